Context: an optimization exercise on an open-source flow, tuned for small area, a short achievable clock period and few clock cycles per item. The choices shown serve that exercise and are no tape-out recipe. In this exercise RTL edits were held to simulation tests only and were not proved equivalent to the original. Runs are listed by start time; runs that overlapped did not see each other's results, and the first one shown may already differ from the original design. The series may have gaps, and a smaller design here may also do less where the tests do not look. Power and IR drop assume default switching activity.

File: design/flow/run.sh
#!/bin/bash
# synth_recipe.tcl (not shown) runs the flow's synth.tcl, then flattens the netlist and writes it again
# the make line also repeats each setting of config.mk as NAME=value (left out here)
make -C /OpenROAD-flow-scripts/flow DESIGN_CONFIG=/design/flow/config.mk WORK_HOME=/design/flow/orfs CLKGATE_MAP_FILE= SYNTH_SCRIPT=/design/flow/synth_recipe.tcl finish
File: design/flow/config.mk
export PLATFORM = sky130hd
export DESIGN_NAME = sprite_blit_colour_key_clip
export DESIGN_NICKNAME = sprite_blit_colour_key_clip
export VERILOG_FILES = /design/flow/design.v
export SDC_FILE = /design/flow/constraint.sdc
export NUM_CORES = 4
export LEC_CHECK = 0
export CAP_MARGIN = 20
export CORE_MARGIN = 2
export CORE_UTILIZATION = 40
export SLEW_MARGIN = 20
File: design/flow/constraint.sdc
create_clock -name core_clock -period 7.0 [get_ports {clock}]
set_input_delay 1.4000 -clock core_clock [delete_from_list [all_inputs] [get_ports {clock}]]
set_output_delay 1.4000 -clock core_clock [all_outputs]
set_load 0.01 [all_outputs]
File: design/flow/design.v
package sbck_pkg;
   localparam int MAX_SPRITE_DIM = 1024;
   localparam int MAX_SCREEN_DIM = 2048;
   localparam logic [15:0] KEY_COLOUR = 16'd63519;
   localparam int DIM_W   = 12;      
   localparam int CNT_W   = 10;      
   localparam int POS_W   = 14;      
   localparam int COORD_W = 11;      
   localparam int DEST_W  = 22;
   localparam int PIX_W   = 16;
   localparam int QDEPTH  = 4;
   localparam int QPTR_W  = $clog2(QDEPTH);
   localparam int QCNT_W  = $clog2(QDEPTH + 1);
   localparam logic [2:0] REG_SPRITE_WIDTH  = 3'd0;
   localparam logic [2:0] REG_SPRITE_HEIGHT = 3'd1;
   localparam logic [2:0] REG_POS_X         = 3'd2;
   localparam logic [2:0] REG_POS_Y         = 3'd3;
   localparam logic [2:0] REG_ALIGNMENT     = 3'd4;
   localparam logic [2:0] REG_OPERATION     = 3'd5;
   localparam logic [2:0] REG_SCREEN_WIDTH  = 3'd6;
   localparam logic [2:0] REG_SCREEN_HEIGHT = 3'd7;
   localparam logic [1:0] ALIGN_LEFT   = 2'd0;
   localparam logic [1:0] ALIGN_CENTRE = 2'd1;
   localparam logic [1:0] ALIGN_END    = 2'd2;
   localparam logic [1:0] OP_KEY_DISPLAY = 2'd0;
   localparam logic [1:0] OP_KEY_BACK    = 2'd1;
   localparam logic [1:0] OP_OPAQUE      = 2'd2;
   localparam logic [1:0] OP_COLLIDE     = 2'd3;
   localparam logic [1:0] BUF_THIRD = 2'd2;
   typedef struct packed {
      logic [10:0]       sprite_width;
      logic [10:0]       sprite_height;
      logic signed [11:0] pos_x;
      logic signed [11:0] pos_y;
      logic [1:0]        alignment;
      logic [1:0]        operation;
      logic [11:0]       screen_width;
      logic [11:0]       screen_height;
   } cfg_type;
   typedef struct packed {
      logic               visible;
      logic [COORD_W-1:0] row;
      logic [COORD_W-1:0] col;
      logic               write_enable;
      logic [1:0]         buffer_id;
      logic [PIX_W-1:0]   pixel;
      logic               hit;         
      logic               first;       
      logic               off_screen;
      logic               last;
   } entry_type;
   localparam int ENTRY_W = 46;    
   function automatic logic [DIM_W-1:0] clamp_dim(input logic [DIM_W-1:0] v,
                                                  input logic [DIM_W-1:0] limit);
      logic [DIM_W-1:0] r;
      if (v == '0)
         r = DIM_W'(1);
      else if (v > limit)
         r = limit;
      else
         r = v;
      clamp_dim = r;
   endfunction
endpackage
module sbck_front (
   input  logic                clock,
   input  logic                reset,
   input  sbck_pkg::cfg_type   cfg,
   input  logic                accept,
   input  logic [15:0]         sprite_pixel,
   input  logic [15:0]         background_pixel,
   output sbck_pkg::entry_type entry
);
   logic [sbck_pkg::CNT_W-1:0] col_cnt_ff, col_cnt_in;
   logic [sbck_pkg::CNT_W-1:0] row_cnt_ff, row_cnt_in;
   logic [sbck_pkg::DIM_W-1:0] w, h, sw, sh, shift;
   logic signed [sbck_pkg::POS_W-1:0] x, y, ws, hs, sws, shs, col, row;
   logic visible, off, spr_opaque, bg_opaque, col_wrap, row_wrap, last;
   always_comb begin
      w  = sbck_pkg::clamp_dim({1'b0, cfg.sprite_width},
                               sbck_pkg::DIM_W'(sbck_pkg::MAX_SPRITE_DIM));
      h  = sbck_pkg::clamp_dim({1'b0, cfg.sprite_height},
                               sbck_pkg::DIM_W'(sbck_pkg::MAX_SPRITE_DIM));
      sw = sbck_pkg::clamp_dim(cfg.screen_width,
                               sbck_pkg::DIM_W'(sbck_pkg::MAX_SCREEN_DIM));
      sh = sbck_pkg::clamp_dim(cfg.screen_height,
                               sbck_pkg::DIM_W'(sbck_pkg::MAX_SCREEN_DIM));
      ws  = $signed({2'b00, w});
      hs  = $signed({2'b00, h});
      sws = $signed({2'b00, sw});
      shs = $signed({2'b00, sh});
      shift = '0;
      if (cfg.operation != sbck_pkg::OP_COLLIDE) begin
         if (cfg.alignment == sbck_pkg::ALIGN_CENTRE)
            shift = w >> 1;
         else if (cfg.alignment == sbck_pkg::ALIGN_END)
            shift = w;
      end
      x = sbck_pkg::POS_W'(cfg.pos_x) - $signed({2'b00, shift});
      y = sbck_pkg::POS_W'(cfg.pos_y);
      off = (x + ws <= 0) || (x >= sws) || (y + hs <= 0) || (y >= shs);
      col = x + $signed({4'b0000, col_cnt_ff});
      row = y + hs - sbck_pkg::POS_W'(1) - $signed({4'b0000, row_cnt_ff});
      visible = !col[sbck_pkg::POS_W-1] && (col < sws) &&
                !row[sbck_pkg::POS_W-1] && (row < shs);
      spr_opaque = sprite_pixel != sbck_pkg::KEY_COLOUR;
      bg_opaque  = background_pixel != sbck_pkg::KEY_COLOUR;
      col_wrap = {2'b00, col_cnt_ff} >= (w - sbck_pkg::DIM_W'(1));
      row_wrap = {2'b00, row_cnt_ff} >= (h - sbck_pkg::DIM_W'(1));
      last     = col_wrap && row_wrap;
      col_cnt_in = col_cnt_ff;
      row_cnt_in = row_cnt_ff;
      if (col_wrap) begin
         col_cnt_in = '0;
         row_cnt_in = row_wrap ? '0 : row_cnt_ff + sbck_pkg::CNT_W'(1);
      end else begin
         col_cnt_in = col_cnt_ff + sbck_pkg::CNT_W'(1);
      end
      entry.visible    = visible;
      entry.row        = row[sbck_pkg::COORD_W-1:0];
      entry.col        = col[sbck_pkg::COORD_W-1:0];
      entry.pixel      = sprite_pixel;
      entry.first      = (col_cnt_ff == '0) && (row_cnt_ff == '0);
      entry.off_screen = off;
      entry.last       = last;
      entry.hit        = 1'b0;
      case (cfg.operation)
         sbck_pkg::OP_COLLIDE: begin
            entry.write_enable = 1'b0;
            entry.hit          = visible && spr_opaque && bg_opaque;
         end
         sbck_pkg::OP_OPAQUE: entry.write_enable = visible;
         default:             entry.write_enable = visible && spr_opaque;
      endcase
      entry.buffer_id = (cfg.operation >= sbck_pkg::OP_OPAQUE) ? sbck_pkg::BUF_THIRD
                                                               : cfg.operation;
   end
   always_ff @(posedge clock) begin
      if (reset) begin
         col_cnt_ff <= '0;
         row_cnt_ff <= '0;
      end else if (accept) begin
         col_cnt_ff <= col_cnt_in;
         row_cnt_ff <= row_cnt_in;
      end
   end
endmodule
module sbck_queue (
   input  logic                clock,
   input  logic                reset,
   input  logic                push,
   input  sbck_pkg::entry_type push_data,
   output logic                full,
   input  logic                pop,
   output logic                empty,
   output sbck_pkg::entry_type head
);
   logic [sbck_pkg::ENTRY_W-1:0] store_ff [sbck_pkg::QDEPTH];
   logic [sbck_pkg::QPTR_W-1:0] wr_ptr_ff, rd_ptr_ff;
   logic [sbck_pkg::QCNT_W-1:0] count_ff, count_in;
   assign full  = count_ff == sbck_pkg::QCNT_W'(sbck_pkg::QDEPTH);
   assign empty = count_ff == '0;
   assign head  = store_ff[rd_ptr_ff];
   always_comb begin
      count_in = count_ff;
      if (push && !pop)
         count_in = count_ff + sbck_pkg::QCNT_W'(1);
      else if (pop && !push)
         count_in = count_ff - sbck_pkg::QCNT_W'(1);
   end
   always_ff @(posedge clock) begin
      if (push)
         store_ff[wr_ptr_ff] <= push_data;
   end
   always_ff @(posedge clock) begin
      if (reset) begin
         wr_ptr_ff <= '0;
         rd_ptr_ff <= '0;
         count_ff  <= '0;
      end else begin
         if (push)
            wr_ptr_ff <= wr_ptr_ff + sbck_pkg::QPTR_W'(1);
         if (pop)
            rd_ptr_ff <= rd_ptr_ff + sbck_pkg::QPTR_W'(1);
         count_ff <= count_in;
      end
   end
endmodule
module sbck_back (
   input  logic                        clock,
   input  logic                        reset,
   input  logic [11:0]                 screen_width,
   input  logic                        q_empty,
   input  sbck_pkg::entry_type         q_head,
   output logic                        q_pop,
   output logic                        rsp_tvalid,
   input  logic                        rsp_tready,
   output logic [47:0]                 rsp_tdata,
   output logic [1:0]                  rsp_tuser,
   output logic                        rsp_tlast
);
   logic [sbck_pkg::DIM_W-1:0] sw;
   logic [sbck_pkg::DEST_W:0]  prod;
   logic [sbck_pkg::DEST_W-1:0] dest_in;
   logic hit_ff, hit_in;
   logic        valid_ff;
   logic        we_ff, off_ff, last_ff;
   logic [1:0]  buf_ff;
   logic [sbck_pkg::DEST_W-1:0] dest_ff;
   logic [sbck_pkg::PIX_W-1:0]  pix_ff;
   assign q_pop = !q_empty && (!valid_ff || rsp_tready);
   always_comb begin
      sw   = sbck_pkg::clamp_dim(screen_width, sbck_pkg::DIM_W'(sbck_pkg::MAX_SCREEN_DIM));
      prod = (sbck_pkg::DEST_W+1)'(q_head.row * sw) +
             (sbck_pkg::DEST_W+1)'(q_head.col);
      dest_in = q_head.visible ? prod[sbck_pkg::DEST_W-1:0] : '0;
      hit_in = (q_head.first ? 1'b0 : hit_ff) | q_head.hit;
   end
   always_ff @(posedge clock) begin
      if (reset) begin
         valid_ff <= 1'b0;
         hit_ff   <= 1'b0;
      end else begin
         if (q_pop) begin
            valid_ff <= 1'b1;
            hit_ff   <= hit_in;
         end else if (rsp_tready) begin
            valid_ff <= 1'b0;
         end
      end
   end
   always_ff @(posedge clock) begin
      if (q_pop) begin
         we_ff   <= q_head.write_enable;
         buf_ff  <= q_head.buffer_id;
         dest_ff <= dest_in;
         pix_ff  <= q_head.pixel;
         off_ff  <= q_head.off_screen;
         last_ff <= q_head.last;
      end
   end
   assign rsp_tvalid = valid_ff;
   assign rsp_tdata  = {7'd0, off_ff, hit_ff, pix_ff, dest_ff, we_ff};
   assign rsp_tuser  = buf_ff;
   assign rsp_tlast  = last_ff;
endmodule
module sprite_blit_colour_key_clip (
   input  logic        clock,
   input  logic        reset,
   input  logic        req_tvalid,
   output logic        req_tready,
   input  logic [31:0] req_tdata,    
   output logic        rsp_tvalid,
   input  logic        rsp_tready,
   output logic [47:0] rsp_tdata,    
   output logic [1:0]  rsp_tuser,    
   output logic        rsp_tlast,
   input  logic        csr_we,
   input  logic [2:0]  csr_index,
   input  logic [11:0] csr_wdata
);
   sbck_pkg::cfg_type   cfg_ff;
   sbck_pkg::entry_type fe_entry, q_head;
   logic q_full, q_empty, q_pop, accept;
   always_ff @(posedge clock) begin
      if (reset) begin
         cfg_ff.sprite_width  <= 11'd1;
         cfg_ff.sprite_height <= 11'd1;
         cfg_ff.pos_x         <= '0;
         cfg_ff.pos_y         <= '0;
         cfg_ff.alignment     <= sbck_pkg::ALIGN_LEFT;
         cfg_ff.operation     <= sbck_pkg::OP_KEY_DISPLAY;
         cfg_ff.screen_width  <= 12'd1024;
         cfg_ff.screen_height <= 12'd768;
      end else if (csr_we) begin
         case (csr_index)
            sbck_pkg::REG_SPRITE_WIDTH:  cfg_ff.sprite_width  <= csr_wdata[10:0];
            sbck_pkg::REG_SPRITE_HEIGHT: cfg_ff.sprite_height <= csr_wdata[10:0];
            sbck_pkg::REG_POS_X:         cfg_ff.pos_x         <= $signed(csr_wdata);
            sbck_pkg::REG_POS_Y:         cfg_ff.pos_y         <= $signed(csr_wdata);
            sbck_pkg::REG_ALIGNMENT:     cfg_ff.alignment     <= csr_wdata[1:0];
            sbck_pkg::REG_OPERATION:     cfg_ff.operation     <= csr_wdata[1:0];
            sbck_pkg::REG_SCREEN_WIDTH:  cfg_ff.screen_width  <= csr_wdata;
            sbck_pkg::REG_SCREEN_HEIGHT: cfg_ff.screen_height <= csr_wdata;
            default: ;
         endcase
      end
   end
   assign req_tready = !q_full;
   assign accept     = req_tvalid && !q_full;
   sbck_front u_front (
      .clock            (clock),
      .reset            (reset),
      .cfg              (cfg_ff),
      .accept           (accept),
      .sprite_pixel     (req_tdata[15:0]),
      .background_pixel (req_tdata[31:16]),
      .entry            (fe_entry)
   );
   sbck_queue u_queue (
      .clock     (clock),
      .reset     (reset),
      .push      (accept),
      .push_data (fe_entry),
      .full      (q_full),
      .pop       (q_pop),
      .empty     (q_empty),
      .head      (q_head)
   );
   sbck_back u_back (
      .clock        (clock),
      .reset        (reset),
      .screen_width (cfg_ff.screen_width),
      .q_empty      (q_empty),
      .q_head       (q_head),
      .q_pop        (q_pop),
      .rsp_tvalid   (rsp_tvalid),
      .rsp_tready   (rsp_tready),
      .rsp_tdata    (rsp_tdata),
      .rsp_tuser    (rsp_tuser),
      .rsp_tlast    (rsp_tlast)
   );
endmodule
==> flow_summary_export.csv, run 1 <==
group,metric,value,unit
synthesis,synth_area,21800,um2
worst_setup_path,path_cells,"mux2_2 > o21ai_1 > buf_4 > inv_1 > nand2_1 > fa_1 > fa_1 > inv_1 > fa_1 > inv_1 > fa_1 > inv_1 > fa_1 > ha_1 > and3_1 > a21boi_0 > o31a_1 > o211ai_1 > or3b_1 > a2111o_1 > o21ai_1",
worst_setup_path,worstSetupEndpointType,"flop",
place,numPortBuffers,97,
worst_setup_path,cpLargestDelayFamily,"adder cells",
worst_setup_path,slowest_stage,"dfxtp_2",
place,placed_cell_area,23600,um2
synthesis,synthFlopType,"edfxtp_1",
synthesis,async_flop_share,0,%
final_layout,instances_no_fill,2903,
detailed_routing,ant_nets,0,
final_layout,fin_util,46.0,%
place,gp_congestion,0.923,
place,dp_hpwl,42400,um
detailed_routing,wl_per_cell,19.2,um
final_layout,nets,2539,
run_status,status,"finished clean",
synthesis,synthSimpleGateAreaFrac,14.3,%
timing,fin_tns_setup,0,ns
timing,slew_headroom,35.9,%
worst_setup_path,critPathKind,"flop to flop",
clocking,cts.sinks,332,
detailed_routing,via_per_inst,5.42,
clocking,clk_pin_slew,0.06,ns
detailed_routing,firstDrtPassIters,5,
synthesis,yosysSeqAreaShare,40.8,%
synthesis,synth_area_per_cell,10.4,um2
synthesis,synth-warning-count,4,
synthesis,synth_edf_count,227,
floorplanning,dieHeight,238,um
worst_setup_path,cp.arrival,6.86,ns
run,drv_cap,0,
clocking,insertion_delay,0.57,ns
worst_setup_path,worstRegToRegCells,21,
final_layout,final_cell_area,24800,um2
synthesis,synth.distinct_cells,73,
global_routing,antenna_found_initial,0,
clocking,postCtsSetupBuffers,0,
floorplanning,start_util,40.5,%
clocking,cts_buffers,38,
synthesis,synth_xor_area_share,3.01,%
pwr,p_leak,10.1,nW
timing,slew_viol_final,0,
detailed_routing,vias,15700,
worst_setup_path,cp-start-kind,"flop",
worst_setup_path,cp_data_required_time,7.42,ns
final_layout,layout_commonest_cell,"nand2_1",
synthesis,synth_fa_ha_area_share,21.5,%
timing,setup_viol,0,
final_layout,syn2layout_area_growth,13.5,%
floorplanning,rows,85,
global_routing,overflow,0,
synthesis,synth_top_area_share,31.2,%
final_layout,drive_gt1_share,7.16,%
min_path,min_path_type,"flop to flop",
timing,clock_skew,0.0122,ns
detailed_routing,routed_wl,55800,um
synthesis,synth_top_cell_by_area,"edfxtp_1",
min_path,hold_depth,2,
clocking,cts_buffer_depth,3,
synthesis,synth_cells,2094,
synthesis,synth_compound_area_share,9.73,%
timing,fmax,0.155,GHz
worst_setup_path,cp.depth,21,
clocking,root_buffer,"clkbuf_16",
detailed_routing,drc_errors,0,
detailed_routing,drt_iter0_markers,813,
timing,final.min_clock_period,6.44,ns
floorplanning,placeableCoreArea,53900,um2
worst_setup_path,critPathMaxStageDelay,0.67,ns
worst_setup_path,worst_path_most_repeated_cell,"fa_1",
floorplanning,die_x,238,um
worst_setup_path,cp_max_fo,20,
final_layout,n_antenna_cell,0,
global_routing,grt_max_degree,84,
timing,timing.final.crit_share,92.0,%
global_routing,track_usage,19.9,%
synthesis,synth-seq-cells,332,
place,placed_cells,2836,
synthesis,yosys-top-cells-area,"edfxtp_1 31%, ha_1 11%, fa_1 11%",
floorplanning,die_area,56500,um2
timing,hold_viol,0,
timing,worst_pin_slew,0.954,ns
pwr,p_total,0.00715,W
synthesis,synthMuxAreaShare,5.10,%
floorplanning,num_io_pins,105,
clocking,tritoncts,"built",
clocking,cts_max_level,2,
global_routing,grt_pass1_vias,15600,
synthesis,synth_comb_area_leader,"adder cells",
timing,rsz0062_at_grt,"false",
pwr,power_density,288,nW/um2
global_routing,grt_pass1_wl,87500,um
final_layout,layout_common_cells,"326 x nand2_1, 227 x edfxtp_1, 221 x inv_1",
pwr,peakVddDrop,0.169,mV
worst_setup_path,cp_num_buf_inv,5,
## layout make-up
class	instances	area (um2)
fillers	4965	29100
well taps	696	871
clock buffers	47	995
multi-input cells	1460	11800
repair buffers	127	1190
clock inverters	20	176
inverters	221	830
flip-flops and latches	332	8920
## sequential cells by signal, indices dropped and copies added, names as in the netlist, named ones only
signal and count:
cfg_ff 74, u_back.dest_ff 22, u_queue.wr_ptr_ff 2, u_queue.store_ff 184
u_front.row_cnt_ff 10, u_front.col_cnt_ff 10, u_back.valid_ff 1, u_back.buf_ff 2
u_back.last_ff 1, u_back.hit_ff 1, u_back.pix_ff 16, u_queue.rd_ptr_ff 2
u_queue.count_ff 3, u_back.off_ff 1, u_back.we_ff 1
## worst reg2reg max path: cells and delay by family (launching register included)
family	cells	cell delay, ns
AND/OR/NAND/NOR	3	0.73
multiplexers	1	0.40
buffers and inverters	5	0.46
flip-flops	1	0.67
adder cells (fa/ha/maj)	6	2.80
AO/OA/AOI/OAI	6	1.22
## timing repair
action                                  in CTS  in global routing
gates resized for setup                      0                  2
hold buffers                                 0                  0
endpoints found under the setup margin       0                  8
## cell usage after synthesis, drive strengths merged (6+ instances only)
library cell,number
edfxtp,227
nand2,326
dfxtp,105
o31ai,8
xnor2,36
nor3,39
nand2b,17
mux2i,10
clkbuf,70
xor2,39
inv,221
o21a,29
ha,192
o211ai,7
nor2,127
a21o,24
mux2,6
nor2b,33
o22ai,15
buf,17
o21ai,43
nor4,21
nand4,17
nand3,30
and3,17
a211oi,13
mux4,42
or3,9
fa,115
a21oi,129
a31oi,13
and2,23
## power breakdown
part | leakage [nW] | total, W | switching, W | internal [W]
logic | 6.57 | 0.00260 | 0.00147 | 0.00112
clock network | 0.565 | 0.00189 | 0.000827 | 0.00106
registers | 2.97 | 0.00266 | 0.000135 | 0.00252
## worst paths after layout
check	from	slack [ns]	endpoint
min	cfg_ff[40]	0.46	cfg_ff[40]
max	flop	0.56	u_back.dest_ff[21]
min reg2reg	cfg_ff[40]	0.46	cfg_ff[40]
max reg2reg	flop	0.56	u_back.dest_ff[21]
## through the flow
step	setup WS, ns	hold WS (ns)
2_1_floorplan	0.592	0.436
3_3_place_gp	0.643	0.445
3_5_place_dp	0.422	0.450
4_1_cts	0.421	0.460
5_1_grt	0.0232	0.486
6_report	0.559	0.458
## cells by family (layout without fill, tap and decap cells)
family / Yosys count / after routing
AOI/OAI and AO/OA: 328 / 328
and+or+nand+nor: 685 / 685
other: 1 / 7
DFF: 332 / 332
buffers and inverters: 308 / 415
adders and majority gates: 307 / 307
xor gates and xnor gates: 75 / 75
muxes: 58 / 58
## metal layers
layer  GRT usage, %  wire [um]
met1           27.0      24900
met2           33.3      26900
met4           4.78       1050
met3           3.19       3010
met5              0          0
Testbench counts, summed over its fixed seeds: cycles 41,288, items 40,504.
==> run 2, diff against run 1 <==
==> design/flow/design.v (replaced) <==
module sprite_blit_colour_key_clip (
   input  logic        clock,
   input  logic        reset,
   input  logic        req_tvalid,
   output logic        req_tready,
   input  logic [31:0] req_tdata,
   output logic        rsp_tvalid,
   input  logic        rsp_tready,
   output logic [47:0] rsp_tdata,
   output logic [1:0]  rsp_tuser,
   output logic        rsp_tlast,
   input  logic        csr_we,
   input  logic [2:0]  csr_index,
   input  logic [11:0] csr_wdata
);
   localparam logic [15:0] KEY = 16'hF81F;
   logic [9:0]  wm1, hm1;           
   logic [11:0] px, py;             
   logic [1:0]  al, op;
   logic [11:0] sw, sh;             
   logic signed [12:0] xe;          
   logic signed [12:0] rowv;        
   logic [21:0]        pb;          
   logic               off_ff;
   logic [3:0]         mcnt;        
   logic               rdy_ff;
   logic [9:0]  c, r;
   logic        hit;
   logic        o_valid, o_we, o_last;
   logic [21:0] o_dest;
   logic [15:0] o_pix;
   function automatic logic [9:0] clamp_s_m1(input logic [10:0] v);
      if (v == 11'd0)      clamp_s_m1 = 10'd0;
      else if (v[10])      clamp_s_m1 = 10'd1023;
      else                 clamp_s_m1 = v[9:0] - 10'd1;
   endfunction
   function automatic logic [11:0] clamp_f(input logic [11:0] v);
      if (v == 12'd0)                 clamp_f = 12'd1;
      else if (v[11] && |v[10:0])     clamp_f = 12'd2048;
      else                            clamp_f = v;
   endfunction
   always_ff @(posedge clock) begin
      if (reset) begin
         wm1 <= 10'd0;
         hm1 <= 10'd0;
         px  <= 12'd0;
         py  <= 12'd0;
         al  <= 2'd0;
         op  <= 2'd0;
         sw  <= 12'd1024;
         sh  <= 12'd768;
      end else if (csr_we) begin
         case (csr_index)
            3'd0: wm1 <= clamp_s_m1(csr_wdata[10:0]);
            3'd1: hm1 <= clamp_s_m1(csr_wdata[10:0]);
            3'd2: px  <= csr_wdata;
            3'd3: py  <= csr_wdata;
            3'd4: al  <= csr_wdata[1:0];
            3'd5: op  <= csr_wdata[1:0];
            3'd6: sw  <= clamp_f(csr_wdata);
            default: sh <= clamp_f(csr_wdata);
         endcase
      end
   end
   logic signed [12:0] col;
   logic        colvis, rowvis, vis, first, col_wrap, row_wrap;
   logic        spr_ok, bg_ok, can_out, accept;
   logic [21:0] dest;
   assign col      = xe + $signed({3'b000, c});
   assign colvis   = !col[12] && (col[11:0] < sw);
   assign rowvis   = !rowv[12] && (rowv[11:0] < sh);
   assign vis      = colvis && rowvis;
   assign dest     = pb + {{9{col[12]}}, col};
   assign first    = (c == 10'd0) && (r == 10'd0);
   assign col_wrap = c >= wm1;
   assign row_wrap = r >= hm1;
   assign spr_ok   = req_tdata[15:0] != KEY;
   assign bg_ok    = req_tdata[31:16] != KEY;
   assign can_out    = !o_valid || rsp_tready;
   assign req_tready = rdy_ff && can_out;
   assign accept     = req_tvalid && req_tready;
   always_ff @(posedge clock) begin
      if (reset) begin
         c       <= 10'd0;
         r       <= 10'd0;
         hit     <= 1'b0;
         o_valid <= 1'b0;
      end else begin
         if (accept) begin
            o_valid <= 1'b1;
            hit     <= (first ? 1'b0 : hit) |
                       ((op == 2'd3) && vis && spr_ok && bg_ok);
            if (col_wrap) begin
               c <= 10'd0;
               r <= row_wrap ? 10'd0 : r + 10'd1;
            end else begin
               c <= c + 10'd1;
            end
         end else if (rsp_tready) begin
            o_valid <= 1'b0;
         end
      end
   end
   always_ff @(posedge clock) begin
      if (accept) begin
         o_we   <= vis && (op == 2'd2 || (!op[1] && spr_ok));
         o_dest <= vis ? dest : 22'd0;
         o_pix  <= req_tdata[15:0];
         o_last <= col_wrap && row_wrap;
      end
   end
   logic signed [12:0] shift_neg;    
   logic [3:0]  bidx;
   logic        mbit, restart;
   logic [21:0] pb_a, pb_b;
   logic [15:0] swx;
   assign swx = {4'd0, sw};
   always_comb begin
      shift_neg = 13'sd0;
      if (op != 2'd3) begin
         if (al == 2'd1)      shift_neg = -$signed({3'b000, ({1'b0, wm1} + 11'd1) >> 1});
         else if (al == 2'd2) shift_neg = ~$signed({3'b000, wm1});    
      end
      bidx = 4'd13 - mcnt;
      mbit = swx[bidx];
      if (mcnt == 4'd0) begin
         pb_a = pb;
         pb_b = ~{10'd0, sw} + 22'd1;
      end else begin
         pb_a = {pb[20:0], 1'b0};
         pb_b = mbit ? {{9{rowv[12]}}, rowv} : 22'd0;
      end
      restart = (csr_we && (csr_index == 3'd1 || csr_index == 3'd3 || csr_index == 3'd6)) ||
                (accept && col_wrap && row_wrap);
   end
   always_ff @(posedge clock) begin
      if (reset) begin
         xe     <= 13'sd0;
         rowv   <= 13'sd0;
         pb     <= 22'd0;
         off_ff <= 1'b0;
         mcnt   <= 4'd0;
         rdy_ff <= 1'b1;
      end else begin
         xe     <= $signed({px[11], px}) + shift_neg;
         off_ff <= (xe + $signed({3'b000, wm1}) < 0) || (xe >= $signed({1'b0, sw})) ||
                   ($signed({py[11], py}) + $signed({3'b000, hm1}) < 0) ||
                   ($signed(py) >= $signed({1'b0, sh}));
         if (mcnt == 4'd1) begin
            rowv <= $signed({py[11], py}) + $signed({3'b000, hm1}) - $signed({3'b000, r});
            pb   <= 22'd0;
         end else if (mcnt != 4'd0 || (accept && col_wrap)) begin
            pb <= pb_a + pb_b;
            if (mcnt == 4'd0)
               rowv <= rowv - 13'sd1;
         end
         if (restart)
            mcnt <= 4'd1;
         else if (mcnt == 4'd13)
            mcnt <= 4'd0;
         else if (mcnt != 4'd0)
            mcnt <= mcnt + 4'd1;
         rdy_ff <= !restart && !csr_we && !(mcnt != 4'd0 && mcnt != 4'd13);
      end
   end
   assign rsp_tvalid = o_valid;
   assign rsp_tdata  = {7'd0, off_ff, hit, o_pix, o_dest, o_we};
   assign rsp_tuser  = {op[1], op[0] & !op[1]};
   assign rsp_tlast  = o_last;
endmodule
==> run 2 against run 1 <==
Compared with the run above:
- non-clock buffer count down 25
- die area down 34%
- via count down 19%
- global-route usage up 2.0 points
- sequential power down 48%
- clock skew up 0.0023 ns
- critical path type unchanged
- largest power group is now combinational cells
- highest routed layer unchanged
==> flow_summary_export.csv, run 2 <==
group,metric,value,unit
run_status,status,"finished clean",
final_layout,layout_commonest_cell,"nand2_1",
synthesis,synth-warning-count,1,
floorplanning,placeableCoreArea,35400,um2
pwr,pwr-share-clk,24.9,%
synthesis,async_flop_share,0,%
detailed_routing,drc_errors,0,
synthesis,synth_area,14300,um2
pwr,p_sw,0.00159,W
final_layout,largest_registers,"o_dest (22), pb (22), o_pix (16)",
timing,final.min_clock_period,4.55,ns
worst_setup_path,critPathKind,"flop to flop",
synthesis,synth_edf_count,40,
place,dp_hpwl,31600,um
worst_setup_path,critPathMaxStageDelay,0.52,ns
pwr,p_total,0.00394,W
pwr,pwr-share-seq,34.9,%
synthesis,synth.distinct_cells,75,
timing,worst_pin_slew,1.02,ns
detailed_routing,vias,12700,
timing,timing.final.crit_share,64.9,%
worst_setup_path,cpLargestDelayFamily,"compound AO/OA/AOI/OAI gates",
worst_setup_path,cp_max_fo,13,
final_layout,layout_common_cells,"309 x nand2_1, 178 x ha_1, 176 x a21oi_1",
timing,slew_viol_final,0,
detailed_routing,via_per_inst,5.46,
synthesis,synthTopCellsByCount,"309 x nand2_1, 178 x ha_1, 176 x a21oi_1",
place,gp_congestion,0.934,
pwr,internal_power,0.00235,W
clocking,cts_buffer_depth,2,
worst_setup_path,cp_data_required_time,7.29,ns
synthesis,synthFlopType,"dfxtp_1",
min_path,min_path_type,"flop to flop",
pwr,combPwrFrac,40.2,%
final_layout,syn2layout_area_growth,13.2,%
worst_setup_path,cp-start-kind,"flop",
timing,fin_tns_setup,0,ns
timing,slew_headroom,31.7,%
clocking,cts_max_level,4,
timing,setup_viol,0,
worst_setup_path,cp.arrival,4.84,ns
final_layout,fillers,3537,
worst_setup_path,path_cells,"inv_1 > ha_1 > mux4_2 > nand2_1 > a31o_2 > nor2b_1 > nor2_1 > nor2_1 > ha_1 > a21o_1 > a21oi_1 > nor2_1 > a2111oi_0 > a21oi_1 > a21oi_1 > mux2i_1 > a21oi_1",
synthesis,yosys-top-cells-area,"dfxtp_1 21%, ha_1 16%, edfxtp_1 8.4%",
final_layout,nets,2095,
timing,rsz0062_at_grt,"false",
clocking,hold_buffers,0,
detailed_routing,routed_wl,40500,um
detailed_routing,drt_iter0_markers,863,
pwr,p_leak,6.69,nW
clocking,root_buffer,"clkbuf_16",
place,numPortBuffers,97,
floorplanning,num_io_pins,105,
global_routing,antenna_found_initial,0,
floorplanning,start_util,40.4,%
clocking,postCtsSetupBuffers,0,
synthesis,synth_most_common_cell,"nand2_1",
timing,hold_viol,0,
synthesis,synth_top_cell_by_area,"dfxtp_1",
global_routing,track_usage,21.9,%
run,drv_cap,0,
final_layout,regArea,4160,um2
worst_setup_path,cp_num_buf_inv,1,
detailed_routing,wl_per_cell,17.4,um
clocking,cts_resized,0,
pwr,peakVddDrop,0.181,mV
worst_setup_path,worstSetupEndpointType,"flop",
floorplanning,die_x,193,um
synthesis,yosysSeqAreaShare,29.1,%
detailed_routing,ant_nets,0,
global_routing,grt_pass1_wl,63700,um
global_routing,grt_max_degree,53,
synthesis,synth_cells,1791,
floorplanning,dieHeight,193,um
final_layout,n_antenna_cell,0,
global_routing,grt_pass1_vias,12000,
floorplanning,die_area,37200,um2
detailed_routing,firstDrtPassIters,5,
final_layout,multi_input_area,9430,um2
synthesis,synth-seq-cells,188,
worst_setup_path,slowest_stage,"mux4_2",
clocking,insertion_delay,0.46,ns
pwr,power_density,244,nW/um2
clocking,cts_buffers,17,
final_layout,fin_util,45.7,%
floorplanning,rows,69,
pwr,switching_share,40.4,%
worst_setup_path,worst_path_most_repeated_cell,"a21oi_1",
timing,clock_skew,0.0146,ns
synthesis,synth_top_area_share,20.7,%
synthesis,synth_area_per_cell,7.98,um2
clocking,tritoncts,"built",
timing,fmax,0.220,GHz
final_layout,drive_gt1_share,3.54,%
global_routing,overflow,0,
clocking,clk_pin_slew,0.08,ns
clocking,cts.sinks,188,
## run 2: logic make-up (layout without fill, tap and decap cells)
kind of cell / count (synthesis) / after routing / synth area share (%)
AO/OA/AOI/OAI: 399 / 399 / 17.3
XOR/XNOR: 119 / 119 / 7.30
adder cells (fa/ha/maj): 192 / 192 / 17.6
buffers and inverters: 178 / 245 / 5.05
flip-flops: 188 / 188 / 29.1
multiplexers: 8 / 8 / 0.841
other: 1 / 7 / 0.0263
AND/OR/NAND/NOR: 706 / 706 / 22.8
## run 2: power groups by stage
stage	Combinational (W)	Clock [W]	Sequential, W
2_1_floorplan	0.00116	0	0.00136
5_1_grt	0.00177	0.00105	0.00139
3_5_place_dp	0.00156	0	0.00140
6_report	0.00158	0.000980	0.00138
3_3_place_gp	0.00155	0	0.00140
4_1_cts	0.00157	0.00101	0.00138
## run 2: worst min-delay path: cells and delay by family, from the launching register on
family	cells	cell delay (ns)
AND/OR/NAND/NOR	1	0.05
AO/OA/AOI/OAI	1	0.05
flip-flops	1	0.32
## run 2: final cells by class
type	count	share of cell area [%]
clock buffer	17	2.63
clock inverter	15	0.928
inverter	111	2.58
multi-input combinational	1431	58.3
sequential	188	25.7
tap	461	3.57
timing repair buffer	102	6.24
## run 2: metal layers
layer  share of wire [%]  track usage, %
met5                   0               0
met4                 3.5            8.36
met3                 3.9            3.06
met2                  47            36.3
met1                  46            28.9
## run 2: through the flow
stage                     area (um2)  worst slack [ns]  hold slack, ns  instances
after global routing           16200              2.17           0.484       2325
after CTS                      16200              2.48           0.461       2324
after detailed placement       15600              2.51           0.449       2292
after global placement         15600              2.59           0.441       2292
after floorplan                14300              3.06           0.436       1797
final                          16200              2.45           0.460       2325
## run 2: path summary, 6_finish.rpt
kind / start / end / slack, ns / cells after the start
worst max register to register: mcnt[1] / pb[20] / 2.45 / 17
worst max-delay path: mcnt[1] / pb[20] / 2.45 / 17
worst min-delay path: sh[2] / sh[2] / 0.46 / 2
worst min register to register: sh[2] / sh[2] / 0.46 / 2
Testbench counts for the RTL of run 2, summed over its fixed seeds: cycles 42,716, items 40,504.
==> run 3, diff against run 2 <==
--- a/design/flow/config.mk
+++ b/design/flow/config.mk
@@ -8,4 +8,5 @@
 export CAP_MARGIN = 20
 export CORE_MARGIN = 2
 export CORE_UTILIZATION = 40
+export SETUP_SLACK_MARGIN = 3.0
 export SLEW_MARGIN = 20
==> run 3 against run 2 <==
Compared with the run above:
- still clean on timing, DRC and antenna
- non-clock buffer count grew 17
- routed wire length increased by 2.9%
- register-to-register slack improved by 0.62 ns
- power increased by 2.6%
- via count grew 1.3%
- first-iteration DRC count increased by 8.5%
- design area grew 3.2%
- clock skew about the same
- critical path depth shrank 2
- critical path type unchanged
- critical endpoint is now o_dest[18]
==> flow_summary_export.csv, run 3 <==
group,metric,value,unit
timing,worst_pin_slew,1.05,ns
timing,hold_viol,0,
floorplanning,rows,69,
detailed_routing,ant_nets,0,
final_layout,syn2layout_area_growth,16.9,%
clocking,tritoncts,"built",
detailed_routing,firstDrtPassIters,5,
clocking,insertion_delay,0.46,ns
final_layout,drive_gt1_share,7.59,%
worst_setup_path,cp_max_fo,6,
pwr,peakVddDrop,0.182,mV
clocking,cts.sinks,188,
clocking,hold_buffers,0,
pwr,p_leak,6.82,nW
synthesis,synth-warning-count,1,
synthesis,synth_area_per_cell,7.98,um2
timing,slew_headroom,30.0,%
place,dp_hpwl,31600,um
synthesis,synth_cells,1791,
global_routing,grt_max_degree,53,
final_layout,layout_commonest_cell,"nand2_1",
place,placed_cell_area,15600,um2
synthesis,synth_top_area_share,20.7,%
worst_setup_path,r2r_setup_slack,3.07,ns
run_status,status,"finished clean",
timing,final.min_clock_period,3.93,ns
clocking,clk_pin_slew,0.08,ns
detailed_routing,vias,12900,
timing,rsz0062_at_grt,"false",
timing,timing.final.crit_share,56.1,%
synthesis,synth_fa_ha_area_share,17.6,%
detailed_routing,routed_wl,41600,um
global_routing,grt_pass1_vias,12100,
synthesis,synth_xor_area_share,7.30,%
clocking,cts_buffer_depth,2,
synthesis,synthTopCellsByCount,"309 x nand2_1, 178 x ha_1, 176 x a21oi_1",
min_path,hold_end,"sh[2]",
worst_setup_path,critPathKind,"flop to flop",
floorplanning,num_io_pins,105,
floorplanning,dieHeight,193,um
worst_setup_path,timing.rr.start,"c[2]",
pwr,p_total,0.00405,W
final_layout,n_antenna_cell,0,
worst_setup_path,cp-start-kind,"flop",
worst_setup_path,r2r_end,"o_dest[18]",
clocking,cts_buffers,17,
min_path,min_path_type,"flop to flop",
global_routing,grt_pass1_wl,64600,um
synthesis,synthFlopType,"dfxtp_1",
min_path,min-delay-start,"sh[2]",
pwr,power_density,242,nW/um2
clocking,root_buffer,"clkbuf_16",
floorplanning,start_util,40.4,%
place,gp_congestion,0.934,
worst_setup_path,worstRegToRegCells,15,
synthesis,synth_edf_count,40,
synthesis,synth.distinct_cells,75,
worst_setup_path,cp_data_required_time,7.22,ns
global_routing,track_usage,22.2,%
synthesis,yosys-top-cells-area,"dfxtp_1 21%, ha_1 16%, edfxtp_1 8.4%",
synthesis,synthMuxAreaShare,0.841,%
synthesis,synth_most_common_cell,"nand2_1",
timing,fmax,0.255,GHz
global_routing,antenna_found_initial,0,
final_layout,layout_common_cells,"304 x nand2_1, 170 x ha_1, 169 x a21oi_1",
synthesis,synth-seq-cells,188,
worst_setup_path,worstSetupEndpointType,"flop",
final_layout,fillers,3509,
floorplanning,die_x,193,um
worst_setup_path,cp.arrival,4.15,ns
floorplanning,placeableCoreArea,35400,um2
final_layout,multi_input_area,9810,um2
final_layout,regArea,4180,um2
place,numPortBuffers,97,
clocking,cts_max_level,4,
synthesis,synthSimpleGateAreaFrac,22.8,%
timing,fin_tns_setup,0,ns
detailed_routing,drt_iter0_markers,936,
detailed_routing,drc_errors,0,
synthesis,synth_area,14300,um2
floorplanning,die_area,37200,um2
final_layout,final_cell_area,16700,um2
detailed_routing,wl_per_cell,17.8,um
min_path,hold_depth,2,
timing,setup_viol,0,
synthesis,synth_comb_area_leader,"simple AND/OR/NAND/NOR gates",
synthesis,synth_top_cell_by_area,"dfxtp_1",
detailed_routing,via_per_inst,5.49,
global_routing,overflow,0,
synthesis,async_flop_share,0,%
final_layout,nets,2114,
run,drv_cap,0,
synthesis,synth_compound_area_share,17.3,%
timing,clock_skew,0.0141,ns
synthesis,yosysSeqAreaShare,29.1,%
final_layout,largest_registers,"o_dest (22), pb (22), o_pix (16)",
timing,slew_viol_final,0,
## run 3: cell counts after synthesis
No cell type changed its count.
## run 3: timing repair
action / 4_1_cts / 5_1_grt
gates cloned: 1 / 1
endpoints found under the setup margin: 33 / 38
pin swaps: 9 / 36
setup buffers: 9 / 9
gates resized for setup: 23 / 63
## run 3: logic make-up (layout without fill, tap and decap cells)
logic type,count (synthesis),count (layout)
AND/OR/NAND/NOR,706,707
AO/OA/AOI/OAI,399,400
XOR/XNOR,119,119
adder cells (fa/ha/maj),192,192
other,1,7
flip-flops,188,188
buffers and inverters,178,262
multiplexers,8,8
## run 3: area by class of cell
type                    instances  share of cell area [%]
clock inverters                15                   0.899
multi-input cells            1433                    58.8
clock buffers                  17                    2.55
inverters                     111                    2.50
flip-flops and latches        188                    25.0
repair buffers                119                    6.78
well taps                     461                    3.45
## run 3: worst max-delay path, cell delays in order (launching register included)
cell	delay (ns)
dfxtp_2	0.37
ha_1	0.36
a21oi_2	0.19
nor2b_1	0.07
o21a_1	0.21
or3_4	0.38
a31oi_4	0.25
xnor2_4	0.18
ha_4	0.25
and2_4	0.14
a221o_1	0.40
a41oi_2	0.30
o211ai_1	0.19
a21oi_1	0.19
xor2_1	0.16
nor2_1	0.05
## run 3: stage by stage
stage               hold WS, ns  instances  util (%)  setup slack [ns]
floorplan                 0.436       1797         -              3.06
global placement          0.441       2292      44.0              2.59
detailed placement        0.449       2292      44.0              2.51
CTS                       0.461       2334      46.1              2.99
global route              0.484       2344      47.2              2.92
finish                    0.460       2344      47.2              3.07
## run 3: worst max path at each step
stage          slack [ns]         end  startpoint  cells past startpoint
3_5_place_dp         2.51      pb[20]     mcnt[1]                     17
2_1_floorplan        3.06       pb[3]  rsp_tready                      9
4_1_cts              2.99      pb[20]     mcnt[1]                     17
6_report             3.07  o_dest[18]        c[2]                     15
5_1_grt              2.92  o_dest[18]        c[2]                     15
3_3_place_gp         2.59      pb[20]     mcnt[1]                     17
## run 3: per-layer routing
| metal | GRT usage, % | vias to the layer above | wire length [um] |
|---|---|---|---|
| li1 | - | 6453 | - |
| met5 | 0 | - | 0 |
| met1 | 29.2 | 6036 | 18900 |
| met4 | 8.42 | 0 | 1520 |
| met2 | 37.1 | 314 | 19400 |
| met3 | 3.11 | 70 | 1760 |
## run 3: power by group
group	internal, W	switching [W]	leakage, nW
Combinational	0.000694	0.000991	4.95
Sequential	0.00123	0.000145	1.59
Clock	0.000476	0.000505	0.284
Total	0.00240	0.00164	6.82
==> run 4, diff against run 3 <==
--- a/design/flow/design.v
+++ b/design/flow/design.v
@@ -14,16 +14,26 @@
    input  logic [11:0] csr_wdata
 );
    localparam logic [15:0] KEY = 16'hF81F;
+   function automatic logic geu(input logic [12:0] a, input logic [12:0] b);
+      logic cy;
+      cy = 1'b1;
+      for (int i = 0; i < 13; i++)
+         cy = (a[i] & ~b[i]) | (cy & (a[i] | ~b[i]));
+      geu = cy;
+   endfunction
+   function automatic logic ges(input logic [12:0] a, input logic [12:0] b);
+      ges = geu({~a[12], a[11:0]}, {~b[12], b[11:0]});
+   endfunction
    logic [9:0]  wm1, hm1;           
    logic [11:0] px, py;             
    logic [1:0]  al, op;
    logic [11:0] sw, sh;             
-   logic signed [12:0] xe;          
-   logic signed [12:0] rowv;        
-   logic [21:0]        pb;          
-   logic               off_ff;
-   logic [3:0]         mcnt;        
-   logic               rdy_ff;
+   logic [12:0] xe;                 
+   logic [12:0] rowv;               
+   logic [21:0] pb;                 
+   logic        off_ff;
+   logic [4:0]  ms;                 
+   logic        rdy_ff;
    logic [9:0]  c, r;
    logic        hit;
    logic        o_valid, o_we, o_last;
@@ -62,18 +72,20 @@
          endcase
       end
    end
-   logic signed [12:0] col;
+   logic [12:0] col;
+   logic [11:0] dlo;
+   logic [21:0] dest;
    logic        colvis, rowvis, vis, first, col_wrap, row_wrap;
    logic        spr_ok, bg_ok, can_out, accept;
-   logic [21:0] dest;
-   assign col      = xe + $signed({3'b000, c});
+   assign col      = xe + {3'b000, c};
    assign colvis   = !col[12] && (col[11:0] < sw);
-   assign rowvis   = !rowv[12] && (rowv[11:0] < sh);
+   assign rowvis   = !rowv[12] && !geu({1'b0, rowv[11:0]}, {1'b0, sh});
    assign vis      = colvis && rowvis;
-   assign dest     = pb + {{9{col[12]}}, col};
+   assign dlo      = {1'b0, pb[10:0]} + {1'b0, col[10:0]};
+   assign dest     = {dlo[11] ? pb[21:11] + 11'd1 : pb[21:11], dlo[10:0]};
    assign first    = (c == 10'd0) && (r == 10'd0);
-   assign col_wrap = c >= wm1;
-   assign row_wrap = r >= hm1;
+   assign col_wrap = geu({3'b000, c}, {3'b000, wm1});
+   assign row_wrap = geu({3'b000, r}, {3'b000, hm1});
    assign spr_ok   = req_tdata[15:0] != KEY;
    assign bg_ok    = req_tdata[31:16] != KEY;
    assign can_out    = !o_valid || rsp_tready;
@@ -109,62 +121,72 @@
          o_last <= col_wrap && row_wrap;
       end
    end
-   logic signed [12:0] shift_neg;    
-   logic [3:0]  bidx;
-   logic        mbit, restart;
-   logic [21:0] pb_a, pb_b;
-   logic [15:0] swx;
-   assign swx = {4'd0, sw};
+   logic [12:0] xb;
+   logic        xci;
+   logic [21:0] add_a, add_b, sum;
+   logic        add_ci, restart;
+   logic [4:0]  ms_n;
    always_comb begin
-      shift_neg = 13'sd0;
+      xb  = 13'd0;
+      xci = 1'b0;
       if (op != 2'd3) begin
-         if (al == 2'd1)      shift_neg = -$signed({3'b000, ({1'b0, wm1} + 11'd1) >> 1});
-         else if (al == 2'd2) shift_neg = ~$signed({3'b000, wm1});    
+         if (al == 2'd1) begin             
+            xb  = ~{4'b0000, wm1[9:1]};
+            xci = !wm1[0];
+         end else if (al == 2'd2) begin    
+            xb  = ~{3'b000, wm1};
+         end
       end
-      bidx = 4'd13 - mcnt;
-      mbit = swx[bidx];
-      if (mcnt == 4'd0) begin
-         pb_a = pb;
-         pb_b = ~{10'd0, sw} + 22'd1;
-      end else begin
-         pb_a = {pb[20:0], 1'b0};
-         pb_b = mbit ? {{9{rowv[12]}}, rowv} : 22'd0;
+      add_a  = pb;                         
+      add_b  = ~{10'd0, sw};
+      add_ci = 1'b1;
+      if (ms[4]) begin                     
+         add_a  = {pb[20:0], 1'b0};
+         add_b  = sw[ms[3:0]] ? {{9{rowv[12]}}, rowv} : 22'd0;
+         add_ci = 1'b0;
+      end else if (ms[0]) begin            
+         add_a  = {{10{py[11]}}, py};
+         add_b  = {12'd0, hm1};
+         add_ci = 1'b0;
+      end else if (ms[1]) begin            
+         add_b  = ~{12'd0, r};
       end
+      sum = add_a + add_b + {21'd0, add_ci};
       restart = (csr_we && (csr_index == 3'd1 || csr_index == 3'd3 || csr_index == 3'd6)) ||
                 (accept && col_wrap && row_wrap);
+      if (restart)            ms_n = 5'd1;
+      else if (ms == 5'd2)    ms_n = 5'd27;
+      else if (ms == 5'd16)   ms_n = 5'd0;
+      else if (ms[4])         ms_n = ms - 5'd1;
+      else if (ms == 5'd1)    ms_n = 5'd2;
+      else                    ms_n = 5'd0;
+   end
+   always_ff @(posedge clock) begin
+      xe     <= {px[11], px} + xb + {12'd0, xci};
+      off_ff <= ges(~{3'b000, wm1}, xe) ||                   
+                ges(xe, {1'b0, sw}) ||                       
+                ges(~{3'b000, hm1}, {py[11], py}) ||         
+                ges({py[11], py}, {1'b0, sh});               
+      if (ms[4] || ms[0] || (accept && col_wrap && !row_wrap))
+         pb <= sum;
+      else if (ms[1])
+         pb <= 22'd0;
+      if (!ms[4] && ms[1])
+         rowv <= sum[12:0];
+      else if (accept && col_wrap && !row_wrap)
+         rowv <= rowv - 13'd1;
    end
    always_ff @(posedge clock) begin
       if (reset) begin
-         xe     <= 13'sd0;
-         rowv   <= 13'sd0;
-         pb     <= 22'd0;
-         off_ff <= 1'b0;
-         mcnt   <= 4'd0;
-         rdy_ff <= 1'b1;
+         ms     <= 5'd1;
+         rdy_ff <= 1'b0;
       end else begin
-         xe     <= $signed({px[11], px}) + shift_neg;
-         off_ff <= (xe + $signed({3'b000, wm1}) < 0) || (xe >= $signed({1'b0, sw})) ||
-                   ($signed({py[11], py}) + $signed({3'b000, hm1}) < 0) ||
-                   ($signed(py) >= $signed({1'b0, sh}));
-         if (mcnt == 4'd1) begin
-            rowv <= $signed({py[11], py}) + $signed({3'b000, hm1}) - $signed({3'b000, r});
-            pb   <= 22'd0;
-         end else if (mcnt != 4'd0 || (accept && col_wrap)) begin
-            pb <= pb_a + pb_b;
-            if (mcnt == 4'd0)
-               rowv <= rowv - 13'sd1;
-         end
-         if (restart)
-            mcnt <= 4'd1;
-         else if (mcnt == 4'd13)
-            mcnt <= 4'd0;
-         else if (mcnt != 4'd0)
-            mcnt <= mcnt + 4'd1;
-         rdy_ff <= !restart && !csr_we && !(mcnt != 4'd0 && mcnt != 4'd13);
+         ms     <= ms_n;
+         rdy_ff <= ms_n == 5'd0 && !csr_we;
       end
    end
    assign rsp_tvalid = o_valid;
    assign rsp_tdata  = {7'd0, off_ff, hit, o_pix, o_dest, o_we};
-   assign rsp_tuser  = {op[1], op[0] & !op[1]};
+   assign rsp_tuser  = {op[1], op[0] && !op[1]};
    assign rsp_tlast  = o_last;
 endmodule
--- a/design/flow/config.mk
+++ b/design/flow/config.mk
@@ -8,5 +8,4 @@
 export CAP_MARGIN = 20
 export CORE_MARGIN = 2
 export CORE_UTILIZATION = 40
-export SETUP_SLACK_MARGIN = 3.0
 export SLEW_MARGIN = 20
==> run 4 against run 3 <==
Compared with the run above:
- critical endpoint is now pb[20]
- critical path type unchanged
- synthesized area fell by 14%
- count of clock-buffer cells in the layout rose by 1
- flip-flop and latch count rose by 1
- sequential share of layout area rose by 7.1 points
- via count fell by 16%
- die area fell by 14%
- still clean on timing, DRC and antenna
==> flow_summary_export.csv, run 4 <==
group,metric,value,unit
worst_setup_path,r2r_setup_slack,1.74,ns
synthesis,synth_area_per_cell,8.26,um2
synthesis,yosys-top-cells-area,"dfxtp_1 19%, edfxtp_1 18%, ha_1 7.6%",
global_routing,overflow,0,
synthesis,synth.distinct_cells,77,
clocking,cts_resized,0,
synthesis,async_flop_share,0,%
worst_setup_path,slowest_stage,"dfxtp_1",
floorplanning,placeableCoreArea,30400,um2
worst_setup_path,cp.arrival,5.46,ns
final_layout,syn2layout_area_growth,14.4,%
synthesis,synth_area,12300,um2
place,numPortBuffers,97,
final_layout,nets,1673,
global_routing,grt_pass1_wl,55400,um
final_layout,drive_gt1_share,4.64,%
worst_setup_path,cp-start-kind,"flop",
run_status,status,"finished clean",
timing,rsz0062_at_grt,"false",
detailed_routing,drc_errors,0,
timing,slew_viol_final,0,
clocking,cts_buffer_depth,2,
clocking,root_buffer,"clkbuf_16",
detailed_routing,drt_iter0_markers,918,
clocking,insertion_delay,0.44,ns
final_layout,layout_commonest_cell,"nand2_1",
worst_setup_path,worstRegToRegCells,18,
worst_setup_path,r2r_end,"pb[20]",
worst_setup_path,critPathMaxStageDelay,0.94,ns
detailed_routing,vias,10900,
timing,clock_skew,0.0109,ns
synthesis,synth-seq-cells,189,
clocking,postCtsSetupBuffers,0,
synthesis,synth_top_cell_by_area,"dfxtp_1",
clocking,clk_pin_slew,0.08,ns
worst_setup_path,timing.rr.start,"ms[1]",
global_routing,grt_pass1_vias,9952,
detailed_routing,wl_per_cell,18.0,um
synthesis,yosysSeqAreaShare,36.8,%
synthesis,synthTopCellsByCount,"223 x nand2_1, 152 x a21oi_1, 138 x nor2_1",
detailed_routing,ant_nets,0,
min_path,hold_depth,2,
timing,setup_viol,0,
detailed_routing,routed_wl,35200,um
clocking,cts_max_level,4,
pwr,power_density,223,nW/um2
floorplanning,start_util,40.5,%
global_routing,grt_max_degree,86,
timing,slew_headroom,31.1,%
clocking,tritoncts,"built",
floorplanning,num_io_pins,105,
final_layout,n_antenna_cell,0,
worst_setup_path,path_cells,"mux4_2 > nand2_1 > a21oi_1 > a21oi_1 > buf_4 > o22ai_1 > fa_1 > inv_1 > fa_1 > nor2b_1 > o21a_1 > o21ai_0 > a21boi_0 > o21ai_0 > a31oi_1 > or3_1 > a41oi_1 > mux2_2",
clocking,cts.sinks,189,
synthesis,synth-warning-count,1,
pwr,peakVddDrop,0.133,mV
final_layout,largest_registers,"o_dest (22), pb (22), o_pix (16)",
place,gp_congestion,0.936,
clocking,hold_buffers,0,
place,placed_cell_area,13500,um2
synthesis,synthFlopType,"dfxtp_1",
final_layout,fillers,3020,
worst_setup_path,cp_data_required_time,7.20,ns
synthesis,synth_cells,1490,
synthesis,synth_most_common_cell,"nand2_1",
global_routing,track_usage,21.6,%
timing,final.min_clock_period,5.26,ns
global_routing,antenna_found_initial,1,
final_layout,layout_common_cells,"223 x nand2_1, 152 x a21oi_1, 138 x nor2_1",
min_path,min-delay-start,"px[10]",
worst_setup_path,cpLargestDelayFamily,"compound AO/OA/AOI/OAI gates",
clocking,cts_buffers,17,
run,drv_cap,0,
worst_setup_path,worstSetupEndpointType,"flop",
floorplanning,dieHeight,179,um
synthesis,synth_edf_count,75,
synthesis,synth_top_area_share,18.5,%
pwr,p_leak,5.41,nW
final_layout,instances_no_fill,1949,
worst_setup_path,cp_max_fo,30,
timing,timing.final.crit_share,75.1,%
final_layout,final_cell_area,14100,um2
floorplanning,rows,64,
timing,fin_tns_setup,0,ns
worst_setup_path,critPathKind,"flop to flop",
place,placed_cells,1917,
timing,hold_viol,0,
floorplanning,die_x,179,um
detailed_routing,via_per_inst,5.58,
timing,worst_pin_slew,1.03,ns
worst_setup_path,cp_num_buf_inv,2,
pwr,p_total,0.00314,W
min_path,min_path_type,"flop to flop",
floorplanning,die_area,32200,um2
timing,fmax,0.190,GHz
place,dp_hpwl,27000,um
detailed_routing,firstDrtPassIters,5,
min_path,hold_end,"px[10]",
## run 4: cell types whose count changed in the layout (fill, tap and decap cells not counted), sizes merged, moves of 16 or more
cell and change:
inv -25, a211oi -16, ha -103, nand3 -20, maj3 +17, buf -16, dfxtp -34, nand2 -86
a21oi -24, xor2 -18, edfxtp +35, xnor2 -20
## run 4: cells by family after synthesis
group           Yosys count  share of synthesized area [%]
xor+xnor                 81                           5.76
mux                      21                           1.93
compound gates          365                           18.5
fa+ha+maj                98                           10.1
flops                   189                           36.8
simple gates            569                           21.5
buf+inv                 166                           5.41
other cells               1                         0.0305
## run 4: per-stage QoR
stage	setup WS, ns	utilization (%)	hold slack [ns]
after floorplan	2.21	-	0.441
after global placement	1.97	44.4	0.454
after detailed placement	1.87	44.4	0.458
after CTS	1.84	46.3	0.471
after global routing	1.39	46.3	0.504
final	1.74	46.3	0.468
## run 4: power breakdown
group | total [W] | switching [W] | internal (W)
Combinational | 0.000780 | 0.000454 | 0.000326
Sequential | 0.00139 | 0.000131 | 0.00126
Clock | 0.000962 | 0.000490 | 0.000471
Total | 0.00314 | 0.00107 | 0.00206
## run 4: how the worst max path moves through the flow
stage                          start      to  slack, ns  cells past startpoint
after floorplan           rsp_tready   pb[0]       2.21                      9
after global placement         ms[1]  pb[20]       1.97                     18
after detailed placement       ms[1]  pb[20]       1.87                     18
after CTS                      ms[1]  pb[20]       1.84                     18
after global routing           ms[1]  pb[20]       1.39                     18
final                          ms[1]  pb[20]       1.74                     18
## run 4: area by class of cell
| type | instances | area (um2) | area share (%) |
|---|---|---|---|
| Tap cell | 396 | 495 | 3.52 |
| Inverter | 88 | 330 | 2.34 |
| Clock buffer | 18 | 429 | 3.05 |
| Clock inverter | 14 | 134 | 0.950 |
| Multi-Input combinational cell | 1141 | 7160 | 50.8 |
| Timing Repair Buffer | 103 | 1010 | 7.17 |
| Sequential cell | 189 | 4540 | 32.2 |
## run 4: metal layers
| metal | wire [um] | track usage (%) | up-vias | share of wire, % |
|---|---|---|---|---|
| li1 | - | - | 5339 | - |
| met1 | 17600 | 32.3 | 5137 | 50 |
| met2 | 14800 | 32.4 | 356 | 42 |
| met3 | 2110 | 2.78 | 38 | 6.0 |
| met4 | 642 | 6.02 | 0 | 1.8 |
| met5 | 0 | 0 | - | 0 |
## run 4: tightest hold or removal path: stages (launching register included)
cell	delay [ns]
dfxtp_1	0.32
nand2_1	0.05
a21oi_1	0.05
Testbench counts for the RTL of run 4, summed over its fixed seeds: cycles 42,848, items 40,504.
==> run 5, diff against run 4 <==
--- a/design/flow/config.mk
+++ b/design/flow/config.mk
@@ -8,4 +8,5 @@
 export CAP_MARGIN = 20
 export CORE_MARGIN = 2
 export CORE_UTILIZATION = 40
+export SETUP_SLACK_MARGIN = 3.5
 export SLEW_MARGIN = 20
==> run 5 against run 4 <==
Compared with the run above:
- clock power increased by 6%
- die area unchanged
- sequential share of layout area decreased by 2.5 points
- global-route usage increased by 1.5 points
- synthesized area unchanged
- critical path depth decreased by 1
- critical path type unchanged
- largest power group unchanged
- highest routed layer unchanged
==> flow_summary_export.csv, run 5 <==
group,metric,value,unit
global_routing,track_usage,23.0,%
final_layout,n_antenna_cell,0,
global_routing,grt_pass1_wl,58800,um
detailed_routing,drt_iter0_markers,970,
place,numPortBuffers,97,
synthesis,synth_most_common_cell,"nand2_1",
pwr,pwr-share-seq,41.3,%
clocking,cts_max_level,4,
worst_setup_path,worst_path_most_repeated_cell,"a21o_1",
timing,hold_viol,0,
pwr,pwr-share-clk,30.0,%
floorplanning,num_io_pins,105,
synthesis,synthMuxAreaShare,1.93,%
detailed_routing,ant_nets,0,
min_path,min_path_type,"flop to flop",
clocking,cts_buffer_depth,2,
pwr,power_density,221,nW/um2
pwr,p_sw,0.00122,W
worst_setup_path,cp-start-kind,"flop",
timing,timing.final.crit_share,56.1,%
timing,setup_viol,0,
synthesis,synth_comb_area_leader,"simple AND/OR/NAND/NOR gates",
detailed_routing,wl_per_cell,19.0,um
synthesis,synth_cells,1490,
synthesis,synth_area_per_cell,8.26,um2
synthesis,synth-warning-count,1,
final_layout,layout_commonest_cell,"nand2_1",
synthesis,synthFlopType,"dfxtp_1",
clocking,insertion_delay,0.46,ns
run_status,status,"finished clean",
synthesis,synthSimpleGateAreaFrac,21.5,%
synthesis,synth_fa_ha_area_share,10.1,%
synthesis,synth_compound_area_share,18.5,%
place,gp_congestion,0.905,
synthesis,synth.distinct_cells,77,
global_routing,antenna_found_initial,1,
worst_setup_path,worstSetupEndpointType,"flop",
timing,slew_headroom,35.7,%
timing,slew_viol_final,0,
synthesis,synth_edf_count,75,
detailed_routing,via_per_inst,5.61,
synthesis,async_flop_share,0,%
timing,fmax,0.255,GHz
timing,clock_skew,0.0192,ns
pwr,combPwrFrac,28.7,%
final_layout,drive_gt1_share,15.0,%
clocking,root_buffer,"clkbuf_16",
clocking,cts.sinks,189,
place,place_ws,2.28,ns
synthesis,yosysSeqAreaShare,36.8,%
floorplanning,rows,64,
clocking,cts_buffers,17,
synthesis,synth_xor_area_share,5.76,%
detailed_routing,vias,11200,
final_layout,layout_common_cells,"215 x nand2_1, 134 x a21oi_1, 117 x nor2_1",
synthesis,synthTopCellsByCount,"223 x nand2_1, 152 x a21oi_1, 138 x nor2_1",
place,dp_hpwl,27600,um
timing,rsz0062_at_grt,"true",
floorplanning,die_area,32200,um2
timing,fin_tns_setup,0,ns
floorplanning,dieHeight,179,um
worst_setup_path,cp.arrival,4.23,ns
pwr,switching_share,36.0,%
pwr,p_leak,5.85,nW
synthesis,synth_top_area_share,18.5,%
min_path,hold_depth,2,
detailed_routing,firstDrtPassIters,5,
final_layout,largest_registers,"o_dest (22), pb (22), o_pix (16)",
pwr,peakVddDrop,0.179,mV
final_layout,nets,1723,
worst_setup_path,critPathKind,"flop to flop",
worst_setup_path,cp_max_fo,6,
detailed_routing,routed_wl,38100,um
worst_setup_path,cp_data_required_time,7.31,ns
run,drv_cap,0,
global_routing,overflow,0,
clocking,tritoncts,"built",
final_layout,fillers,2936,
worst_setup_path,worstRegToRegCells,17,
final_layout,syn2layout_area_growth,24.9,%
global_routing,grt_pass1_vias,10500,
timing,final.min_clock_period,3.92,ns
timing,worst_pin_slew,0.964,ns
timing,setup_slack,3.08,ns
synthesis,synth-seq-cells,189,
clocking,clk_pin_slew,0.08,ns
synthesis,yosys-top-cells-area,"dfxtp_1 19%, edfxtp_1 18%, ha_1 7.6%",
worst_setup_path,critPathMaxStageDelay,0.41,ns
pwr,internal_power,0.00217,W
global_routing,grt_max_degree,86,
floorplanning,start_util,40.5,%
detailed_routing,drc_errors,0,
worst_setup_path,path_cells,"buf_4 > fa_2 > a21oi_4 > o2111ai_2 > a21o_1 > a21o_1 > a311oi_4 > xnor2_2 > ha_1 > nor2b_4 > o21ai_2 > nand2_2 > a2111oi_4 > o21ai_4 > buf_12 > buf_16 > nor2_1",
floorplanning,placeableCoreArea,30400,um2
floorplanning,die_x,179,um
synthesis,synth_area,12300,um2
worst_setup_path,slowest_stage,"fa_2",
synthesis,synth_top_cell_by_area,"dfxtp_1",
run 5: cell counts after synthesis:
No cell type changed its count.
run 5: worst max-delay path: cells and delay by family, from the launching register on:
family | cells | cell delay, ns
and+or+nand+nor | 3 | 0.32
xor gates and xnor gates | 1 | 0.13
buffers and inverters | 3 | 0.46
DFF | 1 | 0.37
adders and majority gates | 2 | 0.74
AOI/OAI and AO/OA | 8 | 1.74
run 5: power by group through the flow:
stage / clock [W] / sequential, W / combinational (W)
final: 0.00102 / 0.00140 / 0.000977
after global routing: 0.00108 / 0.00141 / 0.00107
after CTS: 0.00103 / 0.00140 / 0.000891
after detailed placement: 0 / 0.00143 / 0.000799
after global placement: 0 / 0.00142 / 0.000798
after floorplan: 0 / 0.00135 / 0.000612
run 5: cell type report:
class                           instances  area (um2)  share of cell area [%]
Clock buffer                           18         439                    2.86
Inverter                               88         347                    2.25
Multi-Input combinational cell       1141        7860                    51.1
Tap cell                              396         495                    3.22
Timing Repair inverter                  1        5.00                  0.0325
Timing Repair Buffer                  152        1500                    9.78
Sequential cell                       189        4560                    29.7
Clock inverter                         14         168                    1.09
run 5: per-layer routing:
metal  vias up  part of all wire (%)  global-route usage [%]
met4         0                   1.5                    6.02
met1      5363                    47                    33.1
met5         -                     0                       0
met3        35                   6.2                    3.89
li1       5445                     -                       -
met2       362                    45                    35.8
run 5: stage by stage:
| step | cell area, um2 | power, W | util (%) | hold slack, ns | cells |
|---|---|---|---|---|---|
| after global routing | 15400 | 0.00356 | 50.5 | 0.482 | 1999 |
| final | 15400 | 0.00340 | 50.5 | 0.472 | 1999 |
| after CTS | 14900 | 0.00332 | 48.9 | 0.469 | 1978 |
| after global placement | 13700 | 0.00222 | 44.9 | 0.454 | 1917 |
| after detailed placement | 13700 | 0.00223 | 44.9 | 0.455 | 1917 |
| after floorplan | 12500 | 0.00196 | - | 0.441 | 1496 |
run 5: repair_timing:
item,CTS,global route
endpoints found under the hold margin,0,0
pin swaps,38,39
endpoints found under the setup margin,109,95
gates resized for setup,81,83
hold buffers,0,0
gates cloned,3,1
setup buffers,26,20
run 5: cell families after synthesis:
logic type	count (synthesis)
AO/OA/AOI/OAI	365
XOR/XNOR	81
adder cells (fa/ha/maj)	98
buffers and inverters	166
flip-flops	189
multiplexers	21
other	1
AND/OR/NAND/NOR	569
run 5: path summary, 6_finish.rpt:
kind           endpoint  slack (ns)  startpoint
max          o_dest[11]        3.08        c[1]
min               px[9]        0.47       px[9]
max reg2reg  o_dest[11]        3.08        c[1]
min reg2reg       px[9]        0.47       px[9]
==> run 6, diff against run 5 <==
--- a/design/flow/design.v
+++ b/design/flow/design.v
@@ -29,11 +29,14 @@
    logic [1:0]  al, op;
    logic [11:0] sw, sh;             
    logic [12:0] xe;                 
+   logic [12:0] colv;               
    logic [12:0] rowv;               
    logic [21:0] pb;                 
    logic        off_ff;
    logic [4:0]  ms;                 
-   logic        rdy_ff;
+   logic        rdy_ff, wr_ff;
+   logic        s_valid, s_bgok;
+   logic [15:0] s_pix;
    logic [9:0]  c, r;
    logic        hit;
    logic        o_valid, o_we, o_last;
@@ -72,25 +75,29 @@
          endcase
       end
    end
-   logic [12:0] col;
+   logic [9:0]  c_n;
    logic [11:0] dlo;
    logic [21:0] dest;
    logic        colvis, rowvis, vis, first, col_wrap, row_wrap;
-   logic        spr_ok, bg_ok, can_out, accept;
-   assign col      = xe + {3'b000, c};
-   assign colvis   = !col[12] && (col[11:0] < sw);
+   logic        spr_ok, bg_ok, can_out, in_acc, accept, s_valid_n;
+   logic [15:0] pix;
+   assign colvis   = !colv[12] && (colv[11:0] < sw);
    assign rowvis   = !rowv[12] && !geu({1'b0, rowv[11:0]}, {1'b0, sh});
    assign vis      = colvis && rowvis;
-   assign dlo      = {1'b0, pb[10:0]} + {1'b0, col[10:0]};
+   assign dlo      = {1'b0, pb[10:0]} + {1'b0, colv[10:0]};
    assign dest     = {dlo[11] ? pb[21:11] + 11'd1 : pb[21:11], dlo[10:0]};
    assign first    = (c == 10'd0) && (r == 10'd0);
    assign col_wrap = geu({3'b000, c}, {3'b000, wm1});
    assign row_wrap = geu({3'b000, r}, {3'b000, hm1});
-   assign spr_ok   = req_tdata[15:0] != KEY;
-   assign bg_ok    = req_tdata[31:16] != KEY;
+   assign pix      = s_valid ? s_pix : req_tdata[15:0];
+   assign spr_ok   = pix != KEY;
+   assign bg_ok    = s_valid ? s_bgok : req_tdata[31:16] != KEY;
    assign can_out    = !o_valid || rsp_tready;
-   assign req_tready = rdy_ff && can_out;
-   assign accept     = req_tvalid && req_tready;
+   assign req_tready = rdy_ff;
+   assign in_acc     = req_tvalid && rdy_ff;
+   assign accept     = can_out && (s_valid ? ms == 5'd0 : in_acc);
+   assign s_valid_n  = s_valid ? !accept : in_acc && !accept;
+   assign c_n        = !accept ? c : col_wrap ? 10'd0 : c + 10'd1;
    always_ff @(posedge clock) begin
       if (reset) begin
          c       <= 10'd0;
@@ -102,12 +109,9 @@
             o_valid <= 1'b1;
             hit     <= (first ? 1'b0 : hit) |
                        ((op == 2'd3) && vis && spr_ok && bg_ok);
-            if (col_wrap) begin
-               c <= 10'd0;
+            c <= c_n;
+            if (col_wrap)
                r <= row_wrap ? 10'd0 : r + 10'd1;
-            end else begin
-               c <= c + 10'd1;
-            end
          end else if (rsp_tready) begin
             o_valid <= 1'b0;
          end
@@ -117,7 +121,7 @@
       if (accept) begin
          o_we   <= vis && (op == 2'd2 || (!op[1] && spr_ok));
          o_dest <= vis ? dest : 22'd0;
-         o_pix  <= req_tdata[15:0];
+         o_pix  <= pix;
          o_last <= col_wrap && row_wrap;
       end
    end
@@ -126,6 +130,7 @@
    logic [21:0] add_a, add_b, sum;
    logic        add_ci, restart;
    logic [4:0]  ms_n;
+   logic        mbit;
    always_comb begin
       xb  = 13'd0;
       xci = 1'b0;
@@ -142,7 +147,7 @@
       add_ci = 1'b1;
       if (ms[4]) begin                     
          add_a  = {pb[20:0], 1'b0};
-         add_b  = sw[ms[3:0]] ? {{9{rowv[12]}}, rowv} : 22'd0;
+         add_b  = mbit ? {{9{rowv[12]}}, rowv} : 22'd0;
          add_ci = 1'b0;
       end else if (ms[0]) begin            
          add_a  = {{10{py[11]}}, py};
@@ -163,6 +168,12 @@
    end
    always_ff @(posedge clock) begin
       xe     <= {px[11], px} + xb + {12'd0, xci};
+      colv   <= !accept ? xe + {3'b000, c} : col_wrap ? xe : colv + 13'd1;
+      if (in_acc && !accept) begin
+         s_pix  <= req_tdata[15:0];
+         s_bgok <= req_tdata[31:16] != KEY;
+      end
+      mbit   <= sw[ms_n[3:0]];
       off_ff <= ges(~{3'b000, wm1}, xe) ||                   
                 ges(xe, {1'b0, sw}) ||                       
                 ges(~{3'b000, hm1}, {py[11], py}) ||         
@@ -180,9 +191,13 @@
       if (reset) begin
          ms     <= 5'd1;
          rdy_ff <= 1'b0;
+         wr_ff  <= 1'b0;
+         s_valid <= 1'b0;
       end else begin
          ms     <= ms_n;
-         rdy_ff <= ms_n == 5'd0 && !csr_we;
+         wr_ff  <= csr_we;
+         s_valid <= s_valid_n;
+         rdy_ff <= ms_n == 5'd0 && !csr_we && !wr_ff && !s_valid_n;
       end
    end
    assign rsp_tvalid = o_valid;
--- a/design/flow/config.mk
+++ b/design/flow/config.mk
@@ -8,5 +8,5 @@
 export CAP_MARGIN = 20
 export CORE_MARGIN = 2
 export CORE_UTILIZATION = 40
-export SETUP_SLACK_MARGIN = 3.5
+export SETUP_SLACK_MARGIN = 4.0
 export SLEW_MARGIN = 20
==> run 6 against run 5 <==
Compared with the run above:
- largest power group unchanged
- setup slack better by 0.59 ns
- still clean
- global-route usage is 0.75 points lower
- power increased by 19%
- cell count rose by 14%
- sequential power increased by 18%
- non-clock buffer count up 17
==> flow_summary_export.csv, run 6 <==
group,metric,value,unit
detailed_routing,ant_nets,0,
worst_setup_path,cp.arrival,3.60,ns
floorplanning,dieHeight,191,um
timing,fin_tns_setup,0,ns
clocking,root_buffer,"clkbuf_16",
worst_setup_path,cp_max_fo,6,
worst_setup_path,critPathMaxStageDelay,0.45,ns
final_layout,nets,1931,
clocking,hold_buffers,0,
synthesis,synth_cells,1676,
final_layout,layout_common_cells,"230 x nand2_1, 189 x nor2_1, 134 x a21oi_1",
final_layout,layout_commonest_cell,"nand2_1",
pwr,combPwrFrac,25.9,%
pwr,pwr-share-seq,40.8,%
synthesis,synth_area_per_cell,8.34,um2
detailed_routing,via_per_inst,5.51,
synthesis,synthFlopType,"dfxtp_1",
worst_setup_path,worstSetupEndpointType,"flop",
place,gp_congestion,0.853,
global_routing,antenna_found_initial,0,
run_status,status,"finished clean",
detailed_routing,vias,12500,
synthesis,async_flop_share,0,%
detailed_routing,routed_wl,42100,um
pwr,peakVddDrop,0.215,mV
pwr,pwr-share-clk,33.3,%
worst_setup_path,slowest_stage,"dfxtp_4",
timing,slew_headroom,36.7,%
detailed_routing,drt_iter0_markers,899,
timing,hold_viol,0,
global_routing,overflow,0,
floorplanning,die_x,191,um
global_routing,grt_pass1_vias,11600,
synthesis,synth_most_common_cell,"nand2_1",
place,place_ws,2.34,ns
clocking,clk_pin_slew,0.07,ns
worst_setup_path,cp_num_buf_inv,4,
min_path,min-delay-start,"sh[3]",
global_routing,grt_pass1_wl,63700,um
final_layout,drive_gt1_share,14.0,%
floorplanning,placeableCoreArea,34500,um2
final_layout,syn2layout_area_growth,22.8,%
worst_setup_path,r2r_setup_slack,3.66,ns
min_path,min_path_type,"flop to flop",
clocking,tritoncts,"built",
final_layout,fillers,3290,
worst_setup_path,cp-start-kind,"flop",
global_routing,track_usage,22.3,%
synthesis,yosysSeqAreaShare,38.4,%
synthesis,synth_area,14000,um2
timing,slew_viol_final,0,
final_layout,largest_registers,"o_dest (22), pb (22)",
timing,worst_pin_slew,0.949,ns
synthesis,synth.distinct_cells,82,
global_routing,grt_max_degree,85,
run,drv_cap,0,
timing,rsz0062_at_grt,"true",
detailed_routing,wl_per_cell,18.5,um
final_layout,n_antenna_cell,0,
synthesis,synth_top_cell_by_area,"edfxtp_1",
floorplanning,die_area,36500,um2
pwr,p_sw,0.00129,W
place,placed_cells,2152,
detailed_routing,firstDrtPassIters,5,
timing,holdWs,0.458,ns
floorplanning,num_io_pins,105,
synthesis,synthTopCellsByCount,"236 x nand2_1, 194 x nor2_1, 156 x a21oi_1",
timing,fmax,0.299,GHz
worst_setup_path,critPathKind,"flop to flop",
worst_setup_path,worstRegToRegCells,16,
pwr,p_leak,6.58,nW
synthesis,synth_top_area_share,19.8,%
floorplanning,rows,68,
clocking,cts_max_level,1,
detailed_routing,drc_errors,0,
timing,setup_slack,3.66,ns
timing,timing.final.crit_share,47.7,%
clocking,cts_buffer_depth,3,
clocking,cts_buffers,26,
clocking,insertion_delay,0.54,ns
pwr,p_total,0.00404,W
synthesis,synth_edf_count,92,
clocking,cts.sinks,222,
timing,clock_skew,0.0100,ns
pwr,power_density,235,nW/um2
timing,final.min_clock_period,3.34,ns
worst_setup_path,timing.rr.start,"ms[0]",
pwr,internal_power,0.00275,W
worst_setup_path,path_cells,"mux2i_1 > nor2_1 > fa_2 > inv_2 > fa_2 > nor2b_1 > o21ai_1 > a21boi_1 > o41a_1 > buf_4 > buf_6 > a21oi_4 > buf_4 > nor2b_4 > xor2_2 > o21ai_1",
place,numPortBuffers,97,
worst_setup_path,cpLargestDelayFamily,"compound AO/OA/AOI/OAI gates",
synthesis,synth-warning-count,1,
timing,setup_viol,0,
synthesis,yosys-top-cells-area,"edfxtp_1 20%, dfxtp_1 19%, ha_1 6.8%",
worst_setup_path,r2r_end,"rowv[10]",
min_path,hold_end,"sh[3]",
worst_setup_path,cp_data_required_time,7.26,ns
final_layout,instances_no_fill,2271,
place,dp_hpwl,29600,um
min_path,hold_depth,2,
synthesis,synth-seq-cells,222,
floorplanning,start_util,40.6,%
pwr,switching_share,32.0,%
[run 6: area by class of cell]
type                    count  area (um2)  area share (%)
inverters                  86         344            2.00
clock inverters            12        90.1           0.525
well taps                 455         569            3.32
multi-input cells        1291        8440            49.2
flip-flops and latches    222        5400            31.4
clock buffers              35         766            4.46
repair buffers            169        1550            9.01
repair inverters            1        8.76          0.0510
[run 6: worst reg2reg max path, stage by stage, from the launching register on]
cell and delay, ns:
dfxtp_4 0.45, mux2i_1 0.23, nor2_1 0.08, fa_2 0.40, inv_2 0.06, fa_2 0.19, nor2b_1 0.05, o21ai_1 0.16
a21boi_1 0.12, o41a_1 0.37, buf_4 0.16, buf_6 0.12, a21oi_4 0.13, buf_4 0.12, nor2b_4 0.14, xor2_2 0.20
o21ai_1 0.08
[run 6: cell families after synthesis]
family / share of synthesized area, %
simple gates: 21.7
compound gates: 17.9
flops: 38.4
buf+inv: 5.09
xor+xnor: 5.76
fa+ha+maj: 8.35
mux: 2.79
other cells: 0.0268
[run 6: power by group through the flow]
stage | combinational [W] | clock (W) | sequential (W)
after global placement | 0.000835 | 0 | 0.00168
after floorplan | 0.000673 | 0 | 0.00159
after detailed placement | 0.000849 | 0 | 0.00168
final | 0.00105 | 0.00135 | 0.00165
after global routing | 0.00116 | 0.00142 | 0.00166
after CTS | 0.000962 | 0.00137 | 0.00164
[run 6: repair_timing]
item | 4_1_cts | 5_1_grt
cloned | 3 | 1
setup buffers | 39 | 29
setup endpoints to repair | 170 | 84
resized for setup | 99 | 57
pin swaps | 37 | 40
[run 6: metrics by stage]
step / area, um2 / utilization [%]
finish: 17200 / 49.8
global route: 17200 / 49.8
CTS: 16800 / 48.6
detailed placement: 15300 / 44.4
global placement: 15300 / 44.4
floorplan: 14300 / -
[run 6: worst max path at each step]
stage          slack [ns]  cells past startpoint        to       start
2_1_floorplan        3.85                     17    pb[16]       ms[0]
3_3_place_gp         2.32                      9    pb[12]  req_tvalid
3_5_place_dp         2.34                      9    pb[15]  req_tvalid
4_1_cts              3.62                     13  rowv[12]       ms[0]
5_1_grt              3.52                     16    pb[20]       ms[0]
6_report             3.66                     16  rowv[10]       ms[0]
[run 6: layer usage]
layer  up-vias  wire [um]  share of wire [%]  track usage [%]
met1      5831      19900                 47             31.7
met5         -          0                  0                0
met4         0       1310                3.1             7.27
met2       435      17800                 42             34.3
met3        84       3100                7.3             3.71
li1       6157          -                  -                -
Testbench counts for the RTL of run 6, summed over its fixed seeds: cycles 43,016, items 40,504.
==> run 7, diff against run 6 <==
--- a/design/flow/design.v
+++ b/design/flow/design.v
@@ -39,6 +39,7 @@
    logic [15:0] s_pix;
    logic [9:0]  c, r;
    logic        hit;
+   logic        cw_ff, rw_ff;       
    logic        o_valid, o_we, o_last;
    logic [21:0] o_dest;
    logic [15:0] o_pix;
@@ -87,8 +88,8 @@
    assign dlo      = {1'b0, pb[10:0]} + {1'b0, colv[10:0]};
    assign dest     = {dlo[11] ? pb[21:11] + 11'd1 : pb[21:11], dlo[10:0]};
    assign first    = (c == 10'd0) && (r == 10'd0);
-   assign col_wrap = geu({3'b000, c}, {3'b000, wm1});
-   assign row_wrap = geu({3'b000, r}, {3'b000, hm1});
+   assign col_wrap = cw_ff;
+   assign row_wrap = rw_ff;
    assign pix      = s_valid ? s_pix : req_tdata[15:0];
    assign spr_ok   = pix != KEY;
    assign bg_ok    = s_valid ? s_bgok : req_tdata[31:16] != KEY;
@@ -169,6 +170,18 @@
    always_ff @(posedge clock) begin
       xe     <= {px[11], px} + xb + {12'd0, xci};
       colv   <= !accept ? xe + {3'b000, c} : col_wrap ? xe : colv + 13'd1;
+      if (!accept)
+         cw_ff <= geu({3'b000, c}, {3'b000, wm1});
+      else if (cw_ff)
+         cw_ff <= wm1 == 10'd0;
+      else
+         cw_ff <= geu({2'b00, c + 11'd1}, {3'b000, wm1});
+      if (!accept || !cw_ff)
+         rw_ff <= geu({3'b000, r}, {3'b000, hm1});
+      else if (rw_ff)
+         rw_ff <= hm1 == 10'd0;
+      else
+         rw_ff <= geu({2'b00, r + 11'd1}, {3'b000, hm1});
       if (in_acc && !accept) begin
          s_pix  <= req_tdata[15:0];
          s_bgok <= req_tdata[31:16] != KEY;
==> run 7 against run 6 <==
Compared with the run above:
- synthesized cell count increased by 4.7%
- sequential power increased by 2%
- largest power group unchanged
- utilization is 0.43 points lower
- design area grew 4.6%
- highest routed layer unchanged
- largest cell class unchanged
- fmax fell by 5.2%
- critical endpoint is now pb[21]
==> flow_summary_export.csv, run 7 <==
group,metric,value,unit
final_layout,layout_common_cells,"235 x nand2_1, 161 x nor2_1, 153 x a21oi_1",
timing,timing.final.crit_share,50.3,%
synthesis,synth_top_area_share,18.9,%
worst_setup_path,timing.rr.start,"ms[0]",
floorplanning,dieHeight,195,um
synthesis,synth_edf_count,92,
global_routing,antenna_found_initial,0,
min_path,min-delay-start,"px[10]",
floorplanning,die_x,195,um
timing,fin_tns_setup,0,ns
worst_setup_path,cp-start-kind,"flop",
place,gp_congestion,0.926,
worst_setup_path,worstSetupEndpointType,"flop",
final_layout,final_cell_area,18000,um2
synthesis,synth.distinct_cells,90,
worst_setup_path,cpLargestDelayFamily,"compound AO/OA/AOI/OAI gates",
clocking,cts_buffers,26,
final_layout,largest_registers,"o_dest (22), pb (22)",
detailed_routing,ant_nets,0,
pwr,power_density,233,nW/um2
synthesis,synthFlopType,"dfxtp_1",
worst_setup_path,path_cells,"buf_8 > buf_12 > mux2i_1 > o21ai_0 > ha_2 > nor4_4 > o21ai_2 > a32o_2 > or4b_4 > a311oi_4 > a21oi_2 > xnor2_1 > and2_1",
floorplanning,start_util,40.3,%
timing,rsz0062_at_grt,"true",
detailed_routing,drc_errors,0,
clocking,cts_max_level,1,
worst_setup_path,r2r_end,"pb[21]",
place,dp_hpwl,31900,um
synthesis,yosys-top-cells-area,"edfxtp_1 19%, dfxtp_1 18%, ha_1 6.6%",
detailed_routing,routed_wl,45200,um
final_layout,n_antenna_cell,0,
final_layout,syn2layout_area_growth,22.6,%
clocking,hold_buffers,0,
worst_setup_path,cp_max_fo,14,
global_routing,overflow,0,
global_routing,track_usage,23.0,%
worst_setup_path,worstRegToRegCells,13,
synthesis,synth_most_common_cell,"nand2_1",
min_path,min_path_type,"flop to flop",
place,numPortBuffers,97,
worst_setup_path,cp_data_required_time,7.29,ns
worst_setup_path,cp.depth,13,
run_status,status,"finished clean",
worst_setup_path,r2r_setup_slack,3.48,ns
detailed_routing,wl_per_cell,19.3,um
clocking,root_buffer,"clkbuf_16",
synthesis,synth-warning-count,1,
worst_setup_path,cp_num_buf_inv,2,
synthesis,synth_cells,1755,
timing,slew_viol_final,0,
synthesis,synth-seq-cells,224,
synthesis,synth_area,14600,um2
timing,final.min_clock_period,3.52,ns
floorplanning,num_io_pins,105,
worst_setup_path,cp.arrival,3.81,ns
synthesis,yosysSeqAreaShare,36.9,%
global_routing,grt_max_degree,100,
synthesis,async_flop_share,0,%
synthesis,synthTopCellsByCount,"240 x nand2_1, 170 x nor2_1, 168 x a21oi_1",
final_layout,layout_commonest_cell,"nand2_1",
synthesis,synth_top_cell_by_area,"edfxtp_1",
timing,fmax,0.284,GHz
floorplanning,rows,70,
global_routing,grt_pass1_vias,12200,
timing,worst_pin_slew,1.10,ns
synthesis,synth_area_per_cell,8.34,um2
worst_setup_path,critPathKind,"flop to flop",
worst_setup_path,critPathMaxStageDelay,0.51,ns
clocking,cts.sinks,224,
timing,clock_skew,0.00903,ns
place,placed_cell_area,16000,um2
final_layout,drive_gt1_share,14.4,%
timing,slew_headroom,26.6,%
timing,setup_viol,0,
floorplanning,die_area,38100,um2
detailed_routing,firstDrtPassIters,7,
clocking,insertion_delay,0.54,ns
pwr,peakVddDrop,0.222,mV
detailed_routing,drt_iter0_markers,1211,
timing,hold_viol,0,
detailed_routing,vias,13200,
clocking,tritoncts,"built",
min_path,hold_end,"px[10]",
clocking,clk_pin_slew,0.06,ns
final_layout,nets,1991,
run,drv_cap,0,
global_routing,grt_pass1_wl,69800,um
floorplanning,placeableCoreArea,36300,um2
min_path,hold_depth,2,
worst_setup_path,slowest_stage,"or4b_4",
detailed_routing,via_per_inst,5.65,
clocking,cts_buffer_depth,3,
pwr,p_leak,6.74,nW
## run 7: cell count changes after synthesis, moves of 10 or more
cell      delta
maj3_1      +22
a21oi_1     +12
clkbuf_1    +19
o21ai_0     -19
a211oi_1    +10
o21ai_1     +33
nor2_1      -24
## run 7: worst min-delay path, cell delays in order, from the launching register on
cell and delay [ns]:
dfxtp_1 0.31, nand2_1 0.05, a21oi_1 0.05
## run 7: report_power, final
| part | leakage, nW | internal [W] | total [W] | switching, W |
|---|---|---|---|---|
| combinational | 4.33 | 0.000494 | 0.00109 | 0.000599 |
| clock | 0.430 | 0.000838 | 0.00140 | 0.000565 |
| sequential | 1.99 | 0.00150 | 0.00169 | 0.000186 |
## run 7: cells by family after synthesis
logic type      Yosys count  share of synthesized area, %
mux                      46                          3.29
flops                   224                          36.9
buf+inv                 193                          5.65
compound gates          427                          18.1
other cells               1                        0.0256
simple gates            662                          21.2
fa+ha+maj               115                          9.64
xor+xnor                 87                          5.21
## run 7: worst max path at each step
stage	to	from
2_1_floorplan	pb[21]	ms[0]
4_1_cts	pb[21]	ms[1]
3_3_place_gp	colv[12]	req_tvalid
6_report	pb[21]	ms[0]
3_5_place_dp	colv[12]	req_tvalid
5_1_grt	pb[19]	ms[0]
## run 7: per-stage QoR
step | power [W] | util (%) | setup WS (ns) | std cells | hold WS, ns
6_report | 0.00418 | 49.4 | 3.48 | 2344 | 0.464
3_5_place_dp | 0.00262 | 44.0 | 2.58 | 2235 | 0.452
3_3_place_gp | 0.00261 | 43.9 | 2.63 | 2234 | 0.451
2_1_floorplan | 0.00234 | - | 3.67 | 1761 | 0.441
4_1_cts | 0.00412 | 48.3 | 3.63 | 2316 | 0.463
5_1_grt | 0.00438 | 49.4 | 3.37 | 2344 | 0.482
## run 7: routing by layer
layer	global-route usage, %	routed length, um	share of wire, %
met5	0	0	0
met4	5.85	1140	2.5
met3	4.20	3480	7.7
met2	36.0	19700	44
met1	32.8	20900	46
## run 7: cell type report
cell class / count / area (um2)
Fill cell: 3436 / 18400
Clock buffer: 33 / 719
Multi-Input combinational cell: 1347 / 9000
Inverter: 93 / 373
Tap cell: 468 / 586
Timing Repair Buffer: 164 / 1670
Clock inverter: 15 / 156
Sequential cell: 224 / 5450
## run 7: what timing repair did
item                       CTS  global route
gates cloned                 5             2
setup buffers               28            26
setup endpoints to repair  218            99
pin swaps                   27            37
gates resized for setup    105            52
Testbench counts for the RTL of run 7, summed over its fixed seeds: cycles 43,016, items 40,504.
==> run 8, diff against run 7 <==
--- a/design/flow/design.v
+++ b/design/flow/design.v
@@ -131,32 +131,21 @@
    logic [21:0] add_a, add_b, sum;
    logic        add_ci, restart;
    logic [4:0]  ms_n;
-   logic        mbit;
+   logic        m_i, m_1, m_2, m_h, m_hb;    
+   logic        sel_c, sel_e;                
+   logic        off_x, off_y, wr2_ff;
    always_comb begin
-      xb  = 13'd0;
-      xci = 1'b0;
-      if (op != 2'd3) begin
-         if (al == 2'd1) begin             
-            xb  = ~{4'b0000, wm1[9:1]};
-            xci = !wm1[0];
-         end else if (al == 2'd2) begin    
-            xb  = ~{3'b000, wm1};
-         end
-      end
-      add_a  = pb;                         
-      add_b  = ~{10'd0, sw};
-      add_ci = 1'b1;
-      if (ms[4]) begin                     
-         add_a  = {pb[20:0], 1'b0};
-         add_b  = mbit ? {{9{rowv[12]}}, rowv} : 22'd0;
-         add_ci = 1'b0;
-      end else if (ms[0]) begin            
-         add_a  = {{10{py[11]}}, py};
-         add_b  = {12'd0, hm1};
-         add_ci = 1'b0;
-      end else if (ms[1]) begin            
-         add_b  = ~{12'd0, r};
-      end
+      xb  = ({13{sel_c}} & ~{4'b0000, wm1[9:1]}) |
+            ({13{sel_e}} & ~{3'b000, wm1});
+      xci = sel_c && !wm1[0];
+      add_a  = ({22{m_h}} & {pb[20:0], 1'b0}) |
+               ({22{m_1}} & {{10{py[11]}}, py}) |
+               ({22{!m_h && !m_1}} & pb);
+      add_b  = ({22{m_i}} & ~{10'd0, sw}) |
+               ({22{m_1}} & {12'd0, hm1}) |
+               ({22{m_2}} & ~{12'd0, r}) |
+               ({22{m_hb}} & {{9{rowv[12]}}, rowv});
+      add_ci = m_i || m_2;
       sum = add_a + add_b + {21'd0, add_ci};
       restart = (csr_we && (csr_index == 3'd1 || csr_index == 3'd3 || csr_index == 3'd6)) ||
                 (accept && col_wrap && row_wrap);
@@ -186,16 +175,18 @@
          s_pix  <= req_tdata[15:0];
          s_bgok <= req_tdata[31:16] != KEY;
       end
-      mbit   <= sw[ms_n[3:0]];
-      off_ff <= ges(~{3'b000, wm1}, xe) ||                   
-                ges(xe, {1'b0, sw}) ||                       
-                ges(~{3'b000, hm1}, {py[11], py}) ||         
+      sel_c  <= op != 2'd3 && al == 2'd1;
+      sel_e  <= op != 2'd3 && al == 2'd2;
+      off_x  <= ges(~{3'b000, wm1}, xe) ||                   
+                ges(xe, {1'b0, sw});                         
+      off_y  <= ges(~{3'b000, hm1}, {py[11], py}) ||         
                 ges({py[11], py}, {1'b0, sh});               
-      if (ms[4] || ms[0] || (accept && col_wrap && !row_wrap))
+      off_ff <= off_x || off_y;
+      if (m_h || m_1 || (accept && col_wrap && !row_wrap))
          pb <= sum;
-      else if (ms[1])
+      else if (m_2)
          pb <= 22'd0;
-      if (!ms[4] && ms[1])
+      if (m_2)
          rowv <= sum[12:0];
       else if (accept && col_wrap && !row_wrap)
          rowv <= rowv - 13'd1;
@@ -203,14 +194,26 @@
    always_ff @(posedge clock) begin
       if (reset) begin
          ms     <= 5'd1;
+         m_i    <= 1'b0;
+         m_1    <= 1'b1;
+         m_2    <= 1'b0;
+         m_h    <= 1'b0;
+         m_hb   <= 1'b0;
          rdy_ff <= 1'b0;
          wr_ff  <= 1'b0;
+         wr2_ff <= 1'b0;
          s_valid <= 1'b0;
       end else begin
          ms     <= ms_n;
+         m_i    <= ms_n == 5'd0;
+         m_1    <= ms_n == 5'd1;
+         m_2    <= ms_n == 5'd2;
+         m_h    <= ms_n[4];
+         m_hb   <= ms_n[4] && sw[ms_n[3:0]];
          wr_ff  <= csr_we;
+         wr2_ff <= wr_ff;
          s_valid <= s_valid_n;
-         rdy_ff <= ms_n == 5'd0 && !csr_we && !wr_ff && !s_valid_n;
+         rdy_ff <= ms_n == 5'd0 && !csr_we && !wr_ff && !wr2_ff && !s_valid_n;
       end
    end
    assign rsp_tvalid = o_valid;
==> run 8 against run 7 <==
Compared with the run above:
- global-route usage is 0.070 points lower
- via count is 0.87% lower
- fmax grew 1.6%
- sequential share of layout area up 1.0 points
- largest power group unchanged
- first-iteration DRC count decreased by 4.8%
- critical path type unchanged
- highest routed layer unchanged
==> flow_summary_export.csv, run 8 <==
group,metric,value,unit
final_layout,layout_commonest_cell,"nand2_1",
final_layout,layout_common_cells,"215 x nand2_1, 145 x a21oi_1, 143 x nor2_1",
worst_setup_path,cp_max_fo,3,
synthesis,synth_area,14500,um2
global_routing,grt_max_degree,71,
worst_setup_path,cp_num_buf_inv,1,
synthesis,yosysSeqAreaShare,38.4,%
worst_setup_path,timing.rr.start,"m_2",
timing,slew_headroom,22.8,%
floorplanning,die_area,37800,um2
synthesis,synth_area_per_cell,8.54,um2
detailed_routing,ant_nets,0,
timing,hold_viol,0,
detailed_routing,routed_wl,45100,um
clocking,cts.sinks,232,
synthesis,async_flop_share,0,%
place,numPortBuffers,97,
detailed_routing,wl_per_cell,19.6,um
global_routing,grt_pass1_wl,68800,um
place,dp_hpwl,30900,um
clocking,clk_pin_slew,0.06,ns
final_layout,nets,1945,
worst_setup_path,r2r_end,"pb[20]",
run_status,status,"finished clean",
floorplanning,die_x,194,um
timing,fin_tns_setup,0,ns
detailed_routing,drc_errors,0,
min_path,min_path_type,"flop to flop",
clocking,root_buffer,"clkbuf_16",
timing,rsz0062_at_grt,"true",
timing,setup_viol,0,
global_routing,track_usage,23.0,%
synthesis,synth_cells,1697,
synthesis,synth_most_common_cell,"nand2_1",
worst_setup_path,critPathKind,"flop to flop",
timing,clock_skew,0.0153,ns
detailed_routing,firstDrtPassIters,26,
global_routing,antenna_found_initial,0,
final_layout,syn2layout_area_growth,23.5,%
worst_setup_path,path_cells,"buf_12 > a221o_1 > fa_2 > fa_2 > a21o_1 > a21oi_2 > o211a_1 > o31ai_4 > a41o_1 > a211oi_2 > nor2_2 > nor4bb_1 > or3_1",
floorplanning,dieHeight,194,um
synthesis,synth_top_area_share,19.3,%
pwr,peakVddDrop,0.173,mV
synthesis,synth_top_cell_by_area,"dfxtp_1",
global_routing,overflow,0,
timing,timing.final.crit_share,49.5,%
worst_setup_path,r2r_setup_slack,3.53,ns
floorplanning,num_io_pins,105,
synthesis,synth-warning-count,1,
worst_setup_path,cp-start-kind,"flop",
worst_setup_path,cp_data_required_time,7.29,ns
min_path,hold_depth,1,
detailed_routing,via_per_inst,5.72,
global_routing,grt_pass1_vias,12000,
min_path,min-delay-start,"al[1]",
final_layout,largest_registers,"o_dest (22), pb (22)",
synthesis,synth_edf_count,92,
clocking,insertion_delay,0.55,ns
floorplanning,start_util,40.6,%
timing,fmax,0.288,GHz
timing,holdWs,0.440,ns
synthesis,synthFlopType,"dfxtp_1",
worst_setup_path,worstSetupEndpointType,"flop",
worst_setup_path,cp.arrival,3.76,ns
pwr,p_leak,6.68,nW
synthesis,synthTopCellsByCount,"218 x nand2_1, 153 x a21oi_1, 151 x nor2_1",
synthesis,yosys-top-cells-area,"dfxtp_1 19%, edfxtp_1 19%, ha_1 6.4%",
worst_setup_path,critPathMaxStageDelay,0.37,ns
timing,slew_viol_final,0,
detailed_routing,vias,13100,
final_layout,drive_gt1_share,14.1,%
place,gp_congestion,0.933,
clocking,cts_buffer_depth,3,
run,drv_cap,0,
synthesis,synth-seq-cells,232,
clocking,cts_max_level,1,
final_layout,n_antenna_cell,0,
timing,final.min_clock_period,3.47,ns
worst_setup_path,worstRegToRegCells,13,
pwr,power_density,254,nW/um2
worst_setup_path,worst_path_most_repeated_cell,"fa_2",
floorplanning,placeableCoreArea,35700,um2
timing,worst_pin_slew,1.16,ns
min_path,hold_end,"sel_c",
detailed_routing,drt_iter0_markers,1153,
clocking,tritoncts,"built",
worst_setup_path,cpLargestDelayFamily,"compound AO/OA/AOI/OAI gates",
worst_setup_path,slowest_stage,"fa_2",
synthesis,synth.distinct_cells,79,
floorplanning,rows,69,
clocking,cts_buffers,28,
[run 8: cell types whose count changed in the layout (fill, tap and decap cells not counted), sizes merged, moves of 8 or more]
cell,before,now
inv,91,99
nor2,170,151
a21oi,168,153
a221o,3,23
dfxtp,132,140
nand2b,35,49
o22ai,3,12
mux2i,29,12
nand2,243,218
a22oi,3,15
o21ai,101,76
[run 8: area by class of cell]
cell class	count	area (um2)
fill	3384	17800
multi-input combinational	1291	8620
sequential	232	5620
timing repair buffer	164	1700
clock buffer	36	793
tap	461	577
inverter	96	370
clock inverter	16	220
[run 8: worst max path at each step]
stage                     from     end  slack (ns)  depth (start not counted)
finish                     m_2  pb[20]        3.53                         13
global route               m_2  pb[20]        3.45                         13
CTS                        m_2  pb[20]        3.45                         13
detailed placement  req_tvalid  pb[16]        2.36                         10
global placement    req_tvalid  pb[15]        2.40                         10
floorplan                 r[0]  pb[20]        3.63                         14
[run 8: through the flow]
stage               setup WS [ns]  area (um2)  cells  util, %  power (W)
finish                       3.53       17900   2296     50.2    0.00455
global route                 3.45       17900   2296     50.2    0.00476
CTS                          3.45       17500   2269     49.0    0.00447
detailed placement           2.36       15800   2180     44.4    0.00275
global placement             2.40       15800   2179     44.4    0.00274
floorplan                    3.63       14700   1703        -    0.00245
[run 8: cell families (layout without fill, tap and decap cells)]
family          after synthesis  after routing  share of synthesized area (%)
simple gates                635            638                           21.0
compound gates              412            414                           18.1
flops                       232            232                           38.4
buf+inv                     185            312                           5.18
fa+ha+maj                   114            114                           9.66
xor+xnor                     87             87                           5.26
mux                          31             31                           2.38
other cells                   1              7                         0.0259
[run 8: repair_timing]
action,CTS,global route
setup buffers,30,24
setup endpoints to repair,223,107
hold buffers,0,0
cloned,7,3
pin swaps,36,44
resized for setup,76,72
[run 8: routing by layer]
metal  global-route usage [%]  wire length (um)  vias to the layer above
met5                        0                 0                        -
met4                     5.70              1030                        0
met3                     3.49              3670                       62
met2                     35.3             19600                      530
met1                     33.7             20800                     6234
li1                         -                 -                     6307
[run 8: power by group]
part           switching, W  total (W)  internal [W]
logic              0.000653    0.00122      0.000568
clock network      0.000605    0.00159      0.000986
registers          0.000184    0.00174       0.00156
Testbench counts for the RTL of run 8, summed over its fixed seeds: cycles 43,016, items 40,504.
==> run 9, diff against run 8 <==
--- a/design/flow/design.v
+++ b/design/flow/design.v
@@ -39,7 +39,6 @@
    logic [15:0] s_pix;
    logic [9:0]  c, r;
    logic        hit;
-   logic        cw_ff, rw_ff;       
    logic        o_valid, o_we, o_last;
    logic [21:0] o_dest;
    logic [15:0] o_pix;
@@ -88,8 +87,8 @@
    assign dlo      = {1'b0, pb[10:0]} + {1'b0, colv[10:0]};
    assign dest     = {dlo[11] ? pb[21:11] + 11'd1 : pb[21:11], dlo[10:0]};
    assign first    = (c == 10'd0) && (r == 10'd0);
-   assign col_wrap = cw_ff;
-   assign row_wrap = rw_ff;
+   assign col_wrap = geu({3'b000, c}, {3'b000, wm1});
+   assign row_wrap = geu({3'b000, r}, {3'b000, hm1});
    assign pix      = s_valid ? s_pix : req_tdata[15:0];
    assign spr_ok   = pix != KEY;
    assign bg_ok    = s_valid ? s_bgok : req_tdata[31:16] != KEY;
@@ -159,18 +158,6 @@
    always_ff @(posedge clock) begin
       xe     <= {px[11], px} + xb + {12'd0, xci};
       colv   <= !accept ? xe + {3'b000, c} : col_wrap ? xe : colv + 13'd1;
-      if (!accept)
-         cw_ff <= geu({3'b000, c}, {3'b000, wm1});
-      else if (cw_ff)
-         cw_ff <= wm1 == 10'd0;
-      else
-         cw_ff <= geu({2'b00, c + 11'd1}, {3'b000, wm1});
-      if (!accept || !cw_ff)
-         rw_ff <= geu({3'b000, r}, {3'b000, hm1});
-      else if (rw_ff)
-         rw_ff <= hm1 == 10'd0;
-      else
-         rw_ff <= geu({2'b00, r + 11'd1}, {3'b000, hm1});
       if (in_acc && !accept) begin
          s_pix  <= req_tdata[15:0];
          s_bgok <= req_tdata[31:16] != KEY;
==> run 9 against run 8 <==
Compared with the run above:
- worst hold slack lost 0.014 ns
- combinational power decreased by 6%
- sequential share of layout area increased by 1.1 points
- synthesized area is 3.7% lower
- utilization fell by 0.61 points
- register-to-register slack gained 0.03 ns
- clock power shrank 15%
- critical path depth rose by 1
- synthesized cell count shrank 4.5%
- sequential power is essentially flat
- global-route usage is 0.76 points lower
- clock skew up 0.0079 ns
- critical endpoint is now pb[16]
==> flow_summary_export.csv, run 9 <==
group,metric,value,unit
final_layout,syn2layout_area_growth,22.4,%
synthesis,async_flop_share,0,%
clocking,tritoncts,"built",
final_layout,layout_common_cells,"221 x nand2_1, 129 x nor2_1, 124 x a21oi_1",
detailed_routing,firstDrtPassIters,7,
final_layout,largest_registers,"o_dest (22), pb (22)",
synthesis,synth_most_common_cell,"nand2_1",
final_layout,n_antenna_cell,0,
worst_setup_path,path_cells,"buf_8 > a22o_1 > fa_2 > fa_2 > a21o_1 > a21oi_2 > o21bai_1 > a31o_2 > a211oi_4 > buf_6 > o211ai_1 > a21oi_1 > xnor2_1 > nor2_1",
place,numPortBuffers,97,
timing,final.min_clock_period,3.44,ns
detailed_routing,met3WireLength,3050,um
detailed_routing,routed_wl,41200,um
worst_setup_path,cp-start-kind,"flop",
floorplanning,rows,68,
clocking,cts_buffer_depth,3,
run,drv_cap,0,
floorplanning,die_x,191,um
synthesis,synthFlopType,"dfxtp_1",
worst_setup_path,r2r_setup_slack,3.56,ns
timing,slew_headroom,37.3,%
worst_setup_path,worstRegToRegCells,14,
min_path,hold_depth,1,
detailed_routing,vias,12400,
timing,slew_viol_final,0,
detailed_routing,via_per_inst,5.60,
synthesis,synthTopCellsByCount,"226 x nand2_1, 138 x dfxtp_1, 135 x a21oi_1",
detailed_routing,ant_nets,0,
synthesis,synth_cells,1620,
detailed_routing,wl_per_cell,18.6,um
min_path,min_path_type,"flop to flop",
pwr,p_leak,6.34,nW
timing,fin_tns_setup,0,ns
final_layout,fin_util,49.6,%
detailed_routing,wl_met2,17500,um
place,placed_cell_area,15300,um2
clocking,root_buffer,"clkbuf_16",
worst_setup_path,critPathMaxStageDelay,0.40,ns
global_routing,antenna_found_initial,0,
floorplanning,die_area,36400,um2
floorplanning,dieHeight,191,um
clocking,cts.sinks,230,
synthesis,synth_area,14000,um2
synthesis,synth_edf_count,92,
place,gp_congestion,0.914,
worst_setup_path,cp_data_required_time,7.30,ns
global_routing,grt_pass1_vias,11600,
synthesis,synth_top_cell_by_area,"dfxtp_1",
final_layout,layout_commonest_cell,"nand2_1",
floorplanning,start_util,40.5,%
timing,holdWs,0.426,ns
clocking,cts_buffers,26,
min_path,min-delay-start,"off_y",
run_status,status,"finished clean",
synthesis,synth-seq-cells,230,
timing,fmax,0.291,GHz
timing,hold_viol,0,
floorplanning,num_io_pins,105,
worst_setup_path,r2r_end,"pb[16]",
synthesis,yosysSeqAreaShare,39.6,%
detailed_routing,drt_iter0_markers,1070,
min_path,hold_end,"off_ff",
pwr,peakVddDrop,0.160,mV
synthesis,synth.distinct_cells,81,
final_layout,nets,1869,
worst_setup_path,slowest_stage,"fa_2",
timing,setup_slack,3.56,ns
timing,rsz0062_at_grt,"true",
synthesis,synth-warning-count,1,
global_routing,grt_max_degree,86,
synthesis,synth_top_area_share,19.8,%
floorplanning,placeableCoreArea,34500,um2
worst_setup_path,worst_path_most_repeated_cell,"fa_2",
global_routing,overflow,0,
global_routing,grt_pass1_wl,63600,um
worst_setup_path,timing.rr.start,"m_1",
clocking,cts_max_level,1,
place,dp_hpwl,30000,um
worst_setup_path,critPathKind,"flop to flop",
synthesis,yosys-top-cells-area,"dfxtp_1 20%, edfxtp_1 20%, ha_1 6.6%",
place,place_ws,2.67,ns
clocking,insertion_delay,0.55,ns
timing,worst_pin_slew,0.940,ns
worst_setup_path,worstSetupEndpointType,"flop",
detailed_routing,drc_errors,0,
final_layout,final_cell_area,17100,um2
worst_setup_path,cp.arrival,3.74,ns
timing,timing.final.crit_share,49.2,%
final_layout,drive_gt1_share,13.3,%
worst_setup_path,cp_max_fo,6,
detailed_routing,highest_layer,"met4",
timing,setup_viol,0,
final_layout,fillers,3224,
global_routing,track_usage,22.2,%
timing,clock_skew,0.0232,ns
pwr,power_density,246,nW/um2
synthesis,synth_area_per_cell,8.61,um2
detailed_routing,met1Wirelength,19200,um
clocking,clk_pin_slew,0.07,ns
==> run 9: changes by cell type after synthesis, moves of 14 or more <==
cell	delta
nor3_1	+16
o21ai_0	-14
nor2_1	-18
maj3_1	-15
a21oi_1	-18
nand2b_1	-16
==> run 9: cell families after synthesis <==
family / Yosys count / synth area share, %
fa+ha+maj: 98 / 8.88
other cells: 1 / 0.0269
buf+inv: 176 / 5.07
simple gates: 603 / 20.2
mux: 25 / 2.04
flops: 230 / 39.6
xor+xnor: 85 / 5.33
compound gates: 402 / 18.9
==> run 9: layer usage <==
layer	global-route usage (%)	vias to the layer above
met3	2.96	90
met4	7.48	0
met1	31.7	5772
met5	0	-
li1	-	6054
met2	34.4	473
==> run 9: repair_timing <==
item	in CTS	in global routing
gates cloned	1	1
setup endpoints to repair	181	124
pin swaps	36	28
hold buffers	0	0
resized for setup	63	74
setup buffers	36	16
==> run 9: per-stage QoR <==
stage          total power (W)  instances
2_1_floorplan          0.00238       1626
3_3_place_gp           0.00268       2110
3_5_place_dp           0.00269       2110
4_1_cts                0.00413       2195
5_1_grt                0.00441       2212
6_report               0.00421       2212
==> run 9: worst max path at each step <==
| stage | start | end | slack (ns) | depth (start not counted) |
|---|---|---|---|---|
| 4_1_cts | m_1 | pb[20] | 3.61 | 14 |
| 3_5_place_dp | req_tvalid | r[6] | 2.67 | 10 |
| 2_1_floorplan | m_h | pb[20] | 3.64 | 15 |
| 5_1_grt | m_1 | pb[14] | 3.49 | 13 |
| 3_3_place_gp | req_tvalid | r[6] | 2.71 | 10 |
| 6_report | m_1 | pb[16] | 3.56 | 14 |
==> run 9: cell type report <==
type | count | area, um2 | area share (%)
Sequential cell | 230 | 5560 | 32.5
Tap cell | 455 | 569 | 3.33
Timing Repair Buffer | 155 | 1520 | 8.91
Clock inverter | 11 | 91.3 | 0.535
Clock buffer | 37 | 753 | 4.41
Multi-Input combinational cell | 1221 | 8200 | 48.0
Inverter | 103 | 398 | 2.33
==> run 9: worst max-delay path, delay by kind of cell, from the launching register on <==
| family | cells | cell delay (ns) |
|---|---|---|
| simple gates | 1 | 0.05 |
| compound gates | 8 | 1.55 |
| flops | 1 | 0.39 |
| fa+ha+maj | 2 | 0.76 |
| buf+inv | 2 | 0.29 |
| xor+xnor | 1 | 0.14 |
==> run 9: power breakdown <==
part | total [W] | switching, W | internal, W
combinational | 0.00115 | 0.000637 | 0.000518
sequential | 0.00171 | 0.000168 | 0.00154
clock | 0.00135 | 0.000563 | 0.000786
total | 0.00421 | 0.00137 | 0.00284
Testbench counts for the RTL of run 9, summed over its fixed seeds: cycles 43,016, items 40,504.
==> run 10, diff against run 9 <==
--- a/design/flow/design.v
+++ b/design/flow/design.v
@@ -128,6 +128,8 @@
    logic [12:0] xb;
    logic        xci;
    logic [21:0] add_a, add_b, sum;
+   logic [22:0] sum_x;
+   logic [13:0] xe_x;
    logic        add_ci, restart;
    logic [4:0]  ms_n;
    logic        m_i, m_1, m_2, m_h, m_hb;    
@@ -137,6 +139,7 @@
       xb  = ({13{sel_c}} & ~{4'b0000, wm1[9:1]}) |
             ({13{sel_e}} & ~{3'b000, wm1});
       xci = sel_c && !wm1[0];
+      xe_x = {px[11], px, xci} + {xb, xci};
       add_a  = ({22{m_h}} & {pb[20:0], 1'b0}) |
                ({22{m_1}} & {{10{py[11]}}, py}) |
                ({22{!m_h && !m_1}} & pb);
@@ -145,7 +148,8 @@
                ({22{m_2}} & ~{12'd0, r}) |
                ({22{m_hb}} & {{9{rowv[12]}}, rowv});
       add_ci = m_i || m_2;
-      sum = add_a + add_b + {21'd0, add_ci};
+      sum_x = {add_a, add_ci} + {add_b, add_ci};
+      sum   = sum_x[22:1];
       restart = (csr_we && (csr_index == 3'd1 || csr_index == 3'd3 || csr_index == 3'd6)) ||
                 (accept && col_wrap && row_wrap);
       if (restart)            ms_n = 5'd1;
@@ -156,7 +160,7 @@
       else                    ms_n = 5'd0;
    end
    always_ff @(posedge clock) begin
-      xe     <= {px[11], px} + xb + {12'd0, xci};
+      xe     <= xe_x[13:1];
       colv   <= !accept ? xe + {3'b000, c} : col_wrap ? xe : colv + 13'd1;
       if (in_acc && !accept) begin
          s_pix  <= req_tdata[15:0];
==> run 10 against run 9 <==
Compared with the run above:
- flip-flop and latch count stayed put
- worst hold slack better by 0.016 ns
- sequential power hardly changed
==> flow_summary_export.csv, run 10 <==
group,metric,value,unit
run_status,status,"finished clean",
worst_setup_path,cp_data_required_time,7.29,ns
worst_setup_path,critPathKind,"flop to flop",
global_routing,track_usage,22.4,%
global_routing,antenna_found_initial,0,
synthesis,synthMuxAreaShare,2.28,%
detailed_routing,via_per_inst,5.58,
pwr,switching_share,31.4,%
pwr,combPwrFrac,27.7,%
final_layout,n_antenna_cell,0,
floorplanning,die_area,36400,um2
worst_setup_path,timing.rr.start,"m_2",
worst_setup_path,cp.depth,13,
synthesis,synthFlopType,"dfxtp_1",
detailed_routing,drc_errors,0,
worst_setup_path,r2r_end,"pb[21]",
detailed_routing,routed_wl,41700,um
synthesis,synth_compound_area_share,19.5,%
worst_setup_path,critPathMaxStageDelay,0.35,ns
synthesis,synthSimpleGateAreaFrac,19.7,%
detailed_routing,vias,12300,
detailed_routing,wl_per_cell,18.9,um
pwr,p_leak,6.36,nW
timing,slew_headroom,36.3,%
synthesis,synth_comb_area_leader,"simple AND/OR/NAND/NOR gates",
clocking,cts_max_level,1,
detailed_routing,drt_iter0_markers,996,
clocking,cts_buffer_depth,3,
place,dp_hpwl,29900,um
floorplanning,num_io_pins,105,
worst_setup_path,worstRegToRegCells,13,
synthesis,synthTopCellsByCount,"234 x nand2_1, 156 x nor2_1, 141 x a21oi_1",
worst_setup_path,cp.arrival,3.35,ns
final_layout,nets,1862,
pwr,peakVddDrop,0.187,mV
final_layout,regArea,5570,um2
timing,hold_viol,0,
worst_setup_path,cp_num_buf_inv,2,
synthesis,synth_area,14000,um2
synthesis,synth_cells,1620,
floorplanning,dieHeight,191,um
synthesis,yosysSeqAreaShare,39.6,%
clocking,cts.sinks,230,
final_layout,fin_util,50.0,%
place,gp_congestion,0.902,
synthesis,synth-seq-cells,230,
worst_setup_path,slowest_stage,"dfxtp_4",
synthesis,synth_fa_ha_area_share,8.81,%
global_routing,grt_pass1_wl,64300,um
global_routing,grt_max_degree,82,
timing,setup_viol,0,
min_path,min_path_type,"flop to flop",
clocking,insertion_delay,0.55,ns
clocking,root_buffer,"clkbuf_16",
clocking,tritoncts,"built",
final_layout,layout_common_cells,"232 x nand2_1, 151 x nor2_1, 129 x a21oi_1",
synthesis,synth_area_per_cell,8.62,um2
pwr,p_sw,0.00139,W
pwr,internal_power,0.00303,W
synthesis,synth.distinct_cells,86,
worst_setup_path,worstSetupEndpointType,"flop",
final_layout,syn2layout_area_growth,23.3,%
final_layout,multi_input_area,8290,um2
pwr,pwr-share-seq,38.7,%
synthesis,yosys-top-cells-area,"dfxtp_1 20%, edfxtp_1 20%, ha_1 6.8%",
worst_setup_path,crit_end,"pb[21]",
floorplanning,start_util,40.5,%
run,drv_cap,0,
floorplanning,rows,68,
worst_setup_path,cp-start-kind,"flop",
timing,worst_pin_slew,0.954,ns
final_layout,drive_gt1_share,13.1,%
synthesis,synth_top_cell_by_area,"dfxtp_1",
clocking,clk_pin_slew,0.06,ns
final_layout,largest_registers,"o_dest (22), pb (22)",
pwr,power_density,257,nW/um2
synthesis,async_flop_share,0,%
final_layout,layout_commonest_cell,"nand2_1",
clocking,cts_buffers,27,
floorplanning,die_x,191,um
global_routing,overflow,0,
synthesis,synth_xor_area_share,5.27,%
place,numPortBuffers,97,
global_routing,grt_pass1_vias,11600,
floorplanning,placeableCoreArea,34500,um2
synthesis,synth_edf_count,92,
timing,fin_tns_setup,0,ns
synthesis,synth-warning-count,1,
timing,final.min_clock_period,3.06,ns
min_path,hold_depth,1,
timing,fmax,0.327,GHz
detailed_routing,ant_nets,0,
worst_setup_path,startpoint,"m_2",
pwr,pwr-share-clk,33.7,%
detailed_routing,firstDrtPassIters,8,
timing,timing.final.crit_share,43.7,%
timing,rsz0062_at_grt,"true",
timing,clock_skew,0.0198,ns
worst_setup_path,path_cells,"buf_4 > bufbuf_16 > a221o_1 > ha_4 > o21a_1 > o21ai_0 > nand2b_1 > a21boi_2 > a41oi_2 > o21ai_2 > a31o_2 > mux2i_1 > nor2_1",
final_layout,fillers,3295,
synthesis,synth_top_area_share,19.8,%
worst_setup_path,cp_max_fo,10,
synthesis,synth_most_common_cell,"nand2_1",
timing,slew_viol_final,0,
worst_setup_path,r2r_setup_slack,3.94,ns
worst_setup_path,cpLargestDelayFamily,"compound AO/OA/AOI/OAI gates",
## run 10: what timing repair did
item                                    CTS  global route
setup buffers                            24            13
endpoints found under the hold margin     0             0
endpoints found under the setup margin  189            91
resized for setup                        68            71
pin swaps                                14            36
cloned                                    8             1
hold buffers                              0             0
## run 10: worst min-delay path by stage
stage / from / endpoint / slack [ns]
6_report: al[1] / sel_c / 0.44
5_1_grt: al[0] / sel_e / 0.46
4_1_cts: al[1] / sel_c / 0.44
3_5_place_dp: al[1] / sel_c / 0.43
3_3_place_gp: al[0] / sel_e / 0.42
2_1_floorplan: off_x / off_ff / 0.39
## run 10: power groups by stage
stage | clock network, W | registers, W | logic (W)
3_3_place_gp | 0 | 0.00173 | 0.00100
5_1_grt | 0.00157 | 0.00172 | 0.00135
4_1_cts | 0.00152 | 0.00171 | 0.00112
6_report | 0.00149 | 0.00171 | 0.00122
2_1_floorplan | 0 | 0.00165 | 0.000781
3_5_place_dp | 0 | 0.00174 | 0.00101
## run 10: kinds of logic after synthesis
| group | after synthesis |
|---|---|
| adder cells (fa/ha/maj) | 99 |
| other | 1 |
| AND/OR/NAND/NOR | 597 |
| multiplexers | 27 |
| AO/OA/AOI/OAI | 414 |
| buffers and inverters | 168 |
| flip-flops | 230 |
| XOR/XNOR | 84 |
## run 10: stage by stage
step	hold WS (ns)	setup slack (ns)	total power, W	instances	area [um2]
detailed placement	0.430	2.37	0.00275	2110	15400
CTS	0.443	3.86	0.00435	2192	16900
finish	0.442	3.94	0.00443	2206	17200
floorplan	0.389	3.77	0.00243	1626	14100
global placement	0.421	2.40	0.00273	2110	15300
global route	0.459	3.84	0.00464	2206	17200
## run 10: worst register-to-register path: stages, from the launching register on
cell,delay (ns)
dfxtp_4,0.35
buf_4,0.15
bufbuf_16,0.27
a221o_1,0.33
ha_4,0.27
o21a_1,0.18
o21ai_0,0.16
nand2b_1,0.10
a21boi_2,0.17
a41oi_2,0.22
o21ai_2,0.12
a31o_2,0.29
mux2i_1,0.15
nor2_1,0.05
## run 10: area by class of cell
class / count / area share [%]
multi-input cells: 1232 / 48.1
flip-flops and latches: 230 / 32.3
repair buffers: 146 / 8.74
clock buffers: 35 / 4.10
well taps: 455 / 3.31
inverters: 93 / 2.06
clock inverters: 15 / 1.34
## run 10: routing by layer
layer / wire length (um) / vias to the layer above / part of all wire [%] / global-route usage, %
met2: 18600 / 445 / 45 / 36.4
met5: 0 / - / 0 / 0
met3: 3130 / 65 / 7.5 / 2.80
li1: - / 6023 / - / -
met1: 19100 / 5772 / 46 / 31.5
met4: 925 / 0 / 2.2 / 5.72
Testbench counts for the RTL of run 10, summed over its fixed seeds: cycles 43,016, items 40,504.
==> run 11, diff against run 10 <==
--- a/design/flow/config.mk
+++ b/design/flow/config.mk
@@ -7,6 +7,7 @@
 export LEC_CHECK = 0
 export CAP_MARGIN = 20
 export CORE_MARGIN = 2
-export CORE_UTILIZATION = 40
+export CORE_UTILIZATION = 60
+export PLACE_DENSITY = 0.75
 export SETUP_SLACK_MARGIN = 4.0
 export SLEW_MARGIN = 20
==> run 11 against run 10 <==
Compared with the run above:
- synthesized cell count is the same
- global-route usage grew 11 points
- via count grew 3.8%
- power grew 0.46%
- count of clock-buffer cells in the layout shrank 6
- synthesized area is the same
- cell count shrank 5.9%
- sequential share of layout area grew 0.051 points
- design area shrank 0.23%
- combinational power grew 7%
- routed wire length grew 0.92%
- die area shrank 33%
- largest cell class unchanged
==> flow_summary_export.csv, run 11 <==
group,metric,value,unit
run_status,status,"finished clean",
timing,holdWs,0.441,ns
worst_setup_path,cp_data_required_time,7.29,ns
synthesis,synth_top_cell_by_area,"dfxtp_1",
synthesis,synth_area_per_cell,8.62,um2
place,place_ws,2.86,ns
timing,fin_tns_setup,0,ns
pwr,power_density,259,nW/um2
global_routing,grt_pass1_wl,64500,um
synthesis,synth.distinct_cells,86,
timing,rsz0062_at_grt,"true",
final_layout,drive_gt1_share,14.4,%
final_layout,largest_registers,"o_dest (22), pb (22)",
detailed_routing,via_per_inst,6.15,
clocking,cts_buffers,26,
detailed_routing,met1Wirelength,17100,um
detailed_routing,routed_wl,42100,um
pwr,combPwrFrac,29.4,%
floorplanning,die_area,24500,um2
worst_setup_path,cpLargestDelayFamily,"compound AO/OA/AOI/OAI gates",
clocking,clk_pin_slew,0.07,ns
global_routing,grt_pass1_vias,12000,
detailed_routing,highest_layer,"met4",
synthesis,synth_edf_count,92,
synthesis,synthFlopType,"dfxtp_1",
pwr,pwr-share-seq,38.5,%
timing,slew_viol_final,0,
timing,hold_viol,0,
detailed_routing,ant_nets,0,
detailed_routing,drc_errors,0,
worst_setup_path,r2r_setup_slack,3.84,ns
pwr,pwr-share-clk,32.1,%
pwr,p_leak,6.44,nW
detailed_routing,vias,12800,
clocking,root_buffer,"clkbuf_16",
floorplanning,placeableCoreArea,22800,um2
floorplanning,die_x,157,um
final_layout,instances_no_fill,2075,
synthesis,synth_most_common_cell,"nand2_1",
worst_setup_path,cp_max_fo,3,
clocking,tritoncts,"built",
global_routing,overflow,0,
clocking,cts_max_level,1,
place,numPortBuffers,97,
detailed_routing,wl_per_cell,20.3,um
floorplanning,dieHeight,157,um
min_path,hold_end,"off_ff",
place,dp_hpwl,28800,um
pwr,p_sw,0.00147,W
synthesis,synth_cells,1620,
worst_setup_path,r2r_end,"pb[19]",
place,gp_congestion,0.920,
min_path,min_path_type,"flop to flop",
final_layout,regArea,5570,um2
worst_setup_path,worstRegToRegCells,11,
pwr,peakVddDrop,0.210,mV
worst_setup_path,critPathMaxStageDelay,0.46,ns
timing,setup_slack,3.84,ns
global_routing,track_usage,33.6,%
pwr,internal_power,0.00298,W
timing,final.min_clock_period,3.16,ns
final_layout,n_antenna_cell,0,
timing,fmax,0.316,GHz
worst_setup_path,slowest_stage,"edfxtp_1",
detailed_routing,wl_met2,19800,um
worst_setup_path,path_cells,"a221o_1 > fa_2 > a21o_1 > a21oi_2 > o21ai_2 > a221o_1 > a41oi_2 > o21ai_2 > a31o_2 > xnor2_2 > nor2_1",
min_path,hold_depth,1,
synthesis,synthTopCellsByCount,"234 x nand2_1, 156 x nor2_1, 141 x a21oi_1",
worst_setup_path,cp.arrival,3.45,ns
clocking,cts_buffer_depth,3,
timing,worst_pin_slew,0.914,ns
final_layout,syn2layout_area_growth,23.0,%
worst_setup_path,worstSetupEndpointType,"flop",
synthesis,synth_top_area_share,19.8,%
detailed_routing,firstDrtPassIters,6,
final_layout,multi_input_area,8350,um2
floorplanning,num_io_pins,105,
run,drv_cap,0,
final_layout,fillers,1691,
synthesis,async_flop_share,0,%
synthesis,yosys-top-cells-area,"dfxtp_1 20%, edfxtp_1 20%, ha_1 6.8%",
final_layout,layout_commonest_cell,"nand2_1",
detailed_routing,drt_iter0_markers,1364,
final_layout,layout_common_cells,"231 x nand2_1, 146 x nor2_1, 130 x a21oi_1",
global_routing,antenna_found_initial,0,
synthesis,synth-seq-cells,230,
timing,timing.final.crit_share,45.2,%
floorplanning,start_util,61.3,%
floorplanning,rows,55,
global_routing,grt_max_degree,65,
worst_setup_path,cp_num_buf_inv,0,
clocking,hold_buffers,0,
final_layout,nets,1875,
place,placed_cells,1968,
synthesis,synth-warning-count,1,
timing,clock_skew,0.0150,ns
synthesis,synth_area,14000,um2
detailed_routing,met3WireLength,3540,um
worst_setup_path,timing.rr.start,"rowv[0]",
clocking,insertion_delay,0.54,ns
synthesis,yosysSeqAreaShare,39.6,%
worst_setup_path,critPathKind,"flop to flop",
final_layout,fin_util,75.4,%
pwr,switching_share,33.0,%
timing,slew_headroom,39.0,%
clocking,cts.sinks,230,
worst_setup_path,cp-start-kind,"flop",
timing,setup_viol,0,
min_path,min-delay-start,"off_x",
## run 11: timing repair
action / in CTS / in global routing
resized for setup: 57 / 96
cloned: 7 / 2
setup buffers: 31 / 20
endpoints found under the setup margin: 197 / 103
pin swaps: 19 / 36
## run 11: worst max-delay path by stage
stage / slack (ns) / start / to / depth (start not counted)
after global routing: 3.76 / m_1 / pb[19] / 11
after detailed placement: 2.86 / req_tvalid / c[8] / 9
after floorplan: 3.77 / req_tvalid / pb[0] / 9
after global placement: 2.89 / req_tvalid / c[8] / 9
after CTS: 3.90 / m_h / pb[21] / 13
final: 3.84 / rowv[0] / pb[19] / 11
## run 11: power by group through the flow
stage               clock network [W]  registers (W)  logic [W]
floorplan                           0        0.00165   0.000781
global placement                    0        0.00173   0.000987
detailed placement                  0        0.00173    0.00101
CTS                           0.00143        0.00170    0.00114
global route                  0.00149        0.00172    0.00142
finish                        0.00142        0.00171    0.00131
## run 11: kinds of logic (layout without fill, tap and decap cells)
kind of cell | after synthesis | in the layout | synth area share [%]
buf+inv | 168 | 300 | 4.92
mux | 27 | 27 | 2.28
flops | 230 | 230 | 39.6
other cells | 1 | 7 | 0.0268
simple gates | 597 | 601 | 19.7
xor+xnor | 84 | 84 | 5.27
compound gates | 414 | 414 | 19.5
fa+ha+maj | 99 | 99 | 8.81
## run 11: layer usage
metal  track usage (%)  vias up
met5                 0        -
met4              12.4        0
met3              5.10      114
met2              57.2      598
met1              43.3     6007
li1                  -     6051
## run 11: cell type report
| cell class | instances | share of cell area (%) |
|---|---|---|
| Multi-Input combinational cell | 1232 | 48.6 |
| Sequential cell | 230 | 32.4 |
| Timing Repair Buffer | 160 | 9.46 |
| Clock buffer | 29 | 4.10 |
| Tap cell | 313 | 2.28 |
| Inverter | 93 | 2.09 |
| Clock inverter | 18 | 1.11 |
## run 11: per-stage QoR
| stage | instance area [um2] | total power, W |
|---|---|---|
| 2_1_floorplan | 14100 | 0.00243 |
| 3_3_place_gp | 15200 | 0.00272 |
| 3_5_place_dp | 15200 | 0.00274 |
| 4_1_cts | 16600 | 0.00426 |
| 5_1_grt | 17200 | 0.00463 |
| 6_report | 17200 | 0.00445 |
==> run 12, diff against run 11 <==
--- a/design/flow/config.mk
+++ b/design/flow/config.mk
@@ -7,7 +7,6 @@
 export LEC_CHECK = 0
 export CAP_MARGIN = 20
 export CORE_MARGIN = 2
-export CORE_UTILIZATION = 60
-export PLACE_DENSITY = 0.75
-export SETUP_SLACK_MARGIN = 4.0
+export CORE_UTILIZATION = 40
+export SETUP_SLACK_MARGIN = 5.0
 export SLEW_MARGIN = 20
==> run 12 against run 11 <==
Compared with the run above:
- still clean
- critical path depth did not move
- register-to-register slack about the same
- utilization down 16 points
- flip-flop and latch count unchanged
- power increased by 9.4%
- synthesized cell count unchanged
- count of clock-buffer cells in the layout is 10 higher
- cell count rose by 15%
- largest power group unchanged
==> flow_summary_export.csv, run 12 <==
group,metric,value,unit
detailed_routing,routed_wl,49300,um
timing,final.min_clock_period,3.18,ns
worst_setup_path,cp.arrival,3.48,ns
detailed_routing,firstDrtPassIters,5,
final_layout,n_antenna_cell,0,
worst_setup_path,cp_max_fo,4,
timing,slew_headroom,41.7,%
floorplanning,placeableCoreArea,34500,um2
floorplanning,rows,68,
synthesis,yosys-top-cells-area,"dfxtp_1 20%, edfxtp_1 20%, ha_1 6.8%",
run,drv_cap,0,
timing,setup_viol,0,
timing,clock_skew,0.0248,ns
place,place_ws,2.74,ns
synthesis,synth-warning-count,1,
place,dp_hpwl,30800,um
place,placed_cell_area,15800,um2
detailed_routing,ant_nets,0,
final_layout,regArea,5640,um2
timing,holdWs,0.439,ns
worst_setup_path,path_cells,"a221o_1 > fa_2 > a21o_1 > a21oi_2 > o21ai_2 > a221o_1 > a41oi_2 > o21ai_2 > a31o_4 > mux2i_1 > nor2_1",
clocking,cts.sinks,230,
synthesis,synth_edf_count,92,
worst_setup_path,cpLargestDelayFamily,"compound AO/OA/AOI/OAI gates",
worst_setup_path,worstSetupEndpointType,"flop",
pwr,peakVddDrop,0.186,mV
worst_setup_path,cp.depth,11,
synthesis,yosysSeqAreaShare,39.6,%
worst_setup_path,worstRegToRegCells,11,
timing,worst_pin_slew,0.866,ns
clocking,cts_buffer_depth,3,
global_routing,track_usage,25.6,%
timing,hold_viol,0,
final_layout,layout_commonest_cell,"nand2_1",
clocking,clk_pin_slew,0.06,ns
synthesis,synth-seq-cells,230,
final_layout,instances_no_fill,2378,
detailed_routing,drt_iter0_markers,1061,
place,placed_cells,2111,
worst_setup_path,r2r_setup_slack,3.82,ns
detailed_routing,wl_per_cell,20.8,um
floorplanning,die_area,36400,um2
final_layout,drive_gt1_share,37.9,%
global_routing,overflow,0,
worst_setup_path,critPathMaxStageDelay,0.46,ns
synthesis,async_flop_share,0,%
synthesis,synthTopCellsByCount,"234 x nand2_1, 156 x nor2_1, 141 x a21oi_1",
clocking,cts_max_level,1,
synthesis,synthFlopType,"dfxtp_1",
worst_setup_path,critPathKind,"flop to flop",
clocking,insertion_delay,0.56,ns
synthesis,synth.distinct_cells,86,
floorplanning,start_util,40.5,%
detailed_routing,drc_errors,0,
worst_setup_path,slowest_stage,"edfxtp_1",
timing,timing.final.crit_share,45.4,%
place,gp_congestion,0.887,
final_layout,fillers,2874,
global_routing,grt_pass1_wl,72700,um
final_layout,nets,2034,
worst_setup_path,cp_data_required_time,7.31,ns
pwr,p_leak,7.89,nW
min_path,min-delay-start,"al[0]",
synthesis,synth_top_cell_by_area,"dfxtp_1",
floorplanning,dieHeight,191,um
worst_setup_path,crit_end,"pb[21]",
worst_setup_path,cp-start-kind,"flop",
worst_setup_path,startpoint,"rowv[0]",
final_layout,largest_registers,"o_dest (22), pb (22)",
synthesis,synth_cells,1620,
worst_setup_path,timing.rr.start,"rowv[0]",
floorplanning,die_x,191,um
clocking,cts_buffers,27,
final_layout,layout_common_cells,"201 x nand2_1, 116 x buf_4, 110 x nor2_1",
detailed_routing,via_per_inst,5.76,
run_status,status,"finished clean",
global_routing,grt_max_degree,54,
synthesis,synth_area_per_cell,8.62,um2
pwr,power_density,236,nW/um2
timing,rsz0062_at_grt,"true",
detailed_routing,vias,13700,
timing,fin_tns_setup,0,ns
synthesis,synth_top_area_share,19.8,%
min_path,min_path_type,"flop to flop",
floorplanning,num_io_pins,105,
clocking,root_buffer,"clkbuf_16",
place,numPortBuffers,97,
final_layout,final_cell_area,20600,um2
timing,slew_viol_final,0,
worst_setup_path,cp_num_buf_inv,0,
global_routing,grt_pass1_vias,13100,
synthesis,synth_area,14000,um2
timing,setup_slack,3.82,ns
worst_setup_path,r2r_end,"pb[21]",
timing,fmax,0.315,GHz
global_routing,antenna_found_initial,0,
clocking,tritoncts,"built",
synthesis,synth_most_common_cell,"nand2_1",
final_layout,syn2layout_area_growth,47.6,%
final_layout,multi_input_area,9790,um2
[run 12: cell counts after synthesis]
No cell type changed its count.
[run 12: cell type report]
type | count | share of cell area [%]
Clock buffer | 39 | 3.90
Sequential cell | 230 | 27.3
Timing Repair Buffer | 315 | 16.0
Multi-Input combinational cell | 1235 | 47.5
Tap cell | 455 | 2.76
Clock inverter | 11 | 0.637
Inverter | 93 | 1.91
[run 12: worst register-to-register path: stages (launching register included)]
cell and delay, ns:
edfxtp_1 0.46, a221o_1 0.43, fa_2 0.37, a21o_1 0.18, a21oi_2 0.18, o21ai_2 0.08, a221o_1 0.38, a41oi_2 0.22
o21ai_2 0.13, a31o_4 0.26, mux2i_1 0.19, nor2_1 0.06
[run 12: kinds of logic after synthesis]
family,after synthesis,share of synthesized area [%]
AO/OA/AOI/OAI,414,19.5
XOR/XNOR,84,5.27
adder cells (fa/ha/maj),99,8.81
buffers and inverters,168,4.92
flip-flops,230,39.6
multiplexers,27,2.28
other,1,0.0268
AND/OR/NAND/NOR,597,19.7
[run 12: through the flow]
| stage | util [%] | power [W] |
|---|---|---|
| 2_1_floorplan | - | 0.00251 |
| 3_3_place_gp | 45.9 | 0.00281 |
| 3_5_place_dp | 45.9 | 0.00282 |
| 4_1_cts | 56.1 | 0.00460 |
| 5_1_grt | 59.8 | 0.00506 |
| 6_report | 59.8 | 0.00486 |
[run 12: power by group]
part           internal [W]  switching (W)
Clock              0.000877       0.000594
Combinational      0.000802       0.000875
Sequential          0.00154       0.000178
Total               0.00322        0.00165
[run 12: worst min path at each step]
stage	endpoint	slack [ns]	cells past startpoint
final	sel_e	0.44	1
after global routing	sel_c	0.47	1
after CTS	sel_e	0.44	1
after detailed placement	sel_e	0.44	1
after global placement	sel_e	0.44	1
after floorplan	off_ff	0.39	1
[run 12: layer usage]
layer | vias to the layer above | GRT usage, % | part of all wire, %
met2 | 564 | 41.8 | 47
met5 | - | 0 | 0
met1 | 6588 | 33.3 | 42
li1 | 6388 | - | -
met4 | 0 | 11.1 | 4.1
met3 | 150 | 4.58 | 7.6
[run 12: timing repair]
item / CTS / global route
setup buffers: 141 / 50
hold buffers: 0 / 0
cloned: 23 / 3
gates resized for setup: 607 / 225
pin swaps: 118 / 116
endpoints found under the setup margin: 325 / 293
==> run 13, diff against run 12 <==
==> design/flow/flow/run.sh (new file) <==
#!/bin/bash
# The standard layout (standard.sh), with one change: the port buffers that
# global placement inserts on every input and output use buf_2 instead of the
# resizer's default pick (clkdlybuf4s50_1, a slow delay buffer).
set -euo pipefail
export BUFFER_PORTS_ARGS="-buffer_cell sky130_fd_sc_hd__buf_2"
bash standard.sh finish > standard_finish.log 2>&1
==> design/flow/standard.sh (new file) <==
#!/bin/bash
# synth_recipe.tcl (not shown) runs the flow's synth.tcl, then flattens the netlist and writes it again
# the make line also repeats each setting of config.mk as NAME=value (left out here)
make -C /OpenROAD-flow-scripts/flow DESIGN_CONFIG=/design/flow/config.mk WORK_HOME=/design/flow/orfs CLKGATE_MAP_FILE= SYNTH_SCRIPT=/design/flow/synth_recipe.tcl "${@:-finish}"
--- a/design/flow/config.mk
+++ b/design/flow/config.mk
@@ -8,5 +8,5 @@
 export CAP_MARGIN = 20
 export CORE_MARGIN = 2
 export CORE_UTILIZATION = 40
-export SETUP_SLACK_MARGIN = 5.0
+export SETUP_SLACK_MARGIN = 4.0
 export SLEW_MARGIN = 20
removed: design/flow/run.sh
==> run 13 against run 12 <==
Compared with the run above:
- clock skew up 0.0080 ns
- register-to-register slack better by 0.08 ns
- critical path depth up 1
- sequential power about the same
- utilization down 11 points
- design area down 18%
- via count down 8.9%
- largest cell class unchanged
- non-clock buffer count down 160
- sequential share of layout area up 5.6 points
- routed wire length down 15%
- cell count down 6.9%
- die area unchanged
==> flow_summary_export.csv, run 13 <==
group,metric,value,unit
global_routing,use_met1,31.3,%
timing,slew_headroom,42.7,%
place,numPortBuffers,97,
detailed_routing,via_per_inst,5.63,
synthesis,yosys-top-cells-area,"dfxtp_1 20%, edfxtp_1 20%, ha_1 6.8%",
timing,slew_viol_final,0,
final_layout,layout_common_cells,"232 x nand2_1, 137 x nor2_1, 129 x a21oi_1",
detailed_routing,routed_wl,42000,um
global_routing,grtUsageMet3,4.01,%
final_layout,layout_commonest_cell,"nand2_1",
synthesis,synth.distinct_cells,86,
synthesis,synth_top_cell_by_area,"dfxtp_1",
global_routing,antenna_found_initial,0,
worst_setup_path,cpLargestDelayFamily,"compound AO/OA/AOI/OAI gates",
global_routing,grt_max_degree,55,
worst_setup_path,cp.arrival,3.41,ns
pwr,power_density,264,nW/um2
synthesis,synth_area,14000,um2
synthesis,synth_most_common_cell,"nand2_1",
clocking,tritoncts,"built",
worst_setup_path,path_cells,"buf_12 > a221o_1 > fa_2 > a21o_1 > a21oi_2 > o21ai_2 > a221o_1 > a41oi_2 > o21ai_2 > a31o_2 > mux2i_1 > nor2_1",
timing,worst_pin_slew,0.859,ns
pwr,p_leak,6.31,nW
synthesis,synthTopCellsByCount,"234 x nand2_1, 156 x nor2_1, 141 x a21oi_1",
timing,setup_viol,0,
worst_setup_path,critPathKind,"flop to flop",
global_routing,grt_pass1_vias,11700,
final_layout,n_antenna_cell,0,
synthesis,synth_top_area_share,19.8,%
synthesis,synth_edf_count,92,
floorplanning,placeableCoreArea,34500,um2
final_layout,syn2layout_area_growth,20.7,%
worst_setup_path,cp.depth,12,
global_routing,track_usage,22.5,%
final_layout,regArea,5560,um2
clocking,cts.sinks,230,
run_status,status,"finished clean",
floorplanning,dieHeight,191,um
clocking,insertion_delay,0.56,ns
worst_setup_path,cp_data_required_time,7.31,ns
final_layout,drive_gt1_share,19.5,%
clocking,root_buffer,"clkbuf_16",
place,placed_cell_area,14900,um2
synthesis,yosysSeqAreaShare,39.6,%
synthesis,async_flop_share,0,%
synthesis,synth-warning-count,1,
detailed_routing,wl_per_cell,19.0,um
timing,setup_slack,3.90,ns
detailed_routing,drc_errors,0,
clocking,cts_max_level,1,
detailed_routing,vias,12500,
place,gp_congestion,0.906,
floorplanning,start_util,40.5,%
worst_setup_path,cp-start-kind,"flop",
timing,fin_tns_setup,0,ns
place,place_ws,3.07,ns
synthesis,synth-seq-cells,230,
global_routing,grt_busiest_layer,"met2",
clocking,clk_pin_slew,0.06,ns
detailed_routing,firstDrtPassIters,8,
floorplanning,die_area,36400,um2
timing,clock_skew,0.0328,ns
worst_setup_path,cp_max_fo,6,
final_layout,largest_registers,"o_dest (22), pb (22)",
worst_setup_path,worstSetupEndpointType,"flop",
worst_setup_path,worstRegToRegCells,12,
worst_setup_path,critPathMaxStageDelay,0.36,ns
min_path,min_path_type,"flop to flop",
detailed_routing,drt_iter0_markers,810,
timing,final.min_clock_period,3.10,ns
timing,rsz0062_at_grt,"true",
worst_setup_path,cp_num_buf_inv,1,
floorplanning,die_x,191,um
final_layout,multi_input_area,8410,um2
pwr,peakVddDrop,0.175,mV
synthesis,synthFlopType,"dfxtp_1",
place,dp_hpwl,29800,um
floorplanning,num_io_pins,105,
timing,timing.final.crit_share,44.3,%
final_layout,nets,1872,
global_routing,use_met2,35.2,%
synthesis,synth_area_per_cell,8.62,um2
clocking,cts_buffers,27,
run,drv_cap,0,
detailed_routing,ant_nets,0,
final_layout,final_cell_area,16900,um2
final_layout,fillers,3352,
floorplanning,rows,68,
min_path,hold_depth,1,
worst_setup_path,slowest_stage,"dfxtp_4",
timing,hold_viol,0,
timing,fmax,0.323,GHz
global_routing,grt_pass1_wl,64500,um
synthesis,synth_cells,1620,
global_routing,overflow,0,
clocking,cts_buffer_depth,3,
run 13: cell count changes in the layout (fill, tap and decap cells not counted), sizes merged:
cell / before / now
bufbuf: 3 / 2
clkinv: 9 / 3
nand2b: 28 / 27
dlygate4sd2: 2 / 0
buf: 272 / 152
bufinv: 2 / 4
a21oi: 141 / 142
clkdlybuf4s15: 3 / 0
o21a: 14 / 12
clkdlybuf4s50: 16 / 0
clkbuf: 46 / 39
dlymetal6s2s: 12 / 0
inv: 91 / 94
run 13: worst paths after layout:
check,startpoint,endpoint,slack (ns)
worst max-delay path,m_2,pb[21],3.90
worst min-delay path,al[0],sel_e,0.43
worst max register to register,m_2,pb[21],3.90
worst min register to register,al[0],sel_e,0.43
run 13: what timing repair did:
action                     CTS  global route
cloned                       7             2
hold buffers                 0             0
setup buffers               17            30
pin swaps                   13            45
resized for setup           43           109
setup endpoints to repair  102           111
run 13: power breakdown:
group	switching, W	total, W	internal, W
Sequential	0.000171	0.00171	0.00154
Combinational	0.000711	0.00129	0.000575
Clock	0.000567	0.00145	0.000886
Total	0.00145	0.00445	0.00300
run 13: kinds of logic after synthesis:
family | count (synthesis) | share of synthesized area (%)
xor gates and xnor gates | 84 | 5.27
buffers and inverters | 168 | 4.92
muxes | 27 | 2.28
and+or+nand+nor | 597 | 19.7
AOI/OAI and AO/OA | 414 | 19.5
other | 1 | 0.0268
adders and majority gates | 99 | 8.81
DFF | 230 | 39.6
run 13: per-stage QoR:
step / hold slack, ns / cells / total power [W] / util (%)
3_3_place_gp: 0.420 / 2110 / 0.00271 / 43.2
6_report: 0.432 / 2214 / 0.00445 / 48.9
3_5_place_dp: 0.427 / 2110 / 0.00273 / 43.2
2_1_floorplan: 0.389 / 1626 / 0.00243 / -
5_1_grt: 0.460 / 2214 / 0.00464 / 48.9
4_1_cts: 0.438 / 2182 / 0.00427 / 47.0
run 13: routing by layer:
| metal | share of wire, % | vias to the layer above |
|---|---|---|
| li1 | - | 6047 |
| met1 | 45 | 5871 |
| met2 | 44 | 460 |
| met3 | 7.5 | 95 |
| met4 | 3.3 | 0 |
| met5 | 0 | - |
run 13: cell type report:
type,count,area share [%]
timing repair buffer,155,6.35
inverter,93,2.10
multi-input combinational,1233,49.8
clock inverter,10,0.927
clock buffer,38,4.43
sequential,230,33.0
tap,455,3.38
run 13: worst register-to-register path: cells and delay by family, from the launching register on:
kind                     cells  cell delay, ns
adder cells (fa/ha/maj)      1            0.36
flip-flops                   1            0.36
AO/OA/AOI/OAI                8            1.77
buffers and inverters        1            0.13
multiplexers                 1            0.17
AND/OR/NAND/NOR              1            0.05
==> run 14, diff against run 13 <==
--- a/design/flow/design.v
+++ b/design/flow/design.v
@@ -33,6 +33,7 @@
    logic [12:0] rowv;               
    logic [21:0] pb;                 
    logic        off_ff;
+   logic        rvis_ff;            
    logic [4:0]  ms;                 
    logic        rdy_ff, wr_ff;
    logic        s_valid, s_bgok;
@@ -82,7 +83,7 @@
    logic        spr_ok, bg_ok, can_out, in_acc, accept, s_valid_n;
    logic [15:0] pix;
    assign colvis   = !colv[12] && (colv[11:0] < sw);
-   assign rowvis   = !rowv[12] && !geu({1'b0, rowv[11:0]}, {1'b0, sh});
+   assign rowvis   = rvis_ff;
    assign vis      = colvis && rowvis;
    assign dlo      = {1'b0, pb[10:0]} + {1'b0, colv[10:0]};
    assign dest     = {dlo[11] ? pb[21:11] + 11'd1 : pb[21:11], dlo[10:0]};
@@ -181,6 +182,10 @@
          rowv <= sum[12:0];
       else if (accept && col_wrap && !row_wrap)
          rowv <= rowv - 13'd1;
+      if (accept && col_wrap && !row_wrap)
+         rvis_ff <= !rowv[12] && rowv != 13'd0 && geu({1'b0, sh}, {1'b0, rowv[11:0]});
+      else
+         rvis_ff <= !rowv[12] && !geu({1'b0, rowv[11:0]}, {1'b0, sh});
    end
    always_ff @(posedge clock) begin
       if (reset) begin
==> run 14 against run 13 <==
Compared with the run above:
- synthesized area increased by 2.5%
- routed wire length increased by 3.2%
- still clean on timing, DRC and antenna
- non-clock buffer count increased by 9
- fmax decreased by 2.2%
- critical endpoint is now pb[20]
==> flow_summary_export.csv, run 14 <==
group,metric,value,unit
floorplanning,die_area,37300,um2
clocking,cts.sinks,231,
clocking,cts_max_level,1,
run_status,status,"finished clean",
pwr,peakVddDrop,0.168,mV
synthesis,synth-seq-cells,231,
timing,final.min_clock_period,3.17,ns
pwr,p_sw,0.00141,W
clocking,hold_buffers,0,
synthesis,synthFlopType,"dfxtp_1",
detailed_routing,firstDrtPassIters,6,
pwr,combPwrFrac,27.4,%
worst_setup_path,critPathMaxStageDelay,0.37,ns
timing,rsz0062_at_grt,"true",
pwr,pwr-share-clk,32.4,%
pwr,internal_power,0.00286,W
final_layout,layout_common_cells,"199 x nand2_1, 143 x nor2_1, 138 x a21oi_1",
synthesis,synth_area_per_cell,8.61,um2
worst_setup_path,r2r_setup_slack,3.83,ns
min_path,min_path_type,"flop to flop",
detailed_routing,via_per_inst,5.64,
synthesis,synth.distinct_cells,82,
run,drv_cap,0,
clocking,clk_pin_slew,0.07,ns
synthesis,yosys-top-cells-area,"dfxtp_1 19%, edfxtp_1 19%, ha_1 6.6%",
pwr,power_density,249,nW/um2
synthesis,async_flop_share,0,%
detailed_routing,vias,12800,
clocking,cts_buffers,27,
floorplanning,start_util,40.5,%
clocking,insertion_delay,0.55,ns
timing,holdWs,0.437,ns
final_layout,syn2layout_area_growth,19.6,%
timing,worst_pin_slew,0.909,ns
floorplanning,placeableCoreArea,35400,um2
synthesis,yosysSeqAreaShare,38.7,%
clocking,root_buffer,"clkbuf_16",
final_layout,nets,1917,
synthesis,synthTopCellsByCount,"207 x nand2_1, 147 x nor2_1, 146 x a21oi_1",
timing,slew_headroom,39.1,%
worst_setup_path,slowest_stage,"dfxtp_4",
final_layout,fin_util,48.4,%
global_routing,grt_pass1_wl,68200,um
global_routing,track_usage,22.5,%
final_layout,drive_gt1_share,19.4,%
worst_setup_path,cp-start-kind,"flop",
clocking,cts_buffer_depth,3,
worst_setup_path,cp_data_required_time,7.30,ns
timing,timing.final.crit_share,45.3,%
clocking,tritoncts,"built",
detailed_routing,wl_per_cell,19.1,um
timing,slew_viol_final,0,
pwr,switching_share,33.0,%
worst_setup_path,path_cells,"buf_8 > nand2_2 > o21ai_2 > a221o_1 > ha_4 > a21o_1 > a2111oi_4 > a21oi_2 > o211ai_1 > a31oi_1 > nor3_2 > o31ai_2 > xnor2_1 > nor2_1",
pwr,p_leak,6.58,nW
synthesis,synth_top_cell_by_area,"dfxtp_1",
synthesis,synth_area,14300,um2
synthesis,synth_edf_count,92,
pwr,p_total,0.00427,W
detailed_routing,drc_errors,0,
worst_setup_path,critPathKind,"flop to flop",
worst_setup_path,worstSetupEndpointType,"flop",
synthesis,synth_cells,1664,
detailed_routing,ant_nets,0,
synthesis,synth_most_common_cell,"nand2_1",
timing,hold_viol,0,
floorplanning,dieHeight,193,um
final_layout,layout_commonest_cell,"nand2_1",
timing,fin_tns_setup,0,ns
floorplanning,rows,69,
final_layout,n_antenna_cell,0,
synthesis,synth-warning-count,1,
pwr,pwr-share-seq,40.2,%
final_layout,largest_registers,"o_dest (22), pb (22)",
global_routing,antenna_found_initial,0,
floorplanning,num_io_pins,105,
floorplanning,die_x,193,um
place,dp_hpwl,31100,um
global_routing,grt_max_degree,68,
place,numPortBuffers,97,
timing,fmax,0.315,GHz
global_routing,grt_pass1_vias,12300,
final_layout,fillers,3407,
global_routing,overflow,0,
worst_setup_path,cp.arrival,3.47,ns
detailed_routing,drt_iter0_markers,845,
synthesis,synth_top_area_share,19.4,%
timing,clock_skew,0.0134,ns
place,gp_congestion,0.921,
worst_setup_path,cp_max_fo,6,
timing,setup_viol,0,
detailed_routing,routed_wl,43300,um
run 14: critical path, delay by kind of cell, from the launching register on:
| family | cells | cell delay [ns] |
|---|---|---|
| and+or+nand+nor | 3 | 0.37 |
| adders and majority gates | 1 | 0.27 |
| DFF | 1 | 0.37 |
| AOI/OAI and AO/OA | 8 | 1.60 |
| buffers and inverters | 1 | 0.14 |
| xor gates and xnor gates | 1 | 0.16 |
run 14: cells by family (layout without fill, tap and decap cells):
kind of cell | count (synthesis) | count (layout) | share of synthesized area [%]
other cells | 1 | 7 | 0.0262
buf+inv | 177 | 309 | 5.16
flops | 231 | 231 | 38.7
mux | 39 | 39 | 2.87
xor+xnor | 83 | 83 | 5.08
fa+ha+maj | 104 | 104 | 8.94
compound gates | 416 | 416 | 18.9
simple gates | 613 | 616 | 20.3
run 14: final timing paths:
kind	depth (start not counted)	start	endpoint
hold reg to reg	1	al[1]	sel_c
hold / removal	1	al[1]	sel_c
setup / recovery	14	m_1	pb[20]
setup reg to reg	14	m_1	pb[20]
run 14: area by class of cell:
cell class                 instances  area (um2)  share of cell area, %
clock buffer                      33         719                   4.20
clock inverter                    16         148                  0.862
inverter                          95         362                   2.11
multi-input combinational       1265        8620                   50.3
sequential                       231        5580                   32.5
tap                              461         577                   3.37
timing repair buffer             164        1120                   6.56
timing repair inverter             1        7.51                 0.0438
run 14: layer usage:
layer / track usage [%] / wire length (um) / part of all wire (%)
met2: 35.4 / 18900 / 44
met5: 0 / 0 / 0
met3: 3.33 / 3240 / 7.5
met4: 6.36 / 1220 / 2.8
met1: 32.2 / 19900 / 46
run 14: stage by stage:
stage	std cells	setup WS [ns]	instance area (um2)
CTS	2244	3.86	16700
global route	2266	3.73	17100
global placement	2154	2.81	15300
finish	2266	3.83	17100
floorplan	1670	3.68	14600
detailed placement	2154	2.72	15300
run 14: power groups by stage:
| stage | Clock (W) | Sequential (W) | Combinational, W |
|---|---|---|---|
| floorplan | 0 | 0.00165 | 0.000779 |
| global placement | 0 | 0.00174 | 0.000968 |
| detailed placement | 0 | 0.00174 | 0.000979 |
| CTS | 0.00141 | 0.00171 | 0.00107 |
| global route | 0.00146 | 0.00173 | 0.00129 |
| finish | 0.00138 | 0.00172 | 0.00117 |
run 14: timing repair:
item | CTS | global route
setup buffers | 35 | 19
cloned | 6 | 3
pin swaps | 34 | 38
endpoints found under the setup margin | 111 | 109
gates resized for setup | 70 | 74
Testbench counts for the RTL of run 14, summed over its fixed seeds: cycles 43,016, items 40,504.
==> run 15, diff against run 14 <==
==> design/flow/run.sh (new file) <==
#!/bin/bash
# synth_recipe.tcl (not shown) runs the flow's synth.tcl, then flattens the netlist and writes it again
# the make line also repeats each setting of config.mk as NAME=value (left out here)
make -C /OpenROAD-flow-scripts/flow DESIGN_CONFIG=/design/flow/config.mk WORK_HOME=/design/flow/orfs CLKGATE_MAP_FILE= SYNTH_SCRIPT=/design/flow/synth_recipe.tcl finish
removed: design/flow/flow/run.sh
removed: design/flow/standard.sh
==> run 15 against run 14 <==
Compared with the run above:
- count of clock-buffer cells in the layout is 1 lower
- utilization is 0.71 points higher
- design area is 1.5% higher
- combinational power is 3% lower
- first-iteration DRC count is 41% higher
- global-route usage is 0.31 points lower
- worst hold slack better by 0.016 ns
- largest cell class unchanged
- sequential power hardly changed
- largest power group unchanged
- critical path type unchanged
- highest routed layer unchanged
- clock skew is 0.0036 ns higher
- clock power is 6% higher
- still clean on timing, DRC and antenna
- synthesized area stayed put
- sequential share of layout area is 0.45 points lower
==> flow_summary_export.csv, run 15 <==
group,metric,value,unit
run_status,status,"finished clean",
timing,slew_viol_final,0,
timing,worst_pin_slew,0.880,ns
timing,holdWs,0.453,ns
synthesis,synth_top_cell_by_area,"dfxtp_1",
synthesis,synth_area,14300,um2
synthesis,synthFlopType,"dfxtp_1",
final_layout,drive_gt1_share,12.7,%
worst_setup_path,cp_max_fo,5,
clocking,cts_buffers,26,
clocking,insertion_delay,0.55,ns
final_layout,nets,1896,
global_routing,antenna_found_initial,0,
timing,hold_viol,0,
final_layout,syn2layout_area_growth,21.4,%
synthesis,synth-warning-count,1,
detailed_routing,vias,12800,
synthesis,yosys-top-cells-area,"dfxtp_1 19%, edfxtp_1 19%, ha_1 6.6%",
floorplanning,rows,69,
synthesis,yosysSeqAreaShare,38.7,%
min_path,min_path_type,"flop to flop",
min_path,hold_end,"sel_c",
detailed_routing,firstDrtPassIters,6,
synthesis,synth_edf_count,92,
worst_setup_path,worstRegToRegCells,14,
detailed_routing,drc_errors,0,
global_routing,grt_pass1_wl,67400,um
worst_setup_path,worstSetupEndpointType,"flop",
worst_setup_path,r2r_end,"pb[21]",
pwr,power_density,248,nW/um2
synthesis,synth-seq-cells,231,
detailed_routing,ant_nets,0,
timing,setup_viol,0,
timing,fmax,0.316,GHz
place,numPortBuffers,97,
clocking,cts_max_level,1,
synthesis,synth.distinct_cells,82,
worst_setup_path,cp_data_required_time,7.29,ns
floorplanning,placeableCoreArea,35400,um2
worst_setup_path,cp.arrival,3.46,ns
clocking,clk_pin_slew,0.06,ns
floorplanning,die_area,37300,um2
floorplanning,die_x,193,um
detailed_routing,routed_wl,42900,um
worst_setup_path,timing.rr.start,"m_1",
clocking,root_buffer,"clkbuf_16",
floorplanning,dieHeight,193,um
pwr,p_leak,6.56,nW
place,dp_hpwl,31000,um
final_layout,largest_registers,"o_dest (22), pb (22)",
timing,slew_headroom,40.8,%
timing,rsz0062_at_grt,"true",
synthesis,synth_most_common_cell,"nand2_1",
floorplanning,num_io_pins,105,
synthesis,synth_cells,1664,
synthesis,synth_area_per_cell,8.61,um2
worst_setup_path,cp-start-kind,"flop",
detailed_routing,wl_per_cell,19.1,um
timing,final.min_clock_period,3.17,ns
clocking,tritoncts,"built",
final_layout,layout_common_cells,"205 x nand2_1, 145 x nor2_1, 141 x a21oi_1",
detailed_routing,drt_iter0_markers,1194,
clocking,cts.sinks,231,
min_path,hold_depth,1,
worst_setup_path,critPathKind,"flop to flop",
place,gp_congestion,0.911,
global_routing,overflow,0,
floorplanning,start_util,40.5,%
clocking,cts_buffer_depth,3,
run,drv_cap,0,
min_path,min-delay-start,"al[1]",
global_routing,track_usage,22.2,%
synthesis,synthTopCellsByCount,"207 x nand2_1, 147 x nor2_1, 146 x a21oi_1",
timing,timing.final.crit_share,45.2,%
worst_setup_path,r2r_setup_slack,3.83,ns
final_layout,fillers,3351,
global_routing,grt_max_degree,70,
global_routing,grt_pass1_vias,12000,
timing,fin_tns_setup,0,ns
final_layout,n_antenna_cell,0,
detailed_routing,via_per_inst,5.68,
synthesis,async_flop_share,0,%
synthesis,synth_top_area_share,19.4,%
final_layout,layout_commonest_cell,"nand2_1",
timing,clock_skew,0.0170,ns
pwr,peakVddDrop,0.178,mV
[run 15: cell counts after synthesis]
Identical to the previous run, type by type.
[run 15: kinds of logic (layout without fill, tap and decap cells)]
kind of cell	after synthesis	after routing	synth area share, %
compound gates	416	416	18.9
xor+xnor	83	83	5.08
fa+ha+maj	104	104	8.94
buf+inv	177	288	5.16
flops	231	231	38.7
mux	39	39	2.87
other cells	1	7	0.0262
simple gates	613	616	20.3
[run 15: critical path, cell delays in order (launching register included)]
cell      delay, ns
dfxtp_4        0.38
buf_8          0.14
nor2_4         0.05
buf_6          0.12
a22o_4         0.23
fa_2           0.40
a211oi_2       0.27
o211ai_1       0.20
a41oi_2        0.22
o21ai_2        0.10
nor2_1         0.12
a21oi_2        0.09
a211oi_2       0.31
mux2i_1        0.22
nor3_1         0.06
[run 15: area by class of cell]
class	count	area, um2	area share, %
multi-input cells	1265	8550	49.2
clock buffers	32	724	4.17
clock inverters	16	200	1.15
inverters	95	359	2.07
repair inverters	1	7.51	0.0432
flip-flops and latches	231	5580	32.1
well taps	461	577	3.32
repair buffers	144	1390	7.97
[run 15: worst max path at each step]
stage	to	from	slack (ns)	depth (start not counted)
after floorplan	pb[0]	req_tvalid	3.68	9
after CTS	pb[21]	m_1	3.84	14
final	pb[21]	m_1	3.83	14
after global placement	pb[14]	req_tvalid	2.47	10
after detailed placement	pb[15]	req_tvalid	2.38	10
after global routing	pb[21]	m_1	3.69	14
[run 15: layer usage]
layer	GRT usage [%]	share of wire [%]
met1	31.9	45
met2	35.0	44
met3	3.45	7.9
met4	5.54	2.4
met5	0	0
[run 15: power breakdown]
group | total, W | internal (W) | leakage, nW | switching [W]
registers | 0.00171 | 0.00154 | 1.99 | 0.000169
clock network | 0.00146 | 0.000884 | 0.447 | 0.000580
logic | 0.00113 | 0.000504 | 4.13 | 0.000622
total | 0.00430 | 0.00293 | 6.56 | 0.00137
[run 15: stage by stage]
step	setup slack [ns]	instance area [um2]	std cells	utilization (%)	total power, W
floorplan	3.68	14600	1670	-	0.00243
global placement	2.47	15700	2154	44.5	0.00271
detailed placement	2.38	15700	2154	44.5	0.00273
CTS	3.84	17100	2232	48.4	0.00426
global route	3.69	17400	2245	49.1	0.00451
finish	3.83	17400	2245	49.1	0.00430
[run 15: timing repair]
item                       in CTS  in global routing
setup endpoints to repair     198                 93
pin swaps                      30                 29
gates cloned                    7                  0
resized for setup             104                 55
hold buffers                    0                  0
setup buffers                  23                 13
==> run 16, diff against run 15 <==
--- a/design/flow/design.v
+++ b/design/flow/design.v
@@ -40,7 +40,7 @@
    logic [15:0] s_pix;
    logic [9:0]  c, r;
    logic        hit;
-   logic        o_valid, o_we, o_last;
+   logic        o_valid, o_we, o_last, o_vis;
    logic [21:0] o_dest;
    logic [15:0] o_pix;
    function automatic logic [9:0] clamp_s_m1(input logic [10:0] v);
@@ -121,7 +121,8 @@
    always_ff @(posedge clock) begin
       if (accept) begin
          o_we   <= vis && (op == 2'd2 || (!op[1] && spr_ok));
-         o_dest <= vis ? dest : 22'd0;
+         o_dest <= dest;                  
+         o_vis  <= vis;
          o_pix  <= pix;
          o_last <= col_wrap && row_wrap;
       end
@@ -133,7 +134,7 @@
    logic [13:0] xe_x;
    logic        add_ci, restart;
    logic [4:0]  ms_n;
-   logic        m_i, m_1, m_2, m_h, m_hb;    
+   logic        m_i, m_1, m_2, m_h, m_hs, m_hb;    
    logic        sel_c, sel_e;                
    logic        off_x, off_y, wr2_ff;
    always_comb begin
@@ -141,7 +142,7 @@
             ({13{sel_e}} & ~{3'b000, wm1});
       xci = sel_c && !wm1[0];
       xe_x = {px[11], px, xci} + {xb, xci};
-      add_a  = ({22{m_h}} & {pb[20:0], 1'b0}) |
+      add_a  = ({22{m_hs}} & {pb[20:0], 1'b0}) |
                ({22{m_1}} & {{10{py[11]}}, py}) |
                ({22{!m_h && !m_1}} & pb);
       add_b  = ({22{m_i}} & ~{10'd0, sw}) |
@@ -157,7 +158,7 @@
       else if (ms == 5'd2)    ms_n = 5'd27;
       else if (ms == 5'd16)   ms_n = 5'd0;
       else if (ms[4])         ms_n = ms - 5'd1;
-      else if (ms == 5'd1)    ms_n = 5'd2;
+      else if (ms == 5'd1)    ms_n = r == 10'd0 ? 5'd27 : 5'd2;
       else                    ms_n = 5'd0;
    end
    always_ff @(posedge clock) begin
@@ -174,11 +175,9 @@
       off_y  <= ges(~{3'b000, hm1}, {py[11], py}) ||         
                 ges({py[11], py}, {1'b0, sh});               
       off_ff <= off_x || off_y;
-      if (m_h || m_1 || (accept && col_wrap && !row_wrap))
+      if (m_h || m_1 || m_2 || (accept && col_wrap && !row_wrap))
          pb <= sum;
-      else if (m_2)
-         pb <= 22'd0;
-      if (m_2)
+      if (m_1 || m_2)
          rowv <= sum[12:0];
       else if (accept && col_wrap && !row_wrap)
          rowv <= rowv - 13'd1;
@@ -194,6 +193,7 @@
          m_1    <= 1'b1;
          m_2    <= 1'b0;
          m_h    <= 1'b0;
+         m_hs   <= 1'b0;
          m_hb   <= 1'b0;
          rdy_ff <= 1'b0;
          wr_ff  <= 1'b0;
@@ -205,6 +205,7 @@
          m_1    <= ms_n == 5'd1;
          m_2    <= ms_n == 5'd2;
          m_h    <= ms_n[4];
+         m_hs   <= ms_n[4] && ms_n != 5'd27;
          m_hb   <= ms_n[4] && sw[ms_n[3:0]];
          wr_ff  <= csr_we;
          wr2_ff <= wr_ff;
@@ -213,7 +214,7 @@
       end
    end
    assign rsp_tvalid = o_valid;
-   assign rsp_tdata  = {7'd0, off_ff, hit, o_pix, o_dest, o_we};
+   assign rsp_tdata  = {7'd0, off_ff, hit, o_pix, o_dest & {22{o_vis}}, o_we};
    assign rsp_tuser  = {op[1], op[0] && !op[1]};
    assign rsp_tlast  = o_last;
 endmodule
==> run 16 against run 15 <==
Compared with the run above:
- still clean on timing, DRC and antenna
- sequential power increased by 21%
- worst hold slack got worse by 0.0058 ns
- non-clock buffer count increased by 8
- fmax decreased by 1.7%
- die area decreased by 2.4%
- via count decreased by 2.5%
- first-iteration DRC count decreased by 23%
- setup slack got worse by 0.056 ns
- cell count decreased by 1.8%
- sequential share of layout area increased by 0.76 points
- global-route usage increased by 0.35 points
- register-to-register slack got worse by 0.06 ns
- critical endpoint is now pb[21]
- largest power group is now combinational cells
==> flow_summary_export.csv, run 16 <==
group,metric,value,unit
run_status,status,"finished clean",
pwr,internal_power,0.00384,W
final_layout,drive_gt1_share,14.7,%
place,gp_congestion,0.903,
clocking,cts_buffer_depth,3,
synthesis,synth_cells,1611,
final_layout,layout_common_cells,"206 x nand2_1, 122 x a21oi_1, 120 x dfxtp_1",
clocking,cts_buffers,26,
pwr,p_sw,0.00231,W
worst_setup_path,cp_max_fo,4,
place,place_ws,2.53,ns
synthesis,synth_top_cell_by_area,"dfxtp_1",
timing,setup_slack,3.78,ns
clocking,tritoncts,"built",
timing,holdWs,0.447,ns
synthesis,synth.distinct_cells,76,
min_path,min_path_type,"flop to flop",
floorplanning,die_area,36500,um2
timing,final.min_clock_period,3.22,ns
pwr,combPwrFrac,43.6,%
clocking,cts.sinks,233,
pwr,switching_share,37.6,%
worst_setup_path,cp.arrival,3.52,ns
timing,rsz0062_at_grt,"true",
detailed_routing,wl_per_cell,18.9,um
final_layout,syn2layout_area_growth,22.8,%
synthesis,synth_most_common_cell,"nand2_1",
timing,fmax,0.310,GHz
synthesis,async_flop_share,0,%
synthesis,synth-seq-cells,233,
place,dp_hpwl,29800,um
worst_setup_path,worstSetupEndpointType,"flop",
worst_setup_path,path_cells,"buf_8 > nand2_4 > o21ai_2 > a221o_1 > fa_2 > a21o_1 > a221oi_4 > a211oi_2 > o32ai_2 > o21ai_2 > nor3_2 > o21bai_1 > a21oi_1 > xnor2_1",
clocking,hold_buffers,0,
detailed_routing,drc_errors,0,
final_layout,largest_registers,"o_dest (22), pb (22)",
synthesis,synth_area,14000,um2
clocking,root_buffer,"clkbuf_16",
floorplanning,die_x,191,um
detailed_routing,via_per_inst,5.64,
detailed_routing,routed_wl,41600,um
final_layout,nets,1862,
floorplanning,rows,68,
worst_setup_path,cp-start-kind,"flop",
synthesis,synth_edf_count,93,
worst_setup_path,critPathMaxStageDelay,0.36,ns
global_routing,overflow,0,
pwr,pwr-share-seq,33.6,%
global_routing,antenna_found_initial,0,
worst_setup_path,critPathKind,"flop to flop",
pwr,p_total,0.00616,W
timing,fin_tns_setup,0,ns
timing,worst_pin_slew,0.988,ns
worst_setup_path,worst_path_most_repeated_cell,"o21ai_2",
global_routing,track_usage,22.6,%
detailed_routing,ant_nets,0,
synthesis,synthFlopType,"dfxtp_1",
timing,slew_viol_final,0,
floorplanning,num_io_pins,105,
pwr,p_leak,6.52,nW
synthesis,synth_top_area_share,20.1,%
detailed_routing,drt_iter0_markers,920,
place,numPortBuffers,97,
detailed_routing,vias,12400,
clocking,cts_max_level,1,
global_routing,grt_max_degree,87,
timing,timing.final.crit_share,46.0,%
synthesis,synth-warning-count,1,
synthesis,yosys-top-cells-area,"dfxtp_1 20%, edfxtp_1 20%, ha_1 6.8%",
timing,slew_headroom,34.2,%
worst_setup_path,cp_data_required_time,7.30,ns
timing,clock_skew,0.0279,ns
timing,setup_viol,0,
clocking,insertion_delay,0.56,ns
synthesis,synthTopCellsByCount,"214 x nand2_1, 140 x dfxtp_1, 136 x a21oi_1",
detailed_routing,firstDrtPassIters,5,
pwr,peakVddDrop,0.206,mV
final_layout,n_antenna_cell,0,
clocking,clk_pin_slew,0.06,ns
floorplanning,start_util,40.6,%
synthesis,synth_area_per_cell,8.68,um2
global_routing,grt_pass1_wl,65100,um
floorplanning,dieHeight,191,um
worst_setup_path,slowest_stage,"dfxtp_4",
run,drv_cap,0,
floorplanning,placeableCoreArea,34500,um2
final_layout,fillers,3339,
pwr,power_density,359,nW/um2
pwr,pwr-share-clk,22.8,%
global_routing,grt_pass1_vias,11700,
timing,hold_viol,0,
synthesis,yosysSeqAreaShare,40.0,%
final_layout,layout_commonest_cell,"nand2_1",
-- run 16: cell count changes in the layout (fill, tap and decap cells not counted), sizes merged, moves of 12 or more --
| cell | delta |
|---|---|
| and2 | +26 |
| nor2 | -23 |
| mux2i | -18 |
| dlygate4sd2 | +15 |
| nor3 | -15 |
| clkdlybuf4s50 | -13 |
| nand2b | -13 |
| xnor2 | +12 |
-- run 16: cell families (layout without fill, tap and decap cells) --
| logic type | Yosys count | after routing | share of synthesized area, % |
|---|---|---|---|
| buf+inv | 161 | 291 | 4.62 |
| xor+xnor | 90 | 90 | 5.64 |
| flops | 233 | 233 | 40.0 |
| simple gates | 590 | 593 | 20.0 |
| fa+ha+maj | 95 | 95 | 8.51 |
| mux | 23 | 23 | 1.82 |
| compound gates | 418 | 418 | 19.4 |
| other cells | 1 | 7 | 0.0268 |
-- run 16: what timing repair did --
| action | 4_1_cts | 5_1_grt |
|---|---|---|
| endpoints found under the setup margin | 178 | 108 |
| setup buffers | 37 | 14 |
| cloned | 5 | 0 |
| pin swaps | 30 | 29 |
| resized for setup | 130 | 67 |
-- run 16: layout make-up --
type                            count  area, um2  area share [%]
Multi-Input combinational cell   1226       8330            48.5
Sequential cell                   233       5640            32.9
Inverter                           91        347            2.02
Clock buffer                       37        762            4.44
Clock inverter                     11        121           0.707
Timing Repair Buffer              152       1400            8.15
Tap cell                          455        569            3.32
-- run 16: worst max-delay path, delay by kind of cell, from the launching register on --
family | cells | cell delay, ns
and+or+nand+nor | 2 | 0.28
AOI/OAI and AO/OA | 9 | 1.75
DFF | 1 | 0.36
buffers and inverters | 1 | 0.13
adders and majority gates | 1 | 0.36
xor gates and xnor gates | 1 | 0.09
-- run 16: through the flow --
step / instances / utilization (%) / cell area, um2
6_report: 2205 / 49.8 / 17200
5_1_grt: 2205 / 49.8 / 17200
4_1_cts: 2191 / 49.0 / 16900
3_5_place_dp: 2101 / 44.7 / 15400
3_3_place_gp: 2101 / 44.7 / 15400
2_1_floorplan: 1617 / - / 14200
-- run 16: worst paths after layout --
| kind | from | end | slack [ns] | cells past startpoint |
|---|---|---|---|---|
| setup / recovery | m_1 | pb[21] | 3.78 | 14 |
| hold / removal | al[1] | sel_c | 0.45 | 1 |
| setup reg to reg | m_1 | pb[21] | 3.78 | 14 |
| hold reg to reg | al[1] | sel_c | 0.45 | 1 |
-- run 16: per-layer routing --
layer / vias to the layer above / GRT usage (%) / share of wire (%)
met4: 0 / 5.99 / 2.7
met1: 5907 / 32.2 / 46
met3: 67 / 2.81 / 6.7
li1: 6035 / - / -
met5: - / 0 / 0
met2: 427 / 36.0 / 44
-- run 16: power by group through the flow --
| stage | registers [W] | clock network, W | logic (W) |
|---|---|---|---|
| floorplan | 0.00193 | 0 | 0.00174 |
| global placement | 0.00209 | 0 | 0.00216 |
| detailed placement | 0.00210 | 0 | 0.00220 |
| CTS | 0.00206 | 0.00143 | 0.00245 |
| global route | 0.00209 | 0.00148 | 0.00293 |
| finish | 0.00207 | 0.00141 | 0.00268 |
Testbench counts for the RTL of run 16, summed over its fixed seeds: cycles 43,064, items 40,504.
==> run 17, diff against run 16 <==
==> design/flow/flow/run.sh (new file) <==
#!/bin/bash
# The standard layout (standard.sh), with one change: the port buffers that
# global placement inserts on every input and output use buf_2 instead of the
# resizer's default pick (clkdlybuf4s50_1, a slow delay buffer).
set -euo pipefail
export BUFFER_PORTS_ARGS="-buffer_cell sky130_fd_sc_hd__buf_2"
bash standard.sh finish > standard_finish.log 2>&1
==> design/flow/standard.sh (new file) <==
#!/bin/bash
# synth_recipe.tcl (not shown) runs the flow's synth.tcl, then flattens the netlist and writes it again
# the make line also repeats each setting of config.mk as NAME=value (left out here)
make -C /OpenROAD-flow-scripts/flow DESIGN_CONFIG=/design/flow/config.mk WORK_HOME=/design/flow/orfs CLKGATE_MAP_FILE= SYNTH_SCRIPT=/design/flow/synth_recipe.tcl "${@:-finish}"
removed: design/flow/run.sh
==> run 17 against run 16 <==
Compared with the run above:
- still clean on timing, DRC and antenna
- fmax down 0.80%
- critical path depth up 1
- global-route usage down 0.43 points
- clock power down 4%
- non-clock buffer count down 2
- synthesized cell count unchanged
- routed wire length down 0.50%
- clock skew down 0.016 ns
- sequential power about the same
- largest cell class unchanged
- largest power group unchanged
==> flow_summary_export.csv, run 17 <==
group,metric,value,unit
synthesis,synth.distinct_cells,76,
synthesis,synth_top_area_share,20.1,%
floorplanning,dieHeight,191,um
worst_setup_path,cp.arrival,3.55,ns
synthesis,synthTopCellsByCount,"214 x nand2_1, 140 x dfxtp_1, 136 x a21oi_1",
synthesis,yosysSeqAreaShare,40.0,%
global_routing,grt_pass1_wl,63200,um
synthesis,synth_top_cell_by_area,"dfxtp_1",
timing,worst_pin_slew,0.936,ns
global_routing,grt_pass1_vias,11300,
place,placed_cell_area,14900,um2
run_status,status,"finished clean",
detailed_routing,wl_per_cell,18.8,um
clocking,root_buffer,"clkbuf_16",
clocking,clk_pin_slew,0.07,ns
detailed_routing,routed_wl,41400,um
pwr,p_leak,6.39,nW
final_layout,n_antenna_cell,0,
clocking,cts_buffer_depth,3,
synthesis,synth_most_common_cell,"nand2_1",
timing,rsz0062_at_grt,"true",
clocking,insertion_delay,0.54,ns
place,dp_hpwl,29700,um
timing,slew_headroom,37.4,%
global_routing,track_usage,22.1,%
detailed_routing,drc_errors,0,
synthesis,async_flop_share,0,%
pwr,power_density,366,nW/um2
worst_setup_path,timing.rr.start,"m_1",
worst_setup_path,worstSetupEndpointType,"flop",
synthesis,synth_cells,1611,
timing,setup_slack,3.75,ns
worst_setup_path,worstRegToRegCells,15,
worst_setup_path,cp_data_required_time,7.30,ns
detailed_routing,ant_nets,0,
global_routing,overflow,0,
floorplanning,start_util,40.6,%
worst_setup_path,crit_end,"pb[21]",
worst_setup_path,critPathKind,"flop to flop",
worst_setup_path,cp_num_buf_inv,2,
worst_setup_path,r2r_end,"pb[21]",
final_layout,drive_gt1_share,18.8,%
worst_setup_path,path_cells,"buf_8 > nand2_2 > o21ai_2 > a221o_1 > fa_2 > a21o_1 > a221oi_4 > a211oi_2 > o32ai_2 > buf_4 > o21ai_4 > nor3_2 > o21bai_1 > a21oi_1 > xnor2_1",
timing,timing.final.crit_share,46.4,%
global_routing,antenna_found_initial,0,
timing,clock_skew,0.0118,ns
worst_setup_path,cp-start-kind,"flop",
place,numPortBuffers,97,
timing,hold_viol,0,
detailed_routing,via_per_inst,5.61,
timing,fin_tns_setup,0,ns
floorplanning,placeableCoreArea,34500,um2
place,gp_congestion,0.932,
run,drv_cap,0,
timing,setup_viol,0,
final_layout,layout_common_cells,"209 x nand2_1, 125 x dfxtp_1, 122 x a21oi_1, 122 x nor2_1, 94 x buf_2",
worst_setup_path,r2r_setup_slack,3.75,ns
clocking,cts_buffers,27,
floorplanning,num_io_pins,105,
final_layout,nets,1860,
clocking,cts.sinks,233,
synthesis,synth-seq-cells,233,
pwr,pwr-share-clk,22.3,%
worst_setup_path,slowest_stage,"dfxtp_4",
synthesis,synth-warning-count,1,
worst_setup_path,critPathMaxStageDelay,0.36,ns
pwr,combPwrFrac,43.7,%
pwr,pwr-share-seq,34.0,%
place,place_ws,2.89,ns
floorplanning,die_x,191,um
synthesis,synthFlopType,"dfxtp_1",
final_layout,syn2layout_area_growth,19.2,%
worst_setup_path,cp.depth,15,
floorplanning,rows,68,
worst_setup_path,cp_max_fo,5,
min_path,min_path_type,"flop to flop",
synthesis,synth_area_per_cell,8.68,um2
detailed_routing,vias,12400,
detailed_routing,drt_iter0_markers,973,
final_layout,layout_commonest_cell,"nand2_1",
global_routing,grt_max_degree,87,
pwr,p_total,0.00609,W
detailed_routing,firstDrtPassIters,6,
pwr,internal_power,0.00376,W
timing,final.min_clock_period,3.25,ns
timing,slew_viol_final,0,
synthesis,synth_edf_count,93,
worst_setup_path,startpoint,"m_1",
pwr,switching_share,38.3,%
final_layout,largest_registers,"o_dest (22), pb (22)",
final_layout,final_cell_area,16700,um2
timing,fmax,0.308,GHz
clocking,tritoncts,"built",
synthesis,yosys-top-cells-area,"dfxtp_1 20%, edfxtp_1 20%, ha_1 6.8%",
clocking,cts_max_level,1,
pwr,peakVddDrop,0.214,mV
pwr,p_sw,0.00233,W
synthesis,synth_area,14000,um2
floorplanning,die_area,36500,um2
worst_setup_path,cpLargestDelayFamily,"compound AO/OA/AOI/OAI gates",
-- run 17: cell counts after synthesis --
No cell type changed its count.
-- run 17: timing repair --
action                                  4_1_cts  5_1_grt
pin swaps                                    27       39
hold buffers                                  0        0
resized for setup                            68       61
endpoints found under the setup margin      104       84
cloned                                        4        0
setup buffers                                29       20
-- run 17: cells by family (layout without fill, tap and decap cells) --
family	after synthesis	count (layout)	synth area share, %
xor gates and xnor gates	90	90	5.64
adders and majority gates	95	95	8.51
other	1	7	0.0268
muxes	23	23	1.82
DFF	233	233	40.0
and+or+nand+nor	590	592	20.0
AOI/OAI and AO/OA	418	418	19.4
buffers and inverters	161	289	4.62
-- run 17: final cells by class --
cell class	instances	area [um2]
fill	3311	17800
multi-input combinational	1225	8280
sequential	233	5630
timing repair buffer	150	996
clock buffer	34	733
tap	455	569
inverter	91	345
clock inverter	14	109
-- run 17: worst register-to-register path: stages, from the launching register on --
cell and delay [ns]:
dfxtp_4 0.36, buf_8 0.13, nand2_2 0.06, o21ai_2 0.04, a221o_1 0.33, fa_2 0.36, a21o_1 0.23, a221oi_4 0.33
a211oi_2 0.15, o32ai_2 0.23, buf_4 0.18, o21ai_4 0.06, nor3_2 0.20, o21bai_1 0.08, a21oi_1 0.17, xnor2_1 0.09
-- run 17: how the worst min path moves through the flow --
| stage | startpoint | to | cells after the start | slack, ns |
|---|---|---|---|---|
| 3_5_place_dp | al[0] | sel_e | 1 | 0.44 |
| 5_1_grt | off_x | off_ff | 1 | 0.46 |
| 2_1_floorplan | off_x | off_ff | 1 | 0.39 |
| 4_1_cts | al[0] | sel_e | 1 | 0.45 |
| 6_report | off_x | off_ff | 1 | 0.45 |
| 3_3_place_gp | al[1] | sel_c | 1 | 0.42 |
-- run 17: per-stage QoR --
stage / hold slack (ns) / std cells / util [%]
global placement: 0.425 / 2101 / 43.3
floorplan: 0.389 / 1617 / -
CTS: 0.454 / 2182 / 47.3
finish: 0.447 / 2202 / 48.3
detailed placement: 0.439 / 2101 / 43.3
global route: 0.458 / 2202 / 48.3
-- run 17: layer usage --
metal | global-route usage, % | part of all wire (%)
met2 | 34.8 | 44
met3 | 2.77 | 6.5
met5 | 0 | 0
met1 | 32.0 | 47
met4 | 5.81 | 2.4
-- run 17: power groups by stage --
stage | Combinational [W] | Clock [W] | Sequential (W)
2_1_floorplan | 0.00174 | 0 | 0.00193
3_3_place_gp | 0.00212 | 0 | 0.00210
3_5_place_dp | 0.00217 | 0 | 0.00210
4_1_cts | 0.00240 | 0.00138 | 0.00207
5_1_grt | 0.00290 | 0.00143 | 0.00210
6_report | 0.00266 | 0.00136 | 0.00207
==> run 18, diff against run 17 <==
==> design/flow/design.v: back to that of run 10 <==
--- a/design/flow/config.mk
+++ b/design/flow/config.mk
@@ -8,5 +8,5 @@
 export CAP_MARGIN = 20
 export CORE_MARGIN = 2
 export CORE_UTILIZATION = 40
-export SETUP_SLACK_MARGIN = 4.0
+export SETUP_SLACK_MARGIN = 4.25
 export SLEW_MARGIN = 20
==> run 18 against run 17 <==
Compared with the run above:
- largest cell class unchanged
- synthesized cell count rose by 0.56%
- critical path type unchanged
- design area increased by 5.4%
- flip-flop and latch count fell by 3
- count of clock-buffer cells in the layout down 1
==> flow_summary_export.csv, run 18 <==
group,metric,value,unit
timing,slew_viol_final,0,
global_routing,use_met1,32.5,%
synthesis,synth-warning-count,1,
floorplanning,placeableCoreArea,34500,um2
worst_setup_path,r2r_setup_slack,3.85,ns
clocking,cts.sinks,230,
synthesis,synth_edf_count,92,
final_layout,drive_gt1_share,24.6,%
detailed_routing,drt_iter0_markers,1147,
final_layout,final_cell_area,17600,um2
synthesis,synth_most_common_cell,"nand2_1",
synthesis,synth_cells,1620,
final_layout,syn2layout_area_growth,25.7,%
timing,worst_pin_slew,0.835,ns
final_layout,largest_registers,"o_dest (22), pb (22)",
synthesis,synthFlopType,"dfxtp_1",
timing,fmax,0.317,GHz
worst_setup_path,worstRegToRegCells,13,
synthesis,yosys-top-cells-area,"dfxtp_1 20%, edfxtp_1 20%, ha_1 6.8%",
timing,hold_viol,0,
timing,rsz0062_at_grt,"true",
clocking,cts_max_level,1,
pwr,p_total,0.00450,W
detailed_routing,routed_wl,43800,um
clocking,hold_buffers,0,
min_path,min_path_type,"flop to flop",
floorplanning,rows,68,
global_routing,overflow,0,
floorplanning,die_area,36400,um2
floorplanning,start_util,40.5,%
worst_setup_path,worstSetupEndpointType,"flop",
pwr,power_density,256,nW/um2
floorplanning,die_x,191,um
final_layout,n_antenna_cell,0,
final_layout,nets,1903,
clocking,cts_buffer_depth,3,
global_routing,grt_max_degree,72,
worst_setup_path,cp_max_fo,6,
global_routing,use_met2,37.6,%
final_layout,fillers,3276,
pwr,peakVddDrop,0.176,mV
detailed_routing,via_per_inst,5.63,
worst_setup_path,timing.rr.start,"sw[4]",
place,placed_cell_area,15000,um2
worst_setup_path,cp.arrival,3.45,ns
clocking,root_buffer,"clkbuf_16",
detailed_routing,drc_errors,0,
worst_setup_path,r2r_end,"pb[17]",
clocking,cts_buffers,27,
final_layout,layout_commonest_cell,"nand2_1",
global_routing,antenna_found_initial,2,
place,gp_congestion,0.901,
worst_setup_path,cp-start-kind,"flop",
worst_setup_path,cp_data_required_time,7.30,ns
worst_setup_path,critPathMaxStageDelay,0.50,ns
detailed_routing,firstDrtPassIters,6,
worst_setup_path,path_cells,"o21ai_0 > a221o_1 > ha_4 > o21a_1 > o21ai_1 > nor2_1 > a221o_1 > a41oi_2 > o21ai_2 > buf_4 > nand2_2 > nor4b_1 > a211o_1",
synthesis,synth_area_per_cell,8.62,um2
timing,setup_viol,0,
timing,fin_tns_setup,0,ns
global_routing,grtUsageMet3,3.83,%
min_path,hold_end,"sel_c",
timing,clock_skew,0.0191,ns
place,numPortBuffers,97,
place,dp_hpwl,30100,um
synthesis,async_flop_share,0,%
synthesis,synth_top_area_share,19.8,%
detailed_routing,wl_per_cell,19.5,um
synthesis,synth_area,14000,um2
timing,timing.final.crit_share,45.0,%
pwr,p_leak,6.58,nW
timing,final.min_clock_period,3.15,ns
worst_setup_path,worst_path_most_repeated_cell,"a221o_1",
synthesis,synth-seq-cells,230,
global_routing,grt_pass1_wl,67000,um
clocking,insertion_delay,0.55,ns
min_path,min-delay-start,"al[1]",
synthesis,yosysSeqAreaShare,39.6,%
synthesis,synthTopCellsByCount,"234 x nand2_1, 156 x nor2_1, 141 x a21oi_1",
worst_setup_path,critPathKind,"flop to flop",
run,drv_cap,0,
floorplanning,dieHeight,191,um
global_routing,track_usage,23.4,%
global_routing,grt_busiest_layer,"met2",
worst_setup_path,slowest_stage,"dfxtp_1",
final_layout,layout_common_cells,"229 x nand2_1, 136 x nor2_1, 124 x a21oi_1",
detailed_routing,ant_nets,0,
clocking,tritoncts,"built",
detailed_routing,vias,12600,
clocking,clk_pin_slew,0.06,ns
min_path,hold_depth,1,
floorplanning,num_io_pins,105,
global_routing,grt_pass1_vias,11900,
synthesis,synth.distinct_cells,86,
run_status,status,"finished clean",
timing,slew_headroom,44.1,%
synthesis,synth_top_cell_by_area,"dfxtp_1",
run 18: cell count changes after synthesis, moves of 6 or more:
cell / delta
a211oi_1: -7
o211ai_1: +14
xnor2_1: -10
a31oi_1: -6
o21ai_0: -10
nor2_1: +32
nand2_1: +20
maj3_1: +6
nand3b_1: -7
or3_1: -6
and2_1: -26
nand3_1: -12
nand4_1: +8
run 18: worst max-delay path by stage:
stage	startpoint	end	slack [ns]
after floorplan	req_tvalid	pb[0]	3.77
after global placement	req_tvalid	rdy_ff	2.88
after detailed placement	req_tvalid	rdy_ff	2.84
after CTS	m_2	pb[21]	3.86
after global routing	m_1	pb[6]	3.78
final	sw[4]	pb[17]	3.85
run 18: stage by stage:
stage	setup slack, ns	cells	utilization (%)	hold slack [ns]
global route	3.78	2243	51.0	0.442
floorplan	3.77	1626	-	0.389
finish	3.85	2243	51.0	0.444
detailed placement	2.84	2111	43.4	0.433
CTS	3.86	2211	49.3	0.443
global placement	2.88	2109	43.4	0.427
run 18: logic make-up after synthesis:
family	after synthesis	share of synthesized area (%)
adders and majority gates	99	8.81
xor gates and xnor gates	84	5.27
and+or+nand+nor	597	19.7
muxes	27	2.28
AOI/OAI and AO/OA	414	19.5
DFF	230	39.6
buffers and inverters	168	4.92
other	1	0.0268
run 18: layout make-up:
class	count	area (um2)	share of cell area [%]
repair buffers	187	1440	8.17
inverters	93	363	2.07
flip-flops and latches	230	5600	31.9
well taps	455	569	3.24
clock inverters	13	158	0.898
clock buffers	33	728	4.15
multi-input cells	1232	8700	49.6
run 18: critical path, delay by kind of cell (launching register included):
| kind | cells | cell delay, ns |
|---|---|---|
| adders and majority gates | 1 | 0.25 |
| AOI/OAI and AO/OA | 8 | 1.81 |
| and+or+nand+nor | 3 | 0.19 |
| buffers and inverters | 1 | 0.15 |
| DFF | 1 | 0.50 |
run 18: per-layer routing:
metal  part of all wire (%)  vias up
met2                     45      452
met3                    7.8       78
met1                     45     5992
met5                      0        -
met4                    2.3        0
li1                       -     6113
run 18: power by group:
group,switching [W],internal [W]
clock,0.000575,0.000846
sequential,0.000169,0.00154
combinational,0.000752,0.000615
total,0.00150,0.00300
run 18: what timing repair did:
item                       in CTS  in global routing
setup endpoints to repair     132                 94
hold endpoints to repair        0                  0
gates resized for setup       154                 93
setup buffers                  43                 32
gates cloned                   11                  0
pin swaps                      61                 56
Testbench counts for the RTL of run 18, summed over its fixed seeds: cycles 43,016, items 40,504.
==> run 19, diff against run 18 <==
--- a/design/flow/design.v
+++ b/design/flow/design.v
@@ -33,13 +33,14 @@
    logic [12:0] rowv;               
    logic [21:0] pb;                 
    logic        off_ff;
+   logic        rvis_ff;            
    logic [4:0]  ms;                 
    logic        rdy_ff, wr_ff;
    logic        s_valid, s_bgok;
    logic [15:0] s_pix;
    logic [9:0]  c, r;
    logic        hit;
-   logic        o_valid, o_we, o_last;
+   logic        o_valid, o_we, o_last, o_vis;
    logic [21:0] o_dest;
    logic [15:0] o_pix;
    function automatic logic [9:0] clamp_s_m1(input logic [10:0] v);
@@ -82,7 +83,7 @@
    logic        spr_ok, bg_ok, can_out, in_acc, accept, s_valid_n;
    logic [15:0] pix;
    assign colvis   = !colv[12] && (colv[11:0] < sw);
-   assign rowvis   = !rowv[12] && !geu({1'b0, rowv[11:0]}, {1'b0, sh});
+   assign rowvis   = rvis_ff;
    assign vis      = colvis && rowvis;
    assign dlo      = {1'b0, pb[10:0]} + {1'b0, colv[10:0]};
    assign dest     = {dlo[11] ? pb[21:11] + 11'd1 : pb[21:11], dlo[10:0]};
@@ -120,19 +121,23 @@
    always_ff @(posedge clock) begin
       if (accept) begin
          o_we   <= vis && (op == 2'd2 || (!op[1] && spr_ok));
-         o_dest <= vis ? dest : 22'd0;
+         o_dest <= dest;                  
+         o_vis  <= vis;
          o_pix  <= pix;
          o_last <= col_wrap && row_wrap;
       end
    end
    logic [12:0] xb;
    logic        xci;
-   logic [21:0] add_a, add_b, sum;
-   logic [22:0] sum_x;
+   logic [13:0] add_a, add_b, sum;
+   logic [14:0] sum_x;
+   logic [12:0] rs_lo;
+   logic [21:0] rs;
+   logic [3:0]  pext;               
    logic [13:0] xe_x;
    logic        add_ci, restart;
    logic [4:0]  ms_n;
-   logic        m_i, m_1, m_2, m_h, m_hb;    
+   logic        m_1, m_2, m_h, m_hf, m_hl, m_hb;   
    logic        sel_c, sel_e;                
    logic        off_x, off_y, wr2_ff;
    always_comb begin
@@ -140,23 +145,24 @@
             ({13{sel_e}} & ~{3'b000, wm1});
       xci = sel_c && !wm1[0];
       xe_x = {px[11], px, xci} + {xb, xci};
-      add_a  = ({22{m_h}} & {pb[20:0], 1'b0}) |
-               ({22{m_1}} & {{10{py[11]}}, py}) |
-               ({22{!m_h && !m_1}} & pb);
-      add_b  = ({22{m_i}} & ~{10'd0, sw}) |
-               ({22{m_1}} & {12'd0, hm1}) |
-               ({22{m_2}} & ~{12'd0, r}) |
-               ({22{m_hb}} & {{9{rowv[12]}}, rowv});
-      add_ci = m_i || m_2;
+      rs_lo = {1'b0, pb[11:0]} - {1'b0, sw};
+      rs    = {rs_lo[12] ? pb[21:12] - 10'd1 : pb[21:12], rs_lo[11:0]};
+      add_a  = ({14{m_h && !m_hf}} & pb[21:8]) |
+               ({14{m_1}} & {{2{py[11]}}, py}) |
+               ({14{m_2}} & {rowv[12], rowv});
+      add_b  = ({14{m_hb}} & {rowv[12], rowv}) |
+               ({14{m_1}} & {4'd0, hm1}) |
+               ({14{m_2}} & ~{4'd0, r});
+      add_ci = m_2;
       sum_x = {add_a, add_ci} + {add_b, add_ci};
-      sum   = sum_x[22:1];
+      sum   = sum_x[14:1];
       restart = (csr_we && (csr_index == 3'd1 || csr_index == 3'd3 || csr_index == 3'd6)) ||
                 (accept && col_wrap && row_wrap);
       if (restart)            ms_n = 5'd1;
-      else if (ms == 5'd2)    ms_n = 5'd27;
-      else if (ms == 5'd16)   ms_n = 5'd0;
-      else if (ms[4])         ms_n = ms - 5'd1;
-      else if (ms == 5'd1)    ms_n = 5'd2;
+      else if (ms == 5'd2)    ms_n = 5'd16;
+      else if (ms == 5'd27)   ms_n = 5'd0;
+      else if (ms[4])         ms_n = ms + 5'd1;
+      else if (ms == 5'd1)    ms_n = r == 10'd0 ? 5'd16 : 5'd2;
       else                    ms_n = 5'd0;
    end
    always_ff @(posedge clock) begin
@@ -173,22 +179,31 @@
       off_y  <= ges(~{3'b000, hm1}, {py[11], py}) ||         
                 ges({py[11], py}, {1'b0, sh});               
       off_ff <= off_x || off_y;
-      if (m_h || m_1 || (accept && col_wrap && !row_wrap))
-         pb <= sum;
-      else if (m_2)
-         pb <= 22'd0;
-      if (m_2)
+      if (m_hl)
+         pb <= {sum[10:0], pb[7:0], pext[3:1]};
+      else if (m_h)
+         pb <= {sum[13], sum[13:1], sum[0], pb[7:1]};
+      else if (accept && col_wrap && !row_wrap)
+         pb <= rs;
+      if (m_h)
+         pext <= {pb[0], pext[3:1]};
+      if (m_1 || m_2)
          rowv <= sum[12:0];
       else if (accept && col_wrap && !row_wrap)
          rowv <= rowv - 13'd1;
+      if (accept && col_wrap && !row_wrap)
+         rvis_ff <= !rowv[12] && rowv != 13'd0 && geu({1'b0, sh}, {1'b0, rowv[11:0]});
+      else
+         rvis_ff <= !rowv[12] && !geu({1'b0, rowv[11:0]}, {1'b0, sh});
    end
    always_ff @(posedge clock) begin
       if (reset) begin
          ms     <= 5'd1;
-         m_i    <= 1'b0;
          m_1    <= 1'b1;
          m_2    <= 1'b0;
          m_h    <= 1'b0;
+         m_hf   <= 1'b0;
+         m_hl   <= 1'b0;
          m_hb   <= 1'b0;
          rdy_ff <= 1'b0;
          wr_ff  <= 1'b0;
@@ -196,10 +211,11 @@
          s_valid <= 1'b0;
       end else begin
          ms     <= ms_n;
-         m_i    <= ms_n == 5'd0;
          m_1    <= ms_n == 5'd1;
          m_2    <= ms_n == 5'd2;
          m_h    <= ms_n[4];
+         m_hf   <= ms_n == 5'd16;
+         m_hl   <= ms_n == 5'd27;
          m_hb   <= ms_n[4] && sw[ms_n[3:0]];
          wr_ff  <= csr_we;
          wr2_ff <= wr_ff;
@@ -208,7 +224,7 @@
       end
    end
    assign rsp_tvalid = o_valid;
-   assign rsp_tdata  = {7'd0, off_ff, hit, o_pix, o_dest, o_we};
+   assign rsp_tdata  = {7'd0, off_ff, hit, o_pix, o_dest & {22{o_vis}}, o_we};
    assign rsp_tuser  = {op[1], op[0] && !op[1]};
    assign rsp_tlast  = o_last;
 endmodule
--- a/design/flow/config.mk
+++ b/design/flow/config.mk
@@ -8,5 +8,5 @@
 export CAP_MARGIN = 20
 export CORE_MARGIN = 2
 export CORE_UTILIZATION = 40
-export SETUP_SLACK_MARGIN = 4.25
+export SETUP_SLACK_MARGIN = 4.0
 export SLEW_MARGIN = 20
==> run 19 against run 18 <==
Compared with the run above:
- clock power down 4%
- setup slack improved by 0.12 ns
- critical path depth down 1
- global-route usage decreased by 2.7 points
- highest routed layer unchanged
- largest cell class unchanged
- critical endpoint is now pb[19]
- routed wire length is 8.6% lower
- synthesized area increased by 2.9%
- first-iteration DRC count decreased by 13%
- sequential power down 2%
==> flow_summary_export.csv, run 19 <==
group,metric,value,unit
run_status,status,"finished clean",
run,drv_cap,0,
min_path,hold_depth,0,
timing,setup_slack,3.97,ns
timing,rsz0062_at_grt,"true",
synthesis,synth_edf_count,96,
synthesis,synth_cells,1663,
global_routing,grt_pass1_vias,11800,
worst_setup_path,critPathKind,"flop to flop",
synthesis,synthFlopType,"dfxtp_1",
detailed_routing,ant_nets,0,
global_routing,grt_max_degree,82,
place,dp_hpwl,29500,um
pwr,power_density,227,nW/um2
synthesis,yosys-top-cells-area,"edfxtp_1 20%, dfxtp_1 19%, ha_1 7.2%",
detailed_routing,wl_per_cell,17.7,um
worst_setup_path,timing.rr.start,"rowv[0]",
floorplanning,placeableCoreArea,35500,um2
timing,slew_headroom,26.7,%
timing,holdWs,0.449,ns
clocking,cts_max_level,1,
detailed_routing,vias,12400,
worst_setup_path,path_cells,"a222oi_1 > inv_1 > ha_1 > a21o_1 > a21oi_2 > o21a_1 > o21ai_2 > a41oi_2 > a211oi_2 > a31oi_2 > xnor2_2 > o221a_2",
worst_setup_path,cp.arrival,3.32,ns
timing,hold_viol,0,
pwr,internal_power,0.00273,W
final_layout,layout_commonest_cell,"nand2_1",
clocking,cts.sinks,236,
place,place_ws,3.20,ns
timing,fin_tns_setup,0,ns
clocking,root_buffer,"clkbuf_16",
timing,timing.final.crit_share,43.3,%
synthesis,synth-seq-cells,236,
place,placed_cell_area,15300,um2
pwr,peakVddDrop,0.306,mV
pwr,combPwrFrac,20.8,%
final_layout,syn2layout_area_growth,17.8,%
detailed_routing,drt_iter0_markers,998,
synthesis,synthTopCellsByCount,"215 x nand2_1, 145 x nor2_1, 144 x a21oi_1",
clocking,insertion_delay,0.54,ns
pwr,switching_share,29.1,%
worst_setup_path,cp-start-kind,"flop",
worst_setup_path,cpLargestDelayFamily,"compound AO/OA/AOI/OAI gates",
worst_setup_path,slowest_stage,"a222oi_1",
final_layout,drive_gt1_share,18.8,%
clocking,tritoncts,"built",
floorplanning,num_io_pins,105,
floorplanning,rows,69,
worst_setup_path,worstRegToRegCells,12,
final_layout,layout_common_cells,"211 x nand2_1, 142 x nor2_1, 133 x a21oi_1",
synthesis,synth_area,14400,um2
worst_setup_path,critPathMaxStageDelay,0.45,ns
clocking,clk_pin_slew,0.06,ns
global_routing,antenna_found_initial,0,
synthesis,synth_area_per_cell,8.65,um2
detailed_routing,firstDrtPassIters,6,
timing,final.min_clock_period,3.03,ns
synthesis,synth.distinct_cells,75,
worst_setup_path,r2r_end,"pb[19]",
floorplanning,die_area,37500,um2
timing,slew_viol_final,0,
place,numPortBuffers,97,
detailed_routing,routed_wl,40000,um
synthesis,synth_most_common_cell,"nand2_1",
place,gp_congestion,0.893,
timing,fmax,0.330,GHz
detailed_routing,via_per_inst,5.47,
min_path,min_path_type,"flop to flop",
floorplanning,start_util,40.5,%
final_layout,nets,1921,
timing,clock_skew,0.0103,ns
timing,setup_viol,0,
min_path,min-delay-start,"pext[2]",
final_layout,n_antenna_cell,0,
worst_setup_path,cp_max_fo,3,
clocking,cts_buffers,27,
min_path,hold_end,"pext[1]",
synthesis,async_flop_share,0,%
pwr,p_leak,6.66,nW
synthesis,yosysSeqAreaShare,39.5,%
timing,worst_pin_slew,1.09,ns
final_layout,largest_registers,"o_dest (22), pb (22)",
worst_setup_path,r2r_setup_slack,3.97,ns
final_layout,fin_util,47.7,%
worst_setup_path,cp_data_required_time,7.28,ns
worst_setup_path,cp_num_buf_inv,1,
pwr,pwr-share-seq,43.4,%
final_layout,final_cell_area,16900,um2
floorplanning,die_x,194,um
global_routing,overflow,0,
global_routing,grt_pass1_wl,63400,um
clocking,cts_buffer_depth,3,
detailed_routing,drc_errors,0,
synthesis,synth-warning-count,1,
synthesis,synth_top_cell_by_area,"edfxtp_1",
synthesis,synth_top_area_share,20.0,%
global_routing,track_usage,20.7,%
pwr,pwr-share-clk,35.8,%
worst_setup_path,worstSetupEndpointType,"flop",
floorplanning,dieHeight,194,um
pwr,p_sw,0.00112,W
-- run 19: cell count changes after synthesis, sizes merged, moves of 13 or more --
cell | before | now
a221o | 26 | 2
and2 | 4 | 27
clkbuf | 52 | 65
inv | 93 | 107
nand2 | 234 | 215
xnor2 | 54 | 68
-- run 19: per-layer routing --
metal / vias to the layer above / routed length (um) / track usage (%)
li1: 6117 / - / -
met1: 5845 / 19000 / 30.2
met2: 339 / 17900 / 32.4
met3: 57 / 2030 / 2.11
met4: 0 / 1020 / 5.94
met5: - / 0 / 0
-- run 19: worst max path at each step --
stage	startpoint	end	slack, ns	cells past startpoint
final	rowv[0]	pb[19]	3.97	12
after global routing	rowv[0]	pb[19]	3.80	12
after CTS	pb[1]	pb[11]	3.98	12
after detailed placement	req_tvalid	c[8]	3.20	12
after global placement	req_tvalid	c[6]	3.28	12
after floorplan	req_tvalid	rvis_ff	3.94	12
-- run 19: cells by family (layout without fill, tap and decap cells) --
family,after synthesis,after routing,synth area share (%)
compound gates,389,389,17.0
xor+xnor,99,99,6.03
fa+ha+maj,116,116,9.99
buf+inv,188,319,5.19
flops,236,236,39.5
mux,35,35,2.81
other cells,1,7,0.0261
simple gates,599,599,19.4
-- run 19: worst reg2reg max path, stage by stage (launching register included) --
cell and delay (ns):
edfxtp_1 0.44, a222oi_1 0.45, inv_1 0.09, ha_1 0.29, a21o_1 0.11, a21oi_2 0.05
o21a_1 0.19, o21ai_2 0.15, a41oi_2 0.14, a211oi_2 0.30, a31oi_2 0.15, xnor2_2 0.19
o221a_2 0.23
-- run 19: per-stage QoR --
step / total power, W / cells
after floorplan: 0.00218 / 1669
after global placement: 0.00237 / 2153
after detailed placement: 0.00238 / 2153
after CTS: 0.00381 / 2236
after global routing: 0.00403 / 2261
final: 0.00384 / 2261
-- run 19: power by group through the flow --
stage	Clock (W)	Combinational [W]	Sequential [W]
after floorplan	0	0.000559	0.00162
after global placement	0	0.000662	0.00170
after detailed placement	0	0.000673	0.00170
after CTS	0.00140	0.000741	0.00167
after global routing	0.00146	0.000891	0.00168
final	0.00137	0.000801	0.00167
-- run 19: what timing repair did --
item | in CTS | in global routing
pin swaps | 25 | 55
setup buffers | 34 | 25
gates cloned | 1 | 0
gates resized for setup | 46 | 59
setup endpoints to repair | 52 | 102
hold endpoints to repair | 0 | 0
hold buffers | 0 | 0
-- run 19: layout make-up --
type,count,area (um2)
Timing Repair Buffer,163,1020
Multi-Input combinational cell,1245,8330
Fill cell,3436,18500
Clock buffer,39,791
Clock inverter,9,77.6
Tap cell,461,577
Inverter,108,419
Sequential cell,236,5720
Testbench counts for the RTL of run 19, summed over its fixed seeds: cycles 43,064, items 40,504.
==> run 20, diff against run 19 <==
==> design/flow/design.v: back to that of run 10 <==
--- a/design/flow/config.mk
+++ b/design/flow/config.mk
@@ -8,5 +8,5 @@
 export CAP_MARGIN = 20
 export CORE_MARGIN = 2
 export CORE_UTILIZATION = 40
-export SETUP_SLACK_MARGIN = 4.0
+export SETUP_SLACK_MARGIN = 3.5
 export SLEW_MARGIN = 20
==> run 20 against run 19 <==
Compared with the run above:
- cell count down 4.2%
- power increased by 7.1%
- combinational power increased by 26%
- non-clock buffer count down 54
- global-route usage is 0.62 points higher
- sequential share of layout area grew 1.3 points
- synthesized cell count fell by 2.6%
- critical path depth fell by 2
==> flow_summary_export.csv, run 20 <==
group,metric,value,unit
global_routing,grt_pass1_wl,61300,um
clocking,cts.sinks,230,
detailed_routing,wl_per_cell,18.2,um
run,drv_cap,0,
timing,slew_viol_final,0,
timing,final.min_clock_period,3.35,ns
synthesis,yosysSeqAreaShare,39.6,%
final_layout,syn2layout_area_growth,13.0,%
final_layout,multi_input_area,7860,um2
global_routing,overflow,0,
synthesis,synthFlopType,"dfxtp_1",
floorplanning,rows,68,
pwr,internal_power,0.00280,W
place,placed_cell_area,14800,um2
floorplanning,num_io_pins,105,
timing,slew_headroom,39.6,%
floorplanning,die_x,191,um
pwr,p_total,0.00412,W
floorplanning,start_util,40.5,%
pwr,p_sw,0.00131,W
timing,holdWs,0.438,ns
worst_setup_path,cp_data_required_time,7.26,ns
synthesis,synth-seq-cells,230,
synthesis,synth_cells,1620,
final_layout,regArea,5530,um2
detailed_routing,ant_nets,0,
synthesis,synth-warning-count,1,
timing,timing.final.crit_share,47.9,%
detailed_routing,routed_wl,39400,um
pwr,power_density,261,nW/um2
timing,fin_tns_setup,0,ns
worst_setup_path,worstRegToRegCells,11,
detailed_routing,drt_iter0_markers,1001,
pwr,p_leak,5.96,nW
synthesis,synth_most_common_cell,"nand2_1",
synthesis,synth.distinct_cells,86,
place,gp_congestion,0.895,
worst_setup_path,critPathMaxStageDelay,0.65,ns
floorplanning,dieHeight,191,um
final_layout,instances_no_fill,2166,
global_routing,track_usage,21.3,%
clocking,tritoncts,"built",
detailed_routing,drc_errors,0,
pwr,pwr-share-clk,33.9,%
detailed_routing,via_per_inst,5.56,
final_layout,fillers,3412,
final_layout,n_antenna_cell,0,
final_layout,layout_common_cells,"234 x nand2_1, 154 x nor2_1, 137 x a21oi_1",
worst_setup_path,critPathKind,"input port to flop",
global_routing,grt_pass1_vias,11100,
run_status,status,"finished clean",
global_routing,grt_max_degree,82,
clocking,cts_max_level,1,
clocking,clk_pin_slew,0.06,ns
synthesis,synth_edf_count,92,
final_layout,largest_registers,"o_dest (22), pb (22)",
place,dp_hpwl,29600,um
synthesis,synth_top_area_share,19.8,%
synthesis,synthTopCellsByCount,"234 x nand2_1, 156 x nor2_1, 141 x a21oi_1",
detailed_routing,vias,12000,
synthesis,synth_area,14000,um2
detailed_routing,firstDrtPassIters,5,
timing,setup_viol,0,
timing,hold_viol,0,
pwr,pwr-share-seq,41.5,%
final_layout,final_cell_area,15800,um2
clocking,root_buffer,"clkbuf_16",
synthesis,synth_area_per_cell,8.62,um2
clocking,cts_buffer_depth,3,
floorplanning,placeableCoreArea,34500,um2
worst_setup_path,cp.arrival,3.61,ns
clocking,insertion_delay,0.55,ns
final_layout,drive_gt1_share,12.5,%
timing,worst_pin_slew,0.905,ns
place,numPortBuffers,97,
worst_setup_path,slowest_stage,"or3_2",
worst_setup_path,worstSetupEndpointType,"flop",
final_layout,layout_commonest_cell,"nand2_1",
pwr,switching_share,31.9,%
timing,fmax,0.298,GHz
min_path,hold_depth,1,
worst_setup_path,cp-start-kind,"input port",
pwr,peakVddDrop,0.172,mV
pwr,combPwrFrac,24.6,%
worst_setup_path,cp_max_fo,77,
synthesis,async_flop_share,0,%
synthesis,synth_top_cell_by_area,"dfxtp_1",
global_routing,antenna_found_initial,0,
min_path,min_path_type,"flop to flop",
timing,rsz0062_at_grt,"false",
final_layout,nets,1823,
timing,clock_skew,0.0262,ns
worst_setup_path,path_cells,"buf_2 > nand2_1 > nor2_1 > a31oi_2 > a21oi_4 > buf_12 > o211ai_4 > nor2_2 > or2_4 > or3_2",
clocking,cts_buffers,27,
place,placed_cells,2111,
floorplanning,die_area,36400,um2
synthesis,yosys-top-cells-area,"dfxtp_1 20%, edfxtp_1 20%, ha_1 6.8%",
-- run 20: changes by cell type after synthesis, moves of 10 or more --
cell / before / now
nor2_1: 145 / 156
clkbuf_1: 65 / 52
a221o_1: 2 / 26
xnor2_1: 68 / 54
maj3_2: 14 / 4
and2_1: 27 / 4
nand2_1: 215 / 234
inv_1: 107 / 93
a222oi_1: 13 / 1
-- run 20: worst max-delay path: cells and delay by family --
| family | cells | cell delay, ns |
|---|---|---|
| compound gates | 3 | 0.59 |
| buf+inv | 2 | 0.33 |
| simple gates | 5 | 1.27 |
-- run 20: cell families after synthesis --
| kind of cell | share of synthesized area [%] |
|---|---|
| AOI/OAI and AO/OA | 19.5 |
| xor gates and xnor gates | 5.27 |
| other | 0.0268 |
| adders and majority gates | 8.81 |
| muxes | 2.28 |
| and+or+nand+nor | 19.7 |
| DFF | 39.6 |
| buffers and inverters | 4.92 |
-- run 20: path summary, 6_finish.rpt --
path                            slack, ns      to        from
worst max-delay path                 3.65   pb[0]  req_tvalid
worst min-delay path                 0.44   sel_e       al[0]
worst max register to register       3.65  pb[21]         m_2
worst min register to register       0.44   sel_e       al[0]
-- run 20: final cells by class --
type                       instances  area share (%)
multi-input combinational       1229            49.8
clock inverter                     8           0.444
inverter                          93            2.21
timing repair buffer             109            3.75
timing repair inverter             1          0.0317
tap                              455            3.61
sequential                       230            35.0
clock buffer                      41            5.17
-- run 20: routing by layer --
layer / part of all wire (%) / vias to the layer above / GRT usage [%] / wire (um)
li1: - / 5941 / - / -
met1: 47 / 5597 / 30.7 / 18500
met2: 43 / 424 / 33.4 / 17000
met3: 7.1 / 72 / 2.36 / 2810
met4: 2.8 / 0 / 6.38 / 1090
met5: 0 / - / 0 / 0
-- run 20: metrics by stage --
| stage | util [%] | setup WS, ns |
|---|---|---|
| 6_report | 45.8 | 3.65 |
| 5_1_grt | 45.8 | 3.50 |
| 4_1_cts | 45.6 | 3.51 |
| 3_5_place_dp | 42.9 | 2.49 |
| 3_3_place_gp | 42.9 | 2.53 |
| 2_1_floorplan | - | 3.40 |
-- run 20: repair_timing --
item / CTS / global route
setup buffers: 0 / 4
gates cloned: 0 / 2
hold buffers: 0 / 0
hold endpoints to repair: 0 / 0
gates resized for setup: 11 / 10
pin swaps: 0 / 3
setup endpoints to repair: 47 / 29
-- run 20: power groups by stage --
stage | Clock [W] | Combinational (W) | Sequential, W
after floorplan | 0 | 0.000763 | 0.00165
after global placement | 0 | 0.000965 | 0.00173
after detailed placement | 0 | 0.000976 | 0.00174
after CTS | 0.00143 | 0.000990 | 0.00171
after global routing | 0.00148 | 0.00113 | 0.00172
final | 0.00140 | 0.00101 | 0.00171
Testbench counts for the RTL of run 20, summed over its fixed seeds: cycles 43,016, items 40,504.
==> run 21, diff against run 20 <==
==> design/flow/design.v: back to that of run 19 <==
--- a/design/flow/config.mk
+++ b/design/flow/config.mk
@@ -8,5 +8,5 @@
 export CAP_MARGIN = 20
 export CORE_MARGIN = 2
 export CORE_UTILIZATION = 40
-export SETUP_SLACK_MARGIN = 3.5
+export SETUP_SLACK_MARGIN = 3.75
 export SLEW_MARGIN = 20
==> run 21 against run 20 <==
Compared with the run above:
- utilization is 0.29 points higher
- highest routed layer unchanged
- register-to-register slack better by 0.22 ns
- die area is 2.9% higher
- still clean on timing, DRC and antenna
- critical path depth is 4 higher
- flip-flop and latch count up 6
- routed wire length about the same
- via count is 1.2% higher
- clock skew down 0.0049 ns
- non-clock buffer count up 7
- sequential share of layout area down 0.18 points
- combinational power is 29% lower
==> flow_summary_export.csv, run 21 <==
group,metric,value,unit
pwr,pwr-share-seq,43.8,%
place,gp_congestion,0.911,
worst_setup_path,cp.arrival,3.38,ns
global_routing,overflow,0,
global_routing,grt_pass1_vias,11500,
synthesis,synth_area,14400,um2
timing,setup_viol,0,
min_path,min_path_type,"flop to flop",
timing,timing.final.crit_share,44.7,%
timing,fmax,0.319,GHz
floorplanning,die_x,194,um
timing,clock_skew,0.0213,ns
clocking,cts_max_level,1,
final_layout,largest_registers,"o_dest (22), pb (22)",
timing,slew_headroom,38.1,%
final_layout,syn2layout_area_growth,13.8,%
synthesis,synth_area_per_cell,8.65,um2
clocking,root_buffer,"clkbuf_16",
worst_setup_path,cp-start-kind,"flop",
detailed_routing,highest_layer,"met4",
pwr,power_density,235,nW/um2
detailed_routing,drt_iter0_markers,991,
global_routing,grt_pass1_wl,62200,um
clocking,clk_pin_slew,0.06,ns
synthesis,yosys-top-cells-area,"edfxtp_1 20%, dfxtp_1 19%, ha_1 7.2%",
timing,slew_viol_final,0,
final_layout,fin_util,46.1,%
floorplanning,placeableCoreArea,35500,um2
run_status,status,"finished clean",
detailed_routing,vias,12200,
final_layout,final_cell_area,16400,um2
timing,hold_viol,0,
synthesis,synth_top_cell_by_area,"edfxtp_1",
synthesis,synth-seq-cells,236,
detailed_routing,met1Wirelength,18900,um
place,placed_cell_area,15200,um2
timing,holdWs,0.453,ns
clocking,tritoncts,"built",
floorplanning,rows,69,
synthesis,synth_edf_count,96,
detailed_routing,via_per_inst,5.50,
detailed_routing,drc_errors,0,
detailed_routing,firstDrtPassIters,5,
synthesis,async_flop_share,0,%
pwr,switching_share,29.4,%
timing,final.min_clock_period,3.13,ns
worst_setup_path,worstRegToRegCells,14,
synthesis,synth_cells,1663,
detailed_routing,routed_wl,39400,um
timing,fin_tns_setup,0,ns
synthesis,synth-warning-count,1,
pwr,internal_power,0.00271,W
worst_setup_path,cp_max_fo,3,
pwr,pwr-share-clk,37.4,%
final_layout,layout_commonest_cell,"nand2_1",
timing,rsz0062_at_grt,"true",
worst_setup_path,critPathKind,"flop to flop",
pwr,combPwrFrac,18.7,%
run,drv_cap,0,
min_path,hold_depth,0,
final_layout,layout_common_cells,"212 x nand2_1, 143 x nor2_1, 141 x a21oi_1",
final_layout,n_antenna_cell,0,
global_routing,track_usage,20.4,%
synthesis,synth_most_common_cell,"nand2_1",
synthesis,yosysSeqAreaShare,39.5,%
synthesis,synthFlopType,"dfxtp_1",
pwr,p_sw,0.00113,W
worst_setup_path,cp_data_required_time,7.25,ns
detailed_routing,wl_met2,17200,um
clocking,cts.sinks,236,
final_layout,fillers,3474,
floorplanning,num_io_pins,105,
worst_setup_path,worstSetupEndpointType,"flop",
detailed_routing,ant_nets,0,
global_routing,antenna_found_initial,0,
place,dp_hpwl,29400,um
final_layout,drive_gt1_share,13.8,%
clocking,insertion_delay,0.56,ns
global_routing,grt_max_degree,82,
place,numPortBuffers,97,
floorplanning,start_util,40.5,%
final_layout,nets,1874,
clocking,cts_buffers,27,
floorplanning,dieHeight,194,um
pwr,peakVddDrop,0.178,mV
synthesis,synth.distinct_cells,75,
floorplanning,die_area,37500,um2
clocking,cts_buffer_depth,3,
timing,worst_pin_slew,0.922,ns
detailed_routing,met3WireLength,2370,um
clocking,hold_buffers,0,
synthesis,synthTopCellsByCount,"215 x nand2_1, 145 x nor2_1, 144 x a21oi_1",
synthesis,synth_top_area_share,20.0,%
detailed_routing,wl_per_cell,17.8,um
pwr,p_leak,6.39,nW
-- run 21: cell types whose count changed after synthesis, sizes merged, moves of 12 or more --
cell    previous run  this run
inv               93       107
xnor2             54        68
clkbuf            52        65
and2               4        27
a222oi             1        13
nor2             157       145
nand2            234       215
a221o             26         2
-- run 21: layout make-up --
cell class	count	area (um2)	area share, %
sequential	236	5700	34.8
tap	461	577	3.53
clock inverter	15	165	1.01
timing repair buffer	116	641	3.92
clock buffer	35	739	4.52
multi-input combinational	1245	8120	49.7
inverter	108	414	2.53
-- run 21: routing by layer --
layer / vias to the layer above / track usage (%)
met1: 5692 / 29.6
met4: 0 / 5.40
met2: 389 / 31.8
met5: - / 0
met3: 58 / 2.79
li1: 6039 / -
-- run 21: power by group through the flow --
| stage | registers, W | logic [W] | clock network [W] |
|---|---|---|---|
| after floorplan | 0.00162 | 0.000552 | 0 |
| after global placement | 0.00171 | 0.000662 | 0 |
| after detailed placement | 0.00171 | 0.000670 | 0 |
| after CTS | 0.00168 | 0.000694 | 0.00147 |
| after global routing | 0.00169 | 0.000808 | 0.00153 |
| final | 0.00169 | 0.000720 | 0.00144 |
-- run 21: path summary, 6_finish.rpt --
| kind | from | to | slack (ns) |
|---|---|---|---|
| setup / recovery | rowv[0] | pb[17] | 3.87 |
| hold / removal | pext[2] | pext[1] | 0.45 |
| setup reg to reg | rowv[0] | pb[17] | 3.87 |
| hold reg to reg | pext[2] | pext[1] | 0.45 |
-- run 21: critical path, stage by stage, from the launching register on --
cell and delay, ns:
edfxtp_1 0.47, a222oi_1 0.37, buf_4 0.18, inv_1 0.04, ha_1 0.28, a21o_1 0.13, a21oi_2 0.07, o21a_1 0.21
o21ai_2 0.17, a41oi_2 0.14, a211oi_2 0.29, buf_4 0.18, xnor2_4 0.08, a21oi_1 0.14, o21ai_0 0.10
-- run 21: cell families (layout without fill, tap and decap cells) --
family / after synthesis / in the layout / share of synthesized area [%]
simple gates: 599 / 599 / 19.4
buf+inv: 188 / 274 / 5.19
other cells: 1 / 7 / 0.0261
flops: 236 / 236 / 39.5
compound gates: 389 / 389 / 17.0
mux: 35 / 35 / 2.81
xor+xnor: 99 / 99 / 6.03
fa+ha+maj: 116 / 116 / 9.99
-- run 21: per-stage QoR --
stage / power [W] / std cells / setup slack (ns)
after global routing: 0.00403 / 2216 / 3.63
after floorplan: 0.00218 / 1669 / 3.77
after detailed placement: 0.00238 / 2152 / 3.09
after CTS: 0.00385 / 2209 / 3.65
after global placement: 0.00237 / 2152 / 3.17
final: 0.00384 / 2216 / 3.87
-- run 21: what timing repair did --
item | CTS | global route
setup endpoints to repair | 57 | 59
gates resized for setup | 14 | 32
setup buffers | 7 | 7
pin swaps | 3 | 6
Testbench counts for the RTL of run 21, summed over its fixed seeds: cycles 43,064, items 40,504.
==> run 22, diff against run 21 <==
==> design/flow/design.v: back to that of run 10 <==
==> run 22 against run 21 <==
Compared with the run above:
- still clean
- via count fell by 0.16%
- clock power barely moved
- sequential power barely moved
- count of clock-buffer cells in the layout fell by 1
- largest cell class unchanged
==> flow_summary_export.csv, run 22 <==
group,metric,value,unit
place,numPortBuffers,97,
floorplanning,start_util,40.5,%
timing,hold_viol,0,
place,place_ws,2.94,ns
min_path,min_path_type,"flop to flop",
synthesis,synth-seq-cells,230,
timing,setup_viol,0,
synthesis,synthFlopType,"dfxtp_1",
timing,worst_pin_slew,0.851,ns
synthesis,synth_area_per_cell,8.62,um2
floorplanning,num_io_pins,105,
detailed_routing,drt_iter0_markers,914,
global_routing,overflow,0,
synthesis,synth_top_area_share,19.8,%
pwr,p_leak,6.01,nW
worst_setup_path,slowest_stage,"dfxtp_2",
synthesis,synth_area,14000,um2
global_routing,grtUsageMet3,2.61,%
clocking,cts_buffer_depth,3,
final_layout,syn2layout_area_growth,14.8,%
final_layout,largest_registers,"o_dest (22), pb (22)",
detailed_routing,firstDrtPassIters,8,
global_routing,grt_pass1_wl,62500,um
detailed_routing,vias,12200,
detailed_routing,wl_per_cell,18.7,um
final_layout,n_antenna_cell,0,
place,gp_congestion,0.856,
pwr,p_total,0.00425,W
floorplanning,die_x,191,um
timing,slew_viol_final,0,
floorplanning,die_area,36400,um2
timing,final.min_clock_period,3.15,ns
timing,holdWs,0.446,ns
worst_setup_path,cp-start-kind,"flop",
clocking,hold_buffers,0,
pwr,peakVddDrop,0.166,mV
synthesis,synth_most_common_cell,"nand2_1",
floorplanning,rows,68,
synthesis,synth_edf_count,92,
synthesis,synth_top_cell_by_area,"dfxtp_1",
global_routing,use_met2,33.8,%
synthesis,yosysSeqAreaShare,39.6,%
synthesis,synth.distinct_cells,86,
pwr,power_density,265,nW/um2
clocking,cts_max_level,1,
floorplanning,placeableCoreArea,34500,um2
global_routing,grt_pass1_vias,11100,
detailed_routing,drc_errors,0,
synthesis,async_flop_share,0,%
worst_setup_path,path_cells,"inv_4 > buf_4 > o21ai_0 > a221o_1 > ha_1 > o21a_1 > o21ai_1 > nor2_1 > a221o_1 > a41oi_2 > o21ai_2 > a31o_2 > mux2i_1 > nor2_1",
final_layout,drive_gt1_share,14.1,%
detailed_routing,ant_nets,0,
worst_setup_path,critPathMaxStageDelay,0.37,ns
timing,setup_slack,3.85,ns
worst_setup_path,cp_max_fo,8,
global_routing,antenna_found_initial,0,
synthesis,synth_cells,1620,
global_routing,grt_busiest_layer,"met2",
synthesis,synthTopCellsByCount,"234 x nand2_1, 156 x nor2_1, 141 x a21oi_1",
place,dp_hpwl,29900,um
clocking,clk_pin_slew,0.06,ns
synthesis,yosys-top-cells-area,"dfxtp_1 20%, edfxtp_1 20%, ha_1 6.8%",
final_layout,multi_input_area,7970,um2
final_layout,layout_common_cells,"233 x nand2_1, 154 x nor2_1, 137 x a21oi_1",
run,drv_cap,0,
global_routing,grt_max_degree,77,
detailed_routing,routed_wl,40700,um
timing,fmax,0.317,GHz
run_status,status,"finished clean",
timing,slew_headroom,43.2,%
worst_setup_path,worstSetupEndpointType,"flop",
final_layout,regArea,5530,um2
global_routing,use_met1,32.2,%
final_layout,nets,1830,
global_routing,track_usage,21.8,%
synthesis,synth-warning-count,1,
worst_setup_path,cp.arrival,3.45,ns
clocking,tritoncts,"built",
timing,fin_tns_setup,0,ns
timing,rsz0062_at_grt,"true",
clocking,root_buffer,"clkbuf_16",
final_layout,fillers,3366,
detailed_routing,via_per_inst,5.59,
worst_setup_path,critPathKind,"flop to flop",
worst_setup_path,cp_data_required_time,7.30,ns
timing,timing.final.crit_share,45.1,%
clocking,cts.sinks,230,
floorplanning,dieHeight,191,um
final_layout,layout_commonest_cell,"nand2_1",
timing,clock_skew,0.0305,ns
clocking,insertion_delay,0.56,ns
clocking,cts_buffers,27,
[run 22: stage by stage]
stage               utilization (%)  std cells  cell area, um2
floorplan                         -       1626           14000
global placement               43.0       2110           14800
detailed placement             43.0       2110           14800
CTS                            46.1       2169           15900
global route                   46.5       2174           16000
finish                         46.5       2174           16000
[run 22: cell families (layout without fill, tap and decap cells)]
kind of cell	Yosys count	in the layout	share of synthesized area (%)
adder cells (fa/ha/maj)	99	99	8.81
AO/OA/AOI/OAI	414	414	19.5
buffers and inverters	168	260	4.92
flip-flops	230	230	39.6
XOR/XNOR	84	84	5.27
other	1	7	0.0268
multiplexers	27	27	2.28
AND/OR/NAND/NOR	597	598	19.7
[run 22: timing repair]
| action | in CTS | in global routing |
|---|---|---|
| setup buffers | 9 | 3 |
| resized for setup | 16 | 25 |
| gates cloned | 0 | 2 |
| endpoints found under the setup margin | 53 | 59 |
| pin swaps | 6 | 8 |
[run 22: final cells by class]
| cell class | instances | area share, % |
|---|---|---|
| tap | 455 | 3.55 |
| multi-input combinational | 1229 | 49.7 |
| clock buffer | 34 | 4.69 |
| timing repair buffer | 117 | 4.20 |
| inverter | 93 | 2.19 |
| clock inverter | 16 | 1.15 |
| sequential | 230 | 34.5 |
[run 22: worst paths after layout]
| path | startpoint | endpoint | slack (ns) | depth (start not counted) |
|---|---|---|---|---|
| worst min-delay path | off_y | off_ff | 0.45 | 1 |
| worst min register to register | off_y | off_ff | 0.45 | 1 |
| worst max register to register | m_i | pb[21] | 3.85 | 14 |
| worst max-delay path | m_i | pb[21] | 3.85 | 14 |
[run 22: report_power, final]
| group | internal (W) | switching (W) | leakage, nW |
|---|---|---|---|
| Combinational | 0.000453 | 0.000616 | 3.60 |
| Sequential | 0.00154 | 0.000162 | 1.97 |
| Clock | 0.000876 | 0.000598 | 0.442 |
| Total | 0.00287 | 0.00138 | 6.01 |
[run 22: metal layers]
layer  wire [um]  vias to the layer above
li1            -                     5958
met1       19600                     5734
met2       17500                      410
met3        2650                       57
met4         926                        0
met5           0                        -
[run 22: critical path: cells and delay by family (launching register included)]
family | cells | cell delay [ns]
compound gates | 8 | 1.71
flops | 1 | 0.37
fa+ha+maj | 1 | 0.35
buf+inv | 2 | 0.21
mux | 1 | 0.15
simple gates | 2 | 0.11
Testbench counts for the RTL of run 22, summed over its fixed seeds: cycles 43,016, items 40,504.
==> run 23, diff against run 22 <==
==> design/flow/design.v: back to that of run 19 <==
--- a/design/flow/config.mk
+++ b/design/flow/config.mk
@@ -5,6 +5,7 @@
 export SDC_FILE = /design/flow/constraint.sdc
 export NUM_CORES = 4
 export LEC_CHECK = 0
+export ABC_AREA = 1
 export CAP_MARGIN = 20
 export CORE_MARGIN = 2
 export CORE_UTILIZATION = 40
==> run 23 against run 22 <==
Compared with the run above:
- still clean on timing, DRC and antenna
- utilization is 0.43 points lower
- cell count is 12% higher
- count of clock-buffer cells in the layout is 6 higher
- setup slack better by 0.066 ns
- design area is 2.0% higher
- global-route usage hardly changed
- via count is 7.2% higher
- sequential power is 3% higher
- critical path depth is 10 lower
- routed wire length is 3.0% higher
- flip-flop and latch count is 6 higher
- largest cell class unchanged
==> flow_summary_export.csv, run 23 <==
group,metric,value,unit
floorplanning,start_util,40.5,%
synthesis,synth_most_common_cell,"nand2_1",
synthesis,synth_edf_count,96,
global_routing,track_usage,21.8,%
worst_setup_path,cpLargestDelayFamily,"flip-flops",
final_layout,n_antenna_cell,0,
worst_setup_path,cp.depth,4,
detailed_routing,ant_nets,0,
timing,clock_skew,0.0200,ns
pwr,p_sw,0.00139,W
worst_setup_path,path_cells,"buf_4 > nand2_1 > inv_1 > buf_2",
synthesis,synth_xor_area_share,4.51,%
detailed_routing,vias,13000,
clocking,cts.sinks,236,
worst_setup_path,cp_data_required_time,5.60,ns
place,placed_cell_area,15200,um2
global_routing,grt_pass1_vias,12000,
timing,hold_viol,0,
timing,worst_pin_slew,0.870,ns
pwr,power_density,263,nW/um2
floorplanning,num_io_pins,105,
min_path,hold_depth,2,
final_layout,nets,2083,
floorplanning,die_area,37400,um2
final_layout,syn2layout_area_growth,13.9,%
place,dp_hpwl,32200,um
synthesis,yosys-top-cells-area,"edfxtp_1 20%, dfxtp_1 20%, nand2_1 8.2%",
worst_setup_path,cp_num_buf_inv,3,
synthesis,synthMuxAreaShare,0.610,%
final_layout,fillers,3538,
final_layout,layout_commonest_cell,"nand2_1",
pwr,switching_share,32.3,%
final_layout,drive_gt1_share,11.5,%
timing,slew_viol_final,0,
clocking,cts_max_level,1,
synthesis,synth_comb_area_leader,"compound AO/OA/AOI/OAI gates",
floorplanning,rows,69,
clocking,tritoncts,"built",
final_layout,largest_registers,"o_dest (22), pb (22)",
final_layout,multi_input_area,7360,um2
pwr,pwr-share-clk,35.6,%
pwr,combPwrFrac,23.8,%
final_layout,final_cell_area,16400,um2
min_path,min_path_type,"flop to flop",
worst_setup_path,cp-start-kind,"flop",
synthesis,synth_area_per_cell,7.73,um2
worst_setup_path,critPathMaxStageDelay,0.62,ns
synthesis,synthSimpleGateAreaFrac,18.1,%
detailed_routing,wl_per_cell,17.3,um
clocking,root_buffer,"clkbuf_16",
synthesis,synth_compound_area_share,19.4,%
timing,fin_tns_setup,0,ns
clocking,hold_buffers,0,
final_layout,regArea,5700,um2
worst_setup_path,worstSetupEndpointType,"primary output",
worst_setup_path,cp_max_fo,12,
detailed_routing,via_per_inst,5.37,
timing,slew_headroom,41.8,%
synthesis,synth-warning-count,1,
clocking,cts_buffers,27,
timing,rsz0062_at_grt,"true",
place,gp_congestion,0.892,
detailed_routing,drt_iter0_markers,1141,
clocking,insertion_delay,0.55,ns
timing,timing.final.crit_share,44.1,%
final_layout,layout_common_cells,"312 x nand2_1, 277 x inv_1, 179 x o21ai_0",
synthesis,async_flop_share,0,%
synthesis,yosysSeqAreaShare,39.6,%
worst_setup_path,critPathKind,"flop to primary output",
synthesis,synthFlopType,"dfxtp_1",
worst_setup_path,slowest_stage,"edfxtp_1",
synthesis,synth_fa_ha_area_share,7.93,%
timing,final.min_clock_period,3.09,ns
place,numPortBuffers,97,
run,drv_cap,0,
final_layout,fin_util,46.1,%
synthesis,synth_area,14400,um2
pwr,internal_power,0.00291,W
clocking,cts_buffer_depth,3,
global_routing,overflow,0,
synthesis,synth_cells,1858,
detailed_routing,drc_errors,0,
pwr,pwr-share-seq,40.6,%
floorplanning,die_x,193,um
synthesis,synth_top_area_share,20.1,%
global_routing,grt_pass1_wl,66000,um
timing,setup_viol,0,
synthesis,synth-seq-cells,236,
clocking,clk_pin_slew,0.06,ns
global_routing,grt_max_degree,74,
floorplanning,dieHeight,193,um
synthesis,synth_top_cell_by_area,"edfxtp_1",
synthesis,synth.distinct_cells,56,
worst_setup_path,cp.arrival,1.69,ns
floorplanning,placeableCoreArea,35500,um2
detailed_routing,firstDrtPassIters,7,
detailed_routing,routed_wl,41900,um
pwr,peakVddDrop,0.229,mV
pwr,p_leak,7.14,nW
worst_setup_path,worstRegToRegCells,15,
synthesis,synthTopCellsByCount,"315 x nand2_1, 279 x inv_1, 182 x o21ai_0",
timing,fmax,0.324,GHz
run_status,status,"finished clean",
global_routing,antenna_found_initial,0,
run 23: cell types whose count changed after synthesis, moves of 19 or more:
cell,change
nand2b_1,-27
nand2_1,+81
inv_1,+186
a221o_1,-25
nor2_1,-30
nand3_1,+47
xnor2_1,-29
nor2b_1,-35
o21ai_0,+113
xor2_1,+19
o221ai_1,+34
run 23: final cells by class:
class,instances,share of cell area (%)
multi-input cells,1266,45.0
flip-flops and latches,236,34.8
inverters,300,6.97
clock buffers,40,5.14
repair buffers,112,3.73
well taps,461,3.53
clock inverters,10,0.841
run 23: per-stage QoR:
step                cells  hold WS, ns  total power, W  setup WS [ns]
finish               2425        0.436         0.00430           3.91
global route         2425        0.456         0.00453           3.69
CTS                  2421        0.435         0.00430           3.75
detailed placement   2367        0.426         0.00275           2.56
global placement     2367        0.417         0.00274           2.70
floorplan            1864        0.389         0.00244           3.76
run 23: what timing repair did:
item | CTS | global route
gates cloned | 0 | 0
resized for setup | 12 | 17
setup endpoints to repair | 62 | 46
setup buffers | 4 | 4
pin swaps | 2 | 1
hold endpoints to repair | 0 | 0
run 23: cell families (layout without fill, tap and decap cells):
group,Yosys count,in the layout
fa+ha+maj,88,88
xor+xnor,74,74
other cells,1,7
buf+inv,362,462
flops,236,236
simple gates,605,605
compound gates,484,484
mux,8,8
run 23: final timing paths:
path              start             to  slack [ns]
setup / recovery  o_vis  rsp_tdata[17]        3.91
hold / removal    wr_ff         wr2_ff        0.44
setup reg to reg    m_h         pb[21]        3.96
hold reg to reg   wr_ff         wr2_ff        0.44
run 23: power by group through the flow:
stage | logic (W) | clock network [W] | registers (W)
floorplan | 0.000734 | 0 | 0.00170
global placement | 0.000967 | 0 | 0.00177
finish | 0.00103 | 0.00153 | 0.00175
CTS | 0.00100 | 0.00156 | 0.00174
global route | 0.00115 | 0.00162 | 0.00176
detailed placement | 0.000980 | 0 | 0.00177
run 23: tightest hold or removal path, stage by stage (launching register included):
cell and delay, ns:
dfxtp_1 0.30, inv_1 0.06, nor2_1 0.04
run 23: layer usage:
metal / GRT usage [%] / vias up / wire [um]
met2: 33.7 / 441 / 18100
li1: - / 6482 / -
met3: 2.60 / 69 / 2760
met4: 6.05 / 0 / 1090
met5: 0 / - / 0
met1: 32.0 / 6037 / 19900
Testbench counts for the RTL of run 23, summed over its fixed seeds: cycles 43,064, items 40,504.
==> run 24, diff against run 23 <==
==> design/flow/design.v: back to that of run 10 <==
==> run 24 against run 23 <==
Compared with the run above:
- still clean on timing, DRC and antenna
- critical path depth grew 12
- die area shrank 4.0%
- design area down 4.5%
- synthesized cell count fell by 5.5%
- cell count down 4.7%
- non-clock buffer count down 2
- register-to-register slack got worse by 0.04 ns
- critical endpoint is now pb[19]
- largest power group unchanged
==> flow_summary_export.csv, run 24 <==
group,metric,value,unit
timing,fmax,0.324,GHz
clocking,tritoncts,"built",
clocking,insertion_delay,0.54,ns
global_routing,grt_max_degree,66,
floorplanning,num_io_pins,105,
synthesis,synth_top_area_share,20.1,%
timing,setup_slack,3.92,ns
global_routing,track_usage,23.2,%
synthesis,yosysSeqAreaShare,40.1,%
floorplanning,start_util,40.9,%
final_layout,drive_gt1_share,11.9,%
timing,slew_headroom,44.1,%
detailed_routing,routed_wl,42500,um
final_layout,instances_no_fill,2312,
detailed_routing,highest_layer,"met4",
clocking,cts.sinks,230,
pwr,p_leak,6.69,nW
pwr,power_density,280,nW/um2
place,gp_congestion,0.957,
worst_setup_path,cp_data_required_time,7.30,ns
timing,fin_tns_setup,0,ns
synthesis,synth.distinct_cells,63,
final_layout,fin_util,46.4,%
synthesis,synth-seq-cells,230,
timing,setup_viol,0,
worst_setup_path,worstRegToRegCells,16,
synthesis,synth_area,13800,um2
timing,rsz0062_at_grt,"true",
detailed_routing,drc_errors,0,
place,place_ws,2.91,ns
final_layout,layout_commonest_cell,"nand2_1",
place,placed_cells,2256,
floorplanning,rows,67,
final_layout,syn2layout_area_growth,13.4,%
final_layout,nets,1977,
detailed_routing,via_per_inst,5.48,
synthesis,synthFlopType,"dfxtp_1",
detailed_routing,ant_nets,0,
clocking,root_buffer,"clkbuf_16",
final_layout,largest_registers,"o_dest (22), pb (22)",
synthesis,synth_most_common_cell,"nand2_1",
run,drv_cap,0,
detailed_routing,vias,12700,
detailed_routing,wl_per_cell,18.4,um
worst_setup_path,cp_max_fo,5,
clocking,clk_pin_slew,0.06,ns
synthesis,yosys-top-cells-area,"dfxtp_1 20%, edfxtp_1 20%, nand2_1 8.9%",
floorplanning,dieHeight,190,um
global_routing,antenna_found_initial,2,
timing,timing.final.crit_share,44.0,%
floorplanning,die_area,35900,um2
place,dp_hpwl,32700,um
min_path,min_path_type,"flop to flop",
timing,worst_pin_slew,0.832,ns
min_path,hold_depth,1,
floorplanning,die_x,190,um
floorplanning,placeableCoreArea,33700,um2
timing,hold_viol,0,
worst_setup_path,cp-start-kind,"flop",
clocking,cts_max_level,1,
synthesis,synth_top_cell_by_area,"dfxtp_1",
detailed_routing,firstDrtPassIters,6,
clocking,cts_buffers,27,
pwr,peakVddDrop,0.167,mV
timing,final.min_clock_period,3.08,ns
global_routing,grt_pass1_vias,11600,
detailed_routing,met1Wirelength,20000,um
synthesis,synth_edf_count,92,
global_routing,grt_pass1_wl,65100,um
synthesis,synth_cells,1756,
detailed_routing,wl_met2,17500,um
detailed_routing,met3WireLength,3710,um
detailed_routing,drt_iter0_markers,1133,
place,numPortBuffers,97,
run_status,status,"finished clean",
timing,clock_skew,0.0159,ns
timing,slew_viol_final,0,
pwr,p_total,0.00437,W
worst_setup_path,worstSetupEndpointType,"flop",
final_layout,layout_common_cells,"325 x nand2_1, 227 x inv_1, 156 x a21oi_1",
synthesis,synth_area_per_cell,7.84,um2
synthesis,async_flop_share,0,%
clocking,cts_buffer_depth,3,
synthesis,synth-warning-count,1,
worst_setup_path,cp.arrival,3.38,ns
worst_setup_path,critPathKind,"flop to flop",
global_routing,overflow,0,
synthesis,synthTopCellsByCount,"326 x nand2_1, 229 x inv_1, 157 x a21oi_1",
## run 24: cell count changes in the layout (fill, tap and decap cells not counted), moves of 7 or more
cell / delta
xor2_1: -17
ha_1: -7
inv_1: -50
nor2_1: -11
o21ai_0: -41
nor3b_1: +12
nand2_1: +13
or2_2: +9
## run 24: worst max-delay path, cell delays in order, from the launching register on
cell	delay, ns
dfxtp_1	0.50
inv_1	0.22
a22oi_1	0.22
o221ai_1	0.16
ha_1	0.41
nand2_1	0.12
nor2_1	0.12
nor2_1	0.05
o221ai_1	0.19
a21oi_1	0.11
o21ai_1	0.20
nand3_1	0.10
nand2_1	0.11
nand3_1	0.07
nand2_1	0.09
a21oi_1	0.06
o21a_1	0.11
## run 24: path summary, 6_finish.rpt
kind	from	to	slack, ns
max	sw[7]	pb[19]	3.92
min reg2reg	off_x	off_ff	0.41
max reg2reg	sw[7]	pb[19]	3.92
min	off_x	off_ff	0.41
## run 24: final cells by class
type | count | area, um2
antenna | 1 | 2.50
clock buffer | 31 | 721
clock inverter | 16 | 145
fill | 3379 | 18100
inverter | 243 | 922
multi-input combinational | 1232 | 7150
sequential | 230 | 5530
tap | 448 | 561
timing repair buffer | 110 | 583
timing repair inverter | 1 | 5.00
## run 24: kinds of logic (layout without fill, tap and decap cells)
| group | Yosys count | count (layout) | share of synthesized area (%) |
|---|---|---|---|
| simple gates | 639 | 639 | 21.0 |
| compound gates | 452 | 452 | 19.4 |
| buf+inv | 300 | 401 | 8.55 |
| flops | 230 | 230 | 40.1 |
| fa+ha+maj | 80 | 80 | 7.49 |
| xor+xnor | 51 | 51 | 3.24 |
| mux | 3 | 3 | 0.218 |
| other cells | 1 | 8 | 0.0272 |
## run 24: routing by layer
| layer | vias to the layer above | global-route usage, % |
|---|---|---|
| li1 | 6232 | - |
| met1 | 5837 | 34.8 |
| met2 | 511 | 34.3 |
| met3 | 86 | 3.24 |
| met4 | 0 | 7.13 |
| met5 | - | 0 |
## run 24: stage by stage
stage	hold slack, ns	instance area, um2
floorplan	0.389	13800
global placement	0.394	14600
detailed placement	0.398	14600
CTS	0.411	15500
global route	0.417	15600
finish	0.407	15600
## run 24: what timing repair did
action | in CTS | in global routing
setup buffers | 0 | 7
setup endpoints to repair | 47 | 71
hold buffers | 0 | 0
resized for setup | 7 | 13
cloned | 1 | 0
## run 24: power breakdown
part / switching, W / total [W] / internal, W
Combinational: 0.000826 / 0.00126 / 0.000433
Clock: 0.000567 / 0.00138 / 0.000809
Sequential: 0.000159 / 0.00173 / 0.00157
Testbench counts for the RTL of run 24, summed over its fixed seeds: cycles 43,016, items 40,504.
==> run 25, diff against run 24 <==
--- a/design/flow/design.v
+++ b/design/flow/design.v
@@ -33,6 +33,7 @@
    logic [12:0] rowv;               
    logic [21:0] pb;                 
    logic        off_ff;
+   logic        rvis_ff;            
    logic [4:0]  ms;                 
    logic        rdy_ff, wr_ff;
    logic        s_valid, s_bgok;
@@ -82,7 +83,7 @@
    logic        spr_ok, bg_ok, can_out, in_acc, accept, s_valid_n;
    logic [15:0] pix;
    assign colvis   = !colv[12] && (colv[11:0] < sw);
-   assign rowvis   = !rowv[12] && !geu({1'b0, rowv[11:0]}, {1'b0, sh});
+   assign rowvis   = rvis_ff;
    assign vis      = colvis && rowvis;
    assign dlo      = {1'b0, pb[10:0]} + {1'b0, colv[10:0]};
    assign dest     = {dlo[11] ? pb[21:11] + 11'd1 : pb[21:11], dlo[10:0]};
@@ -127,12 +128,15 @@
    end
    logic [12:0] xb;
    logic        xci;
-   logic [21:0] add_a, add_b, sum;
-   logic [22:0] sum_x;
+   logic [13:0] add_a, add_b, sum;
+   logic [14:0] sum_x;
+   logic [12:0] rs_lo;
+   logic [21:0] rs;
+   logic [3:0]  pext;               
    logic [13:0] xe_x;
    logic        add_ci, restart;
    logic [4:0]  ms_n;
-   logic        m_i, m_1, m_2, m_h, m_hb;    
+   logic        m_1, m_2, m_h, m_hf, m_hl, m_hb;   
    logic        sel_c, sel_e;                
    logic        off_x, off_y, wr2_ff;
    always_comb begin
@@ -140,23 +144,24 @@
             ({13{sel_e}} & ~{3'b000, wm1});
       xci = sel_c && !wm1[0];
       xe_x = {px[11], px, xci} + {xb, xci};
-      add_a  = ({22{m_h}} & {pb[20:0], 1'b0}) |
-               ({22{m_1}} & {{10{py[11]}}, py}) |
-               ({22{!m_h && !m_1}} & pb);
-      add_b  = ({22{m_i}} & ~{10'd0, sw}) |
-               ({22{m_1}} & {12'd0, hm1}) |
-               ({22{m_2}} & ~{12'd0, r}) |
-               ({22{m_hb}} & {{9{rowv[12]}}, rowv});
-      add_ci = m_i || m_2;
+      rs_lo = {1'b0, pb[11:0]} - {1'b0, sw};
+      rs    = {rs_lo[12] ? pb[21:12] - 10'd1 : pb[21:12], rs_lo[11:0]};
+      add_a  = ({14{m_h && !m_hf}} & pb[21:8]) |
+               ({14{m_1}} & {{2{py[11]}}, py}) |
+               ({14{m_2}} & {rowv[12], rowv});
+      add_b  = ({14{m_hb}} & {rowv[12], rowv}) |
+               ({14{m_1}} & {4'd0, hm1}) |
+               ({14{m_2}} & ~{4'd0, r});
+      add_ci = m_2;
       sum_x = {add_a, add_ci} + {add_b, add_ci};
-      sum   = sum_x[22:1];
+      sum   = sum_x[14:1];
       restart = (csr_we && (csr_index == 3'd1 || csr_index == 3'd3 || csr_index == 3'd6)) ||
                 (accept && col_wrap && row_wrap);
       if (restart)            ms_n = 5'd1;
-      else if (ms == 5'd2)    ms_n = 5'd27;
-      else if (ms == 5'd16)   ms_n = 5'd0;
-      else if (ms[4])         ms_n = ms - 5'd1;
-      else if (ms == 5'd1)    ms_n = 5'd2;
+      else if (ms == 5'd2)    ms_n = 5'd16;
+      else if (ms == 5'd27)   ms_n = 5'd0;
+      else if (ms[4])         ms_n = ms + 5'd1;
+      else if (ms == 5'd1)    ms_n = r == 10'd0 ? 5'd16 : 5'd2;
       else                    ms_n = 5'd0;
    end
    always_ff @(posedge clock) begin
@@ -173,22 +178,31 @@
       off_y  <= ges(~{3'b000, hm1}, {py[11], py}) ||         
                 ges({py[11], py}, {1'b0, sh});               
       off_ff <= off_x || off_y;
-      if (m_h || m_1 || (accept && col_wrap && !row_wrap))
-         pb <= sum;
-      else if (m_2)
-         pb <= 22'd0;
-      if (m_2)
+      if (m_hl)
+         pb <= {sum[10:0], pb[7:0], pext[3:1]};
+      else if (m_h)
+         pb <= {sum[13], sum[13:1], sum[0], pb[7:1]};
+      else if (accept && col_wrap && !row_wrap)
+         pb <= rs;
+      if (m_h)
+         pext <= {pb[0], pext[3:1]};
+      if (m_1 || m_2)
          rowv <= sum[12:0];
       else if (accept && col_wrap && !row_wrap)
          rowv <= rowv - 13'd1;
+      if (accept && col_wrap && !row_wrap)
+         rvis_ff <= !rowv[12] && rowv != 13'd0 && geu({1'b0, sh}, {1'b0, rowv[11:0]});
+      else
+         rvis_ff <= !rowv[12] && !geu({1'b0, rowv[11:0]}, {1'b0, sh});
    end
    always_ff @(posedge clock) begin
       if (reset) begin
          ms     <= 5'd1;
-         m_i    <= 1'b0;
          m_1    <= 1'b1;
          m_2    <= 1'b0;
          m_h    <= 1'b0;
+         m_hf   <= 1'b0;
+         m_hl   <= 1'b0;
          m_hb   <= 1'b0;
          rdy_ff <= 1'b0;
          wr_ff  <= 1'b0;
@@ -196,10 +210,11 @@
          s_valid <= 1'b0;
       end else begin
          ms     <= ms_n;
-         m_i    <= ms_n == 5'd0;
          m_1    <= ms_n == 5'd1;
          m_2    <= ms_n == 5'd2;
          m_h    <= ms_n[4];
+         m_hf   <= ms_n == 5'd16;
+         m_hl   <= ms_n == 5'd27;
          m_hb   <= ms_n[4] && sw[ms_n[3:0]];
          wr_ff  <= csr_we;
          wr2_ff <= wr_ff;
==> run 25 against run 24 <==
Compared with the run above:
- highest routed layer unchanged
- still clean
- via count grew 2.8%
- cell count grew 4.5%
- synthesized area grew 3.7%
- synthesized cell count grew 4.9%
- critical path type is now input port to flop
- clock skew shrank 0.0035 ns
==> flow_summary_export.csv, run 25 <==
group,metric,value,unit
place,gp_congestion,0.909,
final_layout,largest_registers,"o_dest (22), pb (22)",
worst_setup_path,cp.arrival,3.36,ns
pwr,combPwrFrac,24.6,%
global_routing,antenna_found_initial,0,
worst_setup_path,critPathKind,"input port to flop",
synthesis,yosys-top-cells-area,"edfxtp_1 20%, dfxtp_1 20%, nand2_1 8.0%",
clocking,cts_buffers,28,
detailed_routing,vias,13000,
synthesis,synthMuxAreaShare,0.771,%
detailed_routing,via_per_inst,5.39,
timing,rsz0062_at_grt,"false",
timing,clock_skew,0.0125,ns
detailed_routing,firstDrtPassIters,5,
final_layout,nets,2073,
synthesis,synthTopCellsByCount,"305 x nand2_1, 253 x inv_1, 171 x a21oi_1",
global_routing,use_met2,36.9,%
timing,slew_headroom,41.3,%
final_layout,layout_commonest_cell,"nand2_1",
pwr,p_total,0.00429,W
place,dp_hpwl,32200,um
timing,hold_viol,0,
timing,timing.final.crit_share,44.3,%
synthesis,synth_comb_area_leader,"compound AO/OA/AOI/OAI gates",
pwr,p_leak,6.89,nW
place,numPortBuffers,97,
worst_setup_path,cp-start-kind,"input port",
detailed_routing,drc_errors,0,
global_routing,track_usage,22.9,%
pwr,pwr-share-clk,34.9,%
timing,setup_viol,0,
clocking,insertion_delay,0.55,ns
pwr,pwr-share-seq,40.5,%
detailed_routing,ant_nets,0,
final_layout,drive_gt1_share,11.6,%
global_routing,use_met1,32.7,%
synthesis,synth_fa_ha_area_share,7.97,%
clocking,root_buffer,"clkbuf_16",
timing,worst_pin_slew,0.877,ns
global_routing,grt_busiest_layer,"met2",
floorplanning,die_x,193,um
floorplanning,start_util,40.4,%
pwr,power_density,263,nW/um2
synthesis,synth-warning-count,1,
final_layout,n_antenna_cell,0,
floorplanning,placeableCoreArea,35400,um2
detailed_routing,drt_iter0_markers,971,
synthesis,synth_top_cell_by_area,"edfxtp_1",
floorplanning,rows,69,
worst_setup_path,worstSetupEndpointType,"flop",
worst_setup_path,cp_max_fo,18,
floorplanning,num_io_pins,105,
global_routing,grt_pass1_wl,67200,um
synthesis,synth_top_area_share,20.0,%
pwr,internal_power,0.00288,W
synthesis,synth-seq-cells,235,
synthesis,synthSimpleGateAreaFrac,19.6,%
min_path,min_path_type,"flop to flop",
final_layout,fin_util,46.0,%
pwr,switching_share,33.0,%
synthesis,synth.distinct_cells,55,
pwr,peakVddDrop,0.171,mV
synthesis,synth_xor_area_share,3.25,%
timing,fmax,0.322,GHz
place,placed_cell_area,15100,um2
synthesis,synth_cells,1842,
synthesis,synth_most_common_cell,"nand2_1",
synthesis,yosysSeqAreaShare,39.6,%
detailed_routing,wl_per_cell,17.6,um
clocking,hold_buffers,0,
timing,fin_tns_setup,0,ns
global_routing,grt_max_degree,73,
clocking,cts.sinks,235,
final_layout,syn2layout_area_growth,14.1,%
clocking,clk_pin_slew,0.06,ns
worst_setup_path,cp_data_required_time,7.26,ns
floorplanning,dieHeight,193,um
clocking,cts_buffer_depth,3,
synthesis,synth_edf_count,95,
synthesis,synthFlopType,"dfxtp_1",
detailed_routing,routed_wl,42500,um
synthesis,synth_area_per_cell,7.75,um2
timing,slew_viol_final,0,
synthesis,async_flop_share,0,%
run_status,status,"finished clean",
clocking,cts_max_level,1,
pwr,p_sw,0.00142,W
timing,holdWs,0.414,ns
final_layout,layout_common_cells,"303 x nand2_1, 249 x inv_1, 170 x a21oi_1",
global_routing,grtUsageMet3,2.48,%
final_layout,final_cell_area,16300,um2
clocking,tritoncts,"built",
run,drv_cap,0,
synthesis,synth_compound_area_share,19.8,%
synthesis,synth_area,14300,um2
timing,final.min_clock_period,3.10,ns
floorplanning,die_area,37200,um2
global_routing,overflow,0,
global_routing,grt_pass1_vias,12400,
[run 25: cell types whose count changed after synthesis, sizes merged, moves of 9 or more]
cell	previous run	this run
nand3	79	93
nand2	332	310
o211ai	14	23
a21oi	159	173
nor3b	13	4
o21ai	146	169
o221ai	45	35
nor2	121	139
inv	242	261
[run 25: critical path, stage by stage]
cell and delay, ns:
buf_2 0.09, a21oi_1 0.09, inv_1 0.10, nand3_2 0.33
a21oi_4 0.28, inv_2 0.16, nor2_2 0.22, inv_1 0.24
o31ai_4 0.28, buf_12 0.17
[run 25: cell families after synthesis]
logic type                 Yosys count
other                                1
muxes                               10
DFF                                235
adders and majority gates           88
and+or+nand+nor                    638
xor gates and xnor gates            53
AOI/OAI and AO/OA                  489
buffers and inverters              328
[run 25: what timing repair did]
action,in CTS,in global routing
setup endpoints to repair,60,70
setup buffers,2,12
resized for setup,13,15
pin swaps,2,0
[run 25: routing by layer]
layer / routed length (um) / vias to the layer above
met3: 2590 / 71
met5: 0 / -
met1: 20200 / 6027
met2: 18700 / 395
met4: 1000 / 0
li1: - / 6522
[run 25: power by group through the flow]
stage,clock network [W],registers [W],logic (W)
2_1_floorplan,0,0.00170,0.000748
3_3_place_gp,0,0.00176,0.000999
3_5_place_dp,0,0.00176,0.00101
4_1_cts,0.00153,0.00174,0.00103
5_1_grt,0.00158,0.00175,0.00120
6_report,0.00150,0.00174,0.00105
[run 25: cell type report]
class / instances / area [um2]
sequential: 235 / 5670
clock buffer: 38 / 800
tap: 461 / 577
clock inverter: 14 / 154
inverter: 267 / 1020
fill: 3627 / 19100
multi-input combinational: 1285 / 7440
timing repair buffer: 116 / 641
[run 25: final timing paths]
path         startpoint     end  slack [ns]  cells after the start
max reg2reg       pb[0]  pb[14]        3.96                     15
min               off_y  off_ff        0.41                      1
max          req_tvalid  pb[14]        3.90                     10
min reg2reg       off_y  off_ff        0.41                      1
[run 25: stage by stage]
stage	cells	setup slack (ns)
finish	2416	3.90
global route	2416	3.74
CTS	2404	3.79
detailed placement	2350	2.81
global placement	2350	2.88
floorplan	1848	3.92
Testbench counts for the RTL of run 25, summed over its fixed seeds: cycles 43,064, items 40,504.
==> run 26, diff against run 25 <==
==> design/flow/design.v: back to that of run 10 <==
--- a/design/flow/config.mk
+++ b/design/flow/config.mk
@@ -9,5 +9,5 @@
 export CAP_MARGIN = 20
 export CORE_MARGIN = 2
 export CORE_UTILIZATION = 40
-export SETUP_SLACK_MARGIN = 3.75
+export SETUP_SLACK_MARGIN = 4.0
 export SLEW_MARGIN = 20
==> run 26 against run 25 <==
Compared with the run above:
- still clean on timing, DRC and antenna
- sequential share of layout area is 0.27 points higher
- routed wire length is 0.81% lower
- die area is 3.5% lower
- synthesized area is 3.6% lower
- critical path depth is 1 lower
- critical path type unchanged
==> flow_summary_export.csv, run 26 <==
group,metric,value,unit
min_path,min_path_type,"flop to flop",
global_routing,track_usage,22.9,%
clocking,cts_buffer_depth,3,
floorplanning,placeableCoreArea,33700,um2
timing,slew_viol_final,0,
worst_setup_path,critPathKind,"input port to flop",
final_layout,drive_gt1_share,13.9,%
floorplanning,start_util,40.9,%
global_routing,overflow,0,
clocking,cts_max_level,1,
worst_setup_path,worstSetupEndpointType,"flop",
global_routing,grt_pass1_vias,11400,
min_path,hold_end,"off_ff",
global_routing,antenna_found_initial,2,
detailed_routing,ant_nets,0,
synthesis,synth_edf_count,92,
detailed_routing,routed_wl,42100,um
timing,fin_tns_setup,0,ns
place,gp_congestion,0.984,
timing,hold_viol,0,
synthesis,synth.distinct_cells,63,
detailed_routing,drt_iter0_markers,1134,
floorplanning,die_x,190,um
min_path,hold_depth,1,
synthesis,synth_area_per_cell,7.84,um2
clocking,root_buffer,"clkbuf_16",
worst_setup_path,cp-start-kind,"input port",
timing,clock_skew,0.0113,ns
synthesis,async_flop_share,0,%
clocking,hold_buffers,0,
timing,final.min_clock_period,2.90,ns
worst_setup_path,cp.arrival,3.08,ns
detailed_routing,firstDrtPassIters,5,
final_layout,largest_registers,"o_dest (22), pb (22)",
synthesis,synth_top_area_share,20.1,%
synthesis,synth_top_cell_by_area,"dfxtp_1",
synthesis,synthFlopType,"dfxtp_1",
synthesis,yosysSeqAreaShare,40.1,%
timing,rsz0062_at_grt,"true",
global_routing,grt_pass1_wl,64400,um
worst_setup_path,cp_data_required_time,7.17,ns
run,drv_cap,0,
synthesis,synth_area,13800,um2
synthesis,yosys-top-cells-area,"dfxtp_1 20%, edfxtp_1 20%, nand2_1 8.9%",
run_status,status,"finished clean",
floorplanning,num_io_pins,105,
final_layout,nets,1992,
synthesis,synth-seq-cells,230,
place,numPortBuffers,97,
synthesis,synthTopCellsByCount,"326 x nand2_1, 229 x inv_1, 157 x a21oi_1",
detailed_routing,vias,12600,
worst_setup_path,timing.rr.start,"m_1",
worst_setup_path,cp_max_fo,22,
floorplanning,rows,67,
floorplanning,die_area,35900,um2
timing,worst_pin_slew,0.818,ns
pwr,power_density,278,nW/um2
timing,fmax,0.344,GHz
clocking,tritoncts,"built",
pwr,peakVddDrop,0.175,mV
global_routing,grt_max_degree,66,
min_path,min-delay-start,"off_y",
worst_setup_path,r2r_end,"pb[19]",
place,dp_hpwl,32400,um
final_layout,fin_util,47.0,%
clocking,insertion_delay,0.54,ns
timing,timing.final.crit_share,41.5,%
synthesis,synth_most_common_cell,"nand2_1",
timing,setup_viol,0,
detailed_routing,drc_errors,0,
clocking,cts_buffers,27,
synthesis,synth_cells,1756,
worst_setup_path,worstRegToRegCells,16,
timing,slew_headroom,45.1,%
detailed_routing,via_per_inst,5.43,
final_layout,instances_no_fill,2328,
final_layout,layout_common_cells,"324 x nand2_1, 219 x inv_1, 153 x a21oi_1",
pwr,p_leak,6.75,nW
synthesis,synth-warning-count,1,
final_layout,syn2layout_area_growth,15.0,%
clocking,cts.sinks,230,
detailed_routing,wl_per_cell,18.1,um
clocking,clk_pin_slew,0.06,ns
worst_setup_path,r2r_setup_slack,4.10,ns
place,placed_cells,2255,
floorplanning,dieHeight,190,um
final_layout,layout_commonest_cell,"nand2_1",
-- run 26: metrics by stage --
step | hold slack (ns) | cell area, um2 | power (W) | setup slack [ns]
floorplan | 0.389 | 13800 | 0.00256 | 4.00
global placement | 0.397 | 14600 | 0.00294 | 3.08
detailed placement | 0.399 | 14600 | 0.00295 | 3.10
CTS | 0.421 | 15600 | 0.00435 | 3.87
global route | 0.429 | 15800 | 0.00462 | 3.87
finish | 0.418 | 15800 | 0.00440 | 4.10
-- run 26: cell type report --
type / count / area [um2]
Antenna cell: 1 / 2.50
Clock buffer: 35 / 746
Clock inverter: 13 / 121
Fill cell: 3389 / 17900
Inverter: 243 / 943
Multi-Input combinational cell: 1233 / 7220
Sequential cell: 230 / 5550
Tap cell: 448 / 561
Timing Repair Buffer: 124 / 688
Timing Repair inverter: 1 / 5.00
-- run 26: repair_timing --
item | CTS | global route
cloned | 1 | 1
pin swaps | 0 | 5
setup endpoints to repair | 65 | 81
hold endpoints to repair | 0 | 0
resized for setup | 13 | 41
setup buffers | 4 | 18
-- run 26: cells by family after synthesis --
group	after synthesis	synth area share [%]
AOI/OAI and AO/OA	452	19.4
xor gates and xnor gates	51	3.24
adders and majority gates	80	7.49
buffers and inverters	300	8.55
DFF	230	40.1
muxes	3	0.218
other	1	0.0272
and+or+nand+nor	639	21.0
-- run 26: critical path, stage by stage --
cell and delay [ns]:
buf_2 0.09, a21oi_1 0.06, inv_1 0.15, nand3_4 0.29, nor2_8 0.22, nand2_2 0.14
nand2_2 0.16, inv_2 0.14, nand2_2 0.41
-- run 26: metal layers --
metal  routed length (um)  vias up  global-route usage (%)
met5                    0        -                   0.137
met4                 1050        0                    6.26
met3                 3450       70                    4.23
met2                17400      472                    34.0
met1                20200     5835                    33.8
li1                     -     6270                       -
-- run 26: worst max path at each step --
stage                  from        to  depth (start not counted)
2_1_floorplan    req_tvalid   colv[9]                          6
3_3_place_gp   csr_index[1]       m_2                          9
3_5_place_dp   csr_index[1]       m_2                          9
4_1_cts                 m_i    pb[19]                         14
5_1_grt                 m_1  rowv[10]                         12
6_report         req_tvalid    pb[20]                          9
-- run 26: report_power, final --
group          total (W)  switching (W)  internal [W]
Clock            0.00138       0.000564      0.000820
Combinational    0.00128       0.000828      0.000451
Sequential       0.00174       0.000161       0.00157
Total            0.00440        0.00155       0.00285
Testbench counts for the RTL of run 26, summed over its fixed seeds: cycles 43,016, items 40,504.
==> run 27, diff against run 26 <==
--- a/design/flow/design.v
+++ b/design/flow/design.v
@@ -132,7 +132,7 @@
    logic [13:0] xe_x;
    logic        add_ci, restart;
    logic [4:0]  ms_n;
-   logic        m_i, m_1, m_2, m_h, m_hb;    
+   logic        m_i, m_1, m_2, m_h, m_hs, m_hb;    
    logic        sel_c, sel_e;                
    logic        off_x, off_y, wr2_ff;
    always_comb begin
@@ -140,7 +140,7 @@
             ({13{sel_e}} & ~{3'b000, wm1});
       xci = sel_c && !wm1[0];
       xe_x = {px[11], px, xci} + {xb, xci};
-      add_a  = ({22{m_h}} & {pb[20:0], 1'b0}) |
+      add_a  = ({22{m_hs}} & {pb[20:0], 1'b0}) |
                ({22{m_1}} & {{10{py[11]}}, py}) |
                ({22{!m_h && !m_1}} & pb);
       add_b  = ({22{m_i}} & ~{10'd0, sw}) |
@@ -156,7 +156,7 @@
       else if (ms == 5'd2)    ms_n = 5'd27;
       else if (ms == 5'd16)   ms_n = 5'd0;
       else if (ms[4])         ms_n = ms - 5'd1;
-      else if (ms == 5'd1)    ms_n = 5'd2;
+      else if (ms == 5'd1)    ms_n = r == 10'd0 ? 5'd27 : 5'd2;
       else                    ms_n = 5'd0;
    end
    always_ff @(posedge clock) begin
@@ -173,11 +173,9 @@
       off_y  <= ges(~{3'b000, hm1}, {py[11], py}) ||         
                 ges({py[11], py}, {1'b0, sh});               
       off_ff <= off_x || off_y;
-      if (m_h || m_1 || (accept && col_wrap && !row_wrap))
+      if (m_h || m_1 || m_2 || (accept && col_wrap && !row_wrap))
          pb <= sum;
-      else if (m_2)
-         pb <= 22'd0;
-      if (m_2)
+      if (m_1 || m_2)
          rowv <= sum[12:0];
       else if (accept && col_wrap && !row_wrap)
          rowv <= rowv - 13'd1;
@@ -189,6 +187,7 @@
          m_1    <= 1'b1;
          m_2    <= 1'b0;
          m_h    <= 1'b0;
+         m_hs   <= 1'b0;
          m_hb   <= 1'b0;
          rdy_ff <= 1'b0;
          wr_ff  <= 1'b0;
@@ -200,6 +199,7 @@
          m_1    <= ms_n == 5'd1;
          m_2    <= ms_n == 5'd2;
          m_h    <= ms_n[4];
+         m_hs   <= ms_n[4] && ms_n != 5'd27;
          m_hb   <= ms_n[4] && sw[ms_n[3:0]];
          wr_ff  <= csr_we;
          wr2_ff <= wr_ff;
--- a/design/flow/config.mk
+++ b/design/flow/config.mk
@@ -9,5 +9,5 @@
 export CAP_MARGIN = 20
 export CORE_MARGIN = 2
 export CORE_UTILIZATION = 40
-export SETUP_SLACK_MARGIN = 4.0
+export SETUP_SLACK_MARGIN = 3.75
 export SLEW_MARGIN = 20
==> run 27 against run 26 <==
Compared with the run above:
- still clean on timing, DRC and antenna
- synthesized cell count shrank 1.1%
- global-route usage fell by 0.20 points
- sequential power is 13% higher
- flip-flop and latch count grew 1
- utilization decreased by 0.44 points
- critical endpoint is now pb[21]
- largest cell class unchanged
==> flow_summary_export.csv, run 27 <==
group,metric,value,unit
floorplanning,dieHeight,189,um
timing,setup_slack,3.89,ns
min_path,hold_end,"off_ff",
synthesis,synth_area_per_cell,7.90,um2
worst_setup_path,cp_num_buf_inv,2,
timing,rsz0062_at_grt,"true",
synthesis,synth-seq-cells,231,
min_path,min_path_type,"flop to flop",
floorplanning,die_x,189,um
final_layout,drive_gt1_share,13.2,%
detailed_routing,firstDrtPassIters,5,
detailed_routing,ant_nets,0,
detailed_routing,wl_per_cell,18.1,um
final_layout,regArea,5550,um2
detailed_routing,drt_iter0_markers,989,
run_status,status,"finished clean",
worst_setup_path,worstRegToRegCells,15,
floorplanning,rows,67,
clocking,hold_buffers,0,
detailed_routing,vias,12400,
final_layout,n_antenna_cell,0,
detailed_routing,via_per_inst,5.41,
timing,slew_headroom,28.4,%
synthesis,synthTopCellsByCount,"306 x nand2_1, 214 x inv_1, 148 x a21oi_1",
global_routing,grt_pass1_wl,63700,um
clocking,cts.sinks,231,
worst_setup_path,critPathMaxStageDelay,0.45,ns
min_path,min-delay-start,"off_x",
place,dp_hpwl,31900,um
synthesis,synthFlopType,"dfxtp_1",
clocking,cts_max_level,1,
worst_setup_path,timing.rr.start,"m_hb",
synthesis,synth-warning-count,1,
synthesis,synth_top_cell_by_area,"dfxtp_1",
final_layout,layout_commonest_cell,"nand2_1",
clocking,cts_buffers,27,
timing,slew_viol_final,0,
worst_setup_path,worst_path_most_repeated_cell,"nand2_1",
final_layout,largest_registers,"o_dest (22), pb (22)",
synthesis,async_flop_share,0,%
synthesis,yosysSeqAreaShare,40.4,%
final_layout,nets,1955,
worst_setup_path,worstSetupEndpointType,"flop",
global_routing,track_usage,22.7,%
synthesis,synth_top_area_share,20.3,%
synthesis,synth.distinct_cells,63,
synthesis,synth_cells,1737,
timing,hold_viol,0,
pwr,peakVddDrop,0.186,mV
worst_setup_path,cp_max_fo,13,
detailed_routing,drc_errors,0,
global_routing,grt_pass1_vias,11200,
timing,timing.final.crit_share,44.5,%
synthesis,synth_edf_count,92,
synthesis,synth_area,13700,um2
worst_setup_path,r2r_end,"pb[21]",
clocking,clk_pin_slew,0.06,ns
run,drv_cap,0,
timing,worst_pin_slew,1.07,ns
clocking,tritoncts,"built",
worst_setup_path,cp-start-kind,"flop",
detailed_routing,routed_wl,41400,um
global_routing,antenna_found_initial,0,
final_layout,fillers,3390,
pwr,p_leak,6.67,nW
global_routing,overflow,0,
pwr,power_density,366,nW/um2
worst_setup_path,path_cells,"inv_1 > o221ai_1 > fa_1 > nand3_1 > nand2_1 > a21boi_2 > nor4_1 > nor2_1 > inv_1 > a21oi_1 > o21a_1 > o21bai_1 > nand2_1 > nand2_1 > xor2_1",
clocking,insertion_delay,0.54,ns
clocking,root_buffer,"clkbuf_16",
timing,clock_skew,0.0199,ns
timing,fin_tns_setup,0,ns
min_path,hold_depth,1,
global_routing,grt_max_degree,72,
timing,final.min_clock_period,3.11,ns
place,numPortBuffers,97,
worst_setup_path,r2r_setup_slack,3.89,ns
floorplanning,placeableCoreArea,33600,um2
worst_setup_path,slowest_stage,"fa_1",
place,place_ws,2.90,ns
place,gp_congestion,0.929,
timing,setup_viol,0,
worst_setup_path,cpLargestDelayFamily,"compound AO/OA/AOI/OAI gates",
floorplanning,num_io_pins,105,
timing,fmax,0.321,GHz
clocking,cts_buffer_depth,3,
worst_setup_path,cp_data_required_time,7.28,ns
synthesis,synth_most_common_cell,"nand2_1",
floorplanning,start_util,40.8,%
worst_setup_path,cp.arrival,3.39,ns
final_layout,syn2layout_area_growth,14.0,%
floorplanning,die_area,35800,um2
synthesis,yosys-top-cells-area,"dfxtp_1 20%, edfxtp_1 20%, nand2_1 8.4%",
final_layout,layout_common_cells,"304 x nand2_1, 212 x inv_1, 147 x a21oi_1",
worst_setup_path,critPathKind,"flop to flop",
final_layout,multi_input_area,7080,um2
run 27: layout make-up:
type,instances,area share [%]
clock inverter,12,1.26
sequential,231,35.5
clock buffer,37,4.96
multi-input combinational,1212,45.2
inverter,244,5.91
timing repair buffer,107,3.58
tap,448,3.58
run 27: routing by layer:
layer	share of wire, %	GRT usage (%)	routed length [um]
met4	2.8	6.38	1160
met2	42	34.0	17400
met3	8.7	3.84	3600
met1	46	33.5	19200
met5	0	0	0
run 27: stage by stage:
stage          area [um2]  cells  power [W]  hold slack, ns  util [%]
2_1_floorplan       13800   1743    0.00350           0.389         -
3_3_place_gp        14600   2238    0.00413           0.397      43.4
3_5_place_dp        14600   2238    0.00415           0.397      43.4
4_1_cts             15600   2287    0.00571           0.424      46.3
5_1_grt             15600   2291    0.00608           0.441      46.5
6_report            15600   2291    0.00573           0.420      46.5
run 27: what timing repair did:
action | in CTS | in global routing
endpoints found under the hold margin | 0 | 0
setup endpoints to repair | 41 | 70
pin swaps | 0 | 2
setup buffers | 0 | 4
resized for setup | 5 | 13
cloned | 0 | 0
run 27: worst register-to-register path: stages, from the launching register on:
cell and delay (ns):
dfxtp_1 0.31, inv_1 0.33, o221ai_1 0.28, fa_1 0.45
nand3_1 0.09, nand2_1 0.10, a21boi_2 0.21, nor4_1 0.07
nor2_1 0.21, inv_1 0.07, a21oi_1 0.22, o21a_1 0.18
o21bai_1 0.07, nand2_1 0.06, nand2_1 0.06, xor2_1 0.14
run 27: how the worst max path moves through the flow:
stage / start / endpoint / depth (start not counted)
2_1_floorplan: m_1 / pb[21] / 18
3_3_place_gp: req_tvalid / pb[16] / 9
3_5_place_dp: req_tvalid / pb[16] / 9
4_1_cts: m_hb / pb[21] / 13
5_1_grt: m_1 / pb[21] / 15
6_report: m_hb / pb[21] / 15
run 27: where the power goes:
| group | switching, W | internal [W] |
|---|---|---|
| logic | 0.00146 | 0.000768 |
| registers | 0.000234 | 0.00173 |
| clock network | 0.000579 | 0.000959 |
run 27: logic make-up after synthesis:
family	after synthesis	share of synthesized area, %
mux	2	0.146
other cells	1	0.0273
buf+inv	300	8.56
compound gates	439	19.0
flops	231	40.4
fa+ha+maj	80	7.51
xor+xnor	55	3.51
simple gates	629	20.8
Testbench counts for the RTL of run 27, summed over its fixed seeds: cycles 43,064, items 40,504.
==> run 28, diff against run 27 <==
--- a/design/flow/design.v
+++ b/design/flow/design.v
@@ -132,7 +132,7 @@
    logic [13:0] xe_x;
    logic        add_ci, restart;
    logic [4:0]  ms_n;
-   logic        m_i, m_1, m_2, m_h, m_hs, m_hb;    
+   logic        m_i, m_1, m_2, m_h, m_hb;    
    logic        sel_c, sel_e;                
    logic        off_x, off_y, wr2_ff;
    always_comb begin
@@ -140,7 +140,7 @@
             ({13{sel_e}} & ~{3'b000, wm1});
       xci = sel_c && !wm1[0];
       xe_x = {px[11], px, xci} + {xb, xci};
-      add_a  = ({22{m_hs}} & {pb[20:0], 1'b0}) |
+      add_a  = ({22{m_h}} & {pb[20:0], 1'b0}) |
                ({22{m_1}} & {{10{py[11]}}, py}) |
                ({22{!m_h && !m_1}} & pb);
       add_b  = ({22{m_i}} & ~{10'd0, sw}) |
@@ -156,7 +156,7 @@
       else if (ms == 5'd2)    ms_n = 5'd27;
       else if (ms == 5'd16)   ms_n = 5'd0;
       else if (ms[4])         ms_n = ms - 5'd1;
-      else if (ms == 5'd1)    ms_n = r == 10'd0 ? 5'd27 : 5'd2;
+      else if (ms == 5'd1)    ms_n = 5'd2;
       else                    ms_n = 5'd0;
    end
    always_ff @(posedge clock) begin
@@ -173,9 +173,11 @@
       off_y  <= ges(~{3'b000, hm1}, {py[11], py}) ||         
                 ges({py[11], py}, {1'b0, sh});               
       off_ff <= off_x || off_y;
-      if (m_h || m_1 || m_2 || (accept && col_wrap && !row_wrap))
+      if (m_h || m_1 || (accept && col_wrap && !row_wrap))
          pb <= sum;
-      if (m_1 || m_2)
+      else if (m_2)
+         pb <= 22'd0;
+      if (m_2)
          rowv <= sum[12:0];
       else if (accept && col_wrap && !row_wrap)
          rowv <= rowv - 13'd1;
@@ -187,7 +189,6 @@
          m_1    <= 1'b1;
          m_2    <= 1'b0;
          m_h    <= 1'b0;
-         m_hs   <= 1'b0;
          m_hb   <= 1'b0;
          rdy_ff <= 1'b0;
          wr_ff  <= 1'b0;
@@ -199,7 +200,6 @@
          m_1    <= ms_n == 5'd1;
          m_2    <= ms_n == 5'd2;
          m_h    <= ms_n[4];
-         m_hs   <= ms_n[4] && ms_n != 5'd27;
          m_hb   <= ms_n[4] && sw[ms_n[3:0]];
          wr_ff  <= csr_we;
          wr2_ff <= wr_ff;
--- a/design/flow/config.mk
+++ b/design/flow/config.mk
@@ -9,5 +9,5 @@
 export CAP_MARGIN = 20
 export CORE_MARGIN = 2
 export CORE_UTILIZATION = 40
-export SETUP_SLACK_MARGIN = 3.75
+export SETUP_SLACK_MARGIN = 4.25
 export SLEW_MARGIN = 20
==> run 28 against run 27 <==
Compared with the run above:
- fmax up 8.9%
- non-clock buffer count up 77
- first-iteration DRC count up 23%
- clock skew up 0.0076 ns
- still clean on timing, DRC and antenna
==> flow_summary_export.csv, run 28 <==
group,metric,value,unit
place,placed_cell_area,14700,um2
synthesis,synth-seq-cells,230,
synthesis,synth.distinct_cells,63,
detailed_routing,firstDrtPassIters,6,
synthesis,yosys-top-cells-area,"dfxtp_1 20%, edfxtp_1 20%, nand2_1 8.9%",
worst_setup_path,timing.rr.start,"m_1",
timing,fin_tns_setup,0,ns
floorplanning,dieHeight,190,um
synthesis,synthFlopType,"dfxtp_1",
clocking,hold_buffers,0,
clocking,cts_buffer_depth,3,
floorplanning,rows,67,
final_layout,drive_gt1_share,24.3,%
synthesis,synth_edf_count,92,
detailed_routing,drt_iter0_markers,1214,
final_layout,largest_registers,"o_dest (22), pb (22)",
global_routing,track_usage,23.8,%
min_path,min_path_type,"flop to flop",
global_routing,antenna_found_initial,1,
worst_setup_path,r2r_end,"pb[19]",
detailed_routing,met1Wirelength,20500,um
synthesis,yosysSeqAreaShare,40.1,%
detailed_routing,highest_layer,"met4",
floorplanning,die_area,35900,um2
timing,hold_viol,0,
worst_setup_path,critPathKind,"flop to flop",
clocking,cts_max_level,1,
timing,fmax,0.350,GHz
clocking,clk_pin_slew,0.06,ns
timing,rsz0062_at_grt,"true",
pwr,peakVddDrop,0.189,mV
timing,worst_pin_slew,0.858,ns
final_layout,syn2layout_area_growth,26.2,%
detailed_routing,met3WireLength,4230,um
synthesis,synth_most_common_cell,"nand2_1",
global_routing,grt_pass1_wl,66900,um
synthesis,async_flop_share,0,%
global_routing,grt_pass1_vias,11700,
place,dp_hpwl,32300,um
detailed_routing,wl_met2,19400,um
worst_setup_path,worstRegToRegCells,15,
synthesis,synth_top_cell_by_area,"dfxtp_1",
run_status,status,"finished clean",
clocking,cts.sinks,230,
place,placed_cells,2255,
pwr,p_total,0.00500,W
global_routing,grt_max_degree,72,
pwr,power_density,287,nW/um2
synthesis,synth_area,13800,um2
final_layout,nets,2055,
timing,final.min_clock_period,2.86,ns
detailed_routing,ant_nets,0,
worst_setup_path,cp.arrival,3.18,ns
run,drv_cap,0,
detailed_routing,via_per_inst,5.53,
detailed_routing,drc_errors,0,
floorplanning,placeableCoreArea,33700,um2
floorplanning,num_io_pins,105,
timing,setup_viol,0,
clocking,cts_buffers,28,
clocking,root_buffer,"clkbuf_16",
synthesis,synthTopCellsByCount,"326 x nand2_1, 229 x inv_1, 157 x a21oi_1",
worst_setup_path,worstSetupEndpointType,"flop",
clocking,tritoncts,"built",
timing,slew_viol_final,0,
min_path,min-delay-start,"wr_ff",
worst_setup_path,r2r_setup_slack,4.14,ns
detailed_routing,vias,13200,
final_layout,layout_common_cells,"310 x nand2_1, 206 x inv_1, 136 x a21oi_1",
detailed_routing,wl_per_cell,19.0,um
worst_setup_path,cp-start-kind,"flop",
final_layout,final_cell_area,17400,um2
final_layout,instances_no_fill,2394,
timing,slew_headroom,42.4,%
synthesis,synth_area_per_cell,7.84,um2
place,gp_congestion,0.984,
synthesis,synth_cells,1756,
global_routing,overflow,0,
timing,timing.final.crit_share,40.9,%
floorplanning,start_util,40.9,%
clocking,insertion_delay,0.56,ns
synthesis,synth-warning-count,1,
place,numPortBuffers,97,
worst_setup_path,cp_data_required_time,7.32,ns
min_path,hold_depth,2,
worst_setup_path,cp_max_fo,7,
final_layout,fillers,3178,
pwr,p_leak,7.23,nW
final_layout,layout_commonest_cell,"nand2_1",
min_path,hold_end,"wr2_ff",
floorplanning,die_x,190,um
detailed_routing,routed_wl,45500,um
timing,clock_skew,0.0275,ns
synthesis,synth_top_area_share,20.1,%
-- run 28: changes by cell type in the layout (fill, tap and decap cells not counted), sizes merged, moves of 7 or more --
cell      previous run  this run
buf                107       183
nor2               152       121
nand2              314       332
clkinvlp             4        16
nand4               17        26
a21oi              151       159
or2                  8        15
-- run 28: how the worst max path moves through the flow --
stage / cells past startpoint / to / from / slack [ns]
5_1_grt: 15 / pb[19] / m_1 / 4.03
2_1_floorplan: 14 / sh[1] / csr_wdata[0] / 4.18
3_5_place_dp: 15 / m_hb / req_tvalid / 3.10
3_3_place_gp: 15 / m_hb / req_tvalid / 3.13
6_report: 15 / pb[19] / m_1 / 4.14
4_1_cts: 14 / pb[19] / sw[9] / 4.04
-- run 28: final cells by class --
type	count	area (um2)	share of cell area, %
Tap cell	448	561	3.22
Clock buffer	33	761	4.38
Inverter	243	973	5.60
Antenna cell	1	2.50	0.0144
Timing Repair inverter	2	10.0	0.0576
Timing Repair Buffer	184	1230	7.08
Sequential cell	230	5570	32.0
Multi-Input combinational cell	1234	8030	46.2
Clock inverter	19	246	1.42
-- run 28: routing by layer --
| metal | vias to the layer above | GRT usage, % |
|---|---|---|
| li1 | 6394 | - |
| met1 | 6164 | 35.0 |
| met2 | 582 | 35.0 |
| met3 | 101 | 4.87 |
| met4 | 0 | 7.27 |
| met5 | - | 0 |
-- run 28: cells by family (layout without fill, tap and decap cells) --
logic type / count (synthesis) / count (layout) / share of synthesized area [%]
and+or+nand+nor: 639 / 641 / 21.0
AOI/OAI and AO/OA: 452 / 452 / 19.4
buffers and inverters: 300 / 481 / 8.55
DFF: 230 / 230 / 40.1
adders and majority gates: 80 / 80 / 7.49
xor gates and xnor gates: 51 / 51 / 3.24
muxes: 3 / 3 / 0.218
other: 1 / 8 / 0.0272
-- run 28: worst max-delay path: stages, from the launching register on --
cell and delay (ns):
dfxtp_4 0.41, buf_6 0.13, clkinvlp_4 0.16, o211ai_1 0.29, ha_2 0.35, a21oi_2 0.18
nor2_1 0.08, nor2_2 0.12, o221ai_2 0.14, a21oi_4 0.16, o21ai_2 0.09, nand3_1 0.08
nand2_2 0.08, nand3_2 0.08, nand2_2 0.06, o21a_1 0.17
-- run 28: what timing repair did --
item | 4_1_cts | 5_1_grt
gates cloned | 2 | 3
setup buffers | 20 | 61
gates resized for setup | 44 | 199
setup endpoints to repair | 93 | 118
pin swaps | 8 | 66
-- run 28: power by group --
part           switching [W]  internal (W)
Combinational        0.00100      0.000682
Sequential          0.000171       0.00158
Clock               0.000601      0.000962
-- run 28: metrics by stage --
| stage | hold slack, ns | worst slack [ns] | utilization, % |
|---|---|---|---|
| finish | 0.418 | 4.14 | 51.6 |
| global route | 0.424 | 4.03 | 51.6 |
| CTS | 0.412 | 4.04 | 47.6 |
| detailed placement | 0.398 | 3.10 | 43.7 |
| global placement | 0.394 | 3.13 | 43.7 |
| floorplan | 0.389 | 4.18 | - |
Testbench counts for the RTL of run 28, summed over its fixed seeds: cycles 43,016, items 40,504.
==> run 29, diff against run 28 <==
==> design/flow/design.v: back to that of run 19 <==
--- a/design/flow/config.mk
+++ b/design/flow/config.mk
@@ -9,5 +9,5 @@
 export CAP_MARGIN = 20
 export CORE_MARGIN = 2
 export CORE_UTILIZATION = 40
-export SETUP_SLACK_MARGIN = 4.25
+export SETUP_SLACK_MARGIN = 4.0
 export SLEW_MARGIN = 20
==> run 29 against run 28 <==
Compared with the run above:
- still clean
- sequential power about the same
- register-to-register slack about the same
- sequential share of layout area up 2.5 points
- combinational power down 37%
- setup slack lost 0.010 ns
==> flow_summary_export.csv, run 29 <==
group,metric,value,unit
synthesis,synth_area_per_cell,7.73,um2
clocking,hold_buffers,0,
synthesis,synth-seq-cells,236,
synthesis,synth_most_common_cell,"nand2_1",
detailed_routing,via_per_inst,5.32,
min_path,min-delay-start,"wr_ff",
final_layout,syn2layout_area_growth,14.9,%
worst_setup_path,r2r_end,"pb[21]",
synthesis,synth_top_cell_by_area,"edfxtp_1",
worst_setup_path,cp-start-kind,"flop",
floorplanning,dieHeight,193,um
synthesis,synthFlopType,"dfxtp_1",
detailed_routing,ant_nets,0,
run,drv_cap,0,
global_routing,grt_max_degree,75,
final_layout,drive_gt1_share,12.9,%
clocking,tritoncts,"built",
floorplanning,start_util,40.5,%
synthesis,synth_cells,1858,
final_layout,fillers,3567,
timing,timing.final.crit_share,41.0,%
pwr,power_density,255,nW/um2
final_layout,layout_commonest_cell,"nand2_1",
global_routing,overflow,0,
timing,rsz0062_at_grt,"false",
synthesis,synth_top_area_share,20.1,%
final_layout,n_antenna_cell,0,
worst_setup_path,timing.rr.start,"pb[9]",
timing,slew_viol_final,0,
global_routing,grt_pass1_vias,12000,
synthesis,synthTopCellsByCount,"315 x nand2_1, 279 x inv_1, 182 x o21ai_0",
timing,clock_skew,0.0225,ns
final_layout,fin_util,46.5,%
global_routing,antenna_found_initial,0,
final_layout,layout_common_cells,"310 x nand2_1, 275 x inv_1, 177 x o21ai_0",
clocking,insertion_delay,0.56,ns
synthesis,synth_edf_count,96,
global_routing,grt_pass1_wl,66300,um
place,numPortBuffers,97,
min_path,min_path_type,"flop to flop",
detailed_routing,vias,13000,
worst_setup_path,cp_max_fo,4,
floorplanning,die_x,193,um
pwr,combPwrFrac,25.3,%
worst_setup_path,startpoint,"pb[9]",
clocking,cts_buffers,27,
detailed_routing,drc_errors,0,
floorplanning,placeableCoreArea,35500,um2
worst_setup_path,cp_data_required_time,7.30,ns
pwr,p_leak,7.18,nW
clocking,cts_max_level,1,
final_layout,largest_registers,"o_dest (22), pb (22)",
synthesis,yosysSeqAreaShare,39.6,%
floorplanning,die_area,37400,um2
worst_setup_path,r2r_setup_slack,4.13,ns
clocking,clk_pin_slew,0.07,ns
final_layout,nets,2098,
place,gp_congestion,0.909,
run_status,status,"finished clean",
detailed_routing,drt_iter0_markers,990,
timing,slew_headroom,22.5,%
timing,fin_tns_setup,0,ns
place,dp_hpwl,32300,um
worst_setup_path,critPathKind,"flop to flop",
worst_setup_path,cp.arrival,3.17,ns
floorplanning,rows,69,
pwr,p_sw,0.00139,W
pwr,peakVddDrop,0.177,mV
worst_setup_path,worstRegToRegCells,14,
pwr,pwr-share-clk,33.3,%
clocking,cts.sinks,236,
min_path,hold_depth,2,
timing,hold_viol,0,
detailed_routing,firstDrtPassIters,5,
worst_setup_path,worstSetupEndpointType,"flop",
synthesis,synth_area,14400,um2
detailed_routing,wl_per_cell,17.3,um
detailed_routing,routed_wl,42100,um
floorplanning,num_io_pins,105,
timing,worst_pin_slew,1.15,ns
synthesis,synth-warning-count,1,
pwr,pwr-share-seq,41.4,%
pwr,switching_share,33.1,%
synthesis,async_flop_share,0,%
min_path,hold_end,"wr2_ff",
clocking,root_buffer,"clkbuf_16",
global_routing,track_usage,21.9,%
synthesis,synth.distinct_cells,56,
timing,fmax,0.348,GHz
timing,setup_viol,0,
timing,final.min_clock_period,2.87,ns
clocking,cts_buffer_depth,3,
synthesis,yosys-top-cells-area,"edfxtp_1 20%, dfxtp_1 20%, nand2_1 8.2%",
pwr,internal_power,0.00282,W
[run 29: changes by cell type after synthesis, moves of 9 or more]
cell | previous run | this run
or2_2 | 11 | 2
o21ai_0 | 139 | 182
nand2_1 | 326 | 315
inv_1 | 229 | 279
nor3b_1 | 13 | 1
xor2_1 | 32 | 49
[run 29: layout make-up]
cell class | count | area (um2) | share of cell area, %
tap | 461 | 577 | 3.50
timing repair buffer | 127 | 739 | 4.48
sequential | 236 | 5700 | 34.6
inverter | 300 | 1150 | 6.99
clock inverter | 11 | 115 | 0.698
multi-input combinational | 1266 | 7450 | 45.2
clock buffer | 38 | 757 | 4.59
[run 29: cell families (layout without fill, tap and decap cells)]
family	count (synthesis)	after routing	synth area share, %
other	1	7	0.0261
adders and majority gates	88	88	7.93
xor gates and xnor gates	74	74	4.51
and+or+nand+nor	605	605	18.1
muxes	8	8	0.610
buffers and inverters	362	476	9.80
DFF	236	236	39.6
AOI/OAI and AO/OA	484	484	19.4
[run 29: how the worst max path moves through the flow]
| stage | slack [ns] | to | cells after the start |
|---|---|---|---|
| after global routing | 4.00 | pb[12] | 15 |
| final | 4.13 | pb[21] | 14 |
| after CTS | 4.03 | pb[19] | 14 |
| after global placement | 3.26 | rowv[8] | 9 |
| after detailed placement | 3.19 | pb[17] | 9 |
| after floorplan | 4.02 | s_bgok | 7 |
[run 29: repair_timing]
action / CTS / global route
setup buffers: 10 / 14
gates resized for setup: 22 / 30
pin swaps: 5 / 12
setup endpoints to repair: 82 / 42
[run 29: stage by stage]
stage                     cells  total power [W]  worst slack [ns]  hold WS, ns  instance area (um2)
after detailed placement   2366          0.00276              3.19        0.430                15200
after CTS                  2425          0.00419              4.03        0.438                16300
after global placement     2366          0.00274              3.26        0.416                15200
after floorplan            1864          0.00244              4.02        0.389                14400
after global routing       2439          0.00444              4.00        0.470                16500
final                      2439          0.00421              4.13        0.438                16500
[run 29: metal layers]
metal	vias up	global-route usage, %	wire length [um]
met5	-	0	0
met4	0	6.50	1180
met3	74	3.43	2800
met2	381	34.3	18400
met1	6025	31.3	19700
li1	6504	-	-
[run 29: power by group through the flow]
stage / Clock [W] / Combinational (W) / Sequential, W
final: 0.00140 / 0.00107 / 0.00174
after global placement: 0 / 0.000972 / 0.00177
after global routing: 0.00148 / 0.00120 / 0.00176
after detailed placement: 0 / 0.000984 / 0.00177
after CTS: 0.00143 / 0.00101 / 0.00174
after floorplan: 0 / 0.000738 / 0.00170
[run 29: critical path: stages (launching register included)]
cell	delay, ns
edfxtp_1	0.51
nand2_1	0.15
o221ai_1	0.13
ha_1	0.36
a21oi_2	0.17
nand2_2	0.08
a21oi_2	0.15
o21bai_2	0.10
a31oi_2	0.25
o21ai_2	0.12
a21boi_2	0.18
buf_4	0.16
xnor2_4	0.08
nor2_1	0.11
a21oi_1	0.07
Testbench counts for the RTL of run 29, summed over its fixed seeds: cycles 43,064, items 40,504.
==> run 30, diff against run 29 <==
--- a/design/flow/design.v
+++ b/design/flow/design.v
@@ -33,14 +33,14 @@
    logic [12:0] rowv;               
    logic [21:0] pb;                 
    logic        off_ff;
-   logic        rvis_ff;            
    logic [4:0]  ms;                 
    logic        rdy_ff, wr_ff;
+   logic        m_i, m_1, m_2, m_h, m_hb;    
    logic        s_valid, s_bgok;
    logic [15:0] s_pix;
    logic [9:0]  c, r;
    logic        hit;
-   logic        o_valid, o_we, o_last, o_vis;
+   logic        o_valid, o_we, o_last;
    logic [21:0] o_dest;
    logic [15:0] o_pix;
    function automatic logic [9:0] clamp_s_m1(input logic [10:0] v);
@@ -83,7 +83,7 @@
    logic        spr_ok, bg_ok, can_out, in_acc, accept, s_valid_n;
    logic [15:0] pix;
    assign colvis   = !colv[12] && (colv[11:0] < sw);
-   assign rowvis   = rvis_ff;
+   assign rowvis   = !rowv[12] && !geu({1'b0, rowv[11:0]}, {1'b0, sh});
    assign vis      = colvis && rowvis;
    assign dlo      = {1'b0, pb[10:0]} + {1'b0, colv[10:0]};
    assign dest     = {dlo[11] ? pb[21:11] + 11'd1 : pb[21:11], dlo[10:0]};
@@ -96,7 +96,7 @@
    assign can_out    = !o_valid || rsp_tready;
    assign req_tready = rdy_ff;
    assign in_acc     = req_tvalid && rdy_ff;
-   assign accept     = can_out && (s_valid ? ms == 5'd0 : in_acc);
+   assign accept     = can_out && (s_valid ? m_i : in_acc);    
    assign s_valid_n  = s_valid ? !accept : in_acc && !accept;
    assign c_n        = !accept ? c : col_wrap ? 10'd0 : c + 10'd1;
    always_ff @(posedge clock) begin
@@ -121,23 +121,18 @@
    always_ff @(posedge clock) begin
       if (accept) begin
          o_we   <= vis && (op == 2'd2 || (!op[1] && spr_ok));
-         o_dest <= dest;                  
-         o_vis  <= vis;
+         o_dest <= vis ? dest : 22'd0;
          o_pix  <= pix;
          o_last <= col_wrap && row_wrap;
       end
    end
    logic [12:0] xb;
    logic        xci;
-   logic [13:0] add_a, add_b, sum;
-   logic [14:0] sum_x;
-   logic [12:0] rs_lo;
-   logic [21:0] rs;
-   logic [3:0]  pext;               
+   logic [21:0] add_a, add_b, sum;
+   logic [22:0] sum_x;
    logic [13:0] xe_x;
    logic        add_ci, restart;
    logic [4:0]  ms_n;
-   logic        m_1, m_2, m_h, m_hf, m_hl, m_hb;   
    logic        sel_c, sel_e;                
    logic        off_x, off_y, wr2_ff;
    always_comb begin
@@ -145,24 +140,23 @@
             ({13{sel_e}} & ~{3'b000, wm1});
       xci = sel_c && !wm1[0];
       xe_x = {px[11], px, xci} + {xb, xci};
-      rs_lo = {1'b0, pb[11:0]} - {1'b0, sw};
-      rs    = {rs_lo[12] ? pb[21:12] - 10'd1 : pb[21:12], rs_lo[11:0]};
-      add_a  = ({14{m_h && !m_hf}} & pb[21:8]) |
-               ({14{m_1}} & {{2{py[11]}}, py}) |
-               ({14{m_2}} & {rowv[12], rowv});
-      add_b  = ({14{m_hb}} & {rowv[12], rowv}) |
-               ({14{m_1}} & {4'd0, hm1}) |
-               ({14{m_2}} & ~{4'd0, r});
-      add_ci = m_2;
+      add_a  = ({22{m_h}} & {pb[20:0], 1'b0}) |
+               ({22{m_1}} & {{10{py[11]}}, py}) |
+               ({22{!m_h && !m_1}} & pb);
+      add_b  = ({22{m_i}} & ~{10'd0, sw}) |
+               ({22{m_1}} & {12'd0, hm1}) |
+               ({22{m_2}} & ~{12'd0, r}) |
+               ({22{m_hb}} & {{9{rowv[12]}}, rowv});
+      add_ci = m_i || m_2;
       sum_x = {add_a, add_ci} + {add_b, add_ci};
-      sum   = sum_x[14:1];
+      sum   = sum_x[22:1];
       restart = (csr_we && (csr_index == 3'd1 || csr_index == 3'd3 || csr_index == 3'd6)) ||
                 (accept && col_wrap && row_wrap);
       if (restart)            ms_n = 5'd1;
-      else if (ms == 5'd2)    ms_n = 5'd16;
-      else if (ms == 5'd27)   ms_n = 5'd0;
-      else if (ms[4])         ms_n = ms + 5'd1;
-      else if (ms == 5'd1)    ms_n = r == 10'd0 ? 5'd16 : 5'd2;
+      else if (ms == 5'd2)    ms_n = 5'd27;
+      else if (ms == 5'd16)   ms_n = 5'd0;
+      else if (ms[4])         ms_n = ms - 5'd1;
+      else if (ms == 5'd1)    ms_n = 5'd2;
       else                    ms_n = 5'd0;
    end
    always_ff @(posedge clock) begin
@@ -179,31 +173,22 @@
       off_y  <= ges(~{3'b000, hm1}, {py[11], py}) ||         
                 ges({py[11], py}, {1'b0, sh});               
       off_ff <= off_x || off_y;
-      if (m_hl)
-         pb <= {sum[10:0], pb[7:0], pext[3:1]};
-      else if (m_h)
-         pb <= {sum[13], sum[13:1], sum[0], pb[7:1]};
-      else if (accept && col_wrap && !row_wrap)
-         pb <= rs;
-      if (m_h)
-         pext <= {pb[0], pext[3:1]};
-      if (m_1 || m_2)
+      if (m_h || m_1 || (accept && col_wrap && !row_wrap))
+         pb <= sum;
+      else if (m_2)
+         pb <= 22'd0;
+      if (m_2)
          rowv <= sum[12:0];
       else if (accept && col_wrap && !row_wrap)
          rowv <= rowv - 13'd1;
-      if (accept && col_wrap && !row_wrap)
-         rvis_ff <= !rowv[12] && rowv != 13'd0 && geu({1'b0, sh}, {1'b0, rowv[11:0]});
-      else
-         rvis_ff <= !rowv[12] && !geu({1'b0, rowv[11:0]}, {1'b0, sh});
    end
    always_ff @(posedge clock) begin
       if (reset) begin
          ms     <= 5'd1;
+         m_i    <= 1'b0;
          m_1    <= 1'b1;
          m_2    <= 1'b0;
          m_h    <= 1'b0;
-         m_hf   <= 1'b0;
-         m_hl   <= 1'b0;
          m_hb   <= 1'b0;
          rdy_ff <= 1'b0;
          wr_ff  <= 1'b0;
@@ -211,11 +196,10 @@
          s_valid <= 1'b0;
       end else begin
          ms     <= ms_n;
+         m_i    <= ms_n == 5'd0;
          m_1    <= ms_n == 5'd1;
          m_2    <= ms_n == 5'd2;
          m_h    <= ms_n[4];
-         m_hf   <= ms_n == 5'd16;
-         m_hl   <= ms_n == 5'd27;
          m_hb   <= ms_n[4] && sw[ms_n[3:0]];
          wr_ff  <= csr_we;
          wr2_ff <= wr_ff;
@@ -224,7 +208,7 @@
       end
    end
    assign rsp_tvalid = o_valid;
-   assign rsp_tdata  = {7'd0, off_ff, hit, o_pix, o_dest & {22{o_vis}}, o_we};
+   assign rsp_tdata  = {7'd0, off_ff, hit, o_pix, o_dest, o_we};
    assign rsp_tuser  = {op[1], op[0] && !op[1]};
    assign rsp_tlast  = o_last;
 endmodule
==> run 30 against run 29 <==
Compared with the run above:
- die area decreased by 4.4%
- design area decreased by 2.3%
- cell count decreased by 4.3%
- sequential power about the same
- clock skew decreased by 0.012 ns
- utilization increased by 1.4 points
- critical path type unchanged
- critical endpoint is now pb[18]
- highest routed layer unchanged
==> flow_summary_export.csv, run 30 <==
group,metric,value,unit
run_status,status,"finished clean",
pwr,p_total,0.00451,W
floorplanning,start_util,40.8,%
synthesis,async_flop_share,0,%
synthesis,synth_area,13700,um2
worst_setup_path,cp_data_required_time,7.30,ns
place,gp_congestion,0.921,
timing,slew_headroom,51.4,%
synthesis,synth_cells,1746,
worst_setup_path,cp-start-kind,"flop",
synthesis,synthFlopType,"dfxtp_1",
detailed_routing,wl_per_cell,18.4,um
clocking,cts_buffer_depth,3,
timing,worst_pin_slew,0.723,ns
floorplanning,dieHeight,189,um
timing,timing.final.crit_share,43.4,%
pwr,p_leak,6.85,nW
synthesis,yosys-top-cells-area,"dfxtp_1 20%, edfxtp_1 20%, nand2_1 8.5%",
synthesis,synth_area_per_cell,7.85,um2
worst_setup_path,cp.arrival,3.34,ns
worst_setup_path,cp_max_fo,5,
floorplanning,placeableCoreArea,33600,um2
timing,rsz0062_at_grt,"true",
floorplanning,num_io_pins,105,
detailed_routing,routed_wl,42900,um
global_routing,grt_max_degree,72,
detailed_routing,via_per_inst,5.49,
final_layout,largest_registers,"o_dest (22), pb (22)",
final_layout,layout_commonest_cell,"nand2_1",
timing,slew_viol_final,0,
worst_setup_path,worstSetupEndpointType,"flop",
final_layout,layout_common_cells,"302 x nand2_1, 221 x inv_1, 159 x a21oi_1",
clocking,cts.sinks,230,
synthesis,synth_top_cell_by_area,"dfxtp_1",
synthesis,synth.distinct_cells,59,
clocking,cts_buffers,28,
place,numPortBuffers,97,
final_layout,drive_gt1_share,15.8,%
global_routing,antenna_found_initial,0,
clocking,hold_buffers,0,
detailed_routing,drc_errors,0,
pwr,power_density,280,nW/um2
synthesis,yosysSeqAreaShare,40.3,%
floorplanning,die_x,189,um
clocking,insertion_delay,0.55,ns
place,dp_hpwl,32000,um
synthesis,synth_edf_count,92,
final_layout,fillers,3334,
detailed_routing,ant_nets,0,
pwr,peakVddDrop,0.190,mV
timing,hold_viol,0,
global_routing,grt_pass1_wl,65700,um
global_routing,track_usage,23.2,%
run,drv_cap,0,
global_routing,grt_pass1_vias,11900,
clocking,clk_pin_slew,0.06,ns
synthesis,synth_top_area_share,20.2,%
timing,setup_viol,0,
synthesis,synth_most_common_cell,"nand2_1",
global_routing,overflow,0,
detailed_routing,vias,12800,
timing,final.min_clock_period,3.04,ns
final_layout,nets,1996,
detailed_routing,firstDrtPassIters,6,
detailed_routing,drt_iter0_markers,962,
min_path,min_path_type,"flop to flop",
synthesis,synth-warning-count,1,
timing,fmax,0.329,GHz
clocking,root_buffer,"clkbuf_16",
final_layout,fin_util,47.9,%
floorplanning,rows,67,
clocking,tritoncts,"built",
worst_setup_path,critPathKind,"flop to flop",
synthesis,synth-seq-cells,230,
timing,clock_skew,0.0107,ns
timing,fin_tns_setup,0,ns
final_layout,syn2layout_area_growth,17.5,%
synthesis,synthTopCellsByCount,"310 x nand2_1, 231 x inv_1, 167 x a21oi_1",
floorplanning,die_area,35800,um2
clocking,cts_max_level,1,
final_layout,n_antenna_cell,0,
run 30: changes by cell type in the layout (fill, tap and decap cells not counted), sizes merged, moves of 14 or more:
cell | before | now
o21ai | 193 | 147
nor3b | 1 | 15
inv | 297 | 242
xor2 | 49 | 26
or2 | 2 | 16
run 30: kinds of logic after synthesis:
kind of cell    Yosys count  synth area share [%]
simple gates            613                  20.1
compound gates          469                  20.1
buf+inv                 302                  8.65
flops                   230                  40.3
fa+ha+maj                80                  7.52
xor+xnor                 47                  3.00
mux                       4                 0.292
other cells               1                0.0274
run 30: worst max-delay path, stage by stage (launching register included):
cell and delay (ns):
dfxtp_1 0.48, inv_1 0.22, a22oi_1 0.18, o221ai_1 0.15, ha_1 0.41, nand2_1 0.08, o21a_1 0.24, o221ai_2 0.21
a21oi_2 0.07, o21ai_2 0.17, nand3_1 0.09, nand2_1 0.13, nand3_1 0.08, nand2_1 0.10, a21oi_1 0.08, o21a_1 0.11
run 30: repair_timing:
item	4_1_cts	5_1_grt
pin swaps	4	15
endpoints found under the setup margin	157	86
cloned	2	2
gates resized for setup	25	63
setup buffers	11	20
run 30: where the power goes:
group	total, W	leakage (nW)	switching (W)	internal [W]
combinational	0.00130	4.39	0.000808	0.000489
sequential	0.00174	1.99	0.000159	0.00158
clock	0.00148	0.465	0.000600	0.000879
total	0.00451	6.85	0.00157	0.00295
run 30: routing by layer:
layer | vias up | part of all wire [%] | track usage, %
met5 | - | 0 | 0
met2 | 474 | 44 | 36.7
met3 | 81 | 7.0 | 3.06
met4 | 0 | 3.0 | 6.94
li1 | 6260 | - | -
met1 | 6009 | 46 | 33.0
run 30: worst paths after layout:
check	cells after the start	from	slack, ns	end
max	15	sw[6]	3.96	pb[18]
min	2	wr_ff	0.43	wr2_ff
max reg2reg	15	sw[6]	3.96	pb[18]
min reg2reg	2	wr_ff	0.43	wr2_ff
run 30: through the flow:
| step | area, um2 | std cells | worst slack (ns) | hold WS [ns] |
|---|---|---|---|---|
| floorplan | 13800 | 1752 | 4.00 | 0.389 |
| global placement | 14600 | 2246 | 2.86 | 0.411 |
| detailed placement | 14600 | 2246 | 2.85 | 0.413 |
| CTS | 15700 | 2311 | 4.01 | 0.423 |
| global route | 16100 | 2334 | 3.82 | 0.460 |
| finish | 16100 | 2334 | 3.96 | 0.427 |
run 30: final cells by class:
type	instances	area (um2)	area share [%]
clock buffers	33	751	4.66
clock inverters	19	190	1.18
inverters	246	955	5.93
multi-input cells	1220	7240	45.0
flip-flops and latches	230	5550	34.4
well taps	448	561	3.48
repair buffers	136	850	5.27
repair inverters	2	12.5	0.0777
Testbench counts for the RTL of run 30, summed over its fixed seeds: cycles 43,016, items 40,504.

afterwards: timing with drivers on the ports:
The results above use ideal ports. As a check the final layouts listed here were re-extracted and re-timed, cells and wires unchanged. Step 1: set_driving_cell puts a clkbuf_16 on clock and a buf_2 on each other input, an assumption about the parent block. Step 2 also shifts input and output timing later by t, the mid clock arrival at the registers, as if the neighbouring blocks saw the same clock. a / b / c = no drivers / after step 1 / after step 2; a / b = the first two.
run	t (ns)	slack for setup (ns)	worst setup path at the end	clock arrival spread, ns	worst slew at a driven data input, ns
run 1	0.617	0.559 / 0.559 / 0.559	register to register	0.013 / 0.013	0.04
run 2	0.500	2.455 / 2.455 / 2.455	register to register	0.016 / 0.015	0.04
run 3	0.500	3.075 / 3.075 / 2.780	input to register	0.015 / 0.015	0.04
run 4	0.493	1.742 / 1.742 / 1.742	register to register	0.012 / 0.012	0.04
run 5	0.498	3.075 / 3.075 / 3.075	register to register	0.019 / 0.019	0.04
run 6	0.585	3.661 / 3.661 / 3.547	input to register	0.011 / 0.010	0.05
run 7	0.587	3.479 / 3.479 / 3.208	input to register	0.009 / 0.009	0.05
run 8	0.598	3.533 / 3.533 / 3.424	input to register	0.018 / 0.018	0.04
run 9	0.584	3.558 / 3.558 / 3.513	input to register	0.024 / 0.024	0.05
run 10	0.589	3.938 / 3.938 / 3.507	input to register	0.020 / 0.020	0.05
run 11	0.581	3.836 / 3.836 / 3.473	input to register	0.015 / 0.015	0.06
run 12	0.595	3.822 / 3.822 / 3.649	input to register	0.025 / 0.025	0.08
run 13	0.592	3.900 / 3.900 / 3.527	input to register	0.033 / 0.034	0.04
run 14	0.593	3.830 / 3.830 / 3.295	input to register	0.013 / 0.013	0.07
run 15	0.591	3.834 / 3.834 / 3.418	input to register	0.017 / 0.016	0.05
run 16	0.597	3.778 / 3.778 / 3.505	input to register	0.029 / 0.029	0.05
run 17	0.589	3.752 / 3.752 / 3.439	input to register	0.013 / 0.013	0.06
run 18	0.593	3.850 / 3.850 / 3.671	input to register	0.022 / 0.021	0.04
run 19	0.577	3.967 / 3.967 / 3.542	input to register	0.011 / 0.011	0.05
run 20	0.589	3.646 / 3.651 / 3.077	input to register	0.027 / 0.027	0.04
run 21	0.595	3.868 / 3.868 / 3.320	input to register	0.021 / 0.021	0.05
run 22	0.599	3.846 / 3.846 / 3.466	input to register	0.030 / 0.030	0.06
run 23	0.595	3.912 / 3.860 / 3.354	input to register	0.022 / 0.022	0.04
run 24	0.585	3.917 / 3.917 / 3.396	input to register	0.016 / 0.016	0.08
run 25	0.591	3.896 / 3.917 / 3.326	input to register	0.013 / 0.013	0.07
run 26	0.579	4.097 / 4.102 / 3.547	input to register	0.012 / 0.011	0.08
run 27	0.587	3.886 / 3.886 / 3.522	input to register	0.020 / 0.020	0.05
run 28	0.600	4.140 / 4.140 / 3.690	input to register	0.028 / 0.028	0.06
run 29	0.597	4.130 / 4.130 / 3.572	input to register	0.025 / 0.025	0.05
run 30	0.593	3.961 / 3.961 / 3.515	input to register	0.010 / 0.011	0.05
After both steps setup and hold are still met in every run listed. The setup slack of run 25, which loses most, moves by +0.021 ns with the drivers and by -0.570 ns with both steps.
